From an optimization exercise on the open Yosys and OpenROAD flow, aimed at small area, a short achievable clock period and few clock cycles per item; shortcuts taken in it are not production practice.
RTL that was checked went through simulation tests only; none was proved equivalent to the original.
Runs are listed by start time; runs that overlapped did not see each other's results, and the first one shown may already differ from the original design.
Not every run is shown, and edits may drop behaviour that the tests do not exercise.
Only the layout flow was run in run 6; the RTL was not checked for function there.
Power and IR drop assume default switching activity.

==> design/flow/design.v <==
module fp_mult_pipe #(
    parameter int EXP_W = 8,
    parameter int MAN_W = 23
) (
    input  logic                   clk,
    input  logic                   rst_n,
    input  logic                   in_valid,
    output logic                   in_ready,
    input  logic [EXP_W+MAN_W:0]   a,
    input  logic [EXP_W+MAN_W:0]   b,
    output logic                   out_valid,
    input  logic                   out_ready,
    output logic [EXP_W+MAN_W:0]   product,
    output logic [4:0]             flags
);
    localparam int W   = 1 + EXP_W + MAN_W;
    localparam int EW2 = EXP_W + 2;
    localparam int PW  = 2 * MAN_W + 2;
    localparam logic signed [EXP_W+1:0] BIAS_C  = EW2'((1 << (EXP_W - 1)) - 1);
    localparam logic signed [EXP_W+1:0] EMAX_C  = EW2'((1 << EXP_W) - 1);
    localparam logic signed [EXP_W+1:0] EZERO_C = {EW2{1'b0}};
    localparam logic [W-1:0] QNAN_C = {1'b0, {EXP_W{1'b1}}, 1'b1, {(MAN_W-1){1'b0}}};
    localparam logic [4:0] F_NONE_C  = 5'b00000;
    localparam logic [4:0] F_SPEC_C  = 5'b00001;
    localparam logic [4:0] F_INV_C   = 5'b10001;
    localparam logic [4:0] F_OVF_C   = 5'b01010;
    localparam logic [4:0] F_UNF_C   = 5'b00110;
    logic                    stall_s;
    logic                    adv_s;
    logic                    sa_s;
    logic                    sb_s;
    logic [EXP_W-1:0]        ea_s;
    logic [EXP_W-1:0]        eb_s;
    logic [MAN_W-1:0]        ma_s;
    logic [MAN_W-1:0]        mb_s;
    logic                    a_zero_s;
    logic                    b_zero_s;
    logic                    a_inf_s;
    logic                    b_inf_s;
    logic                    a_nan_s;
    logic                    b_nan_s;
    logic                    sign_s;
    logic signed [EXP_W+1:0] exp_sum_s;
    logic                    spec_s;
    logic [W-1:0]            spec_word_s;
    logic [4:0]              spec_flags_s;
    logic                    v1_r;
    logic                    sign1_r;
    logic signed [EXP_W+1:0] exp1_r;
    logic [MAN_W-1:0]        ma1_r;
    logic [MAN_W-1:0]        mb1_r;
    logic                    spec1_r;
    logic [W-1:0]            spec_word1_r;
    logic [4:0]              spec_flags1_r;
    logic [PW-1:0]           prod_s;
    logic                    v2_r;
    logic                    sign2_r;
    logic signed [EXP_W+1:0] exp2_r;
    logic [PW-1:0]           prod2_r;
    logic                    spec2_r;
    logic [W-1:0]            spec_word2_r;
    logic [4:0]              spec_flags2_r;
    logic [PW-2:0]           norm_s;
    logic                    lost_s;
    logic signed [EXP_W+1:0] exp_n_s;
    logic [MAN_W:0]          mant_s;
    logic                    guard_s;
    logic                    round_s;
    logic                    sticky_s;
    logic                    round_up_s;
    logic [MAN_W+1:0]        rounded_s;
    logic                    carry_s;
    logic [MAN_W-1:0]        man_out_s;
    logic signed [EXP_W+1:0] exp_f_s;
    logic                    inexact_s;
    logic [W-1:0]            word_s;
    logic [4:0]              flags_s;
    logic                    v3_r;
    logic [W-1:0]            product_r;
    logic [4:0]              flags_r;
    assign stall_s   = v3_r & ~out_ready;
    assign adv_s     = ~stall_s;
    assign in_ready  = ~stall_s;
    assign out_valid = v3_r;
    assign product   = product_r;
    assign flags     = flags_r;
    assign sa_s      = a[W-1];
    assign sb_s      = b[W-1];
    assign ea_s      = a[W-2:MAN_W];
    assign eb_s      = b[W-2:MAN_W];
    assign ma_s      = a[MAN_W-1:0];
    assign mb_s      = b[MAN_W-1:0];
    assign a_zero_s  = (ea_s == {EXP_W{1'b0}});
    assign b_zero_s  = (eb_s == {EXP_W{1'b0}});
    assign a_inf_s   = (ea_s == {EXP_W{1'b1}}) && (ma_s == {MAN_W{1'b0}});
    assign b_inf_s   = (eb_s == {EXP_W{1'b1}}) && (mb_s == {MAN_W{1'b0}});
    assign a_nan_s   = (ea_s == {EXP_W{1'b1}}) && (ma_s != {MAN_W{1'b0}});
    assign b_nan_s   = (eb_s == {EXP_W{1'b1}}) && (mb_s != {MAN_W{1'b0}});
    assign sign_s    = sa_s ^ sb_s;
    assign exp_sum_s = $signed({2'b00, ea_s}) + $signed({2'b00, eb_s}) - BIAS_C;
    always_comb begin
        spec_s       = 1'b0;
        spec_word_s  = {W{1'b0}};
        spec_flags_s = F_NONE_C;
        if (a_nan_s || b_nan_s) begin
            spec_s       = 1'b1;
            spec_word_s  = QNAN_C;
            spec_flags_s = F_SPEC_C;
        end else if ((a_inf_s && b_zero_s) || (b_inf_s && a_zero_s)) begin
            spec_s       = 1'b1;
            spec_word_s  = QNAN_C;
            spec_flags_s = F_INV_C;
        end else if (a_inf_s || b_inf_s) begin
            spec_s       = 1'b1;
            spec_word_s  = {sign_s, {EXP_W{1'b1}}, {MAN_W{1'b0}}};
            spec_flags_s = F_SPEC_C;
        end else if (a_zero_s || b_zero_s) begin
            spec_s       = 1'b1;
            spec_word_s  = {sign_s, {(W-1){1'b0}}};
            spec_flags_s = F_NONE_C;
        end else begin
            spec_s       = 1'b0;
            spec_word_s  = {W{1'b0}};
            spec_flags_s = F_NONE_C;
        end
    end
    always_ff @(posedge clk or negedge rst_n) begin
        if (!rst_n) begin
            v1_r          <= 1'b0;
            sign1_r       <= 1'b0;
            exp1_r        <= {EW2{1'b0}};
            ma1_r         <= {MAN_W{1'b0}};
            mb1_r         <= {MAN_W{1'b0}};
            spec1_r       <= 1'b0;
            spec_word1_r  <= {W{1'b0}};
            spec_flags1_r <= 5'b00000;
        end else if (adv_s) begin
            v1_r <= in_valid;
            if (in_valid) begin
                sign1_r       <= sign_s;
                exp1_r        <= exp_sum_s;
                ma1_r         <= ma_s;
                mb1_r         <= mb_s;
                spec1_r       <= spec_s;
                spec_word1_r  <= spec_word_s;
                spec_flags1_r <= spec_flags_s;
            end
        end
    end
    assign prod_s = PW'({1'b1, ma1_r}) * PW'({1'b1, mb1_r});
    always_ff @(posedge clk or negedge rst_n) begin
        if (!rst_n) begin
            v2_r          <= 1'b0;
            sign2_r       <= 1'b0;
            exp2_r        <= {EW2{1'b0}};
            prod2_r       <= {PW{1'b0}};
            spec2_r       <= 1'b0;
            spec_word2_r  <= {W{1'b0}};
            spec_flags2_r <= 5'b00000;
        end else if (adv_s) begin
            v2_r <= v1_r;
            if (v1_r) begin
                sign2_r       <= sign1_r;
                exp2_r        <= exp1_r;
                prod2_r       <= prod_s;
                spec2_r       <= spec1_r;
                spec_word2_r  <= spec_word1_r;
                spec_flags2_r <= spec_flags1_r;
            end
        end
    end
    assign norm_s     = prod2_r[PW-1] ? prod2_r[PW-1:1] : prod2_r[PW-2:0];
    assign lost_s     = prod2_r[PW-1] & prod2_r[0];
    assign exp_n_s    = exp2_r + {{(EXP_W+1){1'b0}}, prod2_r[PW-1]};
    assign mant_s     = norm_s[2*MAN_W:MAN_W];
    assign guard_s    = norm_s[MAN_W-1];
    assign round_s    = norm_s[MAN_W-2];
    assign sticky_s   = (|norm_s[MAN_W-3:0]) | lost_s;
    assign round_up_s = guard_s & (round_s | sticky_s | mant_s[0]);
    assign rounded_s  = {1'b0, mant_s} + {{(MAN_W+1){1'b0}}, round_up_s};
    assign carry_s    = rounded_s[MAN_W+1];
    assign man_out_s  = carry_s ? rounded_s[MAN_W:1] : rounded_s[MAN_W-1:0];
    assign exp_f_s    = exp_n_s + {{(EXP_W+1){1'b0}}, carry_s};
    assign inexact_s  = guard_s | round_s | sticky_s;
    always_comb begin
        word_s  = {W{1'b0}};
        flags_s = F_NONE_C;
        if (spec2_r) begin
            word_s  = spec_word2_r;
            flags_s = spec_flags2_r;
        end else if (exp_f_s >= EMAX_C) begin
            word_s  = {sign2_r, {EXP_W{1'b1}}, {MAN_W{1'b0}}};
            flags_s = F_OVF_C;
        end else if (exp_f_s <= EZERO_C) begin
            word_s  = {sign2_r, {(W-1){1'b0}}};
            flags_s = F_UNF_C;
        end else begin
            word_s  = {sign2_r, exp_f_s[EXP_W-1:0], man_out_s};
            flags_s = {3'b000, inexact_s, 1'b0};
        end
    end
    always_ff @(posedge clk or negedge rst_n) begin
        if (!rst_n) begin
            v3_r      <= 1'b0;
            product_r <= {W{1'b0}};
            flags_r   <= 5'b00000;
        end else if (adv_s) begin
            v3_r <= v2_r;
            if (v2_r) begin
                product_r <= word_s;
                flags_r   <= flags_s;
            end
        end
    end
endmodule
==> design/flow/run.sh <==
#!/bin/bash
# synth_recipe.tcl (not shown) runs the flow's synth.tcl, then flattens the netlist and writes it again
# the make line also repeats each setting of config.mk as NAME=value (left out here)
make -C /OpenROAD-flow-scripts/flow DESIGN_CONFIG=/design/flow/config.mk WORK_HOME=/design/flow/orfs CLKGATE_MAP_FILE= SYNTH_SCRIPT=/design/flow/synth_recipe.tcl finish
==> design/flow/config.mk <==
export PLATFORM = sky130hd
export DESIGN_NAME = fp_mult_pipe
export DESIGN_NICKNAME = fp_mult_pipe
export VERILOG_FILES = /design/flow/design.v
export SDC_FILE = /design/flow/constraint.sdc
export NUM_CORES = 4
export LEC_CHECK = 0
export CAP_MARGIN = 20
export CORE_MARGIN = 2
export CORE_UTILIZATION = 40
export SLEW_MARGIN = 20
==> design/flow/constraint.sdc <==
create_clock -name core_clock -period 12.0 [get_ports {clk}]
set_input_delay 2.4000 -clock core_clock [delete_from_list [all_inputs] [get_ports {clk}]]
set_output_delay 2.4000 -clock core_clock [all_outputs]
set_load 0.01 [all_outputs]
==> results of run 1 <==
-- layer usage --
metal / global-route usage / part of all wire
met1: 0.289 / 0.43
met2: 0.364 / 0.48
met3: 0.0456 / 0.065
met4: 0.0534 / 0.020
met5: 0 / 0
-- per-stage QoR --
stage / std cells / utilization / hold WS, ns / area [µm²] / setup WS (ns)
finish: 3909 / 0.444 / 0.472 / 29300 / 4.24
global route: 3909 / 0.444 / 0.502 / 29300 / 3.84
CTS: 3909 / 0.443 / 0.473 / 29300 / 4.25
detailed placement: 3877 / 0.434 / 0.452 / 28700 / 4.30
global placement: 3877 / 0.434 / 0.449 / 28700 / 4.35
floorplan: 3008 / - / 0.436 / 26800 / 5.44
-- sequential cells by signal, indices dropped and copies added, names as in the netlist, 3 cells and up --
name and flops:
exp1_r 10, ma1_r 23, exp2_r 10, spec_word1_r 3, product_r 32, flags_r 5, spec_word2_r 3, mb1_r 23
prod2_r 48
-- cell usage after synthesis (20+ instances only) --
cell type / count / area (µm²)
sky130_fd_sc_hd__xor2_1: 40 / 350
sky130_fd_sc_hd__ha_1: 190 / 2380
sky130_fd_sc_hd__dfrtp_1: 166 / 4150
sky130_fd_sc_hd__xnor2_1: 45 / 394
sky130_fd_sc_hd__fa_1: 484 / 9690
sky130_fd_sc_hd__clkbuf_1: 127 / 477
sky130_fd_sc_hd__o21ai_0: 97 / 485
sky130_fd_sc_hd__and2_1: 255 / 1600
sky130_fd_sc_hd__a21oi_1: 62 / 310
sky130_fd_sc_hd__nand3_1: 31 / 155
sky130_fd_sc_hd__inv_1: 589 / 2210
sky130_fd_sc_hd__nand4_1: 20 / 125
sky130_fd_sc_hd__a21o_1: 34 / 255
sky130_fd_sc_hd__nor2_1: 71 / 267
sky130_fd_sc_hd__nand2_1: 568 / 2130
-- worst paths after layout --
| check | start | slack, ns | cells after the start | endpoint |
|---|---|---|---|---|
| setup / recovery | mb1_r[0]$_DFFE_PN0P_ | 4.24 | 24 | prod2_r[44]$_DFFE_PN0P_ |
| hold / removal | exp1_r[0]$_DFFE_PN0P_ | 0.47 | 2 | exp2_r[0]$_DFFE_PN0P_ |
| setup reg to reg | mb1_r[0]$_DFFE_PN0P_ | 4.24 | 24 | prod2_r[44]$_DFFE_PN0P_ |
| hold reg to reg | exp1_r[0]$_DFFE_PN0P_ | 0.47 | 2 | exp2_r[0]$_DFFE_PN0P_ |
| max in group asynchronous | rst_n | 8.82 | 2 | ma1_r[11]$_DFFE_PN0P_ |
| min in group asynchronous | rst_n | 1.82 | 1 | product_r[9]$_DFFE_PN0P_ |
-- worst max-delay path: cells and delay by family (launching register included) --
family | cells | cell delay (ns)
compound gates | 6 | 1.61
simple gates | 3 | 0.28
flops | 1 | 0.67
buf+inv | 7 | 0.93
fa+ha+maj | 8 | 4.14
-- cell families (layout without fill, tap and decap cells) --
| logic type | after synthesis | count (layout) | share of synthesized area |
|---|---|---|---|
| simple gates | 1040 | 1040 | 0.184 |
| mux | 16 | 16 | 0.00627 |
| fa+ha+maj | 674 | 674 | 0.451 |
| buf+inv | 732 | 769 | 0.104 |
| flops | 166 | 166 | 0.155 |
| xor+xnor | 85 | 85 | 0.0278 |
| compound gates | 295 | 295 | 0.0719 |
-- area by class of cell --
type	count	area (µm²)	area share
Clock buffer	17	425	0.0145
Clock inverter	15	173	0.00590
Inverter	592	2220	0.0759
Multi-Input combinational cell	2110	19800	0.678
Sequential cell	166	4160	0.142
Tap cell	864	1080	0.0369
Timing Repair Buffer	145	1360	0.0463
==> results.py, run 1 <==
metrics = {
    "run_status": {
        "run_status": "finished clean",
    },
    "sta": {
        "max_slew.worst_pin.slew_ns": 1.11,
        "max-slew-margin-rel": 0.259,
        "setup-violations-final": 0,
        "final.period_utilization": 0.647,
        "maxClockFrequency_mhz": 129,
        "finalHoldViolations": 0,
        "final-max-slew-violation-count": 0,
        "final_period_minus_worst_setup_slack_ns": 7.76,
        "finalClockSkew_ns": 0.0166,
        "timing.setup.tns_ns": 0,
        "grt_setup_unrepaired": "false",
    },
    "detailed_routing": {
        "via_count": 20000,
        "initial_drt_pass_iterations": 5,
        "route.detailed.wl_per_inst_um": 18.6,
        "detail_route.vias_per_cell": 5.11,
        "postRouteAntennaNets": 0,
        "drt_drc_violations_left": 0,
        "drt_initial_violations": 1182,
        "detail_route.wirelength_um": 72700,
    },
    "place": {
        "gpl.final_weighted_congestion": 0.908,
        "dpl.hpwl_um": 56800,
        "io_buffers": 106,
    },
    "critical_path": {
        "worst_path_most_repeated_cell": "sky130_fd_sc_hd__fa_1",
        "crit_type": "reg -> reg",
        "setup.worst_path.end_class": "flip-flop",
        "worst-endpoint-required_ns": 12.34,
        "critical_path.slowest_cell": "sky130_fd_sc_hd__fa_1",
        "slowest_delay_ns": 0.68,
        "setup.worst_path.start_class": "flip-flop",
        "crit_path_cell_trace": "clkinv_1 > fa_1 > inv_1 > fa_1 > inv_1 > fa_1 > fa_1 > inv_1 > fa_1 > fa_1 > inv_1 > fa_1 > inv_1 > ha_1 > a21o_1 > a21oi_1 > nor2_1 > nor2_1 > inv_1 > a311oi_2 > o21ai_2 > o311ai_0 > a2111o_1 > nand3_1",
        "arrival_worst_endpoint_ns": 8.10,
        "critical_path_peak_fanout": 17,
    },
    "die": {
        "boundaryPins": 107,
        "std_cell_rows": 94,
        "floorplan.core_area_um2": 66000,
        "dieHeight_um": 263,
        "dieArea_um2": 69000,
        "floorplan.initialDensity": 0.406,
        "dieWidth_um": 263,
    },
    "clock_network": {
        "worst_skew_pair.late_latency_ns": 0.47,
        "htreeDepth": 4,
        "post_cts_hold_buffer_count": 0,
        "buffer_levels_on_the_longest_clock_path": 2,
        "cts-resized-gates": 0,
        "clock_tree_from_tritoncts": "done",
        "cts-buffers-inserted": 17,
        "cts.sinks": 166,
        "cts_post_setup_buffers_inserted": 0,
        "clkTransAtPathRegs_ns": 0.08,
        "root_buffer": "sky130_fd_sc_hd__clkbuf_16",
    },
    "synth": {
        "dominantRegCellSynth": "sky130_fd_sc_hd__dfrtp_1",
        "post_synth_edffs": 0,
        "yosys.cell_types.count": 77,
        "avgSynthCellArea_um2": 8.89,
        "yosys_register_bits": 166,
        "postSynthCellCount": 3008,
        "yosys_warnings": 1,
        "syn_area_um2": 26800,
        "async_reset_ff_frac": 1.00,
        "syn_nets": 3750,
        "seq_area_frac_synth": 0.155,
    },
    "final_layout": {
        "diodes": 0,
        "synthToLayoutAreaGrowth_pct": 9.37,
        "fin_nets": 3774,
        "final_cell_mix": "589 x sky130_fd_sc_hd__inv_1, 566 x sky130_fd_sc_hd__nand2_1, 484 x sky130_fd_sc_hd__fa_1, 254 x sky130_fd_sc_hd__and2_1, 190 x sky130_fd_sc_hd__ha_1",
        "final_common_cell": "sky130_fd_sc_hd__inv_1",
        "num-fill-cells": 6464,
        "layout-drive-gt1-share": 0.0371,
    },
    "grt": {
        "largest_net_degree_at_the_start_of_global_routing": 109,
        "initial_antenna_violation_count": 0,
        "grt_remaining_overflow": 0,
        "first_pass_grt_wire_length_um": 117000,
        "grt_usage": 0.218,
        "via_count_of_the_first_global_routing_pass": 21000,
    },
    "worst_hold_path": {
        "hold_path.class": "reg -> reg",
    },
    "flow_run": {
        "max-cap-violations": 0,
    },
}
Testbench counts, summed over its fixed seeds: cycles 24,008, items 8,000.
Power of run 1 is left out: the tool's default activity adds up to more than one toggle a clock period on the data nets, which glitch-free logic cannot reach.
==> run 2, diff against run 1 <==
==> design/flow/design.v (replaced) <==
module fp_mult_pipe #(
    parameter int EXP_W = 8,
    parameter int MAN_W = 23
) (
    input  logic                   clk,
    input  logic                   rst_n,
    input  logic                   in_valid,
    output logic                   in_ready,
    input  logic [EXP_W+MAN_W:0]   a,
    input  logic [EXP_W+MAN_W:0]   b,
    output logic                   out_valid,
    input  logic                   out_ready,
    output logic [EXP_W+MAN_W:0]   product,
    output logic [4:0]             flags
);
    logic [7:0]  ea, eb;
    logic [23:0] ma, mb;
    logic        a_zero, b_zero, a_inf, b_inf, a_nan, b_nan;
    logic        k_nan, k_inv, k_inf, k_zero;
    logic [9:0]  exp_sum;
    assign ea = a[30:23];
    assign eb = b[30:23];
    assign ma = {1'b1, a[22:0]};
    assign mb = {1'b1, b[22:0]};
    assign a_zero = (ea == 8'h00);
    assign b_zero = (eb == 8'h00);
    assign a_inf  = (ea == 8'hFF) && (a[22:0] == 23'd0);
    assign b_inf  = (eb == 8'hFF) && (b[22:0] == 23'd0);
    assign a_nan  = (ea == 8'hFF) && (a[22:0] != 23'd0);
    assign b_nan  = (eb == 8'hFF) && (b[22:0] != 23'd0);
    assign k_nan  = a_nan | b_nan | (a_inf & b_zero) | (b_inf & a_zero);
    assign k_inv  = ~(a_nan | b_nan) & ((a_inf & b_zero) | (b_inf & a_zero));
    assign k_inf  = ~k_nan & (a_inf | b_inf);
    assign k_zero = ~k_nan & ~(a_inf | b_inf) & (a_zero | b_zero);
    assign exp_sum = {2'b00, ea} + {2'b00, eb} - 10'd127;
    logic [21:0] oa, ob;
    logic        nz21;
    always_comb begin
        oa[0] = ma[0];
        ob[0] = mb[0];
        for (int i = 1; i < 22; i++) begin
            oa[i] = oa[i-1] | ma[i];
            ob[i] = ob[i-1] | mb[i];
        end
        nz21 = 1'b0;
        for (int i = 0; i < 22; i++) nz21 = nz21 | (oa[i] & ob[21-i]);
    end
    logic [24:0] yb;
    logic [11:0] one, two, neg;
    assign yb = {mb, 1'b0};
    always_comb begin
        for (int i = 0; i < 12; i++) begin
            one[i] = yb[2*i+1] ^ yb[2*i];
            two[i] = (yb[2*i+2] & ~yb[2*i+1] & ~yb[2*i]) | (~yb[2*i+2] & yb[2*i+1] & yb[2*i]);
            neg[i] = yb[2*i+2];
        end
    end
    wire [24:0] pp0 = (({25{one[0]}} & {1'b0, ma}) | ({25{two[0]}} & {ma, 1'b0})) ^ {25{neg[0]}};
    wire [24:0] pp1 = (({25{one[1]}} & {1'b0, ma}) | ({25{two[1]}} & {ma, 1'b0})) ^ {25{neg[1]}};
    wire [24:0] pp2 = (({25{one[2]}} & {1'b0, ma}) | ({25{two[2]}} & {ma, 1'b0})) ^ {25{neg[2]}};
    wire [24:0] pp3 = (({25{one[3]}} & {1'b0, ma}) | ({25{two[3]}} & {ma, 1'b0})) ^ {25{neg[3]}};
    wire [24:0] pp4 = (({25{one[4]}} & {1'b0, ma}) | ({25{two[4]}} & {ma, 1'b0})) ^ {25{neg[4]}};
    wire [24:0] pp5 = (({25{one[5]}} & {1'b0, ma}) | ({25{two[5]}} & {ma, 1'b0})) ^ {25{neg[5]}};
    wire [24:0] pp6 = (({25{one[6]}} & {1'b0, ma}) | ({25{two[6]}} & {ma, 1'b0})) ^ {25{neg[6]}};
    wire [24:0] pp7 = (({25{one[7]}} & {1'b0, ma}) | ({25{two[7]}} & {ma, 1'b0})) ^ {25{neg[7]}};
    wire [24:0] pp8 = (({25{one[8]}} & {1'b0, ma}) | ({25{two[8]}} & {ma, 1'b0})) ^ {25{neg[8]}};
    wire [24:0] pp9 = (({25{one[9]}} & {1'b0, ma}) | ({25{two[9]}} & {ma, 1'b0})) ^ {25{neg[9]}};
    wire [24:0] pp10 = (({25{one[10]}} & {1'b0, ma}) | ({25{two[10]}} & {ma, 1'b0})) ^ {25{neg[10]}};
    wire [24:0] pp11 = (({25{one[11]}} & {1'b0, ma}) | ({25{two[11]}} & {ma, 1'b0})) ^ {25{neg[11]}};
    wire hs0, hc0;
    assign hs0 = neg[3] ^ pp0[6];
    assign hc0 = neg[3] & pp0[6];
    wire hs1, hc1;
    assign hs1 = pp0[7] ^ pp1[5];
    assign hc1 = pp0[7] & pp1[5];
    wire fs2, fc2;
    assign fs2 = neg[4] ^ pp0[8] ^ pp1[6];
    assign fc2 = (neg[4] & pp0[8]) | (neg[4] & pp1[6]) | (pp0[8] & pp1[6]);
    wire hs3, hc3;
    assign hs3 = pp2[4] ^ pp3[2];
    assign hc3 = pp2[4] & pp3[2];
    wire fs4, fc4;
    assign fs4 = pp0[9] ^ pp1[7] ^ pp2[5];
    assign fc4 = (pp0[9] & pp1[7]) | (pp0[9] & pp2[5]) | (pp1[7] & pp2[5]);
    wire hs5, hc5;
    assign hs5 = pp3[3] ^ pp4[1];
    assign hc5 = pp3[3] & pp4[1];
    wire hs6, hc6;
    assign hs6 = neg[2] ^ pp0[4];
    assign hc6 = neg[2] & pp0[4];
    wire hs7, hc7;
    assign hs7 = pp0[5] ^ pp1[3];
    assign hc7 = pp0[5] & pp1[3];
    wire fs8, fc8;
    assign fs8 = pp1[4] ^ pp2[2] ^ pp3[0];
    assign fc8 = (pp1[4] & pp2[2]) | (pp1[4] & pp3[0]) | (pp2[2] & pp3[0]);
    wire fs9, fc9;
    assign fs9 = pp2[3] ^ pp3[1] ^ hc0;
    assign fc9 = (pp2[3] & pp3[1]) | (pp2[3] & hc0) | (pp3[1] & hc0);
    wire fs10, fc10;
    assign fs10 = pp4[0] ^ hc1 ^ hs3;
    assign fc10 = (pp4[0] & hc1) | (pp4[0] & hs3) | (hc1 & hs3);
    wire fs11, fc11;
    assign fs11 = hc3 ^ hs5 ^ fc2;
    assign fc11 = (hc3 & hs5) | (hc3 & fc2) | (hs5 & fc2);
    wire hs12, hc12;
    assign hs12 = neg[1] ^ pp0[2];
    assign hc12 = neg[1] & pp0[2];
    wire hs13, hc13;
    assign hs13 = pp0[3] ^ pp1[1];
    assign hc13 = pp0[3] & pp1[1];
    wire fs14, fc14;
    assign fs14 = pp1[2] ^ pp2[0] ^ hs6;
    assign fc14 = (pp1[2] & pp2[0]) | (pp1[2] & hs6) | (pp2[0] & hs6);
    wire fs15, fc15;
    assign fs15 = pp2[1] ^ hc6 ^ hs7;
    assign fc15 = (pp2[1] & hc6) | (pp2[1] & hs7) | (hc6 & hs7);
    wire fs16, fc16;
    assign fs16 = hc7 ^ hs0 ^ fs8;
    assign fc16 = (hc7 & hs0) | (hc7 & fs8) | (hs0 & fs8);
    wire fs17, fc17;
    assign fs17 = hs1 ^ fc8 ^ fs9;
    assign fc17 = (hs1 & fc8) | (hs1 & fs9) | (fc8 & fs9);
    wire fs18, fc18;
    assign fs18 = fs2 ^ fc9 ^ fs10;
    assign fc18 = (fs2 & fc9) | (fs2 & fs10) | (fc9 & fs10);
    wire fs19, fc19;
    assign fs19 = fs4 ^ fc10 ^ fs11;
    assign fc19 = (fs4 & fc10) | (fs4 & fs11) | (fc10 & fs11);
    logic [10:0] low_add;
    assign low_add = {1'b0, fc18 , fc17 , fc16 , fc15 , fc14 , hc13 , hc12 , hs12 , pp0[1] , neg[0]} + {1'b0, fs19 , fs18 , fs17 , fs16 , fs15 , fs14 , hs13 , pp1[0] , 1'b0 , pp0[0]};
    wire fs20, fc20;
    assign fs20 = neg[5] ^ pp0[10] ^ pp1[8];
    assign fc20 = (neg[5] & pp0[10]) | (neg[5] & pp1[8]) | (pp0[10] & pp1[8]);
    wire fs21, fc21;
    assign fs21 = pp2[6] ^ pp3[4] ^ pp4[2];
    assign fc21 = (pp2[6] & pp3[4]) | (pp2[6] & pp4[2]) | (pp3[4] & pp4[2]);
    wire fs22, fc22;
    assign fs22 = pp5[0] ^ hc5 ^ fc4;
    assign fc22 = (pp5[0] & hc5) | (pp5[0] & fc4) | (hc5 & fc4);
    wire fs23, fc23;
    assign fs23 = fs20 ^ fs21 ^ fc11;
    assign fc23 = (fs20 & fs21) | (fs20 & fc11) | (fs21 & fc11);
    wire fs24, fc24;
    assign fs24 = fs22 ^ fc19 ^ fs23;
    assign fc24 = (fs22 & fc19) | (fs22 & fs23) | (fc19 & fs23);
    wire fs25, fc25;
    assign fs25 = pp0[11] ^ pp1[9] ^ pp2[7];
    assign fc25 = (pp0[11] & pp1[9]) | (pp0[11] & pp2[7]) | (pp1[9] & pp2[7]);
    wire fs26, fc26;
    assign fs26 = pp3[5] ^ pp4[3] ^ pp5[1];
    assign fc26 = (pp3[5] & pp4[3]) | (pp3[5] & pp5[1]) | (pp4[3] & pp5[1]);
    wire fs27, fc27;
    assign fs27 = fc20 ^ fc21 ^ fs25;
    assign fc27 = (fc20 & fc21) | (fc20 & fs25) | (fc21 & fs25);
    wire fs28, fc28;
    assign fs28 = fs26 ^ fc22 ^ fs27;
    assign fc28 = (fs26 & fc22) | (fs26 & fs27) | (fc22 & fs27);
    wire fs29, fc29;
    assign fs29 = fc23 ^ fs28 ^ fc24;
    assign fc29 = (fc23 & fs28) | (fc23 & fc24) | (fs28 & fc24);
    wire fs30, fc30;
    assign fs30 = neg[6] ^ pp0[12] ^ pp1[10];
    assign fc30 = (neg[6] & pp0[12]) | (neg[6] & pp1[10]) | (pp0[12] & pp1[10]);
    wire fs31, fc31;
    assign fs31 = pp2[8] ^ pp3[6] ^ pp4[4];
    assign fc31 = (pp2[8] & pp3[6]) | (pp2[8] & pp4[4]) | (pp3[6] & pp4[4]);
    wire fs32, fc32;
    assign fs32 = pp5[2] ^ pp6[0] ^ fc25;
    assign fc32 = (pp5[2] & pp6[0]) | (pp5[2] & fc25) | (pp6[0] & fc25);
    wire fs33, fc33;
    assign fs33 = fc26 ^ fs30 ^ fs31;
    assign fc33 = (fc26 & fs30) | (fc26 & fs31) | (fs30 & fs31);
    wire fs34, fc34;
    assign fs34 = fc27 ^ fs32 ^ fs33;
    assign fc34 = (fc27 & fs32) | (fc27 & fs33) | (fs32 & fs33);
    wire fs35, fc35;
    assign fs35 = pp0[13] ^ pp1[11] ^ pp2[9];
    assign fc35 = (pp0[13] & pp1[11]) | (pp0[13] & pp2[9]) | (pp1[11] & pp2[9]);
    wire fs36, fc36;
    assign fs36 = pp3[7] ^ pp4[5] ^ pp5[3];
    assign fc36 = (pp3[7] & pp4[5]) | (pp3[7] & pp5[3]) | (pp4[5] & pp5[3]);
    wire fs37, fc37;
    assign fs37 = pp6[1] ^ fc30 ^ fc31;
    assign fc37 = (pp6[1] & fc30) | (pp6[1] & fc31) | (fc30 & fc31);
    wire fs38, fc38;
    assign fs38 = fs35 ^ fs36 ^ fc32;
    assign fc38 = (fs35 & fs36) | (fs35 & fc32) | (fs36 & fc32);
    wire fs39, fc39;
    assign fs39 = fc33 ^ fs37 ^ fs38;
    assign fc39 = (fc33 & fs37) | (fc33 & fs38) | (fs37 & fs38);
    wire fs40, fc40;
    assign fs40 = neg[7] ^ pp0[14] ^ pp1[12];
    assign fc40 = (neg[7] & pp0[14]) | (neg[7] & pp1[12]) | (pp0[14] & pp1[12]);
    wire fs41, fc41;
    assign fs41 = pp2[10] ^ pp3[8] ^ pp4[6];
    assign fc41 = (pp2[10] & pp3[8]) | (pp2[10] & pp4[6]) | (pp3[8] & pp4[6]);
    wire fs42, fc42;
    assign fs42 = pp5[4] ^ pp6[2] ^ pp7[0];
    assign fc42 = (pp5[4] & pp6[2]) | (pp5[4] & pp7[0]) | (pp6[2] & pp7[0]);
    wire fs43, fc43;
    assign fs43 = fc35 ^ fc36 ^ fs40;
    assign fc43 = (fc35 & fc36) | (fc35 & fs40) | (fc36 & fs40);
    wire fs44, fc44;
    assign fs44 = fs41 ^ fs42 ^ fc37;
    assign fc44 = (fs41 & fs42) | (fs41 & fc37) | (fs42 & fc37);
    wire fs45, fc45;
    assign fs45 = fs43 ^ fc38 ^ fs44;
    assign fc45 = (fs43 & fc38) | (fs43 & fs44) | (fc38 & fs44);
    wire fs46, fc46;
    assign fs46 = pp0[15] ^ pp1[13] ^ pp2[11];
    assign fc46 = (pp0[15] & pp1[13]) | (pp0[15] & pp2[11]) | (pp1[13] & pp2[11]);
    wire fs47, fc47;
    assign fs47 = pp3[9] ^ pp4[7] ^ pp5[5];
    assign fc47 = (pp3[9] & pp4[7]) | (pp3[9] & pp5[5]) | (pp4[7] & pp5[5]);
    wire fs48, fc48;
    assign fs48 = pp6[3] ^ pp7[1] ^ fc40;
    assign fc48 = (pp6[3] & pp7[1]) | (pp6[3] & fc40) | (pp7[1] & fc40);
    wire fs49, fc49;
    assign fs49 = fc41 ^ fc42 ^ fs46;
    assign fc49 = (fc41 & fc42) | (fc41 & fs46) | (fc42 & fs46);
    wire fs50, fc50;
    assign fs50 = fs47 ^ fc43 ^ fs48;
    assign fc50 = (fs47 & fc43) | (fs47 & fs48) | (fc43 & fs48);
    wire fs51, fc51;
    assign fs51 = fs49 ^ fc44 ^ fs50;
    assign fc51 = (fs49 & fc44) | (fs49 & fs50) | (fc44 & fs50);
    wire fs52, fc52;
    assign fs52 = neg[8] ^ pp0[16] ^ pp1[14];
    assign fc52 = (neg[8] & pp0[16]) | (neg[8] & pp1[14]) | (pp0[16] & pp1[14]);
    wire fs53, fc53;
    assign fs53 = pp2[12] ^ pp3[10] ^ pp4[8];
    assign fc53 = (pp2[12] & pp3[10]) | (pp2[12] & pp4[8]) | (pp3[10] & pp4[8]);
    wire fs54, fc54;
    assign fs54 = pp5[6] ^ pp6[4] ^ pp7[2];
    assign fc54 = (pp5[6] & pp6[4]) | (pp5[6] & pp7[2]) | (pp6[4] & pp7[2]);
    wire fs55, fc55;
    assign fs55 = pp8[0] ^ fc46 ^ fc47;
    assign fc55 = (pp8[0] & fc46) | (pp8[0] & fc47) | (fc46 & fc47);
    wire fs56, fc56;
    assign fs56 = fs52 ^ fs53 ^ fs54;
    assign fc56 = (fs52 & fs53) | (fs52 & fs54) | (fs53 & fs54);
    wire fs57, fc57;
    assign fs57 = fc48 ^ fc49 ^ fs55;
    assign fc57 = (fc48 & fc49) | (fc48 & fs55) | (fc49 & fs55);
    wire fs58, fc58;
    assign fs58 = fs56 ^ fc50 ^ fs57;
    assign fc58 = (fs56 & fc50) | (fs56 & fs57) | (fc50 & fs57);
    wire fs59, fc59;
    assign fs59 = pp0[17] ^ pp1[15] ^ pp2[13];
    assign fc59 = (pp0[17] & pp1[15]) | (pp0[17] & pp2[13]) | (pp1[15] & pp2[13]);
    wire fs60, fc60;
    assign fs60 = pp3[11] ^ pp4[9] ^ pp5[7];
    assign fc60 = (pp3[11] & pp4[9]) | (pp3[11] & pp5[7]) | (pp4[9] & pp5[7]);
    wire fs61, fc61;
    assign fs61 = pp6[5] ^ pp7[3] ^ pp8[1];
    assign fc61 = (pp6[5] & pp7[3]) | (pp6[5] & pp8[1]) | (pp7[3] & pp8[1]);
    wire fs62, fc62;
    assign fs62 = fc52 ^ fc53 ^ fc54;
    assign fc62 = (fc52 & fc53) | (fc52 & fc54) | (fc53 & fc54);
    wire fs63, fc63;
    assign fs63 = fs59 ^ fs60 ^ fs61;
    assign fc63 = (fs59 & fs60) | (fs59 & fs61) | (fs60 & fs61);
    wire fs64, fc64;
    assign fs64 = fc55 ^ fc56 ^ fs62;
    assign fc64 = (fc55 & fc56) | (fc55 & fs62) | (fc56 & fs62);
    wire fs65, fc65;
    assign fs65 = fs63 ^ fc57 ^ fs64;
    assign fc65 = (fs63 & fc57) | (fs63 & fs64) | (fc57 & fs64);
    wire fs66, fc66;
    assign fs66 = neg[9] ^ pp0[18] ^ pp1[16];
    assign fc66 = (neg[9] & pp0[18]) | (neg[9] & pp1[16]) | (pp0[18] & pp1[16]);
    wire fs67, fc67;
    assign fs67 = pp2[14] ^ pp3[12] ^ pp4[10];
    assign fc67 = (pp2[14] & pp3[12]) | (pp2[14] & pp4[10]) | (pp3[12] & pp4[10]);
    wire fs68, fc68;
    assign fs68 = pp5[8] ^ pp6[6] ^ pp7[4];
    assign fc68 = (pp5[8] & pp6[6]) | (pp5[8] & pp7[4]) | (pp6[6] & pp7[4]);
    wire fs69, fc69;
    assign fs69 = pp8[2] ^ pp9[0] ^ fc59;
    assign fc69 = (pp8[2] & pp9[0]) | (pp8[2] & fc59) | (pp9[0] & fc59);
    wire fs70, fc70;
    assign fs70 = fc60 ^ fc61 ^ fs66;
    assign fc70 = (fc60 & fc61) | (fc60 & fs66) | (fc61 & fs66);
    wire fs71, fc71;
    assign fs71 = fs67 ^ fs68 ^ fc62;
    assign fc71 = (fs67 & fs68) | (fs67 & fc62) | (fs68 & fc62);
    wire fs72, fc72;
    assign fs72 = fc63 ^ fs69 ^ fs70;
    assign fc72 = (fc63 & fs69) | (fc63 & fs70) | (fs69 & fs70);
    wire fs73, fc73;
    assign fs73 = fc64 ^ fs71 ^ fs72;
    assign fc73 = (fc64 & fs71) | (fc64 & fs72) | (fs71 & fs72);
    wire fs74, fc74;
    assign fs74 = pp0[19] ^ pp1[17] ^ pp2[15];
    assign fc74 = (pp0[19] & pp1[17]) | (pp0[19] & pp2[15]) | (pp1[17] & pp2[15]);
    wire fs75, fc75;
    assign fs75 = pp3[13] ^ pp4[11] ^ pp5[9];
    assign fc75 = (pp3[13] & pp4[11]) | (pp3[13] & pp5[9]) | (pp4[11] & pp5[9]);
    wire fs76, fc76;
    assign fs76 = pp6[7] ^ pp7[5] ^ pp8[3];
    assign fc76 = (pp6[7] & pp7[5]) | (pp6[7] & pp8[3]) | (pp7[5] & pp8[3]);
    wire fs77, fc77;
    assign fs77 = pp9[1] ^ fc66 ^ fc67;
    assign fc77 = (pp9[1] & fc66) | (pp9[1] & fc67) | (fc66 & fc67);
    wire fs78, fc78;
    assign fs78 = fc68 ^ fs74 ^ fs75;
    assign fc78 = (fc68 & fs74) | (fc68 & fs75) | (fs74 & fs75);
    wire fs79, fc79;
    assign fs79 = fs76 ^ fc69 ^ fc70;
    assign fc79 = (fs76 & fc69) | (fs76 & fc70) | (fc69 & fc70);
    wire fs80, fc80;
    assign fs80 = fs77 ^ fs78 ^ fc71;
    assign fc80 = (fs77 & fs78) | (fs77 & fc71) | (fs78 & fc71);
    wire fs81, fc81;
    assign fs81 = fc72 ^ fs79 ^ fs80;
    assign fc81 = (fc72 & fs79) | (fc72 & fs80) | (fs79 & fs80);
    wire fs82, fc82;
    assign fs82 = neg[10] ^ pp0[20] ^ pp1[18];
    assign fc82 = (neg[10] & pp0[20]) | (neg[10] & pp1[18]) | (pp0[20] & pp1[18]);
    wire fs83, fc83;
    assign fs83 = pp2[16] ^ pp3[14] ^ pp4[12];
    assign fc83 = (pp2[16] & pp3[14]) | (pp2[16] & pp4[12]) | (pp3[14] & pp4[12]);
    wire fs84, fc84;
    assign fs84 = pp5[10] ^ pp6[8] ^ pp7[6];
    assign fc84 = (pp5[10] & pp6[8]) | (pp5[10] & pp7[6]) | (pp6[8] & pp7[6]);
    wire fs85, fc85;
    assign fs85 = pp8[4] ^ pp9[2] ^ pp10[0];
    assign fc85 = (pp8[4] & pp9[2]) | (pp8[4] & pp10[0]) | (pp9[2] & pp10[0]);
    wire fs86, fc86;
    assign fs86 = fc74 ^ fc75 ^ fc76;
    assign fc86 = (fc74 & fc75) | (fc74 & fc76) | (fc75 & fc76);
    wire fs87, fc87;
    assign fs87 = fs82 ^ fs83 ^ fs84;
    assign fc87 = (fs82 & fs83) | (fs82 & fs84) | (fs83 & fs84);
    wire fs88, fc88;
    assign fs88 = fs85 ^ fc77 ^ fc78;
    assign fc88 = (fs85 & fc77) | (fs85 & fc78) | (fc77 & fc78);
    wire fs89, fc89;
    assign fs89 = fs86 ^ fs87 ^ fc79;
    assign fc89 = (fs86 & fs87) | (fs86 & fc79) | (fs87 & fc79);
    wire fs90, fc90;
    assign fs90 = fs88 ^ fc80 ^ fs89;
    assign fc90 = (fs88 & fc80) | (fs88 & fs89) | (fc80 & fs89);
    wire fs91, fc91;
    assign fs91 = pp0[21] ^ pp1[19] ^ pp2[17];
    assign fc91 = (pp0[21] & pp1[19]) | (pp0[21] & pp2[17]) | (pp1[19] & pp2[17]);
    wire fs92, fc92;
    assign fs92 = pp3[15] ^ pp4[13] ^ pp5[11];
    assign fc92 = (pp3[15] & pp4[13]) | (pp3[15] & pp5[11]) | (pp4[13] & pp5[11]);
    wire fs93, fc93;
    assign fs93 = pp6[9] ^ pp7[7] ^ pp8[5];
    assign fc93 = (pp6[9] & pp7[7]) | (pp6[9] & pp8[5]) | (pp7[7] & pp8[5]);
    wire fs94, fc94;
    assign fs94 = pp9[3] ^ pp10[1] ^ fc82;
    assign fc94 = (pp9[3] & pp10[1]) | (pp9[3] & fc82) | (pp10[1] & fc82);
    wire fs95, fc95;
    assign fs95 = fc83 ^ fc84 ^ fc85;
    assign fc95 = (fc83 & fc84) | (fc83 & fc85) | (fc84 & fc85);
    wire fs96, fc96;
    assign fs96 = fs91 ^ fs92 ^ fs93;
    assign fc96 = (fs91 & fs92) | (fs91 & fs93) | (fs92 & fs93);
    wire fs97, fc97;
    assign fs97 = fc86 ^ fc87 ^ fs94;
    assign fc97 = (fc86 & fc87) | (fc86 & fs94) | (fc87 & fs94);
    wire fs98, fc98;
    assign fs98 = fs95 ^ fs96 ^ fc88;
    assign fc98 = (fs95 & fs96) | (fs95 & fc88) | (fs96 & fc88);
    wire fs99, fc99;
    assign fs99 = fs97 ^ fc89 ^ fs98;
    assign fc99 = (fs97 & fc89) | (fs97 & fs98) | (fc89 & fs98);
    wire fs100, fc100;
    assign fs100 = 1'b1 ^ pp0[22] ^ pp1[20];
    assign fc100 = (1'b1 & pp0[22]) | (1'b1 & pp1[20]) | (pp0[22] & pp1[20]);
    wire fs101, fc101;
    assign fs101 = pp2[18] ^ pp3[16] ^ pp4[14];
    assign fc101 = (pp2[18] & pp3[16]) | (pp2[18] & pp4[14]) | (pp3[16] & pp4[14]);
    wire fs102, fc102;
    assign fs102 = pp5[12] ^ pp6[10] ^ pp7[8];
    assign fc102 = (pp5[12] & pp6[10]) | (pp5[12] & pp7[8]) | (pp6[10] & pp7[8]);
    wire fs103, fc103;
    assign fs103 = pp8[6] ^ pp9[4] ^ pp10[2];
    assign fc103 = (pp8[6] & pp9[4]) | (pp8[6] & pp10[2]) | (pp9[4] & pp10[2]);
    wire fs104, fc104;
    assign fs104 = pp11[0] ^ fc91 ^ fc92;
    assign fc104 = (pp11[0] & fc91) | (pp11[0] & fc92) | (fc91 & fc92);
    wire fs105, fc105;
    assign fs105 = fc93 ^ fs100 ^ fs101;
    assign fc105 = (fc93 & fs100) | (fc93 & fs101) | (fs100 & fs101);
    wire fs106, fc106;
    assign fs106 = fs102 ^ fs103 ^ fc94;
    assign fc106 = (fs102 & fs103) | (fs102 & fc94) | (fs103 & fc94);
    wire fs107, fc107;
    assign fs107 = fc95 ^ fc96 ^ fs104;
    assign fc107 = (fc95 & fc96) | (fc95 & fs104) | (fc96 & fs104);
    wire fs108, fc108;
    assign fs108 = fs105 ^ fc97 ^ fs106;
    assign fc108 = (fs105 & fc97) | (fs105 & fs106) | (fc97 & fs106);
    wire fs109, fc109;
    assign fs109 = fs107 ^ fc98 ^ fs108;
    assign fc109 = (fs107 & fc98) | (fs107 & fs108) | (fc98 & fs108);
    wire fs110, fc110;
    assign fs110 = pp0[23] ^ pp1[21] ^ pp2[19];
    assign fc110 = (pp0[23] & pp1[21]) | (pp0[23] & pp2[19]) | (pp1[21] & pp2[19]);
    wire fs111, fc111;
    assign fs111 = pp3[17] ^ pp4[15] ^ pp5[13];
    assign fc111 = (pp3[17] & pp4[15]) | (pp3[17] & pp5[13]) | (pp4[15] & pp5[13]);
    wire fs112, fc112;
    assign fs112 = pp6[11] ^ pp7[9] ^ pp8[7];
    assign fc112 = (pp6[11] & pp7[9]) | (pp6[11] & pp8[7]) | (pp7[9] & pp8[7]);
    wire fs113, fc113;
    assign fs113 = pp9[5] ^ pp10[3] ^ pp11[1];
    assign fc113 = (pp9[5] & pp10[3]) | (pp9[5] & pp11[1]) | (pp10[3] & pp11[1]);
    wire fs114, fc114;
    assign fs114 = fc100 ^ fc101 ^ fc102;
    assign fc114 = (fc100 & fc101) | (fc100 & fc102) | (fc101 & fc102);
    wire fs115, fc115;
    assign fs115 = fc103 ^ fs110 ^ fs111;
    assign fc115 = (fc103 & fs110) | (fc103 & fs111) | (fs110 & fs111);
    wire fs116, fc116;
    assign fs116 = fs112 ^ fs113 ^ fc104;
    assign fc116 = (fs112 & fs113) | (fs112 & fc104) | (fs113 & fc104);
    wire fs117, fc117;
    assign fs117 = fc105 ^ fs114 ^ fs115;
    assign fc117 = (fc105 & fs114) | (fc105 & fs115) | (fs114 & fs115);
    wire fs118, fc118;
    assign fs118 = fc106 ^ fc107 ^ fs116;
    assign fc118 = (fc106 & fc107) | (fc106 & fs116) | (fc107 & fs116);
    wire fs119, fc119;
    assign fs119 = fs117 ^ fc108 ^ fs118;
    assign fc119 = (fs117 & fc108) | (fs117 & fs118) | (fc108 & fs118);
    wire fs120, fc120;
    assign fs120 = a[0] ^ pp0[24] ^ pp1[22];
    assign fc120 = (a[0] & pp0[24]) | (a[0] & pp1[22]) | (pp0[24] & pp1[22]);
    wire fs121, fc121;
    assign fs121 = pp2[20] ^ pp3[18] ^ pp4[16];
    assign fc121 = (pp2[20] & pp3[18]) | (pp2[20] & pp4[16]) | (pp3[18] & pp4[16]);
    wire fs122, fc122;
    assign fs122 = pp5[14] ^ pp6[12] ^ pp7[10];
    assign fc122 = (pp5[14] & pp6[12]) | (pp5[14] & pp7[10]) | (pp6[12] & pp7[10]);
    wire fs123, fc123;
    assign fs123 = pp8[8] ^ pp9[6] ^ pp10[4];
    assign fc123 = (pp8[8] & pp9[6]) | (pp8[8] & pp10[4]) | (pp9[6] & pp10[4]);
    wire fs124, fc124;
    assign fs124 = pp11[2] ^ fc110 ^ fc111;
    assign fc124 = (pp11[2] & fc110) | (pp11[2] & fc111) | (fc110 & fc111);
    wire fs125, fc125;
    assign fs125 = fc112 ^ fc113 ^ fs120;
    assign fc125 = (fc112 & fc113) | (fc112 & fs120) | (fc113 & fs120);
    wire fs126, fc126;
    assign fs126 = fs121 ^ fs122 ^ fs123;
    assign fc126 = (fs121 & fs122) | (fs121 & fs123) | (fs122 & fs123);
    wire fs127, fc127;
    assign fs127 = fc114 ^ fc115 ^ fs124;
    assign fc127 = (fc114 & fc115) | (fc114 & fs124) | (fc115 & fs124);
    wire fs128, fc128;
    assign fs128 = fs125 ^ fs126 ^ fc116;
    assign fc128 = (fs125 & fs126) | (fs125 & fc116) | (fs126 & fc116);
    wire fs129, fc129;
    assign fs129 = fc117 ^ fs127 ^ fc118;
    assign fc129 = (fc117 & fs127) | (fc117 & fc118) | (fs127 & fc118);
    wire fs130, fc130;
    assign fs130 = a[1] ^ neg[0] ^ pp1[23];
    assign fc130 = (a[1] & neg[0]) | (a[1] & pp1[23]) | (neg[0] & pp1[23]);
    wire fs131, fc131;
    assign fs131 = pp2[21] ^ pp3[19] ^ pp4[17];
    assign fc131 = (pp2[21] & pp3[19]) | (pp2[21] & pp4[17]) | (pp3[19] & pp4[17]);
    wire fs132, fc132;
    assign fs132 = pp5[15] ^ pp6[13] ^ pp7[11];
    assign fc132 = (pp5[15] & pp6[13]) | (pp5[15] & pp7[11]) | (pp6[13] & pp7[11]);
    wire fs133, fc133;
    assign fs133 = pp8[9] ^ pp9[7] ^ pp10[5];
    assign fc133 = (pp8[9] & pp9[7]) | (pp8[9] & pp10[5]) | (pp9[7] & pp10[5]);
    wire fs134, fc134;
    assign fs134 = pp11[3] ^ fc120 ^ fc121;
    assign fc134 = (pp11[3] & fc120) | (pp11[3] & fc121) | (fc120 & fc121);
    wire fs135, fc135;
    assign fs135 = fc122 ^ fc123 ^ fs130;
    assign fc135 = (fc122 & fc123) | (fc122 & fs130) | (fc123 & fs130);
    wire fs136, fc136;
    assign fs136 = fs131 ^ fs132 ^ fs133;
    assign fc136 = (fs131 & fs132) | (fs131 & fs133) | (fs132 & fs133);
    wire fs137, fc137;
    assign fs137 = fc124 ^ fc125 ^ fc126;
    assign fc137 = (fc124 & fc125) | (fc124 & fc126) | (fc125 & fc126);
    wire fs138, fc138;
    assign fs138 = fs134 ^ fs135 ^ fs136;
    assign fc138 = (fs134 & fs135) | (fs134 & fs136) | (fs135 & fs136);
    wire fs139, fc139;
    assign fs139 = fc127 ^ fs137 ^ fs138;
    assign fc139 = (fc127 & fs137) | (fc127 & fs138) | (fs137 & fs138);
    wire fs140, fc140;
    assign fs140 = a[2] ^ neg[0] ^ pp1[24];
    assign fc140 = (a[2] & neg[0]) | (a[2] & pp1[24]) | (neg[0] & pp1[24]);
    wire fs141, fc141;
    assign fs141 = pp2[22] ^ pp3[20] ^ pp4[18];
    assign fc141 = (pp2[22] & pp3[20]) | (pp2[22] & pp4[18]) | (pp3[20] & pp4[18]);
    wire fs142, fc142;
    assign fs142 = pp5[16] ^ pp6[14] ^ pp7[12];
    assign fc142 = (pp5[16] & pp6[14]) | (pp5[16] & pp7[12]) | (pp6[14] & pp7[12]);
    wire fs143, fc143;
    assign fs143 = pp8[10] ^ pp9[8] ^ pp10[6];
    assign fc143 = (pp8[10] & pp9[8]) | (pp8[10] & pp10[6]) | (pp9[8] & pp10[6]);
    wire fs144, fc144;
    assign fs144 = pp11[4] ^ fc130 ^ fc131;
    assign fc144 = (pp11[4] & fc130) | (pp11[4] & fc131) | (fc130 & fc131);
    wire fs145, fc145;
    assign fs145 = fc132 ^ fc133 ^ fs140;
    assign fc145 = (fc132 & fc133) | (fc132 & fs140) | (fc133 & fs140);
    wire fs146, fc146;
    assign fs146 = fs141 ^ fs142 ^ fs143;
    assign fc146 = (fs141 & fs142) | (fs141 & fs143) | (fs142 & fs143);
    wire fs147, fc147;
    assign fs147 = fc134 ^ fc135 ^ fc136;
    assign fc147 = (fc134 & fc135) | (fc134 & fc136) | (fc135 & fc136);
    wire fs148, fc148;
    assign fs148 = fs144 ^ fs145 ^ fs146;
    assign fc148 = (fs144 & fs145) | (fs144 & fs146) | (fs145 & fs146);
    wire fs149, fc149;
    assign fs149 = fc137 ^ fc138 ^ fs147;
    assign fc149 = (fc137 & fc138) | (fc137 & fs147) | (fc138 & fs147);
    wire fs150, fc150;
    assign fs150 = fs148 ^ fc139 ^ fs149;
    assign fc150 = (fs148 & fc139) | (fs148 & fs149) | (fc139 & fs149);
    wire fs151, fc151;
    assign fs151 = a[3] ^ ~neg[1] ^ ~neg[0];
    assign fc151 = (a[3] & ~neg[1]) | (a[3] & ~neg[0]) | (~neg[1] & ~neg[0]);
    wire fs152, fc152;
    assign fs152 = pp2[23] ^ pp3[21] ^ pp4[19];
    assign fc152 = (pp2[23] & pp3[21]) | (pp2[23] & pp4[19]) | (pp3[21] & pp4[19]);
    wire fs153, fc153;
    assign fs153 = pp5[17] ^ pp6[15] ^ pp7[13];
    assign fc153 = (pp5[17] & pp6[15]) | (pp5[17] & pp7[13]) | (pp6[15] & pp7[13]);
    wire fs154, fc154;
    assign fs154 = pp8[11] ^ pp9[9] ^ pp10[7];
    assign fc154 = (pp8[11] & pp9[9]) | (pp8[11] & pp10[7]) | (pp9[9] & pp10[7]);
    wire fs155, fc155;
    assign fs155 = pp11[5] ^ fs151 ^ fc140;
    assign fc155 = (pp11[5] & fs151) | (pp11[5] & fc140) | (fs151 & fc140);
    wire fs156, fc156;
    assign fs156 = fc141 ^ fc142 ^ fc143;
    assign fc156 = (fc141 & fc142) | (fc141 & fc143) | (fc142 & fc143);
    wire fs157, fc157;
    assign fs157 = fs152 ^ fs153 ^ fs154;
    assign fc157 = (fs152 & fs153) | (fs152 & fs154) | (fs153 & fs154);
    wire fs158, fc158;
    assign fs158 = fc144 ^ fc145 ^ fc146;
    assign fc158 = (fc144 & fc145) | (fc144 & fc146) | (fc145 & fc146);
    wire fs159, fc159;
    assign fs159 = fs155 ^ fs156 ^ fs157;
    assign fc159 = (fs155 & fs156) | (fs155 & fs157) | (fs156 & fs157);
    wire fs160, fc160;
    assign fs160 = fc147 ^ fc148 ^ fs158;
    assign fc160 = (fc147 & fc148) | (fc147 & fs158) | (fc148 & fs158);
    wire fs161, fc161;
    assign fs161 = fs159 ^ fc149 ^ fs160;
    assign fc161 = (fs159 & fc149) | (fs159 & fs160) | (fc149 & fs160);
    wire fs162, fc162;
    assign fs162 = 1'b1 ^ a[4] ^ pp2[24];
    assign fc162 = (1'b1 & a[4]) | (1'b1 & pp2[24]) | (a[4] & pp2[24]);
    wire fs163, fc163;
    assign fs163 = pp3[22] ^ pp4[20] ^ pp5[18];
    assign fc163 = (pp3[22] & pp4[20]) | (pp3[22] & pp5[18]) | (pp4[20] & pp5[18]);
    wire fs164, fc164;
    assign fs164 = pp6[16] ^ pp7[14] ^ pp8[12];
    assign fc164 = (pp6[16] & pp7[14]) | (pp6[16] & pp8[12]) | (pp7[14] & pp8[12]);
    wire fs165, fc165;
    assign fs165 = pp9[10] ^ pp10[8] ^ pp11[6];
    assign fc165 = (pp9[10] & pp10[8]) | (pp9[10] & pp11[6]) | (pp10[8] & pp11[6]);
    wire fs166, fc166;
    assign fs166 = fc151 ^ fc152 ^ fc153;
    assign fc166 = (fc151 & fc152) | (fc151 & fc153) | (fc152 & fc153);
    wire fs167, fc167;
    assign fs167 = fc154 ^ fs162 ^ fs163;
    assign fc167 = (fc154 & fs162) | (fc154 & fs163) | (fs162 & fs163);
    wire fs168, fc168;
    assign fs168 = fs164 ^ fs165 ^ fc155;
    assign fc168 = (fs164 & fs165) | (fs164 & fc155) | (fs165 & fc155);
    wire fs169, fc169;
    assign fs169 = fc156 ^ fc157 ^ fs166;
    assign fc169 = (fc156 & fc157) | (fc156 & fs166) | (fc157 & fs166);
    wire fs170, fc170;
    assign fs170 = fs167 ^ fc158 ^ fs168;
    assign fc170 = (fs167 & fc158) | (fs167 & fs168) | (fc158 & fs168);
    wire fs171, fc171;
    assign fs171 = fc159 ^ fs169 ^ fs170;
    assign fc171 = (fc159 & fs169) | (fc159 & fs170) | (fs169 & fs170);
    wire fs172, fc172;
    assign fs172 = a[5] ^ ~neg[2] ^ pp3[23];
    assign fc172 = (a[5] & ~neg[2]) | (a[5] & pp3[23]) | (~neg[2] & pp3[23]);
    wire fs173, fc173;
    assign fs173 = pp4[21] ^ pp5[19] ^ pp6[17];
    assign fc173 = (pp4[21] & pp5[19]) | (pp4[21] & pp6[17]) | (pp5[19] & pp6[17]);
    wire fs174, fc174;
    assign fs174 = pp7[15] ^ pp8[13] ^ pp9[11];
    assign fc174 = (pp7[15] & pp8[13]) | (pp7[15] & pp9[11]) | (pp8[13] & pp9[11]);
    wire fs175, fc175;
    assign fs175 = pp10[9] ^ pp11[7] ^ fc162;
    assign fc175 = (pp10[9] & pp11[7]) | (pp10[9] & fc162) | (pp11[7] & fc162);
    wire fs176, fc176;
    assign fs176 = fc163 ^ fc164 ^ fc165;
    assign fc176 = (fc163 & fc164) | (fc163 & fc165) | (fc164 & fc165);
    wire fs177, fc177;
    assign fs177 = fs172 ^ fs173 ^ fs174;
    assign fc177 = (fs172 & fs173) | (fs172 & fs174) | (fs173 & fs174);
    wire fs178, fc178;
    assign fs178 = fc166 ^ fc167 ^ fs175;
    assign fc178 = (fc166 & fc167) | (fc166 & fs175) | (fc167 & fs175);
    wire fs179, fc179;
    assign fs179 = fs176 ^ fs177 ^ fc168;
    assign fc179 = (fs176 & fs177) | (fs176 & fc168) | (fs177 & fc168);
    wire fs180, fc180;
    assign fs180 = fc169 ^ fs178 ^ fc170;
    assign fc180 = (fc169 & fs178) | (fc169 & fc170) | (fs178 & fc170);
    wire fs181, fc181;
    assign fs181 = 1'b1 ^ a[6] ^ pp3[24];
    assign fc181 = (1'b1 & a[6]) | (1'b1 & pp3[24]) | (a[6] & pp3[24]);
    wire fs182, fc182;
    assign fs182 = pp4[22] ^ pp5[20] ^ pp6[18];
    assign fc182 = (pp4[22] & pp5[20]) | (pp4[22] & pp6[18]) | (pp5[20] & pp6[18]);
    wire fs183, fc183;
    assign fs183 = pp7[16] ^ pp8[14] ^ pp9[12];
    assign fc183 = (pp7[16] & pp8[14]) | (pp7[16] & pp9[12]) | (pp8[14] & pp9[12]);
    wire fs184, fc184;
    assign fs184 = pp10[10] ^ pp11[8] ^ fc172;
    assign fc184 = (pp10[10] & pp11[8]) | (pp10[10] & fc172) | (pp11[8] & fc172);
    wire fs185, fc185;
    assign fs185 = fc173 ^ fc174 ^ fs181;
    assign fc185 = (fc173 & fc174) | (fc173 & fs181) | (fc174 & fs181);
    wire fs186, fc186;
    assign fs186 = fs182 ^ fs183 ^ fc175;
    assign fc186 = (fs182 & fs183) | (fs182 & fc175) | (fs183 & fc175);
    wire fs187, fc187;
    assign fs187 = fc176 ^ fc177 ^ fs184;
    assign fc187 = (fc176 & fc177) | (fc176 & fs184) | (fc177 & fs184);
    wire fs188, fc188;
    assign fs188 = fs185 ^ fc178 ^ fs186;
    assign fc188 = (fs185 & fc178) | (fs185 & fs186) | (fc178 & fs186);
    wire fs189, fc189;
    assign fs189 = fs187 ^ fc179 ^ fs188;
    assign fc189 = (fs187 & fc179) | (fs187 & fs188) | (fc179 & fs188);
    wire fs190, fc190;
    assign fs190 = a[7] ^ ~neg[3] ^ pp4[23];
    assign fc190 = (a[7] & ~neg[3]) | (a[7] & pp4[23]) | (~neg[3] & pp4[23]);
    wire fs191, fc191;
    assign fs191 = pp5[21] ^ pp6[19] ^ pp7[17];
    assign fc191 = (pp5[21] & pp6[19]) | (pp5[21] & pp7[17]) | (pp6[19] & pp7[17]);
    wire fs192, fc192;
    assign fs192 = pp8[15] ^ pp9[13] ^ pp10[11];
    assign fc192 = (pp8[15] & pp9[13]) | (pp8[15] & pp10[11]) | (pp9[13] & pp10[11]);
    wire fs193, fc193;
    assign fs193 = pp11[9] ^ fc181 ^ fc182;
    assign fc193 = (pp11[9] & fc181) | (pp11[9] & fc182) | (fc181 & fc182);
    wire fs194, fc194;
    assign fs194 = fc183 ^ fs190 ^ fs191;
    assign fc194 = (fc183 & fs190) | (fc183 & fs191) | (fs190 & fs191);
    wire fs195, fc195;
    assign fs195 = fs192 ^ fc184 ^ fc185;
    assign fc195 = (fs192 & fc184) | (fs192 & fc185) | (fc184 & fc185);
    wire fs196, fc196;
    assign fs196 = fs193 ^ fs194 ^ fc186;
    assign fc196 = (fs193 & fs194) | (fs193 & fc186) | (fs194 & fc186);
    wire fs197, fc197;
    assign fs197 = fc187 ^ fs195 ^ fc188;
    assign fc197 = (fc187 & fs195) | (fc187 & fc188) | (fs195 & fc188);
    wire fs198, fc198;
    assign fs198 = 1'b1 ^ a[8] ^ pp4[24];
    assign fc198 = (1'b1 & a[8]) | (1'b1 & pp4[24]) | (a[8] & pp4[24]);
    wire fs199, fc199;
    assign fs199 = pp5[22] ^ pp6[20] ^ pp7[18];
    assign fc199 = (pp5[22] & pp6[20]) | (pp5[22] & pp7[18]) | (pp6[20] & pp7[18]);
    wire fs200, fc200;
    assign fs200 = pp8[16] ^ pp9[14] ^ pp10[12];
    assign fc200 = (pp8[16] & pp9[14]) | (pp8[16] & pp10[12]) | (pp9[14] & pp10[12]);
    wire fs201, fc201;
    assign fs201 = pp11[10] ^ fc190 ^ fc191;
    assign fc201 = (pp11[10] & fc190) | (pp11[10] & fc191) | (fc190 & fc191);
    wire fs202, fc202;
    assign fs202 = fc192 ^ fs198 ^ fs199;
    assign fc202 = (fc192 & fs198) | (fc192 & fs199) | (fs198 & fs199);
    wire fs203, fc203;
    assign fs203 = fs200 ^ fc193 ^ fc194;
    assign fc203 = (fs200 & fc193) | (fs200 & fc194) | (fc193 & fc194);
    wire fs204, fc204;
    assign fs204 = fs201 ^ fs202 ^ fc195;
    assign fc204 = (fs201 & fs202) | (fs201 & fc195) | (fs202 & fc195);
    wire fs205, fc205;
    assign fs205 = fs203 ^ fc196 ^ fs204;
    assign fc205 = (fs203 & fc196) | (fs203 & fs204) | (fc196 & fs204);
    wire fs206, fc206;
    assign fs206 = a[9] ^ ~neg[4] ^ pp5[23];
    assign fc206 = (a[9] & ~neg[4]) | (a[9] & pp5[23]) | (~neg[4] & pp5[23]);
    wire fs207, fc207;
    assign fs207 = pp6[21] ^ pp7[19] ^ pp8[17];
    assign fc207 = (pp6[21] & pp7[19]) | (pp6[21] & pp8[17]) | (pp7[19] & pp8[17]);
    wire fs208, fc208;
    assign fs208 = pp9[15] ^ pp10[13] ^ pp11[11];
    assign fc208 = (pp9[15] & pp10[13]) | (pp9[15] & pp11[11]) | (pp10[13] & pp11[11]);
    wire fs209, fc209;
    assign fs209 = fc198 ^ fc199 ^ fc200;
    assign fc209 = (fc198 & fc199) | (fc198 & fc200) | (fc199 & fc200);
    wire fs210, fc210;
    assign fs210 = fs206 ^ fs207 ^ fs208;
    assign fc210 = (fs206 & fs207) | (fs206 & fs208) | (fs207 & fs208);
    wire fs211, fc211;
    assign fs211 = fc201 ^ fc202 ^ fs209;
    assign fc211 = (fc201 & fc202) | (fc201 & fs209) | (fc202 & fs209);
    wire fs212, fc212;
    assign fs212 = fs210 ^ fc203 ^ fs211;
    assign fc212 = (fs210 & fc203) | (fs210 & fs211) | (fc203 & fs211);
    wire fs213, fc213;
    assign fs213 = 1'b1 ^ a[10] ^ pp5[24];
    assign fc213 = (1'b1 & a[10]) | (1'b1 & pp5[24]) | (a[10] & pp5[24]);
    wire fs214, fc214;
    assign fs214 = pp6[22] ^ pp7[20] ^ pp8[18];
    assign fc214 = (pp6[22] & pp7[20]) | (pp6[22] & pp8[18]) | (pp7[20] & pp8[18]);
    wire fs215, fc215;
    assign fs215 = pp9[16] ^ pp10[14] ^ pp11[12];
    assign fc215 = (pp9[16] & pp10[14]) | (pp9[16] & pp11[12]) | (pp10[14] & pp11[12]);
    wire fs216, fc216;
    assign fs216 = fc206 ^ fc207 ^ fc208;
    assign fc216 = (fc206 & fc207) | (fc206 & fc208) | (fc207 & fc208);
    wire fs217, fc217;
    assign fs217 = fs213 ^ fs214 ^ fs215;
    assign fc217 = (fs213 & fs214) | (fs213 & fs215) | (fs214 & fs215);
    wire fs218, fc218;
    assign fs218 = fc209 ^ fc210 ^ fs216;
    assign fc218 = (fc209 & fc210) | (fc209 & fs216) | (fc210 & fs216);
    wire fs219, fc219;
    assign fs219 = fs217 ^ fc211 ^ fs218;
    assign fc219 = (fs217 & fc211) | (fs217 & fs218) | (fc211 & fs218);
    wire fs220, fc220;
    assign fs220 = a[11] ^ ~neg[5] ^ pp6[23];
    assign fc220 = (a[11] & ~neg[5]) | (a[11] & pp6[23]) | (~neg[5] & pp6[23]);
    wire fs221, fc221;
    assign fs221 = pp7[21] ^ pp8[19] ^ pp9[17];
    assign fc221 = (pp7[21] & pp8[19]) | (pp7[21] & pp9[17]) | (pp8[19] & pp9[17]);
    wire fs222, fc222;
    assign fs222 = pp10[15] ^ pp11[13] ^ fc213;
    assign fc222 = (pp10[15] & pp11[13]) | (pp10[15] & fc213) | (pp11[13] & fc213);
    wire fs223, fc223;
    assign fs223 = fc214 ^ fc215 ^ fs220;
    assign fc223 = (fc214 & fc215) | (fc214 & fs220) | (fc215 & fs220);
    wire fs224, fc224;
    assign fs224 = fs221 ^ fc216 ^ fc217;
    assign fc224 = (fs221 & fc216) | (fs221 & fc217) | (fc216 & fc217);
    wire fs225, fc225;
    assign fs225 = fs222 ^ fs223 ^ fc218;
    assign fc225 = (fs222 & fs223) | (fs222 & fc218) | (fs223 & fc218);
    wire fs226, fc226;
    assign fs226 = fs224 ^ fs225 ^ fc219;
    assign fc226 = (fs224 & fs225) | (fs224 & fc219) | (fs225 & fc219);
    wire fs227, fc227;
    assign fs227 = 1'b1 ^ a[12] ^ pp6[24];
    assign fc227 = (1'b1 & a[12]) | (1'b1 & pp6[24]) | (a[12] & pp6[24]);
    wire fs228, fc228;
    assign fs228 = pp7[22] ^ pp8[20] ^ pp9[18];
    assign fc228 = (pp7[22] & pp8[20]) | (pp7[22] & pp9[18]) | (pp8[20] & pp9[18]);
    wire fs229, fc229;
    assign fs229 = pp10[16] ^ pp11[14] ^ fc220;
    assign fc229 = (pp10[16] & pp11[14]) | (pp10[16] & fc220) | (pp11[14] & fc220);
    wire fs230, fc230;
    assign fs230 = fc221 ^ fs227 ^ fs228;
    assign fc230 = (fc221 & fs227) | (fc221 & fs228) | (fs227 & fs228);
    wire fs231, fc231;
    assign fs231 = fc222 ^ fc223 ^ fs229;
    assign fc231 = (fc222 & fc223) | (fc222 & fs229) | (fc223 & fs229);
    wire fs232, fc232;
    assign fs232 = fs230 ^ fc224 ^ fs231;
    assign fc232 = (fs230 & fc224) | (fs230 & fs231) | (fc224 & fs231);
    wire fs233, fc233;
    assign fs233 = a[13] ^ ~neg[6] ^ pp7[23];
    assign fc233 = (a[13] & ~neg[6]) | (a[13] & pp7[23]) | (~neg[6] & pp7[23]);
    wire fs234, fc234;
    assign fs234 = pp8[21] ^ pp9[19] ^ pp10[17];
    assign fc234 = (pp8[21] & pp9[19]) | (pp8[21] & pp10[17]) | (pp9[19] & pp10[17]);
    wire fs235, fc235;
    assign fs235 = pp11[15] ^ fc227 ^ fc228;
    assign fc235 = (pp11[15] & fc227) | (pp11[15] & fc228) | (fc227 & fc228);
    wire fs236, fc236;
    assign fs236 = fs233 ^ fs234 ^ fc229;
    assign fc236 = (fs233 & fs234) | (fs233 & fc229) | (fs234 & fc229);
    wire fs237, fc237;
    assign fs237 = fc230 ^ fs235 ^ fc231;
    assign fc237 = (fc230 & fs235) | (fc230 & fc231) | (fs235 & fc231);
    wire fs238, fc238;
    assign fs238 = fs236 ^ fs237 ^ fc232;
    assign fc238 = (fs236 & fs237) | (fs236 & fc232) | (fs237 & fc232);
    wire fs239, fc239;
    assign fs239 = 1'b1 ^ a[14] ^ pp7[24];
    assign fc239 = (1'b1 & a[14]) | (1'b1 & pp7[24]) | (a[14] & pp7[24]);
    wire fs240, fc240;
    assign fs240 = pp8[22] ^ pp9[20] ^ pp10[18];
    assign fc240 = (pp8[22] & pp9[20]) | (pp8[22] & pp10[18]) | (pp9[20] & pp10[18]);
    wire fs241, fc241;
    assign fs241 = pp11[16] ^ fc233 ^ fc234;
    assign fc241 = (pp11[16] & fc233) | (pp11[16] & fc234) | (fc233 & fc234);
    wire fs242, fc242;
    assign fs242 = fs239 ^ fs240 ^ fc235;
    assign fc242 = (fs239 & fs240) | (fs239 & fc235) | (fs240 & fc235);
    wire fs243, fc243;
    assign fs243 = fs241 ^ fc236 ^ fs242;
    assign fc243 = (fs241 & fc236) | (fs241 & fs242) | (fc236 & fs242);
    wire fs244, fc244;
    assign fs244 = a[15] ^ ~neg[7] ^ pp8[23];
    assign fc244 = (a[15] & ~neg[7]) | (a[15] & pp8[23]) | (~neg[7] & pp8[23]);
    wire fs245, fc245;
    assign fs245 = pp9[21] ^ pp10[19] ^ pp11[17];
    assign fc245 = (pp9[21] & pp10[19]) | (pp9[21] & pp11[17]) | (pp10[19] & pp11[17]);
    wire fs246, fc246;
    assign fs246 = fc239 ^ fc240 ^ fs244;
    assign fc246 = (fc239 & fc240) | (fc239 & fs244) | (fc240 & fs244);
    wire fs247, fc247;
    assign fs247 = fs245 ^ fc241 ^ fs246;
    assign fc247 = (fs245 & fc241) | (fs245 & fs246) | (fc241 & fs246);
    wire fs248, fc248;
    assign fs248 = fc242 ^ fs247 ^ fc243;
    assign fc248 = (fc242 & fs247) | (fc242 & fc243) | (fs247 & fc243);
    wire fs249, fc249;
    assign fs249 = 1'b1 ^ a[16] ^ pp8[24];
    assign fc249 = (1'b1 & a[16]) | (1'b1 & pp8[24]) | (a[16] & pp8[24]);
    wire fs250, fc250;
    assign fs250 = pp9[22] ^ pp10[20] ^ pp11[18];
    assign fc250 = (pp9[22] & pp10[20]) | (pp9[22] & pp11[18]) | (pp10[20] & pp11[18]);
    wire fs251, fc251;
    assign fs251 = fc244 ^ fc245 ^ fs249;
    assign fc251 = (fc244 & fc245) | (fc244 & fs249) | (fc245 & fs249);
    wire fs252, fc252;
    assign fs252 = fs250 ^ fc246 ^ fs251;
    assign fc252 = (fs250 & fc246) | (fs250 & fs251) | (fc246 & fs251);
    wire fs253, fc253;
    assign fs253 = a[17] ^ ~neg[8] ^ pp9[23];
    assign fc253 = (a[17] & ~neg[8]) | (a[17] & pp9[23]) | (~neg[8] & pp9[23]);
    wire fs254, fc254;
    assign fs254 = pp10[21] ^ pp11[19] ^ fc249;
    assign fc254 = (pp10[21] & pp11[19]) | (pp10[21] & fc249) | (pp11[19] & fc249);
    wire fs255, fc255;
    assign fs255 = fc250 ^ fs253 ^ fc251;
    assign fc255 = (fc250 & fs253) | (fc250 & fc251) | (fs253 & fc251);
    wire fs256, fc256;
    assign fs256 = fs254 ^ fc252 ^ fs255;
    assign fc256 = (fs254 & fc252) | (fs254 & fs255) | (fc252 & fs255);
    wire fs257, fc257;
    assign fs257 = 1'b1 ^ a[18] ^ pp9[24];
    assign fc257 = (1'b1 & a[18]) | (1'b1 & pp9[24]) | (a[18] & pp9[24]);
    wire fs258, fc258;
    assign fs258 = pp10[22] ^ pp11[20] ^ fc253;
    assign fc258 = (pp10[22] & pp11[20]) | (pp10[22] & fc253) | (pp11[20] & fc253);
    wire fs259, fc259;
    assign fs259 = fs257 ^ fc254 ^ fs258;
    assign fc259 = (fs257 & fc254) | (fs257 & fs258) | (fc254 & fs258);
    wire fs260, fc260;
    assign fs260 = fc255 ^ fs259 ^ fc256;
    assign fc260 = (fc255 & fs259) | (fc255 & fc256) | (fs259 & fc256);
    wire fs261, fc261;
    assign fs261 = a[19] ^ ~neg[9] ^ pp10[23];
    assign fc261 = (a[19] & ~neg[9]) | (a[19] & pp10[23]) | (~neg[9] & pp10[23]);
    wire fs262, fc262;
    assign fs262 = pp11[21] ^ fc257 ^ fs261;
    assign fc262 = (pp11[21] & fc257) | (pp11[21] & fs261) | (fc257 & fs261);
    wire fs263, fc263;
    assign fs263 = fc258 ^ fs262 ^ fc259;
    assign fc263 = (fc258 & fs262) | (fc258 & fc259) | (fs262 & fc259);
    wire fs264, fc264;
    assign fs264 = 1'b1 ^ a[20] ^ pp10[24];
    assign fc264 = (1'b1 & a[20]) | (1'b1 & pp10[24]) | (a[20] & pp10[24]);
    wire fs265, fc265;
    assign fs265 = pp11[22] ^ fc261 ^ fs264;
    assign fc265 = (pp11[22] & fc261) | (pp11[22] & fs264) | (fc261 & fs264);
    wire fs266, fc266;
    assign fs266 = fc262 ^ fs265 ^ fc263;
    assign fc266 = (fc262 & fs265) | (fc262 & fc263) | (fs265 & fc263);
    wire fs267, fc267;
    assign fs267 = a[21] ^ ~neg[10] ^ pp11[23];
    assign fc267 = (a[21] & ~neg[10]) | (a[21] & pp11[23]) | (~neg[10] & pp11[23]);
    wire fs268, fc268;
    assign fs268 = fc264 ^ fs267 ^ fc265;
    assign fc268 = (fc264 & fs267) | (fc264 & fc265) | (fs267 & fc265);
    wire fs269, fc269;
    assign fs269 = 1'b1 ^ a[22] ^ pp11[24];
    assign fc269 = (1'b1 & a[22]) | (1'b1 & pp11[24]) | (a[22] & pp11[24]);
    wire fs270, fc270;
    assign fs270 = fc267 ^ fs269 ^ fc268;
    assign fc270 = (fc267 & fs269) | (fc267 & fc268) | (fs269 & fc268);
    wire fs271, fc271;
    assign fs271 = 1'b1 ^ fc269 ^ fc270;
    assign fc271 = (1'b1 & fc269) | (1'b1 & fc270) | (fc269 & fc270);
    logic [76-1:0] cut_d;
    assign cut_d[0] = low_add[10];
    assign cut_d[1] = fs24;
    assign cut_d[2] = fs29;
    assign cut_d[3] = fc28;
    assign cut_d[4] = fc29;
    assign cut_d[5] = fs34;
    assign cut_d[6] = fc34;
    assign cut_d[7] = fs39;
    assign cut_d[8] = fc39;
    assign cut_d[9] = fs45;
    assign cut_d[10] = fc45;
    assign cut_d[11] = fs51;
    assign cut_d[12] = fc51;
    assign cut_d[13] = fs58;
    assign cut_d[14] = fc58;
    assign cut_d[15] = fs65;
    assign cut_d[16] = fc65;
    assign cut_d[17] = fs73;
    assign cut_d[18] = fc73;
    assign cut_d[19] = fs81;
    assign cut_d[20] = fc81;
    assign cut_d[21] = fs90;
    assign cut_d[22] = fc90;
    assign cut_d[23] = fs99;
    assign cut_d[24] = fc99;
    assign cut_d[25] = fs109;
    assign cut_d[26] = fc109;
    assign cut_d[27] = fs119;
    assign cut_d[28] = fs128;
    assign cut_d[29] = fc119;
    assign cut_d[30] = fs129;
    assign cut_d[31] = fc128;
    assign cut_d[32] = fc129;
    assign cut_d[33] = fs139;
    assign cut_d[34] = fs150;
    assign cut_d[35] = fc150;
    assign cut_d[36] = fs161;
    assign cut_d[37] = fc160;
    assign cut_d[38] = fc161;
    assign cut_d[39] = fs171;
    assign cut_d[40] = fs179;
    assign cut_d[41] = fc171;
    assign cut_d[42] = fs180;
    assign cut_d[43] = fc180;
    assign cut_d[44] = fs189;
    assign cut_d[45] = fs196;
    assign cut_d[46] = fc189;
    assign cut_d[47] = fs197;
    assign cut_d[48] = fc197;
    assign cut_d[49] = fs205;
    assign cut_d[50] = fc204;
    assign cut_d[51] = fc205;
    assign cut_d[52] = fs212;
    assign cut_d[53] = fc212;
    assign cut_d[54] = fs219;
    assign cut_d[55] = fs226;
    assign cut_d[56] = fc225;
    assign cut_d[57] = fc226;
    assign cut_d[58] = fs232;
    assign cut_d[59] = fs238;
    assign cut_d[60] = fc237;
    assign cut_d[61] = fc238;
    assign cut_d[62] = fs243;
    assign cut_d[63] = fs248;
    assign cut_d[64] = fc247;
    assign cut_d[65] = fc248;
    assign cut_d[66] = fs252;
    assign cut_d[67] = fs256;
    assign cut_d[68] = fs260;
    assign cut_d[69] = fc260;
    assign cut_d[70] = fs263;
    assign cut_d[71] = fs266;
    assign cut_d[72] = fc266;
    assign cut_d[73] = fs268;
    assign cut_d[74] = fs270;
    assign cut_d[75] = fs271;
    logic        v_r;
    logic [76-1:0] cut_r;
    logic        nz_r, sign_r;
    logic [9:0]  e_r;
    logic        nan_r, inv_r, inf_r, zero_r;
    assign in_ready  = ~v_r | out_ready;
    assign out_valid = v_r;
    always_ff @(posedge clk or negedge rst_n) begin
        if (!rst_n) v_r <= 1'b0;
        else if (in_ready) v_r <= in_valid;
    end
    always_ff @(posedge clk) begin
        if (in_ready) begin
            cut_r  <= cut_d;
            nz_r   <= nz21;
            sign_r <= a[31] ^ b[31];
            e_r    <= exp_sum;
            nan_r  <= k_nan;
            inv_r  <= k_inv;
            inf_r  <= k_inf;
            zero_r <= k_zero;
        end
    end
    wire hs272, hc272;
    assign hs272 = cut_r[3] ^ cut_r[4];
    assign hc272 = cut_r[3] & cut_r[4];
    wire hs273, hc273;
    assign hs273 = cut_r[6] ^ cut_r[7];
    assign hc273 = cut_r[6] & cut_r[7];
    wire hs274, hc274;
    assign hs274 = cut_r[8] ^ cut_r[9];
    assign hc274 = cut_r[8] & cut_r[9];
    wire hs275, hc275;
    assign hs275 = cut_r[10] ^ cut_r[11];
    assign hc275 = cut_r[10] & cut_r[11];
    wire hs276, hc276;
    assign hs276 = cut_r[12] ^ cut_r[13];
    assign hc276 = cut_r[12] & cut_r[13];
    wire hs277, hc277;
    assign hs277 = cut_r[14] ^ cut_r[15];
    assign hc277 = cut_r[14] & cut_r[15];
    wire hs278, hc278;
    assign hs278 = cut_r[16] ^ cut_r[17];
    assign hc278 = cut_r[16] & cut_r[17];
    wire hs279, hc279;
    assign hs279 = cut_r[18] ^ cut_r[19];
    assign hc279 = cut_r[18] & cut_r[19];
    wire hs280, hc280;
    assign hs280 = cut_r[20] ^ cut_r[21];
    assign hc280 = cut_r[20] & cut_r[21];
    wire hs281, hc281;
    assign hs281 = cut_r[22] ^ cut_r[23];
    assign hc281 = cut_r[22] & cut_r[23];
    wire hs282, hc282;
    assign hs282 = cut_r[24] ^ cut_r[25];
    assign hc282 = cut_r[24] & cut_r[25];
    wire hs283, hc283;
    assign hs283 = cut_r[26] ^ cut_r[27];
    assign hc283 = cut_r[26] & cut_r[27];
    wire fs284, fc284;
    assign fs284 = cut_r[28] ^ cut_r[29] ^ cut_r[30];
    assign fc284 = (cut_r[28] & cut_r[29]) | (cut_r[28] & cut_r[30]) | (cut_r[29] & cut_r[30]);
    wire fs285, fc285;
    assign fs285 = cut_r[31] ^ cut_r[32] ^ cut_r[33];
    assign fc285 = (cut_r[31] & cut_r[32]) | (cut_r[31] & cut_r[33]) | (cut_r[32] & cut_r[33]);
    wire hs286, hc286;
    assign hs286 = cut_r[37] ^ cut_r[38];
    assign hc286 = cut_r[37] & cut_r[38];
    wire fs287, fc287;
    assign fs287 = cut_r[40] ^ cut_r[41] ^ cut_r[42];
    assign fc287 = (cut_r[40] & cut_r[41]) | (cut_r[40] & cut_r[42]) | (cut_r[41] & cut_r[42]);
    wire hs288, hc288;
    assign hs288 = cut_r[43] ^ cut_r[44];
    assign hc288 = cut_r[43] & cut_r[44];
    wire fs289, fc289;
    assign fs289 = cut_r[45] ^ cut_r[46] ^ cut_r[47];
    assign fc289 = (cut_r[45] & cut_r[46]) | (cut_r[45] & cut_r[47]) | (cut_r[46] & cut_r[47]);
    wire hs290, hc290;
    assign hs290 = cut_r[48] ^ cut_r[49];
    assign hc290 = cut_r[48] & cut_r[49];
    wire fs291, fc291;
    assign fs291 = cut_r[50] ^ cut_r[51] ^ cut_r[52];
    assign fc291 = (cut_r[50] & cut_r[51]) | (cut_r[50] & cut_r[52]) | (cut_r[51] & cut_r[52]);
    wire hs292, hc292;
    assign hs292 = cut_r[53] ^ cut_r[54];
    assign hc292 = cut_r[53] & cut_r[54];
    wire hs293, hc293;
    assign hs293 = cut_r[56] ^ cut_r[57];
    assign hc293 = cut_r[56] & cut_r[57];
    wire hs294, hc294;
    assign hs294 = cut_r[60] ^ cut_r[61];
    assign hc294 = cut_r[60] & cut_r[61];
    wire hs295, hc295;
    assign hs295 = cut_r[64] ^ cut_r[65];
    assign hc295 = cut_r[64] & cut_r[65];
    logic [47:0] ts, tc;
    assign ts[0] = 1'b0;
    assign ts[1] = 1'b0;
    assign ts[2] = 1'b0;
    assign ts[3] = 1'b0;
    assign ts[4] = 1'b0;
    assign ts[5] = 1'b0;
    assign ts[6] = 1'b0;
    assign ts[7] = 1'b0;
    assign ts[8] = 1'b0;
    assign ts[9] = 1'b0;
    assign ts[10] = cut_r[0];
    assign ts[11] = cut_r[2];
    assign ts[12] = hs272;
    assign ts[13] = hc272;
    assign ts[14] = hc273;
    assign ts[15] = hc274;
    assign ts[16] = hc275;
    assign ts[17] = hc276;
    assign ts[18] = hc277;
    assign ts[19] = hc278;
    assign ts[20] = hc279;
    assign ts[21] = hc280;
    assign ts[22] = hc281;
    assign ts[23] = hc282;
    assign ts[24] = hc283;
    assign ts[25] = fc284;
    assign ts[26] = fc285;
    assign ts[27] = cut_r[35];
    assign ts[28] = hs286;
    assign ts[29] = hc286;
    assign ts[30] = fc287;
    assign ts[31] = hc288;
    assign ts[32] = fc289;
    assign ts[33] = hc290;
    assign ts[34] = fc291;
    assign ts[35] = hc292;
    assign ts[36] = hs293;
    assign ts[37] = hc293;
    assign ts[38] = hs294;
    assign ts[39] = hc294;
    assign ts[40] = hs295;
    assign ts[41] = hc295;
    assign ts[42] = cut_r[68];
    assign ts[43] = cut_r[69];
    assign ts[44] = cut_r[71];
    assign ts[45] = cut_r[72];
    assign ts[46] = cut_r[74];
    assign ts[47] = cut_r[75];
    assign tc[0] = 1'b0;
    assign tc[1] = 1'b0;
    assign tc[2] = 1'b0;
    assign tc[3] = 1'b0;
    assign tc[4] = 1'b0;
    assign tc[5] = 1'b0;
    assign tc[6] = 1'b0;
    assign tc[7] = 1'b0;
    assign tc[8] = 1'b0;
    assign tc[9] = 1'b0;
    assign tc[10] = cut_r[1];
    assign tc[11] = 1'b0;
    assign tc[12] = cut_r[5];
    assign tc[13] = hs273;
    assign tc[14] = hs274;
    assign tc[15] = hs275;
    assign tc[16] = hs276;
    assign tc[17] = hs277;
    assign tc[18] = hs278;
    assign tc[19] = hs279;
    assign tc[20] = hs280;
    assign tc[21] = hs281;
    assign tc[22] = hs282;
    assign tc[23] = hs283;
    assign tc[24] = fs284;
    assign tc[25] = fs285;
    assign tc[26] = cut_r[34];
    assign tc[27] = cut_r[36];
    assign tc[28] = cut_r[39];
    assign tc[29] = fs287;
    assign tc[30] = hs288;
    assign tc[31] = fs289;
    assign tc[32] = hs290;
    assign tc[33] = fs291;
    assign tc[34] = hs292;
    assign tc[35] = cut_r[55];
    assign tc[36] = cut_r[58];
    assign tc[37] = cut_r[59];
    assign tc[38] = cut_r[62];
    assign tc[39] = cut_r[63];
    assign tc[40] = cut_r[66];
    assign tc[41] = cut_r[67];
    assign tc[42] = 1'b0;
    assign tc[43] = cut_r[70];
    assign tc[44] = 1'b0;
    assign tc[45] = cut_r[73];
    assign tc[46] = 1'b0;
    assign tc[47] = 1'b0;
    logic [22-10:0] lsum;
    logic        c22, s22, k22;
    logic [24:0] s_r, c_r;
    assign lsum = {1'b0, ts[21:10]} + {1'b0, tc[21:10]};
    assign c22  = lsum[22-10];
    assign s22  = ts[22];
    assign k22  = tc[22];
    assign s_r  = ts[47:23];
    assign c_r  = tc[47:23];
    logic [24:0] hp, hg;
    logic [23:0] op_a, op_b;
    logic [23:0] u0, u1;
    logic        p23, c23, x22, x23, cy0, cy1, y0_23;
    logic        sel1, tie0, tie1;
    assign hp   = s_r ^ c_r;
    assign hg   = s_r & c_r;
    assign op_a = hp[24:1];
    assign op_b = hg[23:0];
    logic [23:0] pp_, c0, c1;
    always_comb begin
        logic [23:0] g_l, p_l, g_n, p_n;
        g_l = op_a & op_b;
        p_l = op_a ^ op_b;
        pp_ = p_l;
        for (int d = 1; d < 24; d = d * 2) begin
            for (int i = 0; i < 24; i++) begin
                if (i >= d) begin
                    g_n[i] = g_l[i] | (p_l[i] & g_l[i-d]);
                    p_n[i] = p_l[i] & p_l[i-d];
                end else begin
                    g_n[i] = g_l[i];
                    p_n[i] = p_l[i];
                end
            end
            g_l = g_n;
            p_l = p_n;
        end
        c0[0] = 1'b0;
        c1[0] = 1'b1;
        for (int i = 1; i < 24; i++) begin
            c0[i] = g_l[i-1];
            c1[i] = g_l[i-1] | p_l[i-1];
        end
    end
    assign u0 = pp_ ^ c0;
    assign u1 = pp_ ^ c1;
    assign p23   = hp[0];
    assign c23   = c22 ? (s22 | k22) : (s22 & k22);
    assign x22   = s22 ^ k22 ^ c22;
    assign x23   = p23 ^ c23;
    assign y0_23 = x23 ^ x22;
    assign cy0   = c22 ? ((s22 & k22) | p23) : (p23 & (s22 | k22));
    assign cy1   = p23 | c23;
    assign sel1  = cy0 ? u1[23] : u0[23];
    assign tie0 = x22 & ~nz_r;
    assign tie1 = x23 & ~x22 & ~nz_r;
    logic [9:0]  e1;
    logic        spec, ovf0, ovf1, unf0, unf1, ok0, ok1, inx0, inx1;
    logic [7:0]  ex0, ex1;
    logic [22:0] m0, m1;
    assign e1   = e_r + 10'd1;
    assign spec = nan_r | inf_r | zero_r;
    assign ovf0 = ~e_r[9] & (e_r[8:0] >= 9'd255);
    assign ovf1 = ~e_r[9] & (e_r[8:0] >= 9'd254);
    assign unf0 = e_r[9] | (e_r == 10'd0);
    assign unf1 = e_r[9];
    assign ok0  = ~spec & ~ovf0 & ~unf0;
    assign ok1  = ~spec & ~ovf1 & ~unf1;
    assign inx0 = x22 | nz_r;
    assign inx1 = x23 | x22 | nz_r;
    assign ex0  = (nan_r | inf_r | (~spec & ovf0)) ? 8'hFF : ok0 ? e_r[7:0] : 8'h00;
    assign ex1  = (nan_r | inf_r | (~spec & ovf1)) ? 8'hFF : ok1 ? e1[7:0] : 8'h00;
    assign m1   = {23{ok1}} & {(cy1 ? u1[22:1] : u0[22:1]), (cy1 ? u1[0] : u0[0]) & ~tie1};
    assign m0   = {23{ok0}} & {(cy0 ? u1[21:0] : u0[21:0]), y0_23 & ~tie0};
    assign product[31]    = sign_r & ~nan_r;
    assign product[30:23] = sel1 ? ex1 : ex0;
    assign product[22]    = (sel1 ? m1[22] : m0[22]) | nan_r;
    assign product[21:0]  = sel1 ? m1[21:0] : m0[21:0];
    assign flags[4] = inv_r;
    assign flags[3] = ~spec & (sel1 ? ovf1 : ovf0);
    assign flags[2] = ~spec & (sel1 ? unf1 : unf0);
    assign flags[1] = ~spec & (sel1 ? (ovf1 | unf1 | inx1) : (ovf0 | unf0 | inx0));
    assign flags[0] = nan_r | inf_r;
endmodule
==> design/flow/flow/run.sh (new file) <==
#!/bin/bash
# Standard ORFS layout through standard.sh, with two changes to how it is made:
#  - Yosys's quick ABC pass inside "synth" is skipped (SYNTH_ARGS=-noabc), so the
#    full-adder extraction sees the RTL's adder expressions directly; the final
#    ABC mapping, register mapping and naming are unchanged.
#  - timing repair aims past the standard flow's slack target (SETUP_SLACK_MARGIN), which
#    shortens the achieved period. The SDC and clock period are the standard flow's.
# Each tool's full output goes to standard_flow.log and ORFS's own logs/.
set -euo pipefail
cd "$(dirname "$0")/.."
MARGIN=$(cat flow/margin.txt 2>/dev/null || echo 6.5)
bash standard.sh SYNTH_ARGS=-noabc SETUP_SLACK_MARGIN=$MARGIN finish > standard_flow.log 2>&1
==> design/flow/flow/margin.txt (new file) <==
6.0
==> design/flow/standard.sh (new file) <==
#!/bin/bash
# synth_recipe.tcl (not shown) runs the flow's synth.tcl, then flattens the netlist and writes it again
# the make line also repeats each setting of config.mk as NAME=value (left out here)
make -C /OpenROAD-flow-scripts/flow DESIGN_CONFIG=/design/flow/config.mk WORK_HOME=/design/flow/orfs CLKGATE_MAP_FILE= SYNTH_SCRIPT=/design/flow/synth_recipe.tcl "${@:-finish}"
--- a/design/flow/config.mk
+++ b/design/flow/config.mk
@@ -5,7 +5,10 @@
 export SDC_FILE = /design/flow/constraint.sdc
 export NUM_CORES = 4
 export LEC_CHECK = 0
+export ABC_AREA = 1
 export CAP_MARGIN = 20
 export CORE_MARGIN = 2
 export CORE_UTILIZATION = 40
+export SETUP_SLACK_MARGIN = 5
 export SLEW_MARGIN = 20
+export TNS_END_PERCENT = 0
removed: design/flow/run.sh
==> results.py, run 2 <==
metrics = {
    "run_status": {
        "run_status": "finished clean",
    },
    "grt": {
        "first_pass_grt_wire_length_um": 103000,
        "via_count_of_the_first_global_routing_pass": 17500,
        "largest_net_degree_at_the_start_of_global_routing": 63,
        "grt_remaining_overflow": 0,
        "initial_antenna_violation_count": 1,
        "grt_usage": 0.279,
    },
    "synth": {
        "synth.top_cells.by_count": "289 x sky130_fd_sc_hd__xor2_1, 276 x sky130_fd_sc_hd__nand2_1, 263 x sky130_fd_sc_hd__o22ai_1",
        "syn_area_um2": 18700,
        "post-synth-top-area-cell": "sky130_fd_sc_hd__fa_1",
        "yosysMostFrequentCell": "sky130_fd_sc_hd__xor2_1",
        "netlist.area_leader.share": 0.277,
        "avgSynthCellArea_um2": 8.64,
        "yosys_register_bits": 93,
        "dominantRegCellSynth": "sky130_fd_sc_hd__edfxtp_1",
        "postSynthCellCount": 2166,
        "yosys_warnings": 1,
        "seq_area_frac_synth": 0.149,
        "syn_nets": 2618,
        "yosys.cell_types.count": 45,
        "async_reset_ff_frac": 0.0108,
        "post_synth_edffs": 92,
        "synth_area_leaders": "sky130_fd_sc_hd__fa_1 28%, sky130_fd_sc_hd__edfxtp_1 15%, sky130_fd_sc_hd__xor2_1 14%",
    },
    "sta": {
        "grt_setup_unrepaired": "true",
        "final-max-slew-violation-count": 0,
        "maxClockFrequency_mhz": 164,
        "final.period_utilization": 0.508,
        "max_slew.worst_pin.slew_ns": 0.801,
        "final_period_minus_worst_setup_slack_ns": 6.10,
        "setup-violations-final": 0,
        "finalHoldViolations": 0,
        "timing.setup.tns_ns": 0,
        "finalClockSkew_ns": 0.0143,
        "max-slew-margin-rel": 0.466,
    },
    "critical_path": {
        "crit_path_cell_trace": "buf_2 > buf_12 > inv_1 > nor2_1 > o21bai_2 > buf_4 > o22ai_1 > xor2_1 > fa_1 > fa_2 > fa_1 > fa_1 > fa_1",
        "setup.worst_path.end_class": "flip-flop",
        "crit_type": "in -> reg",
        "rr_worst_depth": 3,
        "arrival_worst_endpoint_ns": 6.21,
        "regToRegStartpoint": "v_r$_DFFE_PN0P_",
        "crit_path_start": "b[13]",
        "worst-endpoint-required_ns": 12.11,
        "critical_path_peak_fanout": 31,
        "timing.reg2reg.setup_slack_ns": 10.02,
        "critical_path.slowest_cell": "sky130_fd_sc_hd__fa_1",
        "worst_r2r_endpoint": "cut_r[73]$_DFFE_PP_",
        "slowest_delay_ns": 0.56,
        "worst_path_most_repeated_cell": "sky130_fd_sc_hd__fa_1",
        "cp-endpoint": "cut_r[49]$_DFFE_PP_",
        "setup.worst_path.start_class": "input port",
    },
    "clock_network": {
        "clock_tree_from_tritoncts": "done",
        "worst_skew_pair.late_latency_ns": 0.37,
        "clkTransAtPathRegs_ns": 0.07,
        "buffer_levels_on_the_longest_clock_path": 2,
        "htreeDepth": 3,
        "cts.sinks": 93,
        "cts-buffers-inserted": 9,
        "root_buffer": "sky130_fd_sc_hd__clkbuf_16",
    },
    "final_layout": {
        "diodes": 0,
        "fin_nets": 2757,
        "largest_reg_flops": 76,
        "final_cell_mix": "282 x sky130_fd_sc_hd__xor2_1, 254 x sky130_fd_sc_hd__nand2_1, 245 x sky130_fd_sc_hd__o22ai_1, 238 x sky130_fd_sc_hd__fa_1, 203 x sky130_fd_sc_hd__inv_1",
        "reg.largest.list": "cut_r x76, e_r x10",
        "final_common_cell": "sky130_fd_sc_hd__xor2_1",
        "layout-drive-gt1-share": 0.181,
        "registers.top_by_ff_count": "cut_r",
        "synthToLayoutAreaGrowth_pct": 22.0,
        "fin_util": 0.493,
        "num-fill-cells": 4382,
    },
    "place": {
        "dpl.hpwl_um": 42700,
        "io_buffers": 106,
        "gpl.final_weighted_congestion": 0.909,
    },
    "detailed_routing": {
        "drt_drc_violations_left": 0,
        "via_count": 17300,
        "initial_drt_pass_iterations": 7,
        "detail_route.vias_per_cell": 5.93,
        "drt_initial_violations": 1985,
        "detail_route.wirelength_um": 68100,
        "postRouteAntennaNets": 0,
        "route.detailed.wl_per_inst_um": 23.4,
    },
    "worst_hold_path": {
        "worst_hold_startpoint": "v_r$_DFFE_PN0P_",
        "hold_path.class": "reg -> reg",
    },
    "flow_run": {
        "max-cap-violations": 0,
    },
    "die": {
        "floorplan.initialDensity": 0.404,
        "std_cell_rows": 79,
        "dieHeight_um": 220,
        "boundaryPins": 107,
        "dieArea_um2": 48500,
        "floorplan.core_area_um2": 46400,
        "dieWidth_um": 220,
    },
}
==> run 2: changes by cell type after synthesis, moves of 52 or more <==
cell	change
sky130_fd_sc_hd__nand3_1	+59
sky130_fd_sc_hd__inv_1	-364
sky130_fd_sc_hd__and2_1	-253
sky130_fd_sc_hd__nand2_1	-292
sky130_fd_sc_hd__fa_1	-225
sky130_fd_sc_hd__o22ai_1	+263
sky130_fd_sc_hd__edfxtp_1	+92
sky130_fd_sc_hd__dfrtp_1	-165
sky130_fd_sc_hd__xor2_1	+249
sky130_fd_sc_hd__nor2_1	+52
sky130_fd_sc_hd__ha_1	-65
==> run 2: stage by stage <==
step | instances | cell area (µm²) | hold slack (ns) | setup WS, ns
final | 2917 | 22800 | 0.914 | 5.90
after detailed placement | 2758 | 20100 | 0.846 | 4.33
after CTS | 2881 | 22100 | 0.959 | 5.93
after floorplan | 2166 | 18700 | 1.57 | 5.68
after global routing | 2917 | 22800 | 0.991 | 5.86
after global placement | 2758 | 20100 | 0.807 | 4.39
==> run 2: logic make-up after synthesis <==
group,share of synthesized area
AO/OA/AOI/OAI,0.139
XOR/XNOR,0.141
adder cells (fa/ha/maj),0.361
buffers and inverters,0.0836
flip-flops,0.149
AND/OR/NAND/NOR,0.126
==> run 2: final cells by class <==
cell class              count  area (µm²)  share of cell area
clock buffers               9         225             0.00986
clock inverters             7        75.1             0.00329
inverters                 248        1050              0.0459
multi-input cells        1677       15300               0.668
flip-flops and latches     93        2790               0.122
well taps                 607         759              0.0332
repair buffers            260        2570               0.113
repair inverters           16         108             0.00471
==> run 2: worst min-delay path by stage <==
stage / to / slack [ns] / cells after the start
floorplan: v_r$_DFFE_PN0P_ / 1.57 / 2
detailed placement: v_r$_DFFE_PN0P_ / 0.85 / 2
global route: v_r$_DFFE_PN0P_ / 0.99 / 2
global placement: v_r$_DFFE_PN0P_ / 0.81 / 2
CTS: v_r$_DFFE_PN0P_ / 0.96 / 2
finish: v_r$_DFFE_PN0P_ / 0.91 / 2
==> run 2: critical path, delay by kind of cell <==
kind / cells / cell delay [ns]
adders and majority gates: 5 / 2.26
buffers and inverters: 4 / 0.81
AOI/OAI and AO/OA: 2 / 0.34
xor gates and xnor gates: 1 / 0.18
and+or+nand+nor: 1 / 0.15
==> run 2: what timing repair did <==
| item | CTS | global route |
|---|---|---|
| gates cloned | 32 | 6 |
| gates resized for setup | 267 | 170 |
| setup buffers | 75 | 30 |
| hold buffers | 0 | 0 |
| pin swaps | 46 | 56 |
| setup endpoints to repair | 110 | 76 |
==> run 2: routing by layer <==
layer | part of all wire | wire (µm) | track usage | vias up
met5 | 0 | 0 | 0 | -
met4 | 0.059 | 3990 | 0.135 | 0
met3 | 0.13 | 8590 | 0.0826 | 320
met2 | 0.42 | 28700 | 0.418 | 1193
met1 | 0.39 | 26800 | 0.369 | 8223
li1 | - | - | - | 7566
Testbench counts for the RTL of run 2, summed over its fixed seeds: cycles 8,008, items 8,000.
Power of run 2 is not shown: the default activity estimate is doubtful for this run.
==> run 3, diff against run 2 <==
==> design/flow/flow/margin.txt (replaced) <==
5.5
==> results.py, run 3 <==
metrics = {
    "die": {
        "floorplan.initialDensity": 0.404,
        "dieArea_um2": 48500,
        "boundaryPins": 107,
        "floorplan.core_area_um2": 46400,
        "dieWidth_um": 220,
        "std_cell_rows": 79,
        "dieHeight_um": 220,
    },
    "final_layout": {
        "layout_cell_area_excl_fill_um2": 20900,
        "synthToLayoutAreaGrowth_pct": 11.4,
        "registers.top_by_ff_count": "cut_r",
        "layout-drive-gt1-share": 0.0647,
        "fin_nets": 2641,
        "reg.largest.list": "cut_r x76, e_r x10",
        "final_common_cell": "sky130_fd_sc_hd__xor2_1",
        "diodes": 0,
        "num-fill-cells": 4562,
        "largest_reg_flops": 76,
        "final_cell_mix": "289 x sky130_fd_sc_hd__xor2_1, 270 x sky130_fd_sc_hd__nand2_1, 263 x sky130_fd_sc_hd__o22ai_1, 258 x sky130_fd_sc_hd__fa_1, 215 x sky130_fd_sc_hd__inv_1",
        "final-instance-count-excl-fill": 2801,
    },
    "synth": {
        "yosys_warnings": 1,
        "synth_area_leaders": "sky130_fd_sc_hd__fa_1 28%, sky130_fd_sc_hd__edfxtp_1 15%, sky130_fd_sc_hd__xor2_1 14%",
        "dominantRegCellSynth": "sky130_fd_sc_hd__edfxtp_1",
        "postSynthCellCount": 2166,
        "seq_area_frac_synth": 0.149,
        "yosys.cell_types.count": 45,
        "syn_nets": 2618,
        "netlist.area_leader.share": 0.277,
        "synth.top_cells.by_count": "289 x sky130_fd_sc_hd__xor2_1, 276 x sky130_fd_sc_hd__nand2_1, 263 x sky130_fd_sc_hd__o22ai_1",
        "yosysMostFrequentCell": "sky130_fd_sc_hd__xor2_1",
        "syn_area_um2": 18700,
        "yosys_register_bits": 93,
        "avgSynthCellArea_um2": 8.64,
        "async_reset_ff_frac": 0.0108,
        "post_synth_edffs": 92,
        "post-synth-top-area-cell": "sky130_fd_sc_hd__fa_1",
    },
    "grt": {
        "largest_net_degree_at_the_start_of_global_routing": 63,
        "initial_antenna_violation_count": 0,
        "first_pass_grt_wire_length_um": 94000,
        "via_count_of_the_first_global_routing_pass": 16600,
        "grt_usage": 0.252,
        "grt_remaining_overflow": 0,
    },
    "run_status": {
        "run_status": "finished clean",
    },
    "place": {
        "numPlacedInstances": 2758,
        "dpl.hpwl_um": 42700,
        "gpl.final_weighted_congestion": 0.909,
        "io_buffers": 106,
        "placement.cell_area_um2": 20100,
        "pre_cts_ws_ns": 4.33,
    },
    "clock_network": {
        "root_buffer": "sky130_fd_sc_hd__clkbuf_16",
        "buffer_levels_on_the_longest_clock_path": 2,
        "htreeDepth": 3,
        "clkTransAtPathRegs_ns": 0.07,
        "post_cts_hold_buffer_count": 0,
        "cts.sinks": 93,
        "clock_tree_from_tritoncts": "done",
        "worst_skew_pair.late_latency_ns": 0.37,
        "cts-buffers-inserted": 9,
    },
    "sta": {
        "grt_setup_unrepaired": "true",
        "max_slew.worst_pin.slew_ns": 1.10,
        "worst_slack_ns": 5.32,
        "max-slew-margin-rel": 0.265,
        "final-max-slew-violation-count": 0,
        "finalClockSkew_ns": 0.0137,
        "maxClockFrequency_mhz": 150,
        "timing.setup.tns_ns": 0,
        "final_period_minus_worst_setup_slack_ns": 6.68,
        "setup-violations-final": 0,
        "final.period_utilization": 0.557,
        "finalHoldViolations": 0,
    },
    "detailed_routing": {
        "detail_route.vias_per_cell": 5.78,
        "via_count": 16200,
        "drt_drc_violations_left": 0,
        "initial_drt_pass_iterations": 7,
        "detail_route.wirelength_um": 60200,
        "drt_initial_violations": 1891,
        "route.detailed.wl_per_inst_um": 21.5,
        "postRouteAntennaNets": 0,
    },
    "critical_path": {
        "timing.reg2reg.setup_slack_ns": 10.10,
        "cp-endpoint": "cut_r[55]$_DFFE_PP_",
        "setup.worst_path.end_class": "flip-flop",
        "worst-endpoint-required_ns": 12.11,
        "critical_path_peak_fanout": 25,
        "setup.worst_path.start_class": "input port",
        "arrival_worst_endpoint_ns": 6.79,
        "regToRegStartpoint": "v_r$_DFFE_PN0P_",
        "rr_worst_depth": 2,
        "worst_r2r_endpoint": "cut_r[73]$_DFFE_PP_",
        "crit_type": "in -> reg",
        "crit_path_start": "b[21]",
    },
    "flow_run": {
        "max-cap-violations": 0,
    },
    "worst_hold_path": {
        "hold_path.class": "reg -> reg",
    },
}
[run 3: cell counts after synthesis]
Identical to the previous run, type by type.
[run 3: how the worst min path moves through the flow]
| stage | startpoint | to | slack [ns] | cells past startpoint |
|---|---|---|---|---|
| 2_1_floorplan | v_r$_DFFE_PN0P_ | v_r$_DFFE_PN0P_ | 1.57 | 2 |
| 3_3_place_gp | v_r$_DFFE_PN0P_ | v_r$_DFFE_PN0P_ | 0.81 | 2 |
| 3_5_place_dp | v_r$_DFFE_PN0P_ | v_r$_DFFE_PN0P_ | 0.85 | 2 |
| 4_1_cts | v_r$_DFFE_PN0P_ | v_r$_DFFE_PN0P_ | 0.87 | 2 |
| 5_1_grt | v_r$_DFFE_PN0P_ | v_r$_DFFE_PN0P_ | 0.91 | 2 |
| 6_report | v_r$_DFFE_PN0P_ | v_r$_DFFE_PN0P_ | 0.82 | 2 |
[run 3: area by class of cell]
| type | count | area [µm²] | area share |
|---|---|---|---|
| Clock buffer | 9 | 225 | 0.0108 |
| Clock inverter | 7 | 75.1 | 0.00360 |
| Inverter | 248 | 986 | 0.0473 |
| Multi-Input combinational cell | 1676 | 14500 | 0.694 |
| Sequential cell | 93 | 2790 | 0.134 |
| Tap cell | 607 | 759 | 0.0364 |
| Timing Repair Buffer | 153 | 1490 | 0.0714 |
| Timing Repair inverter | 8 | 52.6 | 0.00252 |
[run 3: metal layers]
metal | part of all wire | GRT usage | vias up
li1 | - | - | 7324
met1 | 0.43 | 0.349 | 7778
met2 | 0.44 | 0.388 | 976
met3 | 0.10 | 0.0518 | 124
met4 | 0.029 | 0.0924 | 0
met5 | 0 | 0 | -
[run 3: what timing repair did]
| item | CTS | global route |
|---|---|---|
| setup buffers | 11 | 6 |
| gates cloned | 7 | 1 |
| pin swaps | 1 | 1 |
| gates resized for setup | 51 | 26 |
| endpoints found under the setup margin | 89 | 71 |
[run 3: stage by stage]
step | hold WS, ns | utilization
finish | 0.824 | 0.450
global route | 0.907 | 0.450
CTS | 0.866 | 0.446
detailed placement | 0.846 | 0.434
global placement | 0.807 | 0.434
floorplan | 1.57 | -
[run 3: kinds of logic (layout without fill, tap and decap cells)]
logic type / count (synthesis) / after routing / synth area share
AOI/OAI and AO/OA: 436 / 436 / 0.139
adders and majority gates: 384 / 384 / 0.361
DFF: 93 / 93 / 0.149
and+or+nand+nor: 554 / 554 / 0.126
xor gates and xnor gates: 302 / 302 / 0.141
buffers and inverters: 397 / 425 / 0.0836
[run 3: critical path, stage by stage]
cell                              delay [ns]
sky130_fd_sc_hd__clkdlybuf4s50_1        0.47
sky130_fd_sc_hd__buf_6                  0.32
sky130_fd_sc_hd__inv_2                  0.19
sky130_fd_sc_hd__ha_1                   0.44
sky130_fd_sc_hd__clkinvlp_4             0.33
sky130_fd_sc_hd__o22ai_1                0.25
sky130_fd_sc_hd__inv_1                  0.10
sky130_fd_sc_hd__fa_1                   0.45
sky130_fd_sc_hd__fa_1                   0.41
sky130_fd_sc_hd__fa_1                   0.43
sky130_fd_sc_hd__fa_1                   0.57
sky130_fd_sc_hd__fa_1                   0.41
Power of run 3 is not shown: the default activity estimate is doubtful for this run.
==> run 4, diff against run 3 <==
==> design/flow/flow/run.sh (replaced) <==
#!/bin/bash
# Standard ORFS layout through standard.sh, with three changes to how it is made:
#  - Yosys's quick ABC pass inside "synth" is skipped (SYNTH_ARGS=-noabc), so the
#    full-adder extraction sees the RTL's adder expressions directly; the final
#    ABC mapping, register mapping and naming are unchanged.
#  - ports are buffered with buf_2 cells instead of the delay cells buffer_ports
#    picks on its own (still one buffer on every input and output port);
#  - timing repair aims past the standard flow's slack target (SETUP_SLACK_MARGIN), which
#    shortens the achieved period. The SDC and clock period are the standard flow's.
# Each tool's full output goes to standard_flow.log and ORFS's own logs/.
set -euo pipefail
cd "$(dirname "$0")/.."
MARGIN=$(cat flow/margin.txt 2>/dev/null || echo 6.5)
bash standard.sh SYNTH_ARGS=-noabc SETUP_SLACK_MARGIN=$MARGIN "BUFFER_PORTS_ARGS=-buffer_cell sky130_fd_sc_hd__buf_2" finish > standard_flow.log 2>&1
==> results.py, run 4 <==
metrics = {
    "final_layout": {
        "diodes": 0,
        "registers.top_by_ff_count": "cut_r",
        "final_cell_mix": "289 x sky130_fd_sc_hd__xor2_1, 268 x sky130_fd_sc_hd__nand2_1, 263 x sky130_fd_sc_hd__o22ai_1, 259 x sky130_fd_sc_hd__fa_1, 214 x sky130_fd_sc_hd__inv_1",
        "final-instance-count-excl-fill": 2795,
        "layout-drive-gt1-share": 0.104,
        "fin_nets": 2635,
        "synthToLayoutAreaGrowth_pct": 7.85,
        "reg.largest.list": "cut_r x76, e_r x10",
        "num-fill-cells": 4561,
        "final_common_cell": "sky130_fd_sc_hd__xor2_1",
        "largest_reg_flops": 76,
    },
    "grt": {
        "initial_antenna_violation_count": 1,
        "via_count_of_the_first_global_routing_pass": 16400,
        "grt_remaining_overflow": 0,
        "first_pass_grt_wire_length_um": 91200,
        "largest_net_degree_at_the_start_of_global_routing": 65,
        "grt_usage": 0.242,
    },
    "critical_path": {
        "worst-endpoint-required_ns": 12.11,
        "critical_path_peak_fanout": 29,
        "setup.worst_path.start_class": "input port",
        "crit_type": "in -> reg",
        "setup.worst_path.end_class": "flip-flop",
        "arrival_worst_endpoint_ns": 6.58,
    },
    "sta": {
        "fin_hold_ws_ns": 0.801,
        "max_slew.worst_pin.slew_ns": 1.07,
        "final-max-slew-violation-count": 0,
        "setup-violations-final": 0,
        "final_period_minus_worst_setup_slack_ns": 6.48,
        "grt_setup_unrepaired": "true",
        "max-slew-margin-rel": 0.279,
        "maxClockFrequency_mhz": 154,
        "finalClockSkew_ns": 0.0153,
        "finalHoldViolations": 0,
        "final.period_utilization": 0.540,
        "timing.setup.tns_ns": 0,
    },
    "synth": {
        "seq_area_frac_synth": 0.149,
        "yosys_warnings": 1,
        "async_reset_ff_frac": 0.0108,
        "syn_nets": 2618,
        "dominantRegCellSynth": "sky130_fd_sc_hd__edfxtp_1",
        "postSynthCellCount": 2166,
        "yosys.cell_types.count": 45,
        "syn_area_um2": 18700,
        "netlist.area_leader.share": 0.277,
        "post-synth-top-area-cell": "sky130_fd_sc_hd__fa_1",
        "avgSynthCellArea_um2": 8.64,
        "yosysMostFrequentCell": "sky130_fd_sc_hd__xor2_1",
        "post_synth_edffs": 92,
        "yosys_register_bits": 93,
        "synth_area_leaders": "sky130_fd_sc_hd__fa_1 28%, sky130_fd_sc_hd__edfxtp_1 15%, sky130_fd_sc_hd__xor2_1 14%",
        "synth.top_cells.by_count": "289 x sky130_fd_sc_hd__xor2_1, 276 x sky130_fd_sc_hd__nand2_1, 263 x sky130_fd_sc_hd__o22ai_1",
    },
    "detailed_routing": {
        "drt_drc_violations_left": 0,
        "dr_wl_met2_um": 25800,
        "initial_drt_pass_iterations": 5,
        "dr.max_layer_used": "met4",
        "met3_wl_post_dr_um": 6080,
        "detail_route.wirelength_um": 59700,
        "via_count": 16100,
        "detail_route.vias_per_cell": 5.77,
        "postRouteAntennaNets": 0,
        "route.detailed.wl_per_inst_um": 21.4,
        "drt_initial_violations": 1691,
        "routedLengthMet1_um": 26100,
    },
    "die": {
        "dieHeight_um": 220,
        "dieWidth_um": 220,
        "std_cell_rows": 79,
        "floorplan.initialDensity": 0.404,
        "boundaryPins": 107,
        "floorplan.core_area_um2": 46400,
        "dieArea_um2": 48500,
    },
    "clock_network": {
        "cts.sinks": 93,
        "worst_skew_pair.late_latency_ns": 0.37,
        "clock_tree_from_tritoncts": "done",
        "htreeDepth": 3,
        "post_cts_hold_buffer_count": 0,
        "clkTransAtPathRegs_ns": 0.08,
        "root_buffer": "sky130_fd_sc_hd__clkbuf_16",
        "cts-buffers-inserted": 9,
        "buffer_levels_on_the_longest_clock_path": 2,
    },
    "place": {
        "dpl.hpwl_um": 42600,
        "io_buffers": 106,
        "gpl.final_weighted_congestion": 0.904,
        "numPlacedInstances": 2754,
    },
    "worst_hold_path": {
        "hold_path.class": "reg -> reg",
    },
    "run_status": {
        "run_status": "finished clean",
    },
    "flow_run": {
        "max-cap-violations": 0,
    },
}
-- run 4: worst max-delay path: stages --
cell and delay [ns]:
sky130_fd_sc_hd__buf_6 0.32, sky130_fd_sc_hd__nor2_1 0.13, sky130_fd_sc_hd__nor2_2 0.37, sky130_fd_sc_hd__clkinvlp_4 0.47, sky130_fd_sc_hd__o22ai_1 0.32, sky130_fd_sc_hd__xor2_1 0.15
sky130_fd_sc_hd__fa_1 0.46, sky130_fd_sc_hd__fa_1 0.44, sky130_fd_sc_hd__fa_1 0.51, sky130_fd_sc_hd__fa_1 0.57, sky130_fd_sc_hd__fa_1 0.40
-- run 4: kinds of logic (layout without fill, tap and decap cells) --
family / after synthesis / in the layout / synth area share
adders and majority gates: 384 / 384 / 0.361
AOI/OAI and AO/OA: 436 / 436 / 0.139
DFF: 93 / 93 / 0.149
and+or+nand+nor: 554 / 555 / 0.126
buffers and inverters: 397 / 418 / 0.0836
xor gates and xnor gates: 302 / 302 / 0.141
-- run 4: what timing repair did --
| action | in CTS | in global routing |
|---|---|---|
| gates resized for setup | 19 | 37 |
| setup buffers | 0 | 15 |
| pin swaps | 0 | 3 |
| endpoints found under the setup margin | 69 | 62 |
| cloned | 0 | 10 |
-- run 4: stage by stage --
| step | area [µm²] | utilization | worst slack (ns) |
|---|---|---|---|
| after CTS | 19900 | 0.429 | 5.40 |
| after floorplan | 18700 | - | 5.68 |
| final | 20200 | 0.435 | 5.52 |
| after global placement | 19600 | 0.422 | 4.71 |
| after global routing | 20200 | 0.435 | 5.43 |
| after detailed placement | 19600 | 0.422 | 4.69 |
-- run 4: path summary, 6_finish.rpt --
kind,endpoint,slack [ns],startpoint,depth (start not counted)
max,cut_r[44]$_DFFE_PP_,5.52,b[11],11
min,v_r$_DFFE_PN0P_,0.80,v_r$_DFFE_PN0P_,2
max reg2reg,cut_r[69]$_DFFE_PP_,10.07,v_r$_DFFE_PN0P_,2
min reg2reg,v_r$_DFFE_PN0P_,0.80,v_r$_DFFE_PN0P_,2
max in group asynchronous,v_r$_DFFE_PN0P_,10.13,rst_n,1
min in group asynchronous,v_r$_DFFE_PN0P_,1.78,rst_n,1
-- run 4: cell type report --
cell class	instances	area, µm²	area share
clock buffer	10	229	0.0113
tap	607	759	0.0376
clock inverter	6	46.3	0.00229
inverter	248	986	0.0488
timing repair inverter	9	62.6	0.00310
timing repair buffer	145	865	0.0428
multi-input combinational	1677	14500	0.716
sequential	93	2790	0.138
-- run 4: layer usage --
layer	global-route usage	vias up
li1	-	7299
met1	0.339	7790
met2	0.370	931
met3	0.0544	115
met4	0.0776	0
met5	0	-
Power of run 4 is not shown: the default activity estimate is doubtful for this run.
==> run 5, diff against run 4 <==
==> design/flow/flow/margin.txt (replaced) <==
6.0
==> results.py, run 5 <==
metrics = {
    "grt": {
        "largest_net_degree_at_the_start_of_global_routing": 65,
        "grt_usage": 0.257,
        "first_pass_grt_wire_length_um": 95900,
        "via_count_of_the_first_global_routing_pass": 16800,
        "initial_antenna_violation_count": 1,
        "grt_remaining_overflow": 0,
    },
    "clock_network": {
        "htreeDepth": 3,
        "root_buffer": "sky130_fd_sc_hd__clkbuf_16",
        "clkTransAtPathRegs_ns": 0.08,
        "buffer_levels_on_the_longest_clock_path": 2,
        "cts.sinks": 93,
        "cts-buffers-inserted": 9,
        "clock_tree_from_tritoncts": "done",
        "worst_skew_pair.late_latency_ns": 0.37,
    },
    "detailed_routing": {
        "drt_initial_violations": 1788,
        "routedLengthMet1_um": 26500,
        "initial_drt_pass_iterations": 6,
        "drt_drc_violations_left": 0,
        "route.detailed.wl_per_inst_um": 22.3,
        "met3_wl_post_dr_um": 7090,
        "dr_wl_met2_um": 27500,
        "via_count": 16900,
        "detail_route.wirelength_um": 63900,
        "postRouteAntennaNets": 0,
        "detail_route.vias_per_cell": 5.90,
        "dr.max_layer_used": "met4",
    },
    "worst_hold_path": {
        "hold_path.class": "reg -> reg",
        "worst_hold_startpoint": "v_r$_DFFE_PN0P_",
        "min_delay_worst_endpoint": "v_r$_DFFE_PN0P_",
        "hold_depth": 2,
    },
    "synth": {
        "synth.top_cells.by_count": "289 x sky130_fd_sc_hd__xor2_1, 276 x sky130_fd_sc_hd__nand2_1, 263 x sky130_fd_sc_hd__o22ai_1",
        "yosys_register_bits": 93,
        "post_synth_edffs": 92,
        "yosys_warnings": 1,
        "avgSynthCellArea_um2": 8.64,
        "syn_area_um2": 18700,
        "async_reset_ff_frac": 0.0108,
        "seq_area_frac_synth": 0.149,
        "netlist.area_leader.share": 0.277,
        "synth_area_leaders": "sky130_fd_sc_hd__fa_1 28%, sky130_fd_sc_hd__edfxtp_1 15%, sky130_fd_sc_hd__xor2_1 14%",
        "yosys.cell_types.count": 45,
        "post-synth-top-area-cell": "sky130_fd_sc_hd__fa_1",
        "syn_nets": 2618,
        "yosysMostFrequentCell": "sky130_fd_sc_hd__xor2_1",
        "dominantRegCellSynth": "sky130_fd_sc_hd__edfxtp_1",
        "postSynthCellCount": 2166,
    },
    "critical_path": {
        "worst_path_most_repeated_cell": "sky130_fd_sc_hd__fa_1",
        "regToRegStartpoint": "v_r$_DFFE_PN0P_",
        "slowest_delay_ns": 0.60,
        "critical_path.slowest_cell": "sky130_fd_sc_hd__fa_1",
        "arrival_worst_endpoint_ns": 6.14,
        "setup.worst_path.start_class": "input port",
        "worst_r2r_endpoint": "cut_r[61]$_DFFE_PP_",
        "rr_worst_depth": 2,
        "crit_path_start": "b[13]",
        "crit_type": "in -> reg",
        "setup.worst_path.end_class": "flip-flop",
        "timing.reg2reg.setup_slack_ns": 10.07,
        "critical_path_peak_fanout": 16,
        "worst-endpoint-required_ns": 12.11,
        "crit_path_cell_trace": "buf_2 > buf_12 > nor2_4 > nor2_1 > o21bai_2 > buf_6 > o22ai_2 > xor2_1 > fa_1 > fa_1 > fa_1 > fa_1 > fa_1",
    },
    "final_layout": {
        "largest_reg_flops": 76,
        "diodes": 0,
        "reg.largest.list": "cut_r x76, e_r x10",
        "num-fill-cells": 4422,
        "final_common_cell": "sky130_fd_sc_hd__xor2_1",
        "fin_nets": 2706,
        "layout-drive-gt1-share": 0.166,
        "synthToLayoutAreaGrowth_pct": 15.3,
        "registers.top_by_ff_count": "cut_r",
        "final_cell_mix": "286 x sky130_fd_sc_hd__xor2_1, 259 x sky130_fd_sc_hd__nand2_1, 254 x sky130_fd_sc_hd__o22ai_1, 250 x sky130_fd_sc_hd__fa_1, 211 x sky130_fd_sc_hd__inv_1",
    },
    "sta": {
        "final.period_utilization": 0.503,
        "setup-violations-final": 0,
        "max_slew.worst_pin.slew_ns": 0.942,
        "finalHoldViolations": 0,
        "fin_hold_ws_ns": 0.800,
        "maxClockFrequency_mhz": 166,
        "final_period_minus_worst_setup_slack_ns": 6.03,
        "timing.setup.tns_ns": 0,
        "worst_slack_ns": 5.97,
        "grt_setup_unrepaired": "true",
        "finalClockSkew_ns": 0.0150,
        "max-slew-margin-rel": 0.371,
        "final-max-slew-violation-count": 0,
    },
    "die": {
        "dieHeight_um": 220,
        "dieWidth_um": 220,
        "boundaryPins": 107,
        "floorplan.initialDensity": 0.404,
        "std_cell_rows": 79,
        "floorplan.core_area_um2": 46400,
        "dieArea_um2": 48500,
    },
    "place": {
        "pre_cts_ws_ns": 4.69,
        "gpl.final_weighted_congestion": 0.904,
        "dpl.hpwl_um": 42600,
        "io_buffers": 106,
    },
    "flow_run": {
        "max-cap-violations": 0,
    },
    "run_status": {
        "run_status": "finished clean",
    },
}
run 5: cell counts after synthesis:
No cell type changed its count.
run 5: stage by stage:
step           instances   util  area (µm²)
6_report            2866  0.466       21600
4_1_cts             2821  0.447       20700
2_1_floorplan       2166      -       18700
5_1_grt             2866  0.466       21600
3_3_place_gp        2754  0.422       19600
3_5_place_dp        2754  0.422       19600
run 5: how the worst max path moves through the flow:
stage | end | depth (start not counted) | slack, ns
floorplan | cut_r[55]$_DFFE_PP_ | 12 | 5.68
global placement | cut_r[55]$_DFFE_PP_ | 11 | 4.71
CTS | cut_r[27]$_DFFE_PP_ | 13 | 5.98
detailed placement | cut_r[34]$_DFFE_PP_ | 11 | 4.69
finish | cut_r[34]$_DFFE_PP_ | 13 | 5.97
global route | product[10] | 16 | 5.90
run 5: cell type report:
type | instances | area [µm²] | share of cell area
sequential | 93 | 2790 | 0.129
clock inverter | 6 | 46.3 | 0.00214
timing repair buffer | 207 | 1650 | 0.0762
inverter | 248 | 1000 | 0.0466
multi-input combinational | 1681 | 15000 | 0.696
clock buffer | 10 | 229 | 0.0106
timing repair inverter | 14 | 97.6 | 0.00452
tap | 607 | 759 | 0.0352
run 5: layer usage:
metal	vias up	GRT usage
li1	7445	-
met1	8133	0.355
met2	1120	0.393
met3	217	0.0575
met4	0	0.0955
met5	-	0
run 5: cell families (layout without fill, tap and decap cells):
kind of cell	count (synthesis)	in the layout	synth area share
AND/OR/NAND/NOR	554	559	0.126
AO/OA/AOI/OAI	436	436	0.139
flip-flops	93	93	0.149
XOR/XNOR	302	302	0.141
buffers and inverters	397	485	0.0836
adder cells (fa/ha/maj)	384	384	0.361
run 5: timing repair:
item	CTS	global route
endpoints found under the setup margin	105	70
hold buffers	0	0
pin swaps	10	37
gates resized for setup	127	110
setup buffers	35	33
cloned	16	12
run 5: worst max-delay path: cells and delay by family:
| kind | cells | cell delay (ns) |
|---|---|---|
| adders and majority gates | 5 | 2.40 |
| xor gates and xnor gates | 1 | 0.20 |
| and+or+nand+nor | 2 | 0.20 |
| AOI/OAI and AO/OA | 2 | 0.29 |
| buffers and inverters | 3 | 0.61 |
Power of run 5 is not shown: the default activity estimate is doubtful for this run.
==> run 6, diff against run 5 <==
--- a/design/flow/design.v
+++ b/design/flow/design.v
@@ -51,7 +51,7 @@
     always_comb begin
         for (int i = 0; i < 12; i++) begin
             one[i] = yb[2*i+1] ^ yb[2*i];
-            two[i] = (yb[2*i+2] & ~yb[2*i+1] & ~yb[2*i]) | (~yb[2*i+2] & yb[2*i+1] & yb[2*i]);
+            two[i] = ~(yb[2*i+1] ^ yb[2*i]) & (yb[2*i+2] ^ yb[2*i+1]);
             neg[i] = yb[2*i+2];
         end
     end
==> results.py, run 6 <==
metrics = {
    "die": {
        "dieArea_um2": 48700,
        "dieHeight_um": 221,
        "dieWidth_um": 221,
        "floorplan.initialDensity": 0.404,
        "boundaryPins": 107,
        "floorplan.core_area_um2": 46500,
        "std_cell_rows": 79,
    },
    "detailed_routing": {
        "met3_wl_post_dr_um": 6350,
        "dr_wl_met2_um": 28800,
        "dr.max_layer_used": "met5",
        "routedLengthMet1_um": 26400,
        "detail_route.wirelength_um": 64700,
        "postRouteAntennaNets": 0,
        "drt_initial_violations": 1836,
        "initial_drt_pass_iterations": 5,
        "drt_drc_violations_left": 0,
        "detail_route.vias_per_cell": 5.96,
        "via_count": 16600,
        "route.detailed.wl_per_inst_um": 23.3,
    },
    "critical_path": {
        "setup.worst_path.start_class": "input port",
        "worst-endpoint-required_ns": 12.12,
        "setup.worst_path.end_class": "flip-flop",
        "slowest_delay_ns": 0.49,
        "arrival_worst_endpoint_ns": 6.24,
        "critical_path.slowest_cell": "sky130_fd_sc_hd__fa_1",
        "crit_type": "in -> reg",
        "worst_path_most_repeated_cell": "sky130_fd_sc_hd__fa_1",
        "critical_path_peak_fanout": 15,
        "crit_path_cell_trace": "buf_2 > buf_12 > inv_1 > ha_2 > nand2_8 > o22ai_1 > xor2_1 > fa_1 > fa_1 > fa_1 > fa_1 > fa_1",
    },
    "place": {
        "dpl.hpwl_um": 43700,
        "gpl.final_weighted_congestion": 0.912,
        "io_buffers": 106,
    },
    "synth": {
        "syn_area_um2": 18800,
        "synth.top_cells.by_count": "310 x sky130_fd_sc_hd__xor2_1, 266 x sky130_fd_sc_hd__o22ai_1, 259 x sky130_fd_sc_hd__fa_1",
        "yosys_register_bits": 93,
        "netlist.area_leader.share": 0.276,
        "yosys_warnings": 1,
        "syn_nets": 2585,
        "dominantRegCellSynth": "sky130_fd_sc_hd__edfxtp_1",
        "async_reset_ff_frac": 0.0108,
        "seq_area_frac_synth": 0.149,
        "post-synth-top-area-cell": "sky130_fd_sc_hd__fa_1",
        "post_synth_edffs": 92,
        "yosysMostFrequentCell": "sky130_fd_sc_hd__xor2_1",
        "synth_area_leaders": "sky130_fd_sc_hd__fa_1 28%, sky130_fd_sc_hd__edfxtp_1 15%, sky130_fd_sc_hd__xor2_1 14%",
        "postSynthCellCount": 2120,
        "yosys.cell_types.count": 54,
        "avgSynthCellArea_um2": 8.85,
    },
    "final_layout": {
        "registers.top_by_ff_count": "cut_r",
        "layout-drive-gt1-share": 0.151,
        "synthToLayoutAreaGrowth_pct": 13.7,
        "final_common_cell": "sky130_fd_sc_hd__xor2_1",
        "final_cell_mix": "309 x sky130_fd_sc_hd__xor2_1, 262 x sky130_fd_sc_hd__o22ai_1, 256 x sky130_fd_sc_hd__fa_1, 233 x sky130_fd_sc_hd__nand2_1, 198 x sky130_fd_sc_hd__inv_1",
        "diodes": 0,
        "largest_reg_flops": 76,
        "fin_nets": 2635,
        "reg.largest.list": "cut_r x76, e_r x10",
    },
    "sta": {
        "max-slew-margin-rel": 0.341,
        "max_slew.worst_pin.slew_ns": 0.987,
        "grt_setup_unrepaired": "true",
        "finalClockSkew_ns": 0.00627,
        "final_period_minus_worst_setup_slack_ns": 6.12,
        "finalHoldViolations": 0,
        "timing.setup.tns_ns": 0,
        "final.period_utilization": 0.510,
        "maxClockFrequency_mhz": 163,
        "final-max-slew-violation-count": 0,
        "setup-violations-final": 0,
    },
    "grt": {
        "largest_net_degree_at_the_start_of_global_routing": 51,
        "grt_remaining_overflow": 0,
        "grt_usage": 0.263,
        "initial_antenna_violation_count": 1,
        "via_count_of_the_first_global_routing_pass": 16600,
        "first_pass_grt_wire_length_um": 96900,
    },
    "clock_network": {
        "htreeDepth": 3,
        "root_buffer": "sky130_fd_sc_hd__clkbuf_16",
        "clkTransAtPathRegs_ns": 0.07,
        "worst_skew_pair.late_latency_ns": 0.38,
        "cts.sinks": 93,
        "buffer_levels_on_the_longest_clock_path": 2,
        "post_cts_hold_buffer_count": 0,
        "cts-buffers-inserted": 9,
        "clock_tree_from_tritoncts": "done",
    },
    "worst_hold_path": {
        "hold_path.class": "reg -> reg",
    },
    "run_status": {
        "run_status": "finished clean",
    },
    "flow_run": {
        "max-cap-violations": 0,
    },
}
==> run 6: logic make-up (layout without fill, tap and decap cells) <==
kind of cell / count (synthesis) / after routing / synth area share
adder cells (fa/ha/maj): 397 / 397 / 0.368
XOR/XNOR: 323 / 323 / 0.151
AND/OR/NAND/NOR: 481 / 485 / 0.111
buffers and inverters: 381 / 432 / 0.0790
flip-flops: 93 / 93 / 0.149
AO/OA/AOI/OAI: 445 / 445 / 0.143
==> run 6: layout make-up <==
cell class | instances | area, µm²
fillers | 4461 | 25100
multi-input cells | 1650 | 15100
flip-flops and latches | 93 | 2790
repair buffers | 175 | 1400
inverters | 234 | 943
well taps | 607 | 759
clock buffers | 10 | 229
repair inverters | 7 | 41.3
clock inverters | 6 | 38.8
==> run 6: worst paths after layout <==
path | from | endpoint | slack (ns) | cells past startpoint
setup / recovery | b[15] | cut_r[59]$_DFFE_PP_ | 5.88 | 12
hold reg to reg | v_r$_DFFE_PN0P_ | v_r$_DFFE_PN0P_ | 0.99 | 2
setup reg to reg | v_r$_DFFE_PN0P_ | cut_r[74]$_DFFE_PP_ | 9.98 | 2
max in group asynchronous | rst_n | v_r$_DFFE_PN0P_ | 10.14 | 1
hold / removal | v_r$_DFFE_PN0P_ | v_r$_DFFE_PN0P_ | 0.99 | 2
min in group asynchronous | rst_n | v_r$_DFFE_PN0P_ | 1.78 | 1
==> run 6: critical path, delay by kind of cell <==
kind	cells	cell delay (ns)
fa+ha+maj	6	2.77
buf+inv	3	0.50
simple gates	1	0.14
compound gates	1	0.17
xor+xnor	1	0.25
==> run 6: through the flow <==
stage	hold WS, ns	area, µm²	setup slack [ns]	util	std cells
floorplan	1.57	18800	5.31	-	2120
global placement	0.993	19700	3.61	0.423	2711
detailed placement	1.02	19700	3.57	0.424	2713
CTS	1.04	20800	5.84	0.447	2754
global route	1.12	21300	5.78	0.459	2782
finish	0.993	21300	5.88	0.459	2782
==> run 6: what timing repair did <==
item	4_1_cts	5_1_grt
endpoints found under the setup margin	110	71
gates resized for setup	129	63
pin swaps	15	18
gates cloned	10	7
hold endpoints to repair	0	0
setup buffers	15	21
==> run 6: per-layer routing <==
metal / global-route usage / vias up
met5: 0 / -
met1: 0.352 / 8039
met4: 0.129 / 2
met2: 0.412 / 1096
met3: 0.0482 / 225
li1: - / 7210
Power of run 6 is not shown: the default activity estimate is doubtful for this run.
==> run 7, diff against run 6 <==
--- a/design/flow/design.v
+++ b/design/flow/design.v
@@ -51,7 +51,7 @@
     always_comb begin
         for (int i = 0; i < 12; i++) begin
             one[i] = yb[2*i+1] ^ yb[2*i];
-            two[i] = ~(yb[2*i+1] ^ yb[2*i]) & (yb[2*i+2] ^ yb[2*i+1]);
+            two[i] = (yb[2*i+2] & ~yb[2*i+1] & ~yb[2*i]) | (~yb[2*i+2] & yb[2*i+1] & yb[2*i]);
             neg[i] = yb[2*i+2];
         end
     end
--- a/design/flow/config.mk
+++ b/design/flow/config.mk
@@ -8,7 +8,7 @@
 export ABC_AREA = 1
 export CAP_MARGIN = 20
 export CORE_MARGIN = 2
-export CORE_UTILIZATION = 40
+export CORE_UTILIZATION = 55
 export SETUP_SLACK_MARGIN = 5
 export SLEW_MARGIN = 20
 export TNS_END_PERCENT = 0
==> results.py, run 7 <==
metrics = {
    "synth": {
        "avgSynthCellArea_um2": 8.64,
        "yosysMostFrequentCell": "sky130_fd_sc_hd__xor2_1",
        "dominantRegCellSynth": "sky130_fd_sc_hd__edfxtp_1",
        "post-synth-top-area-cell": "sky130_fd_sc_hd__fa_1",
        "seq_area_frac_synth": 0.149,
        "async_reset_ff_frac": 0.0108,
        "netlist.area_leader.share": 0.277,
        "yosys_warnings": 1,
        "synth.top_cells.by_count": "289 x sky130_fd_sc_hd__xor2_1, 276 x sky130_fd_sc_hd__nand2_1, 263 x sky130_fd_sc_hd__o22ai_1",
        "post_synth_edffs": 92,
        "synth_area_leaders": "sky130_fd_sc_hd__fa_1 28%, sky130_fd_sc_hd__edfxtp_1 15%, sky130_fd_sc_hd__xor2_1 14%",
        "syn_nets": 2618,
        "yosys_register_bits": 93,
        "syn_area_um2": 18700,
        "yosys.cell_types.count": 45,
        "postSynthCellCount": 2166,
    },
    "die": {
        "floorplan.initialDensity": 0.558,
        "std_cell_rows": 67,
        "dieHeight_um": 188,
        "dieWidth_um": 188,
        "dieArea_um2": 35500,
        "floorplan.core_area_um2": 33500,
        "boundaryPins": 107,
    },
    "clock_network": {
        "buffer_levels_on_the_longest_clock_path": 2,
        "cts.sinks": 93,
        "clock_tree_from_tritoncts": "done",
        "worst_skew_pair.late_latency_ns": 0.37,
        "cts-buffers-inserted": 9,
        "post_cts_hold_buffer_count": 0,
        "root_buffer": "sky130_fd_sc_hd__clkbuf_16",
        "htreeDepth": 3,
        "clkTransAtPathRegs_ns": 0.07,
    },
    "worst_hold_path": {
        "min_delay_worst_endpoint": "v_r$_DFFE_PN0P_",
        "hold_depth": 2,
        "worst_hold_startpoint": "v_r$_DFFE_PN0P_",
        "hold_path.class": "reg -> reg",
    },
    "detailed_routing": {
        "initial_drt_pass_iterations": 7,
        "detail_route.vias_per_cell": 6.17,
        "postRouteAntennaNets": 0,
        "via_count": 16600,
        "drt_initial_violations": 1674,
        "detail_route.wirelength_um": 62500,
        "drt_drc_violations_left": 0,
        "route.detailed.wl_per_inst_um": 23.2,
    },
    "final_layout": {
        "fin_nets": 2692,
        "registers.top_by_ff_count": "cut_r",
        "final_cell_mix": "288 x sky130_fd_sc_hd__xor2_1, 263 x sky130_fd_sc_hd__o22ai_1, 260 x sky130_fd_sc_hd__nand2_1, 254 x sky130_fd_sc_hd__fa_1, 210 x sky130_fd_sc_hd__inv_1",
        "fin_util": 0.632,
        "final-instance-count-excl-fill": 2694,
        "layout-drive-gt1-share": 0.157,
        "num-fill-cells": 2909,
        "final_common_cell": "sky130_fd_sc_hd__xor2_1",
        "reg.largest.list": "cut_r x76, e_r x10",
        "largest_reg_flops": 76,
        "synthToLayoutAreaGrowth_pct": 13.2,
    },
    "sta": {
        "timing.setup.tns_ns": 0,
        "finalHoldViolations": 0,
        "setup-violations-final": 0,
        "max-slew-margin-rel": 0.311,
        "final_period_minus_worst_setup_slack_ns": 6.03,
        "finalClockSkew_ns": 0.00975,
        "final.period_utilization": 0.503,
        "grt_setup_unrepaired": "true",
        "maxClockFrequency_mhz": 166,
        "final-max-slew-violation-count": 0,
        "max_slew.worst_pin.slew_ns": 1.03,
    },
    "critical_path": {
        "critical_path_peak_fanout": 15,
        "worst-endpoint-required_ns": 9.60,
        "timing.reg2reg.setup_slack_ns": 10.11,
        "regToRegStartpoint": "v_r$_DFFE_PN0P_",
        "setup.worst_path.start_class": "flip-flop",
        "buffer_and_inverter_count_on_the_worst_path": 4,
        "rr_worst_depth": 2,
        "slowest_delay_ns": 0.47,
        "crit_path_cell_trace": "fa_1 > ha_1 > ha_4 > nand2_2 > nor2_4 > nand2_2 > inv_2 > nand3_2 > nor2_2 > nand3_2 > nand3b_1 > nand2_4 > buf_12 > clkinv_8 > nand2_1 > a21oi_1 > buf_2",
        "worst_r2r_endpoint": "cut_r[67]$_DFFE_PP_",
        "arrival_worst_endpoint_ns": 3.63,
        "critical_path.slowest_cell": "sky130_fd_sc_hd__fa_1",
        "crit_type": "reg -> out",
        "setup.worst_path.end_class": "primary output",
        "cpLargestDelayFamily": "adder cells",
    },
    "place": {
        "gpl.final_weighted_congestion": 0.917,
        "numPlacedInstances": 2595,
        "dpl.hpwl_um": 41400,
        "io_buffers": 106,
    },
    "flow_run": {
        "max-cap-violations": 0,
    },
    "grt": {
        "largest_net_degree_at_the_start_of_global_routing": 71,
        "initial_antenna_violation_count": 1,
        "grt_remaining_overflow": 0,
        "first_pass_grt_wire_length_um": 95300,
        "via_count_of_the_first_global_routing_pass": 16800,
        "grt_usage": 0.349,
    },
    "run_status": {
        "run_status": "finished clean",
    },
}
## run 7: cell count changes after synthesis, moves of 8 or more
cell	delta
sky130_fd_sc_hd__nand4_1	+8
sky130_fd_sc_hd__inv_1	+17
sky130_fd_sc_hd__o21ai_0	-13
sky130_fd_sc_hd__nand3_1	+44
sky130_fd_sc_hd__ha_1	-13
sky130_fd_sc_hd__nor2_1	+13
sky130_fd_sc_hd__nand2_1	+24
sky130_fd_sc_hd__a21oi_1	+9
sky130_fd_sc_hd__buf_1	-16
sky130_fd_sc_hd__buf_2	+14
sky130_fd_sc_hd__xor2_1	-21
## run 7: worst max-delay path by stage
stage | from | end | slack, ns | cells past startpoint
detailed placement | b[19] | cut_r[55]$_DFFE_PP_ | 4.65 | 11
global placement | b[19] | cut_r[55]$_DFFE_PP_ | 4.73 | 11
CTS | b[17] | cut_r[49]$_DFFE_PP_ | 5.96 | 13
floorplan | b[21] | cut_r[55]$_DFFE_PP_ | 5.68 | 12
finish | cut_r[40]$_DFFE_PP_ | flags[1] | 5.97 | 17
global route | cut_r[40]$_DFFE_PP_ | product[22] | 5.87 | 19
## run 7: cell type report
cell class	count	area, µm²	share of cell area
timing repair inverter	14	101	0.00478
tap	448	561	0.0265
clock buffer	9	225	0.0106
inverter	248	1020	0.0481
clock inverter	7	75.1	0.00354
multi-input combinational	1677	14900	0.702
antenna	1	2.50	0.000118
timing repair buffer	197	1550	0.0732
sequential	93	2790	0.132
## run 7: cells by family (layout without fill, tap and decap cells)
kind of cell | count (synthesis) | after routing | share of synthesized area
XOR/XNOR | 302 | 302 | 0.141
flip-flops | 93 | 93 | 0.149
other | 0 | 1 | 0
adder cells (fa/ha/maj) | 384 | 384 | 0.361
AND/OR/NAND/NOR | 554 | 555 | 0.126
buffers and inverters | 397 | 475 | 0.0836
AO/OA/AOI/OAI | 436 | 436 | 0.139
## run 7: layer usage
layer,share of wire,global-route usage,up-vias
met5,0,0,-
met4,0.047,0.153,0
met3,0.11,0.0952,177
met2,0.44,0.537,1018
met1,0.40,0.465,8011
li1,-,-,7425
## run 7: worst min-delay path: stages, from the launching register on
cell and delay, ns:
sky130_fd_sc_hd__dfrtp_1 0.39, sky130_fd_sc_hd__nand2_4 0.22, sky130_fd_sc_hd__nand2_1 0.13
## run 7: stage by stage
stage	setup slack (ns)	hold WS, ns	cell area (µm²)
6_report	5.97	0.774	21200
5_1_grt	5.87	0.852	21200
4_1_cts	5.96	0.816	20500
3_5_place_dp	4.65	0.800	19400
3_3_place_gp	4.73	0.743	19400
2_1_floorplan	5.68	1.57	18700
## run 7: repair_timing
item | CTS | global route
endpoints found under the setup margin | 102 | 72
pin swaps | 6 | 32
resized for setup | 127 | 80
setup buffers | 32 | 27
gates cloned | 14 | 9
Testbench counts for the RTL of run 7, summed over its fixed seeds: cycles 8,008, items 8,000.
Power of run 7 is not shown: the default activity estimate is doubtful for this run.
==> run 8, diff against run 7 <==
==> design/flow/design.v (replaced) <==
module fp_mult_pipe #(
    parameter int EXP_W = 8,
    parameter int MAN_W = 23
) (
    input  logic                   clk,
    input  logic                   rst_n,
    input  logic                   in_valid,
    output logic                   in_ready,
    input  logic [EXP_W+MAN_W:0]   a,
    input  logic [EXP_W+MAN_W:0]   b,
    output logic                   out_valid,
    input  logic                   out_ready,
    output logic [EXP_W+MAN_W:0]   product,
    output logic [4:0]             flags
);
    logic [7:0]  ea, eb;
    logic [23:0] ma, mb;
    logic        a_zero, b_zero, a_inf, b_inf, a_nan, b_nan;
    logic        k_nan, k_inv, k_inf, k_zero;
    logic [9:0]  exp_sum;
    assign ea = a[30:23];
    assign eb = b[30:23];
    assign ma = {1'b1, a[22:0]};
    assign mb = {1'b1, b[22:0]};
    assign a_zero = (ea == 8'h00);
    assign b_zero = (eb == 8'h00);
    assign a_inf  = (ea == 8'hFF) && (a[22:0] == 23'd0);
    assign b_inf  = (eb == 8'hFF) && (b[22:0] == 23'd0);
    assign a_nan  = (ea == 8'hFF) && (a[22:0] != 23'd0);
    assign b_nan  = (eb == 8'hFF) && (b[22:0] != 23'd0);
    assign k_nan  = a_nan | b_nan | (a_inf & b_zero) | (b_inf & a_zero);
    assign k_inv  = ~(a_nan | b_nan) & ((a_inf & b_zero) | (b_inf & a_zero));
    assign k_inf  = ~k_nan & (a_inf | b_inf);
    assign k_zero = ~k_nan & ~(a_inf | b_inf) & (a_zero | b_zero);
    assign exp_sum = {2'b00, ea} + {2'b00, eb} - 10'd127;
    logic [21:0] oa, ob;
    logic        nz21;
    always_comb begin
        oa[0] = ma[0];
        ob[0] = mb[0];
        for (int i = 1; i < 22; i++) begin
            oa[i] = oa[i-1] | ma[i];
            ob[i] = ob[i-1] | mb[i];
        end
        nz21 = 1'b0;
        for (int i = 0; i < 22; i++) nz21 = nz21 | (oa[i] & ob[21-i]);
    end
    logic [24:0] yb;
    logic [11:0] one, two, neg;
    assign yb = {mb, 1'b0};
    always_comb begin
        for (int i = 0; i < 12; i++) begin
            one[i] = yb[2*i+1] ^ yb[2*i];
            two[i] = (yb[2*i+2] & ~yb[2*i+1] & ~yb[2*i]) | (~yb[2*i+2] & yb[2*i+1] & yb[2*i]);
            neg[i] = yb[2*i+2];
        end
    end
    wire [24:0] pp0 = (({25{one[0]}} & {1'b0, ma}) | ({25{two[0]}} & {ma, 1'b0})) ^ {25{neg[0]}};
    wire [24:0] pp1 = (({25{one[1]}} & {1'b0, ma}) | ({25{two[1]}} & {ma, 1'b0})) ^ {25{neg[1]}};
    wire [24:0] pp2 = (({25{one[2]}} & {1'b0, ma}) | ({25{two[2]}} & {ma, 1'b0})) ^ {25{neg[2]}};
    wire [24:0] pp3 = (({25{one[3]}} & {1'b0, ma}) | ({25{two[3]}} & {ma, 1'b0})) ^ {25{neg[3]}};
    wire [24:0] pp4 = (({25{one[4]}} & {1'b0, ma}) | ({25{two[4]}} & {ma, 1'b0})) ^ {25{neg[4]}};
    wire [24:0] pp5 = (({25{one[5]}} & {1'b0, ma}) | ({25{two[5]}} & {ma, 1'b0})) ^ {25{neg[5]}};
    wire [24:0] pp6 = (({25{one[6]}} & {1'b0, ma}) | ({25{two[6]}} & {ma, 1'b0})) ^ {25{neg[6]}};
    wire [24:0] pp7 = (({25{one[7]}} & {1'b0, ma}) | ({25{two[7]}} & {ma, 1'b0})) ^ {25{neg[7]}};
    wire [24:0] pp8 = (({25{one[8]}} & {1'b0, ma}) | ({25{two[8]}} & {ma, 1'b0})) ^ {25{neg[8]}};
    wire [24:0] pp9 = (({25{one[9]}} & {1'b0, ma}) | ({25{two[9]}} & {ma, 1'b0})) ^ {25{neg[9]}};
    wire [24:0] pp10 = (({25{one[10]}} & {1'b0, ma}) | ({25{two[10]}} & {ma, 1'b0})) ^ {25{neg[10]}};
    wire [24:0] pp11 = (({25{one[11]}} & {1'b0, ma}) | ({25{two[11]}} & {ma, 1'b0})) ^ {25{neg[11]}};
    wire hs0, hc0;
    assign hs0 = neg[5] ^ pp0[10];
    assign hc0 = neg[5] & pp0[10];
    wire hs1, hc1;
    assign hs1 = pp0[11] ^ pp1[9];
    assign hc1 = pp0[11] & pp1[9];
    wire fs2, fc2;
    assign fs2 = neg[6] ^ pp0[12] ^ pp1[10];
    assign fc2 = (neg[6] & pp0[12]) | (neg[6] & pp1[10]) | (pp0[12] & pp1[10]);
    wire hs3, hc3;
    assign hs3 = pp2[8] ^ pp3[6];
    assign hc3 = pp2[8] & pp3[6];
    wire fs4, fc4;
    assign fs4 = pp0[13] ^ pp1[11] ^ pp2[9];
    assign fc4 = (pp0[13] & pp1[11]) | (pp0[13] & pp2[9]) | (pp1[11] & pp2[9]);
    wire hs5, hc5;
    assign hs5 = pp3[7] ^ pp4[5];
    assign hc5 = pp3[7] & pp4[5];
    wire hs6, hc6;
    assign hs6 = neg[3] ^ pp0[6];
    assign hc6 = neg[3] & pp0[6];
    wire hs7, hc7;
    assign hs7 = pp0[7] ^ pp1[5];
    assign hc7 = pp0[7] & pp1[5];
    wire fs8, fc8;
    assign fs8 = neg[4] ^ pp0[8] ^ pp1[6];
    assign fc8 = (neg[4] & pp0[8]) | (neg[4] & pp1[6]) | (pp0[8] & pp1[6]);
    wire hs9, hc9;
    assign hs9 = pp2[4] ^ pp3[2];
    assign hc9 = pp2[4] & pp3[2];
    wire fs10, fc10;
    assign fs10 = pp0[9] ^ pp1[7] ^ pp2[5];
    assign fc10 = (pp0[9] & pp1[7]) | (pp0[9] & pp2[5]) | (pp1[7] & pp2[5]);
    wire hs11, hc11;
    assign hs11 = pp3[3] ^ pp4[1];
    assign hc11 = pp3[3] & pp4[1];
    wire fs12, fc12;
    assign fs12 = pp1[8] ^ pp2[6] ^ pp3[4];
    assign fc12 = (pp1[8] & pp2[6]) | (pp1[8] & pp3[4]) | (pp2[6] & pp3[4]);
    wire fs13, fc13;
    assign fs13 = pp4[2] ^ pp5[0] ^ hs0;
    assign fc13 = (pp4[2] & pp5[0]) | (pp4[2] & hs0) | (pp5[0] & hs0);
    wire fs14, fc14;
    assign fs14 = pp2[7] ^ pp3[5] ^ pp4[3];
    assign fc14 = (pp2[7] & pp3[5]) | (pp2[7] & pp4[3]) | (pp3[5] & pp4[3]);
    wire fs15, fc15;
    assign fs15 = pp5[1] ^ hc0 ^ hs1;
    assign fc15 = (pp5[1] & hc0) | (pp5[1] & hs1) | (hc0 & hs1);
    wire fs16, fc16;
    assign fs16 = pp4[4] ^ pp5[2] ^ pp6[0];
    assign fc16 = (pp4[4] & pp5[2]) | (pp4[4] & pp6[0]) | (pp5[2] & pp6[0]);
    wire fs17, fc17;
    assign fs17 = hc1 ^ hs3 ^ fs2;
    assign fc17 = (hc1 & hs3) | (hc1 & fs2) | (hs3 & fs2);
    wire fs18, fc18;
    assign fs18 = pp5[3] ^ pp6[1] ^ hc3;
    assign fc18 = (pp5[3] & pp6[1]) | (pp5[3] & hc3) | (pp6[1] & hc3);
    wire fs19, fc19;
    assign fs19 = hs5 ^ fc2 ^ fs4;
    assign fc19 = (hs5 & fc2) | (hs5 & fs4) | (fc2 & fs4);
    wire hs20, hc20;
    assign hs20 = neg[2] ^ pp0[4];
    assign hc20 = neg[2] & pp0[4];
    wire hs21, hc21;
    assign hs21 = pp0[5] ^ pp1[3];
    assign hc21 = pp0[5] & pp1[3];
    wire fs22, fc22;
    assign fs22 = pp1[4] ^ pp2[2] ^ pp3[0];
    assign fc22 = (pp1[4] & pp2[2]) | (pp1[4] & pp3[0]) | (pp2[2] & pp3[0]);
    wire fs23, fc23;
    assign fs23 = pp2[3] ^ pp3[1] ^ hc6;
    assign fc23 = (pp2[3] & pp3[1]) | (pp2[3] & hc6) | (pp3[1] & hc6);
    wire fs24, fc24;
    assign fs24 = pp4[0] ^ hc7 ^ hs9;
    assign fc24 = (pp4[0] & hc7) | (pp4[0] & hs9) | (hc7 & hs9);
    wire fs25, fc25;
    assign fs25 = hc9 ^ hs11 ^ fc8;
    assign fc25 = (hc9 & hs11) | (hc9 & fc8) | (hs11 & fc8);
    wire fs26, fc26;
    assign fs26 = hc11 ^ fc10 ^ fs12;
    assign fc26 = (hc11 & fc10) | (hc11 & fs12) | (fc10 & fs12);
    wire fs27, fc27;
    assign fs27 = fc12 ^ fs14 ^ fc13;
    assign fc27 = (fc12 & fs14) | (fc12 & fc13) | (fs14 & fc13);
    wire fs28, fc28;
    assign fs28 = fc14 ^ fs16 ^ fc15;
    assign fc28 = (fc14 & fs16) | (fc14 & fc15) | (fs16 & fc15);
    wire fs29, fc29;
    assign fs29 = fc16 ^ fs18 ^ fc17;
    assign fc29 = (fc16 & fs18) | (fc16 & fc17) | (fs18 & fc17);
    wire hs30, hc30;
    assign hs30 = neg[1] ^ pp0[2];
    assign hc30 = neg[1] & pp0[2];
    wire hs31, hc31;
    assign hs31 = pp0[3] ^ pp1[1];
    assign hc31 = pp0[3] & pp1[1];
    wire fs32, fc32;
    assign fs32 = pp1[2] ^ pp2[0] ^ hs20;
    assign fc32 = (pp1[2] & pp2[0]) | (pp1[2] & hs20) | (pp2[0] & hs20);
    wire fs33, fc33;
    assign fs33 = pp2[1] ^ hc20 ^ hs21;
    assign fc33 = (pp2[1] & hc20) | (pp2[1] & hs21) | (hc20 & hs21);
    wire fs34, fc34;
    assign fs34 = hc21 ^ hs6 ^ fs22;
    assign fc34 = (hc21 & hs6) | (hc21 & fs22) | (hs6 & fs22);
    wire fs35, fc35;
    assign fs35 = hs7 ^ fc22 ^ fs23;
    assign fc35 = (hs7 & fc22) | (hs7 & fs23) | (fc22 & fs23);
    wire fs36, fc36;
    assign fs36 = fs8 ^ fc23 ^ fs24;
    assign fc36 = (fs8 & fc23) | (fs8 & fs24) | (fc23 & fs24);
    wire fs37, fc37;
    assign fs37 = fs10 ^ fc24 ^ fs25;
    assign fc37 = (fs10 & fc24) | (fs10 & fs25) | (fc24 & fs25);
    wire fs38, fc38;
    assign fs38 = fs13 ^ fc25 ^ fs26;
    assign fc38 = (fs13 & fc25) | (fs13 & fs26) | (fc25 & fs26);
    wire fs39, fc39;
    assign fs39 = fs15 ^ fc26 ^ fs27;
    assign fc39 = (fs15 & fc26) | (fs15 & fs27) | (fc26 & fs27);
    wire fs40, fc40;
    assign fs40 = fs17 ^ fc27 ^ fs28;
    assign fc40 = (fs17 & fc27) | (fs17 & fs28) | (fc27 & fs28);
    wire fs41, fc41;
    assign fs41 = fs19 ^ fc28 ^ fs29;
    assign fc41 = (fs19 & fc28) | (fs19 & fs29) | (fc28 & fs29);
    logic [14:0] low_add;
    assign low_add = {1'b0, fc40 , fc39 , fc38 , fc37 , fc36 , fc35 , fc34 , fc33 , fc32 , hc31 , hc30 , hs30 , pp0[1] , neg[0]} + {1'b0, fs41 , fs40 , fs39 , fs38 , fs37 , fs36 , fs35 , fs34 , fs33 , fs32 , hs31 , pp1[0] , 1'b0 , pp0[0]};
    wire fs42, fc42;
    assign fs42 = neg[7] ^ pp0[14] ^ pp1[12];
    assign fc42 = (neg[7] & pp0[14]) | (neg[7] & pp1[12]) | (pp0[14] & pp1[12]);
    wire hs43, hc43;
    assign hs43 = pp2[10] ^ pp3[8];
    assign hc43 = pp2[10] & pp3[8];
    wire fs44, fc44;
    assign fs44 = pp4[6] ^ pp5[4] ^ pp6[2];
    assign fc44 = (pp4[6] & pp5[4]) | (pp4[6] & pp6[2]) | (pp5[4] & pp6[2]);
    wire fs45, fc45;
    assign fs45 = pp7[0] ^ hc5 ^ hs43;
    assign fc45 = (pp7[0] & hc5) | (pp7[0] & hs43) | (hc5 & hs43);
    wire fs46, fc46;
    assign fs46 = pp0[15] ^ pp1[13] ^ pp2[11];
    assign fc46 = (pp0[15] & pp1[13]) | (pp0[15] & pp2[11]) | (pp1[13] & pp2[11]);
    wire hs47, hc47;
    assign hs47 = pp3[9] ^ pp4[7];
    assign hc47 = pp3[9] & pp4[7];
    wire fs48, fc48;
    assign fs48 = neg[8] ^ pp0[16] ^ pp1[14];
    assign fc48 = (neg[8] & pp0[16]) | (neg[8] & pp1[14]) | (pp0[16] & pp1[14]);
    wire hs49, hc49;
    assign hs49 = pp2[12] ^ pp3[10];
    assign hc49 = pp2[12] & pp3[10];
    wire fs50, fc50;
    assign fs50 = pp0[17] ^ pp1[15] ^ pp2[13];
    assign fc50 = (pp0[17] & pp1[15]) | (pp0[17] & pp2[13]) | (pp1[15] & pp2[13]);
    wire fs51, fc51;
    assign fs51 = neg[9] ^ pp0[18] ^ pp1[16];
    assign fc51 = (neg[9] & pp0[18]) | (neg[9] & pp1[16]) | (pp0[18] & pp1[16]);
    wire hs52, hc52;
    assign hs52 = pp2[14] ^ pp3[12];
    assign hc52 = pp2[14] & pp3[12];
    wire fs53, fc53;
    assign fs53 = pp0[19] ^ pp1[17] ^ pp2[15];
    assign fc53 = (pp0[19] & pp1[17]) | (pp0[19] & pp2[15]) | (pp1[17] & pp2[15]);
    wire hs54, hc54;
    assign hs54 = pp3[13] ^ pp4[11];
    assign hc54 = pp3[13] & pp4[11];
    wire fs55, fc55;
    assign fs55 = neg[10] ^ pp0[20] ^ pp1[18];
    assign fc55 = (neg[10] & pp0[20]) | (neg[10] & pp1[18]) | (pp0[20] & pp1[18]);
    wire fs56, fc56;
    assign fs56 = pp2[16] ^ pp3[14] ^ pp4[12];
    assign fc56 = (pp2[16] & pp3[14]) | (pp2[16] & pp4[12]) | (pp3[14] & pp4[12]);
    wire hs57, hc57;
    assign hs57 = pp5[10] ^ pp6[8];
    assign hc57 = pp5[10] & pp6[8];
    wire fs58, fc58;
    assign fs58 = pp0[21] ^ pp1[19] ^ pp2[17];
    assign fc58 = (pp0[21] & pp1[19]) | (pp0[21] & pp2[17]) | (pp1[19] & pp2[17]);
    wire fs59, fc59;
    assign fs59 = pp3[15] ^ pp4[13] ^ pp5[11];
    assign fc59 = (pp3[15] & pp4[13]) | (pp3[15] & pp5[11]) | (pp4[13] & pp5[11]);
    wire hs60, hc60;
    assign hs60 = pp6[9] ^ pp7[7];
    assign hc60 = pp6[9] & pp7[7];
    wire fs61, fc61;
    assign fs61 = 1'b1 ^ pp0[22] ^ pp1[20];
    assign fc61 = (1'b1 & pp0[22]) | (1'b1 & pp1[20]) | (pp0[22] & pp1[20]);
    wire fs62, fc62;
    assign fs62 = pp2[18] ^ pp3[16] ^ pp4[14];
    assign fc62 = (pp2[18] & pp3[16]) | (pp2[18] & pp4[14]) | (pp3[16] & pp4[14]);
    wire fs63, fc63;
    assign fs63 = pp5[12] ^ pp6[10] ^ pp7[8];
    assign fc63 = (pp5[12] & pp6[10]) | (pp5[12] & pp7[8]) | (pp6[10] & pp7[8]);
    wire hs64, hc64;
    assign hs64 = pp8[6] ^ pp9[4];
    assign hc64 = pp8[6] & pp9[4];
    wire fs65, fc65;
    assign fs65 = pp0[23] ^ pp1[21] ^ pp2[19];
    assign fc65 = (pp0[23] & pp1[21]) | (pp0[23] & pp2[19]) | (pp1[21] & pp2[19]);
    wire fs66, fc66;
    assign fs66 = pp3[17] ^ pp4[15] ^ pp5[13];
    assign fc66 = (pp3[17] & pp4[15]) | (pp3[17] & pp5[13]) | (pp4[15] & pp5[13]);
    wire fs67, fc67;
    assign fs67 = pp6[11] ^ pp7[9] ^ pp8[7];
    assign fc67 = (pp6[11] & pp7[9]) | (pp6[11] & pp8[7]) | (pp7[9] & pp8[7]);
    wire hs68, hc68;
    assign hs68 = pp9[5] ^ pp10[3];
    assign hc68 = pp9[5] & pp10[3];
    wire fs69, fc69;
    assign fs69 = a[0] ^ pp0[24] ^ pp1[22];
    assign fc69 = (a[0] & pp0[24]) | (a[0] & pp1[22]) | (pp0[24] & pp1[22]);
    wire fs70, fc70;
    assign fs70 = pp2[20] ^ pp3[18] ^ pp4[16];
    assign fc70 = (pp2[20] & pp3[18]) | (pp2[20] & pp4[16]) | (pp3[18] & pp4[16]);
    wire fs71, fc71;
    assign fs71 = pp5[14] ^ pp6[12] ^ pp7[10];
    assign fc71 = (pp5[14] & pp6[12]) | (pp5[14] & pp7[10]) | (pp6[12] & pp7[10]);
    wire fs72, fc72;
    assign fs72 = pp8[8] ^ pp9[6] ^ pp10[4];
    assign fc72 = (pp8[8] & pp9[6]) | (pp8[8] & pp10[4]) | (pp9[6] & pp10[4]);
    wire fs73, fc73;
    assign fs73 = a[1] ^ neg[0] ^ pp1[23];
    assign fc73 = (a[1] & neg[0]) | (a[1] & pp1[23]) | (neg[0] & pp1[23]);
    wire fs74, fc74;
    assign fs74 = pp2[21] ^ pp3[19] ^ pp4[17];
    assign fc74 = (pp2[21] & pp3[19]) | (pp2[21] & pp4[17]) | (pp3[19] & pp4[17]);
    wire fs75, fc75;
    assign fs75 = pp5[15] ^ pp6[13] ^ pp7[11];
    assign fc75 = (pp5[15] & pp6[13]) | (pp5[15] & pp7[11]) | (pp6[13] & pp7[11]);
    wire fs76, fc76;
    assign fs76 = pp8[9] ^ pp9[7] ^ pp10[5];
    assign fc76 = (pp8[9] & pp9[7]) | (pp8[9] & pp10[5]) | (pp9[7] & pp10[5]);
    wire fs77, fc77;
    assign fs77 = a[2] ^ neg[0] ^ pp1[24];
    assign fc77 = (a[2] & neg[0]) | (a[2] & pp1[24]) | (neg[0] & pp1[24]);
    wire fs78, fc78;
    assign fs78 = pp2[22] ^ pp3[20] ^ pp4[18];
    assign fc78 = (pp2[22] & pp3[20]) | (pp2[22] & pp4[18]) | (pp3[20] & pp4[18]);
    wire fs79, fc79;
    assign fs79 = pp5[16] ^ pp6[14] ^ pp7[12];
    assign fc79 = (pp5[16] & pp6[14]) | (pp5[16] & pp7[12]) | (pp6[14] & pp7[12]);
    wire fs80, fc80;
    assign fs80 = pp8[10] ^ pp9[8] ^ pp10[6];
    assign fc80 = (pp8[10] & pp9[8]) | (pp8[10] & pp10[6]) | (pp9[8] & pp10[6]);
    wire fs81, fc81;
    assign fs81 = a[3] ^ ~neg[1] ^ ~neg[0];
    assign fc81 = (a[3] & ~neg[1]) | (a[3] & ~neg[0]) | (~neg[1] & ~neg[0]);
    wire fs82, fc82;
    assign fs82 = pp2[23] ^ pp3[21] ^ pp4[19];
    assign fc82 = (pp2[23] & pp3[21]) | (pp2[23] & pp4[19]) | (pp3[21] & pp4[19]);
    wire fs83, fc83;
    assign fs83 = pp5[17] ^ pp6[15] ^ pp7[13];
    assign fc83 = (pp5[17] & pp6[15]) | (pp5[17] & pp7[13]) | (pp6[15] & pp7[13]);
    wire fs84, fc84;
    assign fs84 = pp8[11] ^ pp9[9] ^ pp10[7];
    assign fc84 = (pp8[11] & pp9[9]) | (pp8[11] & pp10[7]) | (pp9[9] & pp10[7]);
    wire fs85, fc85;
    assign fs85 = 1'b1 ^ a[4] ^ pp2[24];
    assign fc85 = (1'b1 & a[4]) | (1'b1 & pp2[24]) | (a[4] & pp2[24]);
    wire fs86, fc86;
    assign fs86 = pp3[22] ^ pp4[20] ^ pp5[18];
    assign fc86 = (pp3[22] & pp4[20]) | (pp3[22] & pp5[18]) | (pp4[20] & pp5[18]);
    wire fs87, fc87;
    assign fs87 = pp6[16] ^ pp7[14] ^ pp8[12];
    assign fc87 = (pp6[16] & pp7[14]) | (pp6[16] & pp8[12]) | (pp7[14] & pp8[12]);
    wire hs88, hc88;
    assign hs88 = pp9[10] ^ pp10[8];
    assign hc88 = pp9[10] & pp10[8];
    wire fs89, fc89;
    assign fs89 = a[5] ^ ~neg[2] ^ pp3[23];
    assign fc89 = (a[5] & ~neg[2]) | (a[5] & pp3[23]) | (~neg[2] & pp3[23]);
    wire fs90, fc90;
    assign fs90 = pp4[21] ^ pp5[19] ^ pp6[17];
    assign fc90 = (pp4[21] & pp5[19]) | (pp4[21] & pp6[17]) | (pp5[19] & pp6[17]);
    wire fs91, fc91;
    assign fs91 = pp7[15] ^ pp8[13] ^ pp9[11];
    assign fc91 = (pp7[15] & pp8[13]) | (pp7[15] & pp9[11]) | (pp8[13] & pp9[11]);
    wire fs92, fc92;
    assign fs92 = 1'b1 ^ a[6] ^ pp3[24];
    assign fc92 = (1'b1 & a[6]) | (1'b1 & pp3[24]) | (a[6] & pp3[24]);
    wire fs93, fc93;
    assign fs93 = pp4[22] ^ pp5[20] ^ pp6[18];
    assign fc93 = (pp4[22] & pp5[20]) | (pp4[22] & pp6[18]) | (pp5[20] & pp6[18]);
    wire hs94, hc94;
    assign hs94 = pp7[16] ^ pp8[14];
    assign hc94 = pp7[16] & pp8[14];
    wire fs95, fc95;
    assign fs95 = a[7] ^ ~neg[3] ^ pp4[23];
    assign fc95 = (a[7] & ~neg[3]) | (a[7] & pp4[23]) | (~neg[3] & pp4[23]);
    wire fs96, fc96;
    assign fs96 = pp5[21] ^ pp6[19] ^ pp7[17];
    assign fc96 = (pp5[21] & pp6[19]) | (pp5[21] & pp7[17]) | (pp6[19] & pp7[17]);
    wire fs97, fc97;
    assign fs97 = 1'b1 ^ a[8] ^ pp4[24];
    assign fc97 = (1'b1 & a[8]) | (1'b1 & pp4[24]) | (a[8] & pp4[24]);
    wire hs98, hc98;
    assign hs98 = pp5[22] ^ pp6[20];
    assign hc98 = pp5[22] & pp6[20];
    wire fs99, fc99;
    assign fs99 = a[9] ^ ~neg[4] ^ pp5[23];
    assign fc99 = (a[9] & ~neg[4]) | (a[9] & pp5[23]) | (~neg[4] & pp5[23]);
    wire hs100, hc100;
    assign hs100 = 1'b1 ^ a[10];
    assign hc100 = 1'b1 & a[10];
    wire fs101, fc101;
    assign fs101 = fc4 ^ fs44 ^ fs42;
    assign fc101 = (fc4 & fs44) | (fc4 & fs42) | (fs44 & fs42);
    wire hs102, hc102;
    assign hs102 = fc18 ^ fs45;
    assign hc102 = fc18 & fs45;
    wire fs103, fc103;
    assign fs103 = pp5[5] ^ pp6[3] ^ pp7[1];
    assign fc103 = (pp5[5] & pp6[3]) | (pp5[5] & pp7[1]) | (pp6[3] & pp7[1]);
    wire fs104, fc104;
    assign fs104 = hc43 ^ hs47 ^ fc44;
    assign fc104 = (hc43 & hs47) | (hc43 & fc44) | (hs47 & fc44);
    wire hs105, hc105;
    assign hs105 = fc42 ^ fs46;
    assign hc105 = fc42 & fs46;
    wire fs106, fc106;
    assign fs106 = pp4[8] ^ pp5[6] ^ pp6[4];
    assign fc106 = (pp4[8] & pp5[6]) | (pp4[8] & pp6[4]) | (pp5[6] & pp6[4]);
    wire fs107, fc107;
    assign fs107 = pp7[2] ^ pp8[0] ^ hc47;
    assign fc107 = (pp7[2] & pp8[0]) | (pp7[2] & hc47) | (pp8[0] & hc47);
    wire fs108, fc108;
    assign fs108 = hs49 ^ fc46 ^ fs48;
    assign fc108 = (hs49 & fc46) | (hs49 & fs48) | (fc46 & fs48);
    wire fs109, fc109;
    assign fs109 = pp3[11] ^ pp4[9] ^ pp5[7];
    assign fc109 = (pp3[11] & pp4[9]) | (pp3[11] & pp5[7]) | (pp4[9] & pp5[7]);
    wire fs110, fc110;
    assign fs110 = pp6[5] ^ pp7[3] ^ pp8[1];
    assign fc110 = (pp6[5] & pp7[3]) | (pp6[5] & pp8[1]) | (pp7[3] & pp8[1]);
    wire fs111, fc111;
    assign fs111 = hc49 ^ fc48 ^ fs50;
    assign fc111 = (hc49 & fc48) | (hc49 & fs50) | (fc48 & fs50);
    wire fs112, fc112;
    assign fs112 = pp4[10] ^ pp5[8] ^ pp6[6];
    assign fc112 = (pp4[10] & pp5[8]) | (pp4[10] & pp6[6]) | (pp5[8] & pp6[6]);
    wire fs113, fc113;
    assign fs113 = pp7[4] ^ pp8[2] ^ pp9[0];
    assign fc113 = (pp7[4] & pp8[2]) | (pp7[4] & pp9[0]) | (pp8[2] & pp9[0]);
    wire fs114, fc114;
    assign fs114 = hs52 ^ fc50 ^ fs51;
    assign fc114 = (hs52 & fc50) | (hs52 & fs51) | (fc50 & fs51);
    wire fs115, fc115;
    assign fs115 = pp5[9] ^ pp6[7] ^ pp7[5];
    assign fc115 = (pp5[9] & pp6[7]) | (pp5[9] & pp7[5]) | (pp6[7] & pp7[5]);
    wire fs116, fc116;
    assign fs116 = pp8[3] ^ pp9[1] ^ hc52;
    assign fc116 = (pp8[3] & pp9[1]) | (pp8[3] & hc52) | (pp9[1] & hc52);
    wire fs117, fc117;
    assign fs117 = hs54 ^ fc51 ^ fs53;
    assign fc117 = (hs54 & fc51) | (hs54 & fs53) | (fc51 & fs53);
    wire fs118, fc118;
    assign fs118 = pp7[6] ^ pp8[4] ^ pp9[2];
    assign fc118 = (pp7[6] & pp8[4]) | (pp7[6] & pp9[2]) | (pp8[4] & pp9[2]);
    wire fs119, fc119;
    assign fs119 = pp10[0] ^ hc54 ^ hs57;
    assign fc119 = (pp10[0] & hc54) | (pp10[0] & hs57) | (hc54 & hs57);
    wire fs120, fc120;
    assign fs120 = fc53 ^ fs55 ^ fs56;
    assign fc120 = (fc53 & fs55) | (fc53 & fs56) | (fs55 & fs56);
    wire fs121, fc121;
    assign fs121 = pp8[5] ^ pp9[3] ^ pp10[1];
    assign fc121 = (pp8[5] & pp9[3]) | (pp8[5] & pp10[1]) | (pp9[3] & pp10[1]);
    wire fs122, fc122;
    assign fs122 = hc57 ^ hs60 ^ fc55;
    assign fc122 = (hc57 & hs60) | (hc57 & fc55) | (hs60 & fc55);
    wire fs123, fc123;
    assign fs123 = fc56 ^ fs58 ^ fs59;
    assign fc123 = (fc56 & fs58) | (fc56 & fs59) | (fs58 & fs59);
    wire fs124, fc124;
    assign fs124 = pp10[2] ^ pp11[0] ^ hc60;
    assign fc124 = (pp10[2] & pp11[0]) | (pp10[2] & hc60) | (pp11[0] & hc60);
    wire fs125, fc125;
    assign fs125 = hs64 ^ fc58 ^ fc59;
    assign fc125 = (hs64 & fc58) | (hs64 & fc59) | (fc58 & fc59);
    wire fs126, fc126;
    assign fs126 = fs61 ^ fs62 ^ fs63;
    assign fc126 = (fs61 & fs62) | (fs61 & fs63) | (fs62 & fs63);
    wire fs127, fc127;
    assign fs127 = pp11[1] ^ hc64 ^ hs68;
    assign fc127 = (pp11[1] & hc64) | (pp11[1] & hs68) | (hc64 & hs68);
    wire fs128, fc128;
    assign fs128 = fc61 ^ fc62 ^ fc63;
    assign fc128 = (fc61 & fc62) | (fc61 & fc63) | (fc62 & fc63);
    wire fs129, fc129;
    assign fs129 = fs65 ^ fs66 ^ fs67;
    assign fc129 = (fs65 & fs66) | (fs65 & fs67) | (fs66 & fs67);
    wire fs130, fc130;
    assign fs130 = pp11[2] ^ hc68 ^ fc65;
    assign fc130 = (pp11[2] & hc68) | (pp11[2] & fc65) | (hc68 & fc65);
    wire fs131, fc131;
    assign fs131 = fc66 ^ fc67 ^ fs69;
    assign fc131 = (fc66 & fc67) | (fc66 & fs69) | (fc67 & fs69);
    wire fs132, fc132;
    assign fs132 = fs70 ^ fs71 ^ fs72;
    assign fc132 = (fs70 & fs71) | (fs70 & fs72) | (fs71 & fs72);
    wire fs133, fc133;
    assign fs133 = pp11[3] ^ fc69 ^ fc70;
    assign fc133 = (pp11[3] & fc69) | (pp11[3] & fc70) | (fc69 & fc70);
    wire fs134, fc134;
    assign fs134 = fc71 ^ fc72 ^ fs73;
    assign fc134 = (fc71 & fc72) | (fc71 & fs73) | (fc72 & fs73);
    wire fs135, fc135;
    assign fs135 = fs74 ^ fs75 ^ fs76;
    assign fc135 = (fs74 & fs75) | (fs74 & fs76) | (fs75 & fs76);
    wire fs136, fc136;
    assign fs136 = pp11[4] ^ fc73 ^ fc74;
    assign fc136 = (pp11[4] & fc73) | (pp11[4] & fc74) | (fc73 & fc74);
    wire fs137, fc137;
    assign fs137 = fc75 ^ fc76 ^ fs77;
    assign fc137 = (fc75 & fc76) | (fc75 & fs77) | (fc76 & fs77);
    wire fs138, fc138;
    assign fs138 = fs78 ^ fs79 ^ fs80;
    assign fc138 = (fs78 & fs79) | (fs78 & fs80) | (fs79 & fs80);
    wire fs139, fc139;
    assign fs139 = pp11[5] ^ fs81 ^ fc77;
    assign fc139 = (pp11[5] & fs81) | (pp11[5] & fc77) | (fs81 & fc77);
    wire fs140, fc140;
    assign fs140 = fc78 ^ fc79 ^ fc80;
    assign fc140 = (fc78 & fc79) | (fc78 & fc80) | (fc79 & fc80);
    wire fs141, fc141;
    assign fs141 = fs82 ^ fs83 ^ fs84;
    assign fc141 = (fs82 & fs83) | (fs82 & fs84) | (fs83 & fs84);
    wire fs142, fc142;
    assign fs142 = pp11[6] ^ fc81 ^ hs88;
    assign fc142 = (pp11[6] & fc81) | (pp11[6] & hs88) | (fc81 & hs88);
    wire fs143, fc143;
    assign fs143 = fc82 ^ fc83 ^ fc84;
    assign fc143 = (fc82 & fc83) | (fc82 & fc84) | (fc83 & fc84);
    wire fs144, fc144;
    assign fs144 = fs85 ^ fs86 ^ fs87;
    assign fc144 = (fs85 & fs86) | (fs85 & fs87) | (fs86 & fs87);
    wire fs145, fc145;
    assign fs145 = pp10[9] ^ pp11[7] ^ hc88;
    assign fc145 = (pp10[9] & pp11[7]) | (pp10[9] & hc88) | (pp11[7] & hc88);
    wire fs146, fc146;
    assign fs146 = fc85 ^ fc86 ^ fc87;
    assign fc146 = (fc85 & fc86) | (fc85 & fc87) | (fc86 & fc87);
    wire fs147, fc147;
    assign fs147 = fs89 ^ fs90 ^ fs91;
    assign fc147 = (fs89 & fs90) | (fs89 & fs91) | (fs90 & fs91);
    wire fs148, fc148;
    assign fs148 = pp9[12] ^ pp10[10] ^ pp11[8];
    assign fc148 = (pp9[12] & pp10[10]) | (pp9[12] & pp11[8]) | (pp10[10] & pp11[8]);
    wire fs149, fc149;
    assign fs149 = hs94 ^ fc89 ^ fc90;
    assign fc149 = (hs94 & fc89) | (hs94 & fc90) | (fc89 & fc90);
    wire fs150, fc150;
    assign fs150 = fc91 ^ fs92 ^ fs93;
    assign fc150 = (fc91 & fs92) | (fc91 & fs93) | (fs92 & fs93);
    wire fs151, fc151;
    assign fs151 = pp8[15] ^ pp9[13] ^ pp10[11];
    assign fc151 = (pp8[15] & pp9[13]) | (pp8[15] & pp10[11]) | (pp9[13] & pp10[11]);
    wire fs152, fc152;
    assign fs152 = pp11[9] ^ hc94 ^ fc92;
    assign fc152 = (pp11[9] & hc94) | (pp11[9] & fc92) | (hc94 & fc92);
    wire fs153, fc153;
    assign fs153 = fc93 ^ fs95 ^ fs96;
    assign fc153 = (fc93 & fs95) | (fc93 & fs96) | (fs95 & fs96);
    wire fs154, fc154;
    assign fs154 = pp7[18] ^ pp8[16] ^ pp9[14];
    assign fc154 = (pp7[18] & pp8[16]) | (pp7[18] & pp9[14]) | (pp8[16] & pp9[14]);
    wire fs155, fc155;
    assign fs155 = pp10[12] ^ pp11[10] ^ hs98;
    assign fc155 = (pp10[12] & pp11[10]) | (pp10[12] & hs98) | (pp11[10] & hs98);
    wire fs156, fc156;
    assign fs156 = fc95 ^ fc96 ^ fs97;
    assign fc156 = (fc95 & fc96) | (fc95 & fs97) | (fc96 & fs97);
    wire fs157, fc157;
    assign fs157 = pp6[21] ^ pp7[19] ^ pp8[17];
    assign fc157 = (pp6[21] & pp7[19]) | (pp6[21] & pp8[17]) | (pp7[19] & pp8[17]);
    wire fs158, fc158;
    assign fs158 = pp9[15] ^ pp10[13] ^ pp11[11];
    assign fc158 = (pp9[15] & pp10[13]) | (pp9[15] & pp11[11]) | (pp10[13] & pp11[11]);
    wire fs159, fc159;
    assign fs159 = hc98 ^ fc97 ^ fs99;
    assign fc159 = (hc98 & fc97) | (hc98 & fs99) | (fc97 & fs99);
    wire fs160, fc160;
    assign fs160 = hs100 ^ pp5[24] ^ pp6[22];
    assign fc160 = (hs100 & pp5[24]) | (hs100 & pp6[22]) | (pp5[24] & pp6[22]);
    wire fs161, fc161;
    assign fs161 = pp7[20] ^ pp8[18] ^ pp9[16];
    assign fc161 = (pp7[20] & pp8[18]) | (pp7[20] & pp9[16]) | (pp8[18] & pp9[16]);
    wire fs162, fc162;
    assign fs162 = pp10[14] ^ pp11[12] ^ fc99;
    assign fc162 = (pp10[14] & pp11[12]) | (pp10[14] & fc99) | (pp11[12] & fc99);
    wire fs163, fc163;
    assign fs163 = a[11] ^ hc100 ^ ~neg[5];
    assign fc163 = (a[11] & hc100) | (a[11] & ~neg[5]) | (hc100 & ~neg[5]);
    wire fs164, fc164;
    assign fs164 = pp6[23] ^ pp7[21] ^ pp8[19];
    assign fc164 = (pp6[23] & pp7[21]) | (pp6[23] & pp8[19]) | (pp7[21] & pp8[19]);
    wire fs165, fc165;
    assign fs165 = pp9[17] ^ pp10[15] ^ pp11[13];
    assign fc165 = (pp9[17] & pp10[15]) | (pp9[17] & pp11[13]) | (pp10[15] & pp11[13]);
    wire fs166, fc166;
    assign fs166 = 1'b1 ^ a[12] ^ pp6[24];
    assign fc166 = (1'b1 & a[12]) | (1'b1 & pp6[24]) | (a[12] & pp6[24]);
    wire fs167, fc167;
    assign fs167 = pp7[22] ^ pp8[20] ^ pp9[18];
    assign fc167 = (pp7[22] & pp8[20]) | (pp7[22] & pp9[18]) | (pp8[20] & pp9[18]);
    wire hs168, hc168;
    assign hs168 = pp10[16] ^ pp11[14];
    assign hc168 = pp10[16] & pp11[14];
    wire fs169, fc169;
    assign fs169 = a[13] ^ ~neg[6] ^ pp7[23];
    assign fc169 = (a[13] & ~neg[6]) | (a[13] & pp7[23]) | (~neg[6] & pp7[23]);
    wire fs170, fc170;
    assign fs170 = pp8[21] ^ pp9[19] ^ pp10[17];
    assign fc170 = (pp8[21] & pp9[19]) | (pp8[21] & pp10[17]) | (pp9[19] & pp10[17]);
    wire fs171, fc171;
    assign fs171 = 1'b1 ^ a[14] ^ pp7[24];
    assign fc171 = (1'b1 & a[14]) | (1'b1 & pp7[24]) | (a[14] & pp7[24]);
    wire hs172, hc172;
    assign hs172 = pp8[22] ^ pp9[20];
    assign hc172 = pp8[22] & pp9[20];
    wire fs173, fc173;
    assign fs173 = a[15] ^ ~neg[7] ^ pp8[23];
    assign fc173 = (a[15] & ~neg[7]) | (a[15] & pp8[23]) | (~neg[7] & pp8[23]);
    wire hs174, hc174;
    assign hs174 = 1'b1 ^ a[16];
    assign hc174 = 1'b1 & a[16];
    wire fs175, fc175;
    assign fs175 = fc19 ^ fs101 ^ hs102;
    assign fc175 = (fc19 & fs101) | (fc19 & hs102) | (fs101 & hs102);
    wire fs176, fc176;
    assign fs176 = fs103 ^ fc45 ^ hs105;
    assign fc176 = (fs103 & fc45) | (fs103 & hs105) | (fc45 & hs105);
    wire hs177, hc177;
    assign hs177 = fc101 ^ fs104;
    assign hc177 = fc101 & fs104;
    wire fs178, fc178;
    assign fs178 = fc103 ^ fs106 ^ hc105;
    assign fc178 = (fc103 & fs106) | (fc103 & hc105) | (fs106 & hc105);
    wire fs179, fc179;
    assign fs179 = fs107 ^ fc104 ^ fs108;
    assign fc179 = (fs107 & fc104) | (fs107 & fs108) | (fc104 & fs108);
    wire fs180, fc180;
    assign fs180 = fc106 ^ fs109 ^ fs110;
    assign fc180 = (fc106 & fs109) | (fc106 & fs110) | (fs109 & fs110);
    wire fs181, fc181;
    assign fs181 = fc107 ^ fc108 ^ fs111;
    assign fc181 = (fc107 & fc108) | (fc107 & fs111) | (fc108 & fs111);
    wire fs182, fc182;
    assign fs182 = fc109 ^ fc110 ^ fs112;
    assign fc182 = (fc109 & fc110) | (fc109 & fs112) | (fc110 & fs112);
    wire fs183, fc183;
    assign fs183 = fs113 ^ fc111 ^ fs114;
    assign fc183 = (fs113 & fc111) | (fs113 & fs114) | (fc111 & fs114);
    wire fs184, fc184;
    assign fs184 = fc112 ^ fc113 ^ fs115;
    assign fc184 = (fc112 & fc113) | (fc112 & fs115) | (fc113 & fs115);
    wire fs185, fc185;
    assign fs185 = fs116 ^ fc114 ^ fs117;
    assign fc185 = (fs116 & fc114) | (fs116 & fs117) | (fc114 & fs117);
    wire fs186, fc186;
    assign fs186 = fc115 ^ fs118 ^ fc116;
    assign fc186 = (fc115 & fs118) | (fc115 & fc116) | (fs118 & fc116);
    wire fs187, fc187;
    assign fs187 = fs119 ^ fc117 ^ fs120;
    assign fc187 = (fs119 & fc117) | (fs119 & fs120) | (fc117 & fs120);
    wire fs188, fc188;
    assign fs188 = fc118 ^ fs121 ^ fc119;
    assign fc188 = (fc118 & fs121) | (fc118 & fc119) | (fs121 & fc119);
    wire fs189, fc189;
    assign fs189 = fc120 ^ fs122 ^ fs123;
    assign fc189 = (fc120 & fs122) | (fc120 & fs123) | (fs122 & fs123);
    wire fs190, fc190;
    assign fs190 = fc121 ^ fs124 ^ fc122;
    assign fc190 = (fc121 & fs124) | (fc121 & fc122) | (fs124 & fc122);
    wire fs191, fc191;
    assign fs191 = fc123 ^ fs125 ^ fs126;
    assign fc191 = (fc123 & fs125) | (fc123 & fs126) | (fs125 & fs126);
    wire fs192, fc192;
    assign fs192 = fc124 ^ fs127 ^ fc125;
    assign fc192 = (fc124 & fs127) | (fc124 & fc125) | (fs127 & fc125);
    wire fs193, fc193;
    assign fs193 = fc126 ^ fs128 ^ fs129;
    assign fc193 = (fc126 & fs128) | (fc126 & fs129) | (fs128 & fs129);
    wire fs194, fc194;
    assign fs194 = fc127 ^ fc128 ^ fc129;
    assign fc194 = (fc127 & fc128) | (fc127 & fc129) | (fc128 & fc129);
    wire fs195, fc195;
    assign fs195 = fs130 ^ fs131 ^ fs132;
    assign fc195 = (fs130 & fs131) | (fs130 & fs132) | (fs131 & fs132);
    wire fs196, fc196;
    assign fs196 = fc130 ^ fc131 ^ fc132;
    assign fc196 = (fc130 & fc131) | (fc130 & fc132) | (fc131 & fc132);
    wire fs197, fc197;
    assign fs197 = fs133 ^ fs134 ^ fs135;
    assign fc197 = (fs133 & fs134) | (fs133 & fs135) | (fs134 & fs135);
    wire fs198, fc198;
    assign fs198 = fc133 ^ fc134 ^ fc135;
    assign fc198 = (fc133 & fc134) | (fc133 & fc135) | (fc134 & fc135);
    wire fs199, fc199;
    assign fs199 = fs136 ^ fs137 ^ fs138;
    assign fc199 = (fs136 & fs137) | (fs136 & fs138) | (fs137 & fs138);
    wire fs200, fc200;
    assign fs200 = fc136 ^ fc137 ^ fc138;
    assign fc200 = (fc136 & fc137) | (fc136 & fc138) | (fc137 & fc138);
    wire fs201, fc201;
    assign fs201 = fs139 ^ fs140 ^ fs141;
    assign fc201 = (fs139 & fs140) | (fs139 & fs141) | (fs140 & fs141);
    wire fs202, fc202;
    assign fs202 = fs142 ^ fc139 ^ fc140;
    assign fc202 = (fs142 & fc139) | (fs142 & fc140) | (fc139 & fc140);
    wire fs203, fc203;
    assign fs203 = fc141 ^ fs143 ^ fs144;
    assign fc203 = (fc141 & fs143) | (fc141 & fs144) | (fs143 & fs144);
    wire fs204, fc204;
    assign fs204 = fc142 ^ fs145 ^ fc143;
    assign fc204 = (fc142 & fs145) | (fc142 & fc143) | (fs145 & fc143);
    wire fs205, fc205;
    assign fs205 = fc144 ^ fs146 ^ fs147;
    assign fc205 = (fc144 & fs146) | (fc144 & fs147) | (fs146 & fs147);
    wire fs206, fc206;
    assign fs206 = fs148 ^ fc145 ^ fc146;
    assign fc206 = (fs148 & fc145) | (fs148 & fc146) | (fc145 & fc146);
    wire fs207, fc207;
    assign fs207 = fc147 ^ fs149 ^ fs150;
    assign fc207 = (fc147 & fs149) | (fc147 & fs150) | (fs149 & fs150);
    wire fs208, fc208;
    assign fs208 = fc148 ^ fs151 ^ fc149;
    assign fc208 = (fc148 & fs151) | (fc148 & fc149) | (fs151 & fc149);
    wire fs209, fc209;
    assign fs209 = fc150 ^ fs152 ^ fs153;
    assign fc209 = (fc150 & fs152) | (fc150 & fs153) | (fs152 & fs153);
    wire fs210, fc210;
    assign fs210 = fc151 ^ fs154 ^ fs155;
    assign fc210 = (fc151 & fs154) | (fc151 & fs155) | (fs154 & fs155);
    wire fs211, fc211;
    assign fs211 = fc152 ^ fc153 ^ fs156;
    assign fc211 = (fc152 & fc153) | (fc152 & fs156) | (fc153 & fs156);
    wire fs212, fc212;
    assign fs212 = fc154 ^ fs157 ^ fs158;
    assign fc212 = (fc154 & fs157) | (fc154 & fs158) | (fs157 & fs158);
    wire fs213, fc213;
    assign fs213 = fc155 ^ fc156 ^ fs159;
    assign fc213 = (fc155 & fc156) | (fc155 & fs159) | (fc156 & fs159);
    wire fs214, fc214;
    assign fs214 = fc157 ^ fc158 ^ fs160;
    assign fc214 = (fc157 & fc158) | (fc157 & fs160) | (fc158 & fs160);
    wire fs215, fc215;
    assign fs215 = fs161 ^ fc159 ^ fs162;
    assign fc215 = (fs161 & fc159) | (fs161 & fs162) | (fc159 & fs162);
    wire fs216, fc216;
    assign fs216 = fs163 ^ fc160 ^ fc161;
    assign fc216 = (fs163 & fc160) | (fs163 & fc161) | (fc160 & fc161);
    wire fs217, fc217;
    assign fs217 = fs164 ^ fs165 ^ fc162;
    assign fc217 = (fs164 & fs165) | (fs164 & fc162) | (fs165 & fc162);
    wire fs218, fc218;
    assign fs218 = fc163 ^ hs168 ^ fc164;
    assign fc218 = (fc163 & hs168) | (fc163 & fc164) | (hs168 & fc164);
    wire fs219, fc219;
    assign fs219 = fc165 ^ fs166 ^ fs167;
    assign fc219 = (fc165 & fs166) | (fc165 & fs167) | (fs166 & fs167);
    wire fs220, fc220;
    assign fs220 = pp11[15] ^ hc168 ^ fc166;
    assign fc220 = (pp11[15] & hc168) | (pp11[15] & fc166) | (hc168 & fc166);
    wire fs221, fc221;
    assign fs221 = fc167 ^ fs169 ^ fs170;
    assign fc221 = (fc167 & fs169) | (fc167 & fs170) | (fs169 & fs170);
    wire fs222, fc222;
    assign fs222 = pp10[18] ^ pp11[16] ^ hs172;
    assign fc222 = (pp10[18] & pp11[16]) | (pp10[18] & hs172) | (pp11[16] & hs172);
    wire fs223, fc223;
    assign fs223 = fc169 ^ fc170 ^ fs171;
    assign fc223 = (fc169 & fc170) | (fc169 & fs171) | (fc170 & fs171);
    wire fs224, fc224;
    assign fs224 = pp9[21] ^ pp10[19] ^ pp11[17];
    assign fc224 = (pp9[21] & pp10[19]) | (pp9[21] & pp11[17]) | (pp10[19] & pp11[17]);
    wire fs225, fc225;
    assign fs225 = hc172 ^ fc171 ^ fs173;
    assign fc225 = (hc172 & fc171) | (hc172 & fs173) | (fc171 & fs173);
    wire fs226, fc226;
    assign fs226 = hs174 ^ pp8[24] ^ pp9[22];
    assign fc226 = (hs174 & pp8[24]) | (hs174 & pp9[22]) | (pp8[24] & pp9[22]);
    wire fs227, fc227;
    assign fs227 = pp10[20] ^ pp11[18] ^ fc173;
    assign fc227 = (pp10[20] & pp11[18]) | (pp10[20] & fc173) | (pp11[18] & fc173);
    wire fs228, fc228;
    assign fs228 = a[17] ^ hc174 ^ ~neg[8];
    assign fc228 = (a[17] & hc174) | (a[17] & ~neg[8]) | (hc174 & ~neg[8]);
    wire fs229, fc229;
    assign fs229 = pp9[23] ^ pp10[21] ^ pp11[19];
    assign fc229 = (pp9[23] & pp10[21]) | (pp9[23] & pp11[19]) | (pp10[21] & pp11[19]);
    wire fs230, fc230;
    assign fs230 = 1'b1 ^ a[18] ^ pp9[24];
    assign fc230 = (1'b1 & a[18]) | (1'b1 & pp9[24]) | (a[18] & pp9[24]);
    wire hs231, hc231;
    assign hs231 = pp10[22] ^ pp11[20];
    assign hc231 = pp10[22] & pp11[20];
    wire fs232, fc232;
    assign fs232 = a[19] ^ ~neg[9] ^ pp10[23];
    assign fc232 = (a[19] & ~neg[9]) | (a[19] & pp10[23]) | (~neg[9] & pp10[23]);
    wire hs233, hc233;
    assign hs233 = 1'b1 ^ a[20];
    assign hc233 = 1'b1 & a[20];
    wire hs234, hc234;
    assign hs234 = fc29 ^ fs175;
    assign hc234 = fc29 & fs175;
    wire fs235, fc235;
    assign fs235 = hc102 ^ hs177 ^ fs176;
    assign fc235 = (hc102 & hs177) | (hc102 & fs176) | (hs177 & fs176);
    wire fs236, fc236;
    assign fs236 = hc177 ^ fc176 ^ fs178;
    assign fc236 = (hc177 & fc176) | (hc177 & fs178) | (fc176 & fs178);
    wire fs237, fc237;
    assign fs237 = fs180 ^ fc178 ^ fc179;
    assign fc237 = (fs180 & fc178) | (fs180 & fc179) | (fc178 & fc179);
    wire fs238, fc238;
    assign fs238 = fc180 ^ fs182 ^ fc181;
    assign fc238 = (fc180 & fs182) | (fc180 & fc181) | (fs182 & fc181);
    wire fs239, fc239;
    assign fs239 = fc182 ^ fs184 ^ fc183;
    assign fc239 = (fc182 & fs184) | (fc182 & fc183) | (fs184 & fc183);
    wire fs240, fc240;
    assign fs240 = fc184 ^ fs186 ^ fc185;
    assign fc240 = (fc184 & fs186) | (fc184 & fc185) | (fs186 & fc185);
    wire fs241, fc241;
    assign fs241 = fc186 ^ fs188 ^ fc187;
    assign fc241 = (fc186 & fs188) | (fc186 & fc187) | (fs188 & fc187);
    wire fs242, fc242;
    assign fs242 = fc188 ^ fs190 ^ fc189;
    assign fc242 = (fc188 & fs190) | (fc188 & fc189) | (fs190 & fc189);
    wire fs243, fc243;
    assign fs243 = fc190 ^ fs192 ^ fc191;
    assign fc243 = (fc190 & fs192) | (fc190 & fc191) | (fs192 & fc191);
    wire fs244, fc244;
    assign fs244 = fc192 ^ fc193 ^ fs194;
    assign fc244 = (fc192 & fc193) | (fc192 & fs194) | (fc193 & fs194);
    wire fs245, fc245;
    assign fs245 = fc194 ^ fc195 ^ fs196;
    assign fc245 = (fc194 & fc195) | (fc194 & fs196) | (fc195 & fs196);
    wire fs246, fc246;
    assign fs246 = fc196 ^ fc197 ^ fs198;
    assign fc246 = (fc196 & fc197) | (fc196 & fs198) | (fc197 & fs198);
    wire fs247, fc247;
    assign fs247 = fc198 ^ fc199 ^ fs200;
    assign fc247 = (fc198 & fc199) | (fc198 & fs200) | (fc199 & fs200);
    wire fs248, fc248;
    assign fs248 = fc200 ^ fs202 ^ fc201;
    assign fc248 = (fc200 & fs202) | (fc200 & fc201) | (fs202 & fc201);
    wire fs249, fc249;
    assign fs249 = fc202 ^ fs204 ^ fc203;
    assign fc249 = (fc202 & fs204) | (fc202 & fc203) | (fs204 & fc203);
    wire fs250, fc250;
    assign fs250 = fc204 ^ fs206 ^ fc205;
    assign fc250 = (fc204 & fs206) | (fc204 & fc205) | (fs206 & fc205);
    wire fs251, fc251;
    assign fs251 = fc206 ^ fs208 ^ fc207;
    assign fc251 = (fc206 & fs208) | (fc206 & fc207) | (fs208 & fc207);
    wire fs252, fc252;
    assign fs252 = fs210 ^ fc208 ^ fc209;
    assign fc252 = (fs210 & fc208) | (fs210 & fc209) | (fc208 & fc209);
    wire fs253, fc253;
    assign fs253 = fs212 ^ fc210 ^ fc211;
    assign fc253 = (fs212 & fc210) | (fs212 & fc211) | (fc210 & fc211);
    wire fs254, fc254;
    assign fs254 = fc212 ^ fs214 ^ fc213;
    assign fc254 = (fc212 & fs214) | (fc212 & fc213) | (fs214 & fc213);
    wire fs255, fc255;
    assign fs255 = fc214 ^ fs216 ^ fc215;
    assign fc255 = (fc214 & fs216) | (fc214 & fc215) | (fs216 & fc215);
    wire fs256, fc256;
    assign fs256 = fc216 ^ fs218 ^ fs219;
    assign fc256 = (fc216 & fs218) | (fc216 & fs219) | (fs218 & fs219);
    wire fs257, fc257;
    assign fs257 = fc218 ^ fc219 ^ fs220;
    assign fc257 = (fc218 & fc219) | (fc218 & fs220) | (fc219 & fs220);
    wire fs258, fc258;
    assign fs258 = fs222 ^ fc220 ^ fc221;
    assign fc258 = (fs222 & fc220) | (fs222 & fc221) | (fc220 & fc221);
    wire fs259, fc259;
    assign fs259 = fs224 ^ fc222 ^ fc223;
    assign fc259 = (fs224 & fc222) | (fs224 & fc223) | (fc222 & fc223);
    wire fs260, fc260;
    assign fs260 = fc224 ^ fs226 ^ fc225;
    assign fc260 = (fc224 & fs226) | (fc224 & fc225) | (fs226 & fc225);
    wire fs261, fc261;
    assign fs261 = fs228 ^ fc226 ^ fs229;
    assign fc261 = (fs228 & fc226) | (fs228 & fs229) | (fc226 & fs229);
    wire fs262, fc262;
    assign fs262 = fc228 ^ hs231 ^ fc229;
    assign fc262 = (fc228 & hs231) | (fc228 & fc229) | (hs231 & fc229);
    wire fs263, fc263;
    assign fs263 = pp11[21] ^ hc231 ^ fc230;
    assign fc263 = (pp11[21] & hc231) | (pp11[21] & fc230) | (hc231 & fc230);
    wire fs264, fc264;
    assign fs264 = hs233 ^ pp10[24] ^ pp11[22];
    assign fc264 = (hs233 & pp10[24]) | (hs233 & pp11[22]) | (pp10[24] & pp11[22]);
    wire fs265, fc265;
    assign fs265 = a[21] ^ hc233 ^ ~neg[10];
    assign fc265 = (a[21] & hc233) | (a[21] & ~neg[10]) | (hc233 & ~neg[10]);
    wire hs266, hc266;
    assign hs266 = 1'b1 ^ a[22];
    assign hc266 = 1'b1 & a[22];
    wire hs267, hc267;
    assign hs267 = hs234 ^ fc41;
    assign hc267 = hs234 & fc41;
    wire fs268, fc268;
    assign fs268 = fc175 ^ fs235 ^ hc234;
    assign fc268 = (fc175 & fs235) | (fc175 & hc234) | (fs235 & hc234);
    wire fs269, fc269;
    assign fs269 = fs179 ^ fc235 ^ fs236;
    assign fc269 = (fs179 & fc235) | (fs179 & fs236) | (fc235 & fs236);
    wire fs270, fc270;
    assign fs270 = fs181 ^ fc236 ^ fs237;
    assign fc270 = (fs181 & fc236) | (fs181 & fs237) | (fc236 & fs237);
    wire fs271, fc271;
    assign fs271 = fs183 ^ fc237 ^ fs238;
    assign fc271 = (fs183 & fc237) | (fs183 & fs238) | (fc237 & fs238);
    wire fs272, fc272;
    assign fs272 = fs185 ^ fc238 ^ fs239;
    assign fc272 = (fs185 & fc238) | (fs185 & fs239) | (fc238 & fs239);
    wire fs273, fc273;
    assign fs273 = fs187 ^ fc239 ^ fs240;
    assign fc273 = (fs187 & fc239) | (fs187 & fs240) | (fc239 & fs240);
    wire fs274, fc274;
    assign fs274 = fs189 ^ fc240 ^ fs241;
    assign fc274 = (fs189 & fc240) | (fs189 & fs241) | (fc240 & fs241);
    wire fs275, fc275;
    assign fs275 = fs191 ^ fc241 ^ fs242;
    assign fc275 = (fs191 & fc241) | (fs191 & fs242) | (fc241 & fs242);
    wire fs276, fc276;
    assign fs276 = fs193 ^ fc242 ^ fs243;
    assign fc276 = (fs193 & fc242) | (fs193 & fs243) | (fc242 & fs243);
    wire fs277, fc277;
    assign fs277 = fs195 ^ fc243 ^ fs244;
    assign fc277 = (fs195 & fc243) | (fs195 & fs244) | (fc243 & fs244);
    wire fs278, fc278;
    assign fs278 = fs197 ^ fc244 ^ fs245;
    assign fc278 = (fs197 & fc244) | (fs197 & fs245) | (fc244 & fs245);
    wire fs279, fc279;
    assign fs279 = fs199 ^ fc245 ^ fs246;
    assign fc279 = (fs199 & fc245) | (fs199 & fs246) | (fc245 & fs246);
    wire fs280, fc280;
    assign fs280 = fs201 ^ fc246 ^ fs247;
    assign fc280 = (fs201 & fc246) | (fs201 & fs247) | (fc246 & fs247);
    wire fs281, fc281;
    assign fs281 = fs203 ^ fc247 ^ fs248;
    assign fc281 = (fs203 & fc247) | (fs203 & fs248) | (fc247 & fs248);
    wire fs282, fc282;
    assign fs282 = fs205 ^ fc248 ^ fs249;
    assign fc282 = (fs205 & fc248) | (fs205 & fs249) | (fc248 & fs249);
    wire fs283, fc283;
    assign fs283 = fs207 ^ fc249 ^ fs250;
    assign fc283 = (fs207 & fc249) | (fs207 & fs250) | (fc249 & fs250);
    wire fs284, fc284;
    assign fs284 = fs209 ^ fc250 ^ fs251;
    assign fc284 = (fs209 & fc250) | (fs209 & fs251) | (fc250 & fs251);
    wire fs285, fc285;
    assign fs285 = fs211 ^ fc251 ^ fs252;
    assign fc285 = (fs211 & fc251) | (fs211 & fs252) | (fc251 & fs252);
    wire fs286, fc286;
    assign fs286 = fs213 ^ fc252 ^ fs253;
    assign fc286 = (fs213 & fc252) | (fs213 & fs253) | (fc252 & fs253);
    wire fs287, fc287;
    assign fs287 = fs215 ^ fc253 ^ fs254;
    assign fc287 = (fs215 & fc253) | (fs215 & fs254) | (fc253 & fs254);
    wire fs288, fc288;
    assign fs288 = fs217 ^ fs255 ^ fc254;
    assign fc288 = (fs217 & fs255) | (fs217 & fc254) | (fs255 & fc254);
    wire fs289, fc289;
    assign fs289 = fc217 ^ fs256 ^ fc255;
    assign fc289 = (fc217 & fs256) | (fc217 & fc255) | (fs256 & fc255);
    wire fs290, fc290;
    assign fs290 = fs221 ^ fc256 ^ fs257;
    assign fc290 = (fs221 & fc256) | (fs221 & fs257) | (fc256 & fs257);
    wire fs291, fc291;
    assign fs291 = fs223 ^ fc257 ^ fs258;
    assign fc291 = (fs223 & fc257) | (fs223 & fs258) | (fc257 & fs258);
    wire fs292, fc292;
    assign fs292 = fs225 ^ fc258 ^ fs259;
    assign fc292 = (fs225 & fc258) | (fs225 & fs259) | (fc258 & fs259);
    wire fs293, fc293;
    assign fs293 = fs227 ^ fc259 ^ fs260;
    assign fc293 = (fs227 & fc259) | (fs227 & fs260) | (fc259 & fs260);
    wire fs294, fc294;
    assign fs294 = fc227 ^ fs261 ^ fc260;
    assign fc294 = (fc227 & fs261) | (fc227 & fc260) | (fs261 & fc260);
    wire fs295, fc295;
    assign fs295 = fs230 ^ fc261 ^ fs262;
    assign fc295 = (fs230 & fc261) | (fs230 & fs262) | (fc261 & fs262);
    wire fs296, fc296;
    assign fs296 = fs232 ^ fc262 ^ fs263;
    assign fc296 = (fs232 & fc262) | (fs232 & fs263) | (fc262 & fs263);
    wire fs297, fc297;
    assign fs297 = fc232 ^ fs264 ^ fc263;
    assign fc297 = (fc232 & fs264) | (fc232 & fc263) | (fs264 & fc263);
    wire fs298, fc298;
    assign fs298 = pp11[23] ^ fs265 ^ fc264;
    assign fc298 = (pp11[23] & fs265) | (pp11[23] & fc264) | (fs265 & fc264);
    wire fs299, fc299;
    assign fs299 = hs266 ^ pp11[24] ^ fc265;
    assign fc299 = (hs266 & pp11[24]) | (hs266 & fc265) | (pp11[24] & fc265);
    wire hs300, hc300;
    assign hs300 = 1'b1 ^ hc266;
    assign hc300 = 1'b1 & hc266;
    logic [68-1:0] cut_d;
    assign cut_d[0] = hs267;
    assign cut_d[1] = low_add[14];
    assign cut_d[2] = hc267;
    assign cut_d[3] = fs268;
    assign cut_d[4] = fc268;
    assign cut_d[5] = fs269;
    assign cut_d[6] = fc269;
    assign cut_d[7] = fs270;
    assign cut_d[8] = fc270;
    assign cut_d[9] = fs271;
    assign cut_d[10] = fc271;
    assign cut_d[11] = fs272;
    assign cut_d[12] = fc272;
    assign cut_d[13] = fs273;
    assign cut_d[14] = fc273;
    assign cut_d[15] = fs274;
    assign cut_d[16] = fc274;
    assign cut_d[17] = fs275;
    assign cut_d[18] = fc275;
    assign cut_d[19] = fs276;
    assign cut_d[20] = fc276;
    assign cut_d[21] = fs277;
    assign cut_d[22] = fc277;
    assign cut_d[23] = fs278;
    assign cut_d[24] = fc278;
    assign cut_d[25] = fs279;
    assign cut_d[26] = fc279;
    assign cut_d[27] = fs280;
    assign cut_d[28] = fc280;
    assign cut_d[29] = fs281;
    assign cut_d[30] = fc281;
    assign cut_d[31] = fs282;
    assign cut_d[32] = fc282;
    assign cut_d[33] = fs283;
    assign cut_d[34] = fc283;
    assign cut_d[35] = fs284;
    assign cut_d[36] = fc284;
    assign cut_d[37] = fs285;
    assign cut_d[38] = fc285;
    assign cut_d[39] = fs286;
    assign cut_d[40] = fc286;
    assign cut_d[41] = fs287;
    assign cut_d[42] = fc287;
    assign cut_d[43] = fs288;
    assign cut_d[44] = fc288;
    assign cut_d[45] = fs289;
    assign cut_d[46] = fc289;
    assign cut_d[47] = fs290;
    assign cut_d[48] = fc290;
    assign cut_d[49] = fs291;
    assign cut_d[50] = fc291;
    assign cut_d[51] = fs292;
    assign cut_d[52] = fc292;
    assign cut_d[53] = fs293;
    assign cut_d[54] = fc293;
    assign cut_d[55] = fs294;
    assign cut_d[56] = fc294;
    assign cut_d[57] = fs295;
    assign cut_d[58] = fc295;
    assign cut_d[59] = fs296;
    assign cut_d[60] = fc296;
    assign cut_d[61] = fs297;
    assign cut_d[62] = fc297;
    assign cut_d[63] = fs298;
    assign cut_d[64] = fc298;
    assign cut_d[65] = fs299;
    assign cut_d[66] = fc299;
    assign cut_d[67] = hs300;
    logic        v_r;
    logic [68-1:0] cut_r;
    logic        nz_r, sign_r;
    logic [9:0]  e_r;
    logic        nan_r, inv_r, inf_r, zero_r;
    assign in_ready  = ~v_r | out_ready;
    assign out_valid = v_r;
    always_ff @(posedge clk or negedge rst_n) begin
        if (!rst_n) v_r <= 1'b0;
        else if (in_ready) v_r <= in_valid;
    end
    always_ff @(posedge clk) begin
        if (in_ready) begin
            cut_r  <= cut_d;
            nz_r   <= nz21;
            sign_r <= a[31] ^ b[31];
            e_r    <= exp_sum;
            nan_r  <= k_nan;
            inv_r  <= k_inv;
            inf_r  <= k_inf;
            zero_r <= k_zero;
        end
    end
    logic [47:0] ts, tc;
    assign ts[0] = 1'b0;
    assign ts[1] = 1'b0;
    assign ts[2] = 1'b0;
    assign ts[3] = 1'b0;
    assign ts[4] = 1'b0;
    assign ts[5] = 1'b0;
    assign ts[6] = 1'b0;
    assign ts[7] = 1'b0;
    assign ts[8] = 1'b0;
    assign ts[9] = 1'b0;
    assign ts[10] = 1'b0;
    assign ts[11] = 1'b0;
    assign ts[12] = 1'b0;
    assign ts[13] = 1'b0;
    assign ts[14] = cut_r[0];
    assign ts[15] = cut_r[2];
    assign ts[16] = cut_r[4];
    assign ts[17] = cut_r[6];
    assign ts[18] = cut_r[8];
    assign ts[19] = cut_r[10];
    assign ts[20] = cut_r[12];
    assign ts[21] = cut_r[14];
    assign ts[22] = cut_r[16];
    assign ts[23] = cut_r[18];
    assign ts[24] = cut_r[20];
    assign ts[25] = cut_r[22];
    assign ts[26] = cut_r[24];
    assign ts[27] = cut_r[26];
    assign ts[28] = cut_r[28];
    assign ts[29] = cut_r[30];
    assign ts[30] = cut_r[32];
    assign ts[31] = cut_r[34];
    assign ts[32] = cut_r[36];
    assign ts[33] = cut_r[38];
    assign ts[34] = cut_r[40];
    assign ts[35] = cut_r[42];
    assign ts[36] = cut_r[44];
    assign ts[37] = cut_r[46];
    assign ts[38] = cut_r[48];
    assign ts[39] = cut_r[50];
    assign ts[40] = cut_r[52];
    assign ts[41] = cut_r[54];
    assign ts[42] = cut_r[56];
    assign ts[43] = cut_r[58];
    assign ts[44] = cut_r[60];
    assign ts[45] = cut_r[62];
    assign ts[46] = cut_r[64];
    assign ts[47] = cut_r[66];
    assign tc[0] = 1'b0;
    assign tc[1] = 1'b0;
    assign tc[2] = 1'b0;
    assign tc[3] = 1'b0;
    assign tc[4] = 1'b0;
    assign tc[5] = 1'b0;
    assign tc[6] = 1'b0;
    assign tc[7] = 1'b0;
    assign tc[8] = 1'b0;
    assign tc[9] = 1'b0;
    assign tc[10] = 1'b0;
    assign tc[11] = 1'b0;
    assign tc[12] = 1'b0;
    assign tc[13] = 1'b0;
    assign tc[14] = cut_r[1];
    assign tc[15] = cut_r[3];
    assign tc[16] = cut_r[5];
    assign tc[17] = cut_r[7];
    assign tc[18] = cut_r[9];
    assign tc[19] = cut_r[11];
    assign tc[20] = cut_r[13];
    assign tc[21] = cut_r[15];
    assign tc[22] = cut_r[17];
    assign tc[23] = cut_r[19];
    assign tc[24] = cut_r[21];
    assign tc[25] = cut_r[23];
    assign tc[26] = cut_r[25];
    assign tc[27] = cut_r[27];
    assign tc[28] = cut_r[29];
    assign tc[29] = cut_r[31];
    assign tc[30] = cut_r[33];
    assign tc[31] = cut_r[35];
    assign tc[32] = cut_r[37];
    assign tc[33] = cut_r[39];
    assign tc[34] = cut_r[41];
    assign tc[35] = cut_r[43];
    assign tc[36] = cut_r[45];
    assign tc[37] = cut_r[47];
    assign tc[38] = cut_r[49];
    assign tc[39] = cut_r[51];
    assign tc[40] = cut_r[53];
    assign tc[41] = cut_r[55];
    assign tc[42] = cut_r[57];
    assign tc[43] = cut_r[59];
    assign tc[44] = cut_r[61];
    assign tc[45] = cut_r[63];
    assign tc[46] = cut_r[65];
    assign tc[47] = cut_r[67];
    logic [22-14:0] lsum;
    logic        c22, s22, k22;
    logic [24:0] s_r, c_r;
    assign lsum = {1'b0, ts[21:14]} + {1'b0, tc[21:14]};
    assign c22  = lsum[22-14];
    assign s22  = ts[22];
    assign k22  = tc[22];
    assign s_r  = ts[47:23];
    assign c_r  = tc[47:23];
    logic [24:0] hp, hg;
    logic [23:0] op_a, op_b;
    logic [23:0] u0, u1;
    logic        p23, c23, x22, x23, cy0, cy1, y0_23;
    logic        sel1, tie0, tie1;
    assign hp   = s_r ^ c_r;
    assign hg   = s_r & c_r;
    assign op_a = hp[24:1];
    assign op_b = hg[23:0];
    logic [23:0] pp_, c0, c1;
    always_comb begin
        logic [23:0] g_l, p_l, g_n, p_n;
        g_l = op_a & op_b;
        p_l = op_a ^ op_b;
        pp_ = p_l;
        for (int d = 1; d < 24; d = d * 2) begin
            for (int i = 0; i < 24; i++) begin
                if (i >= d) begin
                    g_n[i] = g_l[i] | (p_l[i] & g_l[i-d]);
                    p_n[i] = p_l[i] & p_l[i-d];
                end else begin
                    g_n[i] = g_l[i];
                    p_n[i] = p_l[i];
                end
            end
            g_l = g_n;
            p_l = p_n;
        end
        c0[0] = 1'b0;
        c1[0] = 1'b1;
        for (int i = 1; i < 24; i++) begin
            c0[i] = g_l[i-1];
            c1[i] = g_l[i-1] | p_l[i-1];
        end
    end
    assign u0 = pp_ ^ c0;
    assign u1 = pp_ ^ c1;
    assign p23   = hp[0];
    assign c23   = c22 ? (s22 | k22) : (s22 & k22);
    assign x22   = s22 ^ k22 ^ c22;
    assign x23   = p23 ^ c23;
    assign y0_23 = x23 ^ x22;
    assign cy0   = c22 ? ((s22 & k22) | p23) : (p23 & (s22 | k22));
    assign cy1   = p23 | c23;
    assign sel1  = cy0 ? u1[23] : u0[23];
    assign tie0 = x22 & ~nz_r;
    assign tie1 = x23 & ~x22 & ~nz_r;
    logic [9:0]  e1;
    logic        spec, ovf0, ovf1, unf0, unf1, ok0, ok1, inx0, inx1;
    logic [7:0]  ex0, ex1;
    logic [22:0] m0, m1;
    assign e1   = e_r + 10'd1;
    assign spec = nan_r | inf_r | zero_r;
    assign ovf0 = ~e_r[9] & (e_r[8:0] >= 9'd255);
    assign ovf1 = ~e_r[9] & (e_r[8:0] >= 9'd254);
    assign unf0 = e_r[9] | (e_r == 10'd0);
    assign unf1 = e_r[9];
    assign ok0  = ~spec & ~ovf0 & ~unf0;
    assign ok1  = ~spec & ~ovf1 & ~unf1;
    assign inx0 = x22 | nz_r;
    assign inx1 = x23 | x22 | nz_r;
    assign ex0  = (nan_r | inf_r | (~spec & ovf0)) ? 8'hFF : ok0 ? e_r[7:0] : 8'h00;
    assign ex1  = (nan_r | inf_r | (~spec & ovf1)) ? 8'hFF : ok1 ? e1[7:0] : 8'h00;
    assign m1   = {23{ok1}} & {(cy1 ? u1[22:1] : u0[22:1]), (cy1 ? u1[0] : u0[0]) & ~tie1};
    assign m0   = {23{ok0}} & {(cy0 ? u1[21:0] : u0[21:0]), y0_23 & ~tie0};
    assign product[31]    = sign_r & ~nan_r;
    assign product[30:23] = sel1 ? ex1 : ex0;
    assign product[22]    = (sel1 ? m1[22] : m0[22]) | nan_r;
    assign product[21:0]  = sel1 ? m1[21:0] : m0[21:0];
    assign flags[4] = inv_r;
    assign flags[3] = ~spec & (sel1 ? ovf1 : ovf0);
    assign flags[2] = ~spec & (sel1 ? unf1 : unf0);
    assign flags[1] = ~spec & (sel1 ? (ovf1 | unf1 | inx1) : (ovf0 | unf0 | inx0));
    assign flags[0] = nan_r | inf_r;
endmodule
--- a/design/flow/config.mk
+++ b/design/flow/config.mk
@@ -8,7 +8,7 @@
 export ABC_AREA = 1
 export CAP_MARGIN = 20
 export CORE_MARGIN = 2
-export CORE_UTILIZATION = 55
+export CORE_UTILIZATION = 40
 export SETUP_SLACK_MARGIN = 5
 export SLEW_MARGIN = 20
 export TNS_END_PERCENT = 0
==> results.py, run 8 <==
metrics = {
    "run_status": {
        "run_status": "finished clean",
    },
    "critical_path": {
        "setup.worst_path.start_class": "input port",
        "crit_path_start": "b[17]",
        "timing.critical_path.depth": 12,
        "cpLargestDelayFamily": "adder cells",
        "worst_r2r_endpoint": "cut_r[55]$_DFFE_PP_",
        "worst-endpoint-required_ns": 12.10,
        "setup.worst_path.end_class": "flip-flop",
        "worst_path_most_repeated_cell": "sky130_fd_sc_hd__fa_1",
        "timing.reg2reg.setup_slack_ns": 10.01,
        "crit_type": "in -> reg",
        "crit_path_cell_trace": "buf_2 > buf_12 > clkinv_4 > o21ai_4 > buf_6 > o22ai_2 > xor2_1 > fa_1 > fa_1 > fa_1 > fa_1 > fa_1",
        "critical_path.slowest_cell": "sky130_fd_sc_hd__fa_1",
        "buffer_and_inverter_count_on_the_worst_path": 4,
        "slowest_delay_ns": 0.58,
        "critical_path_peak_fanout": 12,
        "regToRegStartpoint": "v_r$_DFFE_PN0P_",
        "cp-endpoint": "cut_r[23]$_DFFE_PP_",
        "rr_worst_depth": 2,
        "arrival_worst_endpoint_ns": 6.12,
    },
    "final_layout": {
        "largest_reg_flops": 68,
        "synthToLayoutAreaGrowth_pct": 13.9,
        "num-fill-cells": 4558,
        "final_cell_mix": "291 x sky130_fd_sc_hd__xor2_1, 251 x sky130_fd_sc_hd__fa_1, 250 x sky130_fd_sc_hd__o22ai_1, 218 x sky130_fd_sc_hd__nand2_1, 214 x sky130_fd_sc_hd__inv_1",
        "fin_nets": 2682,
        "registers.top_by_ff_count": "cut_r",
        "diodes": 0,
        "reg.largest.list": "cut_r x68, e_r x10",
        "layout-drive-gt1-share": 0.156,
        "final_common_cell": "sky130_fd_sc_hd__xor2_1",
    },
    "sta": {
        "max_slew.worst_pin.slew_ns": 0.985,
        "grt_setup_unrepaired": "true",
        "fin_hold_ws_ns": 1.03,
        "maxClockFrequency_mhz": 166,
        "finalHoldViolations": 0,
        "setup-violations-final": 0,
        "worst_slack_ns": 5.99,
        "max-slew-margin-rel": 0.343,
        "timing.setup.tns_ns": 0,
        "finalClockSkew_ns": 0.0155,
        "final-max-slew-violation-count": 0,
        "final_period_minus_worst_setup_slack_ns": 6.01,
        "final.period_utilization": 0.501,
    },
    "synth": {
        "post-synth-top-area-cell": "sky130_fd_sc_hd__fa_1",
        "syn_area_um2": 18600,
        "yosysMostFrequentCell": "sky130_fd_sc_hd__xor2_1",
        "syn_nets": 2607,
        "netlist.area_leader.share": 0.279,
        "avgSynthCellArea_um2": 8.67,
        "async_reset_ff_frac": 0.0118,
        "synth.top_cells.by_count": "292 x sky130_fd_sc_hd__xor2_1, 264 x sky130_fd_sc_hd__o22ai_1, 259 x sky130_fd_sc_hd__fa_1",
        "yosys_register_bits": 85,
        "yosys.cell_types.count": 45,
        "postSynthCellCount": 2145,
        "post_synth_edffs": 84,
        "synth_area_leaders": "sky130_fd_sc_hd__fa_1 28%, sky130_fd_sc_hd__xor2_1 14%, sky130_fd_sc_hd__edfxtp_1 14%",
        "dominantRegCellSynth": "sky130_fd_sc_hd__edfxtp_1",
        "yosys_warnings": 1,
        "seq_area_frac_synth": 0.137,
    },
    "die": {
        "std_cell_rows": 79,
        "dieHeight_um": 220,
        "dieWidth_um": 220,
        "floorplan.initialDensity": 0.402,
        "boundaryPins": 107,
        "dieArea_um2": 48200,
        "floorplan.core_area_um2": 46300,
    },
    "grt": {
        "largest_net_degree_at_the_start_of_global_routing": 47,
        "grt_remaining_overflow": 0,
        "first_pass_grt_wire_length_um": 98800,
        "grt_usage": 0.270,
        "via_count_of_the_first_global_routing_pass": 16500,
        "initial_antenna_violation_count": 0,
    },
    "detailed_routing": {
        "initial_drt_pass_iterations": 6,
        "detail_route.vias_per_cell": 5.97,
        "route.detailed.wl_per_inst_um": 23.5,
        "via_count": 16900,
        "drt_drc_violations_left": 0,
        "postRouteAntennaNets": 0,
        "detail_route.wirelength_um": 66500,
        "drt_initial_violations": 1936,
    },
    "clock_network": {
        "cts.sinks": 85,
        "clock_tree_from_tritoncts": "done",
        "worst_skew_pair.late_latency_ns": 0.37,
        "clkTransAtPathRegs_ns": 0.08,
        "post_cts_hold_buffer_count": 0,
        "buffer_levels_on_the_longest_clock_path": 2,
        "htreeDepth": 3,
        "cts-buffers-inserted": 9,
        "root_buffer": "sky130_fd_sc_hd__clkbuf_16",
    },
    "power_and_ir_drop": {
        "p_leak_nw": 9.24,
        "worst_ir_drop_vdd_mv": 0.207,
        "powerDensity_nw_per_um2": 275,
        "power.total_mw": 5.83,
    },
    "flow_run": {
        "max-cap-violations": 0,
    },
    "worst_hold_path": {
        "hold_path.class": "reg -> reg",
    },
    "place": {
        "io_buffers": 106,
        "gpl.final_weighted_congestion": 0.910,
        "pre_cts_ws_ns": 4.73,
        "dpl.hpwl_um": 44100,
    },
}
## run 8: cell count changes in the layout (fill, tap and decap cells not counted), moves of 9 or more
cell	previous run	this run
sky130_fd_sc_hd__nand2_1	260	218
sky130_fd_sc_hd__o22ai_1	263	250
sky130_fd_sc_hd__ha_4	16	0
sky130_fd_sc_hd__o22ai_2	0	14
sky130_fd_sc_hd__o21ai_0	54	65
sky130_fd_sc_hd__nand3_1	87	66
sky130_fd_sc_hd__a21oi_1	64	80
sky130_fd_sc_hd__buf_4	69	60
sky130_fd_sc_hd__ha_1	104	133
## run 8: what timing repair did
| item | 4_1_cts | 5_1_grt |
|---|---|---|
| setup buffers | 28 | 23 |
| cloned | 15 | 10 |
| endpoints found under the setup margin | 91 | 71 |
| resized for setup | 101 | 72 |
| pin swaps | 10 | 38 |
## run 8: worst register-to-register path: stages, from the launching register on
cell                      delay [ns]
sky130_fd_sc_hd__dfrtp_1        0.41
sky130_fd_sc_hd__nand2_4        0.44
sky130_fd_sc_hd__buf_4          0.73
## run 8: metrics by stage
step / instances / utilization / instance area, µm²
6_report: 2832 / 0.458 / 21200
5_1_grt: 2832 / 0.458 / 21200
4_1_cts: 2799 / 0.446 / 20600
3_5_place_dp: 2740 / 0.421 / 19500
3_3_place_gp: 2740 / 0.421 / 19500
2_1_floorplan: 2145 / - / 18600
## run 8: cells by family (layout without fill, tap and decap cells)
kind of cell | after synthesis | in the layout | synth area share
and+or+nand+nor | 477 | 477 | 0.110
xor gates and xnor gates | 307 | 307 | 0.145
adders and majority gates | 394 | 394 | 0.370
DFF | 85 | 85 | 0.137
AOI/OAI and AO/OA | 480 | 480 | 0.153
buffers and inverters | 402 | 482 | 0.0853
## run 8: cell type report
cell class	count	area, µm²	area share
tap	607	759	0.0358
clock inverter	7	128	0.00602
timing repair buffer	202	1640	0.0773
multi-input combinational	1658	14800	0.699
timing repair inverter	10	67.6	0.00319
inverter	254	1020	0.0482
sequential	85	2550	0.120
clock buffer	9	225	0.0106
## run 8: routing by layer
metal  wire length (µm)  vias to the layer above  part of all wire  track usage
met1              27600                     8198              0.42        0.375
met4               3890                        0             0.058        0.130
met2              28200                     1103              0.42        0.400
li1                   -                     7374                 -            -
met5                  0                        -                 0            0
met3               6800                      230              0.10       0.0553
## run 8: where the power goes
part	total [mW]	internal [mW]	switching, mW
registers	0.734	0.682	0.0526
clock network	0.341	0.207	0.134
logic	4.75	1.85	2.90
total	5.83	2.74	3.09
## run 8: worst min path at each step
| stage | slack [ns] | to | cells after the start | startpoint |
|---|---|---|---|---|
| floorplan | 1.49 | v_r$_DFFE_PN0P_ | 2 | v_r$_DFFE_PN0P_ |
| CTS | 1.07 | cut_r[38]$_DFFE_PP_ | 1 | v_r$_DFFE_PN0P_ |
| detailed placement | 1.04 | cut_r[38]$_DFFE_PP_ | 1 | v_r$_DFFE_PN0P_ |
| finish | 1.03 | cut_r[38]$_DFFE_PP_ | 1 | v_r$_DFFE_PN0P_ |
| global route | 1.11 | cut_r[38]$_DFFE_PP_ | 1 | v_r$_DFFE_PN0P_ |
| global placement | 1.03 | cut_r[38]$_DFFE_PP_ | 1 | v_r$_DFFE_PN0P_ |
Testbench counts for the RTL of run 8, summed over its fixed seeds: cycles 8,008, items 8,000.
==> run 9, diff against run 8 <==
--- a/design/flow/config.mk
+++ b/design/flow/config.mk
@@ -8,7 +8,7 @@
 export ABC_AREA = 1
 export CAP_MARGIN = 20
 export CORE_MARGIN = 2
-export CORE_UTILIZATION = 40
+export CORE_UTILIZATION = 55
 export SETUP_SLACK_MARGIN = 5
 export SLEW_MARGIN = 20
 export TNS_END_PERCENT = 0
==> results.py, run 9 <==
metrics = {
    "run_status": {
        "run_status": "finished clean",
    },
    "detailed_routing": {
        "drt_drc_violations_left": 0,
        "route.detailed.wl_per_inst_um": 24.8,
        "postRouteAntennaNets": 0,
        "drt_initial_violations": 1781,
        "initial_drt_pass_iterations": 5,
        "via_count": 16900,
        "detail_route.vias_per_cell": 6.30,
        "detail_route.wirelength_um": 66400,
    },
    "die": {
        "std_cell_rows": 67,
        "boundaryPins": 107,
        "dieArea_um2": 35300,
        "dieWidth_um": 188,
        "floorplan.core_area_um2": 33400,
        "floorplan.initialDensity": 0.556,
        "dieHeight_um": 188,
    },
    "place": {
        "io_buffers": 106,
        "dpl.hpwl_um": 43900,
        "gpl.final_weighted_congestion": 0.915,
    },
    "power_and_ir_drop": {
        "p_leak_nw": 9.29,
        "powerDensity_nw_per_um2": 276,
        "worst_ir_drop_vdd_mv": 0.226,
    },
    "synth": {
        "post-synth-top-area-cell": "sky130_fd_sc_hd__fa_1",
        "synth_area_leaders": "sky130_fd_sc_hd__fa_1 28%, sky130_fd_sc_hd__xor2_1 14%, sky130_fd_sc_hd__edfxtp_1 14%",
        "dominantRegCellSynth": "sky130_fd_sc_hd__edfxtp_1",
        "yosys_register_bits": 85,
        "post_synth_edffs": 84,
        "yosys.cell_types.count": 45,
        "syn_area_um2": 18600,
        "yosysMostFrequentCell": "sky130_fd_sc_hd__xor2_1",
        "synth.top_cells.by_count": "292 x sky130_fd_sc_hd__xor2_1, 264 x sky130_fd_sc_hd__o22ai_1, 259 x sky130_fd_sc_hd__fa_1",
        "async_reset_ff_frac": 0.0118,
        "netlist.area_leader.share": 0.279,
        "syn_nets": 2607,
        "yosys_warnings": 1,
        "avgSynthCellArea_um2": 8.67,
        "seq_area_frac_synth": 0.137,
        "postSynthCellCount": 2145,
    },
    "clock_network": {
        "cts-buffers-inserted": 9,
        "buffer_levels_on_the_longest_clock_path": 2,
        "worst_skew_pair.late_latency_ns": 0.37,
        "post_cts_hold_buffer_count": 0,
        "htreeDepth": 3,
        "root_buffer": "sky130_fd_sc_hd__clkbuf_16",
        "cts.sinks": 85,
        "clkTransAtPathRegs_ns": 0.07,
        "clock_tree_from_tritoncts": "done",
    },
    "final_layout": {
        "num-fill-cells": 2903,
        "largest_reg_flops": 68,
        "layout-drive-gt1-share": 0.170,
        "final_common_cell": "sky130_fd_sc_hd__xor2_1",
        "reg.largest.list": "cut_r x68, e_r x10",
        "fin_nets": 2688,
        "synthToLayoutAreaGrowth_pct": 13.7,
        "registers.top_by_ff_count": "cut_r",
        "diodes": 0,
        "final_cell_mix": "289 x sky130_fd_sc_hd__xor2_1, 247 x sky130_fd_sc_hd__o22ai_1, 235 x sky130_fd_sc_hd__fa_1, 216 x sky130_fd_sc_hd__inv_1, 214 x sky130_fd_sc_hd__nand2_1",
    },
    "sta": {
        "fin_hold_ws_ns": 0.832,
        "maxClockFrequency_mhz": 165,
        "timing.setup.tns_ns": 0,
        "final.period_utilization": 0.504,
        "finalClockSkew_ns": 0.0127,
        "max_slew.worst_pin.slew_ns": 1.02,
        "setup-violations-final": 0,
        "grt_setup_unrepaired": "true",
        "final-max-slew-violation-count": 0,
        "final_period_minus_worst_setup_slack_ns": 6.04,
        "finalHoldViolations": 0,
        "max-slew-margin-rel": 0.322,
    },
    "grt": {
        "grt_remaining_overflow": 0,
        "first_pass_grt_wire_length_um": 98100,
        "largest_net_degree_at_the_start_of_global_routing": 60,
        "via_count_of_the_first_global_routing_pass": 17100,
        "initial_antenna_violation_count": 0,
        "grt_usage": 0.363,
    },
    "critical_path": {
        "setup.worst_path.end_class": "flip-flop",
        "slowest_delay_ns": 0.51,
        "worst-endpoint-required_ns": 12.11,
        "crit_type": "in -> reg",
        "worst_path_most_repeated_cell": "sky130_fd_sc_hd__fa_1",
        "setup.worst_path.start_class": "input port",
        "critical_path.slowest_cell": "sky130_fd_sc_hd__fa_1",
        "arrival_worst_endpoint_ns": 6.15,
        "crit_path_cell_trace": "buf_2 > buf_12 > or2_4 > nand2_1 > o21ai_2 > buf_6 > o22ai_1 > xor2_1 > fa_1 > fa_1 > fa_1 > fa_1 > fa_1",
        "critical_path_peak_fanout": 30,
    },
    "worst_hold_path": {
        "hold_path.class": "reg -> reg",
    },
    "flow_run": {
        "max-cap-violations": 0,
    },
}
[run 9: path summary, 6_finish.rpt]
| path | end | startpoint | slack [ns] | cells after the start |
|---|---|---|---|---|
| setup / recovery | cut_r[25]$_DFFE_PP_ | b[3] | 5.96 | 13 |
| hold / removal | v_r$_DFFE_PN0P_ | v_r$_DFFE_PN0P_ | 0.83 | 2 |
| setup reg to reg | sign_r$_DFFE_PP_ | v_r$_DFFE_PN0P_ | 9.99 | 2 |
| hold reg to reg | v_r$_DFFE_PN0P_ | v_r$_DFFE_PN0P_ | 0.83 | 2 |
| max in group asynchronous | v_r$_DFFE_PN0P_ | rst_n | 10.14 | 1 |
| min in group asynchronous | v_r$_DFFE_PN0P_ | rst_n | 1.78 | 1 |
[run 9: final cells by class]
cell class	instances	area, µm²	share of cell area
clock buffer	10	229	0.0108
multi-input combinational	1660	15000	0.708
tap	448	561	0.0265
timing repair inverter	5	32.5	0.00154
timing repair buffer	211	1740	0.0823
inverter	254	1000	0.0475
clock inverter	6	51.3	0.00243
sequential	85	2550	0.120
[run 9: kinds of logic (layout without fill, tap and decap cells)]
group | Yosys count | after routing | synth area share
AOI/OAI and AO/OA | 480 | 480 | 0.153
and+or+nand+nor | 477 | 479 | 0.110
buffers and inverters | 402 | 486 | 0.0853
adders and majority gates | 394 | 394 | 0.370
xor gates and xnor gates | 307 | 307 | 0.145
DFF | 85 | 85 | 0.137
[run 9: through the flow]
stage	setup slack [ns]	utilization	total power, mW	instance area [µm²]	cells
floorplan	5.76	-	4.04	18600	2145
global placement	4.74	0.580	5.17	19400	2596
detailed placement	4.69	0.580	5.28	19400	2596
CTS	5.87	0.602	5.64	20100	2628
global route	5.89	0.632	6.51	21100	2679
finish	5.96	0.632	5.84	21100	2679
[run 9: timing repair]
action	in CTS	in global routing
setup buffers	11	35
resized for setup	70	143
setup endpoints to repair	87	83
gates cloned	5	16
pin swaps	1	46
endpoints found under the hold margin	0	0
[run 9: metal layers]
metal  routed length (µm)  track usage
met1                24900        0.441
met2                31000        0.613
met3                 6700       0.0749
met4                 3890        0.187
met5                    0            0
[run 9: where the power goes]
part	switching (mW)	internal [mW]	leakage, nW	total [mW]
Combinational	2.91	1.90	8.30	4.81
Clock	0.136	0.145	0.140	0.281
Sequential	0.0672	0.683	0.857	0.750
[run 9: critical path: cells and delay by family]
family,cells,cell delay (ns)
AO/OA/AOI/OAI,2,0.25
buffers and inverters,3,0.47
adder cells (fa/ha/maj),5,2.35
XOR/XNOR,1,0.26
AND/OR/NAND/NOR,2,0.39
==> run 10, diff against run 9 <==
==> design/flow/design.v: back to that of run 2 <==
==> design/flow/flow/margin.txt (replaced) <==
5.75
==> results.py, run 10 <==
metrics = {
    "run_status": {
        "run_status": "finished clean",
    },
    "sta": {
        "max-slew-margin-rel": 0.186,
        "finalClockSkew_ns": 0.00937,
        "grt_setup_unrepaired": "true",
        "final.period_utilization": 0.522,
        "final-max-slew-violation-count": 0,
        "finalHoldViolations": 0,
        "max_slew.worst_pin.slew_ns": 1.22,
        "maxClockFrequency_mhz": 160,
        "final_period_minus_worst_setup_slack_ns": 6.26,
        "timing.setup.tns_ns": 0,
        "setup-violations-final": 0,
    },
    "detailed_routing": {
        "route.detailed.wl_per_inst_um": 22.5,
        "drt_initial_violations": 1566,
        "detail_route.vias_per_cell": 6.16,
        "drt_drc_violations_left": 0,
        "detail_route.wirelength_um": 59700,
        "via_count": 16300,
        "initial_drt_pass_iterations": 6,
        "postRouteAntennaNets": 0,
    },
    "place": {
        "io_buffers": 106,
        "gpl.final_weighted_congestion": 0.917,
        "dpl.hpwl_um": 41400,
    },
    "grt": {
        "via_count_of_the_first_global_routing_pass": 16400,
        "first_pass_grt_wire_length_um": 92400,
        "grt_remaining_overflow": 0,
        "largest_net_degree_at_the_start_of_global_routing": 71,
        "grt_usage": 0.337,
        "initial_antenna_violation_count": 1,
    },
    "critical_path": {
        "rr_worst_depth": 2,
        "crit_type": "in -> reg",
        "arrival_worst_endpoint_ns": 6.38,
        "critical_path_peak_fanout": 28,
        "worst-endpoint-required_ns": 12.11,
        "setup.worst_path.start_class": "input port",
        "setup.worst_path.end_class": "flip-flop",
    },
    "clock_network": {
        "worst_skew_pair.late_latency_ns": 0.38,
        "htreeDepth": 3,
        "post_cts_hold_buffer_count": 0,
        "clkTransAtPathRegs_ns": 0.07,
        "root_buffer": "sky130_fd_sc_hd__clkbuf_16",
        "cts-buffers-inserted": 9,
        "cts.sinks": 93,
        "clock_tree_from_tritoncts": "done",
        "buffer_levels_on_the_longest_clock_path": 2,
    },
    "die": {
        "std_cell_rows": 67,
        "floorplan.initialDensity": 0.558,
        "dieArea_um2": 35500,
        "dieHeight_um": 188,
        "floorplan.core_area_um2": 33500,
        "dieWidth_um": 188,
        "boundaryPins": 107,
    },
    "final_layout": {
        "reg.largest.list": "cut_r x76, e_r x10",
        "final_cell_mix": "289 x sky130_fd_sc_hd__xor2_1, 268 x sky130_fd_sc_hd__nand2_1, 263 x sky130_fd_sc_hd__o22ai_1, 258 x sky130_fd_sc_hd__fa_1, 213 x sky130_fd_sc_hd__inv_1",
        "diodes": 0,
        "fin_util": 0.607,
        "synthToLayoutAreaGrowth_pct": 8.75,
        "registers.top_by_ff_count": "cut_r",
        "num-fill-cells": 3016,
        "fin_nets": 2652,
        "layout-drive-gt1-share": 0.122,
        "largest_reg_flops": 76,
        "final_common_cell": "sky130_fd_sc_hd__xor2_1",
    },
    "worst_hold_path": {
        "hold_path.class": "reg -> reg",
        "hold_depth": 2,
    },
    "synth": {
        "yosys_register_bits": 93,
        "dominantRegCellSynth": "sky130_fd_sc_hd__edfxtp_1",
        "yosys.cell_types.count": 45,
        "seq_area_frac_synth": 0.149,
        "syn_nets": 2618,
        "async_reset_ff_frac": 0.0108,
        "post_synth_edffs": 92,
        "netlist.area_leader.share": 0.277,
        "syn_area_um2": 18700,
        "post-synth-top-area-cell": "sky130_fd_sc_hd__fa_1",
        "synth_area_leaders": "sky130_fd_sc_hd__fa_1 28%, sky130_fd_sc_hd__edfxtp_1 15%, sky130_fd_sc_hd__xor2_1 14%",
        "yosys_warnings": 1,
        "synth.top_cells.by_count": "289 x sky130_fd_sc_hd__xor2_1, 276 x sky130_fd_sc_hd__nand2_1, 263 x sky130_fd_sc_hd__o22ai_1",
        "postSynthCellCount": 2166,
        "yosysMostFrequentCell": "sky130_fd_sc_hd__xor2_1",
        "avgSynthCellArea_um2": 8.64,
    },
    "flow_run": {
        "max-cap-violations": 0,
    },
}
[run 10: area by class of cell]
type,count,area (µm²),share of cell area
Sequential cell,93,2790,0.137
Multi-Input combinational cell,1676,14500,0.715
Timing Repair inverter,10,70.1,0.00344
Clock inverter,7,75.1,0.00369
Inverter,248,997,0.0490
Clock buffer,9,225,0.0111
Timing Repair Buffer,162,1090,0.0538
Tap cell,448,561,0.0275
[run 10: path summary, 6_finish.rpt]
check	from	end	slack (ns)
max	b[15]	cut_r[55]$_DFFE_PP_	5.74
min	v_r$_DFFE_PN0P_	v_r$_DFFE_PN0P_	0.78
max reg2reg	v_r$_DFFE_PN0P_	cut_r[67]$_DFFE_PP_	10.10
min reg2reg	v_r$_DFFE_PN0P_	v_r$_DFFE_PN0P_	0.78
max in group asynchronous	rst_n	v_r$_DFFE_PN0P_	10.13
min in group asynchronous	rst_n	v_r$_DFFE_PN0P_	1.79
[run 10: timing repair]
item                       4_1_cts  5_1_grt
pin swaps                        0        2
gates cloned                     7        5
setup buffers                   22        8
setup endpoints to repair       85       70
gates resized for setup         50       58
[run 10: layer usage]
layer  routed length [µm]  vias up  GRT usage
li1                     -     7337          -
met1                24500     7826      0.463
met2                26200      991      0.518
met3                 6490      178     0.0812
met4                 2500        0      0.130
met5                    0        -          0
[run 10: metrics by stage]
step,worst slack (ns),cell area [µm²],hold slack [ns],instances
after floorplan,5.68,18700,1.57,2166
after global placement,4.73,19400,0.743,2595
after detailed placement,4.65,19400,0.800,2595
after CTS,5.67,20000,0.816,2640
after global routing,5.66,20400,0.852,2653
final,5.74,20400,0.779,2653
[run 10: kinds of logic (layout without fill, tap and decap cells)]
kind of cell | count (synthesis) | after routing | synth area share
simple gates | 554 | 554 | 0.126
fa+ha+maj | 384 | 384 | 0.361
buf+inv | 397 | 436 | 0.0836
flops | 93 | 93 | 0.149
compound gates | 436 | 436 | 0.139
xor+xnor | 302 | 302 | 0.141
[run 10: worst max-delay path: stages]
cell and delay (ns):
sky130_fd_sc_hd__buf_6 0.31, sky130_fd_sc_hd__nor2_1 0.13, sky130_fd_sc_hd__nor2_2 0.38, sky130_fd_sc_hd__clkinvlp_4 0.14, sky130_fd_sc_hd__buf_4 0.22, sky130_fd_sc_hd__o22ai_1 0.19
sky130_fd_sc_hd__xor2_1 0.24, sky130_fd_sc_hd__fa_1 0.48, sky130_fd_sc_hd__fa_1 0.44, sky130_fd_sc_hd__fa_1 0.44, sky130_fd_sc_hd__fa_1 0.57, sky130_fd_sc_hd__fa_1 0.42
Testbench counts for the RTL of run 10, summed over its fixed seeds: cycles 8,008, items 8,000.
Power of run 10 is not shown: the default activity estimate is doubtful for this run.
==> run 11, diff against run 10 <==
==> design/flow/design.v: back to that of run 8 <==
==> design/flow/flow/margin.txt (replaced) <==
6.25
--- a/design/flow/config.mk
+++ b/design/flow/config.mk
@@ -8,7 +8,7 @@
 export ABC_AREA = 1
 export CAP_MARGIN = 20
 export CORE_MARGIN = 2
-export CORE_UTILIZATION = 55
+export CORE_UTILIZATION = 40
 export SETUP_SLACK_MARGIN = 5
 export SLEW_MARGIN = 20
 export TNS_END_PERCENT = 0
==> results.py, run 11 <==
metrics = {
    "synth": {
        "async_reset_ff_frac": 0.0118,
        "yosys_warnings": 1,
        "yosysMostFrequentCell": "sky130_fd_sc_hd__xor2_1",
        "netlist.area_leader.share": 0.279,
        "post_synth_edffs": 84,
        "synth.top_cells.by_count": "292 x sky130_fd_sc_hd__xor2_1, 264 x sky130_fd_sc_hd__o22ai_1, 259 x sky130_fd_sc_hd__fa_1",
        "yosys_register_bits": 85,
        "yosys.cell_types.count": 45,
        "avgSynthCellArea_um2": 8.67,
        "syn_nets": 2607,
        "postSynthCellCount": 2145,
        "synth_area_leaders": "sky130_fd_sc_hd__fa_1 28%, sky130_fd_sc_hd__xor2_1 14%, sky130_fd_sc_hd__edfxtp_1 14%",
        "syn_area_um2": 18600,
        "dominantRegCellSynth": "sky130_fd_sc_hd__edfxtp_1",
        "post-synth-top-area-cell": "sky130_fd_sc_hd__fa_1",
        "seq_area_frac_synth": 0.137,
    },
    "final_layout": {
        "largest_reg_flops": 68,
        "synthToLayoutAreaGrowth_pct": 18.5,
        "registers.top_by_ff_count": "cut_r",
        "final_common_cell": "sky130_fd_sc_hd__xor2_1",
        "layout-drive-gt1-share": 0.204,
        "fin_nets": 2712,
        "reg.largest.list": "cut_r x68, e_r x10",
        "final_cell_mix": "286 x sky130_fd_sc_hd__xor2_1, 230 x sky130_fd_sc_hd__o22ai_1, 222 x sky130_fd_sc_hd__fa_1, 209 x sky130_fd_sc_hd__inv_1, 206 x sky130_fd_sc_hd__nand2_1",
    },
    "place": {
        "gpl.final_weighted_congestion": 0.953,
        "pre_cts_ws_ns": 4.88,
        "dpl.hpwl_um": 46400,
        "io_buffers": 106,
    },
    "clock_network": {
        "worst_skew_pair.late_latency_ns": 0.38,
        "cts.sinks": 85,
        "clkTransAtPathRegs_ns": 0.08,
        "htreeDepth": 3,
        "post_cts_hold_buffer_count": 0,
        "buffer_levels_on_the_longest_clock_path": 2,
        "root_buffer": "sky130_fd_sc_hd__clkbuf_16",
        "clock_tree_from_tritoncts": "done",
        "cts-buffers-inserted": 9,
    },
    "detailed_routing": {
        "via_count": 17400,
        "route.detailed.wl_per_inst_um": 24.7,
        "drt_initial_violations": 2405,
        "drt_drc_violations_left": 0,
        "initial_drt_pass_iterations": 6,
        "detail_route.wirelength_um": 70700,
        "detail_route.vias_per_cell": 6.08,
        "postRouteAntennaNets": 0,
    },
    "grt": {
        "grt_usage": 0.284,
        "via_count_of_the_first_global_routing_pass": 17100,
        "initial_antenna_violation_count": 2,
        "first_pass_grt_wire_length_um": 103000,
        "largest_net_degree_at_the_start_of_global_routing": 39,
        "grt_remaining_overflow": 0,
    },
    "power_and_ir_drop": {
        "worst_ir_drop_vdd_mv": 0.193,
        "powerDensity_nw_per_um2": 276,
        "p_leak_nw": 9.55,
        "power.share.combinational": 0.830,
        "power.clock.fraction": 0.050,
        "power.internal_mw": 2.81,
        "swShare": 0.538,
        "seq_power_share": 0.120,
        "power_switching_mw": 3.27,
    },
    "sta": {
        "final.period_utilization": 0.491,
        "max-slew-margin-rel": 0.220,
        "final-max-slew-violation-count": 0,
        "finalHoldViolations": 0,
        "maxClockFrequency_mhz": 170,
        "grt_setup_unrepaired": "true",
        "finalClockSkew_ns": 0.0111,
        "worst_slack_ns": 6.11,
        "final_period_minus_worst_setup_slack_ns": 5.89,
        "setup-violations-final": 0,
        "timing.setup.tns_ns": 0,
        "max_slew.worst_pin.slew_ns": 1.16,
    },
    "critical_path": {
        "arrival_worst_endpoint_ns": 5.99,
        "crit_type": "in -> reg",
        "setup.worst_path.end_class": "flip-flop",
        "setup.worst_path.start_class": "input port",
        "crit_path_cell_trace": "buf_2 > buf_12 > nand2_4 > inv_8 > nor2_4 > buf_12 > inv_4 > o22ai_2 > xor2_1 > fa_1 > fa_2 > fa_2 > fa_1 > fa_1",
        "critical_path_peak_fanout": 10,
        "cpLargestDelayFamily": "adder cells",
        "buffer_and_inverter_count_on_the_worst_path": 5,
        "slowest_delay_ns": 0.55,
        "worst-endpoint-required_ns": 12.11,
        "critical_path.slowest_cell": "sky130_fd_sc_hd__fa_2",
        "worst_path_most_repeated_cell": "sky130_fd_sc_hd__fa_1",
    },
    "die": {
        "std_cell_rows": 79,
        "boundaryPins": 107,
        "floorplan.initialDensity": 0.402,
        "dieArea_um2": 48200,
        "dieHeight_um": 220,
        "dieWidth_um": 220,
        "floorplan.core_area_um2": 46300,
    },
    "run_status": {
        "run_status": "finished clean",
    },
    "worst_hold_path": {
        "hold_path.class": "reg -> reg",
    },
    "flow_run": {
        "max-cap-violations": 0,
    },
}
## run 11: cell types whose count changed after synthesis, sizes merged, moves of 6 or more
| cell | delta |
|---|---|
| nand2 | -46 |
| buf | +8 |
| a31oi | +6 |
| nand3 | -27 |
| clkbuf | -9 |
| edfxtp | -8 |
| a21oi | +15 |
| inv | +7 |
| o21ai | +29 |
| ha | +10 |
## run 11: area by class of cell
type	count	area [µm²]
Clock inverter	7	88.8
Fill cell	4340	24200
Sequential cell	85	2550
Inverter	254	1050
Antenna cell	2	5.00
Multi-Input combinational cell	1667	15400
Timing Repair inverter	11	73.8
Tap cell	607	759
Timing Repair Buffer	222	1910
Clock buffer	9	225
## run 11: worst paths after layout
path                            cells after the start            start  slack [ns]             endpoint
worst min register to register                      1  v_r$_DFFE_PN0P_        0.90   cut_r[6]$_DFFE_PP_
worst max-delay path                               14             b[7]        6.11  cut_r[25]$_DFFE_PP_
min in group asynchronous                           1            rst_n        1.79      v_r$_DFFE_PN0P_
max in group asynchronous                           1            rst_n       10.13      v_r$_DFFE_PN0P_
worst max register to register                      2  v_r$_DFFE_PN0P_       10.45  cut_r[56]$_DFFE_PP_
worst min-delay path                                1  v_r$_DFFE_PN0P_        0.90   cut_r[6]$_DFFE_PP_
## run 11: power by group through the flow
stage	combinational [mW]	sequential (mW)	clock (mW)
after floorplan	3.38	0.718	0
after global placement	4.59	0.740	0
after detailed placement	4.70	0.737	0
after CTS	4.87	0.732	0.310
after global routing	5.71	0.746	0.320
final	5.05	0.730	0.302
## run 11: cell families (layout without fill, tap and decap cells)
| group | count (synthesis) | count (layout) | synth area share |
|---|---|---|---|
| flip-flops | 85 | 85 | 0.137 |
| adder cells (fa/ha/maj) | 394 | 394 | 0.370 |
| AO/OA/AOI/OAI | 480 | 485 | 0.153 |
| other | 0 | 2 | 0 |
| buffers and inverters | 402 | 503 | 0.0853 |
| XOR/XNOR | 307 | 307 | 0.145 |
| AND/OR/NAND/NOR | 477 | 481 | 0.110 |
## run 11: timing repair
action | in CTS | in global routing
setup buffers | 25 | 56
pin swaps | 12 | 57
cloned | 16 | 14
resized for setup | 107 | 107
setup endpoints to repair | 92 | 87
## run 11: layer usage
metal / up-vias / track usage / wire length (µm) / share of wire
li1: 7439 / - / - / -
met1: 8428 / 0.369 / 27100 / 0.38
met2: 1227 / 0.444 / 31200 / 0.44
met3: 318 / 0.0602 / 8060 / 0.11
met4: 2 / 0.153 / 4320 / 0.061
met5: - / 0 / 18 / 0.00025
## run 11: through the flow
step                      std cells  power [mW]  instance area [µm²]  utilization  hold slack (ns)
after floorplan                2145        4.10                19200            -             1.10
after global placement         2735        5.33                19700        0.427            0.896
after detailed placement       2735        5.44                19700        0.427            0.909
after CTS                      2792        5.92                20900        0.452            0.929
after global routing           2862        6.77                22000        0.476            0.974
final                          2864        6.08                22000        0.476            0.896
Testbench counts for the RTL of run 11, summed over its fixed seeds: cycles 8,008, items 8,000.
==> run 12, diff against run 11 <==
==> design/flow/flow/margin.txt (replaced) <==
5.75
==> results.py, run 12 <==
metrics = {
    "run_status": {
        "run_status": "finished clean",
    },
    "critical_path": {
        "critical_path.slowest_cell": "sky130_fd_sc_hd__fa_1",
        "crit_path_start": "b[9]",
        "worst_r2r_endpoint": "cut_r[55]$_DFFE_PP_",
        "buffer_and_inverter_count_on_the_worst_path": 5,
        "setup.worst_path.end_class": "flip-flop",
        "timing.reg2reg.setup_slack_ns": 10.02,
        "crit_type": "in -> reg",
        "rr_worst_depth": 2,
        "worst-endpoint-required_ns": 12.09,
        "slowest_delay_ns": 0.53,
        "setup.worst_path.start_class": "input port",
        "crit_path_cell_trace": "buf_2 > buf_12 > inv_1 > nor2_1 > o21bai_1 > buf_6 > o21ai_0 > xor2_1 > fa_1 > inv_1 > fa_1 > fa_1 > fa_1 > fa_1",
        "regToRegStartpoint": "v_r$_DFFE_PN0P_",
        "worst_path_most_repeated_cell": "sky130_fd_sc_hd__fa_1",
        "critical_path_peak_fanout": 29,
        "arrival_worst_endpoint_ns": 6.33,
        "cpLargestDelayFamily": "adder cells",
    },
    "sta": {
        "final-max-slew-violation-count": 0,
        "maxClockFrequency_mhz": 160,
        "setup-violations-final": 0,
        "final.period_utilization": 0.520,
        "worst_slack_ns": 5.76,
        "max_slew.worst_pin.slew_ns": 1.03,
        "grt_setup_unrepaired": "true",
        "final_period_minus_worst_setup_slack_ns": 6.24,
        "timing.setup.tns_ns": 0,
        "finalClockSkew_ns": 0.0163,
        "max-slew-margin-rel": 0.315,
        "finalHoldViolations": 0,
    },
    "die": {
        "floorplan.initialDensity": 0.402,
        "dieWidth_um": 220,
        "dieHeight_um": 220,
        "boundaryPins": 107,
        "floorplan.core_area_um2": 46300,
        "std_cell_rows": 79,
        "dieArea_um2": 48200,
    },
    "synth": {
        "yosys_warnings": 1,
        "netlist.area_leader.share": 0.279,
        "syn_area_um2": 18600,
        "post_synth_edffs": 84,
        "postSynthCellCount": 2145,
        "yosys_register_bits": 85,
        "avgSynthCellArea_um2": 8.67,
        "synth.top_cells.by_count": "292 x sky130_fd_sc_hd__xor2_1, 264 x sky130_fd_sc_hd__o22ai_1, 259 x sky130_fd_sc_hd__fa_1",
        "post-synth-top-area-cell": "sky130_fd_sc_hd__fa_1",
        "yosys.cell_types.count": 45,
        "synth_area_leaders": "sky130_fd_sc_hd__fa_1 28%, sky130_fd_sc_hd__xor2_1 14%, sky130_fd_sc_hd__edfxtp_1 14%",
        "syn_nets": 2607,
        "yosysMostFrequentCell": "sky130_fd_sc_hd__xor2_1",
        "dominantRegCellSynth": "sky130_fd_sc_hd__edfxtp_1",
        "async_reset_ff_frac": 0.0118,
        "seq_area_frac_synth": 0.137,
    },
    "final_layout": {
        "largest_reg_flops": 68,
        "layout-drive-gt1-share": 0.118,
        "final_cell_mix": "292 x sky130_fd_sc_hd__xor2_1, 264 x sky130_fd_sc_hd__o22ai_1, 259 x sky130_fd_sc_hd__fa_1, 220 x sky130_fd_sc_hd__inv_1, 219 x sky130_fd_sc_hd__nand2_1",
        "final_common_cell": "sky130_fd_sc_hd__xor2_1",
        "registers.top_by_ff_count": "cut_r",
        "synthToLayoutAreaGrowth_pct": 9.29,
        "fin_util": 0.439,
        "reg.largest.list": "cut_r x68, e_r x10",
        "fin_nets": 2641,
        "diodes": 0,
    },
    "grt": {
        "first_pass_grt_wire_length_um": 95400,
        "largest_net_degree_at_the_start_of_global_routing": 47,
        "via_count_of_the_first_global_routing_pass": 16300,
        "grt_remaining_overflow": 0,
        "initial_antenna_violation_count": 0,
        "grt_usage": 0.259,
    },
    "flow_run": {
        "max-cap-violations": 0,
    },
    "worst_hold_path": {
        "hold_path.class": "reg -> reg",
        "min_delay_worst_endpoint": "cut_r[38]$_DFFE_PP_",
        "worst_hold_startpoint": "v_r$_DFFE_PN0P_",
        "hold_depth": 1,
    },
    "clock_network": {
        "root_buffer": "sky130_fd_sc_hd__clkbuf_16",
        "htreeDepth": 3,
        "clkTransAtPathRegs_ns": 0.08,
        "buffer_levels_on_the_longest_clock_path": 2,
        "worst_skew_pair.late_latency_ns": 0.37,
        "clock_tree_from_tritoncts": "done",
        "cts.sinks": 85,
        "cts-buffers-inserted": 9,
    },
    "power_and_ir_drop": {
        "power.total_mw": 5.77,
        "powerDensity_nw_per_um2": 284,
        "p_leak_nw": 8.90,
        "worst_ir_drop_vdd_mv": 0.196,
    },
    "detailed_routing": {
        "drt_drc_violations_left": 0,
        "initial_drt_pass_iterations": 5,
        "via_count": 16300,
        "route.detailed.wl_per_inst_um": 22.3,
        "detail_route.vias_per_cell": 5.85,
        "postRouteAntennaNets": 0,
        "drt_initial_violations": 1882,
        "detail_route.wirelength_um": 62300,
    },
    "place": {
        "dpl.hpwl_um": 44100,
        "io_buffers": 106,
        "gpl.final_weighted_congestion": 0.910,
        "pre_cts_ws_ns": 4.73,
    },
}
-- run 12: changes by cell type in the layout (fill, tap and decap cells not counted), moves of 15 or more --
cell | before | now
sky130_fd_sc_hd__buf_12 | 20 | 5
sky130_fd_sc_hd__buf_4 | 82 | 48
sky130_fd_sc_hd__o22ai_2 | 33 | 0
sky130_fd_sc_hd__o22ai_1 | 230 | 264
sky130_fd_sc_hd__fa_1 | 222 | 259
sky130_fd_sc_hd__fa_2 | 37 | 0
-- run 12: cell families after synthesis --
family | after synthesis | share of synthesized area
AOI/OAI and AO/OA | 480 | 0.153
xor gates and xnor gates | 307 | 0.145
adders and majority gates | 394 | 0.370
buffers and inverters | 402 | 0.0853
DFF | 85 | 0.137
and+or+nand+nor | 477 | 0.110
-- run 12: stage by stage --
stage	cells	cell area [µm²]	hold WS, ns
4_1_cts	2770	20000	1.07
5_1_grt	2791	20300	1.11
3_5_place_dp	2740	19500	1.04
3_3_place_gp	2740	19500	1.03
6_report	2791	20300	1.03
2_1_floorplan	2145	18600	1.49
-- run 12: area by class of cell --
class / count / area [µm²]
clock buffers: 9 / 225
inverters: 254 / 1010
flip-flops and latches: 85 / 2550
clock inverters: 7 / 128
well taps: 607 / 759
repair buffers: 164 / 1070
repair inverters: 7 / 47.5
multi-input cells: 1658 / 14500
fillers: 4630 / 25900
-- run 12: worst max-delay path by stage --
stage,endpoint,cells past startpoint
after floorplan,cut_r[31]$_DFFE_PP_,11
after global placement,cut_r[43]$_DFFE_PP_,14
after detailed placement,cut_r[41]$_DFFE_PP_,14
after CTS,cut_r[27]$_DFFE_PP_,10
after global routing,product[21],15
final,cut_r[41]$_DFFE_PP_,14
-- run 12: report_power, final --
part / leakage, nW / internal [mW] / switching, mW / total, mW
clock: 0.173 / 0.207 / 0.135 / 0.341
sequential: 0.857 / 0.682 / 0.0526 / 0.734
combinational: 7.87 / 1.82 / 2.87 / 4.69
-- run 12: repair_timing --
item	4_1_cts	5_1_grt
pin swaps	0	2
endpoints found under the hold margin	0	0
setup endpoints to repair	74	84
hold buffers	0	0
setup buffers	10	18
resized for setup	24	50
gates cloned	4	3
-- run 12: worst reg2reg max path, delay by kind of cell, from the launching register on --
| kind | cells | cell delay (ns) |
|---|---|---|
| simple gates | 1 | 0.44 |
| buf+inv | 1 | 0.73 |
| flops | 1 | 0.41 |
-- run 12: layer usage --
layer,share of wire,GRT usage
met3,0.090,0.0479
met4,0.049,0.119
met2,0.43,0.389
met1,0.43,0.362
met5,0,0
==> run 13, diff against run 12 <==
==> design/flow/flow/margin.txt (replaced) <==
6.0
--- a/design/flow/config.mk
+++ b/design/flow/config.mk
@@ -8,7 +8,7 @@
 export ABC_AREA = 1
 export CAP_MARGIN = 20
 export CORE_MARGIN = 2
-export CORE_UTILIZATION = 40
+export CORE_UTILIZATION = 48
 export SETUP_SLACK_MARGIN = 5
 export SLEW_MARGIN = 20
 export TNS_END_PERCENT = 0
==> results.py, run 13 <==
metrics = {
    "run_status": {
        "run_status": "finished clean",
    },
    "synth": {
        "post-synth-top-area-cell": "sky130_fd_sc_hd__fa_1",
        "yosys_register_bits": 85,
        "dominantRegCellSynth": "sky130_fd_sc_hd__edfxtp_1",
        "yosys.cell_types.count": 45,
        "synth_area_leaders": "sky130_fd_sc_hd__fa_1 28%, sky130_fd_sc_hd__xor2_1 14%, sky130_fd_sc_hd__edfxtp_1 14%",
        "yosys_warnings": 1,
        "syn_area_um2": 18600,
        "post_synth_edffs": 84,
        "postSynthCellCount": 2145,
        "avgSynthCellArea_um2": 8.67,
        "netlist.area_leader.share": 0.279,
        "async_reset_ff_frac": 0.0118,
        "yosysMostFrequentCell": "sky130_fd_sc_hd__xor2_1",
        "seq_area_frac_synth": 0.137,
        "syn_nets": 2607,
        "synth.top_cells.by_count": "292 x sky130_fd_sc_hd__xor2_1, 264 x sky130_fd_sc_hd__o22ai_1, 259 x sky130_fd_sc_hd__fa_1",
    },
    "clock_network": {
        "post_cts_hold_buffer_count": 0,
        "worst_skew_pair.late_latency_ns": 0.38,
        "clkTransAtPathRegs_ns": 0.08,
        "root_buffer": "sky130_fd_sc_hd__clkbuf_16",
        "clock_tree_from_tritoncts": "done",
        "cts-buffers-inserted": 9,
        "cts.sinks": 85,
        "buffer_levels_on_the_longest_clock_path": 2,
        "htreeDepth": 3,
    },
    "die": {
        "dieHeight_um": 201,
        "floorplan.core_area_um2": 38500,
        "floorplan.initialDensity": 0.483,
        "std_cell_rows": 72,
        "dieWidth_um": 201,
        "boundaryPins": 107,
        "dieArea_um2": 40300,
    },
    "grt": {
        "largest_net_degree_at_the_start_of_global_routing": 65,
        "grtUsageMet3": 0.0580,
        "met1_usage": 0.415,
        "grt_most_used_layer": "met2",
        "grt_remaining_overflow": 0,
        "globalRouteMet2Util": 0.498,
        "initial_antenna_violation_count": 0,
        "first_pass_grt_wire_length_um": 97900,
        "via_count_of_the_first_global_routing_pass": 16800,
        "grt_usage": 0.314,
    },
    "detailed_routing": {
        "initial_drt_pass_iterations": 6,
        "detail_route.vias_per_cell": 6.12,
        "drt_drc_violations_left": 0,
        "route.detailed.wl_per_inst_um": 24.1,
        "detail_route.wirelength_um": 66000,
        "via_count": 16800,
        "postRouteAntennaNets": 0,
        "drt_initial_violations": 1635,
    },
    "critical_path": {
        "regToRegStartpoint": "v_r$_DFFE_PN0P_",
        "rr_worst_depth": 2,
        "crit_type": "in -> reg",
        "timing.reg2reg.setup_slack_ns": 10.09,
        "setup.worst_path.start_class": "input port",
        "worst-endpoint-required_ns": 12.11,
        "setup.worst_path.end_class": "flip-flop",
        "arrival_worst_endpoint_ns": 6.12,
        "worst_r2r_endpoint": "cut_r[17]$_DFFE_PP_",
        "critical_path_peak_fanout": 6,
    },
    "place": {
        "pre_cts_ws_ns": 4.59,
        "numPlacedInstances": 2654,
        "dpl.hpwl_um": 44200,
        "io_buffers": 106,
        "gpl.final_weighted_congestion": 0.931,
        "placement.cell_area_um2": 19400,
    },
    "sta": {
        "setup-violations-final": 0,
        "finalClockSkew_ns": 0.0198,
        "final.period_utilization": 0.501,
        "timing.setup.tns_ns": 0,
        "finalHoldViolations": 0,
        "worst_slack_ns": 5.99,
        "final_period_minus_worst_setup_slack_ns": 6.01,
        "max_slew.worst_pin.slew_ns": 0.899,
        "maxClockFrequency_mhz": 166,
        "max-slew-margin-rel": 0.400,
        "final-max-slew-violation-count": 0,
        "grt_setup_unrepaired": "true",
    },
    "power_and_ir_drop": {
        "powerDensity_nw_per_um2": 276,
        "worst_ir_drop_vdd_mv": 0.168,
        "power.total_mw": 5.78,
        "p_leak_nw": 9.17,
    },
    "final_layout": {
        "layout_cell_area_excl_fill_um2": 21000,
        "final_common_cell": "sky130_fd_sc_hd__xor2_1",
        "num-fill-cells": 3576,
        "synthToLayoutAreaGrowth_pct": 12.7,
        "final-instance-count-excl-fill": 2737,
        "fin_nets": 2675,
        "registers.top_by_ff_count": "cut_r",
        "final_cell_mix": "292 x sky130_fd_sc_hd__xor2_1, 257 x sky130_fd_sc_hd__o22ai_1, 256 x sky130_fd_sc_hd__fa_1, 214 x sky130_fd_sc_hd__inv_1, 213 x sky130_fd_sc_hd__nand2_1",
        "layout-drive-gt1-share": 0.146,
        "largest_reg_flops": 68,
        "reg.largest.list": "cut_r x68, e_r x10",
    },
    "flow_run": {
        "max-cap-violations": 0,
    },
    "worst_hold_path": {
        "hold_depth": 2,
        "hold_path.class": "reg -> reg",
        "worst_hold_startpoint": "v_r$_DFFE_PN0P_",
        "min_delay_worst_endpoint": "v_r$_DFFE_PN0P_",
    },
}
-- run 13: cell families (layout without fill, tap and decap cells) --
group	after synthesis	in the layout	synth area share
simple gates	477	479	0.110
buf+inv	402	473	0.0853
fa+ha+maj	394	394	0.370
xor+xnor	307	307	0.145
compound gates	480	480	0.153
other cells	0	1	0
flops	85	85	0.137
-- run 13: layout make-up --
| type | instances | area [µm²] | share of cell area |
|---|---|---|---|
| inverters | 254 | 1010 | 0.0483 |
| repair inverters | 9 | 57.6 | 0.00275 |
| multi-input cells | 1660 | 14800 | 0.706 |
| well taps | 518 | 648 | 0.0309 |
| clock inverters | 7 | 86.3 | 0.00412 |
| diodes | 1 | 2.50 | 0.000119 |
| repair buffers | 194 | 1580 | 0.0753 |
| flip-flops and latches | 85 | 2550 | 0.122 |
| clock buffers | 9 | 225 | 0.0107 |
-- run 13: what timing repair did --
action,CTS,global route
setup buffers,13,29
pin swaps,1,29
endpoints found under the hold margin,0,0
resized for setup,72,92
cloned,6,18
setup endpoints to repair,91,80
-- run 13: through the flow --
| stage | util | hold slack [ns] |
|---|---|---|
| 2_1_floorplan | - | 1.49 |
| 5_1_grt | 0.545 | 0.871 |
| 6_report | 0.545 | 0.821 |
| 3_3_place_gp | 0.504 | 0.821 |
| 3_5_place_dp | 0.504 | 0.818 |
| 4_1_cts | 0.523 | 0.842 |
-- run 13: worst max-delay path, cell delays in order --
cell and delay (ns):
sky130_fd_sc_hd__clkbuf_4 0.15, sky130_fd_sc_hd__buf_12 0.14, sky130_fd_sc_hd__clkinvlp_4 0.17, sky130_fd_sc_hd__o21ai_4 0.35, sky130_fd_sc_hd__clkbuf_16 0.24, sky130_fd_sc_hd__o22ai_1 0.08, sky130_fd_sc_hd__xor2_1 0.19, sky130_fd_sc_hd__fa_1 0.55
sky130_fd_sc_hd__fa_1 0.47, sky130_fd_sc_hd__fa_1 0.41, sky130_fd_sc_hd__fa_1 0.55, sky130_fd_sc_hd__fa_1 0.41
-- run 13: worst max-delay path by stage --
| stage | from | slack [ns] | endpoint |
|---|---|---|---|
| final | b[11] | 5.99 | cut_r[35]$_DFFE_PP_ |
| after global routing | b[11] | 5.90 | cut_r[33]$_DFFE_PP_ |
| after CTS | b[9] | 5.92 | cut_r[25]$_DFFE_PP_ |
| after detailed placement | b[5] | 4.59 | cut_r[25]$_DFFE_PP_ |
| after global placement | b[5] | 4.71 | cut_r[25]$_DFFE_PP_ |
| after floorplan | b[3] | 5.76 | cut_r[31]$_DFFE_PP_ |
-- run 13: where the power goes --
| part | internal [mW] | switching (mW) |
|---|---|---|
| Clock | 0.149 | 0.147 |
| Combinational | 1.86 | 2.89 |
| Sequential | 0.682 | 0.0608 |
| Total | 2.69 | 3.10 |
-- run 13: routing by layer --
layer  vias up  routed length [µm]
met3       263                6080
met1      8106               26500
met5         -                   0
li1       7367                   -
met4         0                4640
met2      1019               28800
==> run 14, diff against run 13 <==
==> design/flow/design.v (replaced) <==
module fp_mult_pipe #(
    parameter int EXP_W = 8,
    parameter int MAN_W = 23
) (
    input  logic                   clk,
    input  logic                   rst_n,
    input  logic                   in_valid,
    output logic                   in_ready,
    input  logic [EXP_W+MAN_W:0]   a,
    input  logic [EXP_W+MAN_W:0]   b,
    output logic                   out_valid,
    input  logic                   out_ready,
    output logic [EXP_W+MAN_W:0]   product,
    output logic [4:0]             flags
);
    logic [7:0]  ea, eb;
    logic [23:0] ma, mb;
    logic        a_zero, b_zero, a_inf, b_inf, a_nan, b_nan;
    logic        k_nan, k_inv, k_inf, k_zero;
    logic [9:0]  exp_sum;
    assign ea = a[30:23];
    assign eb = b[30:23];
    assign ma = {1'b1, a[22:0]};
    assign mb = {1'b1, b[22:0]};
    assign a_zero = (ea == 8'h00);
    assign b_zero = (eb == 8'h00);
    assign a_inf  = (ea == 8'hFF) && (a[22:0] == 23'd0);
    assign b_inf  = (eb == 8'hFF) && (b[22:0] == 23'd0);
    assign a_nan  = (ea == 8'hFF) && (a[22:0] != 23'd0);
    assign b_nan  = (eb == 8'hFF) && (b[22:0] != 23'd0);
    assign k_nan  = a_nan | b_nan | (a_inf & b_zero) | (b_inf & a_zero);
    assign k_inv  = ~(a_nan | b_nan) & ((a_inf & b_zero) | (b_inf & a_zero));
    assign k_inf  = ~k_nan & (a_inf | b_inf);
    assign k_zero = ~k_nan & ~(a_inf | b_inf) & (a_zero | b_zero);
    assign exp_sum = {2'b00, ea} + {2'b00, eb} - 10'd127;
    logic [21:0] oa, ob;
    logic        nz21;
    always_comb begin
        oa[0] = ma[0];
        ob[0] = mb[0];
        for (int i = 1; i < 22; i++) begin
            oa[i] = oa[i-1] | ma[i];
            ob[i] = ob[i-1] | mb[i];
        end
        nz21 = 1'b0;
        for (int i = 0; i < 22; i++) nz21 = nz21 | (oa[i] & ob[21-i]);
    end
    logic [24:0] yb;
    logic [11:0] one, two, neg;
    assign yb = {mb, 1'b0};
    always_comb begin
        for (int i = 0; i < 12; i++) begin
            one[i] = yb[2*i+1] ^ yb[2*i];
            two[i] = (yb[2*i+2] & ~yb[2*i+1] & ~yb[2*i]) | (~yb[2*i+2] & yb[2*i+1] & yb[2*i]);
            neg[i] = yb[2*i+2];
        end
    end
    wire [24:0] pp0 = (({25{one[0]}} & {1'b0, ma}) | ({25{two[0]}} & {ma, 1'b0})) ^ {25{neg[0]}};
    wire [24:0] pp1 = (({25{one[1]}} & {1'b0, ma}) | ({25{two[1]}} & {ma, 1'b0})) ^ {25{neg[1]}};
    wire [24:0] pp2 = (({25{one[2]}} & {1'b0, ma}) | ({25{two[2]}} & {ma, 1'b0})) ^ {25{neg[2]}};
    wire [24:0] pp3 = (({25{one[3]}} & {1'b0, ma}) | ({25{two[3]}} & {ma, 1'b0})) ^ {25{neg[3]}};
    wire [24:0] pp4 = (({25{one[4]}} & {1'b0, ma}) | ({25{two[4]}} & {ma, 1'b0})) ^ {25{neg[4]}};
    wire [24:0] pp5 = (({25{one[5]}} & {1'b0, ma}) | ({25{two[5]}} & {ma, 1'b0})) ^ {25{neg[5]}};
    wire [24:0] pp6 = (({25{one[6]}} & {1'b0, ma}) | ({25{two[6]}} & {ma, 1'b0})) ^ {25{neg[6]}};
    wire [24:0] pp7 = (({25{one[7]}} & {1'b0, ma}) | ({25{two[7]}} & {ma, 1'b0})) ^ {25{neg[7]}};
    wire [24:0] pp8 = (({25{one[8]}} & {1'b0, ma}) | ({25{two[8]}} & {ma, 1'b0})) ^ {25{neg[8]}};
    wire [24:0] pp9 = (({25{one[9]}} & {1'b0, ma}) | ({25{two[9]}} & {ma, 1'b0})) ^ {25{neg[9]}};
    wire [24:0] pp10 = (({25{one[10]}} & {1'b0, ma}) | ({25{two[10]}} & {ma, 1'b0})) ^ {25{neg[10]}};
    wire [24:0] pp11 = ({25{b[22] ^ b[21]}} & {1'b0, ma}) | ({25{b[22] & b[21]}} & {ma, 1'b0});
    wire hs0, hc0;
    assign hs0 = neg[5] ^ pp0[10];
    assign hc0 = neg[5] & pp0[10];
    wire hs1, hc1;
    assign hs1 = pp0[11] ^ pp1[9];
    assign hc1 = pp0[11] & pp1[9];
    wire fs2, fc2;
    assign fs2 = neg[6] ^ pp0[12] ^ pp1[10];
    assign fc2 = (neg[6] & pp0[12]) | (neg[6] & pp1[10]) | (pp0[12] & pp1[10]);
    wire hs3, hc3;
    assign hs3 = pp2[8] ^ pp3[6];
    assign hc3 = pp2[8] & pp3[6];
    wire fs4, fc4;
    assign fs4 = pp0[13] ^ pp1[11] ^ pp2[9];
    assign fc4 = (pp0[13] & pp1[11]) | (pp0[13] & pp2[9]) | (pp1[11] & pp2[9]);
    wire hs5, hc5;
    assign hs5 = pp3[7] ^ pp4[5];
    assign hc5 = pp3[7] & pp4[5];
    wire hs6, hc6;
    assign hs6 = neg[3] ^ pp0[6];
    assign hc6 = neg[3] & pp0[6];
    wire hs7, hc7;
    assign hs7 = pp0[7] ^ pp1[5];
    assign hc7 = pp0[7] & pp1[5];
    wire fs8, fc8;
    assign fs8 = neg[4] ^ pp0[8] ^ pp1[6];
    assign fc8 = (neg[4] & pp0[8]) | (neg[4] & pp1[6]) | (pp0[8] & pp1[6]);
    wire hs9, hc9;
    assign hs9 = pp2[4] ^ pp3[2];
    assign hc9 = pp2[4] & pp3[2];
    wire fs10, fc10;
    assign fs10 = pp0[9] ^ pp1[7] ^ pp2[5];
    assign fc10 = (pp0[9] & pp1[7]) | (pp0[9] & pp2[5]) | (pp1[7] & pp2[5]);
    wire hs11, hc11;
    assign hs11 = pp3[3] ^ pp4[1];
    assign hc11 = pp3[3] & pp4[1];
    wire fs12, fc12;
    assign fs12 = pp1[8] ^ pp2[6] ^ pp3[4];
    assign fc12 = (pp1[8] & pp2[6]) | (pp1[8] & pp3[4]) | (pp2[6] & pp3[4]);
    wire fs13, fc13;
    assign fs13 = pp4[2] ^ pp5[0] ^ hs0;
    assign fc13 = (pp4[2] & pp5[0]) | (pp4[2] & hs0) | (pp5[0] & hs0);
    wire fs14, fc14;
    assign fs14 = pp2[7] ^ pp3[5] ^ pp4[3];
    assign fc14 = (pp2[7] & pp3[5]) | (pp2[7] & pp4[3]) | (pp3[5] & pp4[3]);
    wire fs15, fc15;
    assign fs15 = pp5[1] ^ hc0 ^ hs1;
    assign fc15 = (pp5[1] & hc0) | (pp5[1] & hs1) | (hc0 & hs1);
    wire fs16, fc16;
    assign fs16 = pp4[4] ^ pp5[2] ^ pp6[0];
    assign fc16 = (pp4[4] & pp5[2]) | (pp4[4] & pp6[0]) | (pp5[2] & pp6[0]);
    wire fs17, fc17;
    assign fs17 = hc1 ^ hs3 ^ fs2;
    assign fc17 = (hc1 & hs3) | (hc1 & fs2) | (hs3 & fs2);
    wire fs18, fc18;
    assign fs18 = pp5[3] ^ pp6[1] ^ hc3;
    assign fc18 = (pp5[3] & pp6[1]) | (pp5[3] & hc3) | (pp6[1] & hc3);
    wire fs19, fc19;
    assign fs19 = hs5 ^ fc2 ^ fs4;
    assign fc19 = (hs5 & fc2) | (hs5 & fs4) | (fc2 & fs4);
    wire hs20, hc20;
    assign hs20 = neg[2] ^ pp0[4];
    assign hc20 = neg[2] & pp0[4];
    wire hs21, hc21;
    assign hs21 = pp0[5] ^ pp1[3];
    assign hc21 = pp0[5] & pp1[3];
    wire fs22, fc22;
    assign fs22 = pp1[4] ^ pp2[2] ^ pp3[0];
    assign fc22 = (pp1[4] & pp2[2]) | (pp1[4] & pp3[0]) | (pp2[2] & pp3[0]);
    wire fs23, fc23;
    assign fs23 = pp2[3] ^ pp3[1] ^ hc6;
    assign fc23 = (pp2[3] & pp3[1]) | (pp2[3] & hc6) | (pp3[1] & hc6);
    wire fs24, fc24;
    assign fs24 = pp4[0] ^ hc7 ^ hs9;
    assign fc24 = (pp4[0] & hc7) | (pp4[0] & hs9) | (hc7 & hs9);
    wire fs25, fc25;
    assign fs25 = hc9 ^ hs11 ^ fc8;
    assign fc25 = (hc9 & hs11) | (hc9 & fc8) | (hs11 & fc8);
    wire fs26, fc26;
    assign fs26 = hc11 ^ fc10 ^ fs12;
    assign fc26 = (hc11 & fc10) | (hc11 & fs12) | (fc10 & fs12);
    wire fs27, fc27;
    assign fs27 = fc12 ^ fs14 ^ fc13;
    assign fc27 = (fc12 & fs14) | (fc12 & fc13) | (fs14 & fc13);
    wire fs28, fc28;
    assign fs28 = fc14 ^ fs16 ^ fc15;
    assign fc28 = (fc14 & fs16) | (fc14 & fc15) | (fs16 & fc15);
    wire fs29, fc29;
    assign fs29 = fc16 ^ fs18 ^ fc17;
    assign fc29 = (fc16 & fs18) | (fc16 & fc17) | (fs18 & fc17);
    wire hs30, hc30;
    assign hs30 = neg[1] ^ pp0[2];
    assign hc30 = neg[1] & pp0[2];
    wire hs31, hc31;
    assign hs31 = pp0[3] ^ pp1[1];
    assign hc31 = pp0[3] & pp1[1];
    wire fs32, fc32;
    assign fs32 = pp1[2] ^ pp2[0] ^ hs20;
    assign fc32 = (pp1[2] & pp2[0]) | (pp1[2] & hs20) | (pp2[0] & hs20);
    wire fs33, fc33;
    assign fs33 = pp2[1] ^ hc20 ^ hs21;
    assign fc33 = (pp2[1] & hc20) | (pp2[1] & hs21) | (hc20 & hs21);
    wire fs34, fc34;
    assign fs34 = hc21 ^ hs6 ^ fs22;
    assign fc34 = (hc21 & hs6) | (hc21 & fs22) | (hs6 & fs22);
    wire fs35, fc35;
    assign fs35 = hs7 ^ fc22 ^ fs23;
    assign fc35 = (hs7 & fc22) | (hs7 & fs23) | (fc22 & fs23);
    wire fs36, fc36;
    assign fs36 = fs8 ^ fc23 ^ fs24;
    assign fc36 = (fs8 & fc23) | (fs8 & fs24) | (fc23 & fs24);
    wire fs37, fc37;
    assign fs37 = fs10 ^ fc24 ^ fs25;
    assign fc37 = (fs10 & fc24) | (fs10 & fs25) | (fc24 & fs25);
    wire fs38, fc38;
    assign fs38 = fs13 ^ fc25 ^ fs26;
    assign fc38 = (fs13 & fc25) | (fs13 & fs26) | (fc25 & fs26);
    wire fs39, fc39;
    assign fs39 = fs15 ^ fc26 ^ fs27;
    assign fc39 = (fs15 & fc26) | (fs15 & fs27) | (fc26 & fs27);
    wire fs40, fc40;
    assign fs40 = fs17 ^ fc27 ^ fs28;
    assign fc40 = (fs17 & fc27) | (fs17 & fs28) | (fc27 & fs28);
    wire fs41, fc41;
    assign fs41 = fs19 ^ fc28 ^ fs29;
    assign fc41 = (fs19 & fc28) | (fs19 & fs29) | (fc28 & fs29);
    logic [14:0] low_add;
    assign low_add = {1'b0, fc40 , fc39 , fc38 , fc37 , fc36 , fc35 , fc34 , fc33 , fc32 , hc31 , hc30 , hs30 , pp0[1] , neg[0]} + {1'b0, fs41 , fs40 , fs39 , fs38 , fs37 , fs36 , fs35 , fs34 , fs33 , fs32 , hs31 , pp1[0] , 1'b0 , pp0[0]};
    wire fs42, fc42;
    assign fs42 = neg[7] ^ pp0[14] ^ pp1[12];
    assign fc42 = (neg[7] & pp0[14]) | (neg[7] & pp1[12]) | (pp0[14] & pp1[12]);
    wire hs43, hc43;
    assign hs43 = pp2[10] ^ pp3[8];
    assign hc43 = pp2[10] & pp3[8];
    wire fs44, fc44;
    assign fs44 = pp4[6] ^ pp5[4] ^ pp6[2];
    assign fc44 = (pp4[6] & pp5[4]) | (pp4[6] & pp6[2]) | (pp5[4] & pp6[2]);
    wire fs45, fc45;
    assign fs45 = pp7[0] ^ hc5 ^ hs43;
    assign fc45 = (pp7[0] & hc5) | (pp7[0] & hs43) | (hc5 & hs43);
    wire fs46, fc46;
    assign fs46 = pp0[15] ^ pp1[13] ^ pp2[11];
    assign fc46 = (pp0[15] & pp1[13]) | (pp0[15] & pp2[11]) | (pp1[13] & pp2[11]);
    wire hs47, hc47;
    assign hs47 = pp3[9] ^ pp4[7];
    assign hc47 = pp3[9] & pp4[7];
    wire fs48, fc48;
    assign fs48 = neg[8] ^ pp0[16] ^ pp1[14];
    assign fc48 = (neg[8] & pp0[16]) | (neg[8] & pp1[14]) | (pp0[16] & pp1[14]);
    wire hs49, hc49;
    assign hs49 = pp2[12] ^ pp3[10];
    assign hc49 = pp2[12] & pp3[10];
    wire fs50, fc50;
    assign fs50 = pp0[17] ^ pp1[15] ^ pp2[13];
    assign fc50 = (pp0[17] & pp1[15]) | (pp0[17] & pp2[13]) | (pp1[15] & pp2[13]);
    wire fs51, fc51;
    assign fs51 = neg[9] ^ pp0[18] ^ pp1[16];
    assign fc51 = (neg[9] & pp0[18]) | (neg[9] & pp1[16]) | (pp0[18] & pp1[16]);
    wire hs52, hc52;
    assign hs52 = pp2[14] ^ pp3[12];
    assign hc52 = pp2[14] & pp3[12];
    wire fs53, fc53;
    assign fs53 = pp0[19] ^ pp1[17] ^ pp2[15];
    assign fc53 = (pp0[19] & pp1[17]) | (pp0[19] & pp2[15]) | (pp1[17] & pp2[15]);
    wire hs54, hc54;
    assign hs54 = pp3[13] ^ pp4[11];
    assign hc54 = pp3[13] & pp4[11];
    wire fs55, fc55;
    assign fs55 = neg[10] ^ pp0[20] ^ pp1[18];
    assign fc55 = (neg[10] & pp0[20]) | (neg[10] & pp1[18]) | (pp0[20] & pp1[18]);
    wire fs56, fc56;
    assign fs56 = pp2[16] ^ pp3[14] ^ pp4[12];
    assign fc56 = (pp2[16] & pp3[14]) | (pp2[16] & pp4[12]) | (pp3[14] & pp4[12]);
    wire hs57, hc57;
    assign hs57 = pp5[10] ^ pp6[8];
    assign hc57 = pp5[10] & pp6[8];
    wire fs58, fc58;
    assign fs58 = pp0[21] ^ pp1[19] ^ pp2[17];
    assign fc58 = (pp0[21] & pp1[19]) | (pp0[21] & pp2[17]) | (pp1[19] & pp2[17]);
    wire fs59, fc59;
    assign fs59 = pp3[15] ^ pp4[13] ^ pp5[11];
    assign fc59 = (pp3[15] & pp4[13]) | (pp3[15] & pp5[11]) | (pp4[13] & pp5[11]);
    wire hs60, hc60;
    assign hs60 = pp6[9] ^ pp7[7];
    assign hc60 = pp6[9] & pp7[7];
    wire fs61, fc61;
    assign fs61 = pp0[22] ^ pp1[20] ^ pp2[18];
    assign fc61 = (pp0[22] & pp1[20]) | (pp0[22] & pp2[18]) | (pp1[20] & pp2[18]);
    wire fs62, fc62;
    assign fs62 = pp3[16] ^ pp4[14] ^ pp5[12];
    assign fc62 = (pp3[16] & pp4[14]) | (pp3[16] & pp5[12]) | (pp4[14] & pp5[12]);
    wire fs63, fc63;
    assign fs63 = pp6[10] ^ pp7[8] ^ pp8[6];
    assign fc63 = (pp6[10] & pp7[8]) | (pp6[10] & pp8[6]) | (pp7[8] & pp8[6]);
    wire fs64, fc64;
    assign fs64 = a[0] ^ pp0[23] ^ pp1[21];
    assign fc64 = (a[0] & pp0[23]) | (a[0] & pp1[21]) | (pp0[23] & pp1[21]);
    wire fs65, fc65;
    assign fs65 = pp2[19] ^ pp3[17] ^ pp4[15];
    assign fc65 = (pp2[19] & pp3[17]) | (pp2[19] & pp4[15]) | (pp3[17] & pp4[15]);
    wire fs66, fc66;
    assign fs66 = pp5[13] ^ pp6[11] ^ pp7[9];
    assign fc66 = (pp5[13] & pp6[11]) | (pp5[13] & pp7[9]) | (pp6[11] & pp7[9]);
    wire hs67, hc67;
    assign hs67 = pp8[7] ^ pp9[5];
    assign hc67 = pp8[7] & pp9[5];
    wire fs68, fc68;
    assign fs68 = a[1] ^ pp0[24] ^ pp1[22];
    assign fc68 = (a[1] & pp0[24]) | (a[1] & pp1[22]) | (pp0[24] & pp1[22]);
    wire fs69, fc69;
    assign fs69 = pp2[20] ^ pp3[18] ^ pp4[16];
    assign fc69 = (pp2[20] & pp3[18]) | (pp2[20] & pp4[16]) | (pp3[18] & pp4[16]);
    wire fs70, fc70;
    assign fs70 = pp5[14] ^ pp6[12] ^ pp7[10];
    assign fc70 = (pp5[14] & pp6[12]) | (pp5[14] & pp7[10]) | (pp6[12] & pp7[10]);
    wire fs71, fc71;
    assign fs71 = pp8[8] ^ pp9[6] ^ pp10[4];
    assign fc71 = (pp8[8] & pp9[6]) | (pp8[8] & pp10[4]) | (pp9[6] & pp10[4]);
    wire fs72, fc72;
    assign fs72 = a[2] ^ ~neg[0] ^ pp1[23];
    assign fc72 = (a[2] & ~neg[0]) | (a[2] & pp1[23]) | (~neg[0] & pp1[23]);
    wire fs73, fc73;
    assign fs73 = pp2[21] ^ pp3[19] ^ pp4[17];
    assign fc73 = (pp2[21] & pp3[19]) | (pp2[21] & pp4[17]) | (pp3[19] & pp4[17]);
    wire fs74, fc74;
    assign fs74 = pp5[15] ^ pp6[13] ^ pp7[11];
    assign fc74 = (pp5[15] & pp6[13]) | (pp5[15] & pp7[11]) | (pp6[13] & pp7[11]);
    wire fs75, fc75;
    assign fs75 = pp8[9] ^ pp9[7] ^ pp10[5];
    assign fc75 = (pp8[9] & pp9[7]) | (pp8[9] & pp10[5]) | (pp9[7] & pp10[5]);
    wire fs76, fc76;
    assign fs76 = a[3] ^ pp1[24] ^ pp2[22];
    assign fc76 = (a[3] & pp1[24]) | (a[3] & pp2[22]) | (pp1[24] & pp2[22]);
    wire fs77, fc77;
    assign fs77 = pp3[20] ^ pp4[18] ^ pp5[16];
    assign fc77 = (pp3[20] & pp4[18]) | (pp3[20] & pp5[16]) | (pp4[18] & pp5[16]);
    wire fs78, fc78;
    assign fs78 = pp6[14] ^ pp7[12] ^ pp8[10];
    assign fc78 = (pp6[14] & pp7[12]) | (pp6[14] & pp8[10]) | (pp7[12] & pp8[10]);
    wire hs79, hc79;
    assign hs79 = pp9[8] ^ pp10[6];
    assign hc79 = pp9[8] & pp10[6];
    wire fs80, fc80;
    assign fs80 = a[4] ^ ~neg[1] ^ pp2[23];
    assign fc80 = (a[4] & ~neg[1]) | (a[4] & pp2[23]) | (~neg[1] & pp2[23]);
    wire fs81, fc81;
    assign fs81 = pp3[21] ^ pp4[19] ^ pp5[17];
    assign fc81 = (pp3[21] & pp4[19]) | (pp3[21] & pp5[17]) | (pp4[19] & pp5[17]);
    wire fs82, fc82;
    assign fs82 = pp6[15] ^ pp7[13] ^ pp8[11];
    assign fc82 = (pp6[15] & pp7[13]) | (pp6[15] & pp8[11]) | (pp7[13] & pp8[11]);
    wire hs83, hc83;
    assign hs83 = pp9[9] ^ pp10[7];
    assign hc83 = pp9[9] & pp10[7];
    wire fs84, fc84;
    assign fs84 = a[5] ^ pp2[24] ^ pp3[22];
    assign fc84 = (a[5] & pp2[24]) | (a[5] & pp3[22]) | (pp2[24] & pp3[22]);
    wire fs85, fc85;
    assign fs85 = pp4[20] ^ pp5[18] ^ pp6[16];
    assign fc85 = (pp4[20] & pp5[18]) | (pp4[20] & pp6[16]) | (pp5[18] & pp6[16]);
    wire fs86, fc86;
    assign fs86 = pp7[14] ^ pp8[12] ^ pp9[10];
    assign fc86 = (pp7[14] & pp8[12]) | (pp7[14] & pp9[10]) | (pp8[12] & pp9[10]);
    wire fs87, fc87;
    assign fs87 = a[6] ^ ~neg[2] ^ pp3[23];
    assign fc87 = (a[6] & ~neg[2]) | (a[6] & pp3[23]) | (~neg[2] & pp3[23]);
    wire fs88, fc88;
    assign fs88 = pp4[21] ^ pp5[19] ^ pp6[17];
    assign fc88 = (pp4[21] & pp5[19]) | (pp4[21] & pp6[17]) | (pp5[19] & pp6[17]);
    wire hs89, hc89;
    assign hs89 = pp7[15] ^ pp8[13];
    assign hc89 = pp7[15] & pp8[13];
    wire fs90, fc90;
    assign fs90 = a[7] ^ pp3[24] ^ pp4[22];
    assign fc90 = (a[7] & pp3[24]) | (a[7] & pp4[22]) | (pp3[24] & pp4[22]);
    wire fs91, fc91;
    assign fs91 = pp5[20] ^ pp6[18] ^ pp7[16];
    assign fc91 = (pp5[20] & pp6[18]) | (pp5[20] & pp7[16]) | (pp6[18] & pp7[16]);
    wire fs92, fc92;
    assign fs92 = a[8] ^ ~neg[3] ^ pp4[23];
    assign fc92 = (a[8] & ~neg[3]) | (a[8] & pp4[23]) | (~neg[3] & pp4[23]);
    wire hs93, hc93;
    assign hs93 = pp5[21] ^ pp6[19];
    assign hc93 = pp5[21] & pp6[19];
    wire fs94, fc94;
    assign fs94 = a[9] ^ pp4[24] ^ pp5[22];
    assign fc94 = (a[9] & pp4[24]) | (a[9] & pp5[22]) | (pp4[24] & pp5[22]);
    wire hs95, hc95;
    assign hs95 = a[10] ^ ~neg[4];
    assign hc95 = a[10] & ~neg[4];
    wire fs96, fc96;
    assign fs96 = fc4 ^ fs44 ^ fs42;
    assign fc96 = (fc4 & fs44) | (fc4 & fs42) | (fs44 & fs42);
    wire hs97, hc97;
    assign hs97 = fc18 ^ fs45;
    assign hc97 = fc18 & fs45;
    wire fs98, fc98;
    assign fs98 = pp5[5] ^ pp6[3] ^ pp7[1];
    assign fc98 = (pp5[5] & pp6[3]) | (pp5[5] & pp7[1]) | (pp6[3] & pp7[1]);
    wire fs99, fc99;
    assign fs99 = hc43 ^ hs47 ^ fc44;
    assign fc99 = (hc43 & hs47) | (hc43 & fc44) | (hs47 & fc44);
    wire hs100, hc100;
    assign hs100 = fc42 ^ fs46;
    assign hc100 = fc42 & fs46;
    wire fs101, fc101;
    assign fs101 = pp4[8] ^ pp5[6] ^ pp6[4];
    assign fc101 = (pp4[8] & pp5[6]) | (pp4[8] & pp6[4]) | (pp5[6] & pp6[4]);
    wire fs102, fc102;
    assign fs102 = pp7[2] ^ pp8[0] ^ hc47;
    assign fc102 = (pp7[2] & pp8[0]) | (pp7[2] & hc47) | (pp8[0] & hc47);
    wire fs103, fc103;
    assign fs103 = hs49 ^ fc46 ^ fs48;
    assign fc103 = (hs49 & fc46) | (hs49 & fs48) | (fc46 & fs48);
    wire fs104, fc104;
    assign fs104 = pp3[11] ^ pp4[9] ^ pp5[7];
    assign fc104 = (pp3[11] & pp4[9]) | (pp3[11] & pp5[7]) | (pp4[9] & pp5[7]);
    wire fs105, fc105;
    assign fs105 = pp6[5] ^ pp7[3] ^ pp8[1];
    assign fc105 = (pp6[5] & pp7[3]) | (pp6[5] & pp8[1]) | (pp7[3] & pp8[1]);
    wire fs106, fc106;
    assign fs106 = hc49 ^ fc48 ^ fs50;
    assign fc106 = (hc49 & fc48) | (hc49 & fs50) | (fc48 & fs50);
    wire fs107, fc107;
    assign fs107 = pp4[10] ^ pp5[8] ^ pp6[6];
    assign fc107 = (pp4[10] & pp5[8]) | (pp4[10] & pp6[6]) | (pp5[8] & pp6[6]);
    wire fs108, fc108;
    assign fs108 = pp7[4] ^ pp8[2] ^ pp9[0];
    assign fc108 = (pp7[4] & pp8[2]) | (pp7[4] & pp9[0]) | (pp8[2] & pp9[0]);
    wire fs109, fc109;
    assign fs109 = hs52 ^ fc50 ^ fs51;
    assign fc109 = (hs52 & fc50) | (hs52 & fs51) | (fc50 & fs51);
    wire fs110, fc110;
    assign fs110 = pp5[9] ^ pp6[7] ^ pp7[5];
    assign fc110 = (pp5[9] & pp6[7]) | (pp5[9] & pp7[5]) | (pp6[7] & pp7[5]);
    wire fs111, fc111;
    assign fs111 = pp8[3] ^ pp9[1] ^ hc52;
    assign fc111 = (pp8[3] & pp9[1]) | (pp8[3] & hc52) | (pp9[1] & hc52);
    wire fs112, fc112;
    assign fs112 = hs54 ^ fc51 ^ fs53;
    assign fc112 = (hs54 & fc51) | (hs54 & fs53) | (fc51 & fs53);
    wire fs113, fc113;
    assign fs113 = pp7[6] ^ pp8[4] ^ pp9[2];
    assign fc113 = (pp7[6] & pp8[4]) | (pp7[6] & pp9[2]) | (pp8[4] & pp9[2]);
    wire fs114, fc114;
    assign fs114 = pp10[0] ^ hc54 ^ hs57;
    assign fc114 = (pp10[0] & hc54) | (pp10[0] & hs57) | (hc54 & hs57);
    wire fs115, fc115;
    assign fs115 = fc53 ^ fs55 ^ fs56;
    assign fc115 = (fc53 & fs55) | (fc53 & fs56) | (fs55 & fs56);
    wire fs116, fc116;
    assign fs116 = pp8[5] ^ pp9[3] ^ pp10[1];
    assign fc116 = (pp8[5] & pp9[3]) | (pp8[5] & pp10[1]) | (pp9[3] & pp10[1]);
    wire fs117, fc117;
    assign fs117 = hc57 ^ hs60 ^ fc55;
    assign fc117 = (hc57 & hs60) | (hc57 & fc55) | (hs60 & fc55);
    wire fs118, fc118;
    assign fs118 = fc56 ^ fs58 ^ fs59;
    assign fc118 = (fc56 & fs58) | (fc56 & fs59) | (fs58 & fs59);
    wire fs119, fc119;
    assign fs119 = pp9[4] ^ pp10[2] ^ pp11[0];
    assign fc119 = (pp9[4] & pp10[2]) | (pp9[4] & pp11[0]) | (pp10[2] & pp11[0]);
    wire fs120, fc120;
    assign fs120 = hc60 ^ fc58 ^ fc59;
    assign fc120 = (hc60 & fc58) | (hc60 & fc59) | (fc58 & fc59);
    wire fs121, fc121;
    assign fs121 = fs61 ^ fs62 ^ fs63;
    assign fc121 = (fs61 & fs62) | (fs61 & fs63) | (fs62 & fs63);
    wire fs122, fc122;
    assign fs122 = pp10[3] ^ pp11[1] ^ hs67;
    assign fc122 = (pp10[3] & pp11[1]) | (pp10[3] & hs67) | (pp11[1] & hs67);
    wire fs123, fc123;
    assign fs123 = fc61 ^ fc62 ^ fc63;
    assign fc123 = (fc61 & fc62) | (fc61 & fc63) | (fc62 & fc63);
    wire fs124, fc124;
    assign fs124 = fs64 ^ fs65 ^ fs66;
    assign fc124 = (fs64 & fs65) | (fs64 & fs66) | (fs65 & fs66);
    wire fs125, fc125;
    assign fs125 = pp11[2] ^ hc67 ^ fc64;
    assign fc125 = (pp11[2] & hc67) | (pp11[2] & fc64) | (hc67 & fc64);
    wire fs126, fc126;
    assign fs126 = fc65 ^ fc66 ^ fs68;
    assign fc126 = (fc65 & fc66) | (fc65 & fs68) | (fc66 & fs68);
    wire fs127, fc127;
    assign fs127 = fs69 ^ fs70 ^ fs71;
    assign fc127 = (fs69 & fs70) | (fs69 & fs71) | (fs70 & fs71);
    wire fs128, fc128;
    assign fs128 = pp11[3] ^ fc68 ^ fc69;
    assign fc128 = (pp11[3] & fc68) | (pp11[3] & fc69) | (fc68 & fc69);
    wire fs129, fc129;
    assign fs129 = fc70 ^ fc71 ^ fs72;
    assign fc129 = (fc70 & fc71) | (fc70 & fs72) | (fc71 & fs72);
    wire fs130, fc130;
    assign fs130 = fs73 ^ fs74 ^ fs75;
    assign fc130 = (fs73 & fs74) | (fs73 & fs75) | (fs74 & fs75);
    wire fs131, fc131;
    assign fs131 = pp11[4] ^ hs79 ^ fc72;
    assign fc131 = (pp11[4] & hs79) | (pp11[4] & fc72) | (hs79 & fc72);
    wire fs132, fc132;
    assign fs132 = fc73 ^ fc74 ^ fc75;
    assign fc132 = (fc73 & fc74) | (fc73 & fc75) | (fc74 & fc75);
    wire fs133, fc133;
    assign fs133 = fs76 ^ fs77 ^ fs78;
    assign fc133 = (fs76 & fs77) | (fs76 & fs78) | (fs77 & fs78);
    wire fs134, fc134;
    assign fs134 = pp11[5] ^ hc79 ^ hs83;
    assign fc134 = (pp11[5] & hc79) | (pp11[5] & hs83) | (hc79 & hs83);
    wire fs135, fc135;
    assign fs135 = fc76 ^ fc77 ^ fc78;
    assign fc135 = (fc76 & fc77) | (fc76 & fc78) | (fc77 & fc78);
    wire fs136, fc136;
    assign fs136 = fs80 ^ fs81 ^ fs82;
    assign fc136 = (fs80 & fs81) | (fs80 & fs82) | (fs81 & fs82);
    wire fs137, fc137;
    assign fs137 = pp10[8] ^ pp11[6] ^ hc83;
    assign fc137 = (pp10[8] & pp11[6]) | (pp10[8] & hc83) | (pp11[6] & hc83);
    wire fs138, fc138;
    assign fs138 = fc80 ^ fc81 ^ fc82;
    assign fc138 = (fc80 & fc81) | (fc80 & fc82) | (fc81 & fc82);
    wire fs139, fc139;
    assign fs139 = fs84 ^ fs85 ^ fs86;
    assign fc139 = (fs84 & fs85) | (fs84 & fs86) | (fs85 & fs86);
    wire fs140, fc140;
    assign fs140 = pp9[11] ^ pp10[9] ^ pp11[7];
    assign fc140 = (pp9[11] & pp10[9]) | (pp9[11] & pp11[7]) | (pp10[9] & pp11[7]);
    wire fs141, fc141;
    assign fs141 = hs89 ^ fc84 ^ fc85;
    assign fc141 = (hs89 & fc84) | (hs89 & fc85) | (fc84 & fc85);
    wire fs142, fc142;
    assign fs142 = fc86 ^ fs87 ^ fs88;
    assign fc142 = (fc86 & fs87) | (fc86 & fs88) | (fs87 & fs88);
    wire fs143, fc143;
    assign fs143 = pp8[14] ^ pp9[12] ^ pp10[10];
    assign fc143 = (pp8[14] & pp9[12]) | (pp8[14] & pp10[10]) | (pp9[12] & pp10[10]);
    wire fs144, fc144;
    assign fs144 = pp11[8] ^ hc89 ^ fc87;
    assign fc144 = (pp11[8] & hc89) | (pp11[8] & fc87) | (hc89 & fc87);
    wire fs145, fc145;
    assign fs145 = fc88 ^ fs90 ^ fs91;
    assign fc145 = (fc88 & fs90) | (fc88 & fs91) | (fs90 & fs91);
    wire fs146, fc146;
    assign fs146 = pp7[17] ^ pp8[15] ^ pp9[13];
    assign fc146 = (pp7[17] & pp8[15]) | (pp7[17] & pp9[13]) | (pp8[15] & pp9[13]);
    wire fs147, fc147;
    assign fs147 = pp10[11] ^ pp11[9] ^ hs93;
    assign fc147 = (pp10[11] & pp11[9]) | (pp10[11] & hs93) | (pp11[9] & hs93);
    wire fs148, fc148;
    assign fs148 = fc90 ^ fc91 ^ fs92;
    assign fc148 = (fc90 & fc91) | (fc90 & fs92) | (fc91 & fs92);
    wire fs149, fc149;
    assign fs149 = pp6[20] ^ pp7[18] ^ pp8[16];
    assign fc149 = (pp6[20] & pp7[18]) | (pp6[20] & pp8[16]) | (pp7[18] & pp8[16]);
    wire fs150, fc150;
    assign fs150 = pp9[14] ^ pp10[12] ^ pp11[10];
    assign fc150 = (pp9[14] & pp10[12]) | (pp9[14] & pp11[10]) | (pp10[12] & pp11[10]);
    wire fs151, fc151;
    assign fs151 = hc93 ^ fc92 ^ fs94;
    assign fc151 = (hc93 & fc92) | (hc93 & fs94) | (fc92 & fs94);
    wire fs152, fc152;
    assign fs152 = hs95 ^ pp5[23] ^ pp6[21];
    assign fc152 = (hs95 & pp5[23]) | (hs95 & pp6[21]) | (pp5[23] & pp6[21]);
    wire fs153, fc153;
    assign fs153 = pp7[19] ^ pp8[17] ^ pp9[15];
    assign fc153 = (pp7[19] & pp8[17]) | (pp7[19] & pp9[15]) | (pp8[17] & pp9[15]);
    wire fs154, fc154;
    assign fs154 = pp10[13] ^ pp11[11] ^ fc94;
    assign fc154 = (pp10[13] & pp11[11]) | (pp10[13] & fc94) | (pp11[11] & fc94);
    wire fs155, fc155;
    assign fs155 = a[11] ^ hc95 ^ pp5[24];
    assign fc155 = (a[11] & hc95) | (a[11] & pp5[24]) | (hc95 & pp5[24]);
    wire fs156, fc156;
    assign fs156 = pp6[22] ^ pp7[20] ^ pp8[18];
    assign fc156 = (pp6[22] & pp7[20]) | (pp6[22] & pp8[18]) | (pp7[20] & pp8[18]);
    wire fs157, fc157;
    assign fs157 = pp9[16] ^ pp10[14] ^ pp11[12];
    assign fc157 = (pp9[16] & pp10[14]) | (pp9[16] & pp11[12]) | (pp10[14] & pp11[12]);
    wire fs158, fc158;
    assign fs158 = a[12] ^ ~neg[5] ^ pp6[23];
    assign fc158 = (a[12] & ~neg[5]) | (a[12] & pp6[23]) | (~neg[5] & pp6[23]);
    wire fs159, fc159;
    assign fs159 = pp7[21] ^ pp8[19] ^ pp9[17];
    assign fc159 = (pp7[21] & pp8[19]) | (pp7[21] & pp9[17]) | (pp8[19] & pp9[17]);
    wire hs160, hc160;
    assign hs160 = pp10[15] ^ pp11[13];
    assign hc160 = pp10[15] & pp11[13];
    wire fs161, fc161;
    assign fs161 = a[13] ^ pp6[24] ^ pp7[22];
    assign fc161 = (a[13] & pp6[24]) | (a[13] & pp7[22]) | (pp6[24] & pp7[22]);
    wire fs162, fc162;
    assign fs162 = pp8[20] ^ pp9[18] ^ pp10[16];
    assign fc162 = (pp8[20] & pp9[18]) | (pp8[20] & pp10[16]) | (pp9[18] & pp10[16]);
    wire fs163, fc163;
    assign fs163 = a[14] ^ ~neg[6] ^ pp7[23];
    assign fc163 = (a[14] & ~neg[6]) | (a[14] & pp7[23]) | (~neg[6] & pp7[23]);
    wire hs164, hc164;
    assign hs164 = pp8[21] ^ pp9[19];
    assign hc164 = pp8[21] & pp9[19];
    wire fs165, fc165;
    assign fs165 = a[15] ^ pp7[24] ^ pp8[22];
    assign fc165 = (a[15] & pp7[24]) | (a[15] & pp8[22]) | (pp7[24] & pp8[22]);
    wire hs166, hc166;
    assign hs166 = a[16] ^ ~neg[7];
    assign hc166 = a[16] & ~neg[7];
    wire fs167, fc167;
    assign fs167 = fc19 ^ fs96 ^ hs97;
    assign fc167 = (fc19 & fs96) | (fc19 & hs97) | (fs96 & hs97);
    wire fs168, fc168;
    assign fs168 = fs98 ^ fc45 ^ hs100;
    assign fc168 = (fs98 & fc45) | (fs98 & hs100) | (fc45 & hs100);
    wire hs169, hc169;
    assign hs169 = fc96 ^ fs99;
    assign hc169 = fc96 & fs99;
    wire fs170, fc170;
    assign fs170 = fc98 ^ fs101 ^ hc100;
    assign fc170 = (fc98 & fs101) | (fc98 & hc100) | (fs101 & hc100);
    wire fs171, fc171;
    assign fs171 = fs102 ^ fc99 ^ fs103;
    assign fc171 = (fs102 & fc99) | (fs102 & fs103) | (fc99 & fs103);
    wire fs172, fc172;
    assign fs172 = fc101 ^ fs104 ^ fs105;
    assign fc172 = (fc101 & fs104) | (fc101 & fs105) | (fs104 & fs105);
    wire fs173, fc173;
    assign fs173 = fc102 ^ fc103 ^ fs106;
    assign fc173 = (fc102 & fc103) | (fc102 & fs106) | (fc103 & fs106);
    wire fs174, fc174;
    assign fs174 = fc104 ^ fc105 ^ fs107;
    assign fc174 = (fc104 & fc105) | (fc104 & fs107) | (fc105 & fs107);
    wire fs175, fc175;
    assign fs175 = fs108 ^ fc106 ^ fs109;
    assign fc175 = (fs108 & fc106) | (fs108 & fs109) | (fc106 & fs109);
    wire fs176, fc176;
    assign fs176 = fc107 ^ fc108 ^ fs110;
    assign fc176 = (fc107 & fc108) | (fc107 & fs110) | (fc108 & fs110);
    wire fs177, fc177;
    assign fs177 = fs111 ^ fc109 ^ fs112;
    assign fc177 = (fs111 & fc109) | (fs111 & fs112) | (fc109 & fs112);
    wire fs178, fc178;
    assign fs178 = fc110 ^ fs113 ^ fc111;
    assign fc178 = (fc110 & fs113) | (fc110 & fc111) | (fs113 & fc111);
    wire fs179, fc179;
    assign fs179 = fs114 ^ fc112 ^ fs115;
    assign fc179 = (fs114 & fc112) | (fs114 & fs115) | (fc112 & fs115);
    wire fs180, fc180;
    assign fs180 = fc113 ^ fs116 ^ fc114;
    assign fc180 = (fc113 & fs116) | (fc113 & fc114) | (fs116 & fc114);
    wire fs181, fc181;
    assign fs181 = fc115 ^ fs117 ^ fs118;
    assign fc181 = (fc115 & fs117) | (fc115 & fs118) | (fs117 & fs118);
    wire fs182, fc182;
    assign fs182 = fc116 ^ fs119 ^ fc117;
    assign fc182 = (fc116 & fs119) | (fc116 & fc117) | (fs119 & fc117);
    wire fs183, fc183;
    assign fs183 = fc118 ^ fs120 ^ fs121;
    assign fc183 = (fc118 & fs120) | (fc118 & fs121) | (fs120 & fs121);
    wire fs184, fc184;
    assign fs184 = fc119 ^ fs122 ^ fc120;
    assign fc184 = (fc119 & fs122) | (fc119 & fc120) | (fs122 & fc120);
    wire fs185, fc185;
    assign fs185 = fc121 ^ fs123 ^ fs124;
    assign fc185 = (fc121 & fs123) | (fc121 & fs124) | (fs123 & fs124);
    wire fs186, fc186;
    assign fs186 = fc122 ^ fc123 ^ fc124;
    assign fc186 = (fc122 & fc123) | (fc122 & fc124) | (fc123 & fc124);
    wire fs187, fc187;
    assign fs187 = fs125 ^ fs126 ^ fs127;
    assign fc187 = (fs125 & fs126) | (fs125 & fs127) | (fs126 & fs127);
    wire fs188, fc188;
    assign fs188 = fc125 ^ fc126 ^ fc127;
    assign fc188 = (fc125 & fc126) | (fc125 & fc127) | (fc126 & fc127);
    wire fs189, fc189;
    assign fs189 = fs128 ^ fs129 ^ fs130;
    assign fc189 = (fs128 & fs129) | (fs128 & fs130) | (fs129 & fs130);
    wire fs190, fc190;
    assign fs190 = fc128 ^ fc129 ^ fc130;
    assign fc190 = (fc128 & fc129) | (fc128 & fc130) | (fc129 & fc130);
    wire fs191, fc191;
    assign fs191 = fs131 ^ fs132 ^ fs133;
    assign fc191 = (fs131 & fs132) | (fs131 & fs133) | (fs132 & fs133);
    wire fs192, fc192;
    assign fs192 = fs134 ^ fc131 ^ fc132;
    assign fc192 = (fs134 & fc131) | (fs134 & fc132) | (fc131 & fc132);
    wire fs193, fc193;
    assign fs193 = fc133 ^ fs135 ^ fs136;
    assign fc193 = (fc133 & fs135) | (fc133 & fs136) | (fs135 & fs136);
    wire fs194, fc194;
    assign fs194 = fc134 ^ fs137 ^ fc135;
    assign fc194 = (fc134 & fs137) | (fc134 & fc135) | (fs137 & fc135);
    wire fs195, fc195;
    assign fs195 = fc136 ^ fs138 ^ fs139;
    assign fc195 = (fc136 & fs138) | (fc136 & fs139) | (fs138 & fs139);
    wire fs196, fc196;
    assign fs196 = fs140 ^ fc137 ^ fc138;
    assign fc196 = (fs140 & fc137) | (fs140 & fc138) | (fc137 & fc138);
    wire fs197, fc197;
    assign fs197 = fc139 ^ fs141 ^ fs142;
    assign fc197 = (fc139 & fs141) | (fc139 & fs142) | (fs141 & fs142);
    wire fs198, fc198;
    assign fs198 = fc140 ^ fs143 ^ fc141;
    assign fc198 = (fc140 & fs143) | (fc140 & fc141) | (fs143 & fc141);
    wire fs199, fc199;
    assign fs199 = fc142 ^ fs144 ^ fs145;
    assign fc199 = (fc142 & fs144) | (fc142 & fs145) | (fs144 & fs145);
    wire fs200, fc200;
    assign fs200 = fc143 ^ fs146 ^ fs147;
    assign fc200 = (fc143 & fs146) | (fc143 & fs147) | (fs146 & fs147);
    wire fs201, fc201;
    assign fs201 = fc144 ^ fc145 ^ fs148;
    assign fc201 = (fc144 & fc145) | (fc144 & fs148) | (fc145 & fs148);
    wire fs202, fc202;
    assign fs202 = fc146 ^ fs149 ^ fs150;
    assign fc202 = (fc146 & fs149) | (fc146 & fs150) | (fs149 & fs150);
    wire fs203, fc203;
    assign fs203 = fc147 ^ fc148 ^ fs151;
    assign fc203 = (fc147 & fc148) | (fc147 & fs151) | (fc148 & fs151);
    wire fs204, fc204;
    assign fs204 = fc149 ^ fc150 ^ fs152;
    assign fc204 = (fc149 & fc150) | (fc149 & fs152) | (fc150 & fs152);
    wire fs205, fc205;
    assign fs205 = fs153 ^ fc151 ^ fs154;
    assign fc205 = (fs153 & fc151) | (fs153 & fs154) | (fc151 & fs154);
    wire fs206, fc206;
    assign fs206 = fc152 ^ fc153 ^ fs155;
    assign fc206 = (fc152 & fc153) | (fc152 & fs155) | (fc153 & fs155);
    wire fs207, fc207;
    assign fs207 = fs156 ^ fs157 ^ fc154;
    assign fc207 = (fs156 & fs157) | (fs156 & fc154) | (fs157 & fc154);
    wire fs208, fc208;
    assign fs208 = hs160 ^ fc155 ^ fc156;
    assign fc208 = (hs160 & fc155) | (hs160 & fc156) | (fc155 & fc156);
    wire fs209, fc209;
    assign fs209 = fc157 ^ fs158 ^ fs159;
    assign fc209 = (fc157 & fs158) | (fc157 & fs159) | (fs158 & fs159);
    wire fs210, fc210;
    assign fs210 = pp11[14] ^ hc160 ^ fc158;
    assign fc210 = (pp11[14] & hc160) | (pp11[14] & fc158) | (hc160 & fc158);
    wire fs211, fc211;
    assign fs211 = fc159 ^ fs161 ^ fs162;
    assign fc211 = (fc159 & fs161) | (fc159 & fs162) | (fs161 & fs162);
    wire fs212, fc212;
    assign fs212 = pp10[17] ^ pp11[15] ^ hs164;
    assign fc212 = (pp10[17] & pp11[15]) | (pp10[17] & hs164) | (pp11[15] & hs164);
    wire fs213, fc213;
    assign fs213 = fc161 ^ fc162 ^ fs163;
    assign fc213 = (fc161 & fc162) | (fc161 & fs163) | (fc162 & fs163);
    wire fs214, fc214;
    assign fs214 = pp9[20] ^ pp10[18] ^ pp11[16];
    assign fc214 = (pp9[20] & pp10[18]) | (pp9[20] & pp11[16]) | (pp10[18] & pp11[16]);
    wire fs215, fc215;
    assign fs215 = hc164 ^ fc163 ^ fs165;
    assign fc215 = (hc164 & fc163) | (hc164 & fs165) | (fc163 & fs165);
    wire fs216, fc216;
    assign fs216 = hs166 ^ pp8[23] ^ pp9[21];
    assign fc216 = (hs166 & pp8[23]) | (hs166 & pp9[21]) | (pp8[23] & pp9[21]);
    wire fs217, fc217;
    assign fs217 = pp10[19] ^ pp11[17] ^ fc165;
    assign fc217 = (pp10[19] & pp11[17]) | (pp10[19] & fc165) | (pp11[17] & fc165);
    wire fs218, fc218;
    assign fs218 = a[17] ^ hc166 ^ pp8[24];
    assign fc218 = (a[17] & hc166) | (a[17] & pp8[24]) | (hc166 & pp8[24]);
    wire fs219, fc219;
    assign fs219 = pp9[22] ^ pp10[20] ^ pp11[18];
    assign fc219 = (pp9[22] & pp10[20]) | (pp9[22] & pp11[18]) | (pp10[20] & pp11[18]);
    wire fs220, fc220;
    assign fs220 = a[18] ^ ~neg[8] ^ pp9[23];
    assign fc220 = (a[18] & ~neg[8]) | (a[18] & pp9[23]) | (~neg[8] & pp9[23]);
    wire hs221, hc221;
    assign hs221 = pp10[21] ^ pp11[19];
    assign hc221 = pp10[21] & pp11[19];
    wire fs222, fc222;
    assign fs222 = a[19] ^ pp9[24] ^ pp10[22];
    assign fc222 = (a[19] & pp9[24]) | (a[19] & pp10[22]) | (pp9[24] & pp10[22]);
    wire hs223, hc223;
    assign hs223 = a[20] ^ ~neg[9];
    assign hc223 = a[20] & ~neg[9];
    wire hs224, hc224;
    assign hs224 = fc29 ^ fs167;
    assign hc224 = fc29 & fs167;
    wire fs225, fc225;
    assign fs225 = hc97 ^ hs169 ^ fs168;
    assign fc225 = (hc97 & hs169) | (hc97 & fs168) | (hs169 & fs168);
    wire fs226, fc226;
    assign fs226 = hc169 ^ fc168 ^ fs170;
    assign fc226 = (hc169 & fc168) | (hc169 & fs170) | (fc168 & fs170);
    wire fs227, fc227;
    assign fs227 = fs172 ^ fc170 ^ fc171;
    assign fc227 = (fs172 & fc170) | (fs172 & fc171) | (fc170 & fc171);
    wire fs228, fc228;
    assign fs228 = fc172 ^ fs174 ^ fc173;
    assign fc228 = (fc172 & fs174) | (fc172 & fc173) | (fs174 & fc173);
    wire fs229, fc229;
    assign fs229 = fc174 ^ fs176 ^ fc175;
    assign fc229 = (fc174 & fs176) | (fc174 & fc175) | (fs176 & fc175);
    wire fs230, fc230;
    assign fs230 = fc176 ^ fs178 ^ fc177;
    assign fc230 = (fc176 & fs178) | (fc176 & fc177) | (fs178 & fc177);
    wire fs231, fc231;
    assign fs231 = fc178 ^ fs180 ^ fc179;
    assign fc231 = (fc178 & fs180) | (fc178 & fc179) | (fs180 & fc179);
    wire fs232, fc232;
    assign fs232 = fc180 ^ fs182 ^ fc181;
    assign fc232 = (fc180 & fs182) | (fc180 & fc181) | (fs182 & fc181);
    wire fs233, fc233;
    assign fs233 = fc182 ^ fs184 ^ fc183;
    assign fc233 = (fc182 & fs184) | (fc182 & fc183) | (fs184 & fc183);
    wire fs234, fc234;
    assign fs234 = fc184 ^ fc185 ^ fs186;
    assign fc234 = (fc184 & fc185) | (fc184 & fs186) | (fc185 & fs186);
    wire fs235, fc235;
    assign fs235 = fc186 ^ fc187 ^ fs188;
    assign fc235 = (fc186 & fc187) | (fc186 & fs188) | (fc187 & fs188);
    wire fs236, fc236;
    assign fs236 = fc188 ^ fc189 ^ fs190;
    assign fc236 = (fc188 & fc189) | (fc188 & fs190) | (fc189 & fs190);
    wire fs237, fc237;
    assign fs237 = fc190 ^ fs192 ^ fc191;
    assign fc237 = (fc190 & fs192) | (fc190 & fc191) | (fs192 & fc191);
    wire fs238, fc238;
    assign fs238 = fc192 ^ fs194 ^ fc193;
    assign fc238 = (fc192 & fs194) | (fc192 & fc193) | (fs194 & fc193);
    wire fs239, fc239;
    assign fs239 = fc194 ^ fs196 ^ fc195;
    assign fc239 = (fc194 & fs196) | (fc194 & fc195) | (fs196 & fc195);
    wire fs240, fc240;
    assign fs240 = fc196 ^ fs198 ^ fc197;
    assign fc240 = (fc196 & fs198) | (fc196 & fc197) | (fs198 & fc197);
    wire fs241, fc241;
    assign fs241 = fs200 ^ fc198 ^ fc199;
    assign fc241 = (fs200 & fc198) | (fs200 & fc199) | (fc198 & fc199);
    wire fs242, fc242;
    assign fs242 = fs202 ^ fc200 ^ fc201;
    assign fc242 = (fs202 & fc200) | (fs202 & fc201) | (fc200 & fc201);
    wire fs243, fc243;
    assign fs243 = fc202 ^ fs204 ^ fc203;
    assign fc243 = (fc202 & fs204) | (fc202 & fc203) | (fs204 & fc203);
    wire fs244, fc244;
    assign fs244 = fc204 ^ fs206 ^ fc205;
    assign fc244 = (fc204 & fs206) | (fc204 & fc205) | (fs206 & fc205);
    wire fs245, fc245;
    assign fs245 = fc206 ^ fs208 ^ fs209;
    assign fc245 = (fc206 & fs208) | (fc206 & fs209) | (fs208 & fs209);
    wire fs246, fc246;
    assign fs246 = fc208 ^ fc209 ^ fs210;
    assign fc246 = (fc208 & fc209) | (fc208 & fs210) | (fc209 & fs210);
    wire fs247, fc247;
    assign fs247 = fs212 ^ fc210 ^ fc211;
    assign fc247 = (fs212 & fc210) | (fs212 & fc211) | (fc210 & fc211);
    wire fs248, fc248;
    assign fs248 = fs214 ^ fc212 ^ fc213;
    assign fc248 = (fs214 & fc212) | (fs214 & fc213) | (fc212 & fc213);
    wire fs249, fc249;
    assign fs249 = fc214 ^ fs216 ^ fc215;
    assign fc249 = (fc214 & fs216) | (fc214 & fc215) | (fs216 & fc215);
    wire fs250, fc250;
    assign fs250 = fc216 ^ fs218 ^ fs219;
    assign fc250 = (fc216 & fs218) | (fc216 & fs219) | (fs218 & fs219);
    wire fs251, fc251;
    assign fs251 = hs221 ^ fc218 ^ fc219;
    assign fc251 = (hs221 & fc218) | (hs221 & fc219) | (fc218 & fc219);
    wire fs252, fc252;
    assign fs252 = pp11[20] ^ hc221 ^ fc220;
    assign fc252 = (pp11[20] & hc221) | (pp11[20] & fc220) | (hc221 & fc220);
    wire fs253, fc253;
    assign fs253 = hs223 ^ pp10[23] ^ pp11[21];
    assign fc253 = (hs223 & pp10[23]) | (hs223 & pp11[21]) | (pp10[23] & pp11[21]);
    wire fs254, fc254;
    assign fs254 = a[21] ^ hc223 ^ pp10[24];
    assign fc254 = (a[21] & hc223) | (a[21] & pp10[24]) | (hc223 & pp10[24]);
    wire hs255, hc255;
    assign hs255 = a[22] ^ ~neg[10];
    assign hc255 = a[22] & ~neg[10];
    wire hs256, hc256;
    assign hs256 = hs224 ^ fc41;
    assign hc256 = hs224 & fc41;
    wire fs257, fc257;
    assign fs257 = fc167 ^ fs225 ^ hc224;
    assign fc257 = (fc167 & fs225) | (fc167 & hc224) | (fs225 & hc224);
    wire fs258, fc258;
    assign fs258 = fs171 ^ fc225 ^ fs226;
    assign fc258 = (fs171 & fc225) | (fs171 & fs226) | (fc225 & fs226);
    wire fs259, fc259;
    assign fs259 = fs173 ^ fc226 ^ fs227;
    assign fc259 = (fs173 & fc226) | (fs173 & fs227) | (fc226 & fs227);
    wire fs260, fc260;
    assign fs260 = fs175 ^ fc227 ^ fs228;
    assign fc260 = (fs175 & fc227) | (fs175 & fs228) | (fc227 & fs228);
    wire fs261, fc261;
    assign fs261 = fs177 ^ fc228 ^ fs229;
    assign fc261 = (fs177 & fc228) | (fs177 & fs229) | (fc228 & fs229);
    wire fs262, fc262;
    assign fs262 = fs179 ^ fc229 ^ fs230;
    assign fc262 = (fs179 & fc229) | (fs179 & fs230) | (fc229 & fs230);
    wire fs263, fc263;
    assign fs263 = fs181 ^ fc230 ^ fs231;
    assign fc263 = (fs181 & fc230) | (fs181 & fs231) | (fc230 & fs231);
    wire fs264, fc264;
    assign fs264 = fs183 ^ fc231 ^ fs232;
    assign fc264 = (fs183 & fc231) | (fs183 & fs232) | (fc231 & fs232);
    wire fs265, fc265;
    assign fs265 = fs185 ^ fc232 ^ fs233;
    assign fc265 = (fs185 & fc232) | (fs185 & fs233) | (fc232 & fs233);
    wire fs266, fc266;
    assign fs266 = fs187 ^ fc233 ^ fs234;
    assign fc266 = (fs187 & fc233) | (fs187 & fs234) | (fc233 & fs234);
    wire fs267, fc267;
    assign fs267 = fs189 ^ fc234 ^ fs235;
    assign fc267 = (fs189 & fc234) | (fs189 & fs235) | (fc234 & fs235);
    wire fs268, fc268;
    assign fs268 = fs191 ^ fc235 ^ fs236;
    assign fc268 = (fs191 & fc235) | (fs191 & fs236) | (fc235 & fs236);
    wire fs269, fc269;
    assign fs269 = fs193 ^ fc236 ^ fs237;
    assign fc269 = (fs193 & fc236) | (fs193 & fs237) | (fc236 & fs237);
    wire fs270, fc270;
    assign fs270 = fs195 ^ fc237 ^ fs238;
    assign fc270 = (fs195 & fc237) | (fs195 & fs238) | (fc237 & fs238);
    wire fs271, fc271;
    assign fs271 = fs197 ^ fc238 ^ fs239;
    assign fc271 = (fs197 & fc238) | (fs197 & fs239) | (fc238 & fs239);
    wire fs272, fc272;
    assign fs272 = fs199 ^ fc239 ^ fs240;
    assign fc272 = (fs199 & fc239) | (fs199 & fs240) | (fc239 & fs240);
    wire fs273, fc273;
    assign fs273 = fs201 ^ fc240 ^ fs241;
    assign fc273 = (fs201 & fc240) | (fs201 & fs241) | (fc240 & fs241);
    wire fs274, fc274;
    assign fs274 = fs203 ^ fc241 ^ fs242;
    assign fc274 = (fs203 & fc241) | (fs203 & fs242) | (fc241 & fs242);
    wire fs275, fc275;
    assign fs275 = fs205 ^ fc242 ^ fs243;
    assign fc275 = (fs205 & fc242) | (fs205 & fs243) | (fc242 & fs243);
    wire fs276, fc276;
    assign fs276 = fs207 ^ fs244 ^ fc243;
    assign fc276 = (fs207 & fs244) | (fs207 & fc243) | (fs244 & fc243);
    wire fs277, fc277;
    assign fs277 = fc207 ^ fs245 ^ fc244;
    assign fc277 = (fc207 & fs245) | (fc207 & fc244) | (fs245 & fc244);
    wire fs278, fc278;
    assign fs278 = fs211 ^ fc245 ^ fs246;
    assign fc278 = (fs211 & fc245) | (fs211 & fs246) | (fc245 & fs246);
    wire fs279, fc279;
    assign fs279 = fs213 ^ fc246 ^ fs247;
    assign fc279 = (fs213 & fc246) | (fs213 & fs247) | (fc246 & fs247);
    wire fs280, fc280;
    assign fs280 = fs215 ^ fc247 ^ fs248;
    assign fc280 = (fs215 & fc247) | (fs215 & fs248) | (fc247 & fs248);
    wire fs281, fc281;
    assign fs281 = fs217 ^ fc248 ^ fs249;
    assign fc281 = (fs217 & fc248) | (fs217 & fs249) | (fc248 & fs249);
    wire fs282, fc282;
    assign fs282 = fc217 ^ fs250 ^ fc249;
    assign fc282 = (fc217 & fs250) | (fc217 & fc249) | (fs250 & fc249);
    wire fs283, fc283;
    assign fs283 = fs220 ^ fc250 ^ fs251;
    assign fc283 = (fs220 & fc250) | (fs220 & fs251) | (fc250 & fs251);
    wire fs284, fc284;
    assign fs284 = fs222 ^ fc251 ^ fs252;
    assign fc284 = (fs222 & fc251) | (fs222 & fs252) | (fc251 & fs252);
    wire fs285, fc285;
    assign fs285 = fc222 ^ fs253 ^ fc252;
    assign fc285 = (fc222 & fs253) | (fc222 & fc252) | (fs253 & fc252);
    wire fs286, fc286;
    assign fs286 = pp11[22] ^ fc253 ^ fs254;
    assign fc286 = (pp11[22] & fc253) | (pp11[22] & fs254) | (fc253 & fs254);
    wire fs287, fc287;
    assign fs287 = hs255 ^ pp11[23] ^ fc254;
    assign fc287 = (hs255 & pp11[23]) | (hs255 & fc254) | (pp11[23] & fc254);
    wire hs288, hc288;
    assign hs288 = hc255 ^ pp11[24];
    assign hc288 = hc255 & pp11[24];
    logic [67-1:0] cut_d;
    assign cut_d[0] = hs256;
    assign cut_d[1] = low_add[14];
    assign cut_d[2] = hc256;
    assign cut_d[3] = fs257;
    assign cut_d[4] = fc257;
    assign cut_d[5] = fs258;
    assign cut_d[6] = fc258;
    assign cut_d[7] = fs259;
    assign cut_d[8] = fc259;
    assign cut_d[9] = fs260;
    assign cut_d[10] = fc260;
    assign cut_d[11] = fs261;
    assign cut_d[12] = fc261;
    assign cut_d[13] = fs262;
    assign cut_d[14] = fc262;
    assign cut_d[15] = fs263;
    assign cut_d[16] = fc263;
    assign cut_d[17] = fs264;
    assign cut_d[18] = fc264;
    assign cut_d[19] = fs265;
    assign cut_d[20] = fc265;
    assign cut_d[21] = fs266;
    assign cut_d[22] = fc266;
    assign cut_d[23] = fs267;
    assign cut_d[24] = fc267;
    assign cut_d[25] = fs268;
    assign cut_d[26] = fc268;
    assign cut_d[27] = fs269;
    assign cut_d[28] = fc269;
    assign cut_d[29] = fs270;
    assign cut_d[30] = fc270;
    assign cut_d[31] = fs271;
    assign cut_d[32] = fc271;
    assign cut_d[33] = fs272;
    assign cut_d[34] = fc272;
    assign cut_d[35] = fs273;
    assign cut_d[36] = fc273;
    assign cut_d[37] = fs274;
    assign cut_d[38] = fc274;
    assign cut_d[39] = fs275;
    assign cut_d[40] = fc275;
    assign cut_d[41] = fs276;
    assign cut_d[42] = fc276;
    assign cut_d[43] = fs277;
    assign cut_d[44] = fc277;
    assign cut_d[45] = fs278;
    assign cut_d[46] = fc278;
    assign cut_d[47] = fs279;
    assign cut_d[48] = fc279;
    assign cut_d[49] = fs280;
    assign cut_d[50] = fc280;
    assign cut_d[51] = fs281;
    assign cut_d[52] = fc281;
    assign cut_d[53] = fs282;
    assign cut_d[54] = fc282;
    assign cut_d[55] = fs283;
    assign cut_d[56] = fc283;
    assign cut_d[57] = fs284;
    assign cut_d[58] = fc284;
    assign cut_d[59] = fs285;
    assign cut_d[60] = fc285;
    assign cut_d[61] = fs286;
    assign cut_d[62] = fc286;
    assign cut_d[63] = fs287;
    assign cut_d[64] = fc287;
    assign cut_d[65] = hs288;
    assign cut_d[66] = hc288;
    logic        v_r;
    logic [67-1:0] cut_r;
    logic        nz_r, sign_r;
    logic [9:0]  e_r;
    logic        nan_r, inv_r, inf_r, zero_r;
    assign in_ready  = ~v_r | out_ready;
    assign out_valid = v_r;
    always_ff @(posedge clk or negedge rst_n) begin
        if (!rst_n) v_r <= 1'b0;
        else if (in_ready) v_r <= in_valid;
    end
    always_ff @(posedge clk) begin
        if (in_ready) begin
            cut_r  <= cut_d;
            nz_r   <= nz21;
            sign_r <= a[31] ^ b[31];
            e_r    <= exp_sum;
            nan_r  <= k_nan;
            inv_r  <= k_inv;
            inf_r  <= k_inf;
            zero_r <= k_zero;
        end
    end
    logic [47:0] ts, tc;
    assign ts[0] = 1'b0;
    assign ts[1] = 1'b0;
    assign ts[2] = 1'b0;
    assign ts[3] = 1'b0;
    assign ts[4] = 1'b0;
    assign ts[5] = 1'b0;
    assign ts[6] = 1'b0;
    assign ts[7] = 1'b0;
    assign ts[8] = 1'b0;
    assign ts[9] = 1'b0;
    assign ts[10] = 1'b0;
    assign ts[11] = 1'b0;
    assign ts[12] = 1'b0;
    assign ts[13] = 1'b0;
    assign ts[14] = cut_r[0];
    assign ts[15] = cut_r[2];
    assign ts[16] = cut_r[4];
    assign ts[17] = cut_r[6];
    assign ts[18] = cut_r[8];
    assign ts[19] = cut_r[10];
    assign ts[20] = cut_r[12];
    assign ts[21] = cut_r[14];
    assign ts[22] = cut_r[16];
    assign ts[23] = cut_r[18];
    assign ts[24] = cut_r[20];
    assign ts[25] = cut_r[22];
    assign ts[26] = cut_r[24];
    assign ts[27] = cut_r[26];
    assign ts[28] = cut_r[28];
    assign ts[29] = cut_r[30];
    assign ts[30] = cut_r[32];
    assign ts[31] = cut_r[34];
    assign ts[32] = cut_r[36];
    assign ts[33] = cut_r[38];
    assign ts[34] = cut_r[40];
    assign ts[35] = cut_r[42];
    assign ts[36] = cut_r[44];
    assign ts[37] = cut_r[46];
    assign ts[38] = cut_r[48];
    assign ts[39] = cut_r[50];
    assign ts[40] = cut_r[52];
    assign ts[41] = cut_r[54];
    assign ts[42] = cut_r[56];
    assign ts[43] = cut_r[58];
    assign ts[44] = cut_r[60];
    assign ts[45] = cut_r[62];
    assign ts[46] = cut_r[64];
    assign ts[47] = cut_r[66];
    assign tc[0] = 1'b0;
    assign tc[1] = 1'b0;
    assign tc[2] = 1'b0;
    assign tc[3] = 1'b0;
    assign tc[4] = 1'b0;
    assign tc[5] = 1'b0;
    assign tc[6] = 1'b0;
    assign tc[7] = 1'b0;
    assign tc[8] = 1'b0;
    assign tc[9] = 1'b0;
    assign tc[10] = 1'b0;
    assign tc[11] = 1'b0;
    assign tc[12] = 1'b0;
    assign tc[13] = 1'b0;
    assign tc[14] = cut_r[1];
    assign tc[15] = cut_r[3];
    assign tc[16] = cut_r[5];
    assign tc[17] = cut_r[7];
    assign tc[18] = cut_r[9];
    assign tc[19] = cut_r[11];
    assign tc[20] = cut_r[13];
    assign tc[21] = cut_r[15];
    assign tc[22] = cut_r[17];
    assign tc[23] = cut_r[19];
    assign tc[24] = cut_r[21];
    assign tc[25] = cut_r[23];
    assign tc[26] = cut_r[25];
    assign tc[27] = cut_r[27];
    assign tc[28] = cut_r[29];
    assign tc[29] = cut_r[31];
    assign tc[30] = cut_r[33];
    assign tc[31] = cut_r[35];
    assign tc[32] = cut_r[37];
    assign tc[33] = cut_r[39];
    assign tc[34] = cut_r[41];
    assign tc[35] = cut_r[43];
    assign tc[36] = cut_r[45];
    assign tc[37] = cut_r[47];
    assign tc[38] = cut_r[49];
    assign tc[39] = cut_r[51];
    assign tc[40] = cut_r[53];
    assign tc[41] = cut_r[55];
    assign tc[42] = cut_r[57];
    assign tc[43] = cut_r[59];
    assign tc[44] = cut_r[61];
    assign tc[45] = cut_r[63];
    assign tc[46] = cut_r[65];
    assign tc[47] = 1'b0;
    logic [22-14:0] lsum;
    logic        c22, s22, k22;
    logic [24:0] s_r, c_r;
    assign lsum = {1'b0, ts[21:14]} + {1'b0, tc[21:14]};
    assign c22  = lsum[22-14];
    assign s22  = ts[22];
    assign k22  = tc[22];
    assign s_r  = ts[47:23];
    assign c_r  = tc[47:23];
    logic [24:0] hp, hg;
    logic [23:0] op_a, op_b;
    logic [23:0] u0, u1;
    logic        p23, c23, x22, x23, cy0, cy1, y0_23;
    logic        sel1, tie0, tie1;
    localparam logic [24:0] KHI = 25'h02aaaac;
    assign hp   = s_r ^ c_r ^ KHI;
    assign hg   = (s_r & c_r) | (KHI & (s_r | c_r));
    assign op_a = hp[24:1];
    assign op_b = hg[23:0];
    logic [23:0] pp_, c0, c1;
    always_comb begin
        logic [23:0] g_l, p_l, g_n, p_n;
        g_l = op_a & op_b;
        p_l = op_a ^ op_b;
        pp_ = p_l;
        for (int d = 1; d < 24; d = d * 2) begin
            for (int i = 0; i < 24; i++) begin
                if (i >= d) begin
                    g_n[i] = g_l[i] | (p_l[i] & g_l[i-d]);
                    p_n[i] = p_l[i] & p_l[i-d];
                end else begin
                    g_n[i] = g_l[i];
                    p_n[i] = p_l[i];
                end
            end
            g_l = g_n;
            p_l = p_n;
        end
        c0[0] = 1'b0;
        c1[0] = 1'b1;
        for (int i = 1; i < 24; i++) begin
            c0[i] = g_l[i-1];
            c1[i] = g_l[i-1] | p_l[i-1];
        end
    end
    assign u0 = pp_ ^ c0;
    assign u1 = pp_ ^ c1;
    assign p23   = hp[0];
    assign c23   = c22 ? (s22 | k22) : (s22 & k22);
    assign x22   = s22 ^ k22 ^ c22;
    assign x23   = p23 ^ c23;
    assign y0_23 = x23 ^ x22;
    assign cy0   = c22 ? ((s22 & k22) | p23) : (p23 & (s22 | k22));
    assign cy1   = p23 | c23;
    assign sel1  = cy0 ? u1[23] : u0[23];
    assign tie0 = x22 & ~nz_r;
    assign tie1 = x23 & ~x22 & ~nz_r;
    logic [9:0]  e1;
    logic        spec, ovf0, ovf1, unf0, unf1, ok0, ok1, inx0, inx1;
    logic [7:0]  ex0, ex1;
    logic [22:0] m0, m1;
    assign e1   = e_r + 10'd1;
    assign spec = nan_r | inf_r | zero_r;
    assign ovf0 = ~e_r[9] & (e_r[8:0] >= 9'd255);
    assign ovf1 = ~e_r[9] & (e_r[8:0] >= 9'd254);
    assign unf0 = e_r[9] | (e_r == 10'd0);
    assign unf1 = e_r[9];
    assign ok0  = ~spec & ~ovf0 & ~unf0;
    assign ok1  = ~spec & ~ovf1 & ~unf1;
    assign inx0 = x22 | nz_r;
    assign inx1 = x23 | x22 | nz_r;
    assign ex0  = (nan_r | inf_r | (~spec & ovf0)) ? 8'hFF : ok0 ? e_r[7:0] : 8'h00;
    assign ex1  = (nan_r | inf_r | (~spec & ovf1)) ? 8'hFF : ok1 ? e1[7:0] : 8'h00;
    assign m1   = {23{ok1}} & {(cy1 ? u1[22:1] : u0[22:1]), (cy1 ? u1[0] : u0[0]) & ~tie1};
    assign m0   = {23{ok0}} & {(cy0 ? u1[21:0] : u0[21:0]), y0_23 & ~tie0};
    assign product[31]    = sign_r & ~nan_r;
    assign product[30:23] = sel1 ? ex1 : ex0;
    assign product[22]    = (sel1 ? m1[22] : m0[22]) | nan_r;
    assign product[21:0]  = sel1 ? m1[21:0] : m0[21:0];
    assign flags[4] = inv_r;
    assign flags[3] = ~spec & (sel1 ? ovf1 : ovf0);
    assign flags[2] = ~spec & (sel1 ? unf1 : unf0);
    assign flags[1] = ~spec & (sel1 ? (ovf1 | unf1 | inx1) : (ovf0 | unf0 | inx0));
    assign flags[0] = nan_r | inf_r;
endmodule
--- a/design/flow/config.mk
+++ b/design/flow/config.mk
@@ -8,7 +8,7 @@
 export ABC_AREA = 1
 export CAP_MARGIN = 20
 export CORE_MARGIN = 2
-export CORE_UTILIZATION = 48
+export CORE_UTILIZATION = 40
 export SETUP_SLACK_MARGIN = 5
 export SLEW_MARGIN = 20
 export TNS_END_PERCENT = 0
==> results.py, run 14 <==
metrics = {
    "detailed_routing": {
        "initial_drt_pass_iterations": 7,
        "route.detailed.wl_per_inst_um": 21.5,
        "detail_route.wirelength_um": 60300,
        "postRouteAntennaNets": 0,
        "via_count": 16300,
        "detail_route.vias_per_cell": 5.82,
        "routedLengthMet1_um": 26900,
        "drt_initial_violations": 1670,
        "met3_wl_post_dr_um": 5760,
        "dr.max_layer_used": "met5",
        "dr_wl_met2_um": 25700,
        "drt_drc_violations_left": 0,
    },
    "final_layout": {
        "sequential_cell_area_um2": 2520,
        "num-fill-cells": 4526,
        "fin_nets": 2652,
        "final_cell_mix": "307 x sky130_fd_sc_hd__nand2_1, 288 x sky130_fd_sc_hd__xor2_1, 257 x sky130_fd_sc_hd__o22ai_1, 251 x sky130_fd_sc_hd__fa_1, 192 x sky130_fd_sc_hd__inv_1",
        "fin_util": 0.449,
        "diodes": 0,
        "multiInputGateArea_um2": 14900,
        "layout-drive-gt1-share": 0.123,
        "layout_cell_area_excl_fill_um2": 20400,
        "registers.top_by_ff_count": "cut_r",
        "reg.largest.list": "cut_r x67, e_r x10",
        "final_common_cell": "sky130_fd_sc_hd__nand2_1",
        "largest_reg_flops": 67,
        "synthToLayoutAreaGrowth_pct": 10.6,
        "final-instance-count-excl-fill": 2806,
    },
    "place": {
        "io_buffers": 106,
        "gpl.final_weighted_congestion": 0.917,
        "numPlacedInstances": 2762,
        "placement.cell_area_um2": 19300,
        "dpl.hpwl_um": 43600,
    },
    "die": {
        "dieHeight_um": 219,
        "floorplan.initialDensity": 0.405,
        "dieWidth_um": 219,
        "floorplan.core_area_um2": 45500,
        "std_cell_rows": 78,
        "boundaryPins": 107,
        "dieArea_um2": 47800,
    },
    "synth": {
        "synth_area_leaders": "sky130_fd_sc_hd__fa_1 28%, sky130_fd_sc_hd__xor2_1 14%, sky130_fd_sc_hd__edfxtp_1 14%",
        "async_reset_ff_frac": 0.0119,
        "syn_nets": 2633,
        "seq_area_frac_synth": 0.137,
        "yosys_warnings": 1,
        "post-synth-top-area-cell": "sky130_fd_sc_hd__fa_1",
        "yosysMostFrequentCell": "sky130_fd_sc_hd__nand2_1",
        "post_synth_edffs": 83,
        "yosys_register_bits": 84,
        "dominantRegCellSynth": "sky130_fd_sc_hd__edfxtp_1",
        "netlist.area_leader.share": 0.276,
        "yosys.cell_types.count": 45,
        "synth.top_cells.by_count": "334 x sky130_fd_sc_hd__nand2_1, 290 x sky130_fd_sc_hd__xor2_1, 264 x sky130_fd_sc_hd__o22ai_1",
        "avgSynthCellArea_um2": 8.45,
        "syn_area_um2": 18400,
        "postSynthCellCount": 2182,
    },
    "clock_network": {
        "cts-buffers-inserted": 9,
        "cts.sinks": 84,
        "root_buffer": "sky130_fd_sc_hd__clkbuf_16",
        "post_cts_hold_buffer_count": 0,
        "clkTransAtPathRegs_ns": 0.07,
        "htreeDepth": 3,
        "clock_tree_from_tritoncts": "done",
        "buffer_levels_on_the_longest_clock_path": 2,
        "worst_skew_pair.late_latency_ns": 0.37,
    },
    "sta": {
        "max_slew.worst_pin.slew_ns": 0.933,
        "grt_setup_unrepaired": "true",
        "finalClockSkew_ns": 0.00640,
        "timing.setup.tns_ns": 0,
        "setup-violations-final": 0,
        "final-max-slew-violation-count": 0,
        "max-slew-margin-rel": 0.378,
        "finalHoldViolations": 0,
        "maxClockFrequency_mhz": 165,
        "final.period_utilization": 0.504,
        "final_period_minus_worst_setup_slack_ns": 6.05,
    },
    "grt": {
        "grt_usage": 0.247,
        "grt_remaining_overflow": 0,
        "largest_net_degree_at_the_start_of_global_routing": 73,
        "initial_antenna_violation_count": 1,
        "first_pass_grt_wire_length_um": 91800,
        "via_count_of_the_first_global_routing_pass": 16100,
    },
    "critical_path": {
        "setup.worst_path.end_class": "flip-flop",
        "worst-endpoint-required_ns": 12.11,
        "crit_type": "in -> reg",
        "worst_path_most_repeated_cell": "sky130_fd_sc_hd__fa_1",
        "setup.worst_path.start_class": "input port",
        "arrival_worst_endpoint_ns": 6.16,
        "crit_path_cell_trace": "buf_2 > buf_12 > nor2_1 > inv_1 > nand2_2 > nand2_4 > o22ai_1 > xor2_1 > fa_1 > fa_1 > fa_1 > fa_1 > fa_1",
        "slowest_delay_ns": 0.55,
        "critical_path.slowest_cell": "sky130_fd_sc_hd__fa_1",
        "critical_path_peak_fanout": 29,
    },
    "worst_hold_path": {
        "hold_path.class": "reg -> reg",
    },
    "flow_run": {
        "max-cap-violations": 0,
    },
    "run_status": {
        "run_status": "finished clean",
    },
}
==> run 14: cell types whose count changed in the layout (fill, tap and decap cells not counted), sizes merged, moves of 6 or more <==
cell | previous run | this run
o21ai | 106 | 80
xnor2 | 15 | 6
nand2 | 235 | 346
ha | 135 | 129
a21oi | 82 | 66
nand3 | 66 | 106
nand4 | 28 | 35
a31oi | 7 | 1
buf | 183 | 140
o211ai | 8 | 1
inv | 232 | 209
nor2 | 125 | 118
==> run 14: area by class of cell <==
cell class / count / share of cell area
timing repair buffer: 145 / 0.0500
clock buffer: 9 / 0.0110
tap: 600 / 0.0368
timing repair inverter: 6 / 0.00172
sequential: 84 / 0.123
clock inverter: 7 / 0.00313
multi-input combinational: 1730 / 0.729
inverter: 225 / 0.0453
==> run 14: metrics by stage <==
| step | setup slack (ns) | hold slack [ns] |
|---|---|---|
| 5_1_grt | 5.91 | 0.757 |
| 2_1_floorplan | 5.64 | 1.47 |
| 3_5_place_dp | 4.66 | 0.687 |
| 3_3_place_gp | 4.84 | 0.664 |
| 4_1_cts | 5.95 | 0.703 |
| 6_report | 5.95 | 0.684 |
==> run 14: what timing repair did <==
action	CTS	global route
pin swaps	1	9
setup buffers	5	10
gates resized for setup	63	88
endpoints found under the setup margin	83	67
gates cloned	3	10
==> run 14: kinds of logic (layout without fill, tap and decap cells) <==
kind of cell,after synthesis,after routing,share of synthesized area
xor+xnor,296,296,0.141
fa+ha+maj,383,383,0.363
simple gates,624,629,0.145
compound gates,422,422,0.135
buf+inv,373,392,0.0791
flops,84,84,0.137
==> run 14: routing by layer <==
metal / track usage / up-vias
li1: - / 7375
met5: 0 / -
met1: 0.359 / 7963
met2: 0.370 / 865
met4: 0.0854 / 2
met3: 0.0430 / 121
==> run 14: final timing paths <==
path | endpoint | startpoint | cells past startpoint | slack (ns)
worst max-delay path | cut_r[19]$_DFFE_PP_ | b[9] | 13 | 5.95
worst min-delay path | v_r$_DFFE_PN0P_ | v_r$_DFFE_PN0P_ | 2 | 0.68
worst max register to register | e_r[4]$_DFFE_PP_ | v_r$_DFFE_PN0P_ | 2 | 10.21
worst min register to register | v_r$_DFFE_PN0P_ | v_r$_DFFE_PN0P_ | 2 | 0.68
max in group asynchronous | v_r$_DFFE_PN0P_ | rst_n | 1 | 10.13
min in group asynchronous | v_r$_DFFE_PN0P_ | rst_n | 1 | 1.79
==> run 14: critical path: cells and delay by family <==
kind	cells	cell delay [ns]
compound gates	1	0.18
xor+xnor	1	0.22
fa+ha+maj	5	2.39
buf+inv	3	0.37
simple gates	3	0.55
Testbench counts for the RTL of run 14, summed over its fixed seeds: cycles 8,008, items 8,000.
Power of run 14 is not shown: the default activity estimate is doubtful for this run.
==> run 15, diff against run 14 <==
--- a/design/flow/config.mk
+++ b/design/flow/config.mk
@@ -8,7 +8,7 @@
 export ABC_AREA = 1
 export CAP_MARGIN = 20
 export CORE_MARGIN = 2
-export CORE_UTILIZATION = 40
+export CORE_UTILIZATION = 48
 export SETUP_SLACK_MARGIN = 5
 export SLEW_MARGIN = 20
 export TNS_END_PERCENT = 0
==> results.py, run 15 <==
metrics = {
    "run_status": {
        "run_status": "finished clean",
    },
    "place": {
        "gpl.final_weighted_congestion": 0.913,
        "dpl.hpwl_um": 43400,
        "io_buffers": 106,
        "placement.cell_area_um2": 19200,
    },
    "final_layout": {
        "final_cell_mix": "311 x sky130_fd_sc_hd__nand2_1, 289 x sky130_fd_sc_hd__xor2_1, 262 x sky130_fd_sc_hd__o22ai_1, 250 x sky130_fd_sc_hd__fa_1, 195 x sky130_fd_sc_hd__inv_1",
        "layout_cell_area_excl_fill_um2": 20200,
        "registers.top_by_ff_count": "cut_r",
        "reg.largest.list": "cut_r x67, e_r x10",
        "layout-drive-gt1-share": 0.118,
        "synthToLayoutAreaGrowth_pct": 9.32,
        "final_common_cell": "sky130_fd_sc_hd__nand2_1",
        "largest_reg_flops": 67,
        "fin_nets": 2652,
    },
    "critical_path": {
        "crit_type": "in -> reg",
        "setup.worst_path.end_class": "flip-flop",
        "setup.worst_path.start_class": "input port",
        "critical_path_peak_fanout": 6,
        "rr_worst_depth": 2,
        "regToRegStartpoint": "v_r$_DFFE_PN0P_",
        "cp-endpoint": "cut_r[13]$_DFFE_PP_",
        "timing.reg2reg.setup_slack_ns": 10.15,
        "arrival_worst_endpoint_ns": 6.11,
        "crit_path_start": "b[0]",
        "worst-endpoint-required_ns": 12.12,
        "worst_r2r_endpoint": "inf_r$_DFFE_PP_",
    },
    "grt": {
        "via_count_of_the_first_global_routing_pass": 16100,
        "grt_remaining_overflow": 0,
        "largest_net_degree_at_the_start_of_global_routing": 60,
        "initial_antenna_violation_count": 1,
        "first_pass_grt_wire_length_um": 91600,
        "grt_usage": 0.302,
    },
    "clock_network": {
        "cts-buffers-inserted": 9,
        "buffer_levels_on_the_longest_clock_path": 2,
        "htreeDepth": 3,
        "clock_tree_from_tritoncts": "done",
        "clkTransAtPathRegs_ns": 0.07,
        "post_cts_hold_buffer_count": 0,
        "worst_skew_pair.late_latency_ns": 0.37,
        "root_buffer": "sky130_fd_sc_hd__clkbuf_16",
        "cts.sinks": 84,
    },
    "sta": {
        "final_period_minus_worst_setup_slack_ns": 5.99,
        "timing.setup.tns_ns": 0,
        "finalHoldViolations": 0,
        "max-slew-margin-rel": 0.426,
        "finalClockSkew_ns": 0.00693,
        "maxClockFrequency_mhz": 167,
        "max_slew.worst_pin.slew_ns": 0.860,
        "grt_setup_unrepaired": "true",
        "setup-violations-final": 0,
        "final-max-slew-violation-count": 0,
        "final.period_utilization": 0.499,
    },
    "synth": {
        "netlist.area_leader.share": 0.276,
        "post-synth-top-area-cell": "sky130_fd_sc_hd__fa_1",
        "syn_nets": 2633,
        "async_reset_ff_frac": 0.0119,
        "dominantRegCellSynth": "sky130_fd_sc_hd__edfxtp_1",
        "yosys.cell_types.count": 45,
        "seq_area_frac_synth": 0.137,
        "synth_area_leaders": "sky130_fd_sc_hd__fa_1 28%, sky130_fd_sc_hd__xor2_1 14%, sky130_fd_sc_hd__edfxtp_1 14%",
        "avgSynthCellArea_um2": 8.45,
        "yosys_register_bits": 84,
        "yosysMostFrequentCell": "sky130_fd_sc_hd__nand2_1",
        "yosys_warnings": 1,
        "syn_area_um2": 18400,
        "postSynthCellCount": 2182,
        "post_synth_edffs": 83,
        "synth.top_cells.by_count": "334 x sky130_fd_sc_hd__nand2_1, 290 x sky130_fd_sc_hd__xor2_1, 264 x sky130_fd_sc_hd__o22ai_1",
    },
    "die": {
        "floorplan.initialDensity": 0.488,
        "std_cell_rows": 71,
        "dieHeight_um": 200,
        "dieWidth_um": 200,
        "boundaryPins": 107,
        "floorplan.core_area_um2": 37800,
        "dieArea_um2": 40000,
    },
    "worst_hold_path": {
        "hold_path.class": "reg -> reg",
        "hold_depth": 2,
    },
    "detailed_routing": {
        "postRouteAntennaNets": 0,
        "route.detailed.wl_per_inst_um": 21.8,
        "detail_route.vias_per_cell": 5.93,
        "drt_initial_violations": 1716,
        "via_count": 16100,
        "detail_route.wirelength_um": 59200,
        "drt_drc_violations_left": 0,
        "initial_drt_pass_iterations": 5,
    },
    "flow_run": {
        "max-cap-violations": 0,
    },
}
==> run 15: cell count changes in the layout (fill, tap and decap cells not counted), moves of 4 or more <==
cell and change:
sky130_fd_sc_hd__nand2_8 -4, sky130_fd_sc_hd__o22ai_2 -4, sky130_fd_sc_hd__buf_4 +4, sky130_fd_sc_hd__o22ai_1 +5
sky130_fd_sc_hd__nand2_1 +4
==> run 15: final cells by class <==
class | count | area [µm²]
multi-input combinational | 1729 | 14700
antenna | 1 | 2.50
timing repair buffer | 148 | 1020
clock inverter | 7 | 82.6
sequential | 84 | 2520
fill | 3574 | 17600
tap | 511 | 639
clock buffer | 9 | 225
timing repair inverter | 4 | 27.5
inverter | 225 | 906
==> run 15: worst min path at each step <==
stage | from | endpoint | slack [ns]
2_1_floorplan | v_r$_DFFE_PN0P_ | v_r$_DFFE_PN0P_ | 1.47
3_3_place_gp | v_r$_DFFE_PN0P_ | v_r$_DFFE_PN0P_ | 0.76
6_report | v_r$_DFFE_PN0P_ | v_r$_DFFE_PN0P_ | 0.80
5_1_grt | v_r$_DFFE_PN0P_ | v_r$_DFFE_PN0P_ | 0.87
3_5_place_dp | v_r$_DFFE_PN0P_ | v_r$_DFFE_PN0P_ | 0.80
4_1_cts | v_r$_DFFE_PN0P_ | v_r$_DFFE_PN0P_ | 0.82
==> run 15: through the flow <==
step	utilization	instances	hold slack, ns	worst slack, ns
after floorplan	-	2182	1.47	5.64
after global placement	0.508	2674	0.760	4.78
after detailed placement	0.508	2674	0.800	4.73
after CTS	0.519	2691	0.816	5.81
after global routing	0.534	2717	0.870	5.89
final	0.534	2718	0.796	6.01
==> run 15: cells by family (layout without fill, tap and decap cells) <==
| kind of cell | after synthesis | in the layout | share of synthesized area |
|---|---|---|---|
| simple gates | 624 | 628 | 0.145 |
| buf+inv | 373 | 393 | 0.0791 |
| compound gates | 422 | 422 | 0.135 |
| xor+xnor | 296 | 296 | 0.141 |
| fa+ha+maj | 383 | 383 | 0.363 |
| flops | 84 | 84 | 0.137 |
| other cells | 0 | 1 | 0 |
==> run 15: routing by layer <==
metal  vias to the layer above  track usage  routed length (µm)
met1                      7858        0.446               26500
met4                         0       0.0911                1120
li1                       7379            -                   -
met2                       816        0.455               25900
met3                        68       0.0492                5740
met5                         -            0                   0
==> run 15: worst max-delay path: stages <==
cell	delay, ns
sky130_fd_sc_hd__clkbuf_4	0.17
sky130_fd_sc_hd__clkinvlp_4	0.23
sky130_fd_sc_hd__buf_4	0.21
sky130_fd_sc_hd__buf_4	0.13
sky130_fd_sc_hd__buf_4	0.13
sky130_fd_sc_hd__o22ai_1	0.18
sky130_fd_sc_hd__xor2_1	0.29
sky130_fd_sc_hd__fa_1	0.49
sky130_fd_sc_hd__fa_1	0.51
sky130_fd_sc_hd__fa_1	0.42
sky130_fd_sc_hd__fa_1	0.54
sky130_fd_sc_hd__fa_1	0.41
==> run 15: repair_timing <==
action	in CTS	in global routing
cloned	1	8
pin swaps	0	11
setup buffers	0	18
gates resized for setup	40	89
endpoints found under the setup margin	82	76
Power of run 15 is not shown: the default activity estimate is doubtful for this run.
==> run 16, diff against run 15 <==
--- a/design/flow/config.mk
+++ b/design/flow/config.mk
@@ -8,7 +8,7 @@
 export ABC_AREA = 1
 export CAP_MARGIN = 20
 export CORE_MARGIN = 2
-export CORE_UTILIZATION = 48
+export CORE_UTILIZATION = 55
 export SETUP_SLACK_MARGIN = 5
 export SLEW_MARGIN = 20
 export TNS_END_PERCENT = 0
==> results.py, run 16 <==
metrics = {
    "sta": {
        "final_period_minus_worst_setup_slack_ns": 6.01,
        "finalClockSkew_ns": 0.0190,
        "maxClockFrequency_mhz": 166,
        "timing.setup.tns_ns": 0,
        "final.period_utilization": 0.501,
        "fin_hold_ws_ns": 0.855,
        "finalHoldViolations": 0,
        "max-slew-margin-rel": 0.362,
        "worst_slack_ns": 5.99,
        "final-max-slew-violation-count": 0,
        "setup-violations-final": 0,
        "grt_setup_unrepaired": "true",
        "max_slew.worst_pin.slew_ns": 0.957,
    },
    "synth": {
        "postSynthCellCount": 2182,
        "yosys_register_bits": 84,
        "synth_area_leaders": "sky130_fd_sc_hd__fa_1 28%, sky130_fd_sc_hd__xor2_1 14%, sky130_fd_sc_hd__edfxtp_1 14%",
        "yosys.cell_types.count": 45,
        "syn_area_um2": 18400,
        "yosys_warnings": 1,
        "yosysMostFrequentCell": "sky130_fd_sc_hd__nand2_1",
        "async_reset_ff_frac": 0.0119,
        "post-synth-top-area-cell": "sky130_fd_sc_hd__fa_1",
        "dominantRegCellSynth": "sky130_fd_sc_hd__edfxtp_1",
        "avgSynthCellArea_um2": 8.45,
        "syn_nets": 2633,
        "seq_area_frac_synth": 0.137,
        "netlist.area_leader.share": 0.276,
        "post_synth_edffs": 83,
        "synth.top_cells.by_count": "334 x sky130_fd_sc_hd__nand2_1, 290 x sky130_fd_sc_hd__xor2_1, 264 x sky130_fd_sc_hd__o22ai_1",
    },
    "critical_path": {
        "setup.worst_path.start_class": "input port",
        "arrival_worst_endpoint_ns": 6.11,
        "critical_path_peak_fanout": 31,
        "critical_path.slowest_cell": "sky130_fd_sc_hd__fa_1",
        "slowest_delay_ns": 0.58,
        "worst_path_most_repeated_cell": "sky130_fd_sc_hd__fa_1",
        "rr_worst_depth": 3,
        "crit_type": "in -> reg",
        "worst-endpoint-required_ns": 12.10,
        "regToRegStartpoint": "v_r$_DFFE_PN0P_",
        "setup.worst_path.end_class": "flip-flop",
        "worst_r2r_endpoint": "e_r[7]$_DFFE_PP_",
        "timing.reg2reg.setup_slack_ns": 9.91,
        "crit_path_cell_trace": "buf_2 > buf_12 > nand2_1 > nand2_1 > buf_4 > o22ai_1 > xor2_1 > fa_1 > fa_1 > fa_1 > fa_1 > fa_1",
    },
    "run_status": {
        "run_status": "finished clean",
    },
    "grt": {
        "grt_usage": 0.346,
        "initial_antenna_violation_count": 0,
        "first_pass_grt_wire_length_um": 93500,
        "largest_net_degree_at_the_start_of_global_routing": 40,
        "via_count_of_the_first_global_routing_pass": 16300,
        "grt_remaining_overflow": 0,
    },
    "detailed_routing": {
        "postRouteAntennaNets": 0,
        "detail_route.vias_per_cell": 6.18,
        "via_count": 16400,
        "drt_drc_violations_left": 0,
        "route.detailed.wl_per_inst_um": 22.6,
        "detail_route.wirelength_um": 60000,
        "initial_drt_pass_iterations": 6,
        "drt_initial_violations": 1667,
    },
    "worst_hold_path": {
        "hold_path.class": "reg -> reg",
        "hold_depth": 2,
        "min_delay_worst_endpoint": "v_r$_DFFE_PN0P_",
        "worst_hold_startpoint": "v_r$_DFFE_PN0P_",
    },
    "clock_network": {
        "clkTransAtPathRegs_ns": 0.06,
        "htreeDepth": 3,
        "buffer_levels_on_the_longest_clock_path": 2,
        "cts.sinks": 84,
        "root_buffer": "sky130_fd_sc_hd__clkbuf_16",
        "post_cts_hold_buffer_count": 0,
        "cts-buffers-inserted": 9,
        "worst_skew_pair.late_latency_ns": 0.38,
        "clock_tree_from_tritoncts": "done",
    },
    "final_layout": {
        "final_cell_mix": "315 x sky130_fd_sc_hd__nand2_1, 289 x sky130_fd_sc_hd__xor2_1, 262 x sky130_fd_sc_hd__o22ai_1, 254 x sky130_fd_sc_hd__fa_1, 198 x sky130_fd_sc_hd__inv_1",
        "fin_nets": 2647,
        "registers.top_by_ff_count": "cut_r",
        "layout-drive-gt1-share": 0.112,
        "final_common_cell": "sky130_fd_sc_hd__nand2_1",
        "synthToLayoutAreaGrowth_pct": 8.80,
        "largest_reg_flops": 67,
        "diodes": 0,
        "reg.largest.list": "cut_r x67, e_r x10",
        "fin_util": 0.603,
        "num-fill-cells": 3028,
    },
    "place": {
        "gpl.final_weighted_congestion": 0.930,
        "dpl.hpwl_um": 43700,
        "io_buffers": 106,
        "pre_cts_ws_ns": 4.66,
    },
    "die": {
        "dieWidth_um": 187,
        "dieArea_um2": 35000,
        "dieHeight_um": 187,
        "boundaryPins": 107,
        "floorplan.initialDensity": 0.554,
        "floorplan.core_area_um2": 33300,
        "std_cell_rows": 67,
    },
    "flow_run": {
        "max-cap-violations": 0,
    },
}
[run 16: cell counts after synthesis]
Identical to the previous run, type by type.
[run 16: final cells by class]
cell class | count | area [µm²] | share of cell area
clock buffer | 12 | 236 | 0.0118
clock inverter | 4 | 73.8 | 0.00368
inverter | 225 | 891 | 0.0444
multi-input combinational | 1728 | 14800 | 0.736
sequential | 84 | 2520 | 0.126
tap | 448 | 561 | 0.0279
timing repair buffer | 146 | 1010 | 0.0503
timing repair inverter | 2 | 12.5 | 0.000624
[run 16: per-stage QoR]
step,cell area [µm²],cells
2_1_floorplan,18400,2182
3_3_place_gp,19100,2617
3_5_place_dp,19100,2617
4_1_cts,19800,2641
5_1_grt,20100,2649
6_report,20100,2649
[run 16: critical path, delay by kind of cell]
family	cells	cell delay, ns
AO/OA/AOI/OAI	1	0.15
adder cells (fa/ha/maj)	5	2.41
buffers and inverters	3	0.71
AND/OR/NAND/NOR	2	0.22
XOR/XNOR	1	0.18
[run 16: how the worst max path moves through the flow]
stage | start | endpoint | slack [ns] | cells past startpoint
after floorplan | b[1] | cut_r[1]$_DFFE_PP_ | 5.64 | 17
after global placement | b[0] | cut_r[1]$_DFFE_PP_ | 4.77 | 14
after detailed placement | b[0] | cut_r[1]$_DFFE_PP_ | 4.66 | 14
after CTS | cut_r[2]$_DFFE_PP_ | product[2] | 5.94 | 13
after global routing | b[13] | cut_r[21]$_DFFE_PP_ | 5.89 | 12
final | b[11] | cut_r[19]$_DFFE_PP_ | 5.99 | 12
[run 16: metal layers]
layer  part of all wire  global-route usage  wire (µm)
met1               0.45               0.509      26900
met2               0.42               0.507      25100
met3               0.11              0.0829       6320
met4              0.027               0.105       1590
met5                  0                   0          0
[run 16: kinds of logic (layout without fill, tap and decap cells)]
logic type,after synthesis,in the layout,share of synthesized area
DFF,84,84,0.137
xor gates and xnor gates,296,296,0.141
AOI/OAI and AO/OA,422,422,0.135
adders and majority gates,383,383,0.363
and+or+nand+nor,624,627,0.145
buffers and inverters,373,389,0.0791
[run 16: timing repair]
item                                    4_1_cts  5_1_grt
gates cloned                                  3        2
resized for setup                            63       60
setup buffers                                 5        6
pin swaps                                     2        5
endpoints found under the setup margin       85       74
endpoints found under the hold margin         0        0
Power of run 16 is not shown: the default activity estimate is doubtful for this run.
==> run 17, diff against run 16 <==
==> design/flow/flow/margin.txt (replaced) <==
6.25
--- a/design/flow/config.mk
+++ b/design/flow/config.mk
@@ -8,7 +8,7 @@
 export ABC_AREA = 1
 export CAP_MARGIN = 20
 export CORE_MARGIN = 2
-export CORE_UTILIZATION = 55
+export CORE_UTILIZATION = 48
 export SETUP_SLACK_MARGIN = 5
 export SLEW_MARGIN = 20
 export TNS_END_PERCENT = 0
==> results.py, run 17 <==
metrics = {
    "clock_network": {
        "htreeDepth": 3,
        "clkTransAtPathRegs_ns": 0.08,
        "cts-buffers-inserted": 9,
        "clock_tree_from_tritoncts": "done",
        "root_buffer": "sky130_fd_sc_hd__clkbuf_16",
        "buffer_levels_on_the_longest_clock_path": 2,
        "cts.sinks": 84,
        "worst_skew_pair.late_latency_ns": 0.37,
    },
    "grt": {
        "largest_net_degree_at_the_start_of_global_routing": 67,
        "via_count_of_the_first_global_routing_pass": 16700,
        "grt_remaining_overflow": 0,
        "initial_antenna_violation_count": 0,
        "first_pass_grt_wire_length_um": 96300,
        "grt_usage": 0.319,
    },
    "synth": {
        "syn_nets": 2633,
        "yosys.cell_types.count": 45,
        "yosys_register_bits": 84,
        "avgSynthCellArea_um2": 8.45,
        "synth_area_leaders": "sky130_fd_sc_hd__fa_1 28%, sky130_fd_sc_hd__xor2_1 14%, sky130_fd_sc_hd__edfxtp_1 14%",
        "synth.top_cells.by_count": "334 x sky130_fd_sc_hd__nand2_1, 290 x sky130_fd_sc_hd__xor2_1, 264 x sky130_fd_sc_hd__o22ai_1",
        "postSynthCellCount": 2182,
        "seq_area_frac_synth": 0.137,
        "post_synth_edffs": 83,
        "dominantRegCellSynth": "sky130_fd_sc_hd__edfxtp_1",
        "yosys_warnings": 1,
        "syn_area_um2": 18400,
        "async_reset_ff_frac": 0.0119,
        "netlist.area_leader.share": 0.276,
        "post-synth-top-area-cell": "sky130_fd_sc_hd__fa_1",
        "yosysMostFrequentCell": "sky130_fd_sc_hd__nand2_1",
    },
    "sta": {
        "final-max-slew-violation-count": 0,
        "finalClockSkew_ns": 0.0131,
        "timing.setup.tns_ns": 0,
        "max_slew.worst_pin.slew_ns": 0.889,
        "final.period_utilization": 0.485,
        "maxClockFrequency_mhz": 172,
        "finalHoldViolations": 0,
        "grt_setup_unrepaired": "true",
        "final_period_minus_worst_setup_slack_ns": 5.82,
        "setup-violations-final": 0,
        "max-slew-margin-rel": 0.407,
    },
    "final_layout": {
        "largest_reg_flops": 67,
        "layout-drive-gt1-share": 0.217,
        "final_common_cell": "sky130_fd_sc_hd__nand2_1",
        "synthToLayoutAreaGrowth_pct": 20.8,
        "num-fill-cells": 3280,
        "registers.top_by_ff_count": "cut_r",
        "sequential_cell_area_um2": 2520,
        "reg.largest.list": "cut_r x67, e_r x10",
        "fin_nets": 2745,
        "diodes": 0,
        "final_cell_mix": "287 x sky130_fd_sc_hd__nand2_1, 278 x sky130_fd_sc_hd__xor2_1, 222 x sky130_fd_sc_hd__o22ai_1, 219 x sky130_fd_sc_hd__fa_1, 185 x sky130_fd_sc_hd__inv_1",
        "fin_util": 0.590,
        "multiInputGateArea_um2": 15800,
    },
    "critical_path": {
        "crit_type": "in -> reg",
        "arrival_worst_endpoint_ns": 5.93,
        "critical_path_peak_fanout": 6,
        "worst-endpoint-required_ns": 12.12,
        "rr_worst_depth": 2,
        "setup.worst_path.end_class": "flip-flop",
        "setup.worst_path.start_class": "input port",
    },
    "worst_hold_path": {
        "hold_depth": 2,
        "hold_path.class": "reg -> reg",
    },
    "place": {
        "dpl.hpwl_um": 43500,
        "io_buffers": 106,
        "gpl.final_weighted_congestion": 0.933,
    },
    "detailed_routing": {
        "detail_route.wirelength_um": 67600,
        "drt_initial_violations": 2303,
        "detail_route.vias_per_cell": 6.19,
        "drt_drc_violations_left": 0,
        "via_count": 17400,
        "route.detailed.wl_per_inst_um": 24.1,
        "initial_drt_pass_iterations": 6,
        "postRouteAntennaNets": 0,
    },
    "die": {
        "floorplan.core_area_um2": 37800,
        "boundaryPins": 107,
        "dieHeight_um": 200,
        "std_cell_rows": 71,
        "floorplan.initialDensity": 0.488,
        "dieWidth_um": 200,
        "dieArea_um2": 40000,
    },
    "flow_run": {
        "max-cap-violations": 0,
    },
    "run_status": {
        "run_status": "finished clean",
    },
}
-- run 17: cell type report --
class	count	share of cell area
inverter	225	0.0426
timing repair buffer	223	0.0921
clock inverter	7	0.00230
sequential	84	0.113
tap	511	0.0287
multi-input combinational	1741	0.708
clock buffer	9	0.0101
timing repair inverter	10	0.00287
-- run 17: path summary, 6_finish.rpt --
| kind | startpoint | endpoint | slack [ns] |
|---|---|---|---|
| max reg2reg | v_r$_DFFE_PN0P_ | e_r[6]$_DFFE_PP_ | 10.14 |
| min reg2reg | v_r$_DFFE_PN0P_ | v_r$_DFFE_PN0P_ | 0.76 |
| min | v_r$_DFFE_PN0P_ | v_r$_DFFE_PN0P_ | 0.76 |
| max | b[0] | cut_r[11]$_DFFE_PP_ | 6.18 |
| max in group asynchronous | rst_n | v_r$_DFFE_PN0P_ | 10.11 |
| min in group asynchronous | rst_n | v_r$_DFFE_PN0P_ | 1.80 |
-- run 17: kinds of logic after synthesis --
logic type	after synthesis	synth area share
AO/OA/AOI/OAI	422	0.135
XOR/XNOR	296	0.141
adder cells (fa/ha/maj)	383	0.363
buffers and inverters	373	0.0791
flip-flops	84	0.137
AND/OR/NAND/NOR	624	0.145
-- run 17: routing by layer --
metal,track usage,wire (µm)
met1,0.466,27600
met2,0.468,28600
met3,0.0660,8220
met4,0.111,3210
met5,0,0
-- run 17: what timing repair did --
| item | 4_1_cts | 5_1_grt |
|---|---|---|
| setup endpoints to repair | 89 | 75 |
| hold buffers | 0 | 0 |
| hold endpoints to repair | 0 | 0 |
| resized for setup | 134 | 244 |
| setup buffers | 12 | 63 |
| gates cloned | 19 | 23 |
| pin swaps | 11 | 93 |
-- run 17: per-stage QoR --
step	cell area [µm²]	cells	hold slack [ns]	setup slack (ns)
floorplan	18500	2182	1.47	5.96
global placement	19200	2677	0.701	4.90
detailed placement	19200	2677	0.772	4.82
CTS	20300	2724	0.788	6.17
global route	22300	2810	0.808	6.12
finish	22300	2810	0.755	6.18
-- run 17: critical path, stage by stage --
cell	delay [ns]
sky130_fd_sc_hd__buf_8	0.10
sky130_fd_sc_hd__clkinvlp_4	0.24
sky130_fd_sc_hd__buf_2	0.23
sky130_fd_sc_hd__o22ai_1	0.21
sky130_fd_sc_hd__xor2_1	0.30
sky130_fd_sc_hd__fa_1	0.49
sky130_fd_sc_hd__fa_1	0.50
sky130_fd_sc_hd__fa_1	0.49
sky130_fd_sc_hd__fa_1	0.54
sky130_fd_sc_hd__fa_1	0.42
Power of run 17 is not shown: the default activity estimate is doubtful for this run.
==> run 18, diff against run 17 <==
==> design/flow/flow/run.sh (replaced) <==
#!/bin/bash
# Standard ORFS layout through standard.sh, with three changes to how it is made:
#  - Yosys's quick ABC pass inside "synth" is skipped (SYNTH_ARGS=-noabc), so the
#    full-adder extraction sees the RTL's adder expressions directly; the final
#    ABC mapping, register mapping and naming are unchanged.
#  - ports are buffered with buf_1 cells instead of the delay cells buffer_ports
#    picks on its own (still one buffer on every input and output port);
#  - timing repair aims past the standard flow's slack target (SETUP_SLACK_MARGIN), which
#    shortens the achieved period. The SDC and clock period are the standard flow's.
# Each tool's full output goes to standard_flow.log and ORFS's own logs/.
set -euo pipefail
cd "$(dirname "$0")/.."
MARGIN=$(cat flow/margin.txt 2>/dev/null || echo 6.5)
bash standard.sh SYNTH_ARGS=-noabc SETUP_SLACK_MARGIN=$MARGIN "BUFFER_PORTS_ARGS=-buffer_cell sky130_fd_sc_hd__buf_1" finish > standard_flow.log 2>&1
==> design/flow/flow/margin.txt (replaced) <==
6.0
==> results.py, run 18 <==
metrics = {
    "run_status": {
        "run_status": "finished clean",
    },
    "grt": {
        "initial_antenna_violation_count": 1,
        "via_count_of_the_first_global_routing_pass": 16400,
        "largest_net_degree_at_the_start_of_global_routing": 58,
        "first_pass_grt_wire_length_um": 93000,
        "grt_remaining_overflow": 0,
        "grt_usage": 0.307,
    },
    "final_layout": {
        "final_cell_mix": "310 x sky130_fd_sc_hd__nand2_1, 289 x sky130_fd_sc_hd__xor2_1, 261 x sky130_fd_sc_hd__o22ai_1, 253 x sky130_fd_sc_hd__fa_1, 194 x sky130_fd_sc_hd__inv_1",
        "reg.largest.list": "cut_r x67, e_r x10",
        "final_common_cell": "sky130_fd_sc_hd__nand2_1",
        "layout-drive-gt1-share": 0.0855,
        "registers.top_by_ff_count": "cut_r",
        "synthToLayoutAreaGrowth_pct": 10.1,
        "largest_reg_flops": 67,
        "diodes": 0,
        "fin_nets": 2668,
    },
    "synth": {
        "seq_area_frac_synth": 0.137,
        "synth.top_cells.by_count": "334 x sky130_fd_sc_hd__nand2_1, 290 x sky130_fd_sc_hd__xor2_1, 264 x sky130_fd_sc_hd__o22ai_1",
        "syn_area_um2": 18400,
        "yosys_warnings": 1,
        "main_combinational_cell_family_by_area_after_synthesis": "adder cells",
        "post_synth_fa_ha_maj_area_fraction": 0.363,
        "avgSynthCellArea_um2": 8.45,
        "synth_mux_area_frac": 0,
        "synth_area_leaders": "sky130_fd_sc_hd__fa_1 28%, sky130_fd_sc_hd__xor2_1 14%, sky130_fd_sc_hd__edfxtp_1 14%",
        "post_synth_edffs": 83,
        "synthSimpleGateAreaFrac": 0.145,
        "synthXorXnorAreaFrac": 0.141,
        "postSynthCellCount": 2182,
        "dominantRegCellSynth": "sky130_fd_sc_hd__edfxtp_1",
        "compound_cell_area_share_of_the_yosys_netlist": 0.135,
        "post-synth-top-area-cell": "sky130_fd_sc_hd__fa_1",
        "syn_nets": 2633,
        "yosys_register_bits": 84,
        "yosysMostFrequentCell": "sky130_fd_sc_hd__nand2_1",
        "netlist.area_leader.share": 0.276,
        "async_reset_ff_frac": 0.0119,
        "yosys.cell_types.count": 45,
    },
    "die": {
        "floorplan.core_area_um2": 37800,
        "floorplan.initialDensity": 0.488,
        "std_cell_rows": 71,
        "boundaryPins": 107,
        "dieArea_um2": 40000,
        "dieWidth_um": 200,
        "dieHeight_um": 200,
    },
    "critical_path": {
        "critical_path.slowest_cell": "sky130_fd_sc_hd__clkinvlp_2",
        "cpLargestDelayFamily": "adder cells",
        "critical_path_peak_fanout": 12,
        "worst_path_most_repeated_cell": "sky130_fd_sc_hd__fa_1",
        "setup.worst_path.start_class": "input port",
        "worst-endpoint-required_ns": 12.10,
        "crit_path_cell_trace": "buf_1 > clkinvlp_2 > o22ai_1 > xor2_1 > fa_1 > fa_1 > fa_1 > fa_1",
        "arrival_worst_endpoint_ns": 6.12,
        "buffer_and_inverter_count_on_the_worst_path": 2,
        "setup.worst_path.end_class": "flip-flop",
        "slowest_delay_ns": 0.80,
        "crit_type": "in -> reg",
    },
    "sta": {
        "finalHoldViolations": 0,
        "final.period_utilization": 0.501,
        "timing.setup.tns_ns": 0,
        "final_period_minus_worst_setup_slack_ns": 6.01,
        "finalClockSkew_ns": 0.0143,
        "setup-violations-final": 0,
        "max_slew.worst_pin.slew_ns": 0.924,
        "grt_setup_unrepaired": "true",
        "maxClockFrequency_mhz": 166,
        "max-slew-margin-rel": 0.383,
        "final-max-slew-violation-count": 0,
    },
    "place": {
        "dpl.hpwl_um": 43500,
        "io_buffers": 106,
        "gpl.final_weighted_congestion": 0.935,
    },
    "clock_network": {
        "clock_tree_from_tritoncts": "done",
        "post_cts_hold_buffer_count": 0,
        "cts.sinks": 84,
        "cts-buffers-inserted": 9,
        "htreeDepth": 3,
        "buffer_levels_on_the_longest_clock_path": 2,
        "clkTransAtPathRegs_ns": 0.06,
        "root_buffer": "sky130_fd_sc_hd__clkbuf_16",
        "worst_skew_pair.late_latency_ns": 0.37,
    },
    "detailed_routing": {
        "drt_initial_violations": 1695,
        "detail_route.vias_per_cell": 6.04,
        "postRouteAntennaNets": 0,
        "via_count": 16500,
        "route.detailed.wl_per_inst_um": 22.5,
        "detail_route.wirelength_um": 61400,
        "drt_drc_violations_left": 0,
        "initial_drt_pass_iterations": 6,
    },
    "flow_run": {
        "max-cap-violations": 0,
    },
    "worst_hold_path": {
        "hold_path.class": "reg -> reg",
    },
}
run 18: layer usage:
layer  track usage  up-vias  wire (µm)
met5             0        -         13
met4         0.103        2       1740
met3        0.0622      121       6450
met2         0.459      908      26300
met1         0.444     8058      26900
li1              -     7421          -
run 18: what timing repair did:
action / 4_1_cts / 5_1_grt
setup buffers: 3 / 18
pin swaps: 2 / 12
endpoints found under the setup margin: 80 / 70
resized for setup: 61 / 90
cloned: 5 / 11
run 18: cells by family after synthesis:
kind of cell,count (synthesis)
and+or+nand+nor,624
AOI/OAI and AO/OA,422
adders and majority gates,383
buffers and inverters,373
xor gates and xnor gates,296
DFF,84
run 18: path summary, 6_finish.rpt:
path | startpoint | slack [ns] | cells past startpoint | to
worst max-delay path | a[1] | 5.99 | 8 | cut_r[17]$_DFFE_PP_
worst min-delay path | v_r$_DFFE_PN0P_ | 0.80 | 2 | v_r$_DFFE_PN0P_
worst max register to register | v_r$_DFFE_PN0P_ | 10.15 | 2 | cut_r[62]$_DFFE_PP_
worst min register to register | v_r$_DFFE_PN0P_ | 0.80 | 2 | v_r$_DFFE_PN0P_
max in group asynchronous | rst_n | 10.11 | 1 | v_r$_DFFE_PN0P_
min in group asynchronous | rst_n | 1.79 | 1 | v_r$_DFFE_PN0P_
run 18: layout make-up:
cell class / instances / area (µm²)
Clock buffer: 9 / 225
Tap cell: 511 / 639
Inverter: 225 / 903
Sequential cell: 84 / 2520
Clock inverter: 7 / 98.8
Timing Repair Buffer: 159 / 1060
Timing Repair inverter: 8 / 48.8
Fill cell: 3642 / 17500
Multi-Input combinational cell: 1730 / 14800
run 18: stage by stage:
| step | hold WS (ns) | cells | util | setup slack (ns) | cell area (µm²) |
|---|---|---|---|---|---|
| 4_1_cts | 0.824 | 2704 | 0.522 | 5.94 | 19700 |
| 2_1_floorplan | 1.47 | 2182 | - | 5.64 | 18400 |
| 3_5_place_dp | 0.808 | 2680 | 0.506 | 4.56 | 19100 |
| 6_report | 0.798 | 2733 | 0.538 | 5.99 | 20300 |
| 3_3_place_gp | 0.779 | 2680 | 0.506 | 4.67 | 19100 |
| 5_1_grt | 0.865 | 2733 | 0.538 | 5.96 | 20300 |
run 18: worst reg2reg max path, cell delays in order (launching register included):
cell and delay (ns):
sky130_fd_sc_hd__dfrtp_1 0.40, sky130_fd_sc_hd__nand2_4 0.33, sky130_fd_sc_hd__buf_4 0.66
Power of run 18 is not shown: the default activity estimate is doubtful for this run.
==> run 19, diff against run 18 <==
==> design/flow/flow/run.sh (replaced) <==
#!/bin/bash
# Standard ORFS layout through standard.sh, with three changes to how it is made:
#  - Yosys's quick ABC pass inside "synth" is skipped (SYNTH_ARGS=-noabc), so the
#    full-adder extraction sees the RTL's adder expressions directly; the final
#    ABC mapping, register mapping and naming are unchanged.
#  - ports are buffered with buf_2 cells instead of the delay cells buffer_ports
#    picks on its own (still one buffer on every input and output port);
#  - timing repair aims past the standard flow's slack target (SETUP_SLACK_MARGIN), which
#    shortens the achieved period. The SDC and clock period are the standard flow's.
# Each tool's full output goes to standard_flow.log and ORFS's own logs/.
set -euo pipefail
cd "$(dirname "$0")/.."
MARGIN=$(cat flow/margin.txt 2>/dev/null || echo 6.5)
bash standard.sh SYNTH_ARGS=-noabc SETUP_SLACK_MARGIN=$MARGIN "BUFFER_PORTS_ARGS=-buffer_cell sky130_fd_sc_hd__buf_2" finish > standard_flow.log 2>&1
--- a/design/flow/config.mk
+++ b/design/flow/config.mk
@@ -9,6 +9,7 @@
 export CAP_MARGIN = 20
 export CORE_MARGIN = 2
 export CORE_UTILIZATION = 48
+export CTS_BUF_LIST = sky130_fd_sc_hd__clkbuf_4 sky130_fd_sc_hd__clkbuf_8
 export SETUP_SLACK_MARGIN = 5
 export SLEW_MARGIN = 20
 export TNS_END_PERCENT = 0
==> results.py, run 19 <==
metrics = {
    "clock_network": {
        "root_buffer": "sky130_fd_sc_hd__clkbuf_8",
        "worst_skew_pair.late_latency_ns": 0.41,
        "htreeDepth": 3,
        "cts.sinks": 84,
        "cts-buffers-inserted": 9,
        "clock_tree_from_tritoncts": "done",
        "clkTransAtPathRegs_ns": 0.09,
        "buffer_levels_on_the_longest_clock_path": 2,
    },
    "die": {
        "dieHeight_um": 200,
        "dieArea_um2": 40000,
        "dieWidth_um": 200,
        "floorplan.initialDensity": 0.488,
        "floorplan.core_area_um2": 37800,
        "boundaryPins": 107,
        "std_cell_rows": 71,
    },
    "synth": {
        "postSynthCellCount": 2182,
        "seq_area_frac_synth": 0.137,
        "post_synth_edffs": 83,
        "synth_area_leaders": "sky130_fd_sc_hd__fa_1 28%, sky130_fd_sc_hd__xor2_1 14%, sky130_fd_sc_hd__edfxtp_1 14%",
        "netlist.area_leader.share": 0.276,
        "synth.top_cells.by_count": "334 x sky130_fd_sc_hd__nand2_1, 290 x sky130_fd_sc_hd__xor2_1, 264 x sky130_fd_sc_hd__o22ai_1",
        "dominantRegCellSynth": "sky130_fd_sc_hd__edfxtp_1",
        "yosys.cell_types.count": 45,
        "async_reset_ff_frac": 0.0119,
        "yosys_warnings": 1,
        "syn_nets": 2633,
        "yosys_register_bits": 84,
        "syn_area_um2": 18400,
        "yosysMostFrequentCell": "sky130_fd_sc_hd__nand2_1",
        "post-synth-top-area-cell": "sky130_fd_sc_hd__fa_1",
        "avgSynthCellArea_um2": 8.45,
    },
    "final_layout": {
        "multiInputGateArea_um2": 14700,
        "sequential_cell_area_um2": 2520,
        "diodes": 0,
        "num-fill-cells": 3589,
        "layout_cell_area_excl_fill_um2": 19900,
        "synthToLayoutAreaGrowth_pct": 8.15,
        "final_common_cell": "sky130_fd_sc_hd__nand2_1",
        "layout-drive-gt1-share": 0.111,
        "reg.largest.list": "cut_r x67, e_r x10",
        "final_cell_mix": "314 x sky130_fd_sc_hd__nand2_1, 290 x sky130_fd_sc_hd__xor2_1, 263 x sky130_fd_sc_hd__o22ai_1, 253 x sky130_fd_sc_hd__fa_1, 196 x sky130_fd_sc_hd__inv_1",
        "registers.top_by_ff_count": "cut_r",
        "largest_reg_flops": 67,
        "fin_util": 0.528,
        "fin_nets": 2642,
    },
    "critical_path": {
        "timing.reg2reg.setup_slack_ns": 10.15,
        "setup.worst_path.end_class": "flip-flop",
        "worst_path_most_repeated_cell": "sky130_fd_sc_hd__fa_1",
        "rr_worst_depth": 2,
        "worst_r2r_endpoint": "inf_r$_DFFE_PP_",
        "crit_path_cell_trace": "buf_2 > clkinvlp_4 > o22ai_1 > xor2_1 > fa_1 > fa_1 > fa_1 > fa_1 > fa_1",
        "setup.worst_path.start_class": "input port",
        "regToRegStartpoint": "v_r$_DFFE_PN0P_",
        "critical_path.slowest_cell": "sky130_fd_sc_hd__fa_1",
        "critical_path_peak_fanout": 24,
        "arrival_worst_endpoint_ns": 6.14,
        "slowest_delay_ns": 0.54,
        "worst-endpoint-required_ns": 12.15,
        "crit_type": "in -> reg",
    },
    "worst_hold_path": {
        "worst_hold_startpoint": "v_r$_DFFE_PN0P_",
        "hold_depth": 2,
        "min_delay_worst_endpoint": "v_r$_DFFE_PN0P_",
        "hold_path.class": "reg -> reg",
    },
    "grt": {
        "grt_usage": 0.300,
        "first_pass_grt_wire_length_um": 91200,
        "initial_antenna_violation_count": 1,
        "grt_remaining_overflow": 0,
        "via_count_of_the_first_global_routing_pass": 16100,
        "largest_net_degree_at_the_start_of_global_routing": 60,
    },
    "flow_run": {
        "max-cap-violations": 0,
    },
    "sta": {
        "grt_setup_unrepaired": "true",
        "max_slew.worst_pin.slew_ns": 0.981,
        "finalHoldViolations": 0,
        "finalClockSkew_ns": 0.00989,
        "final_period_minus_worst_setup_slack_ns": 5.99,
        "max-slew-margin-rel": 0.346,
        "final-max-slew-violation-count": 0,
        "final.period_utilization": 0.499,
        "setup-violations-final": 0,
        "timing.setup.tns_ns": 0,
        "maxClockFrequency_mhz": 167,
    },
    "place": {
        "dpl.hpwl_um": 43400,
        "placement.cell_area_um2": 19200,
        "io_buffers": 106,
        "gpl.final_weighted_congestion": 0.913,
    },
    "detailed_routing": {
        "initial_drt_pass_iterations": 5,
        "detail_route.vias_per_cell": 5.94,
        "postRouteAntennaNets": 0,
        "drt_drc_violations_left": 0,
        "detail_route.wirelength_um": 58700,
        "drt_initial_violations": 1651,
        "via_count": 16100,
        "route.detailed.wl_per_inst_um": 21.7,
    },
    "run_status": {
        "run_status": "finished clean",
    },
}
## run 19: cell counts after synthesis
Identical to the previous run, type by type.
## run 19: worst max path at each step
stage | slack, ns | cells after the start | start | end
final | 6.01 | 9 | a[17] | cut_r[11]$_DFFE_PP_
after global routing | 5.94 | 17 | cut_r[56]$_DFFE_PP_ | product[19]
after CTS | 5.74 | 16 | b[5] | cut_r[1]$_DFFE_PP_
after detailed placement | 4.73 | 16 | b[5] | cut_r[1]$_DFFE_PP_
after global placement | 4.78 | 14 | b[0] | cut_r[1]$_DFFE_PP_
after floorplan | 5.64 | 17 | b[1] | cut_r[1]$_DFFE_PP_
## run 19: cells by family (layout without fill, tap and decap cells)
group                      after synthesis  in the layout  synth area share
xor gates and xnor gates               296            296             0.141
buffers and inverters                  373            384            0.0791
AOI/OAI and AO/OA                      422            422             0.135
and+or+nand+nor                        624            627             0.145
adders and majority gates              383            383             0.363
DFF                                     84             84             0.137
## run 19: layout make-up
| cell class | count | share of cell area |
|---|---|---|
| inverter | 225 | 0.0452 |
| clock inverter | 7 | 0.00414 |
| multi-input combinational | 1728 | 0.738 |
| clock buffer | 9 | 0.00621 |
| sequential | 84 | 0.126 |
| tap | 511 | 0.0321 |
| timing repair buffer | 139 | 0.0469 |
| timing repair inverter | 4 | 0.00138 |
## run 19: per-stage QoR
| step | cells | worst slack, ns | hold WS (ns) |
|---|---|---|---|
| CTS | 2690 | 5.74 | 0.823 |
| floorplan | 2182 | 5.64 | 1.47 |
| global route | 2707 | 5.94 | 0.877 |
| global placement | 2674 | 4.78 | 0.760 |
| finish | 2707 | 6.01 | 0.802 |
| detailed placement | 2674 | 4.73 | 0.800 |
## run 19: what timing repair did
action,in CTS,in global routing
gates cloned,0,7
endpoints found under the hold margin,0,0
setup buffers,0,10
gates resized for setup,31,90
endpoints found under the setup margin,83,77
pin swaps,0,3
hold buffers,0,0
## run 19: worst max-delay path, delay by kind of cell
kind            cells  cell delay (ns)
fa+ha+maj           5             2.37
buf+inv             2             0.66
compound gates      1             0.39
xor+xnor            1             0.29
## run 19: metal layers
layer  vias to the layer above  wire length [µm]  global-route usage
li1                       7363                 -                   -
met1                      7865             26800               0.441
met2                       772             25500               0.456
met3                        67              5340              0.0496
met4                         2              1060              0.0881
met5                         -                13                   0
Power of run 19 is not shown: the default activity estimate is doubtful for this run.
==> run 20, diff against run 19 <==
--- a/design/flow/config.mk
+++ b/design/flow/config.mk
@@ -9,7 +9,8 @@
 export CAP_MARGIN = 20
 export CORE_MARGIN = 2
 export CORE_UTILIZATION = 48
-export CTS_BUF_LIST = sky130_fd_sc_hd__clkbuf_4 sky130_fd_sc_hd__clkbuf_8
+export CTS_BUF_LIST = sky130_fd_sc_hd__clkbuf_8
+export CTS_CLUSTER_SIZE = 30
 export SETUP_SLACK_MARGIN = 5
 export SLEW_MARGIN = 20
 export TNS_END_PERCENT = 0
==> results.py, run 20 <==
metrics = {
    "run_status": {
        "run_status": "finished clean",
    },
    "final_layout": {
        "fin_nets": 2642,
        "reg.largest.list": "cut_r x67, e_r x10",
        "final-instance-count-excl-fill": 2707,
        "multiInputGateArea_um2": 14700,
        "largest_reg_flops": 67,
        "diodes": 0,
        "registers.top_by_ff_count": "cut_r",
        "final_common_cell": "sky130_fd_sc_hd__nand2_1",
        "fin_util": 0.528,
        "num-fill-cells": 3589,
        "synthToLayoutAreaGrowth_pct": 8.15,
        "final_cell_mix": "314 x sky130_fd_sc_hd__nand2_1, 290 x sky130_fd_sc_hd__xor2_1, 263 x sky130_fd_sc_hd__o22ai_1, 253 x sky130_fd_sc_hd__fa_1, 196 x sky130_fd_sc_hd__inv_1",
        "sequential_cell_area_um2": 2520,
        "layout-drive-gt1-share": 0.111,
    },
    "critical_path": {
        "crit_type": "in -> reg",
        "critical_path_peak_fanout": 24,
        "crit_path_start": "a[17]",
        "worst-endpoint-required_ns": 12.15,
        "setup.worst_path.end_class": "flip-flop",
        "rr_worst_depth": 2,
        "regToRegStartpoint": "v_r$_DFFE_PN0P_",
        "worst_r2r_endpoint": "inf_r$_DFFE_PP_",
        "arrival_worst_endpoint_ns": 6.14,
        "setup.worst_path.start_class": "input port",
        "timing.reg2reg.setup_slack_ns": 10.15,
        "cp-endpoint": "cut_r[11]$_DFFE_PP_",
    },
    "flow_run": {
        "max-cap-violations": 0,
    },
    "synth": {
        "async_reset_ff_frac": 0.0119,
        "syn_nets": 2633,
        "dominantRegCellSynth": "sky130_fd_sc_hd__edfxtp_1",
        "synth.top_cells.by_count": "334 x sky130_fd_sc_hd__nand2_1, 290 x sky130_fd_sc_hd__xor2_1, 264 x sky130_fd_sc_hd__o22ai_1",
        "post_synth_edffs": 83,
        "yosys_warnings": 1,
        "avgSynthCellArea_um2": 8.45,
        "synth_area_leaders": "sky130_fd_sc_hd__fa_1 28%, sky130_fd_sc_hd__xor2_1 14%, sky130_fd_sc_hd__edfxtp_1 14%",
        "post-synth-top-area-cell": "sky130_fd_sc_hd__fa_1",
        "netlist.area_leader.share": 0.276,
        "yosys.cell_types.count": 45,
        "syn_area_um2": 18400,
        "postSynthCellCount": 2182,
        "seq_area_frac_synth": 0.137,
        "yosys_register_bits": 84,
        "yosysMostFrequentCell": "sky130_fd_sc_hd__nand2_1",
    },
    "grt": {
        "largest_net_degree_at_the_start_of_global_routing": 60,
        "first_pass_grt_wire_length_um": 91200,
        "grt_usage": 0.300,
        "grt_remaining_overflow": 0,
        "via_count_of_the_first_global_routing_pass": 16100,
        "initial_antenna_violation_count": 1,
    },
    "worst_hold_path": {
        "worst_hold_startpoint": "v_r$_DFFE_PN0P_",
        "hold_path.class": "reg -> reg",
    },
    "detailed_routing": {
        "drt_initial_violations": 1651,
        "postRouteAntennaNets": 0,
        "detail_route.wirelength_um": 58700,
        "initial_drt_pass_iterations": 5,
        "route.detailed.wl_per_inst_um": 21.7,
        "drt_drc_violations_left": 0,
        "via_count": 16100,
        "detail_route.vias_per_cell": 5.94,
    },
    "sta": {
        "max-slew-margin-rel": 0.346,
        "worst_slack_ns": 6.01,
        "finalHoldViolations": 0,
        "final.period_utilization": 0.499,
        "max_slew.worst_pin.slew_ns": 0.981,
        "finalClockSkew_ns": 0.00989,
        "final-max-slew-violation-count": 0,
        "timing.setup.tns_ns": 0,
        "grt_setup_unrepaired": "true",
        "maxClockFrequency_mhz": 167,
        "setup-violations-final": 0,
        "final_period_minus_worst_setup_slack_ns": 5.99,
    },
    "clock_network": {
        "buffer_levels_on_the_longest_clock_path": 2,
        "htreeDepth": 3,
        "root_buffer": "sky130_fd_sc_hd__clkbuf_8",
        "clock_tree_from_tritoncts": "done",
        "clkTransAtPathRegs_ns": 0.09,
        "cts.sinks": 84,
        "post_cts_hold_buffer_count": 0,
        "cts-buffers-inserted": 9,
        "worst_skew_pair.late_latency_ns": 0.41,
    },
    "place": {
        "pre_cts_ws_ns": 4.73,
        "io_buffers": 106,
        "dpl.hpwl_um": 43400,
        "gpl.final_weighted_congestion": 0.913,
        "numPlacedInstances": 2674,
    },
    "die": {
        "dieWidth_um": 200,
        "std_cell_rows": 71,
        "boundaryPins": 107,
        "dieArea_um2": 40000,
        "floorplan.initialDensity": 0.488,
        "floorplan.core_area_um2": 37800,
        "dieHeight_um": 200,
    },
}
-- run 20: cell counts in the layout (fill, tap and decap cells not counted) --
No cell type changed its count.
-- run 20: final cells by class --
class,count,share of cell area
inverters,225,0.0452
well taps,511,0.0321
multi-input cells,1728,0.738
flip-flops and latches,84,0.126
clock buffers,9,0.00621
clock inverters,7,0.00414
repair buffers,139,0.0469
repair inverters,4,0.00138
-- run 20: worst min path at each step --
stage                 endpoint  slack [ns]  depth (start not counted)
2_1_floorplan  v_r$_DFFE_PN0P_        1.47                          2
3_3_place_gp   v_r$_DFFE_PN0P_        0.76                          2
3_5_place_dp   v_r$_DFFE_PN0P_        0.80                          2
4_1_cts        v_r$_DFFE_PN0P_        0.82                          2
5_1_grt        v_r$_DFFE_PN0P_        0.88                          2
6_report       v_r$_DFFE_PN0P_        0.80                          2
-- run 20: per-stage QoR --
stage               instance area, µm²  hold WS [ns]
CTS                              19500         0.823
global placement                 19200         0.760
floorplan                        18400          1.47
finish                           19900         0.802
global route                     19900         0.877
detailed placement               19200         0.800
-- run 20: timing repair --
item | 4_1_cts | 5_1_grt
endpoints found under the hold margin | 0 | 0
pin swaps | 0 | 3
gates resized for setup | 31 | 90
cloned | 0 | 7
setup buffers | 0 | 10
endpoints found under the setup margin | 83 | 77
-- run 20: logic make-up after synthesis --
logic type / Yosys count / synth area share
flops: 84 / 0.137
compound gates: 422 / 0.135
fa+ha+maj: 383 / 0.363
buf+inv: 373 / 0.0791
xor+xnor: 296 / 0.141
simple gates: 624 / 0.145
-- run 20: per-layer routing --
| metal | vias up | routed length, µm | GRT usage |
|---|---|---|---|
| li1 | 7363 | - | - |
| met1 | 7865 | 26800 | 0.441 |
| met2 | 772 | 25500 | 0.456 |
| met3 | 67 | 5340 | 0.0496 |
| met4 | 2 | 1060 | 0.0881 |
| met5 | - | 13 | 0 |
-- run 20: worst max-delay path, cell delays in order --
cell and delay [ns]:
sky130_fd_sc_hd__buf_2 0.17, sky130_fd_sc_hd__clkinvlp_4 0.49, sky130_fd_sc_hd__o22ai_1 0.39, sky130_fd_sc_hd__xor2_1 0.29, sky130_fd_sc_hd__fa_1 0.47, sky130_fd_sc_hd__fa_1 0.48
sky130_fd_sc_hd__fa_1 0.47, sky130_fd_sc_hd__fa_1 0.54, sky130_fd_sc_hd__fa_1 0.41
Power of run 20 is not shown: the default activity estimate is doubtful for this run.
==> run 21, diff against run 20 <==
--- a/design/flow/config.mk
+++ b/design/flow/config.mk
@@ -9,8 +9,6 @@
 export CAP_MARGIN = 20
 export CORE_MARGIN = 2
 export CORE_UTILIZATION = 48
-export CTS_BUF_LIST = sky130_fd_sc_hd__clkbuf_8
-export CTS_CLUSTER_SIZE = 30
+export CTS_BUF_LIST = sky130_fd_sc_hd__clkbuf_4 sky130_fd_sc_hd__clkbuf_8
 export SETUP_SLACK_MARGIN = 5
 export SLEW_MARGIN = 20
-export TNS_END_PERCENT = 0
==> results.py, run 21 <==
metrics = {
    "die": {
        "floorplan.initialDensity": 0.488,
        "boundaryPins": 107,
        "dieHeight_um": 200,
        "floorplan.core_area_um2": 37800,
        "std_cell_rows": 71,
        "dieWidth_um": 200,
        "dieArea_um2": 40000,
    },
    "sta": {
        "max_slew.worst_pin.slew_ns": 0.896,
        "finalClockSkew_ns": 0.0126,
        "timing.setup.tns_ns": 0,
        "final-max-slew-violation-count": 0,
        "setup-violations-final": 0,
        "max-slew-margin-rel": 0.402,
        "maxClockFrequency_mhz": 168,
        "final_period_minus_worst_setup_slack_ns": 5.97,
        "grt_setup_unrepaired": "true",
        "finalHoldViolations": 0,
        "final.period_utilization": 0.497,
    },
    "clock_network": {
        "worst_skew_pair.late_latency_ns": 0.42,
        "cts-buffers-inserted": 9,
        "clkTransAtPathRegs_ns": 0.10,
        "buffer_levels_on_the_longest_clock_path": 2,
        "cts.sinks": 84,
        "htreeDepth": 3,
        "root_buffer": "sky130_fd_sc_hd__clkbuf_8",
        "clock_tree_from_tritoncts": "done",
        "post_cts_hold_buffer_count": 0,
    },
    "run_status": {
        "run_status": "finished clean",
    },
    "final_layout": {
        "synthToLayoutAreaGrowth_pct": 8.50,
        "fin_nets": 2644,
        "diodes": 0,
        "registers.top_by_ff_count": "cut_r",
        "largest_reg_flops": 67,
        "reg.largest.list": "cut_r x67, e_r x10",
        "layout-drive-gt1-share": 0.112,
        "num-fill-cells": 3529,
        "final_cell_mix": "315 x sky130_fd_sc_hd__nand2_1, 290 x sky130_fd_sc_hd__xor2_1, 261 x sky130_fd_sc_hd__o22ai_1, 253 x sky130_fd_sc_hd__fa_1, 196 x sky130_fd_sc_hd__inv_1",
        "final_common_cell": "sky130_fd_sc_hd__nand2_1",
    },
    "synth": {
        "syn_area_um2": 18400,
        "compound_cell_area_share_of_the_yosys_netlist": 0.135,
        "synth.top_cells.by_count": "334 x sky130_fd_sc_hd__nand2_1, 290 x sky130_fd_sc_hd__xor2_1, 264 x sky130_fd_sc_hd__o22ai_1",
        "postSynthCellCount": 2182,
        "syn_nets": 2633,
        "synthSimpleGateAreaFrac": 0.145,
        "synth_mux_area_frac": 0,
        "yosysMostFrequentCell": "sky130_fd_sc_hd__nand2_1",
        "yosys_warnings": 1,
        "dominantRegCellSynth": "sky130_fd_sc_hd__edfxtp_1",
        "seq_area_frac_synth": 0.137,
        "yosys.cell_types.count": 45,
        "async_reset_ff_frac": 0.0119,
        "netlist.area_leader.share": 0.276,
        "yosys_register_bits": 84,
        "main_combinational_cell_family_by_area_after_synthesis": "adder cells",
        "synth_area_leaders": "sky130_fd_sc_hd__fa_1 28%, sky130_fd_sc_hd__xor2_1 14%, sky130_fd_sc_hd__edfxtp_1 14%",
        "post-synth-top-area-cell": "sky130_fd_sc_hd__fa_1",
        "post_synth_fa_ha_maj_area_fraction": 0.363,
        "avgSynthCellArea_um2": 8.45,
        "synthXorXnorAreaFrac": 0.141,
        "post_synth_edffs": 83,
    },
    "critical_path": {
        "setup.worst_path.end_class": "flip-flop",
        "worst-endpoint-required_ns": 12.18,
        "arrival_worst_endpoint_ns": 6.15,
        "crit_type": "in -> reg",
        "setup.worst_path.start_class": "input port",
        "critical_path_peak_fanout": 25,
    },
    "flow_run": {
        "max-cap-violations": 0,
    },
    "detailed_routing": {
        "detail_route.wirelength_um": 59300,
        "postRouteAntennaNets": 0,
        "detail_route.vias_per_cell": 6.00,
        "drt_drc_violations_left": 0,
        "route.detailed.wl_per_inst_um": 21.9,
        "via_count": 16300,
        "drt_initial_violations": 1708,
        "initial_drt_pass_iterations": 5,
    },
    "place": {
        "dpl.hpwl_um": 42800,
        "gpl.final_weighted_congestion": 0.932,
        "io_buffers": 106,
    },
    "grt": {
        "via_count_of_the_first_global_routing_pass": 16100,
        "initial_antenna_violation_count": 1,
        "grt_remaining_overflow": 0,
        "grt_usage": 0.301,
        "largest_net_degree_at_the_start_of_global_routing": 66,
        "first_pass_grt_wire_length_um": 91200,
    },
    "worst_hold_path": {
        "hold_path.class": "reg -> reg",
    },
}
run 21: cell counts after synthesis:
Identical to the previous run, type by type.
run 21: final cells by class:
type	instances	area, µm²	share of cell area
clock buffer	9	124	0.00619
multi-input combinational	1728	14800	0.738
sequential	84	2520	0.126
timing repair inverter	7	45.0	0.00225
clock inverter	7	57.6	0.00288
timing repair buffer	138	952	0.0476
tap	511	639	0.0320
inverter	225	907	0.0453
run 21: path summary, 6_finish.rpt:
check	startpoint	to	slack, ns	cells after the start
min	v_r$_DFFE_PN0P_	v_r$_DFFE_PN0P_	0.74	2
max reg2reg	v_r$_DFFE_PN0P_	cut_r[64]$_DFFE_PP_	10.17	2
max	a[11]	cut_r[1]$_DFFE_PP_	6.03	13
min reg2reg	v_r$_DFFE_PN0P_	v_r$_DFFE_PN0P_	0.74	2
max in group asynchronous	rst_n	v_r$_DFFE_PN0P_	10.17	1
min in group asynchronous	rst_n	v_r$_DFFE_PN0P_	1.74	1
run 21: kinds of logic after synthesis:
group / after synthesis
buf+inv: 373
simple gates: 624
compound gates: 422
xor+xnor: 296
fa+ha+maj: 383
flops: 84
run 21: critical path: stages:
cell,delay (ns)
sky130_fd_sc_hd__buf_2,0.14
sky130_fd_sc_hd__inv_2,0.48
sky130_fd_sc_hd__o22ai_1,0.20
sky130_fd_sc_hd__xor2_1,0.24
sky130_fd_sc_hd__fa_1,0.47
sky130_fd_sc_hd__fa_2,0.36
sky130_fd_sc_hd__fa_1,0.53
sky130_fd_sc_hd__fa_1,0.44
sky130_fd_sc_hd__ha_1,0.32
sky130_fd_sc_hd__nand2_1,0.10
sky130_fd_sc_hd__nor2_1,0.06
sky130_fd_sc_hd__a2111oi_1,0.33
sky130_fd_sc_hd__nand2_1,0.09
run 21: what timing repair did:
action / 4_1_cts / 5_1_grt
setup buffers: 1 / 2
resized for setup: 54 / 66
setup endpoints to repair: 79 / 63
cloned: 3 / 9
pin swaps: 1 / 2
run 21: stage by stage:
stage | utilization | hold WS (ns) | std cells | worst slack (ns) | instance area (µm²)
after floorplan | - | 1.47 | 2182 | 5.96 | 18500
after global placement | 0.509 | 0.710 | 2678 | 4.91 | 19200
after detailed placement | 0.509 | 0.751 | 2678 | 4.85 | 19200
after CTS | 0.519 | 0.772 | 2698 | 5.96 | 19600
after global routing | 0.530 | 0.819 | 2709 | 5.84 | 20000
final | 0.530 | 0.739 | 2709 | 6.03 | 20000
run 21: per-layer routing:
layer,global-route usage,wire [µm]
met3,0.0576,5900
met4,0.0812,1100
met1,0.448,27000
met2,0.446,25300
met5,0,2
Power of run 21 is not shown: the default activity estimate is doubtful for this run.

afterwards: timing with drivers on the ports:
Ports are ideal in the flow. The routed layouts listed here were re-timed in OpenROAD. Step 1 assumes that a clkbuf_16 drives the clock port and a buf_2 every other input. Step 2 also shifts input and output timing later by t, the mid clock arrival at the registers, as if the neighbouring blocks saw the same clock. a / b / c = ideal ports / drivers / drivers and shift; a / b = the first two.
run | shift t [ns] | setup WS [ns] | hold slack, ns | worst slew at a driven data input, ns
run 1 | 0.514 | 4.238 / 4.238 / 4.238 | 0.472 / 0.472 / 0.472 | 0.05
run 2 | 0.425 | 5.905 / 5.943 / 5.518 | 0.914 / 0.914 / 0.914 | 0.05
run 3 | 0.420 | 5.318 / 5.347 / 4.926 | 0.824 / 0.824 / 0.824 | 0.05
run 4 | 0.416 | 5.524 / 5.537 / 5.121 | 0.801 / 0.801 / 0.801 | 0.04
run 5 | 0.416 | 5.967 / 5.986 / 5.569 | 0.800 / 0.800 / 0.800 | 0.08
run 6 | 0.432 | 5.876 / 5.829 / 5.426 | 0.993 / 0.993 / 0.993 | 0.11
run 7 | 0.422 | 5.968 / 5.912 / 5.575 | 0.774 / 0.774 / 0.774 | 0.07
run 8 | 0.419 | 5.986 / 6.017 / 5.597 | 1.031 / 1.031 / 1.031 | 0.06
run 9 | 0.425 | 5.957 / 5.995 / 5.570 | 0.832 / 0.832 / 0.832 | 0.09
run 10 | 0.424 | 5.738 / 5.755 / 5.331 | 0.779 / 0.779 / 0.779 | 0.05
run 11 | 0.432 | 6.113 / 6.152 / 5.720 | 0.896 / 0.896 / 0.896 | 0.16
run 12 | 0.418 | 5.761 / 5.791 / 5.372 | 1.025 / 1.025 / 1.025 | 0.04
run 13 | 0.421 | 5.987 / 6.010 / 5.589 | 0.821 / 0.821 / 0.821 | 0.06
run 14 | 0.415 | 5.949 / 5.981 / 5.566 | 0.684 / 0.684 / 0.684 | 0.14
run 15 | 0.427 | 6.010 / 6.040 / 5.613 | 0.796 / 0.796 / 0.796 | 0.15
run 16 | 0.426 | 5.986 / 6.006 / 5.596 | 0.855 / 0.855 / 0.855 | 0.08
run 17 | 0.422 | 6.184 / 6.133 / 5.711 | 0.755 / 0.755 / 0.755 | 0.16
run 18 | 0.414 | 5.986 / 6.002 / 5.587 | 0.798 / 0.798 / 0.798 | 0.10
run 19 | 0.449 | 6.012 / 6.028 / 5.579 | 0.802 / 0.802 / 0.802 | 0.09
run 20 | 0.449 | 6.012 / 6.028 / 5.579 | 0.802 / 0.802 / 0.802 | 0.09
run 21 | 0.459 | 6.031 / 6.035 / 5.576 | 0.739 / 0.739 / 0.739 | 0.06
After both steps setup and hold are still met in every run listed. For run 17, which loses most, drivers alone change the setup slack by -0.051 ns; drivers and shift together by -0.473 ns.
